This design comes from an exercise in tuning for small area, a short achievable clock period and few clock cycles on the open sky130 flow, not from production work.
At most, simulation tests tie the RTL to the original design; equivalence was not proved.
The runs stand in the order in which they began. Some may have run side by side, so a run need not build on the results above it, and the first need not be the original design.
Not every run is shown, and edits may drop behaviour that the tests do not exercise.
Function not checked in runs 1, 5 to 11, 24, 25, 33 to 41, 43 and 46: the RTL went through the layout flow alone.
Power and IR drop assume default switching activity.

$ cat design/flow/run.sh
#!/bin/bash
# synth_recipe.tcl (not shown) runs the flow's synth.tcl, then flattens the netlist and writes it again
# the make line also repeats each setting of config.mk as NAME=value (left out here)
make -C /OpenROAD-flow-scripts/flow DESIGN_CONFIG=/design/flow/config.mk WORK_HOME=/design/flow/orfs CLKGATE_MAP_FILE= SYNTH_SCRIPT=/design/flow/synth_recipe.tcl finish
$ cat design/flow/config.mk
export PLATFORM = sky130hd
export DESIGN_NAME = exu_top
export DESIGN_NICKNAME = exu_top
export VERILOG_FILES = /design/flow/design.v
export SDC_FILE = /design/flow/constraint.sdc
export NUM_CORES = 4
export LEC_CHECK = 0
export CAP_MARGIN = 40
export CORE_MARGIN = 2
export CORE_UTILIZATION = 40
export SLEW_MARGIN = 40
$ cat design/flow/constraint.sdc
create_clock -name core_clock -period 9.0 [get_ports {clk}]
set_input_delay 1.8000 -clock core_clock [delete_from_list [all_inputs] [get_ports {clk}]]
set_output_delay 1.8000 -clock core_clock [all_outputs]
set_load 0.01 [all_outputs]
$ cat design/flow/design.v
`default_nettype none
package isa_pkg;
    localparam int xlen = 32;
    localparam int reg_idx_w = 5;
    localparam int instr_bytes = 4;
    localparam int shamt_w = 5;
endpackage
`default_nettype wire
`default_nettype none
package exu_pkg;
    localparam int dec_op_w = 4;
    typedef enum logic [0:0] {
        unit_rglr = 1'b0,
        unit_brch = 1'b1
    } exu_unit_e;
    typedef enum logic [dec_op_w-1:0] {
        rop_add   = 4'd0,
        rop_sub   = 4'd1,
        rop_and   = 4'd2,
        rop_or    = 4'd3,
        rop_xor   = 4'd4,
        rop_sll   = 4'd5,
        rop_srl   = 4'd6,
        rop_sra   = 4'd7,
        rop_slt   = 4'd8,
        rop_sltu  = 4'd9,
        rop_lui   = 4'd10,
        rop_auipc = 4'd11
    } rglr_op_e;
    typedef enum logic [2:0] {
        bop_beq  = 3'd0,
        bop_bne  = 3'd1,
        bop_blt  = 3'd2,
        bop_bge  = 3'd3,
        bop_bltu = 3'd4,
        bop_bgeu = 3'd5,
        bop_jal  = 3'd6,
        bop_jalr = 3'd7
    } brch_op_e;
    typedef enum logic [3:0] {
        alu_add   = 4'd0,
        alu_sub   = 4'd1,
        alu_and   = 4'd2,
        alu_or    = 4'd3,
        alu_xor   = 4'd4,
        alu_sll   = 4'd5,
        alu_srl   = 4'd6,
        alu_sra   = 4'd7,
        alu_slt   = 4'd8,
        alu_sltu  = 4'd9,
        alu_pass2 = 4'd10
    } alu_op_e;
endpackage
`default_nettype wire
`timescale 1ns/1ps
`default_nettype none
import isa_pkg::*;
import exu_pkg::*;
module exu_top
(
    input  wire logic                 clk,
    input  wire logic                 reset,
    input  wire logic                 dec_op_vld,
    output logic                      dec_op_rdy,
    input  wire logic                 dec_unit,
    input  wire logic [dec_op_w-1:0]  dec_op,
    input  wire logic                 dec_use_imm,
    input  wire logic [reg_idx_w-1:0] dec_rd_idx,
    input  wire logic [xlen-1:0]      dec_pc,
    input  wire logic [xlen-1:0]      dec_imm,
    input  wire logic [xlen-1:0]      rs1_rdata,
    input  wire logic [xlen-1:0]      rs2_rdata,
    output logic                      gpr_wbck_vld,
    input  wire logic                 gpr_wbck_rdy,
    output logic [reg_idx_w-1:0]      gpr_wbck_idx,
    output logic [xlen-1:0]           gpr_wbck_wdata,
    output logic                      pipe_flush_req,
    input  wire logic                 pipe_flush_ack,
    output logic [xlen-1:0]           pipe_flush_pc_op1,
    output logic [xlen-1:0]           pipe_flush_pc_op2
);
    logic            w_free;
    logic            f_free;
    logic            accept;
    logic            is_brch;
    logic            is_jump;
    logic            is_lui;
    logic            is_auipc;
    logic            sel_imm;
    logic            use_pc;
    logic            do_sub;
    logic [xlen-1:0] a;
    logic [xlen-1:0] y;
    logic [xlen-1:0] opa;
    logic [xlen-1:0] opb;
    logic [xlen-1:0] sum;
    logic [xlen-1:0] xor_res;
    logic [xlen-1:0] shf_in;
    logic [xlen-1:0] shf_out;
    logic [xlen-1:0] shf_res;
    logic            shf_fill;
    logic            shf_left;
    logic            lt_s;
    logic            lt_u;
    logic            lt;
    logic            eq;
    logic            taken;
    logic            needs_w;
    logic [xlen-1:0] res;
    assign w_free = !gpr_wbck_vld || gpr_wbck_rdy;
    assign f_free = !pipe_flush_req || pipe_flush_ack;
    assign dec_op_rdy = w_free && f_free;
    assign accept     = dec_op_vld && dec_op_rdy;
    assign is_brch  = (dec_unit == unit_brch);
    assign is_jump  = is_brch && (dec_op[2:1] == 2'b11);
    assign is_lui   = !is_brch && (dec_op == rop_lui);
    assign is_auipc = !is_brch && (dec_op == rop_auipc);
    assign needs_w  = !is_brch || is_jump;
    assign sel_imm = !is_brch && dec_use_imm;
    assign a       = rs1_rdata;
    assign y       = sel_imm ? dec_imm : rs2_rdata;
    assign use_pc = is_auipc || is_jump;
    assign do_sub = is_brch ? !is_jump : (dec_op == rop_sub || dec_op == rop_slt || dec_op == rop_sltu);
    assign opa    = use_pc ? dec_pc : a;
    always_comb begin
        if (is_jump)       opb = xlen'(instr_bytes);
        else if (is_auipc) opb = dec_imm;
        else               opb = do_sub ? ~y : y;
    end
    assign sum = opa + opb + xlen'(do_sub);
    assign lt_s = (a[xlen-1] != y[xlen-1]) ? a[xlen-1] : sum[xlen-1];
    assign lt_u = (a[xlen-1] != y[xlen-1]) ? y[xlen-1] : sum[xlen-1];
    assign xor_res = a ^ y;
    assign eq      = (xor_res == '0);
    always_comb begin
        case (dec_op[2:1])
            2'b00:   lt = eq;
            2'b01:   lt = lt_s;
            2'b10:   lt = lt_u;
            default: lt = 1'b0;
        endcase
        taken = is_jump || (lt ^ dec_op[0]);
    end
    assign shf_left = (dec_op == rop_sll);
    assign shf_fill = (dec_op == rop_sra) && a[xlen-1];
    always_comb begin
        for (int i = 0; i < xlen; i++) shf_in[i] = shf_left ? a[xlen-1-i] : a[i];
    end
    assign shf_out = $signed({shf_fill, shf_in}) >>> y[shamt_w-1:0];
    always_comb begin
        for (int i = 0; i < xlen; i++) shf_res[i] = shf_left ? shf_out[xlen-1-i] : shf_out[i];
    end
    always_comb begin
        res = sum;
        if (!is_brch) begin
            case (dec_op)
                rop_and:  res = a & y;
                rop_or:   res = a | y;
                rop_xor:  res = xor_res;
                rop_sll, rop_srl, rop_sra: res = shf_res;
                rop_slt:  res = xlen'(lt_s);
                rop_sltu: res = xlen'(lt_u);
                rop_lui:  res = dec_imm;
                default:  res = sum;
            endcase
        end
    end
    always_ff @(posedge clk) begin
        if (reset) begin
            gpr_wbck_vld <= 1'b0;
        end else if (w_free) begin
            gpr_wbck_vld <= accept && needs_w;
        end
    end
    always_ff @(posedge clk) begin
        if (w_free) begin
            gpr_wbck_idx   <= dec_rd_idx;
            gpr_wbck_wdata <= res;
        end
    end
    always_ff @(posedge clk) begin
        if (reset) begin
            pipe_flush_req <= 1'b0;
        end else if (f_free) begin
            pipe_flush_req <= accept && is_brch && taken;
        end
    end
    always_ff @(posedge clk) begin
        if (f_free) begin
            pipe_flush_pc_op1 <= (dec_op[0] && is_jump) ? a : dec_pc;
            pipe_flush_pc_op2 <= dec_imm;
        end
    end
endmodule
`default_nettype wire
==> results of run 1 <==
-- layout by cell type (no fill, tap or decap), types with 33 or more instances in the layout --
cell type / n
o21ai_0: 132
nor2_1: 82
a22oi_1: 33
a21oi_1: 79
edfxtp_1: 101
xnor2_1: 46
mux2i_1: 125
a211oi_1: 52
nand2_1: 137
inv_1: 74
clkdlybuf4s50_1: 247
ha_1: 95
-- worst reg2reg max path, cell delays in order (launching register included) --
cell and delay [ns]:
dfxtp_1 0.35, nand2b_4 0.39, buf_4 0.55
-- power groups by stage --
stage	Sequential, mW	Clock (mW)	Combinational, mW
2_1_floorplan	0.695	0	0.567
3_3_place_gp	0.661	0	1.05
3_5_place_dp	0.660	0	1.05
4_1_cts	0.650	0.460	1.06
5_1_grt	0.655	0.478	1.15
6_report	0.648	0.453	1.07
-- cell families (layout without fill, tap and decap cells) --
| group | after synthesis | in the layout |
|---|---|---|
| adder cells (fa/ha/maj) | 96 | 96 |
| XOR/XNOR | 64 | 64 |
| AO/OA/AOI/OAI | 421 | 421 |
| other | 0 | 1 |
| flip-flops | 103 | 103 |
| AND/OR/NAND/NOR | 306 | 306 |
| multiplexers | 154 | 154 |
| buffers and inverters | 170 | 364 |
-- layer usage --
| layer | up-vias | track usage [%] |
|---|---|---|
| met2 | 555 | 47.8 |
| met1 | 5292 | 42.3 |
| met4 | 0 | 12.6 |
| li1 | 5236 | - |
| met5 | - | 0 |
| met3 | 74 | 5.20 |
-- per-stage QoR --
stage / hold WS, ns / instance area, um^2 / setup WS (ns) / cells / utilization (%)
2_1_floorplan: 1.40 / 11300 / 2.94 / 1314 / -
3_3_place_gp: 0.953 / 14000 / 1.55 / 1870 / 50.5
3_5_place_dp: 0.973 / 14000 / 1.43 / 1870 / 50.5
4_1_cts: 0.990 / 14400 / 1.80 / 1886 / 51.7
5_1_grt: 1.02 / 14400 / 1.37 / 1886 / 51.7
6_report: 0.937 / 14400 / 1.69 / 1887 / 51.7
-- final timing paths --
kind	startpoint	cells after the start	end	slack, ns
max	dec_unit	20	gpr_wbck_wdata[30]	1.69
min	pipe_flush_req	2	pipe_flush_req	0.94
max reg2reg	pipe_flush_req	2	pipe_flush_pc_op1[13]	7.33
min reg2reg	pipe_flush_req	2	pipe_flush_req	0.94
-- layout make-up --
type	instances	area [um^2]	area share (%)
multi-input cells	1041	7540	52.5
flip-flops and latches	103	3070	21.4
repair buffers	272	2660	18.5
well taps	378	473	3.29
inverters	76	285	1.99
clock buffers	9	225	1.57
clock inverters	7	101	0.706
diodes	1	2.50	0.0174
-- registers in the layout (all words and copies together), names as in the netlist --
register / count
gpr_wbck_idx: 5
pipe_flush_pc_op2: 32
gpr_wbck_wdata: 32
pipe_flush_pc_op1: 32
gpr_wbck_vld: 1
pipe_flush_req: 1
==> summary.txt, run 1 <==
Synth
  – Post-synthesis adder-cell area fraction: 10.7%
  – Number of synthesized flops with an enable pin: 101
  – Largest family of logic cells by synthesized area: compound AO/OA/AOI/OAI gates
  – Post-synthesis compound-gate area fraction: 24.0%
  – Mapped Nets: 1,554
  – Post-synthesis xor/xnor area fraction: 4.97%
  – Post-synth ARST share: 0%
  – Post-Syn Instances: 1,314
  – Multiplexer share of the synthesized area: 14.6%
  – Yosys reg bits: 103
  – Mapped Area: 11,300 um^2
  – Mean Syn Cell Area: 8.59 um^2
  – Synth top area cells: edfxtp_1 (27%), mux2i_1 (11%), ha_1 (11%)
  – Yosys warning count: 1
  – Simple-gate share of the synthesized area: 11.9%
  – Most common cell in the netlist: nand2_1
  – Yosys top cell area share: 26.9%
  – Top cells by count, synth: nand2_1 (140), o21ai_0 (132), mux2i_1 (125)
  – Sequential element share of the synthesized area: 27.2%
  – Post-synthesis cell type count: 75
  – Ys flop type: edfxtp_1
  – Biggest area consumer among synthesized cells: edfxtp_1

Hold path
  – Min-Delay Path Class: register to register

STA
  – Final Hold Fails: 0
  – Fmax: 0.137 GHz
  – Tmin final: 7.31 ns
  – Period utilization: 81.2%
  – Slew Viols, Final: 0
  – Worst-Margin Slew: 0.850 ns
  – Final setup TNS: 0 ns
  – Final setup vio count: 0
  – RSZ-0062 raised after global routing: false
  – Slew HR: 43.3%
  – Setup Skew: 0.0166 ns

Critical path
  – Critical path class: primary input to register
  – Startpoint types: primary input
  – Crit path max-delay cell type: clkdlybuf4s50_1
  – Critical Path AT: 7.42 ns
  – Largest delay share family, worst path: compound AO/OA/AOI/OAI gates
  – CP Max Fanout: 29
  – Max incr delay on CP: 0.77 ns
  – Critical path endpoint category: register
  – Most common cell on crit path: a21oi_1
  – Crit path buf inv count: 3
  – Critical path required time: 9.11 ns
  – Critical-path cell list: clkdlybuf4s50_1, nor2b_4, mux2_4, inv_2, xnor2_1, a211oi_1, ha_1, inv_1, o21bai_1, fa_1, a21oi_1, o21ai_0, a21oi_1, o21bai_1, o21ai_0, a21oi_1, a211oi_1, o21ai_0, xnor2_1, a21oi_1

Placement
  – Global placer's final weighted congestion: 1.00
  – Post-detail-place hpwl: 34.9 mm
  – IO Port Bufs: 247

Cells and area
  – FILL cells: 2,643
  – Area grow syn2layout: 27.3%
  – Final net count: 1,743
  – Share of cells above drive strength 1: 6.23%

CTS
  – Clock slew at reported path FFs: 0.10 ns
  – Clock sinks: 103
  – CTS Buffer Depth: 2
  – Hold-fix buffers, CTS: 0
  – CTS buffer count: 9
  – Clock latency (worst-skew pair): 0.37 ns
  – CTS tree: built
  – H-tree levels: 3
  – Postcts setup bufs: 0
  – Root buf cell: clkbuf_16
  – # resized after CTS: 0

Job
  – Max cap viols: 0

Route
  – Remaining antenna violation count: 0
  – Drt pass-1 iters: 5
  – M1 WL: 19.7 mm
  – # DRC: 0
  – Via count of the routed design: 11,200
  – Routed length on met3: 3.87 mm
  – Detail Route met2 WL: 20.6 mm
  – WL per Instance: 24.4 um
  – Highest routed layer: met4
  – Vias/cell: 5.91
  – DRT iter0 DRCs: 1,073
  – Post-Route WL: 46.1 mm

Floorplan
  – Ports: 248
  – Core Footprint: 27,800 um^2
  – Die X: 172 um
  – Die height: 172 um
  – Rows: 61
  – Die area: 29,600 um^2
  – Initial Util: 40.6%

GRT
  – Largest net degree at the start of global routing: 65
  – Vias in the first global route: 10,500
  – GR Util All Layers: 30.7%
  – Antenna violations before repair: 2
  – Grt total ovfl: 0
  – First-pass GRT wire length: 67.4 mm

Pwr
  – Pwr Total: 2.17 mW
  – VDD IR max: 88.2 uV
  – Logic gate share of total power: 49.3%
  – Switching Fraction: 39.2%
  – Net Switching: 0.852 mW
  – Leak: 5.73 nW
  – P_int: 1.32 mW
  – Pwr/cell area: 151 nW/um^2
  – Clock power frac: 20.9%
  – Sequential Power Share: 29.8%

Run status
  – Outcome: timing/DRC/antenna clean
==> run 2: changes to the inputs <==
--- a/design/flow/design.v
+++ b/design/flow/design.v
@@ -110,5 +110,5 @@
     assign w_free = !gpr_wbck_vld || gpr_wbck_rdy;
     assign f_free = !pipe_flush_req || pipe_flush_ack;
-    assign dec_op_rdy = w_free && f_free;
+    assign dec_op_rdy = (w_free || !needs_w) && (f_free || !is_brch);
     assign accept     = dec_op_vld && dec_op_rdy;
     assign is_brch  = (dec_unit == unit_brch);
==> design/flow/flow/run.sh (new file) <==
#!/bin/bash
# Standard ORFS layout, with the port buffers made from the smallest plain buffer.
set -euo pipefail
export BUFFER_PORTS_ARGS="-buffer_cell sky130_fd_sc_hd__buf_1"
bash standard.sh > standard_flow.log 2>&1
==> design/flow/standard.sh (new file) <==
#!/bin/bash
# synth_recipe.tcl (not shown) runs the flow's synth.tcl, then flattens the netlist and writes it again
# the make line also repeats each setting of config.mk as NAME=value (left out here)
make -C /OpenROAD-flow-scripts/flow DESIGN_CONFIG=/design/flow/config.mk WORK_HOME=/design/flow/orfs CLKGATE_MAP_FILE= SYNTH_SCRIPT=/design/flow/synth_recipe.tcl "${@:-finish}"
removed: design/flow/run.sh
==> run 2 against run 1 <==
Against the previous run: combinational power fell by 11%; synthesized cell count rose by 0.68%; critical endpoint is now gpr_wbck_wdata[22]; still clean; first-iteration DRC count rose by 13%.
==> summary.txt, run 2 <==
Synth
  – Ys flop type: edfxtp_1
  – Most common cell in the netlist: nand2_1
  – Mapped Nets: 1,563 (+0.58%)
  – Sequential element share of the synthesized area: 27.4% (+0.15 points)
  – Post-Syn Instances: 1,323 (+0.68%)
  – Post-synthesis cell type count: 72 (-4.0%)
  – Yosys top cell area share: 27.0% (+0.15 points)
  – Mean Syn Cell Area: 8.48 um^2 (-1.2%)
  – Number of synthesized flops with an enable pin: 101 (unchanged)
  – Mapped Area: 11,200 um^2 (-0.54%)
  – Top cells by count, synth: nand2_1 (169), o21ai_0 (136), mux2i_1 (115)
  – Synth top area cells: edfxtp_1 (27%), ha_1 (11%), mux2i_1 (10%)
  – Biggest area consumer among synthesized cells: edfxtp_1
  – Post-synth ARST share: 0% (unchanged)
  – Yosys reg bits: 103 (unchanged)
  – Yosys warning count: 1 (unchanged)

CTS
  – Clock slew at reported path FFs: 0.07 ns (-0.03 ns)
  – Hold-fix buffers, CTS: 0 (unchanged)
  – H-tree levels: 3 (unchanged)
  – CTS Buffer Depth: 2 (unchanged)
  – Clock latency (worst-skew pair): 0.38 ns (about the same)
  – Clock sinks: 103 (unchanged)
  – # resized after CTS: 0 (unchanged)
  – CTS tree: built
  – CTS buffer count: 9 (unchanged)
  – Postcts setup bufs: 0 (unchanged)
  – Root buf cell: clkbuf_16

Route
  – # DRC: 0 (unchanged)
  – Vias/cell: 6.04 (+2.2%)
  – Via count of the routed design: 11,400 (+2.3%)
  – DRT iter0 DRCs: 1,211 (+13%)
  – Drt pass-1 iters: 5 (unchanged)
  – Post-Route WL: 45.5 mm (-1.3%)
  – Remaining antenna violation count: 0 (unchanged)
  – WL per Instance: 24.0 um (-1.5%)

Cells and area
  – Post-route insts no fill: 1,890 (+0.16%)
  – Area grow syn2layout: 13.6%
  – Share of cells above drive strength 1: 4.89% (-1.3 points)
  – Inserted Diodes: 0 (-1)
  – Most frequent cells in the layout: buf_1 (247), nand2_1 (167), o21ai_0 (135)
  – Top Registers: gpr_wbck_wdata: 32 flops, pipe_flush_pc_op1: 32 flops, pipe_flush_pc_op2: 32 flops
  – Final instance area: 12,700 um^2 (-11%)
  – Final Util: 46.0% (-5.7 points)
  – Final net count: 1,748 (+0.29%)
  – Commonest non-fill, non-tap cell in the layout: buf_1

Critical path
  – Critical path class: primary input to register
  – Critical-path cell list: buf_1, nand2_1, or3_2, buf_4, nand2_2, nand2_1, o21ai_0, ha_1, a31oi_1, nand2_1, fa_1, a21o_1, a221oi_1, o21ai_0, and4_1, nor3_1, o21ai_0, a21o_1, xnor2_1, o21ai_0
  – Register-to-Register Setup Slack: 7.39 ns (+0.06 ns)
  – Reg2Reg Depth: 6 (+4)
  – Crit path max-delay cell type: or3_2
  – Max incr delay on CP: 0.77 ns (about the same)
  – Critical Path AT: 7.38 ns (-0.04 ns)
  – CP Max Fanout: 37 (+28%)
  – Critical Path Source: dec_op[1]
  – Most common cell on crit path: o21ai_0
  – Startpoint types: primary input
  – Critical path endpoint category: register
  – R2R Path Start: gpr_wbck_vld
  – End of the worst register-to-register path: pipe_flush_req
  – Critical path required time: 9.10 ns (about the same)

STA
  – Setup Skew: 0.0143 ns (-0.00229 ns)
  – Final Hold Fails: 0 (unchanged)
  – RSZ-0062 raised after global routing: false
  – Worst-Margin Slew: 0.833 ns (-0.0170 ns)
  – Fmax: 0.137 GHz (+0.34%)
  – Final setup margin: 1.72 ns (+0.0247 ns)
  – Final setup TNS: 0 ns (unchanged)
  – Period utilization: 80.9% (-0.27 points)
  – Slew HR: 44.4% (+1.1 points)
  – Tmin final: 7.28 ns (-0.0247 ns)
  – Slew Viols, Final: 0 (unchanged)
  – Final setup vio count: 0 (unchanged)

Job
  – Max cap viols: 0 (unchanged)

Pwr
  – VDD IR max: 69.6 uV (-21%)
  – Switching Fraction: 41.5% (+2.3 points)
  – Logic gate share of total power: 47.4% (-1.9 points)
  – P_int: 1.18 mW (-11%)
  – Sequential Power Share: 32.3% (+2.5 points)
  – Leak: 5.07 nW (-11%)
  – Net Switching: 0.837 mW (-1.7%)
  – Clock power frac: 20.3% (-0.6 points)
  – Pwr/cell area: 158 nW/um^2 (+4.5%)

GRT
  – First-pass GRT wire length: 67.1 mm (-0.49%)
  – Largest net degree at the start of global routing: 65 (unchanged)
  – Grt total ovfl: 0 (unchanged)
  – Vias in the first global route: 10,700 (+1.5%)
  – GR Util All Layers: 30.7% (-0.041 points)
  – Antenna violations before repair: 0 (-2)

Placement
  – Post-detail-place hpwl: 35.3 mm (+1.0%)
  – Place WS: 1.43 ns (+0.00422 ns)
  – DP Cell Count: 1,875 (+0.27%)
  – Global placer's final weighted congestion: 1.01 (+0.66%)
  – IO Port Bufs: 247 (unchanged)
  – Post-DP Area: 12,500 um^2 (-11%)

Floorplan
  – Die height: 171 um (-0.27%)
  – Ports: 248 (unchanged)
  – Die X: 171 um (-0.27%)
  – Rows: 61 (unchanged)
  – Initial Util: 40.5% (-0.11 points)
  – Core Footprint: 27,700 um^2 (-0.27%)
  – Die area: 29,400 um^2 (-0.53%)

Hold path
  – Hold Startpoint: gpr_wbck_vld
  – WHS Endpoint: gpr_wbck_vld
  – Worst hold path depth: 3 (+1)
  – Min-Delay Path Class: register to register

Run status
  – Outcome: timing/DRC/antenna clean
[run 2: cell count changes after synthesis, moves of 12 or more]
cell	delta
nand2b_1	+12
xnor2_1	-20
nand2_1	+29
a21oi_1	-23
xor2_1	+18
a211oi_1	-13
[run 2: worst max-delay path, delay by kind of cell]
| family | cells | cell delay [ns] |
|---|---|---|
| compound gates | 8 | 1.68 |
| xor+xnor | 1 | 0.11 |
| fa+ha+maj | 2 | 0.76 |
| buf+inv | 2 | 0.98 |
| simple gates | 7 | 2.03 |
[run 2: per-layer routing]
layer	up-vias	wire (um)	track usage (%)
met4	0	1730	12.4
met5	-	0	0
met3	82	4200	5.64
met2	640	20400	48.7
li1	5298	-	-
met1	5396	19100	41.2
[run 2: logic make-up after synthesis]
kind of cell,count (synthesis),share of synthesized area (%)
fa+ha+maj,96,10.8
compound gates,417,24.6
flops,103,27.4
buf+inv,164,6.01
mux,139,13.3
xor+xnor,62,4.84
simple gates,342,13.1
[run 2: cell type report]
class	count	area (um^2)
Fill cell	2766	15000
Multi-Input combinational cell	1056	7540
Sequential cell	103	3070
Timing Repair Buffer	266	1100
Tap cell	378	473
Inverter	72	270
Clock buffer	9	225
Clock inverter	6	62.6
[run 2: worst max path at each step]
stage / cells after the start / slack, ns / to
floorplan: 19 / 2.52 / gpr_wbck_wdata[20]
global placement: 20 / 1.58 / gpr_wbck_wdata[22]
detailed placement: 20 / 1.43 / gpr_wbck_wdata[20]
CTS: 20 / 1.82 / gpr_wbck_wdata[20]
global route: 20 / 1.19 / gpr_wbck_wdata[22]
finish: 20 / 1.72 / gpr_wbck_wdata[22]
[run 2: power groups by stage]
stage | sequential [mW] | combinational [mW] | clock (mW)
3_5_place_dp | 0.663 | 0.934 | 0
3_3_place_gp | 0.664 | 0.931 | 0
2_1_floorplan | 0.696 | 0.569 | 0
4_1_cts | 0.653 | 0.939 | 0.417
5_1_grt | 0.658 | 1.04 | 0.427
6_report | 0.651 | 0.956 | 0.409
[run 2: per-stage QoR]
step | hold WS [ns] | total power [mW]
2_1_floorplan | 0.654 | 1.27
3_3_place_gp | 0.648 | 1.60
3_5_place_dp | 0.659 | 1.60
4_1_cts | 0.679 | 2.01
5_1_grt | 0.772 | 2.12
6_report | 0.666 | 2.02
Testbench counts for the RTL of run 2, summed over its fixed seeds: cycles 17,772.
==> run 3: changes to the inputs <==
--- a/design/flow/config.mk
+++ b/design/flow/config.mk
@@ -9,3 +9,4 @@
 export CORE_MARGIN = 2
 export CORE_UTILIZATION = 40
+export SETUP_SLACK_MARGIN = 4.5
 export SLEW_MARGIN = 40
==> run 3 against run 2 <==
Against the previous run: routed wire length rose by 9.1%; die area did not move; combinational power rose by about 20%; clock-buffer cell count rose by 3; global-route usage rose by 2.1 points; sequential power rose by 0.9%; critical path type unchanged; largest cell class unchanged.
==> summary.txt, run 3 <==
Run status
  – Outcome: timing/DRC/antenna clean

STA
  – Final setup vio count: 0 (unchanged)
  – Fmax: 0.185 GHz (+35%)
  – Worst-Margin Slew: 0.778 ns (-0.0558 ns)
  – Slew Viols, Final: 0 (unchanged)
  – Final hold slack: 0.662 ns (-0.00341 ns)
  – Final setup margin: 3.60 ns (+1.88 ns)
  – Setup Skew: 0.0144 ns (+0.0000617 ns)
  – Tmin final: 5.40 ns (-1.88 ns)
  – Final Hold Fails: 0 (unchanged)
  – Period utilization: 60.0% (-21 points)
  – Slew HR: 48.0% (+3.6 points)
  – Final setup TNS: 0 ns (unchanged)
  – RSZ-0062 raised after global routing: true

CTS
  – CTS buffer count: 9 (unchanged)
  – CTS Buffer Depth: 2 (unchanged)
  – H-tree levels: 3 (unchanged)
  – Hold-fix buffers, CTS: 0 (unchanged)
  – Clock slew at reported path FFs: 0.09 ns (+0.02 ns)
  – Root buf cell: clkbuf_16
  – Clock sinks: 103 (unchanged)
  – Clock latency (worst-skew pair): 0.37 ns (about the same)
  – CTS tree: built

Floorplan
  – Die height: 171 um (unchanged)
  – Die area: 29,400 um^2 (unchanged)
  – Rows: 61 (unchanged)
  – Die X: 171 um (unchanged)
  – Core Footprint: 27,700 um^2 (unchanged)
  – Ports: 248 (unchanged)
  – Initial Util: 40.5% (unchanged)

Critical path
  – Critical Path AT: 5.52 ns (-1.86 ns)
  – Critical-path cell list: buf_8, nor2_2, o31ai_4, buf_12, xnor2_2, a211oi_2, ha_1, a31oi_4, nand2_2, fa_2, a21o_1, a221oi_4, o21ai_2, nand2_2, o21ai_2, a221o_1, a31oi_1, xor2_1, a22oi_1
  – Critical path depth: 19 (-5.0%)
  – Reg2Reg Depth: 6 (unchanged)
  – CP Max Fanout: 11 (-70%)
  – Largest delay share family, worst path: compound AO/OA/AOI/OAI gates
  – Critical path class: primary input to register
  – Max incr delay on CP: 0.39 ns (-0.38 ns)
  – Crit path max-delay cell type: fa_2
  – Critical Path Source: dec_op[3]
  – Crit path buf inv count: 2 (unchanged)
  – Startpoint types: primary input
  – R2R Path Start: gpr_wbck_vld
  – Register-to-Register Setup Slack: 7.44 ns (+0.05 ns)
  – End of the worst register-to-register path: pipe_flush_req
  – Critical path endpoint: gpr_wbck_wdata[28]
  – Critical path endpoint category: register
  – Critical path required time: 9.13 ns (+0.03 ns)

Synth
  – Post-synthesis cell type count: 72 (unchanged)
  – Post-Syn Instances: 1,323 (unchanged)
  – Sequential element share of the synthesized area: 27.4% (unchanged)
  – Number of synthesized flops with an enable pin: 101 (unchanged)
  – Ys flop type: edfxtp_1
  – Yosys warning count: 1 (unchanged)
  – Mapped Area: 11,200 um^2 (unchanged)
  – Top cells by count, synth: nand2_1 (169), o21ai_0 (136), mux2i_1 (115)
  – Synth top area cells: edfxtp_1 (27%), ha_1 (11%), mux2i_1 (10%)
  – Most common cell in the netlist: nand2_1
  – Mean Syn Cell Area: 8.48 um^2 (unchanged)
  – Yosys top cell area share: 27.0% (unchanged)
  – Biggest area consumer among synthesized cells: edfxtp_1
  – Post-synth ARST share: 0% (unchanged)
  – Mapped Nets: 1,563 (unchanged)
  – Yosys reg bits: 103 (unchanged)

Placement
  – Place WS: 1.86 ns (+0.427 ns)
  – Global placer's final weighted congestion: 1.01 (-0.31%)
  – IO Port Bufs: 247 (unchanged)
  – Post-DP Area: 12,500 um^2 (+0.42%)
  – Post-detail-place hpwl: 35.8 mm (+1.6%)
  – DP Cell Count: 1,874 (-0.053%)

GRT
  – Vias in the first global route: 11,100 (+4.1%)
  – Largest net degree at the start of global routing: 65 (unchanged)
  – Grt total ovfl: 0 (unchanged)
  – Antenna violations before repair: 3 (+3)
  – First-pass GRT wire length: 70.7 mm (+5.4%)
  – GR Util All Layers: 32.8% (+2.1 points)

Cells and area
  – Area grow syn2layout: 25.1%
  – Top Registers: gpr_wbck_wdata: 32 flops, pipe_flush_pc_op1: 32 flops, pipe_flush_pc_op2: 32 flops
  – Final net count: 1,802 (+3.1%)
  – Post-route insts no fill: 1,946 (+3.0%)
  – Commonest non-fill, non-tap cell in the layout: buf_1
  – Share of cells above drive strength 1: 14.9% (+10 points)
  – Final instance area: 14,000 um^2 (+10%)
  – Most frequent cells in the layout: buf_1 (242), nand2_1 (164), o21ai_0 (108)
  – Final Util: 50.7% (+4.6 points)
  – FILL cells: 2,678 (-3.2%)

Route
  – Post-Route WL: 49.6 mm (+9.1%)
  – DRT iter0 DRCs: 1,172 (-3.2%)
  – # DRC: 0 (unchanged)
  – Via count of the routed design: 11,800 (+3.8%)
  – Drt pass-1 iters: 6 (+1)
  – Remaining antenna violation count: 0 (unchanged)
  – WL per Instance: 25.5 um (+5.9%)
  – Vias/cell: 6.09 (+0.79%)

Pwr
  – Clock power frac: 17.9% (-2.4 points)
  – Pwr Total: 2.20 mW (+8.9%)
  – VDD IR max: 70.3 uV (+0.95%)
  – Logic gate share of total power: 52.2% (+4.8 points)
  – Pwr/cell area: 156 nW/um^2 (-1.0%)
  – Leak: 5.54 nW (+9.3%)
  – Switching Fraction: 42.6% (+1.1 points)
  – Sequential Power Share: 29.9% (-2.4 points)
  – P_int: 1.26 mW (+6.9%)
  – Net Switching: 0.935 mW (+12%)

Hold path
  – Worst hold path depth: 3 (unchanged)
  – Min-Delay Path Class: register to register

Job
  – Max cap viols: 0 (unchanged)
-- run 3: cell count changes in the layout (fill, tap and decap cells not counted), moves of 9 or more --
cell,delta
a21oi_1,-10
buf_4,+31
buf_6,+9
mux2i_1,-23
mux2i_2,+17
o21ai_0,-27
o21ai_1,+13
o21ai_2,+13
-- run 3: layout make-up --
class	instances	area, um^2	area share [%]
diodes	1	2.50	0.0178
clock buffers	12	236	1.69
clock inverters	4	31.3	0.223
inverters	72	290	2.07
multi-input cells	1060	8220	58.6
flip-flops and latches	103	3070	21.9
well taps	378	473	3.37
repair buffers	314	1690	12.1
repair inverters	2	12.5	0.0892
-- run 3: cell families after synthesis --
kind of cell | Yosys count | share of synthesized area, %
AOI/OAI and AO/OA | 417 | 24.6
and+or+nand+nor | 342 | 13.1
DFF | 103 | 27.4
xor gates and xnor gates | 62 | 4.84
adders and majority gates | 96 | 10.8
buffers and inverters | 164 | 6.01
muxes | 139 | 13.3
-- run 3: power by group through the flow --
stage | Combinational [mW] | Sequential [mW] | Clock [mW]
after floorplan | 0.595 | 0.696 | 0
after global placement | 0.954 | 0.668 | 0
after detailed placement | 0.953 | 0.668 | 0
after CTS | 1.03 | 0.658 | 0.397
after global routing | 1.22 | 0.662 | 0.414
final | 1.15 | 0.657 | 0.394
-- run 3: timing repair --
item	4_1_cts	5_1_grt
resized for setup	96	78
setup endpoints to repair	34	33
setup buffers	30	16
gates cloned	8	1
pin swaps	20	26
-- run 3: routing by layer --
layer	track usage (%)	wire length (um)	vias up
met5	0	11	-
met4	16.8	2660	2
met3	7.62	4780	118
met2	50.6	21800	631
met1	42.8	20300	5685
li1	-	-	5411
-- run 3: worst min-delay path by stage --
| stage | from | end | slack [ns] |
|---|---|---|---|
| finish | gpr_wbck_vld | gpr_wbck_vld | 0.66 |
| global route | gpr_wbck_vld | gpr_wbck_vld | 0.73 |
| CTS | gpr_wbck_vld | gpr_wbck_vld | 0.67 |
| detailed placement | gpr_wbck_vld | gpr_wbck_vld | 0.65 |
| global placement | gpr_wbck_vld | gpr_wbck_vld | 0.65 |
| floorplan | gpr_wbck_vld | gpr_wbck_vld | 0.65 |
-- run 3: worst reg2reg max path, delay by kind of cell (launching register included) --
kind                   cells  cell delay, ns
AO/OA/AOI/OAI              3            0.53
buffers and inverters      2            0.51
flip-flops                 1            0.31
AND/OR/NAND/NOR            1            0.15
==> run 4: changes to the inputs <==
--- a/design/flow/config.mk
+++ b/design/flow/config.mk
@@ -6,4 +6,5 @@
 export NUM_CORES = 4
 export LEC_CHECK = 0
+export ABC_AREA = 1
 export CAP_MARGIN = 40
 export CORE_MARGIN = 2
==> run 4 against run 3 <==
Against the previous run: still clean on timing, DRC and antenna; via count up 23%; sequential share of layout area down 2.7 points; clock power up 6.9%; clock skew down 0.0040 ns; area after synthesis up 1.8%; final area up 14%; hold slack worse by 0.035 ns; critical endpoint unchanged.
==> summary.txt, run 4 <==
Run status
  – Outcome: timing/DRC/antenna clean

CTS
  – CTS Buffer Depth: 2 (unchanged)
  – CTS tree: built
  – Root buf cell: clkbuf_16
  – Hold-fix buffers, CTS: 0 (unchanged)
  – Clock latency (worst-skew pair): 0.39 ns (+0.02 ns)
  – H-tree levels: 3 (unchanged)
  – Clock slew at reported path FFs: 0.09 ns (about the same)
  – CTS buffer count: 9 (unchanged)
  – Clock sinks: 103 (unchanged)

Cells and area
  – Most frequent cells in the layout: nand2_1 (451), buf_1 (240), inv_1 (175)
  – Area grow syn2layout: 40.0%
  – Final net count: 2,311 (+28%)
  – Final instance area: 16,000 um^2 (+14%)
  – Commonest non-fill, non-tap cell in the layout: nand2_1
  – Top Registers: gpr_wbck_wdata: 32 flops, pipe_flush_pc_op1: 32 flops, pipe_flush_pc_op2: 32 flops
  – Share of cells above drive strength 1: 20.9% (+6.0 points)
  – Inserted Diodes: 0 (-1)
  – FILL cells: 2,812 (+5.0%)

Route
  – # DRC: 0 (unchanged)
  – Via count of the routed design: 14,600 (+23%)
  – Post-Route WL: 62.2 mm (+25%)
  – WL per Instance: 25.3 um (-0.54%)
  – Remaining antenna violation count: 0 (unchanged)
  – Drt pass-1 iters: 6 (unchanged)
  – Vias/cell: 5.95 (-2.3%)
  – DRT iter0 DRCs: 1,674 (+43%)

Pwr
  – Clock power frac: 17.8% (about the same)
  – Pwr/cell area: 148 nW/um^2 (-5.7%)
  – VDD IR max: 82.8 uV (+18%)
  – Leak: 7.09 nW (+28%)
  – Net Switching: 1.07 mW (+14%)
  – P_int: 1.29 mW (+2.6%)
  – Switching Fraction: 45.2% (+2.6 points)
  – Logic gate share of total power: 54.7% (+2.5 points)
  – Sequential Power Share: 27.5% (-2.4 points)

Critical path
  – Critical path required time: 9.14 ns (about the same)
  – Critical path class: primary input to register
  – Critical Path AT: 4.99 ns (-0.53 ns)
  – Register-to-Register Setup Slack: 7.42 ns (-0.02 ns)
  – CP Max Fanout: 9 (-2)
  – Critical path endpoint category: register
  – Startpoint types: primary input

Floorplan
  – Core Footprint: 27,900 um^2 (+0.83%)
  – Ports: 248 (unchanged)
  – Die height: 173 um (+0.89%)
  – Die X: 173 um (+0.89%)
  – Initial Util: 40.9% (+0.40 points)
  – Rows: 61 (unchanged)
  – Die area: 29,900 um^2 (+1.8%)

Synth
  – Post-synth ARST share: 0% (unchanged)
  – Post-Syn Instances: 1,728 (+31%)
  – Ys flop type: edfxtp_1
  – Mapped Nets: 1,968 (+26%)
  – Synth top area cells: edfxtp_1 (27%), nand2_1 (16%), ha_1 (10%)
  – Sequential element share of the synthesized area: 26.9% (-0.49 points)
  – Most common cell in the netlist: nand2_1
  – Number of synthesized flops with an enable pin: 101 (unchanged)
  – Mapped Area: 11,400 um^2 (+1.8%)
  – Yosys reg bits: 103 (unchanged)
  – Yosys top cell area share: 26.5% (-0.49 points)
  – Post-synthesis cell type count: 50 (-31%)
  – Mean Syn Cell Area: 6.61 um^2 (-22%)
  – Top cells by count, synth: nand2_1 (488), inv_1 (195), o21ai_0 (170)
  – Yosys warning count: 1 (unchanged)
  – Biggest area consumer among synthesized cells: edfxtp_1

GRT
  – Met1 GRT Util: 53.5% (+11 points)
  – Vias in the first global route: 13,400 (+20%)
  – GRT met2 Usage: 60.3% (+9.6 points)
  – Grt total ovfl: 0 (unchanged)
  – GRT Max-Usage Layer: met2
  – Met3 usage: 7.59% (-0.030 points)
  – Largest net degree at the start of global routing: 65 (unchanged)
  – GR Util All Layers: 39.4% (+6.6 points)
  – First-pass GRT wire length: 87.9 mm (+24%)
  – Antenna violations before repair: 0 (-3)

Job
  – Max cap viols: 0 (unchanged)

STA
  – Final setup TNS: 0 ns (unchanged)
  – Tmin final: 4.85 ns (-0.547 ns)
  – Period utilization: 53.9% (-6.1 points)
  – Slew HR: 33.3% (-15 points)
  – Setup Skew: 0.0104 ns (-0.00403 ns)
  – RSZ-0062 raised after global routing: true
  – Final setup vio count: 0 (unchanged)
  – Slew Viols, Final: 0 (unchanged)
  – Final setup margin: 4.15 ns (+0.547 ns)
  – Fmax: 0.206 GHz (+11%)
  – Worst-Margin Slew: 0.975 ns (+0.198 ns)
  – Final Hold Fails: 0 (unchanged)

Placement
  – Global placer's final weighted congestion: 0.987 (-2.0%)
  – Place WS: 2.14 ns (+0.280 ns)
  – Post-DP Area: 12,800 um^2 (+2.0%)
  – IO Port Bufs: 247 (unchanged)
  – Post-detail-place hpwl: 42.9 mm (+20%)

Hold path
  – Min-Delay Path Class: register to register
[run 4: cell types whose count changed in the layout (fill, tap and decap cells not counted), moves of 22 or more]
cell     before  now
o21ai_1      16  136
nor2_1       84  115
mux2i_1      92    7
ha_4          0   28
nand2_2       3   25
buf_4        48  131
inv_1        67  175
nand3_1      17   72
nand2_1     164  451
a22oi_1      28    2
[run 4: final timing paths]
| check | start | end | depth (start not counted) |
|---|---|---|---|
| setup / recovery | dec_use_imm | gpr_wbck_wdata[28] | 26 |
| hold / removal | pipe_flush_req | pipe_flush_req | 2 |
| setup reg to reg | pipe_flush_req | pipe_flush_pc_op2[0] | 2 |
| hold reg to reg | pipe_flush_req | pipe_flush_req | 2 |
[run 4: logic make-up (layout without fill, tap and decap cells)]
| group | count (synthesis) | count (layout) | share of synthesized area [%] |
|---|---|---|---|
| muxes | 7 | 7 | 0.613 |
| buffers and inverters | 299 | 634 | 10.3 |
| DFF | 103 | 103 | 26.9 |
| AOI/OAI and AO/OA | 466 | 469 | 23.9 |
| adders and majority gates | 96 | 96 | 10.6 |
| xor gates and xnor gates | 22 | 22 | 1.69 |
| and+or+nand+nor | 735 | 745 | 26.0 |
[run 4: power groups by stage]
stage,clock (mW),combinational [mW],sequential (mW)
after global routing,0.436,1.36,0.654
after detailed placement,0,0.896,0.656
final,0.421,1.29,0.648
after CTS,0.423,1.11,0.648
after global placement,0,0.903,0.656
after floorplan,0,0.533,0.685
[run 4: final cells by class]
class                      instances  area, um^2  area share [%]
timing repair buffer             411        2540            15.9
multi-input combinational       1339        8740            54.6
clock inverter                     7        61.3           0.383
tap                              378         473            2.96
inverter                         202         837            5.23
sequential                       103        3070            19.2
clock buffer                       9         225            1.41
timing repair inverter             5        45.0           0.282
[run 4: critical path, cell delays in order]
cell and delay, ns:
buf_8 0.17, nand2_8 0.11, buf_4 0.16, buf_12 0.14
nand2_2 0.08, o21ai_4 0.08, inv_1 0.10, nor2_1 0.07
o311ai_2 0.27, inv_2 0.09, ha_4 0.31, nand2_1 0.09
nor3_2 0.28, a21oi_4 0.10, inv_2 0.08, a21oi_2 0.06
inv_2 0.07, a21oi_4 0.06, buf_4 0.13, buf_4 0.13
inv_1 0.06, nand4_1 0.15, nand3_1 0.13, nand2_1 0.06
nor2_1 0.12, a21oi_1 0.05
[run 4: per-layer routing]
metal | share of wire (%) | wire length (um)
met5 | 0 | 0
met4 | 5.6 | 3470
met3 | 11 | 6950
met2 | 43 | 26900
met1 | 40 | 24900
[run 4: what timing repair did]
item                       4_1_cts  5_1_grt
hold endpoints to repair         0        0
resized for setup              246      170
cloned                          17        5
setup endpoints to repair       34       34
pin swaps                       56       72
setup buffers                   90       48
[run 4: stage by stage]
| stage | utilization (%) | hold slack, ns | instances | power, mW |
|---|---|---|---|---|
| finish | 57.3 | 0.627 | 2454 | 2.36 |
| global route | 57.3 | 0.651 | 2454 | 2.45 |
| detailed placement | 45.7 | 0.622 | 2278 | 1.55 |
| global placement | 45.6 | 0.611 | 2278 | 1.56 |
| CTS | 53.3 | 0.633 | 2401 | 2.18 |
| floorplan | - | 0.759 | 1728 | 1.22 |
==> run 5: changes to the inputs <==
--- a/design/flow/design.v
+++ b/design/flow/design.v
@@ -107,4 +107,12 @@
     logic            taken;
     logic            needs_w;
+    logic            use_a;
+    logic            sel_and;
+    logic            sel_or;
+    logic            sel_xor;
+    logic            sel_shf;
+    logic            sel_slt;
+    logic            sel_ltu;
+    logic            sel_sum;
     logic [xlen-1:0] res;
     assign w_free = !gpr_wbck_vld || gpr_wbck_rdy;
@@ -117,16 +125,13 @@
     assign is_auipc = !is_brch && (dec_op == rop_auipc);
     assign needs_w  = !is_brch || is_jump;
-    assign sel_imm = !is_brch && dec_use_imm;
+    assign sel_imm = !is_brch && (dec_use_imm || is_lui || is_auipc);
     assign a       = rs1_rdata;
     assign y       = sel_imm ? dec_imm : rs2_rdata;
     assign use_pc = is_auipc || is_jump;
+    assign use_a  = !use_pc && !is_lui;
     assign do_sub = is_brch ? !is_jump : (dec_op == rop_sub || dec_op == rop_slt || dec_op == rop_sltu);
-    assign opa    = use_pc ? dec_pc : a;
-    always_comb begin
-        if (is_jump)       opb = xlen'(instr_bytes);
-        else if (is_auipc) opb = dec_imm;
-        else               opb = do_sub ? ~y : y;
-    end
-    assign sum = opa + opb + xlen'(do_sub);
+    assign opa    = ({xlen{use_a}} & a) | ({xlen{use_pc}} & dec_pc);
+    assign opb    = is_jump ? xlen'(instr_bytes) : (y ^ {xlen{do_sub}});
+    assign sum    = opa + opb + xlen'(do_sub);
     assign lt_s = (a[xlen-1] != y[xlen-1]) ? a[xlen-1] : sum[xlen-1];
     assign lt_u = (a[xlen-1] != y[xlen-1]) ? y[xlen-1] : sum[xlen-1];
@@ -151,19 +156,17 @@
         for (int i = 0; i < xlen; i++) shf_res[i] = shf_left ? shf_out[xlen-1-i] : shf_out[i];
     end
-    always_comb begin
-        res = sum;
-        if (!is_brch) begin
-            case (dec_op)
-                rop_and:  res = a & y;
-                rop_or:   res = a | y;
-                rop_xor:  res = xor_res;
-                rop_sll, rop_srl, rop_sra: res = shf_res;
-                rop_slt:  res = xlen'(lt_s);
-                rop_sltu: res = xlen'(lt_u);
-                rop_lui:  res = dec_imm;
-                default:  res = sum;
-            endcase
-        end
-    end
+    assign sel_and = !is_brch && (dec_op == rop_and);
+    assign sel_or  = !is_brch && (dec_op == rop_or);
+    assign sel_xor = !is_brch && (dec_op == rop_xor);
+    assign sel_shf = !is_brch && (dec_op == rop_sll || dec_op == rop_srl || dec_op == rop_sra);
+    assign sel_slt = !is_brch && (dec_op == rop_slt);
+    assign sel_ltu = !is_brch && (dec_op == rop_sltu);
+    assign sel_sum = !(sel_and || sel_or || sel_xor || sel_shf || sel_slt || sel_ltu);
+    assign res = ({xlen{sel_sum}} & sum)
+               | ({xlen{sel_and}} & (a & y))
+               | ({xlen{sel_or}}  & (a | y))
+               | ({xlen{sel_xor}} & xor_res)
+               | ({xlen{sel_shf}} & shf_res)
+               | xlen'((sel_slt && lt_s) || (sel_ltu && lt_u));
     always_ff @(posedge clk) begin
         if (reset) begin
--- a/design/flow/config.mk
+++ b/design/flow/config.mk
@@ -6,5 +6,4 @@
 export NUM_CORES = 4
 export LEC_CHECK = 0
-export ABC_AREA = 1
 export CAP_MARGIN = 40
 export CORE_MARGIN = 2
==> run 5 against run 4 <==
Against the previous run: largest cell class unchanged; via count is 16% lower; sequential share of layout area is 1.7 points higher; die area is 3.0% lower; hold slack better by 0.23 ns; largest power group unchanged; clock-buffer cell count stayed put; final area is 8.1% lower; sequential power is 3.4% higher; non-clock buffer count is 43 lower; first-iteration DRC count is 18% lower; still clean on timing, DRC and antenna; setup slack worse by 0.44 ns; clock skew is 0.0023 ns lower; power is 1.4% lower; critical path type unchanged.
==> summary.txt, run 5 <==
Run status
  – Outcome: timing/DRC/antenna clean

STA
  – Tmin final: 5.29 ns (+0.436 ns)
  – Final setup TNS: 0 ns (unchanged)
  – Slew Viols, Final: 0 (unchanged)
  – Final Hold Fails: 0 (unchanged)
  – RSZ-0062 raised after global routing: true
  – Setup Skew: 0.00803 ns (-0.00232 ns)
  – Period utilization: 58.8% (+4.8 points)
  – Slew HR: 43.7% (+10 points)
  – Fmax: 0.189 GHz (-8.3%)
  – Worst-Margin Slew: 0.845 ns (-0.131 ns)
  – Final setup vio count: 0 (unchanged)

Critical path
  – Largest delay share family, worst path: simple AND/OR/NAND/NOR gates
  – Critical Path AT: 5.38 ns (+0.39 ns)
  – Critical path required time: 9.09 ns (-0.05 ns)
  – Critical-path cell list: buf_12, nand4bb_4, nand2_8, buf_16, buf_12, mux2i_4, xnor2_1, nor2_1, ha_4, and4_4, and4b_1, a211oi_4, nor4bb_4, buf_4, nor2_2, xor2_1, a222oi_1, o221ai_1
  – Critical path class: primary input to register
  – Critical path endpoint category: register
  – Most common cell on crit path: buf_12
  – Max incr delay on CP: 0.43 ns (+0.12 ns)
  – Crit path max-delay cell type: a222oi_1
  – Crit path buf inv count: 4 (-6)
  – CP Max Fanout: 8 (-1)
  – Startpoint types: primary input

Cells and area
  – Final instance area: 14,700 um^2 (-8.1%)
  – FILL cells: 2,554 (-9.2%)
  – Area grow syn2layout: 32.8%
  – Share of cells above drive strength 1: 21.0% (+0.17 points)
  – Final net count: 1,814 (-22%)
  – Top Registers: gpr_wbck_wdata: 32 flops, pipe_flush_pc_op1: 32 flops, pipe_flush_pc_op2: 32 flops
  – Commonest non-fill, non-tap cell in the layout: buf_1
  – Most frequent cells in the layout: buf_1 (241), edfxtp_1 (101), nand2_1 (94)
  – Post-route insts no fill: 1,952 (-20%)

GRT
  – GR Util All Layers: 35.2% (-4.2 points)
  – First-pass GRT wire length: 75.0 mm (-15%)
  – Vias in the first global route: 11,500 (-14%)
  – Largest net degree at the start of global routing: 65 (unchanged)
  – Antenna violations before repair: 1 (+1)
  – Grt total ovfl: 0 (unchanged)

CTS
  – CTS tree: built
  – H-tree levels: 3 (unchanged)
  – CTS Buffer Depth: 2 (unchanged)
  – Clock slew at reported path FFs: 0.09 ns (about the same)
  – Clock latency (worst-skew pair): 0.38 ns (about the same)
  – Clock sinks: 103 (unchanged)
  – Root buf cell: clkbuf_16
  – CTS buffer count: 9 (unchanged)
  – Hold-fix buffers, CTS: 0 (unchanged)

Synth
  – Sequential element share of the synthesized area: 27.7% (+0.85 points)
  – Yosys top cell area share: 27.4% (+0.84 points)
  – Synth top area cells: edfxtp_1 (27%), ha_1 (11%), mux2i_1 (6.8%)
  – Mapped Nets: 1,515 (-23%)
  – Most common cell in the netlist: edfxtp_1
  – Mean Syn Cell Area: 8.69 um^2 (+31%)
  – Top cells by count, synth: edfxtp_1 (101), nand2_1 (100), nor2_1 (98)
  – Yosys reg bits: 103 (unchanged)
  – Ys flop type: edfxtp_1
  – Post-synthesis cell type count: 96 (+92%)
  – Number of synthesized flops with an enable pin: 101 (unchanged)
  – Post-Syn Instances: 1,275 (-26%)
  – Post-synth ARST share: 0% (unchanged)
  – Yosys warning count: 1 (unchanged)
  – Mapped Area: 11,100 um^2 (-3.1%)
  – Biggest area consumer among synthesized cells: edfxtp_1

Floorplan
  – Initial Util: 40.9% (about the same)
  – Die area: 29,000 um^2 (-3.0%)
  – Core Footprint: 27,100 um^2 (-3.0%)
  – Ports: 248 (unchanged)
  – Rows: 60 (-1.6%)
  – Die X: 170 um (-1.5%)
  – Die height: 170 um (-1.5%)

Route
  – Remaining antenna violation count: 0 (unchanged)
  – Post-Route WL: 52.8 mm (-15%)
  – Via count of the routed design: 12,300 (-16%)
  – # DRC: 0 (unchanged)
  – WL per Instance: 27.0 um (+6.8%)
  – Vias/cell: 6.28 (+5.6%)
  – DRT iter0 DRCs: 1,377 (-18%)
  – Drt pass-1 iters: 7 (+1)

Placement
  – IO Port Bufs: 247 (unchanged)
  – Global placer's final weighted congestion: 0.965 (-2.3%)
  – Post-detail-place hpwl: 37.6 mm (-12%)
  – Post-DP Area: 12,400 um^2 (-2.9%)
  – DP Cell Count: 1,825 (-20%)

Pwr
  – Pwr/cell area: 158 nW/um^2 (+7.2%)
  – Leak: 5.83 nW (-18%)
  – VDD IR max: 86.0 uV (+3.9%)
  – Pwr Total: 2.33 mW (-1.4%)

Job
  – Max cap viols: 0 (unchanged)

Hold path
  – Min-Delay Path Class: register to register
==> run 5: timing repair <==
action / 4_1_cts / 5_1_grt
hold endpoints to repair: 0 / 0
setup buffers: 79 / 22
gates resized for setup: 152 / 51
pin swaps: 74 / 48
endpoints found under the setup margin: 34 / 34
gates cloned: 6 / 3
==> run 5: stage by stage <==
| step | hold WS, ns | util, % | setup slack, ns |
|---|---|---|---|
| 3_3_place_gp | 0.853 | 45.6 | 2.12 |
| 2_1_floorplan | 0.794 | - | 3.73 |
| 5_1_grt | 0.881 | 54.3 | 3.62 |
| 3_5_place_dp | 0.837 | 45.7 | 1.99 |
| 4_1_cts | 0.828 | 52.3 | 3.85 |
| 6_report | 0.861 | 54.3 | 3.71 |
==> run 5: layout make-up <==
type / instances / area, um^2 / share of cell area [%]
sequential: 103 / 3070 / 20.9
tap: 372 / 465 / 3.17
clock inverter: 7 / 56.3 / 0.383
multi-input combinational: 1006 / 8330 / 56.6
clock buffer: 9 / 225 / 1.53
timing repair inverter: 1 / 8.76 / 0.0596
timing repair buffer: 368 / 2190 / 14.9
inverter: 85 / 353 / 2.40
antenna: 1 / 2.50 / 0.0170
==> run 5: path summary, 6_finish.rpt <==
kind	from	to	slack, ns	cells past startpoint
min reg2reg	gpr_wbck_vld	gpr_wbck_wdata[19]	0.86	2
max reg2reg	pipe_flush_req	pipe_flush_pc_op1[26]	7.52	3
min	gpr_wbck_vld	gpr_wbck_wdata[19]	0.86	2
max	dec_op[2]	gpr_wbck_wdata[23]	3.71	18
==> run 5: worst reg2reg max path, cell delays in order (launching register included) <==
cell and delay, ns:
dfxtp_1 0.32, nor2b_1 0.17, clkinv_2 0.06, buf_6 0.47
==> run 5: cell families (layout without fill, tap and decap cells) <==
family,count (synthesis),after routing,synth area share [%]
xor gates and xnor gates,50,50,3.95
muxes,105,106,11.0
AOI/OAI and AO/OA,402,402,24.9
DFF,103,103,27.7
adders and majority gates,96,96,11.0
other,0,1,0
buffers and inverters,171,470,6.65
and+or+nand+nor,348,352,14.8
==> run 5: metal layers <==
metal  GRT usage, %  up-vias  share of wire [%]
li1               -     5408                  -
met1           48.5     5957                 42
met2           53.8      763                 44
met3           6.07      132                9.6
met4           15.9        0                5.2
met5              0        -                  0
==> run 5: power breakdown <==
group | internal (mW) | leakage [nW] | switching, mW
combinational | 0.500 | 4.60 | 0.742
sequential | 0.629 | 1.09 | 0.0412
clock | 0.192 | 0.137 | 0.222
total | 1.32 | 5.83 | 1.01
==> run 6: changes to the inputs <==
--- a/design/flow/design.v
+++ b/design/flow/design.v
@@ -133,5 +133,22 @@
     assign opa    = ({xlen{use_a}} & a) | ({xlen{use_pc}} & dec_pc);
     assign opb    = is_jump ? xlen'(instr_bytes) : (y ^ {xlen{do_sub}});
-    assign sum    = opa + opb + xlen'(do_sub);
+    always_comb begin
+        logic [xlen-1:0] g, p, gg, pp, c;
+        g  = opa & opb;
+        p  = opa ^ opb;
+        gg = g;
+        pp = p;
+        gg[0] = g[0] | (p[0] & do_sub);
+        for (int l = 0; l < 5; l++) begin
+            for (int i = 0; i < xlen; i++) begin
+                if (((i >> l) & 1) == 1) begin
+                    gg[i] = gg[i] | (pp[i] & gg[((i >> l) << l) - 1]);
+                    pp[i] = pp[i] & pp[((i >> l) << l) - 1];
+                end
+            end
+        end
+        c   = {gg[xlen-2:0], do_sub};
+        sum = p ^ c;
+    end
     assign lt_s = (a[xlen-1] != y[xlen-1]) ? a[xlen-1] : sum[xlen-1];
     assign lt_u = (a[xlen-1] != y[xlen-1]) ? y[xlen-1] : sum[xlen-1];
==> run 6 against run 5 <==
Against the previous run: sequential cell count did not move; register-to-register slack got worse by 0.47 ns; power fell by 2.4%; critical path type unchanged; still clean; fmax fell by 2.0%; clock power barely moved; highest routed layer unchanged; largest cell class unchanged.
==> summary.txt, run 6 <==
Run status
  – Outcome: timing/DRC/antenna clean

Route
  – Via count of the routed design: 11,900 (-3.3%)
  – Remaining antenna violation count: 0 (unchanged)
  – Drt pass-1 iters: 6 (-1)
  – DRT iter0 DRCs: 1,463 (+6.2%)
  – WL per Instance: 28.0 um (+3.5%)
  – # DRC: 0 (unchanged)
  – Vias/cell: 6.34 (+0.94%)
  – Post-Route WL: 52.3 mm (-0.86%)

Placement
  – Post-DP Area: 11,800 um^2 (-4.6%)
  – Global placer's final weighted congestion: 1.01 (+4.3%)
  – IO Port Bufs: 247 (unchanged)
  – Post-detail-place hpwl: 33.2 mm (-12%)

Critical path
  – Largest delay share family, worst path: compound AO/OA/AOI/OAI gates
  – Crit path max-delay cell type: a222oi_1
  – Critical-path cell list: buf_12, buf_4, nand3_2, nand2_2, fa_2, inv_2, fa_2, a21o_1, nand2_2, o211ai_1, a21oi_4, buf_4, xnor2_1, a222oi_1, o221ai_1
  – Register-to-Register Setup Slack: 7.05 ns (-0.47 ns)
  – End of the worst register-to-register path: pipe_flush_req
  – CP Max Fanout: 11 (+3)
  – Critical path class: primary input to register
  – Startpoint types: primary input
  – R2R Path Start: pipe_flush_req
  – Reg2Reg Depth: 5 (+2)
  – Critical path endpoint category: register
  – Critical Path AT: 5.46 ns (+0.08 ns)
  – Critical path required time: 9.07 ns (-0.02 ns)
  – Crit path buf inv count: 4 (unchanged)
  – Max incr delay on CP: 0.64 ns (+0.21 ns)

STA
  – Tmin final: 5.39 ns (+0.107 ns)
  – Final setup TNS: 0 ns (unchanged)
  – Worst-Margin Slew: 0.828 ns (-0.0169 ns)
  – Slew Viols, Final: 0 (unchanged)
  – Fmax: 0.185 GHz (-2.0%)
  – Final Hold Fails: 0 (unchanged)
  – Period utilization: 59.9% (+1.2 points)
  – RSZ-0062 raised after global routing: true
  – Setup Skew: 0.00904 ns (+0.00100 ns)
  – Final setup vio count: 0 (unchanged)
  – Slew HR: 44.7% (+0.96 points)

Cells and area
  – Final net count: 1,773 (-2.3%)
  – Area grow syn2layout: 36.7%
  – Final instance area: 14,500 um^2 (-1.3%)
  – Inserted Diodes: 0 (-1)
  – Share of cells above drive strength 1: 23.7% (+2.7 points)
  – Top Registers: gpr_wbck_wdata: 32 flops, pipe_flush_pc_op1: 32 flops, pipe_flush_pc_op2: 32 flops
  – Commonest non-fill, non-tap cell in the layout: buf_1
  – Most frequent cells in the layout: buf_1 (241), nor2_1 (103), edfxtp_1 (101)

Synth
  – Ys flop type: edfxtp_1
  – Mean Syn Cell Area: 8.78 um^2 (+1.1%)
  – Yosys top cell area share: 28.6% (+1.2 points)
  – Synth top area cells: edfxtp_1 (29%), ha_1 (11%), mux2i_1 (8.6%)
  – Sequential element share of the synthesized area: 28.9% (+1.2 points)
  – Top cells by count, synth: nand2_1 (109), nor2_1 (109), edfxtp_1 (101)
  – Mapped Area: 10,600 um^2 (-4.2%)
  – Biggest area consumer among synthesized cells: edfxtp_1
  – Post-synthesis cell type count: 82 (-15%)
  – Post-Syn Instances: 1,209 (-5.2%)
  – Number of synthesized flops with an enable pin: 101 (unchanged)
  – Post-synth ARST share: 0% (unchanged)
  – Mapped Nets: 1,452 (-4.2%)
  – Yosys warning count: 1 (unchanged)
  – Yosys reg bits: 103 (unchanged)

Hold path
  – Hold Startpoint: gpr_wbck_vld
  – Worst hold path depth: 3 (+1)
  – Min-Delay Path Class: register to register
  – WHS Endpoint: gpr_wbck_vld

Floorplan
  – Rows: 59 (-1.7%)
  – Initial Util: 40.7% (-0.13 points)
  – Core Footprint: 26,100 um^2 (-3.8%)
  – Die X: 167 um (-2.1%)
  – Die height: 167 um (-2.1%)
  – Die area: 27,900 um^2 (-4.1%)
  – Ports: 248 (unchanged)

Pwr
  – Pwr/cell area: 156 nW/um^2 (-1.1%)
  – Leak: 6.00 nW (+2.9%)
  – VDD IR max: 89.0 uV (+3.4%)

GRT
  – Vias in the first global route: 11,300 (-1.2%)
  – GR Util All Layers: 35.4% (+0.23 points)
  – Largest net degree at the start of global routing: 65 (unchanged)
  – Antenna violations before repair: 0 (-1)
  – First-pass GRT wire length: 73.6 mm (-1.8%)
  – Grt total ovfl: 0 (unchanged)

CTS
  – Clock sinks: 103 (unchanged)
  – CTS buffer count: 9 (unchanged)
  – Clock latency (worst-skew pair): 0.37 ns (about the same)
  – H-tree levels: 3 (unchanged)
  – Root buf cell: clkbuf_16
  – CTS tree: built
  – Clock slew at reported path FFs: 0.08 ns (about the same)
  – CTS Buffer Depth: 2 (unchanged)

Job
  – Max cap viols: 0 (unchanged)
run 6: cell types whose count changed after synthesis, sizes merged, moves of 8 or more:
cell,delta
nor2,+11
mux2i,+16
nand3,-27
o21ai,-17
nor3,-8
xnor2,-8
nand2,+10
run 6: worst max path at each step:
stage	endpoint	cells past startpoint	slack (ns)	from
2_1_floorplan	gpr_wbck_wdata[16]	20	3.66	dec_op[1]
3_3_place_gp	pipe_flush_req	17	1.87	dec_op[1]
3_5_place_dp	pipe_flush_req	17	1.73	dec_op[1]
4_1_cts	gpr_wbck_wdata[16]	20	3.78	dec_op[2]
5_1_grt	gpr_wbck_wdata[22]	21	3.57	dec_unit
6_report	gpr_wbck_wdata[12]	15	3.61	dec_op[1]
run 6: kinds of logic after synthesis:
kind of cell	count (synthesis)	share of synthesized area, %
AO/OA/AOI/OAI	364	23.1
AND/OR/NAND/NOR	316	13.6
buffers and inverters	165	6.68
multiplexers	115	11.6
flip-flops	103	28.9
adder cells (fa/ha/maj)	99	12.1
XOR/XNOR	47	3.88
run 6: area by class of cell:
class	instances	area (um^2)
repair buffers	373	2280
repair inverters	5	43.8
flip-flops and latches	103	3070
inverters	86	400
well taps	335	419
multi-input cells	952	8010
clock inverters	7	66.3
fillers	2398	11500
clock buffers	9	225
run 6: timing repair:
action | CTS | global route
gates cloned | 18 | 5
hold buffers | 0 | 0
hold endpoints to repair | 0 | 0
pin swaps | 64 | 60
endpoints found under the setup margin | 34 | 34
resized for setup | 177 | 78
setup buffers | 79 | 26
run 6: layer usage:
metal  wire length [um]  vias to the layer above  track usage, %
met3               6310                      203            8.86
met4               3580                        0            20.2
met1              20200                     5647            46.2
li1                   -                     5156               -
met5                  0                        -               0
met2              22200                      849            53.4
run 6: worst reg2reg max path: cells and delay by family, from the launching register on:
kind	cells	cell delay [ns]
AOI/OAI and AO/OA	2	0.52
DFF	1	0.33
buffers and inverters	2	0.84
and+or+nand+nor	1	0.16
run 6: where the power goes:
| part | total (mW) | switching [mW] | leakage [nW] | internal (mW) |
|---|---|---|---|---|
| combinational | 1.19 | 0.720 | 4.77 | 0.474 |
| clock | 0.412 | 0.217 | 0.141 | 0.195 |
| sequential | 0.664 | 0.0371 | 1.09 | 0.627 |
| total | 2.27 | 0.974 | 6.00 | 1.30 |
run 6: metrics by stage:
stage	util [%]	hold WS [ns]	power, mW	instances	setup slack (ns)
2_1_floorplan	-	0.795	1.25	1209	3.66
3_3_place_gp	45.3	0.846	1.56	1726	1.87
3_5_place_dp	45.4	0.827	1.57	1726	1.73
4_1_cts	53.2	0.843	2.16	1839	3.78
5_1_grt	55.7	0.857	2.35	1870	3.57
6_report	55.7	0.819	2.27	1870	3.61
==> run 7: changes to the inputs <==
--- a/design/flow/config.mk
+++ b/design/flow/config.mk
@@ -9,4 +9,4 @@
 export CORE_MARGIN = 2
 export CORE_UTILIZATION = 40
-export SETUP_SLACK_MARGIN = 4.5
+export SETUP_SLACK_MARGIN = 5.0
 export SLEW_MARGIN = 40
==> run 7 against run 6 <==
Against the previous run: still clean on timing, DRC and antenna; sequential cell count unchanged; critical path depth increased by 5; area after synthesis unchanged; first-iteration DRC count increased by 7.9%; sequential share of layout area increased by 0.14 points; largest cell class unchanged.
==> summary.txt, run 7 <==
Synth
  – Synth top area cells: edfxtp_1 (29%), ha_1 (11%), mux2i_1 (8.6%)
  – Yosys warning count: 1 (unchanged)
  – Mapped Area: 10,600 um^2 (unchanged)
  – Sequential element share of the synthesized area: 28.9% (unchanged)
  – Post-synthesis cell type count: 82 (unchanged)
  – Mapped Nets: 1,452 (unchanged)
  – Biggest area consumer among synthesized cells: edfxtp_1
  – Post-synth ARST share: 0% (unchanged)
  – Post-Syn Instances: 1,209 (unchanged)
  – Yosys reg bits: 103 (unchanged)
  – Yosys top cell area share: 28.6% (unchanged)
  – Number of synthesized flops with an enable pin: 101 (unchanged)
  – Mean Syn Cell Area: 8.78 um^2 (unchanged)
  – Ys flop type: edfxtp_1
  – Top cells by count, synth: nand2_1 (109), nor2_1 (109), edfxtp_1 (101)

Critical path
  – Critical-path cell list: buf_12, nand4bb_4, buf_6, nand3_4, nand2_8, inv_16, nor2_4, o21ai_2, fa_2, inv_2, fa_2, a21o_1, nand2_2, o211ai_1, a21oi_2, o21bai_2, xor2_1, a222oi_1, o21ai_1, a21o_1
  – Largest delay share family, worst path: compound AO/OA/AOI/OAI gates
  – Critical path endpoint category: register
  – Crit path max-delay cell type: a222oi_1
  – Critical path class: primary input to register
  – Max incr delay on CP: 0.67 ns (+0.03 ns)
  – CP Max Fanout: 5 (-6)
  – Critical path required time: 9.13 ns (+0.06 ns)
  – Critical Path AT: 5.62 ns (+0.16 ns)
  – Crit path buf inv count: 4 (unchanged)
  – Startpoint types: primary input

GRT
  – Vias in the first global route: 11,500 (+1.7%)
  – Largest net degree at the start of global routing: 65 (unchanged)
  – GR Util All Layers: 36.3% (+0.87 points)
  – Antenna violations before repair: 0 (unchanged)
  – First-pass GRT wire length: 75.2 mm (+2.2%)
  – Grt total ovfl: 0 (unchanged)

Hold path
  – Min-Delay Path Class: register to register

Placement
  – Global placer's final weighted congestion: 0.979 (-2.7%)
  – IO Port Bufs: 247 (unchanged)
  – Place WS: 1.74 ns (+0.00862 ns)
  – Post-detail-place hpwl: 33.4 mm (+0.48%)

Cells and area
  – Area grow syn2layout: 35.8%
  – Top Registers: gpr_wbck_wdata: 32 flops, pipe_flush_pc_op1: 32 flops, pipe_flush_pc_op2: 32 flops
  – Most frequent cells in the layout: buf_1 (240), nor2_1 (102), edfxtp_1 (101)
  – Commonest non-fill, non-tap cell in the layout: buf_1
  – Final net count: 1,765 (-0.45%)
  – Share of cells above drive strength 1: 22.6% (-1.1 points)
  – FILL cells: 2,404 (+0.25%)

CTS
  – H-tree levels: 3 (unchanged)
  – Clock sinks: 103 (unchanged)
  – CTS tree: built
  – CTS buffer count: 9 (unchanged)
  – Clock slew at reported path FFs: 0.08 ns (about the same)
  – Clock latency (worst-skew pair): 0.37 ns (about the same)
  – Root buf cell: clkbuf_16
  – CTS Buffer Depth: 2 (unchanged)

Floorplan
  – Rows: 59 (unchanged)
  – Die area: 27,900 um^2 (unchanged)
  – Initial Util: 40.7% (unchanged)
  – Core Footprint: 26,100 um^2 (unchanged)
  – Die height: 167 um (unchanged)
  – Die X: 167 um (unchanged)
  – Ports: 248 (unchanged)

Route
  – # DRC: 0 (unchanged)
  – Remaining antenna violation count: 0 (unchanged)
  – DRT iter0 DRCs: 1,579 (+7.9%)
  – Via count of the routed design: 11,700 (-1.3%)
  – Drt pass-1 iters: 6 (unchanged)
  – WL per Instance: 27.7 um (-0.98%)
  – Vias/cell: 6.28 (-0.99%)
  – Post-Route WL: 51.7 mm (-1.3%)

STA
  – Final setup margin: 3.51 ns (-0.0991 ns)
  – RSZ-0062 raised after global routing: true
  – Period utilization: 61.0% (+1.1 points)
  – Worst-Margin Slew: 0.839 ns (+0.0117 ns)
  – Final Hold Fails: 0 (unchanged)
  – Final setup vio count: 0 (unchanged)
  – Slew Viols, Final: 0 (unchanged)
  – Slew HR: 43.9% (-0.75 points)
  – Fmax: 0.182 GHz (-1.8%)
  – Tmin final: 5.49 ns (+0.0991 ns)
  – Final setup TNS: 0 ns (unchanged)
  – Setup Skew: 0.00828 ns (-0.000754 ns)

Pwr
  – Pwr/cell area: 159 nW/um^2 (+1.4%)
  – VDD IR max: 106 uV (+19%)
  – Leak: 5.95 nW (-0.77%)

Job
  – Max cap viols: 0 (unchanged)

Run status
  – Outcome: timing/DRC/antenna clean
==> run 7: cell counts after synthesis <==
Identical to the previous run, type by type.
==> run 7: stage by stage <==
step	cells	hold slack, ns	area (um^2)	total power [mW]	utilization [%]
floorplan	1209	0.821	10800	1.25	-
global placement	1723	0.874	11800	1.57	45.3
detailed placement	1723	0.884	11800	1.57	45.3
CTS	1848	0.880	14000	2.21	53.9
global route	1862	0.959	14400	2.37	55.3
finish	1864	0.910	14400	2.29	55.3
==> run 7: path summary, 6_finish.rpt <==
kind                  startpoint            endpoint  slack, ns  depth (start not counted)
setup / recovery        dec_unit  gpr_wbck_wdata[13]       3.51                         20
hold / removal    pipe_flush_req        gpr_wbck_vld       0.91                          4
setup reg to reg  pipe_flush_req      pipe_flush_req       6.95                          5
hold reg to reg   pipe_flush_req        gpr_wbck_vld       0.91                          4
==> run 7: cell type report <==
type / instances / area (um^2) / share of cell area, %
timing repair buffer: 365 / 2260 / 15.7
inverter: 86 / 398 / 2.76
multi-input combinational: 952 / 7890 / 54.7
sequential: 103 / 3070 / 21.3
antenna: 2 / 5.00 / 0.0347
clock buffer: 9 / 225 / 1.56
clock inverter: 7 / 104 / 0.720
tap: 335 / 419 / 2.91
timing repair inverter: 5 / 43.8 / 0.304
==> run 7: per-layer routing <==
metal	GRT usage, %	routed length, um
met4	21.4	3440
met3	8.34	5840
met5	0	0
met2	54.1	21800
met1	48.0	20600
==> run 7: report_power, final <==
part	switching (mW)	internal, mW
Clock	0.209	0.249
Combinational	0.705	0.459
Sequential	0.0379	0.627
Total	0.952	1.33
==> run 7: worst register-to-register path: stages (launching register included) <==
cell,delay (ns)
dfxtp_1,0.33
nor2b_1,0.18
clkinv_2,0.27
buf_4,0.61
o21ai_0,0.23
o31a_1,0.32
==> run 7: cells by family after synthesis <==
group / after synthesis / share of synthesized area, %
compound gates: 364 / 23.1
xor+xnor: 47 / 3.88
buf+inv: 165 / 6.68
fa+ha+maj: 99 / 12.1
flops: 103 / 28.9
simple gates: 316 / 13.6
mux: 115 / 11.6
==> run 7: repair_timing <==
item,in CTS,in global routing
pin swaps,62,32
gates cloned,23,1
resized for setup,185,48
hold endpoints to repair,0,0
setup buffers,86,13
hold buffers,0,0
setup endpoints to repair,34,34
==> run 8: changes to the inputs <==
--- a/design/flow/config.mk
+++ b/design/flow/config.mk
@@ -9,4 +9,5 @@
 export CORE_MARGIN = 2
 export CORE_UTILIZATION = 40
-export SETUP_SLACK_MARGIN = 5.0
+export SETUP_SLACK_MARGIN = 4.5
 export SLEW_MARGIN = 40
+export TNS_END_PERCENT = 10
==> run 8 against run 7 <==
Against the previous run: still clean on timing, DRC and antenna; power shrank 6.2%; final area shrank 6.4%; area after synthesis is the same; critical endpoint is now gpr_wbck_wdata[17]; largest power group unchanged; highest routed layer unchanged.
==> summary.txt, run 8 <==
STA
  – Final hold slack: 0.880 ns (-0.0297 ns)
  – Tmin final: 5.48 ns (-0.0183 ns)
  – Period utilization: 60.8% (-0.20 points)
  – Slew Viols, Final: 0 (unchanged)
  – RSZ-0062 raised after global routing: true
  – Fmax: 0.183 GHz (+0.33%)
  – Setup Skew: 0.00798 ns (-0.000301 ns)
  – Worst-Margin Slew: 0.899 ns (+0.0599 ns)
  – Final setup margin: 3.52 ns (+0.0183 ns)
  – Slew HR: 39.9% (-4.0 points)
  – Final Hold Fails: 0 (unchanged)
  – Final setup TNS: 0 ns (unchanged)
  – Final setup vio count: 0 (unchanged)

Cells and area
  – Share of cells above drive strength 1: 16.6% (-6.0 points)
  – Post-route insts no fill: 1,822 (-2.3%)
  – Final instance area: 13,500 um^2 (-6.4%)
  – Commonest non-fill, non-tap cell in the layout: buf_1
  – Final Util: 51.8% (-3.5 points)
  – Area grow syn2layout: 27.1%
  – Top Registers: gpr_wbck_wdata: 32 flops, pipe_flush_pc_op1: 32 flops, pipe_flush_pc_op2: 32 flops
  – FILL cells: 2,531 (+5.3%)
  – Inserted Diodes: 0 (-2)
  – Final net count: 1,725 (-2.3%)
  – Most frequent cells in the layout: buf_1 (242), nand2_1 (103), nor2_1 (102)

Job
  – Max cap viols: 0 (unchanged)

Synth
  – Yosys top cell area share: 28.6% (unchanged)
  – Yosys reg bits: 103 (unchanged)
  – Post-synth ARST share: 0% (unchanged)
  – Synth top area cells: edfxtp_1 (29%), ha_1 (11%), mux2i_1 (8.6%)
  – Mapped Area: 10,600 um^2 (unchanged)
  – Post-synthesis cell type count: 82 (unchanged)
  – Sequential element share of the synthesized area: 28.9% (unchanged)
  – Mean Syn Cell Area: 8.78 um^2 (unchanged)
  – Top cells by count, synth: nand2_1 (109), nor2_1 (109), edfxtp_1 (101)
  – Post-Syn Instances: 1,209 (unchanged)
  – Ys flop type: edfxtp_1
  – Mapped Nets: 1,452 (unchanged)
  – Yosys warning count: 1 (unchanged)
  – Number of synthesized flops with an enable pin: 101 (unchanged)
  – Biggest area consumer among synthesized cells: edfxtp_1

Critical path
  – Critical Path AT: 5.55 ns (-0.07 ns)
  – Critical path required time: 9.07 ns (-0.06 ns)
  – Crit path max-delay cell type: a222oi_1
  – Startpoint types: primary input
  – CP Max Fanout: 12 (+7)
  – Critical path class: primary input to register
  – Max incr delay on CP: 0.56 ns (-0.11 ns)
  – Critical-path cell list: clkbuf_2, o21ai_4, nand2_4, buf_12, nor2_4, o21ai_2, fa_2, inv_2, fa_2, a21o_1, nand2_2, o211ai_1, buf_4, a21oi_4, o21ai_2, a21oi_2, fa_2, xnor2_1, a222oi_1, o221ai_1
  – Most common cell on crit path: fa_2
  – Critical path endpoint category: register

Hold path
  – Min-Delay Path Class: register to register

CTS
  – H-tree levels: 3 (unchanged)
  – Clock sinks: 103 (unchanged)
  – Clock latency (worst-skew pair): 0.36 ns (about the same)
  – Hold-fix buffers, CTS: 0 (unchanged)
  – CTS tree: built
  – CTS Buffer Depth: 2 (unchanged)
  – Clock slew at reported path FFs: 0.08 ns (about the same)
  – Root buf cell: clkbuf_16
  – CTS buffer count: 9 (unchanged)

Route
  – Detail Route met2 WL: 21.3 mm (-2.3%)
  – Routed length on met3: 5.00 mm (-14%)
  – Via count of the routed design: 11,300 (-3.5%)
  – Vias/cell: 6.19 (-1.3%)
  – WL per Instance: 26.7 um (-3.5%)
  – DRT iter0 DRCs: 1,260 (-20%)
  – Highest routed layer: met4
  – M1 WL: 20.3 mm (-1.4%)
  – Remaining antenna violation count: 0 (unchanged)
  – # DRC: 0 (unchanged)
  – Post-Route WL: 48.7 mm (-5.7%)
  – Drt pass-1 iters: 9 (+3)

GRT
  – Grt total ovfl: 0 (unchanged)
  – GR Util All Layers: 33.1% (-3.2 points)
  – Vias in the first global route: 10,400 (-9.9%)
  – First-pass GRT wire length: 68.7 mm (-8.6%)
  – Antenna violations before repair: 0 (unchanged)
  – Largest net degree at the start of global routing: 71 (+9.2%)

Placement
  – Place WS: 1.71 ns (-0.0331 ns)
  – Post-detail-place hpwl: 33.3 mm (-0.34%)
  – Global placer's final weighted congestion: 1.01 (+3.5%)
  – DP Cell Count: 1,725 (+0.12%)
  – Post-DP Area: 11,800 um^2 (-0.19%)
  – IO Port Bufs: 247 (unchanged)

Pwr
  – Pwr Total: 2.15 mW (-6.2%)
  – VDD IR max: 86.1 uV (-19%)
  – Pwr/cell area: 159 nW/um^2 (+0.26%)
  – Leak: 5.57 nW (-6.3%)

Floorplan
  – Die area: 27,900 um^2 (unchanged)
  – Die X: 167 um (unchanged)
  – Die height: 167 um (unchanged)
  – Rows: 59 (unchanged)
  – Core Footprint: 26,100 um^2 (unchanged)
  – Initial Util: 40.7% (unchanged)
  – Ports: 248 (unchanged)

Run status
  – Outcome: timing/DRC/antenna clean
[run 8: path summary, 6_finish.rpt]
path             startpoint                 end  slack [ns]  cells past startpoint
max               dec_op[0]  gpr_wbck_wdata[17]        3.52                     20
min          pipe_flush_req        gpr_wbck_vld        0.88                      4
max reg2reg  pipe_flush_req      pipe_flush_req        6.95                      5
min reg2reg  pipe_flush_req        gpr_wbck_vld        0.88                      4
[run 8: where the power goes]
group / switching [mW] / internal [mW] / leakage [nW]
clock network: 0.218 / 0.197 / 0.143
registers: 0.0329 / 0.626 / 1.09
logic: 0.665 / 0.406 / 4.34
total: 0.917 / 1.23 / 5.57
[run 8: routing by layer]
| metal | vias up | track usage (%) |
|---|---|---|
| met2 | 680 | 51.1 |
| li1 | 5050 | - |
| met5 | - | 0 |
| met3 | 85 | 7.01 |
| met4 | 0 | 13.5 |
| met1 | 5472 | 45.0 |
[run 8: area by class of cell]
type / count / area, um^2 / share of cell area [%]
timing repair buffer: 330 / 1760 / 13.0
inverter: 86 / 380 / 2.82
clock buffer: 10 / 229 / 1.70
clock inverter: 6 / 62.6 / 0.464
timing repair inverter: 3 / 26.3 / 0.195
multi-input combinational: 949 / 7540 / 55.9
tap: 335 / 419 / 3.11
sequential: 103 / 3070 / 22.8
[run 8: worst max-delay path: cells and delay by family]
family	cells	cell delay [ns]
buffers and inverters	4	0.59
and+or+nand+nor	3	0.30
AOI/OAI and AO/OA	9	1.79
adders and majority gates	3	0.95
xor gates and xnor gates	1	0.13
[run 8: what timing repair did]
action | CTS | global route
gates resized for setup | 98 | 53
pin swaps | 34 | 39
cloned | 11 | 4
setup buffers | 42 | 24
endpoints found under the setup margin | 34 | 34
[run 8: cells by family after synthesis]
| family | synth area share, % |
|---|---|
| AOI/OAI and AO/OA | 23.1 |
| and+or+nand+nor | 13.6 |
| buffers and inverters | 6.68 |
| muxes | 11.6 |
| DFF | 28.9 |
| adders and majority gates | 12.1 |
| xor gates and xnor gates | 3.88 |
==> run 9: changes to the inputs <==
--- a/design/flow/config.mk
+++ b/design/flow/config.mk
@@ -9,5 +9,4 @@
 export CORE_MARGIN = 2
 export CORE_UTILIZATION = 40
-export SETUP_SLACK_MARGIN = 4.5
+export SETUP_SLACK_MARGIN = 3.6
 export SLEW_MARGIN = 40
-export TNS_END_PERCENT = 10
==> run 9 against run 8 <==
Against the previous run: hold slack got worse by 0.044 ns; final area increased by 2.7%; clock skew increased by 0.014 ns; clock-buffer cell count decreased by 1; die area unchanged; sequential cell count unchanged.
==> summary.txt, run 9 <==
Critical path
  – Critical path class: primary input to register
  – Reg2Reg Depth: 5 (unchanged)
  – Startpoint types: primary input
  – Crit path max-delay cell type: a222oi_1
  – Crit path buf inv count: 4 (unchanged)
  – Largest delay share family, worst path: compound AO/OA/AOI/OAI gates
  – Critical path depth: 18 (-10%)
  – Max incr delay on CP: 0.45 ns (-0.11 ns)
  – Critical path endpoint category: register
  – CP Max Fanout: 11 (-1)
  – Most common cell on crit path: fa_2
  – Critical-path cell list: clkbuf_16, buf_4, nand3_2, nand2_2, fa_2, inv_2, fa_2, a21o_1, nand2_2, o211ai_1, a21oi_2, buf_6, o21ai_4, a21oi_2, fa_2, xnor2_2, a222oi_1, o221ai_1
  – Critical path required time: 9.10 ns (+0.03 ns)
  – Critical Path AT: 5.62 ns (+0.07 ns)

Synth
  – Mapped Nets: 1,452 (unchanged)
  – Yosys top cell area share: 28.6% (unchanged)
  – Yosys warning count: 1 (unchanged)
  – Top cells by count, synth: nand2_1 (109), nor2_1 (109), edfxtp_1 (101)
  – Yosys reg bits: 103 (unchanged)
  – Mapped Area: 10,600 um^2 (unchanged)
  – Sequential element share of the synthesized area: 28.9% (unchanged)
  – Biggest area consumer among synthesized cells: edfxtp_1
  – Post-synth ARST share: 0% (unchanged)
  – Post-Syn Instances: 1,209 (unchanged)
  – Mean Syn Cell Area: 8.78 um^2 (unchanged)
  – Number of synthesized flops with an enable pin: 101 (unchanged)
  – Ys flop type: edfxtp_1
  – Post-synthesis cell type count: 82 (unchanged)
  – Synth top area cells: edfxtp_1 (29%), ha_1 (11%), mux2i_1 (8.6%)

Floorplan
  – Ports: 248 (unchanged)
  – Core Footprint: 26,100 um^2 (unchanged)
  – Rows: 59 (unchanged)
  – Die area: 27,900 um^2 (unchanged)
  – Initial Util: 40.7% (unchanged)
  – Die X: 167 um (unchanged)
  – Die height: 167 um (unchanged)

GRT
  – Grt total ovfl: 0 (unchanged)
  – First-pass GRT wire length: 67.2 mm (-2.2%)
  – GR Util All Layers: 32.2% (-0.87 points)
  – Antenna violations before repair: 1 (+1)
  – Largest net degree at the start of global routing: 65 (-8.5%)
  – Vias in the first global route: 10,600 (+1.9%)

Cells and area
  – Top Registers: gpr_wbck_wdata: 32 flops, pipe_flush_pc_op1: 32 flops, pipe_flush_pc_op2: 32 flops
  – Share of cells above drive strength 1: 17.8% (+1.2 points)
  – Most frequent cells in the layout: buf_1 (242), nand2_1 (103), nor2_1 (102)
  – Area grow syn2layout: 30.5%
  – Post-route insts no fill: 1,832 (+0.55%)
  – Inserted Diodes: 0 (unchanged)
  – Final Util: 53.2% (+1.4 points)
  – Commonest non-fill, non-tap cell in the layout: buf_1
  – Final net count: 1,735 (+0.58%)

Route
  – Post-Route WL: 47.2 mm (-3.1%)
  – Drt pass-1 iters: 7 (-2)
  – WL per Instance: 25.8 um (-3.7%)
  – DRT iter0 DRCs: 1,285 (+2.0%)
  – Via count of the routed design: 11,200 (-0.89%)
  – # DRC: 0 (unchanged)
  – Remaining antenna violation count: 0 (unchanged)
  – Vias/cell: 6.11 (-1.4%)

CTS
  – Clock slew at reported path FFs: 0.10 ns (+0.02 ns)
  – CTS buffer count: 9 (unchanged)
  – Root buf cell: clkbuf_16
  – Clock latency (worst-skew pair): 0.38 ns (+0.02 ns)
  – CTS tree: built
  – Clock sinks: 103 (unchanged)
  – CTS Buffer Depth: 2 (unchanged)
  – Hold-fix buffers, CTS: 0 (unchanged)
  – H-tree levels: 3 (unchanged)

STA
  – Final Hold Fails: 0 (unchanged)
  – Worst-Margin Slew: 0.824 ns (-0.0757 ns)
  – Fmax: 0.181 GHz (-0.70%)
  – Tmin final: 5.51 ns (+0.0388 ns)
  – Slew Viols, Final: 0 (unchanged)
  – Final setup TNS: 0 ns (unchanged)
  – Setup Skew: 0.0224 ns (+0.0144 ns)
  – Final setup vio count: 0 (unchanged)
  – RSZ-0062 raised after global routing: true
  – Slew HR: 44.9% (+5.1 points)
  – Period utilization: 61.3% (+0.43 points)

Pwr
  – Pwr/cell area: 158 nW/um^2 (-0.38%)
  – Pwr Total: 2.20 mW (+2.3%)
  – VDD IR max: 88.1 uV (+2.3%)
  – Leak: 5.71 nW (+2.5%)

Hold path
  – Worst hold path depth: 2 (-2)
  – Min-Delay Path Class: register to register

Placement
  – Global placer's final weighted congestion: 1.00 (-1.1%)
  – IO Port Bufs: 247 (unchanged)
  – Post-detail-place hpwl: 32.9 mm (-1.3%)
  – DP Cell Count: 1,729 (+0.23%)

Job
  – Max cap viols: 0 (unchanged)

Run status
  – Outcome: timing/DRC/antenna clean
-- run 9: logic make-up (layout without fill, tap and decap cells) --
logic type,count (synthesis),count (layout),synth area share (%)
AO/OA/AOI/OAI,364,364,23.1
AND/OR/NAND/NOR,316,317,13.6
buffers and inverters,165,449,6.68
multiplexers,115,118,11.6
flip-flops,103,103,28.9
adder cells (fa/ha/maj),99,99,12.1
XOR/XNOR,47,47,3.88
-- run 9: worst register-to-register path, delay by kind of cell (launching register included) --
kind,cells,cell delay [ns]
AO/OA/AOI/OAI,2,0.53
flip-flops,1,0.32
buffers and inverters,2,0.85
AND/OR/NAND/NOR,1,0.16
-- run 9: report_power, final --
| part | internal, mW | switching, mW |
|---|---|---|
| clock | 0.223 | 0.219 |
| combinational | 0.429 | 0.665 |
| sequential | 0.626 | 0.0335 |
| total | 1.28 | 0.918 |
-- run 9: layout make-up --
cell class	count	area [um^2]
repair inverters	4	35.0
inverters	86	407
multi-input cells	945	7650
flip-flops and latches	103	3070
clock inverters	7	86.3
well taps	335	419
clock buffers	9	225
fillers	2484	12200
repair buffers	343	1960
-- run 9: path summary, 6_finish.rpt --
path                          endpoint      startpoint  slack (ns)
hold / removal    pipe_flush_pc_op2[1]  pipe_flush_req        0.84
setup reg to reg        pipe_flush_req  pipe_flush_req        7.03
setup / recovery    gpr_wbck_wdata[17]       dec_op[2]        3.49
hold reg to reg   pipe_flush_pc_op2[1]  pipe_flush_req        0.84
-- run 9: timing repair --
action,CTS,global route
gates cloned,10,3
endpoints found under the setup margin,31,23
setup buffers,31,43
pin swaps,31,50
resized for setup,116,67
-- run 9: per-stage QoR --
| step | hold WS, ns | instance area (um^2) | setup WS, ns |
|---|---|---|---|
| after floorplan | 0.795 | 10700 | 3.60 |
| after global placement | 0.830 | 11800 | 1.71 |
| after detailed placement | 0.824 | 11800 | 1.71 |
| after CTS | 0.830 | 13000 | 3.54 |
| after global routing | 0.861 | 13900 | 3.46 |
| final | 0.836 | 13900 | 3.49 |
-- run 9: metal layers --
layer	GRT usage, %	vias to the layer above	wire length (um)
met4	15.1	2	2480
met3	6.32	105	4720
met2	50.0	650	20900
li1	-	5062	-
met1	43.1	5367	19000
met5	0	-	13
==> run 10: changes to the inputs <==
--- a/design/flow/design.v
+++ b/design/flow/design.v
@@ -115,4 +115,10 @@
     logic            sel_ltu;
     logic            sel_sum;
+    logic [xlen-1:0] gen;
+    logic [xlen-1:0] prp;
+    logic [xlen-1:0] cry;
+    logic [xlen-1:0] other;
+    logic [xlen-1:0] res_c0;
+    logic [xlen-1:0] res_c1;
     logic [xlen-1:0] res;
     assign w_free = !gpr_wbck_vld || gpr_wbck_rdy;
@@ -131,13 +137,12 @@
     assign use_a  = !use_pc && !is_lui;
     assign do_sub = is_brch ? !is_jump : (dec_op == rop_sub || dec_op == rop_slt || dec_op == rop_sltu);
-    assign opa    = ({xlen{use_a}} & a) | ({xlen{use_pc}} & dec_pc);
-    assign opb    = is_jump ? xlen'(instr_bytes) : (y ^ {xlen{do_sub}});
-    always_comb begin
-        logic [xlen-1:0] g, p, gg, pp, c;
-        g  = opa & opb;
-        p  = opa ^ opb;
-        gg = g;
-        pp = p;
-        gg[0] = g[0] | (p[0] & do_sub);
+    assign opa    = ({xlen{use_a}} & (a ^ {xlen{do_sub}})) | ({xlen{use_pc}} & dec_pc);
+    assign opb    = is_jump ? xlen'(instr_bytes) : y;
+    always_comb begin
+        logic [xlen-1:0] gg, pp;
+        gen = opa & opb;
+        prp = opa ^ opb;
+        gg  = gen;
+        pp  = prp;
         for (int l = 0; l < 5; l++) begin
             for (int i = 0; i < xlen; i++) begin
@@ -148,7 +153,7 @@
             end
         end
-        c   = {gg[xlen-2:0], do_sub};
-        sum = p ^ c;
-    end
+        cry = {gg[xlen-2:0], 1'b0};
+    end
+    assign sum = prp ^ cry ^ {xlen{do_sub}};
     assign lt_s = (a[xlen-1] != y[xlen-1]) ? a[xlen-1] : sum[xlen-1];
     assign lt_u = (a[xlen-1] != y[xlen-1]) ? y[xlen-1] : sum[xlen-1];
@@ -180,10 +185,14 @@
     assign sel_ltu = !is_brch && (dec_op == rop_sltu);
     assign sel_sum = !(sel_and || sel_or || sel_xor || sel_shf || sel_slt || sel_ltu);
-    assign res = ({xlen{sel_sum}} & sum)
-               | ({xlen{sel_and}} & (a & y))
-               | ({xlen{sel_or}}  & (a | y))
-               | ({xlen{sel_xor}} & xor_res)
-               | ({xlen{sel_shf}} & shf_res)
-               | xlen'((sel_slt && lt_s) || (sel_ltu && lt_u));
+    assign other = ({xlen{sel_and}} & (a & y))
+                 | ({xlen{sel_or}}  & (a | y))
+                 | ({xlen{sel_xor}} & xor_res)
+                 | ({xlen{sel_shf}} & shf_res)
+                 | xlen'((sel_slt && lt_s) || (sel_ltu && lt_u));
+    assign res_c0 = sel_sum ? (prp ^ {xlen{do_sub}}) : other;
+    assign res_c1 = sel_sum ? ~(prp ^ {xlen{do_sub}}) : other;
+    always_comb begin
+        for (int i = 0; i < xlen; i++) res[i] = cry[i] ? res_c1[i] : res_c0[i];
+    end
     always_ff @(posedge clk) begin
         if (reset) begin
--- a/design/flow/config.mk
+++ b/design/flow/config.mk
@@ -9,4 +9,5 @@
 export CORE_MARGIN = 2
 export CORE_UTILIZATION = 40
-export SETUP_SLACK_MARGIN = 3.6
+export SETUP_SLACK_MARGIN = 4.5
 export SLEW_MARGIN = 40
+export TNS_END_PERCENT = 10
==> run 10 against run 9 <==
Against the previous run: sequential cell count unchanged; routed wire length up 3.4%; critical path type unchanged; combinational power grew 8%; largest power group unchanged; clock power is 7.7% lower; sequential share of layout area hardly changed; highest routed layer is now met4; critical endpoint is now gpr_wbck_wdata[31]; core utilization down 1.1 points; clock-buffer cell count did not move; still clean on timing, DRC and antenna; synthesized cell count increased by 2.9%; cell count rose by 1.5%; final area increased by 0.11%; clock skew decreased by 0.0088 ns.
==> summary.txt, run 10 <==
Run status
  – Outcome: timing/DRC/antenna clean

Critical path
  – Critical Path AT: 5.41 ns (-0.21 ns)
  – CP Max Fanout: 11 (unchanged)
  – Startpoint types: primary input
  – Critical path class: primary input to register
  – Critical path endpoint category: register
  – Critical path required time: 9.08 ns (-0.02 ns)

Synth
  – Biggest area consumer among synthesized cells: edfxtp_1
  – Yosys reg bits: 103 (unchanged)
  – Multiplexer share of the synthesized area: 11.1% (-0.50 points)
  – Sequential element share of the synthesized area: 28.6% (-0.36 points)
  – Post-synthesis compound-gate area fraction: 22.8% (-0.27 points)
  – Simple-gate share of the synthesized area: 12.4% (-1.3 points)
  – Post-synth ARST share: 0% (unchanged)
  – Ys flop type: edfxtp_1
  – Synth top area cells: edfxtp_1 (28%), ha_1 (11%), mux2i_1 (9.3%)
  – Post-synthesis xor/xnor area fraction: 7.66% (+3.8 points)
  – Mapped Nets: 1,483 (+2.1%)
  – Yosys warning count: 1 (unchanged)
  – Top cells by count, synth: nor2_1 (141), a21oi_1 (111), edfxtp_1 (101)
  – Number of synthesized flops with an enable pin: 101 (unchanged)
  – Mapped Area: 10,800 um^2 (+1.3%)
  – Most common cell in the netlist: nor2_1
  – Mean Syn Cell Area: 8.64 um^2 (-1.6%)
  – Largest family of logic cells by synthesized area: compound AO/OA/AOI/OAI gates
  – Post-synthesis cell type count: 68 (-17%)
  – Post-Syn Instances: 1,244 (+2.9%)
  – Post-synthesis adder-cell area fraction: 11.1% (-1.0 points)
  – Yosys top cell area share: 28.2% (-0.36 points)

Floorplan
  – Die area: 28,200 um^2 (+1.2%)
  – Core Footprint: 26,700 um^2 (+2.3%)
  – Ports: 248 (unchanged)
  – Die height: 168 um (+0.62%)
  – Rows: 60 (+1.7%)
  – Initial Util: 40.3% (-0.40 points)
  – Die X: 168 um (+0.62%)

STA
  – RSZ-0062 raised after global routing: true
  – Slew Viols, Final: 0 (unchanged)
  – Worst-Margin Slew: 0.881 ns (+0.0574 ns)
  – Final setup margin: 3.67 ns (+0.180 ns)
  – Setup Skew: 0.0136 ns (-0.00879 ns)
  – Final hold slack: 0.767 ns (-0.0692 ns)
  – Fmax: 0.187 GHz (+3.4%)
  – Final Hold Fails: 0 (unchanged)
  – Tmin final: 5.33 ns (-0.180 ns)
  – Final setup TNS: 0 ns (unchanged)
  – Slew HR: 41.3% (-3.7 points)
  – Period utilization: 59.3% (-2.0 points)
  – Final setup vio count: 0 (unchanged)

Cells and area
  – Final instance area: 13,900 um^2 (+0.11%)
  – Commonest non-fill, non-tap cell in the layout: buf_1
  – Inserted Diodes: 0 (unchanged)
  – FILL cells: 2,515 (+1.2%)
  – Most frequent cells in the layout: buf_1 (242), nor2_1 (134), edfxtp_1 (101)
  – Share of cells above drive strength 1: 14.6% (-3.2 points)
  – Top Registers: gpr_wbck_wdata: 32 flops, pipe_flush_pc_op1: 32 flops, pipe_flush_pc_op2: 32 flops
  – Final net count: 1,754 (+1.1%)
  – Post-route insts no fill: 1,860 (+1.5%)
  – Area grow syn2layout: 29.0%

Route
  – Vias/cell: 6.18 (+1.3%)
  – Remaining antenna violation count: 0 (unchanged)
  – WL per Instance: 26.2 um (+1.8%)
  – Via count of the routed design: 11,500 (+2.8%)
  – # DRC: 0 (unchanged)
  – Post-Route WL: 48.8 mm (+3.4%)
  – DRT iter0 DRCs: 1,216 (-5.4%)
  – Drt pass-1 iters: 8 (+1)

CTS
  – H-tree levels: 3 (unchanged)
  – Clock sinks: 103 (unchanged)
  – CTS buffer count: 9 (unchanged)
  – Hold-fix buffers, CTS: 0 (unchanged)
  – CTS tree: built
  – Root buf cell: clkbuf_16
  – CTS Buffer Depth: 2 (unchanged)
  – Clock latency (worst-skew pair): 0.38 ns (about the same)
  – Clock slew at reported path FFs: 0.08 ns (-0.02 ns)

Pwr
  – Leak: 5.76 nW (+0.81%)
  – VDD IR max: 101 uV (+15%)
  – Pwr/cell area: 163 nW/um^2 (+2.8%)

GRT
  – Vias in the first global route: 11,300 (+6.6%)
  – Antenna violations before repair: 0 (-1)
  – First-pass GRT wire length: 71.7 mm (+6.7%)
  – Largest net degree at the start of global routing: 76 (+17%)
  – GR Util All Layers: 34.1% (+1.9 points)
  – Grt total ovfl: 0 (unchanged)

Placement
  – IO Port Bufs: 247 (unchanged)
  – Post-DP Area: 12,100 um^2 (+2.6%)
  – DP Cell Count: 1,768 (+2.3%)
  – Post-detail-place hpwl: 34.9 mm (+6.4%)
  – Place WS: 1.68 ns (-0.0265 ns)
  – Global placer's final weighted congestion: 0.995 (-0.71%)

Job
  – Max cap viols: 0 (unchanged)

Hold path
  – Min-Delay Path Class: register to register
-- run 10: critical path: stages --
cell	delay [ns]
buf_12	0.08
clkinvlp_4	0.19
nand3_4	0.16
nand2_1	0.08
nand2_2	0.15
buf_12	0.15
nor2_4	0.04
buf_12	0.15
a22o_1	0.26
ha_4	0.24
a21oi_1	0.20
o21ai_2	0.13
a221oi_4	0.39
a31oi_4	0.17
a21o_1	0.27
a31oi_4	0.28
xor2_2	0.26
buf_4	0.18
buf_4	0.11
o211ai_1	0.09
-- run 10: layer usage --
layer | share of wire, % | up-vias | GRT usage, % | wire [um]
li1 | - | 5124 | - | -
met1 | 40 | 5534 | 43.5 | 19400
met2 | 45 | 712 | 55.5 | 22100
met3 | 9.1 | 130 | 6.02 | 4460
met4 | 5.8 | 0 | 17.4 | 2820
met5 | 0 | - | 0 | 0
-- run 10: cell families (layout without fill, tap and decap cells) --
logic type / after synthesis / in the layout
AOI/OAI and AO/OA: 366 / 366
and+or+nand+nor: 308 / 309
buffers and inverters: 164 / 435
muxes: 114 / 117
DFF: 103 / 103
adders and majority gates: 95 / 95
xor gates and xnor gates: 94 / 94
-- run 10: area by class of cell --
| type | instances | area (um^2) | area share (%) |
|---|---|---|---|
| sequential | 103 | 3070 | 22.2 |
| inverter | 80 | 360 | 2.60 |
| multi-input combinational | 981 | 7730 | 55.7 |
| clock inverter | 6 | 53.8 | 0.388 |
| timing repair buffer | 338 | 1980 | 14.3 |
| tap | 341 | 427 | 3.08 |
| timing repair inverter | 2 | 17.5 | 0.126 |
| clock buffer | 9 | 225 | 1.62 |
-- run 10: final timing paths --
| check | from | slack [ns] | depth (start not counted) | endpoint |
|---|---|---|---|---|
| setup reg to reg | pipe_flush_req | 7.44 | 3 | pipe_flush_pc_op2[27] |
| hold reg to reg | pipe_flush_req | 0.77 | 2 | pipe_flush_pc_op2[3] |
| hold / removal | pipe_flush_req | 0.77 | 2 | pipe_flush_pc_op2[3] |
| setup / recovery | dec_unit | 3.67 | 20 | gpr_wbck_wdata[31] |
-- run 10: power breakdown --
| part | internal, mW | switching (mW) | total, mW | leakage [nW] |
|---|---|---|---|---|
| Sequential | 0.639 | 0.0378 | 0.676 | 1.09 |
| Combinational | 0.473 | 0.702 | 1.18 | 4.54 |
| Clock | 0.192 | 0.217 | 0.408 | 0.134 |
| Total | 1.30 | 0.956 | 2.26 | 5.76 |
-- run 10: what timing repair did --
| item | CTS | global route |
|---|---|---|
| gates cloned | 11 | 0 |
| setup buffers | 59 | 7 |
| endpoints found under the setup margin | 34 | 33 |
| endpoints found under the hold margin | 0 | 0 |
| resized for setup | 122 | 26 |
| pin swaps | 30 | 19 |
-- run 10: through the flow --
step	total power, mW	util [%]
finish	2.26	52.0
global route	2.36	52.0
CTS	2.21	51.3
detailed placement	1.68	45.4
global placement	1.68	45.2
floorplan	1.33	-
==> run 11: changes to the inputs <==
--- a/design/flow/config.mk
+++ b/design/flow/config.mk
@@ -11,3 +11,3 @@
 export SETUP_SLACK_MARGIN = 4.5
 export SLEW_MARGIN = 40
-export TNS_END_PERCENT = 10
+export TNS_END_PERCENT = 0
==> run 11 against run 10 <==
Against the previous run: area after synthesis unchanged; sequential power barely moved; global-route usage is 0.76 points lower; combinational power barely moved; critical endpoint is now gpr_wbck_wdata[17].
==> summary.txt, run 11 <==
Route
  – Routed length on met3: 4.62 mm (+3.5%)
  – Post-Route WL: 47.9 mm (-1.8%)
  – M1 WL: 19.3 mm (-0.69%)
  – Remaining antenna violation count: 0 (unchanged)
  – Via count of the routed design: 11,400 (-0.96%)
  – # DRC: 0 (unchanged)
  – Detail Route met2 WL: 21.2 mm (-4.1%)
  – Highest routed layer: met5
  – WL per Instance: 25.9 um (-1.4%)
  – Drt pass-1 iters: 9 (+1)
  – Vias/cell: 6.15 (-0.53%)
  – DRT iter0 DRCs: 1,344 (+11%)

Critical path
  – Critical path required time: 9.09 ns (about the same)
  – Critical-path cell list: buf_12, nand3b_4, a21oi_4, buf_12, buf_16, mux2i_4, nor2_1, ha_1, a21oi_2, o21ai_2, a221oi_2, buf_4, buf_4, nand2_2, o21a_1, a21o_1, xnor2_1, a222oi_1, o211ai_1
  – Critical path endpoint category: register
  – Crit path buf inv count: 5 (-1)
  – Largest delay share family, worst path: compound AO/OA/AOI/OAI gates
  – Critical Path Source: dec_op[2]
  – Reg2Reg Depth: 4 (+1)
  – CP Max Fanout: 8 (-3)
  – Register-to-Register Setup Slack: 7.40 ns (-0.04 ns)
  – Critical path endpoint: gpr_wbck_wdata[17]
  – Max incr delay on CP: 0.35 ns (-0.04 ns)
  – Crit path max-delay cell type: a222oi_1
  – Startpoint types: primary input
  – Critical path depth: 19 (-5.0%)
  – Critical path class: primary input to register
  – R2R Path Start: pipe_flush_req
  – End of the worst register-to-register path: pipe_flush_pc_op1[23]
  – Critical Path AT: 5.28 ns (-0.13 ns)

CTS
  – Clock slew at reported path FFs: 0.09 ns (about the same)
  – H-tree levels: 3 (unchanged)
  – CTS Buffer Depth: 2 (unchanged)
  – CTS tree: built
  – Clock sinks: 103 (unchanged)
  – CTS buffer count: 9 (unchanged)
  – Root buf cell: clkbuf_16
  – Clock latency (worst-skew pair): 0.38 ns (about the same)
  – Hold-fix buffers, CTS: 0 (unchanged)

Synth
  – Mapped Area: 10,800 um^2 (unchanged)
  – Number of synthesized flops with an enable pin: 101 (unchanged)
  – Yosys warning count: 1 (unchanged)
  – Post-synth ARST share: 0% (unchanged)
  – Mean Syn Cell Area: 8.64 um^2 (unchanged)
  – Yosys top cell area share: 28.2% (unchanged)
  – Mapped Nets: 1,483 (unchanged)
  – Sequential element share of the synthesized area: 28.6% (unchanged)
  – Multiplexer share of the synthesized area: 11.1% (unchanged)
  – Post-synthesis xor/xnor area fraction: 7.66% (unchanged)
  – Top cells by count, synth: nor2_1 (141), a21oi_1 (111), edfxtp_1 (101)
  – Post-synthesis adder-cell area fraction: 11.1% (unchanged)
  – Most common cell in the netlist: nor2_1
  – Post-Syn Instances: 1,244 (unchanged)
  – Simple-gate share of the synthesized area: 12.4% (unchanged)
  – Largest family of logic cells by synthesized area: compound AO/OA/AOI/OAI gates
  – Synth top area cells: edfxtp_1 (28%), ha_1 (11%), mux2i_1 (9.3%)
  – Yosys reg bits: 103 (unchanged)
  – Post-synthesis compound-gate area fraction: 22.8% (unchanged)
  – Post-synthesis cell type count: 68 (unchanged)
  – Biggest area consumer among synthesized cells: edfxtp_1
  – Ys flop type: edfxtp_1

Cells and area
  – Share of cells above drive strength 1: 14.0% (-0.65 points)
  – Final net count: 1,745 (-0.51%)
  – Top Registers: gpr_wbck_wdata: 32 flops, pipe_flush_pc_op1: 32 flops, pipe_flush_pc_op2: 32 flops
  – Most frequent cells in the layout: buf_1 (242), nor2_1 (134), a21oi_1 (102)
  – Inserted Diodes: 0 (unchanged)
  – Final Util: 51.6% (-0.43 points)
  – Area grow syn2layout: 28.0%
  – Post-route insts no fill: 1,852 (-0.43%)
  – Commonest non-fill, non-tap cell in the layout: buf_1
  – Final instance area: 13,800 um^2 (-0.83%)

Placement
  – DP Cell Count: 1,764 (-0.23%)
  – Post-DP Area: 12,000 um^2 (-0.39%)
  – IO Port Bufs: 247 (unchanged)
  – Post-detail-place hpwl: 34.1 mm (-2.4%)
  – Global placer's final weighted congestion: 1.05 (+5.6%)

STA
  – Final Hold Fails: 0 (unchanged)
  – Slew Viols, Final: 0 (unchanged)
  – Final setup TNS: 0 ns (unchanged)
  – Setup Skew: 0.0206 ns (+0.00698 ns)
  – RSZ-0062 raised after global routing: true
  – Worst-Margin Slew: 0.922 ns (+0.0412 ns)
  – Tmin final: 5.19 ns (-0.149 ns)
  – Slew HR: 38.5% (-2.7 points)
  – Period utilization: 57.6% (-1.7 points)
  – Final setup vio count: 0 (unchanged)
  – Fmax: 0.193 GHz (+2.9%)

Floorplan
  – Rows: 60 (unchanged)
  – Die height: 168 um (unchanged)
  – Die X: 168 um (unchanged)
  – Die area: 28,200 um^2 (unchanged)
  – Ports: 248 (unchanged)
  – Initial Util: 40.3% (unchanged)
  – Core Footprint: 26,700 um^2 (unchanged)

Hold path
  – Min-Delay Path Class: register to register

GRT
  – GR Util All Layers: 33.3% (-0.76 points)
  – Antenna violations before repair: 2 (+2)
  – Grt total ovfl: 0 (unchanged)
  – Vias in the first global route: 11,000 (-2.1%)
  – Largest net degree at the start of global routing: 73 (-3.9%)
  – First-pass GRT wire length: 70.0 mm (-2.4%)

Job
  – Max cap viols: 0 (unchanged)

Pwr
  – VDD IR max: 120 uV (+18%)
  – Pwr/cell area: 163 nW/um^2 (+0.18%)
  – Pwr Total: 2.25 mW (-0.65%)
  – Leak: 5.72 nW (-0.64%)

Run status
  – Outcome: timing/DRC/antenna clean
[run 11: worst min path at each step]
stage | start | endpoint | cells past startpoint
detailed placement | pipe_flush_req | pipe_flush_pc_op2[1] | 2
global route | pipe_flush_req | pipe_flush_pc_op2[4] | 2
finish | pipe_flush_req | pipe_flush_pc_op2[1] | 2
floorplan | pipe_flush_req | pipe_flush_req | 3
CTS | pipe_flush_req | pipe_flush_pc_op2[1] | 2
global placement | pipe_flush_req | pipe_flush_pc_op2[1] | 2
[run 11: layout make-up]
class / instances / area, um^2
multi-input combinational: 981 / 7660
sequential: 103 / 3070
inverter: 80 / 364
tap: 341 / 427
clock buffer: 9 / 225
fill: 2499 / 12900
clock inverter: 7 / 63.8
timing repair inverter: 3 / 26.3
timing repair buffer: 328 / 1910
[run 11: worst reg2reg max path, stage by stage (launching register included)]
cell and delay [ns]:
dfxtp_1 0.33, nor2b_1 0.18, inv_2 0.13, buf_4 0.30, buf_12 0.29
[run 11: stage by stage]
stage | hold WS [ns] | worst slack (ns)
5_1_grt | 0.824 | 3.70
6_report | 0.765 | 3.81
3_5_place_dp | 0.738 | 2.00
3_3_place_gp | 0.736 | 1.76
4_1_cts | 0.760 | 3.86
2_1_floorplan | 0.807 | 3.69
[run 11: cell families (layout without fill, tap and decap cells)]
family / count (synthesis) / after routing
xor gates and xnor gates: 94 / 94
adders and majority gates: 95 / 95
buffers and inverters: 164 / 427
AOI/OAI and AO/OA: 366 / 366
DFF: 103 / 103
muxes: 114 / 117
and+or+nand+nor: 308 / 309
[run 11: report_power, final]
group          switching, mW  leakage [nW]  total [mW]  internal [mW]
Combinational          0.697          4.49        1.15          0.457
Sequential            0.0348          1.09       0.673          0.638
Clock                  0.222         0.141       0.418          0.195
Total                  0.954          5.72        2.25           1.29
[run 11: layer usage]
layer | global-route usage (%) | vias up
li1 | - | 5098
met1 | 42.9 | 5469
met2 | 52.1 | 685
met3 | 7.19 | 134
met4 | 18.6 | 4
met5 | 0 | -
[run 11: timing repair]
item | in CTS | in global routing
gates resized for setup | 114 | 20
setup buffers | 50 | 7
cloned | 13 | 1
pin swaps | 33 | 24
setup endpoints to repair | 34 | 34
==> run 12: changes to the inputs <==
--- a/design/flow/design.v
+++ b/design/flow/design.v
@@ -111,5 +111,6 @@
     logic            sel_or;
     logic            sel_xor;
-    logic            sel_shf;
+    logic            sel_sll;
+    logic            sel_shr;
     logic            sel_slt;
     logic            sel_ltu;
@@ -176,17 +177,18 @@
     assign shf_out = $signed({shf_fill, shf_in}) >>> y[shamt_w-1:0];
     always_comb begin
-        for (int i = 0; i < xlen; i++) shf_res[i] = shf_left ? shf_out[xlen-1-i] : shf_out[i];
+        for (int i = 0; i < xlen; i++) shf_res[i] = shf_out[xlen-1-i];
     end
     assign sel_and = !is_brch && (dec_op == rop_and);
     assign sel_or  = !is_brch && (dec_op == rop_or);
     assign sel_xor = !is_brch && (dec_op == rop_xor);
-    assign sel_shf = !is_brch && (dec_op == rop_sll || dec_op == rop_srl || dec_op == rop_sra);
+    assign sel_sll = !is_brch && (dec_op == rop_sll);
+    assign sel_shr = !is_brch && (dec_op == rop_srl || dec_op == rop_sra);
     assign sel_slt = !is_brch && (dec_op == rop_slt);
     assign sel_ltu = !is_brch && (dec_op == rop_sltu);
-    assign sel_sum = !(sel_and || sel_or || sel_xor || sel_shf || sel_slt || sel_ltu);
-    assign other = ({xlen{sel_and}} & (a & y))
-                 | ({xlen{sel_or}}  & (a | y))
-                 | ({xlen{sel_xor}} & xor_res)
-                 | ({xlen{sel_shf}} & shf_res)
+    assign sel_sum = !(sel_and || sel_or || sel_xor || sel_sll || sel_shr || sel_slt || sel_ltu);
+    assign other = ({xlen{sel_and || sel_or}}  & (a & y))
+                 | ({xlen{sel_or || sel_xor}}  & xor_res)
+                 | ({xlen{sel_sll}} & shf_res)
+                 | ({xlen{sel_shr}} & shf_out)
                  | xlen'((sel_slt && lt_s) || (sel_ltu && lt_u));
     assign res_c0 = sel_sum ? (prp ^ {xlen{do_sub}}) : other;
--- a/design/flow/config.mk
+++ b/design/flow/config.mk
@@ -11,3 +11,3 @@
 export SETUP_SLACK_MARGIN = 4.5
 export SLEW_MARGIN = 40
-export TNS_END_PERCENT = 0
+export TNS_END_PERCENT = 10
==> run 12 against run 11 <==
Against the previous run: power down 4.3%; global-route usage down 2.4 points; critical path depth unchanged; critical endpoint is now gpr_wbck_wdata[29]; still clean on timing, DRC and antenna; routed wire length down 13%; critical path type unchanged; clock-buffer cell count up 1; area after synthesis down 6.7%; core utilization up 0.17 points; hold slack better by 0.077 ns; cell count down 13%; first-iteration DRC count down 22%; clock skew down 0.012 ns.
==> summary.txt, run 12 <==
Cells and area
  – Commonest non-fill, non-tap cell in the layout: buf_1
  – Post-route insts no fill: 1,607 (-13%)
  – Most frequent cells in the layout: buf_1 (242), edfxtp_1 (101), mux2i_1 (88)
  – Inserted Diodes: 0 (unchanged)
  – Final net count: 1,485 (-15%)
  – Share of cells above drive strength 1: 20.5% (+6.5 points)
  – Area grow syn2layout: 26.3%
  – Top Registers: gpr_wbck_wdata: 32 flops, pipe_flush_pc_op1: 32 flops, pipe_flush_pc_op2: 32 flops
  – Final instance area: 12,700 um^2 (-7.9%)

Critical path
  – Largest delay share family, worst path: compound AO/OA/AOI/OAI gates
  – Critical path required time: 9.09 ns (about the same)
  – Crit path max-delay cell type: a311o_2
  – Critical path class: primary input to register
  – Max incr delay on CP: 0.46 ns (+0.11 ns)
  – Startpoint types: primary input
  – Critical-path cell list: buf_12, nand3b_4, a21oi_4, buf_6, buf_12, buf_12, mux2_4, nor2b_4, ha_4, nand4_1, nor2_4, nand3_2, a311o_2, buf_4, o21ai_4, a41o_1, o311a_1, xnor2_1, o221ai_1
  – CP Max Fanout: 7 (-1)
  – Most common cell on crit path: buf_12
  – Crit path buf inv count: 5 (unchanged)
  – Critical Path AT: 5.31 ns (+0.03 ns)
  – Critical path endpoint category: register

Floorplan
  – Rows: 57 (-5.0%)
  – Die height: 162 um (-3.3%)
  – Core Footprint: 24,500 um^2 (-8.2%)
  – Initial Util: 41.0% (+0.66 points)
  – Ports: 248 (unchanged)
  – Die area: 26,400 um^2 (-6.6%)
  – Die X: 162 um (-3.3%)

Synth
  – Most common cell in the netlist: edfxtp_1
  – Synth top area cells: edfxtp_1 (30%), mux2i_1 (9.2%), mux2_2 (8.0%)
  – Number of synthesized flops with an enable pin: 101 (unchanged)
  – Yosys warning count: 1 (unchanged)
  – Ys flop type: edfxtp_1
  – Mean Syn Cell Area: 10.1 um^2 (+16%)
  – Post-Syn Instances: 997 (-20%)
  – Yosys reg bits: 103 (unchanged)
  – Sequential element share of the synthesized area: 30.6% (+2.1 points)
  – Yosys top cell area share: 30.2% (+2.0 points)
  – Post-synth ARST share: 0% (unchanged)
  – Top cells by count, synth: edfxtp_1 (101), mux2i_1 (92), mux2_2 (71)
  – Mapped Area: 10,000 um^2 (-6.7%)
  – Post-synthesis cell type count: 76 (+12%)
  – Biggest area consumer among synthesized cells: edfxtp_1
  – Mapped Nets: 1,204 (-19%)

CTS
  – Clock sinks: 103 (unchanged)
  – Root buf cell: clkbuf_16
  – CTS Buffer Depth: 2 (unchanged)
  – Hold-fix buffers, CTS: 0 (unchanged)
  – Clock latency (worst-skew pair): 0.37 ns (about the same)
  – Clock slew at reported path FFs: 0.08 ns (about the same)
  – CTS buffer count: 9 (unchanged)
  – H-tree levels: 3 (unchanged)
  – CTS tree: built

Pwr
  – VDD IR max: 93.3 uV (-22%)
  – Pwr Total: 2.15 mW (-4.3%)
  – Pwr/cell area: 170 nW/um^2 (+3.9%)
  – Leak: 4.93 nW (-14%)

Route
  – Vias/cell: 6.11 (-0.61%)
  – # DRC: 0 (unchanged)
  – DRT iter0 DRCs: 1,046 (-22%)
  – Via count of the routed design: 9,823 (-14%)
  – Post-Route WL: 41.8 mm (-13%)
  – Remaining antenna violation count: 0 (unchanged)
  – WL per Instance: 26.0 um (+0.65%)
  – Drt pass-1 iters: 6 (-3)

STA
  – RSZ-0062 raised after global routing: true
  – Final setup TNS: 0 ns (unchanged)
  – Setup Skew: 0.00894 ns (-0.0117 ns)
  – Final setup vio count: 0 (unchanged)
  – Worst-Margin Slew: 0.905 ns (-0.0176 ns)
  – Final setup margin: 3.78 ns (-0.0378 ns)
  – Period utilization: 58.0% (+0.42 points)
  – Fmax: 0.191 GHz (-0.72%)
  – Tmin final: 5.22 ns (+0.0378 ns)
  – Slew HR: 39.7% (+1.2 points)
  – Final Hold Fails: 0 (unchanged)
  – Slew Viols, Final: 0 (unchanged)

Placement
  – Post-detail-place hpwl: 30.3 mm (-11%)
  – DP Cell Count: 1,524 (-14%)
  – IO Port Bufs: 247 (unchanged)
  – Global placer's final weighted congestion: 1.01 (-3.8%)
  – Post-DP Area: 11,300 um^2 (-5.8%)
  – Place WS: 2.05 ns (+0.0447 ns)

GRT
  – Vias in the first global route: 9,286 (-16%)
  – Antenna violations before repair: 0 (-2)
  – First-pass GRT wire length: 60.5 mm (-14%)
  – Largest net degree at the start of global routing: 55 (-25%)
  – Grt total ovfl: 0 (unchanged)
  – GR Util All Layers: 31.0% (-2.4 points)

Job
  – Max cap viols: 0 (unchanged)

Hold path
  – Min-Delay Path Class: register to register

Run status
  – Outcome: timing/DRC/antenna clean
run 12: cell count changes in the layout (fill, tap and decap cells not counted), sizes merged, moves of 8 or more:
| cell | delta |
|---|---|
| a221oi | +10 |
| xnor2 | -24 |
| a222oi | -8 |
| xor2 | +26 |
| nor2b | +30 |
| ha | -32 |
| mux2 | +58 |
| inv | -60 |
| buf | +14 |
| nand2 | -44 |
| nor2 | -101 |
| o21ai | -28 |
| a21oi | -66 |
| nand3 | +15 |
run 12: final timing paths:
path              cells past startpoint           start  slack, ns                    end
setup / recovery                     19       dec_op[2]       3.78     gpr_wbck_wdata[29]
hold / removal                        3  pipe_flush_req       0.84         pipe_flush_req
setup reg to reg                      3  pipe_flush_req       7.15  pipe_flush_pc_op1[25]
hold reg to reg                       3  pipe_flush_req       0.84         pipe_flush_req
run 12: metrics by stage:
| stage | hold slack [ns] | utilization (%) |
|---|---|---|
| after floorplan | 0.819 | - |
| after global placement | 0.827 | 46.4 |
| after detailed placement | 0.837 | 46.4 |
| after CTS | 0.843 | 50.8 |
| after global routing | 0.917 | 51.8 |
| final | 0.841 | 51.8 |
run 12: layout make-up:
type,count,area (um^2)
Clock buffer,10,229
Clock inverter,6,51.3
Fill cell,2262,11800
Inverter,20,81.3
Multi-Input combinational cell,805,6990
Sequential cell,103,3070
Tap cell,324,405
Timing Repair Buffer,339,1840
run 12: report_power, final:
| group | switching (mW) | internal [mW] |
|---|---|---|
| Clock | 0.206 | 0.194 |
| Sequential | 0.0408 | 0.634 |
| Combinational | 0.622 | 0.451 |
run 12: metal layers:
layer	vias up	track usage, %	routed length, um
met3	76	4.00	3270
met4	0	12.8	1760
met5	-	0	0
met1	4764	42.8	17800
li1	4454	-	-
met2	529	49.1	19000
run 12: logic make-up after synthesis:
kind of cell / count (synthesis) / share of synthesized area [%]
fa+ha+maj: 63 / 7.86
mux: 170 / 18.6
buf+inv: 91 / 4.30
compound gates: 268 / 19.8
xor+xnor: 96 / 8.38
flops: 103 / 30.6
simple gates: 206 / 10.4
run 12: worst reg2reg max path, cell delays in order (launching register included):
cell	delay, ns
dfxtp_1	0.31
nor2b_1	0.17
inv_2	0.27
buf_4	0.62
run 12: timing repair:
item | in CTS | in global routing
setup buffers | 45 | 17
gates cloned | 5 | 0
setup endpoints to repair | 34 | 34
pin swaps | 34 | 29
gates resized for setup | 67 | 20
Testbench counts for the RTL of run 12, summed over its fixed seeds: cycles 17,772.
==> run 13: changes to the inputs <==
==> design/flow/config.mk (replaced) <==
export PLATFORM = sky130hd
export DESIGN_NAME = exu_top
export DESIGN_NICKNAME = exu_top
export VERILOG_FILES = /design/flow/design.v
export SDC_FILE = /design/flow/constraint.sdc
export NUM_CORES = 4
export LEC_CHECK = 0
export CAP_MARGIN = 10
export CORE_MARGIN = 2
export CORE_UTILIZATION = 50
export PLACE_DENSITY = 0.75
export SETUP_SLACK_MARGIN = 4.5
export SLEW_MARGIN = 10
export TNS_END_PERCENT = 0
==> run 13 against run 12 <==
Against the previous run: area after synthesis is the same; largest power group unchanged; clock-buffer cell count shrank 1; critical path type unchanged; global-route usage grew 7.3 points; synthesized cell count is the same; non-clock buffer count is 3 lower; fmax down 2.8%; clock power fell by 3%; via count is 3.7% higher; core utilization is 13 points higher; still clean; critical path depth is the same.
==> summary.txt, run 13 <==
STA
  – Slew Viols, Final: 0 (unchanged)
  – Final Hold Fails: 0 (unchanged)
  – Setup Skew: 0.00948 ns (+0.000537 ns)
  – Worst-Margin Slew: 1.14 ns (+0.232 ns)
  – Period utilization: 59.7% (+1.7 points)
  – Tmin final: 5.38 ns (+0.153 ns)
  – Final setup TNS: 0 ns (unchanged)
  – Fmax: 0.186 GHz (-2.8%)
  – Slew HR: 24.2% (-15 points)
  – RSZ-0062 raised after global routing: true
  – Final setup vio count: 0 (unchanged)
  – Final hold slack: 0.872 ns (+0.0309 ns)

Floorplan
  – Rows: 51 (-11%)
  – Ports: 248 (unchanged)
  – Die X: 146 um (-10%)
  – Die area: 21,200 um^2 (-20%)
  – Core Footprint: 19,600 um^2 (-20%)
  – Die height: 146 um (-10%)
  – Initial Util: 51.2% (+10 points)

CTS
  – Clock sinks: 103 (unchanged)
  – H-tree levels: 3 (unchanged)
  – Root buf cell: clkbuf_16
  – CTS buffer count: 9 (unchanged)
  – CTS Buffer Depth: 2 (unchanged)
  – Clock latency (worst-skew pair): 0.36 ns (about the same)
  – Clock slew at reported path FFs: 0.08 ns (about the same)
  – CTS tree: built

Critical path
  – Critical path endpoint category: register
  – Critical path class: primary input to register
  – Crit path buf inv count: 5 (unchanged)
  – Crit path max-delay cell type: a311o_1
  – R2R Path Start: pipe_flush_req
  – Largest delay share family, worst path: compound AO/OA/AOI/OAI gates
  – Critical path required time: 9.28 ns (+0.19 ns)
  – Critical Path AT: 5.66 ns (+0.35 ns)
  – Most common cell on crit path: buf_12
  – Reg2Reg Depth: 3 (unchanged)
  – CP Max Fanout: 8 (+1)
  – Critical-path cell list: buf_12, nand3b_4, a21oi_4, buf_12, buf_12, buf_16, mux2i_4, nor2_2, ha_1, a21oi_1, o22ai_2, nand3_2, a311o_1, buf_4, o311a_4, xor2_2, o31ai_2, nor4_1, a311oi_1
  – End of the worst register-to-register path: pipe_flush_pc_op2[30]
  – Max incr delay on CP: 0.44 ns (-0.02 ns)
  – Register-to-Register Setup Slack: 7.16 ns (about the same)
  – Startpoint types: primary input

Route
  – Vias/cell: 6.60 (+7.9%)
  – DRT iter0 DRCs: 1,379 (+32%)
  – Post-Route WL: 41.9 mm (+0.24%)
  – Remaining antenna violation count: 0 (unchanged)
  – WL per Instance: 27.2 um (+4.3%)
  – # DRC: 0 (unchanged)
  – Via count of the routed design: 10,200 (+3.7%)
  – Drt pass-1 iters: 8 (+2)

Pwr
  – Pwr Total: 2.13 mW (-0.63%)
  – Leak: 4.95 nW (+0.34%)
  – VDD IR max: 102 uV (+9.0%)
  – Pwr/cell area: 169 nW/um^2 (-0.29%)

GRT
  – GR Util All Layers: 38.2% (+7.3 points)
  – Grt total ovfl: 0 (unchanged)
  – Antenna violations before repair: 0 (unchanged)
  – Largest net degree at the start of global routing: 55 (unchanged)
  – First-pass GRT wire length: 61.6 mm (+1.9%)
  – Vias in the first global route: 9,841 (+6.0%)

Hold path
  – Hold Startpoint: pipe_flush_req
  – WHS Endpoint: pipe_flush_req
  – Worst hold path depth: 3 (unchanged)
  – Min-Delay Path Class: register to register

Cells and area
  – Top Registers: gpr_wbck_wdata: 32 flops, pipe_flush_pc_op1: 32 flops, pipe_flush_pc_op2: 32 flops
  – Area grow syn2layout: 25.9%
  – Share of cells above drive strength 1: 19.5% (-0.95 points)
  – Most frequent cells in the layout: buf_1 (242), edfxtp_1 (101), mux2i_1 (90)
  – Commonest non-fill, non-tap cell in the layout: buf_1
  – Final net count: 1,482 (-0.20%)
  – Inserted Diodes: 0 (unchanged)
  – FILL cells: 1,637 (-28%)

Synth
  – Mapped Nets: 1,204 (unchanged)
  – Synth top area cells: edfxtp_1 (30%), mux2i_1 (9.2%), mux2_2 (8.0%)
  – Biggest area consumer among synthesized cells: edfxtp_1
  – Post-synth ARST share: 0% (unchanged)
  – Most common cell in the netlist: edfxtp_1
  – Yosys top cell area share: 30.2% (unchanged)
  – Post-synthesis cell type count: 76 (unchanged)
  – Post-Syn Instances: 997 (unchanged)
  – Yosys warning count: 1 (unchanged)
  – Sequential element share of the synthesized area: 30.6% (unchanged)
  – Mean Syn Cell Area: 10.1 um^2 (unchanged)
  – Mapped Area: 10,000 um^2 (unchanged)
  – Yosys reg bits: 103 (unchanged)
  – Number of synthesized flops with an enable pin: 101 (unchanged)
  – Ys flop type: edfxtp_1
  – Top cells by count, synth: edfxtp_1 (101), mux2i_1 (92), mux2_2 (71)

Placement
  – IO Port Bufs: 247 (unchanged)
  – Post-detail-place hpwl: 29.1 mm (-4.2%)
  – Global placer's final weighted congestion: 1.02 (+1.0%)

Job
  – Max cap viols: 0 (unchanged)

Run status
  – Outcome: timing/DRC/antenna clean
## run 13: area by class of cell
cell class / count / area (um^2) / area share [%]
repair buffers: 336 / 1950 / 15.4
multi-input cells: 805 / 6910 / 54.8
clock buffers: 9 / 225 / 1.78
well taps: 265 / 332 / 2.63
clock inverters: 6 / 51.3 / 0.406
flip-flops and latches: 103 / 3070 / 24.3
inverters: 20 / 85.1 / 0.674
## run 13: worst max path at each step
stage / cells after the start / startpoint / end
2_1_floorplan: 16 / dec_op[2] / pipe_flush_req
3_3_place_gp: 17 / dec_op[1] / pipe_flush_req
3_5_place_dp: 17 / dec_op[1] / pipe_flush_req
4_1_cts: 19 / dec_op[2] / gpr_wbck_wdata[25]
5_1_grt: 19 / dec_op[2] / gpr_wbck_wdata[25]
6_report: 19 / dec_op[2] / pipe_flush_req
## run 13: routing by layer
| metal | wire length [um] | up-vias | part of all wire (%) | track usage, % |
|---|---|---|---|---|
| li1 | - | 4442 | - | - |
| met1 | 15900 | 4889 | 38 | 50.5 |
| met2 | 19000 | 731 | 45 | 60.3 |
| met3 | 4550 | 124 | 11 | 6.46 |
| met4 | 2460 | 0 | 5.9 | 20.1 |
| met5 | 0 | - | 0 | 0 |
## run 13: worst register-to-register path, cell delays in order (launching register included)
cell and delay (ns):
dfxtp_1 0.32, nor2b_1 0.17, inv_2 0.28, buf_4 0.62
## run 13: logic make-up after synthesis
family | count (synthesis) | synth area share, %
buffers and inverters | 91 | 4.30
adders and majority gates | 63 | 7.86
muxes | 170 | 18.6
and+or+nand+nor | 206 | 10.4
AOI/OAI and AO/OA | 268 | 19.8
xor gates and xnor gates | 96 | 8.38
DFF | 103 | 30.6
## run 13: where the power goes
part,leakage (nW),internal (mW),switching (mW)
logic,3.73,0.450,0.631
registers,1.08,0.634,0.0322
clock network,0.133,0.191,0.197
total,4.95,1.27,0.860
## run 13: timing repair
action | CTS | global route
gates resized for setup | 74 | 6
pin swaps | 31 | 13
endpoints found under the setup margin | 34 | 34
setup buffers | 55 | 6
cloned | 7 | 1
hold buffers | 0 | 0
## run 13: stage by stage
| step | worst slack [ns] | util, % | std cells | cell area, um^2 |
|---|---|---|---|---|
| after global placement | 2.27 | 57.4 | 1460 | 11200 |
| after floorplan | 3.80 | - | 997 | 10200 |
| after CTS | 3.87 | 64.0 | 1537 | 12500 |
| after detailed placement | 2.31 | 57.4 | 1460 | 11200 |
| after global routing | 3.53 | 64.4 | 1544 | 12600 |
| final | 3.62 | 64.4 | 1544 | 12600 |
==> run 14: changes to the inputs <==
==> design/flow/config.mk (replaced) <==
export PLATFORM = sky130hd
export DESIGN_NAME = exu_top
export DESIGN_NICKNAME = exu_top
export VERILOG_FILES = /design/flow/design.v
export SDC_FILE = /design/flow/constraint.sdc
export NUM_CORES = 4
export LEC_CHECK = 0
export CAP_MARGIN = 40
export CORE_MARGIN = 2
export CORE_UTILIZATION = 40
export SETUP_SLACK_MARGIN = 4.5
export SLEW_MARGIN = 40
export TNS_END_PERCENT = 0
==> run 14 against run 13 <==
Against the previous run: still clean on timing, DRC and antenna; sequential cell count stayed put; combinational power hardly changed; global-route usage is 8.2 points lower; core utilization is 13 points lower; via count is 3.7% lower; clock-buffer cell count stayed put; power is 1.7% higher; synthesized cell count stayed put; critical path type unchanged; critical endpoint is now gpr_wbck_wdata[4].
==> summary.txt, run 14 <==
Critical path
  – Crit path max-delay cell type: mux2i_1
  – Critical-path cell list: buf_12, nand3b_4, a21oi_4, buf_6, buf_12, mux2i_4, buf_12, buf_4, inv_4, mux2_2, mux2i_1, mux2i_1, a22oi_1, nand4_1, a31oi_1
  – Startpoint types: primary input
  – Max incr delay on CP: 0.52 ns (+0.08 ns)
  – Largest delay share family, worst path: multiplexers
  – Critical path endpoint category: register
  – Critical Path AT: 5.39 ns (-0.27 ns)
  – Most common cell on crit path: buf_12
  – Crit path buf inv count: 6 (+1)
  – CP Max Fanout: 30 (+22)
  – Critical path required time: 9.17 ns (-0.11 ns)
  – Critical path class: primary input to register

Pwr
  – Leak: 4.91 nW (-0.77%)
  – Pwr/cell area: 171 nW/um^2 (+1.2%)
  – VDD IR max: 121 uV (+19%)
  – Pwr Total: 2.17 mW (+1.7%)

Route
  – Remaining antenna violation count: 0 (unchanged)
  – Drt pass-1 iters: 8 (unchanged)
  – # DRC: 0 (unchanged)
  – DRT iter0 DRCs: 1,049 (-24%)
  – Via count of the routed design: 9,808 (-3.7%)
  – Vias/cell: 6.13 (-7.0%)
  – WL per Instance: 26.4 um (-2.7%)
  – Post-Route WL: 42.2 mm (+0.74%)

STA
  – Slew Viols, Final: 0 (unchanged)
  – Period utilization: 58.0% (-1.8 points)
  – Worst-Margin Slew: 0.749 ns (-0.387 ns)
  – Final setup vio count: 0 (unchanged)
  – Fmax: 0.192 GHz (+3.0%)
  – Tmin final: 5.22 ns (-0.159 ns)
  – Final Hold Fails: 0 (unchanged)
  – RSZ-0062 raised after global routing: true
  – Setup Skew: 0.0150 ns (+0.00555 ns)
  – Slew HR: 50.0% (+26 points)
  – Final setup TNS: 0 ns (unchanged)

Cells and area
  – FF+latch area: 3070 um^2 (unchanged)
  – Area grow syn2layout: 26.6%
  – Top Registers: gpr_wbck_wdata: 32 flops, pipe_flush_pc_op1: 32 flops, pipe_flush_pc_op2: 32 flops
  – Most frequent cells in the layout: buf_1 (242), edfxtp_1 (101), mux2i_1 (90)
  – FILL cells: 2,273 (+39%)
  – Final net count: 1,477 (-0.34%)
  – Area of the multi-input gates: 6990 um^2 (+1.2%)
  – Commonest non-fill, non-tap cell in the layout: buf_1
  – Share of cells above drive strength 1: 20.3% (+0.78 points)

Synth
  – Biggest area consumer among synthesized cells: edfxtp_1
  – Post-synthesis cell type count: 76 (unchanged)
  – Sequential element share of the synthesized area: 30.6% (unchanged)
  – Synth top area cells: edfxtp_1 (30%), mux2i_1 (9.2%), mux2_2 (8.0%)
  – Top cells by count, synth: edfxtp_1 (101), mux2i_1 (92), mux2_2 (71)
  – Number of synthesized flops with an enable pin: 101 (unchanged)
  – Most common cell in the netlist: edfxtp_1
  – Post-Syn Instances: 997 (unchanged)
  – Ys flop type: edfxtp_1
  – Post-synth ARST share: 0% (unchanged)
  – Mean Syn Cell Area: 10.1 um^2 (unchanged)
  – Mapped Area: 10,000 um^2 (unchanged)
  – Yosys warning count: 1 (unchanged)
  – Mapped Nets: 1,204 (unchanged)
  – Yosys reg bits: 103 (unchanged)
  – Yosys top cell area share: 30.2% (unchanged)

Placement
  – IO Port Bufs: 247 (unchanged)
  – Global placer's final weighted congestion: 1.02 (-0.46%)
  – Post-detail-place hpwl: 30.7 mm (+5.7%)

CTS
  – Clock latency (worst-skew pair): 0.37 ns (about the same)
  – Clock slew at reported path FFs: 0.08 ns (about the same)
  – CTS tree: built
  – CTS Buffer Depth: 2 (unchanged)
  – CTS buffer count: 9 (unchanged)
  – Clock sinks: 103 (unchanged)
  – H-tree levels: 3 (unchanged)
  – Root buf cell: clkbuf_16

GRT
  – GR Util All Layers: 30.1% (-8.2 points)
  – Grt total ovfl: 0 (unchanged)
  – Vias in the first global route: 9,121 (-7.3%)
  – Largest net degree at the start of global routing: 55 (unchanged)
  – First-pass GRT wire length: 58.9 mm (-4.4%)
  – Antenna violations before repair: 0 (unchanged)

Run status
  – Outcome: timing/DRC/antenna clean

Hold path
  – Min-Delay Path Class: register to register

Floorplan
  – Core Footprint: 24,500 um^2 (+25%)
  – Die area: 26,400 um^2 (+24%)
  – Rows: 57 (+12%)
  – Die X: 162 um (+11%)
  – Initial Util: 41.0% (-10 points)
  – Ports: 248 (unchanged)
  – Die height: 162 um (+11%)

Job
  – Max cap viols: 0 (unchanged)
-- run 14: per-stage QoR --
stage	setup slack, ns	hold WS [ns]	area, um^2	std cells	util, %
after global routing	3.65	0.946	12700	1598	51.9
after CTS	3.73	0.893	11900	1545	48.5
after floorplan	3.80	0.819	10200	997	-
after detailed placement	2.08	0.877	11300	1522	46.4
final	3.78	0.909	12700	1599	51.9
after global placement	2.12	0.851	11300	1521	46.3
-- run 14: cells by family (layout without fill, tap and decap cells) --
family                     count (synthesis)  count (layout)  synth area share (%)
adders and majority gates                 63              63                  7.86
and+or+nand+nor                          206             206                  10.4
buffers and inverters                     91             368                  4.30
xor gates and xnor gates                  96              96                  8.38
muxes                                    170             170                  18.6
AOI/OAI and AO/OA                        268             268                  19.8
DFF                                      103             103                  30.6
other                                      0               1                     0
-- run 14: repair_timing --
item	in CTS	in global routing
pin swaps	6	30
endpoints found under the setup margin	34	34
hold buffers	0	0
gates cloned	2	6
gates resized for setup	32	69
setup buffers	6	47
-- run 14: final timing paths --
| check | from | endpoint | slack [ns] | cells after the start |
|---|---|---|---|---|
| setup / recovery | dec_op[2] | gpr_wbck_wdata[4] | 3.78 | 15 |
| hold / removal | pipe_flush_req | pipe_flush_req | 0.91 | 3 |
| hold reg to reg | pipe_flush_req | pipe_flush_req | 0.91 | 3 |
| setup reg to reg | pipe_flush_req | pipe_flush_req | 7.10 | 5 |
-- run 14: worst min-delay path, stage by stage (launching register included) --
cell	delay (ns)
dfxtp_1	0.31
nor2b_1	0.18
nor4_1	0.30
a311oi_1	0.08
-- run 14: final cells by class --
| cell class | instances | area share [%] |
|---|---|---|
| antenna | 1 | 0.0197 |
| clock buffer | 9 | 1.77 |
| clock inverter | 6 | 0.601 |
| inverter | 20 | 0.720 |
| multi-input combinational | 803 | 55.1 |
| sequential | 103 | 24.2 |
| tap | 324 | 3.19 |
| timing repair buffer | 333 | 14.4 |
-- run 14: metal layers --
metal	track usage, %	up-vias	part of all wire [%]
met5	0	-	0
met4	12.3	0	3.9
met3	5.60	90	8.1
met2	45.9	512	45
met1	42.0	4786	43
li1	-	4420	-
-- run 14: power breakdown --
part	internal, mW	total [mW]	switching, mW	leakage [nW]
registers	0.634	0.671	0.0374	1.08
clock network	0.221	0.429	0.209	0.149
logic	0.445	1.07	0.625	3.68
==> run 15: changes to the inputs <==
--- a/design/flow/config.mk
+++ b/design/flow/config.mk
@@ -9,5 +9,5 @@
 export CORE_MARGIN = 2
 export CORE_UTILIZATION = 40
-export SETUP_SLACK_MARGIN = 4.5
+export SETUP_SLACK_MARGIN = 4.0
 export SLEW_MARGIN = 40
 export TNS_END_PERCENT = 0
==> run 15 against run 14 <==
Against the previous run: core utilization did not move; first-iteration DRC count is the same; still clean on timing, DRC and antenna; die area unchanged; critical path depth unchanged; register-to-register slack barely moved.
==> summary.txt, run 15 <==
Run status
  – Outcome: timing/DRC/antenna clean

Cells and area
  – Commonest non-fill, non-tap cell in the layout: buf_1
  – Share of cells above drive strength 1: 20.3% (unchanged)
  – Top Registers: gpr_wbck_wdata: 32 flops, pipe_flush_pc_op1: 32 flops, pipe_flush_pc_op2: 32 flops
  – FILL cells: 2,273 (unchanged)
  – Final net count: 1,477 (unchanged)
  – Area grow syn2layout: 26.6% (unchanged)
  – Post-route insts no fill: 1,599 (unchanged)
  – Most frequent cells in the layout: buf_1 (242), edfxtp_1 (101), mux2i_1 (90)

Synth
  – Synth top area cells: edfxtp_1 (30%), mux2i_1 (9.2%), mux2_2 (8.0%)
  – Mean Syn Cell Area: 10.1 um^2 (unchanged)
  – Yosys reg bits: 103 (unchanged)
  – Yosys top cell area share: 30.2% (unchanged)
  – Ys flop type: edfxtp_1
  – Biggest area consumer among synthesized cells: edfxtp_1
  – Post-synthesis cell type count: 76 (unchanged)
  – Mapped Nets: 1,204 (unchanged)
  – Post-Syn Instances: 997 (unchanged)
  – Mapped Area: 10,000 um^2 (unchanged)
  – Most common cell in the netlist: edfxtp_1
  – Number of synthesized flops with an enable pin: 101 (unchanged)
  – Yosys warning count: 1 (unchanged)
  – Sequential element share of the synthesized area: 30.6% (unchanged)
  – Top cells by count, synth: edfxtp_1 (101), mux2i_1 (92), mux2_2 (71)
  – Post-synth ARST share: 0% (unchanged)

Critical path
  – Critical path required time: 9.17 ns (about the same)
  – Critical Path AT: 5.39 ns (about the same)
  – Critical path class: primary input to register
  – Startpoint types: primary input
  – CP Max Fanout: 30 (unchanged)
  – Critical path endpoint category: register

Route
  – Drt pass-1 iters: 8 (unchanged)
  – DRT iter0 DRCs: 1,049 (unchanged)
  – Vias/cell: 6.13 (unchanged)
  – Post-Route WL: 42.2 mm (unchanged)
  – # DRC: 0 (unchanged)
  – Via count of the routed design: 9,808 (unchanged)
  – WL per Instance: 26.4 um (unchanged)
  – Remaining antenna violation count: 0 (unchanged)

STA
  – RSZ-0062 raised after global routing: true
  – Final hold slack: 0.909 ns (unchanged)
  – Slew Viols, Final: 0 (unchanged)
  – Final setup TNS: 0 ns (unchanged)
  – Final setup vio count: 0 (unchanged)
  – Period utilization: 58.0% (unchanged)
  – Worst-Margin Slew: 0.749 ns (unchanged)
  – Final Hold Fails: 0 (unchanged)
  – Slew HR: 50.0% (unchanged)
  – Tmin final: 5.22 ns (unchanged)
  – Setup Skew: 0.0150 ns (unchanged)
  – Final setup margin: 3.78 ns (unchanged)
  – Fmax: 0.192 GHz (unchanged)

Placement
  – DP Cell Count: 1,522 (unchanged)
  – IO Port Bufs: 247 (unchanged)
  – Global placer's final weighted congestion: 1.02 (unchanged)
  – Place WS: 2.08 ns (unchanged)
  – Post-detail-place hpwl: 30.7 mm (unchanged)

Floorplan
  – Die height: 162 um (unchanged)
  – Rows: 57 (unchanged)
  – Die area: 26,400 um^2 (unchanged)
  – Initial Util: 41.0% (unchanged)
  – Ports: 248 (unchanged)
  – Core Footprint: 24,500 um^2 (unchanged)
  – Die X: 162 um (unchanged)

CTS
  – H-tree levels: 3 (unchanged)
  – Root buf cell: clkbuf_16
  – CTS tree: built
  – Clock slew at reported path FFs: 0.08 ns (about the same)
  – CTS buffer count: 9 (unchanged)
  – Clock sinks: 103 (unchanged)
  – Hold-fix buffers, CTS: 0 (unchanged)
  – CTS Buffer Depth: 2 (unchanged)
  – Clock latency (worst-skew pair): 0.37 ns (about the same)

GRT
  – Grt total ovfl: 0 (unchanged)
  – Largest net degree at the start of global routing: 55 (unchanged)
  – Antenna violations before repair: 0 (unchanged)
  – First-pass GRT wire length: 58.9 mm (unchanged)
  – Vias in the first global route: 9,121 (unchanged)
  – GR Util All Layers: 30.1% (unchanged)

Pwr
  – Leak: 4.91 nW (unchanged)
  – VDD IR max: 121 uV (unchanged)
  – Pwr Total: 2.17 mW (unchanged)
  – Pwr/cell area: 171 nW/um^2 (unchanged)

Job
  – Max cap viols: 0 (unchanged)

Hold path
  – Min-Delay Path Class: register to register
==> run 15: worst max-delay path, stage by stage <==
cell      delay [ns]
buf_12          0.11
nand3b_4        0.16
a21oi_4         0.15
buf_6           0.17
buf_12          0.15
mux2i_4         0.08
buf_12          0.14
buf_4           0.15
inv_4           0.31
mux2_2          0.42
mux2i_1         0.52
mux2i_1         0.30
a22oi_1         0.34
nand4_1         0.21
a31oi_1         0.34
==> run 15: logic make-up after synthesis <==
| kind of cell | count (synthesis) | synth area share, % |
|---|---|---|
| xor gates and xnor gates | 96 | 8.38 |
| and+or+nand+nor | 206 | 10.4 |
| muxes | 170 | 18.6 |
| DFF | 103 | 30.6 |
| buffers and inverters | 91 | 4.30 |
| AOI/OAI and AO/OA | 268 | 19.8 |
| adders and majority gates | 63 | 7.86 |
==> run 15: per-stage QoR <==
stage	utilization, %	cell area (um^2)
3_3_place_gp	46.3	11300
5_1_grt	51.9	12700
3_5_place_dp	46.4	11300
2_1_floorplan	-	10200
6_report	51.9	12700
4_1_cts	48.5	11900
==> run 15: path summary, 6_finish.rpt <==
path,slack [ns],end,from,cells past startpoint
max,3.78,gpr_wbck_wdata[4],dec_op[2],15
min,0.91,pipe_flush_req,pipe_flush_req,3
max reg2reg,7.10,pipe_flush_req,pipe_flush_req,5
min reg2reg,0.91,pipe_flush_req,pipe_flush_req,3
==> run 15: power by group <==
group          switching [mW]  leakage, nW  internal [mW]  total (mW)
registers              0.0374         1.08          0.634       0.671
clock network           0.209        0.149          0.221       0.429
logic                   0.625         3.68          0.445        1.07
==> run 15: final cells by class <==
type | count | area [um^2] | share of cell area [%]
Inverter | 20 | 91.3 | 0.720
Timing Repair Buffer | 333 | 1820 | 14.4
Sequential cell | 103 | 3070 | 24.2
Tap cell | 324 | 405 | 3.19
Antenna cell | 1 | 2.50 | 0.0197
Multi-Input combinational cell | 803 | 6990 | 55.1
Clock inverter | 6 | 76.3 | 0.601
Clock buffer | 9 | 225 | 1.77
==> run 15: routing by layer <==
layer | share of wire, % | global-route usage [%]
met3 | 8.1 | 5.60
met4 | 3.9 | 12.3
met2 | 45 | 45.9
met1 | 43 | 42.0
met5 | 0 | 0
==> run 15: what timing repair did <==
| action | in CTS | in global routing |
|---|---|---|
| resized for setup | 32 | 69 |
| cloned | 2 | 6 |
| setup buffers | 6 | 47 |
| endpoints found under the setup margin | 33 | 32 |
| pin swaps | 6 | 30 |
==> run 16: changes to the inputs <==
--- a/design/flow/design.v
+++ b/design/flow/design.v
@@ -100,4 +100,5 @@
     logic [xlen-1:0] shf_res;
     logic            shf_fill;
+    logic [shamt_w-1:0] shamt;
     logic            shf_left;
     logic            lt_s;
@@ -170,10 +171,11 @@
         taken = is_jump || (lt ^ dec_op[0]);
     end
-    assign shf_left = (dec_op == rop_sll);
-    assign shf_fill = (dec_op == rop_sra) && a[xlen-1];
+    assign shf_left = !dec_op[1];
+    assign shf_fill = dec_op[1] && dec_op[0] && a[xlen-1];
     always_comb begin
         for (int i = 0; i < xlen; i++) shf_in[i] = shf_left ? a[xlen-1-i] : a[i];
     end
-    assign shf_out = $signed({shf_fill, shf_in}) >>> y[shamt_w-1:0];
+    assign shamt   = dec_use_imm ? dec_imm[shamt_w-1:0] : rs2_rdata[shamt_w-1:0];
+    assign shf_out = $signed({shf_fill, shf_in}) >>> shamt;
     always_comb begin
         for (int i = 0; i < xlen; i++) shf_res[i] = shf_out[xlen-1-i];
--- a/design/flow/config.mk
+++ b/design/flow/config.mk
@@ -9,5 +9,5 @@
 export CORE_MARGIN = 2
 export CORE_UTILIZATION = 40
-export SETUP_SLACK_MARGIN = 4.0
+export SETUP_SLACK_MARGIN = 4.5
 export SLEW_MARGIN = 40
 export TNS_END_PERCENT = 0
==> run 16 against run 15 <==
Against the previous run: area after synthesis is 1.5% lower; die area is 1.4% lower; hold slack worse by 0.16 ns; cell count is 4.2% lower; critical path depth is 4 higher; clock power is 3% lower; fmax is 2.0% higher; setup slack better by 0.10 ns; critical path type unchanged.
==> summary.txt, run 16 <==
Route
  – Remaining antenna violation count: 0 (unchanged)
  – DRT iter0 DRCs: 912 (-13%)
  – Via count of the routed design: 9,224 (-6.0%)
  – Post-Route WL: 36.8 mm (-13%)
  – # DRC: 0 (unchanged)
  – Vias/cell: 6.02 (-1.8%)
  – Drt pass-1 iters: 6 (-2)
  – WL per Instance: 24.0 um (-9.0%)

Floorplan
  – Die height: 161 um (-0.72%)
  – Die area: 26,000 um^2 (-1.4%)
  – Rows: 57 (unchanged)
  – Initial Util: 40.6% (-0.37 points)
  – Ports: 248 (unchanged)
  – Core Footprint: 24,300 um^2 (-0.58%)
  – Die X: 161 um (-0.72%)

Critical path
  – Critical Path Source: dec_op[1]
  – Max incr delay on CP: 0.39 ns (-0.13 ns)
  – Critical path endpoint category: register
  – Critical path class: primary input to register
  – Critical Path AT: 5.21 ns (-0.18 ns)
  – Register-to-Register Setup Slack: 7.48 ns (+0.38 ns)
  – Reg2Reg Depth: 4 (-1)
  – Crit path max-delay cell type: or3_4
  – Critical path endpoint: gpr_wbck_wdata[0]
  – Critical path required time: 9.10 ns (-0.07 ns)
  – End of the worst register-to-register path: pipe_flush_pc_op2[16]
  – Startpoint types: primary input
  – R2R Path Start: pipe_flush_req
  – Critical-path cell list: clkbuf_8, buf_12, nand3b_4, a21oi_4, buf_6, buf_12, buf_6, mux2_4, nor2b_4, ha_4, a21oi_2, o21ai_2, nor2b_4, a2111oi_4, a21oi_2, or3_4, a31o_2, nand3_1, a22oi_1
  – CP Max Fanout: 8 (-73%)

Synth
  – Number of synthesized flops with an enable pin: 101 (unchanged)
  – Yosys warning count: 1 (unchanged)
  – Sequential element share of the synthesized area: 31.1% (+0.46 points)
  – Mapped Nets: 1,157 (-3.9%)
  – Yosys top cell area share: 30.7% (+0.46 points)
  – Synth top area cells: edfxtp_1 (31%), ha_1 (8.0%), mux2_2 (7.9%)
  – Post-synthesis cell type count: 69 (-9.2%)
  – Biggest area consumer among synthesized cells: edfxtp_1
  – Post-synth ARST share: 0% (unchanged)
  – Mean Syn Cell Area: 10.4 um^2 (+3.4%)
  – Yosys reg bits: 103 (unchanged)
  – Mapped Area: 9880 um^2 (-1.5%)
  – Top cells by count, synth: edfxtp_1 (101), xnor2_1 (77), nor2_1 (76)
  – Post-Syn Instances: 950 (-4.7%)
  – Ys flop type: edfxtp_1
  – Most common cell in the netlist: edfxtp_1

CTS
  – H-tree levels: 3 (unchanged)
  – CTS buffer count: 9 (unchanged)
  – Clock sinks: 103 (unchanged)
  – Hold-fix buffers, CTS: 0 (unchanged)
  – Clock slew at reported path FFs: 0.08 ns (about the same)
  – Root buf cell: clkbuf_16
  – CTS Buffer Depth: 2 (unchanged)
  – Clock latency (worst-skew pair): 0.37 ns (about the same)
  – CTS tree: built

GRT
  – First-pass GRT wire length: 54.7 mm (-7.1%)
  – Largest net degree at the start of global routing: 44 (-20%)
  – Grt total ovfl: 0 (unchanged)
  – Vias in the first global route: 8,868 (-2.8%)
  – Antenna violations before repair: 2 (+2)
  – GR Util All Layers: 28.0% (-2.1 points)

Cells and area
  – Most frequent cells in the layout: buf_1 (241), edfxtp_1 (101), xnor2_1 (77)
  – Share of cells above drive strength 1: 21.2% (+0.86 points)
  – Commonest non-fill, non-tap cell in the layout: buf_1
  – Area grow syn2layout: 24.2%
  – Final net count: 1,410 (-4.5%)
  – Inserted Diodes: 0 (-1)
  – Top Registers: gpr_wbck_wdata: 32 flops, pipe_flush_pc_op1: 32 flops, pipe_flush_pc_op2: 32 flops

STA
  – Tmin final: 5.12 ns (-0.101 ns)
  – Slew HR: 44.2% (-5.8 points)
  – Final setup TNS: 0 ns (unchanged)
  – Slew Viols, Final: 0 (unchanged)
  – Fmax: 0.195 GHz (+2.0%)
  – Final Hold Fails: 0 (unchanged)
  – Worst-Margin Slew: 0.837 ns (+0.0877 ns)
  – RSZ-0062 raised after global routing: true
  – Period utilization: 56.8% (-1.1 points)
  – Setup Skew: 0.00806 ns (-0.00698 ns)
  – Final setup vio count: 0 (unchanged)

Run status
  – Outcome: timing/DRC/antenna clean

Hold path
  – Min-Delay Path Class: register to register

Placement
  – IO Port Bufs: 247 (unchanged)
  – Post-detail-place hpwl: 28.1 mm (-8.6%)
  – Global placer's final weighted congestion: 0.941 (-7.5%)

Pwr
  – Pwr/cell area: 173 nW/um^2 (+0.87%)
  – VDD IR max: 84.1 uV (-31%)
  – Leak: 4.59 nW (-6.5%)
  – Pwr Total: 2.12 mW (-2.5%)

Job
  – Max cap viols: 0 (unchanged)
run 16: metrics by stage:
stage                     std cells  cell area (um^2)  hold slack (ns)  utilization [%]  worst slack [ns]
final                          1532             12300            0.747             50.4              3.88
after global routing           1532             12300            0.790             50.4              3.73
after CTS                      1531             12200            0.745             50.3              3.96
after detailed placement       1475             11300            0.703             46.4              2.52
after global placement         1472             11200            0.709             46.3              2.35
after floorplan                 950             10100            0.692                -              3.77
run 16: final cells by class:
class	count	area [um^2]
Tap cell	324	405
Sequential cell	103	3070
Timing Repair inverter	1	8.76
Clock buffer	9	225
Inverter	10	53.8
Multi-Input combinational cell	769	6850
Timing Repair Buffer	309	1580
Clock inverter	7	70.1
Fill cell	2303	12100
run 16: kinds of logic after synthesis:
kind of cell | Yosys count | share of synthesized area [%]
buffers and inverters | 78 | 3.47
AND/OR/NAND/NOR | 209 | 10.4
AO/OA/AOI/OAI | 258 | 18.7
XOR/XNOR | 92 | 8.16
flip-flops | 103 | 31.1
adder cells (fa/ha/maj) | 63 | 7.98
multiplexers | 147 | 20.2
run 16: how the worst min path moves through the flow:
stage	cells past startpoint	to	startpoint	slack (ns)
2_1_floorplan	3	pipe_flush_req	pipe_flush_req	0.69
3_3_place_gp	3	pipe_flush_req	pipe_flush_req	0.71
3_5_place_dp	3	pipe_flush_req	pipe_flush_req	0.70
4_1_cts	3	pipe_flush_req	pipe_flush_req	0.74
5_1_grt	3	pipe_flush_req	pipe_flush_req	0.79
6_report	3	pipe_flush_req	pipe_flush_req	0.75
run 16: layer usage:
| layer | vias to the layer above | track usage [%] | share of wire, % |
|---|---|---|---|
| met4 | 2 | 7.18 | 2.1 |
| met3 | 49 | 6.96 | 11 |
| met2 | 529 | 42.1 | 44 |
| met5 | - | 0 | 0.035 |
| met1 | 4429 | 40.4 | 44 |
| li1 | 4215 | - | - |
run 16: critical path, delay by kind of cell:
family	cells	cell delay, ns
muxes	1	0.31
AOI/OAI and AO/OA	7	1.28
adders and majority gates	1	0.24
buffers and inverters	5	0.69
and+or+nand+nor	5	0.88
run 16: timing repair:
action                                  in CTS  in global routing
gates cloned                                 4                  0
gates resized for setup                     76                  6
pin swaps                                   36                  3
endpoints found under the setup margin      34                 32
hold endpoints to repair                     0                  0
setup buffers                               36                  0
run 16: power by group:
part           switching [mW]  internal [mW]  leakage (nW)
clock                   0.201          0.216         0.138
sequential             0.0382          0.634          1.08
combinational           0.591          0.435          3.37
Testbench counts for the RTL of run 16, summed over its fixed seeds: cycles 17,772.
==> run 17: changes to the inputs <==
--- a/design/flow/design.v
+++ b/design/flow/design.v
@@ -100,5 +100,4 @@
     logic [xlen-1:0] shf_res;
     logic            shf_fill;
-    logic [shamt_w-1:0] shamt;
     logic            shf_left;
     logic            lt_s;
@@ -171,11 +170,10 @@
         taken = is_jump || (lt ^ dec_op[0]);
     end
-    assign shf_left = !dec_op[1];
-    assign shf_fill = dec_op[1] && dec_op[0] && a[xlen-1];
+    assign shf_left = (dec_op == rop_sll);
+    assign shf_fill = (dec_op == rop_sra) && a[xlen-1];
     always_comb begin
         for (int i = 0; i < xlen; i++) shf_in[i] = shf_left ? a[xlen-1-i] : a[i];
     end
-    assign shamt   = dec_use_imm ? dec_imm[shamt_w-1:0] : rs2_rdata[shamt_w-1:0];
-    assign shf_out = $signed({shf_fill, shf_in}) >>> shamt;
+    assign shf_out = $signed({shf_fill, shf_in}) >>> y[shamt_w-1:0];
     always_comb begin
         for (int i = 0; i < xlen; i++) shf_res[i] = shf_out[xlen-1-i];
--- a/design/flow/config.mk
+++ b/design/flow/config.mk
@@ -9,5 +9,5 @@
 export CORE_MARGIN = 2
 export CORE_UTILIZATION = 40
-export SETUP_SLACK_MARGIN = 4.5
+export SETUP_SLACK_MARGIN = 5.0
 export SLEW_MARGIN = 40
 export TNS_END_PERCENT = 0
==> run 17 against run 16 <==
Against the previous run: still clean; clock power grew 3%; setup slack lost 0.10 ns; via count grew 6.3%; sequential cell count is the same; routed wire length grew 15%; largest cell class unchanged.
==> summary.txt, run 17 <==
Run status
  – Outcome: timing/DRC/antenna clean

Pwr
  – Net Switching: 0.871 mW (+4.9%)
  – Sequential Power Share: 30.9% (-0.9 points)
  – Leak: 4.91 nW (+7.0%)
  – VDD IR max: 121 uV (+44%)
  – Switching Fraction: 40.1% (+0.89 points)
  – Pwr/cell area: 171 nW/um^2 (-0.87%)
  – Clock power frac: 19.8% (about the same)
  – P_int: 1.30 mW (+1.1%)
  – Logic gate share of total power: 49.3% (+0.8 points)

Floorplan
  – Die X: 162 um (+0.73%)
  – Ports: 248 (unchanged)
  – Rows: 57 (unchanged)
  – Die area: 26,400 um^2 (+1.5%)
  – Initial Util: 41.0% (+0.37 points)
  – Core Footprint: 24,500 um^2 (+0.59%)
  – Die height: 162 um (+0.73%)

Critical path
  – Crit path max-delay cell type: mux2i_1
  – CP Max Fanout: 30 (+22)
  – Startpoint types: primary input
  – Critical path required time: 9.17 ns (+0.07 ns)
  – Max incr delay on CP: 0.52 ns (+0.13 ns)
  – End of the worst register-to-register path: pipe_flush_req
  – Most common cell on crit path: buf_12
  – Critical Path Source: dec_op[2]
  – R2R Path Start: pipe_flush_req
  – Critical path endpoint: gpr_wbck_wdata[4]
  – Register-to-Register Setup Slack: 7.10 ns (-0.38 ns)
  – Critical path class: primary input to register
  – Critical Path AT: 5.39 ns (+0.18 ns)
  – Critical-path cell list: buf_12, nand3b_4, a21oi_4, buf_6, buf_12, mux2i_4, buf_12, buf_4, inv_4, mux2_2, mux2i_1, mux2i_1, a22oi_1, nand4_1, a31oi_1
  – Critical path endpoint category: register
  – Reg2Reg Depth: 5 (+1)

GRT
  – Antenna violations before repair: 0 (-2)
  – First-pass GRT wire length: 58.9 mm (+7.6%)
  – Grt total ovfl: 0 (unchanged)
  – Vias in the first global route: 9,121 (+2.9%)
  – Largest net degree at the start of global routing: 55 (+25%)
  – GR Util All Layers: 30.1% (+2.1 points)

Placement
  – Post-detail-place hpwl: 30.7 mm (+9.4%)
  – Place WS: 2.08 ns (-0.447 ns)
  – IO Port Bufs: 247 (unchanged)
  – Global placer's final weighted congestion: 1.02 (+8.1%)

STA
  – Final setup vio count: 0 (unchanged)
  – Fmax: 0.192 GHz (-1.9%)
  – Final setup TNS: 0 ns (unchanged)
  – Setup Skew: 0.0150 ns (+0.00698 ns)
  – Final hold slack: 0.909 ns (+0.162 ns)
  – Final Hold Fails: 0 (unchanged)
  – Worst-Margin Slew: 0.749 ns (-0.0877 ns)
  – Period utilization: 58.0% (+1.1 points)
  – Slew HR: 50.0% (+5.8 points)
  – Final setup margin: 3.78 ns (-0.101 ns)
  – Tmin final: 5.22 ns (+0.101 ns)
  – RSZ-0062 raised after global routing: true
  – Slew Viols, Final: 0 (unchanged)

CTS
  – CTS buffer count: 9 (unchanged)
  – Clock slew at reported path FFs: 0.08 ns (about the same)
  – CTS Buffer Depth: 2 (unchanged)
  – Root buf cell: clkbuf_16
  – H-tree levels: 3 (unchanged)
  – CTS tree: built
  – Clock latency (worst-skew pair): 0.37 ns (about the same)
  – Clock sinks: 103 (unchanged)

Synth
  – Top cells by count, synth: edfxtp_1 (101), mux2i_1 (92), mux2_2 (71)
  – Synth top area cells: edfxtp_1 (30%), mux2i_1 (9.2%), mux2_2 (8.0%)
  – Sequential element share of the synthesized area: 30.6% (-0.46 points)
  – Post-Syn Instances: 997 (+4.9%)
  – Biggest area consumer among synthesized cells: edfxtp_1
  – Post-synthesis cell type count: 76 (+10%)
  – Yosys warning count: 1 (unchanged)
  – Yosys top cell area share: 30.2% (-0.46 points)
  – Number of synthesized flops with an enable pin: 101 (unchanged)
  – Mapped Nets: 1,204 (+4.1%)
  – Ys flop type: edfxtp_1
  – Most common cell in the netlist: edfxtp_1
  – Post-synth ARST share: 0% (unchanged)
  – Yosys reg bits: 103 (unchanged)
  – Mapped Area: 10,000 um^2 (+1.5%)
  – Mean Syn Cell Area: 10.1 um^2 (-3.3%)

Cells and area
  – Most frequent cells in the layout: buf_1 (242), edfxtp_1 (101), mux2i_1 (90)
  – Final net count: 1,477 (+4.8%)
  – Area grow syn2layout: 26.6%
  – Top Registers: gpr_wbck_wdata: 32 flops, pipe_flush_pc_op1: 32 flops, pipe_flush_pc_op2: 32 flops
  – Commonest non-fill, non-tap cell in the layout: buf_1
  – Share of cells above drive strength 1: 20.3% (-0.86 points)

Hold path
  – Min-Delay Path Class: register to register

Route
  – Drt pass-1 iters: 8 (+2)
  – Via count of the routed design: 9,808 (+6.3%)
  – Remaining antenna violation count: 0 (unchanged)
  – WL per Instance: 26.4 um (+9.9%)
  – Vias/cell: 6.13 (+1.9%)
  – DRT iter0 DRCs: 1,049 (+15%)
  – Post-Route WL: 42.2 mm (+15%)
  – # DRC: 0 (unchanged)

Job
  – Max cap viols: 0 (unchanged)
run 17: changes by cell type after synthesis, sizes merged, moves of 8 or more:
cell,before,now
a21oi,72,46
buf,24,32
inv,10,19
mux2i,46,94
mux4,32,5
nand2,36,54
nand3,5,21
nor2,76,42
nor3,18,9
xnor2,77,53
xor2,15,43
run 17: worst max-delay path: cells and delay by family:
family                 cells  cell delay (ns)
and+or+nand+nor            2             0.37
buffers and inverters      6             1.03
AOI/OAI and AO/OA          3             0.83
muxes                      4             1.32
run 17: logic make-up (layout without fill, tap and decap cells):
logic type                 after synthesis  in the layout  share of synthesized area [%]
muxes                                  170            170                           18.6
AOI/OAI and AO/OA                      268            268                           19.8
other                                    0              1                              0
buffers and inverters                   91            368                           4.30
and+or+nand+nor                        206            206                           10.4
adders and majority gates               63             63                           7.86
DFF                                    103            103                           30.6
xor gates and xnor gates                96             96                           8.38
run 17: final cells by class:
| class | count | area, um^2 |
|---|---|---|
| antenna | 1 | 2.50 |
| clock buffer | 9 | 225 |
| clock inverter | 6 | 76.3 |
| fill | 2273 | 11800 |
| inverter | 20 | 91.3 |
| multi-input combinational | 803 | 6990 |
| sequential | 103 | 3070 |
| tap | 324 | 405 |
| timing repair buffer | 333 | 1820 |
run 17: timing repair:
item                                    4_1_cts  5_1_grt
hold endpoints to repair                      0        0
hold buffers                                  0        0
setup buffers                                 6       47
endpoints found under the setup margin       66       56
gates cloned                                  2        6
gates resized for setup                      32       69
pin swaps                                     6       30
run 17: per-layer routing:
layer	vias up	GRT usage, %	part of all wire [%]
met2	512	45.9	45
met4	0	12.3	3.9
li1	4420	-	-
met5	-	0	0
met3	90	5.60	8.1
met1	4786	42.0	43
run 17: worst min path at each step:
stage / start / endpoint / slack [ns] / cells past startpoint
2_1_floorplan: pipe_flush_req / gpr_wbck_vld / 0.82 / 4
3_3_place_gp: pipe_flush_req / pipe_flush_req / 0.85 / 3
3_5_place_dp: pipe_flush_req / pipe_flush_req / 0.88 / 3
4_1_cts: pipe_flush_req / pipe_flush_req / 0.89 / 3
5_1_grt: pipe_flush_req / pipe_flush_req / 0.95 / 3
6_report: pipe_flush_req / pipe_flush_req / 0.91 / 3
run 17: metrics by stage:
stage	util [%]	cell area (um^2)	std cells	total power, mW
2_1_floorplan	-	10200	997	1.30
3_3_place_gp	46.3	11300	1521	1.62
3_5_place_dp	46.4	11300	1522	1.62
4_1_cts	48.5	11900	1545	2.07
5_1_grt	51.9	12700	1598	2.26
6_report	51.9	12700	1599	2.17
run 17: power by group through the flow:
stage	clock (mW)	combinational, mW	sequential, mW
3_5_place_dp	0	0.936	0.682
5_1_grt	0.448	1.13	0.678
3_3_place_gp	0	0.935	0.682
6_report	0.429	1.07	0.671
2_1_floorplan	0	0.590	0.714
4_1_cts	0.431	0.965	0.671
Testbench counts for the RTL of run 17, summed over its fixed seeds: cycles 17,772.
==> run 18: changes to the inputs <==
--- a/design/flow/config.mk
+++ b/design/flow/config.mk
@@ -9,5 +9,6 @@
 export CORE_MARGIN = 2
 export CORE_UTILIZATION = 40
-export SETUP_SLACK_MARGIN = 5.0
+export PLACE_DENSITY = 0.8
+export SETUP_SLACK_MARGIN = 4.5
 export SLEW_MARGIN = 40
 export TNS_END_PERCENT = 0
==> run 18 against run 17 <==
Against the previous run: largest power group unchanged; final area decreased by 0.46%; die area did not move; still clean; critical path type unchanged; synthesized cell count unchanged; area after synthesis unchanged; sequential share of layout area up 0.11 points; sequential cell count did not move; critical endpoint is now gpr_wbck_wdata[0].
==> summary.txt, run 18 <==
GRT
  – GR Util All Layers: 32.4% (+2.3 points)
  – Largest net degree at the start of global routing: 55 (unchanged)
  – First-pass GRT wire length: 63.1 mm (+7.1%)
  – Antenna violations before repair: 1 (+1)
  – Grt total ovfl: 0 (unchanged)
  – Vias in the first global route: 9,791 (+7.3%)

STA
  – Period utilization: 57.7% (-0.31 points)
  – Final Hold Fails: 0 (unchanged)
  – Slew Viols, Final: 0 (unchanged)
  – Worst-Margin Slew: 0.973 ns (+0.224 ns)
  – Fmax: 0.193 GHz (+0.54%)
  – RSZ-0062 raised after global routing: true
  – Final setup vio count: 0 (unchanged)
  – Final setup TNS: 0 ns (unchanged)
  – Tmin final: 5.19 ns (-0.0280 ns)
  – Setup Skew: 0.00730 ns (-0.00773 ns)
  – Slew HR: 35.1% (-15 points)
  – Final setup margin: 3.81 ns (+0.0280 ns)

Cells and area
  – Inserted Diodes: 0 (-1)
  – Area grow syn2layout: 26.0%
  – Most frequent cells in the layout: buf_1 (242), edfxtp_1 (101), mux2i_1 (90)
  – Commonest non-fill, non-tap cell in the layout: buf_1
  – Final net count: 1,475 (-0.14%)
  – Top Registers: gpr_wbck_wdata: 32 flops, pipe_flush_pc_op1: 32 flops, pipe_flush_pc_op2: 32 flops
  – Share of cells above drive strength 1: 19.2% (-1.1 points)

Placement
  – Global placer's final weighted congestion: 1.05 (+3.2%)
  – Place WS: 2.33 ns (+0.248 ns)
  – IO Port Bufs: 247 (unchanged)
  – Post-detail-place hpwl: 30.9 mm (+0.48%)

CTS
  – CTS buffer count: 9 (unchanged)
  – H-tree levels: 3 (unchanged)
  – Clock latency (worst-skew pair): 0.37 ns (about the same)
  – CTS Buffer Depth: 2 (unchanged)
  – Clock slew at reported path FFs: 0.08 ns (about the same)
  – Root buf cell: clkbuf_16
  – Clock sinks: 103 (unchanged)
  – Hold-fix buffers, CTS: 0 (unchanged)
  – CTS tree: built

Critical path
  – Critical path endpoint category: register
  – CP Max Fanout: 8 (-73%)
  – Startpoint types: primary input
  – Critical Path AT: 5.28 ns (-0.11 ns)
  – Critical path class: primary input to register
  – Critical path required time: 9.09 ns (-0.08 ns)

Synth
  – Post-synth ARST share: 0% (unchanged)
  – Number of synthesized flops with an enable pin: 101 (unchanged)
  – Yosys warning count: 1 (unchanged)
  – Post-Syn Instances: 997 (unchanged)
  – Mapped Nets: 1,204 (unchanged)
  – Mapped Area: 10,000 um^2 (unchanged)
  – Top cells by count, synth: edfxtp_1 (101), mux2i_1 (92), mux2_2 (71)
  – Post-synthesis cell type count: 76 (unchanged)
  – Yosys reg bits: 103 (unchanged)
  – Most common cell in the netlist: edfxtp_1
  – Sequential element share of the synthesized area: 30.6% (unchanged)
  – Mean Syn Cell Area: 10.1 um^2 (unchanged)
  – Biggest area consumer among synthesized cells: edfxtp_1
  – Ys flop type: edfxtp_1
  – Yosys top cell area share: 30.2% (unchanged)
  – Synth top area cells: edfxtp_1 (30%), mux2i_1 (9.2%), mux2_2 (8.0%)

Pwr
  – Leak: 4.91 nW (about the same)
  – VDD IR max: 84.4 uV (-30%)
  – Pwr/cell area: 173 nW/um^2 (+1.1%)

Floorplan
  – Initial Util: 41.0% (unchanged)
  – Die X: 162 um (unchanged)
  – Ports: 248 (unchanged)
  – Core Footprint: 24,500 um^2 (unchanged)
  – Die area: 26,400 um^2 (unchanged)
  – Rows: 57 (unchanged)
  – Die height: 162 um (unchanged)

Route
  – # DRC: 0 (unchanged)
  – WL per Instance: 27.6 um (+4.6%)
  – Remaining antenna violation count: 0 (unchanged)
  – DRT iter0 DRCs: 1,342 (+28%)
  – Drt pass-1 iters: 7 (-1)
  – Vias/cell: 6.48 (+5.6%)
  – Via count of the routed design: 10,300 (+5.5%)
  – Post-Route WL: 44.1 mm (+4.5%)

Run status
  – Outcome: timing/DRC/antenna clean

Hold path
  – Min-Delay Path Class: register to register

Job
  – Max cap viols: 0 (unchanged)
[run 18: changes by cell type in the layout (fill, tap and decap cells not counted), moves of 3 or more]
cell,before,now
buf_8,0,4
clkbuf_16,14,9
buf_6,6,3
nor2b_2,4,0
ha_4,9,5
ha_1,53,58
buf_4,69,65
nor2b_1,24,27
[run 18: cells by family (layout without fill, tap and decap cells)]
group | after synthesis | in the layout | synth area share [%]
flip-flops | 103 | 103 | 30.6
multiplexers | 170 | 170 | 18.6
AND/OR/NAND/NOR | 206 | 209 | 10.4
adder cells (fa/ha/maj) | 63 | 63 | 7.86
AO/OA/AOI/OAI | 268 | 268 | 19.8
buffers and inverters | 91 | 364 | 4.30
XOR/XNOR | 96 | 96 | 8.38
[run 18: path summary, 6_finish.rpt]
path                                      from                     to  slack (ns)  cells past startpoint
worst max-delay path                 dec_op[2]      gpr_wbck_wdata[0]        3.81                     18
worst min-delay path            pipe_flush_req         pipe_flush_req        0.87                      3
worst max register to register  pipe_flush_req  pipe_flush_pc_op1[27]        7.15                      3
worst min register to register  pipe_flush_req         pipe_flush_req        0.87                      3
[run 18: metrics by stage]
stage / std cells / hold slack (ns) / instance area (um^2) / utilization (%) / power, mW
2_1_floorplan: 997 / 0.819 / 10200 / - / 1.30
3_3_place_gp: 1520 / 0.850 / 11300 / 46.3 / 1.61
3_5_place_dp: 1522 / 0.856 / 11400 / 46.5 / 1.62
4_1_cts: 1590 / 0.872 / 12500 / 51.1 / 2.13
5_1_grt: 1597 / 0.985 / 12600 / 51.6 / 2.26
6_report: 1597 / 0.872 / 12600 / 51.6 / 2.19
[run 18: critical path: stages]
cell and delay [ns]:
buf_12 0.11, nand3b_4 0.16, a21oi_4 0.16, buf_12 0.17, buf_16 0.17, buf_12 0.12
mux2_2 0.35, nor2b_1 0.14, ha_1 0.39, a21oi_1 0.25, o21ai_1 0.20, a221oi_4 0.33
o32a_1 0.21, o311a_4 0.25, xor2_4 0.20, o21ai_1 0.08, nand4_1 0.10, o211ai_1 0.08
[run 18: repair_timing]
action / in CTS / in global routing
resized for setup: 72 / 11
gates cloned: 7 / 1
setup buffers: 45 / 6
pin swaps: 35 / 16
setup endpoints to repair: 34 / 34
[run 18: routing by layer]
metal	vias up	wire length (um)	track usage (%)
met3	147	4870	7.79
met5	-	0	0
met4	0	2530	16.4
li1	4423	-	-
met1	5026	16600	40.7
met2	747	20200	52.0
[run 18: report_power, final]
group	internal, mW	switching (mW)	total [mW]
clock	0.219	0.206	0.425
sequential	0.634	0.0407	0.675
combinational	0.443	0.642	1.09
total	1.30	0.889	2.19
[run 18: layout make-up]
class | instances | area, um^2
Clock buffer | 9 | 225
Clock inverter | 7 | 78.8
Fill cell | 2198 | 11800
Inverter | 20 | 82.6
Multi-Input combinational cell | 806 | 6980
Sequential cell | 103 | 3070
Tap cell | 324 | 405
Timing Repair Buffer | 328 | 1780
==> run 19: changes to the inputs <==
--- a/design/flow/design.v
+++ b/design/flow/design.v
@@ -100,4 +100,5 @@
     logic [xlen-1:0] shf_res;
     logic            shf_fill;
+    logic [shamt_w-1:0] shamt;
     logic            shf_left;
     logic            lt_s;
@@ -170,10 +171,11 @@
         taken = is_jump || (lt ^ dec_op[0]);
     end
-    assign shf_left = (dec_op == rop_sll);
-    assign shf_fill = (dec_op == rop_sra) && a[xlen-1];
+    assign shf_left = !dec_op[1];
+    assign shf_fill = dec_op[1] && dec_op[0] && a[xlen-1];
     always_comb begin
         for (int i = 0; i < xlen; i++) shf_in[i] = shf_left ? a[xlen-1-i] : a[i];
     end
-    assign shf_out = $signed({shf_fill, shf_in}) >>> y[shamt_w-1:0];
+    assign shamt   = dec_use_imm ? dec_imm[shamt_w-1:0] : rs2_rdata[shamt_w-1:0];
+    assign shf_out = $signed({shf_fill, shf_in}) >>> shamt;
     always_comb begin
         for (int i = 0; i < xlen; i++) shf_res[i] = shf_out[xlen-1-i];
--- a/design/flow/config.mk
+++ b/design/flow/config.mk
@@ -9,5 +9,5 @@
 export CORE_MARGIN = 2
 export CORE_UTILIZATION = 40
-export PLACE_DENSITY = 0.8
+export CTS_BUF_LIST = sky130_fd_sc_hd__clkbuf_8
 export SETUP_SLACK_MARGIN = 4.5
 export SLEW_MARGIN = 40
==> run 19 against run 18 <==
Against the previous run: combinational power is 6% lower; clock power down 25%; still clean; cell count shrank 4.1%; final area decreased by 3.7%; largest power group unchanged; sequential cell count unchanged.
==> summary.txt, run 19 <==
Route
  – Remaining antenna violation count: 0 (unchanged)
  – Vias/cell: 5.97 (-7.8%)
  – Drt pass-1 iters: 7 (unchanged)
  – # DRC: 0 (unchanged)
  – DRT iter0 DRCs: 917 (-32%)
  – WL per Instance: 24.0 um (-13%)
  – Via count of the routed design: 9,150 (-12%)
  – Post-Route WL: 36.8 mm (-17%)

STA
  – Setup Skew: 0.0133 ns (+0.00604 ns)
  – Slew HR: 43.1% (+8.0 points)
  – Final setup margin: 3.93 ns (+0.117 ns)
  – RSZ-0062 raised after global routing: true
  – Period utilization: 56.4% (-1.3 points)
  – Worst-Margin Slew: 0.853 ns (-0.120 ns)
  – Final Hold Fails: 0 (unchanged)
  – Fmax: 0.197 GHz (+2.3%)
  – Slew Viols, Final: 0 (unchanged)
  – Final setup vio count: 0 (unchanged)
  – Final setup TNS: 0 ns (unchanged)
  – Tmin final: 5.07 ns (-0.117 ns)

Cells and area
  – Share of cells above drive strength 1: 21.2% (+1.9 points)
  – Final net count: 1,410 (-4.4%)
  – Top Registers: gpr_wbck_wdata: 32 flops, pipe_flush_pc_op1: 32 flops, pipe_flush_pc_op2: 32 flops
  – FILL cells: 2,314 (+5.3%)
  – Inserted Diodes: 0 (unchanged)
  – Area grow syn2layout: 23.2%
  – Most frequent cells in the layout: buf_1 (241), edfxtp_1 (101), xnor2_1 (77)
  – Commonest non-fill, non-tap cell in the layout: buf_1

GRT
  – Grt total ovfl: 0 (unchanged)
  – Antenna violations before repair: 2 (+1)
  – Vias in the first global route: 8,870 (-9.4%)
  – GR Util All Layers: 28.1% (-4.3 points)
  – First-pass GRT wire length: 54.8 mm (-13%)
  – Largest net degree at the start of global routing: 44 (-20%)

Floorplan
  – Die area: 26,000 um^2 (-1.4%)
  – Die height: 161 um (-0.72%)
  – Initial Util: 40.6% (-0.37 points)
  – Ports: 248 (unchanged)
  – Die X: 161 um (-0.72%)
  – Rows: 57 (unchanged)
  – Core Footprint: 24,300 um^2 (-0.58%)

Synth
  – Mapped Area: 9880 um^2 (-1.5%)
  – Post-Syn Instances: 950 (-4.7%)
  – Yosys top cell area share: 30.7% (+0.46 points)
  – Sequential element share of the synthesized area: 31.1% (+0.46 points)
  – Mean Syn Cell Area: 10.4 um^2 (+3.4%)
  – Synth top area cells: edfxtp_1 (31%), ha_1 (8.0%), mux2_2 (7.9%)
  – Biggest area consumer among synthesized cells: edfxtp_1
  – Post-synth ARST share: 0% (unchanged)
  – Ys flop type: edfxtp_1
  – Yosys reg bits: 103 (unchanged)
  – Post-synthesis cell type count: 69 (-9.2%)
  – Top cells by count, synth: edfxtp_1 (101), xnor2_1 (77), nor2_1 (76)
  – Mapped Nets: 1,157 (-3.9%)
  – Yosys warning count: 1 (unchanged)
  – Most common cell in the netlist: edfxtp_1
  – Number of synthesized flops with an enable pin: 101 (unchanged)

Placement
  – Place WS: 2.52 ns (+0.199 ns)
  – IO Port Bufs: 247 (unchanged)
  – Global placer's final weighted congestion: 0.941 (-10%)
  – Post-detail-place hpwl: 28.1 mm (-9.0%)

Pwr
  – Switching Fraction: 40.6% (-0.089 points)
  – Clock power frac: 15.7% (-3.8 points)
  – Logic gate share of total power: 51.0% (+1.3 points)
  – Sequential Power Share: 33.3% (+2.4 points)
  – Leak: 4.54 nW (-7.5%)
  – Net Switching: 0.819 mW (-7.9%)
  – Pwr/cell area: 166 nW/um^2 (-4.2%)
  – P_int: 1.20 mW (-7.5%)
  – VDD IR max: 71.4 uV (-15%)

Hold path
  – WHS Endpoint: pipe_flush_req
  – Worst hold path depth: 3 (unchanged)
  – Hold Startpoint: pipe_flush_req
  – Min-Delay Path Class: register to register

Critical path
  – Critical Path AT: 5.22 ns (-0.06 ns)
  – R2R Path Start: pipe_flush_req
  – Critical path endpoint category: register
  – Reg2Reg Depth: 4 (+1)
  – Critical path required time: 9.15 ns (+0.06 ns)
  – Startpoint types: primary input
  – CP Max Fanout: 8 (unchanged)
  – Register-to-Register Setup Slack: 7.48 ns (+0.33 ns)
  – End of the worst register-to-register path: pipe_flush_pc_op2[6]
  – Critical path class: primary input to register

CTS
  – CTS buffer count: 9 (unchanged)
  – H-tree levels: 3 (unchanged)
  – Root buf cell: clkbuf_8
  – Clock latency (worst-skew pair): 0.41 ns (+0.04 ns)
  – CTS tree: built
  – CTS Buffer Depth: 2 (unchanged)
  – Clock sinks: 103 (unchanged)
  – Clock slew at reported path FFs: 0.11 ns (+0.03 ns)

Job
  – Max cap viols: 0 (unchanged)

Run status
  – Outcome: timing/DRC/antenna clean
[run 19: cell types whose count changed after synthesis, moves of 7 or more]
cell	delta
nor2_1	+34
mux2i_1	-48
o22ai_1	-7
mux4_2	+24
xor2_1	-28
a21oi_1	+25
nand3_1	-16
nand2_1	-18
nor3_1	+9
a22oi_1	+7
inv_1	-8
xnor2_1	+24
[run 19: cell type report]
class	instances	area [um^2]	area share [%]
clock buffer	9	124	1.02
clock inverter	7	70.1	0.576
inverter	10	53.8	0.442
multi-input combinational	769	6860	56.3
sequential	103	3070	25.3
tap	324	405	3.33
timing repair buffer	309	1580	13.0
timing repair inverter	1	8.76	0.0720
[run 19: power by group through the flow]
stage | registers, mW | logic (mW) | clock network (mW)
after floorplan | 0.715 | 0.579 | 0
after global placement | 0.683 | 0.918 | 0
after detailed placement | 0.682 | 0.923 | 0
after CTS | 0.671 | 1.00 | 0.325
after global routing | 0.681 | 1.10 | 0.338
final | 0.672 | 1.03 | 0.317
[run 19: cell families after synthesis]
group	Yosys count	synth area share [%]
xor+xnor	92	8.16
compound gates	258	18.7
mux	147	20.2
flops	103	31.1
buf+inv	78	3.47
fa+ha+maj	63	7.98
simple gates	209	10.4
[run 19: repair_timing]
item	4_1_cts	5_1_grt
pin swaps	36	3
setup endpoints to repair	34	32
cloned	4	0
endpoints found under the hold margin	0	0
hold buffers	0	0
setup buffers	36	0
gates resized for setup	77	5
[run 19: how the worst max path moves through the flow]
| stage | cells after the start | slack (ns) | from | endpoint |
|---|---|---|---|---|
| floorplan | 21 | 3.77 | dec_op[1] | pipe_flush_req |
| global placement | 15 | 2.35 | dec_use_imm | gpr_wbck_wdata[19] |
| detailed placement | 18 | 2.52 | dec_op[1] | gpr_wbck_wdata[29] |
| CTS | 18 | 4.02 | dec_op[1] | pipe_flush_req |
| global route | 20 | 3.78 | dec_op[1] | pipe_flush_req |
| finish | 19 | 3.93 | dec_op[1] | gpr_wbck_wdata[0] |
[run 19: routing by layer]
| metal | vias to the layer above | routed length [um] | track usage, % |
|---|---|---|---|
| met1 | 4369 | 16000 | 40.1 |
| met3 | 49 | 3910 | 7.50 |
| met5 | - | 11 | 0 |
| li1 | 4213 | - | - |
| met4 | 2 | 735 | 7.18 |
| met2 | 517 | 16100 | 42.4 |
[run 19: per-stage QoR]
stage / utilization (%) / instances / area [um^2] / total power [mW] / hold WS (ns)
after floorplan: - / 950 / 10100 / 1.29 / 0.692
after CTS: 49.9 / 1531 / 12100 / 2.00 / 0.750
after global routing: 50.0 / 1532 / 12200 / 2.12 / 0.796
after detailed placement: 46.4 / 1475 / 11300 / 1.61 / 0.703
final: 50.0 / 1532 / 12200 / 2.02 / 0.750
after global placement: 46.3 / 1472 / 11200 / 1.60 / 0.709
[run 19: critical path, cell delays in order]
cell,delay [ns]
clkbuf_8,0.12
buf_12,0.13
nand3b_4,0.09
a21oi_4,0.21
buf_6,0.18
buf_12,0.15
buf_6,0.11
mux2_4,0.30
nor2b_4,0.14
ha_4,0.24
a21oi_2,0.15
o21ai_2,0.09
nor2b_4,0.14
a2111oi_4,0.31
a21oi_2,0.14
or3_4,0.39
a31o_2,0.25
nand3_1,0.13
a22oi_1,0.12
Testbench counts for the RTL of run 19, summed over its fixed seeds: cycles 17,772.
==> run 20: changes to the inputs <==
--- a/design/flow/config.mk
+++ b/design/flow/config.mk
@@ -10,4 +10,5 @@
 export CORE_UTILIZATION = 40
 export CTS_BUF_LIST = sky130_fd_sc_hd__clkbuf_8
+export CTS_CLUSTER_SIZE = 20
 export SETUP_SLACK_MARGIN = 4.5
 export SLEW_MARGIN = 40
==> run 20 against run 19 <==
Against the previous run: setup slack stayed put; hold slack unchanged; largest cell class unchanged; cell count unchanged; critical path type unchanged; final area unchanged; non-clock buffer count did not move; clock power is essentially flat; register-to-register slack about the same; still clean on timing, DRC and antenna; fmax stayed put; global-route usage stayed put.
==> summary.txt, run 20 <==
Critical path
  – Critical Path AT: 5.22 ns (about the same)
  – CP Max Fanout: 8 (unchanged)
  – Reg2Reg Depth: 4 (unchanged)
  – Critical path endpoint category: register
  – Critical path required time: 9.15 ns (about the same)
  – Critical path class: primary input to register
  – Startpoint types: primary input

Cells and area
  – Commonest non-fill, non-tap cell in the layout: buf_1
  – Most frequent cells in the layout: buf_1 (241), edfxtp_1 (101), xnor2_1 (77)
  – Area grow syn2layout: 23.2% (unchanged)
  – Share of cells above drive strength 1: 21.2% (unchanged)
  – Final Util: 50.0% (unchanged)
  – Inserted Diodes: 0 (unchanged)
  – FILL cells: 2,314 (unchanged)
  – Final net count: 1,410 (unchanged)
  – Top Registers: gpr_wbck_wdata: 32 flops, pipe_flush_pc_op1: 32 flops, pipe_flush_pc_op2: 32 flops

Pwr
  – Leak: 4.54 nW (unchanged)
  – Pwr/cell area: 166 nW/um^2 (unchanged)
  – VDD IR max: 71.4 uV (unchanged)

GRT
  – First-pass GRT wire length: 54.8 mm (unchanged)
  – GR Util All Layers: 28.1% (unchanged)
  – Antenna violations before repair: 2 (unchanged)
  – Grt total ovfl: 0 (unchanged)
  – Vias in the first global route: 8,870 (unchanged)
  – Largest net degree at the start of global routing: 44 (unchanged)

Run status
  – Outcome: timing/DRC/antenna clean

Job
  – Max cap viols: 0 (unchanged)

Floorplan
  – Die area: 26,000 um^2 (unchanged)
  – Rows: 57 (unchanged)
  – Core Footprint: 24,300 um^2 (unchanged)
  – Ports: 248 (unchanged)
  – Initial Util: 40.6% (unchanged)
  – Die height: 161 um (unchanged)
  – Die X: 161 um (unchanged)

Synth
  – Post-synthesis cell type count: 69 (unchanged)
  – Yosys reg bits: 103 (unchanged)
  – Top cells by count, synth: edfxtp_1 (101), xnor2_1 (77), nor2_1 (76)
  – Yosys top cell area share: 30.7% (unchanged)
  – Mean Syn Cell Area: 10.4 um^2 (unchanged)
  – Synth top area cells: edfxtp_1 (31%), ha_1 (8.0%), mux2_2 (7.9%)
  – Number of synthesized flops with an enable pin: 101 (unchanged)
  – Most common cell in the netlist: edfxtp_1
  – Post-synth ARST share: 0% (unchanged)
  – Mapped Area: 9880 um^2 (unchanged)
  – Biggest area consumer among synthesized cells: edfxtp_1
  – Ys flop type: edfxtp_1
  – Yosys warning count: 1 (unchanged)
  – Post-Syn Instances: 950 (unchanged)
  – Mapped Nets: 1,157 (unchanged)
  – Sequential element share of the synthesized area: 31.1% (unchanged)

CTS
  – CTS tree: built
  – CTS Buffer Depth: 2 (unchanged)
  – Root buf cell: clkbuf_8
  – CTS buffer count: 9 (unchanged)
  – H-tree levels: 3 (unchanged)
  – Clock latency (worst-skew pair): 0.41 ns (about the same)
  – Clock slew at reported path FFs: 0.11 ns (about the same)
  – Clock sinks: 103 (unchanged)
  – Hold-fix buffers, CTS: 0 (unchanged)

STA
  – Final Hold Fails: 0 (unchanged)
  – Fmax: 0.197 GHz (unchanged)
  – Tmin final: 5.07 ns (unchanged)
  – Period utilization: 56.4% (unchanged)
  – Final setup TNS: 0 ns (unchanged)
  – Worst-Margin Slew: 0.853 ns (unchanged)
  – RSZ-0062 raised after global routing: true
  – Setup Skew: 0.0133 ns (unchanged)
  – Final setup vio count: 0 (unchanged)
  – Final hold slack: 0.750 ns (unchanged)
  – Slew HR: 43.1% (unchanged)
  – Slew Viols, Final: 0 (unchanged)

Route
  – Via count of the routed design: 9,150 (unchanged)
  – Post-Route WL: 36.8 mm (unchanged)
  – DRT iter0 DRCs: 917 (unchanged)
  – Vias/cell: 5.97 (unchanged)
  – Drt pass-1 iters: 7 (unchanged)
  – Remaining antenna violation count: 0 (unchanged)
  – WL per Instance: 24.0 um (unchanged)
  – # DRC: 0 (unchanged)

Hold path
  – Min-Delay Path Class: register to register
  – Worst hold path depth: 3 (unchanged)

Placement
  – Global placer's final weighted congestion: 0.941 (unchanged)
  – Post-detail-place hpwl: 28.1 mm (unchanged)
  – IO Port Bufs: 247 (unchanged)
## run 20: cell counts in the layout (fill, tap and decap cells not counted)
No cell type changed its count.
## run 20: timing repair
item,CTS,global route
setup buffers,36,0
pin swaps,36,3
setup endpoints to repair,34,32
gates cloned,4,0
resized for setup,77,5
## run 20: power breakdown
part           internal (mW)  switching, mW
Sequential             0.634         0.0383
Clock                  0.129          0.188
Combinational          0.436          0.593
Total                   1.20          0.819
## run 20: worst max-delay path, stage by stage
cell,delay [ns]
clkbuf_8,0.12
buf_12,0.13
nand3b_4,0.09
a21oi_4,0.21
buf_6,0.18
buf_12,0.15
buf_6,0.11
mux2_4,0.30
nor2b_4,0.14
ha_4,0.24
a21oi_2,0.15
o21ai_2,0.09
nor2b_4,0.14
a2111oi_4,0.31
a21oi_2,0.14
or3_4,0.39
a31o_2,0.25
nand3_1,0.13
a22oi_1,0.12
## run 20: layer usage
metal | track usage [%] | part of all wire [%]
met1 | 40.1 | 44
met2 | 42.4 | 44
met3 | 7.50 | 11
met4 | 7.18 | 2.0
met5 | 0 | 0.030
## run 20: logic make-up after synthesis
family,after synthesis,share of synthesized area [%]
AO/OA/AOI/OAI,258,18.7
AND/OR/NAND/NOR,209,10.4
multiplexers,147,20.2
flip-flops,103,31.1
XOR/XNOR,92,8.16
buffers and inverters,78,3.47
adder cells (fa/ha/maj),63,7.98
## run 20: through the flow
step	std cells	worst slack [ns]	instance area [um^2]	power [mW]
2_1_floorplan	950	3.77	10100	1.29
6_report	1532	3.93	12200	2.02
5_1_grt	1532	3.78	12200	2.12
3_3_place_gp	1472	2.35	11200	1.60
4_1_cts	1531	4.02	12100	2.00
3_5_place_dp	1475	2.52	11300	1.61
## run 20: worst paths after layout
check	start	endpoint	slack (ns)
setup reg to reg	pipe_flush_req	pipe_flush_pc_op2[6]	7.48
hold reg to reg	pipe_flush_req	pipe_flush_req	0.75
setup / recovery	dec_op[1]	gpr_wbck_wdata[0]	3.93
hold / removal	pipe_flush_req	pipe_flush_req	0.75
## run 20: final cells by class
cell class	instances	area (um^2)	share of cell area [%]
Clock buffer	9	124	1.02
Clock inverter	7	70.1	0.576
Inverter	10	53.8	0.442
Multi-Input combinational cell	769	6860	56.3
Sequential cell	103	3070	25.3
Tap cell	324	405	3.33
Timing Repair Buffer	309	1580	13.0
Timing Repair inverter	1	8.76	0.0720
==> run 21: changes to the inputs <==
--- a/design/flow/config.mk
+++ b/design/flow/config.mk
@@ -10,5 +10,5 @@
 export CORE_UTILIZATION = 40
 export CTS_BUF_LIST = sky130_fd_sc_hd__clkbuf_8
-export CTS_CLUSTER_SIZE = 20
+export PLACE_DENSITY = 0.8
 export SETUP_SLACK_MARGIN = 4.5
 export SLEW_MARGIN = 40
==> run 21 against run 20 <==
Against the previous run: setup slack got worse by 0.18 ns; combinational power about the same; routed wire length increased by 0.66%; sequential share of layout area increased by 0.21 points; hold slack improved by 0.023 ns; power decreased by 0.14%; area after synthesis unchanged; core utilization decreased by 0.41 points; non-clock buffer count decreased by 17; final area decreased by 0.81%; first-iteration DRC count increased by 46%; cell count decreased by 1.1%; critical endpoint is now gpr_wbck_wdata[11].
==> summary.txt, run 21 <==
STA
  – Final setup vio count: 0 (unchanged)
  – Slew Viols, Final: 0 (unchanged)
  – Final Hold Fails: 0 (unchanged)
  – RSZ-0062 raised after global routing: true
  – Worst-Margin Slew: 0.865 ns (+0.0120 ns)
  – Tmin final: 5.25 ns (+0.181 ns)
  – Setup Skew: 0.0175 ns (+0.00411 ns)
  – Fmax: 0.190 GHz (-3.5%)
  – Period utilization: 58.4% (+2.0 points)
  – Slew HR: 42.2% (-0.97 points)
  – Final setup TNS: 0 ns (unchanged)

Floorplan
  – Core Footprint: 24,300 um^2 (unchanged)
  – Die area: 26,000 um^2 (unchanged)
  – Ports: 248 (unchanged)
  – Die height: 161 um (unchanged)
  – Initial Util: 40.6% (unchanged)
  – Rows: 57 (unchanged)
  – Die X: 161 um (unchanged)

Synth
  – Top cells by count, synth: edfxtp_1 (101), xnor2_1 (77), nor2_1 (76)
  – Sequential element share of the synthesized area: 31.1% (unchanged)
  – Mapped Nets: 1,157 (unchanged)
  – Ys flop type: edfxtp_1
  – Mapped Area: 9880 um^2 (unchanged)
  – Number of synthesized flops with an enable pin: 101 (unchanged)
  – Post-synthesis xor/xnor area fraction: 8.16% (unchanged)
  – Most common cell in the netlist: edfxtp_1
  – Multiplexer share of the synthesized area: 20.2% (unchanged)
  – Yosys reg bits: 103 (unchanged)
  – Largest family of logic cells by synthesized area: multiplexers
  – Post-synth ARST share: 0% (unchanged)
  – Post-synthesis cell type count: 69 (unchanged)
  – Yosys top cell area share: 30.7% (unchanged)
  – Yosys warning count: 1 (unchanged)
  – Post-synthesis adder-cell area fraction: 7.98% (unchanged)
  – Post-Syn Instances: 950 (unchanged)
  – Biggest area consumer among synthesized cells: edfxtp_1
  – Synth top area cells: edfxtp_1 (31%), ha_1 (8.0%), mux2_2 (7.9%)
  – Mean Syn Cell Area: 10.4 um^2 (unchanged)
  – Post-synthesis compound-gate area fraction: 18.7% (unchanged)
  – Simple-gate share of the synthesized area: 10.4% (unchanged)

Pwr
  – Pwr/cell area: 167 nW/um^2 (+0.68%)
  – Net Switching: 0.824 mW (+0.67%)
  – VDD IR max: 83.9 uV (+17%)
  – Sequential Power Share: 33.6% (+0.3 points)
  – Leak: 4.45 nW (-2.0%)
  – Clock power frac: 15.5% (-0.2 points)
  – Logic gate share of total power: 50.8% (-0.2 points)
  – P_int: 1.19 mW (-0.69%)
  – Switching Fraction: 40.9% (+0.33 points)

Hold path
  – Hold Startpoint: pipe_flush_req
  – Worst hold path depth: 3 (unchanged)
  – Min-Delay Path Class: register to register
  – WHS Endpoint: pipe_flush_req

Critical path
  – Register-to-Register Setup Slack: 7.44 ns (-0.04 ns)
  – Critical path required time: 9.15 ns (about the same)
  – Critical path class: primary input to register
  – Critical path endpoint category: register
  – End of the worst register-to-register path: pipe_flush_req
  – Startpoint types: primary input
  – Reg2Reg Depth: 5 (+1)
  – Critical Path AT: 5.41 ns (+0.19 ns)
  – CP Max Fanout: 5 (-3)
  – R2R Path Start: gpr_wbck_vld

Cells and area
  – Top Registers: gpr_wbck_wdata: 32 flops, pipe_flush_pc_op1: 32 flops, pipe_flush_pc_op2: 32 flops
  – Commonest non-fill, non-tap cell in the layout: buf_1
  – Most frequent cells in the layout: buf_1 (241), edfxtp_1 (101), xnor2_1 (77)
  – Final net count: 1,393 (-1.2%)
  – Share of cells above drive strength 1: 19.5% (-1.7 points)
  – Area grow syn2layout: 22.2%
  – Inserted Diodes: 0 (unchanged)
  – FILL cells: 2,205 (-4.7%)
  – Post-route insts no fill: 1,515 (-1.1%)
  – Final instance area: 12,100 um^2 (-0.81%)

CTS
  – Clock latency (worst-skew pair): 0.40 ns (about the same)
  – CTS buffer count: 9 (unchanged)
  – CTS Buffer Depth: 2 (unchanged)
  – CTS tree: built
  – Root buf cell: clkbuf_8
  – Clock slew at reported path FFs: 0.11 ns (about the same)
  – Clock sinks: 103 (unchanged)
  – H-tree levels: 3 (unchanged)

Route
  – Drt pass-1 iters: 6 (-1)
  – Via count of the routed design: 9,505 (+3.9%)
  – DRT iter0 DRCs: 1,340 (+46%)
  – WL per Instance: 24.4 um (+1.8%)
  – Remaining antenna violation count: 0 (unchanged)
  – # DRC: 0 (unchanged)
  – Post-Route WL: 37.0 mm (+0.66%)
  – Vias/cell: 6.27 (+5.0%)

Placement
  – DP Cell Count: 1,473 (-0.14%)
  – Global placer's final weighted congestion: 0.974 (+3.5%)
  – IO Port Bufs: 247 (unchanged)
  – Post-DP Area: 11,300 um^2 (-0.18%)
  – Post-detail-place hpwl: 27.4 mm (-2.4%)

Run status
  – Outcome: timing/DRC/antenna clean

GRT
  – Antenna violations before repair: 0 (-2)
  – GR Util All Layers: 27.6% (-0.51 points)
  – Vias in the first global route: 9,162 (+3.3%)
  – First-pass GRT wire length: 54.5 mm (-0.67%)
  – Grt total ovfl: 0 (unchanged)
  – Largest net degree at the start of global routing: 65 (+48%)

Job
  – Max cap viols: 0 (unchanged)
[run 21: changes by cell type in the layout (fill, tap and decap cells not counted), sizes merged]
cell and change:
inv -1, buf -18, clkinv +1, bufbuf +1
[run 21: worst max-delay path: stages]
cell	delay, ns
clkbuf_4	0.14
buf_12	0.14
nand3b_4	0.08
a21oi_4	0.18
buf_6	0.12
buf_8	0.09
buf_4	0.13
mux2_2	0.35
nor2b_1	0.14
ha_1	0.40
o21ai_4	0.10
o21bai_2	0.24
nand2_1	0.11
o21ai_0	0.32
a21o_1	0.20
a21oi_1	0.10
o21bai_1	0.22
xnor2_1	0.14
o211ai_1	0.37
[run 21: logic make-up after synthesis]
family | count (synthesis)
AO/OA/AOI/OAI | 258
AND/OR/NAND/NOR | 209
multiplexers | 147
flip-flops | 103
XOR/XNOR | 92
buffers and inverters | 78
adder cells (fa/ha/maj) | 63
[run 21: repair_timing]
action                                 CTS  global route
pin swaps                               32             3
endpoints found under the hold margin    0             0
hold buffers                             0             0
setup buffers                           21             0
gates cloned                             5             0
setup endpoints to repair               34            33
resized for setup                       61             4
[run 21: power groups by stage]
stage / Combinational [mW] / Sequential (mW) / Clock (mW)
detailed placement: 0.912 / 0.687 / 0
global route: 1.09 / 0.684 / 0.332
floorplan: 0.579 / 0.715 / 0
finish: 1.02 / 0.678 / 0.313
CTS: 0.982 / 0.676 / 0.317
global placement: 0.896 / 0.687 / 0
[run 21: worst max-delay path by stage]
stage                start                  to  slack, ns  depth (start not counted)
6_report         dec_op[1]  gpr_wbck_wdata[11]       3.75                         19
5_1_grt          dec_op[1]  gpr_wbck_wdata[29]       3.62                         20
4_1_cts          dec_op[1]      pipe_flush_req       3.96                         20
3_5_place_dp     dec_op[1]      pipe_flush_req       2.63                         19
3_3_place_gp   dec_use_imm  gpr_wbck_wdata[22]       2.33                         15
2_1_floorplan    dec_op[1]      pipe_flush_req       3.77                         21
[run 21: final cells by class]
class | count | area [um^2] | area share, %
repair inverters | 1 | 8.76 | 0.0726
clock inverters | 7 | 71.3 | 0.591
well taps | 324 | 405 | 3.36
inverters | 10 | 53.8 | 0.446
repair buffers | 292 | 1470 | 12.2
multi-input cells | 769 | 6870 | 56.9
clock buffers | 9 | 124 | 1.03
flip-flops and latches | 103 | 3070 | 25.5
[run 21: through the flow]
stage / util (%) / total power, mW / hold WS [ns] / worst slack, ns
2_1_floorplan: - / 1.29 / 0.692 / 3.77
3_3_place_gp: 46.2 / 1.58 / 0.704 / 2.33
3_5_place_dp: 46.4 / 1.60 / 0.721 / 2.63
4_1_cts: 49.4 / 1.98 / 0.770 / 3.96
5_1_grt: 49.6 / 2.10 / 0.837 / 3.62
6_report: 49.6 / 2.01 / 0.772 / 3.75
[run 21: layer usage]
metal / vias up / track usage, % / wire length [um]
met3: 116 / 6.65 / 4090
met1: 4557 / 37.5 / 15200
met2: 651 / 42.5 / 16200
li1: 4181 / - / -
met4: 0 / 10.7 / 1550
met5: - / 0 / 0
==> run 22: changes to the inputs <==
--- a/design/flow/config.mk
+++ b/design/flow/config.mk
@@ -10,5 +10,5 @@
 export CORE_UTILIZATION = 40
 export CTS_BUF_LIST = sky130_fd_sc_hd__clkbuf_8
-export PLACE_DENSITY = 0.8
+export GPL_TIMING_DRIVEN = 0
 export SETUP_SLACK_MARGIN = 4.5
 export SLEW_MARGIN = 40
==> run 22 against run 21 <==
Against the previous run: critical endpoint is now pipe_flush_req; non-clock buffer count is 60 higher; critical path type unchanged; combinational power increased by 6%; clock power decreased by 7.7%; power increased by 0.46%; global-route usage up 2.4 points; sequential share of layout area fell by 0.49 points; clock-buffer cell count is the same; fmax down 1.5%; clock skew grew 0.0013 ns; register-to-register slack got worse by 0.07 ns.
==> summary.txt, run 22 <==
CTS
  – Clock sinks: 103 (unchanged)
  – CTS buffer count: 9 (unchanged)
  – Clock slew at reported path FFs: 0.12 ns (about the same)
  – CTS Buffer Depth: 2 (unchanged)
  – Root buf cell: clkbuf_8
  – Clock latency (worst-skew pair): 0.41 ns (about the same)
  – Hold-fix buffers, CTS: 0 (unchanged)
  – H-tree levels: 3 (unchanged)
  – CTS tree: built

Floorplan
  – Core Footprint: 24,300 um^2 (unchanged)
  – Die height: 161 um (unchanged)
  – Ports: 248 (unchanged)
  – Rows: 57 (unchanged)
  – Initial Util: 40.6% (unchanged)
  – Die area: 26,000 um^2 (unchanged)
  – Die X: 161 um (unchanged)

GRT
  – First-pass GRT wire length: 58.3 mm (+7.0%)
  – Antenna violations before repair: 1 (+1)
  – Vias in the first global route: 9,241 (+0.86%)
  – GR Util All Layers: 30.0% (+2.4 points)
  – Largest net degree at the start of global routing: 44 (-32%)
  – Grt total ovfl: 0 (unchanged)

Placement
  – Post-detail-place hpwl: 32.1 mm (+17%)
  – Post-DP Area: 11,500 um^2 (+1.7%)
  – Global placer's final weighted congestion: 1.00 (+3.2%)
  – IO Port Bufs: 245 (-0.81%)

Critical path
  – Critical Path AT: 5.66 ns (+0.25 ns)
  – Crit path buf inv count: 9 (+4)
  – Startpoint types: primary input
  – Crit path max-delay cell type: o311a_1
  – Register-to-Register Setup Slack: 7.37 ns (-0.07 ns)
  – Max incr delay on CP: 0.36 ns (-0.04 ns)
  – Critical path required time: 9.32 ns (+0.17 ns)
  – Critical path endpoint category: register
  – CP Max Fanout: 6 (+1)
  – Largest delay share family, worst path: compound AO/OA/AOI/OAI gates
  – Critical-path cell list: buf_6, buf_12, clkinv_8, clkbuf_16, o21ai_4, a21oi_4, a21oi_4, buf_6, buf_12, buf_12, xnor2_1, a22o_1, ha_4, a211oi_4, o21bai_2, and3_4, o211ai_1, buf_4, buf_6, a21oi_4, or3_4, and2_4, o311a_1, a2111oi_2
  – Critical path class: primary input to register

STA
  – Final Hold Fails: 0 (unchanged)
  – Fmax: 0.187 GHz (-1.5%)
  – Slew HR: 43.7% (+1.6 points)
  – RSZ-0062 raised after global routing: true
  – Tmin final: 5.33 ns (+0.0807 ns)
  – Worst-Margin Slew: 0.837 ns (-0.0275 ns)
  – Period utilization: 59.3% (+0.90 points)
  – Slew Viols, Final: 0 (unchanged)
  – Setup Skew: 0.0187 ns (+0.00127 ns)
  – Final setup vio count: 0 (unchanged)
  – Final setup TNS: 0 ns (unchanged)

Synth
  – Biggest area consumer among synthesized cells: edfxtp_1
  – Top cells by count, synth: edfxtp_1 (101), xnor2_1 (77), nor2_1 (76)
  – Mapped Nets: 1,157 (unchanged)
  – Yosys reg bits: 103 (unchanged)
  – Yosys top cell area share: 30.7% (unchanged)
  – Sequential element share of the synthesized area: 31.1% (unchanged)
  – Mapped Area: 9880 um^2 (unchanged)
  – Number of synthesized flops with an enable pin: 101 (unchanged)
  – Ys flop type: edfxtp_1
  – Post-synth ARST share: 0% (unchanged)
  – Yosys warning count: 1 (unchanged)
  – Post-Syn Instances: 950 (unchanged)
  – Synth top area cells: edfxtp_1 (31%), ha_1 (8.0%), mux2_2 (7.9%)
  – Mean Syn Cell Area: 10.4 um^2 (unchanged)
  – Post-synthesis cell type count: 69 (unchanged)
  – Most common cell in the netlist: edfxtp_1

Route
  – WL per Instance: 25.3 um (+3.7%)
  – Remaining antenna violation count: 0 (unchanged)
  – Post-Route WL: 39.9 mm (+7.8%)
  – # DRC: 0 (unchanged)
  – DRT iter0 DRCs: 908 (-32%)
  – Drt pass-1 iters: 8 (+2)
  – Via count of the routed design: 9,630 (+1.3%)
  – Vias/cell: 6.12 (-2.5%)

Cells and area
  – Share of cells above drive strength 1: 20.8% (+1.3 points)
  – Area grow syn2layout: 24.5%
  – Top Registers: gpr_wbck_wdata: 32 flops, pipe_flush_pc_op1: 32 flops, pipe_flush_pc_op2: 32 flops
  – Final instance area: 12,300 um^2 (+1.9%)
  – Most frequent cells in the layout: buf_1 (247), edfxtp_1 (101), xnor2_1 (76)
  – Final net count: 1,452 (+4.2%)
  – Commonest non-fill, non-tap cell in the layout: buf_1
  – Inserted Diodes: 0 (unchanged)

Job
  – Max cap viols: 0 (unchanged)

Hold path
  – Min-Delay Path Class: register to register

Run status
  – Outcome: timing/DRC/antenna clean

Pwr
  – VDD IR max: 70.6 uV (-16%)
  – Pwr/cell area: 165 nW/um^2 (-1.5%)
  – Leak: 4.53 nW (+1.8%)
run 22: final cells by class:
class | count | area [um^2]
buffer | 68 | 447
clock buffer | 9 | 124
clock inverter | 7 | 46.3
fill | 2317 | 12000
inverter | 10 | 56.3
multi-input combinational | 769 | 6900
sequential | 103 | 3070
tap | 324 | 405
timing repair buffer | 284 | 1250
run 22: path summary, 6_finish.rpt:
| check | start | end | cells after the start |
|---|---|---|---|
| min reg2reg | pipe_flush_req | pipe_flush_req | 3 |
| max reg2reg | pipe_flush_req | pipe_flush_pc_op2[5] | 3 |
| min | pipe_flush_req | pipe_flush_req | 3 |
| max | dec_op[1] | pipe_flush_req | 24 |
run 22: worst reg2reg max path: stages, from the launching register on:
cell	delay [ns]
dfxtp_1	0.35
nor2b_1	0.44
inv_4	0.26
buf_12	0.27
run 22: layer usage:
metal	GRT usage, %	routed length (um)	part of all wire, %
met5	0	11	0.028
met4	12.0	1760	4.4
met3	5.03	3610	9.0
met1	40.9	16400	41
met2	47.6	18100	45
run 22: where the power goes:
part	switching, mW	total [mW]	internal [mW]	leakage, nW
logic	0.642	1.08	0.440	3.36
clock network	0.187	0.289	0.102	0.0893
registers	0.0211	0.654	0.633	1.08
total	0.850	2.02	1.17	4.53
run 22: kinds of logic (layout without fill, tap and decap cells):
| logic type | Yosys count | in the layout | synth area share [%] |
|---|---|---|---|
| compound gates | 258 | 258 | 18.7 |
| flops | 103 | 103 | 31.1 |
| buf+inv | 78 | 378 | 3.47 |
| fa+ha+maj | 63 | 63 | 7.98 |
| xor+xnor | 92 | 92 | 8.16 |
| mux | 147 | 147 | 20.2 |
| simple gates | 209 | 209 | 10.4 |
run 22: through the flow:
| stage | setup slack (ns) | std cells | utilization [%] | total power [mW] | hold slack [ns] |
|---|---|---|---|---|---|
| 2_1_floorplan | 3.77 | 950 | - | 1.29 | 0.692 |
| 3_3_place_gp | 2.31 | 1519 | 47.0 | 1.63 | 0.753 |
| 3_5_place_dp | 2.30 | 1520 | 47.2 | 1.63 | 0.766 |
| 4_1_cts | 3.71 | 1552 | 49.0 | 1.96 | 0.812 |
| 5_1_grt | 3.63 | 1574 | 50.6 | 2.12 | 0.837 |
| 6_report | 3.67 | 1574 | 50.6 | 2.02 | 0.804 |
run 22: repair_timing:
action,4_1_cts,5_1_grt
endpoints found under the setup margin,34,34
setup buffers,16,22
gates resized for setup,43,49
pin swaps,16,26
==> run 23: changes to the inputs <==
--- a/design/flow/config.mk
+++ b/design/flow/config.mk
@@ -8,7 +8,6 @@
 export CAP_MARGIN = 40
 export CORE_MARGIN = 2
-export CORE_UTILIZATION = 40
+export CORE_UTILIZATION = 50
 export CTS_BUF_LIST = sky130_fd_sc_hd__clkbuf_8
-export GPL_TIMING_DRIVEN = 0
 export SETUP_SLACK_MARGIN = 4.5
 export SLEW_MARGIN = 40
==> run 23 against run 22 <==
Against the previous run: sequential power up 2%; core utilization up 14 points; largest cell class unchanged; clock-buffer cell count unchanged; cell count down 4.8%; setup slack better by 0.24 ns; combinational power about the same; fmax up 4.7%.
==> summary.txt, run 23 <==
Floorplan
  – Initial Util: 50.9% (+10 points)
  – Ports: 248 (unchanged)
  – Core Footprint: 19,400 um^2 (-20%)
  – Die X: 145 um (-10%)
  – Die height: 145 um (-10%)
  – Rows: 51 (-11%)
  – Die area: 20,900 um^2 (-20%)

Cells and area
  – Share of cells above drive strength 1: 24.2% (+3.4 points)
  – Area grow syn2layout: 27.3%
  – Top Registers: gpr_wbck_wdata: 32 flops, pipe_flush_pc_op1: 32 flops, pipe_flush_pc_op2: 32 flops
  – Inserted Diodes: 0 (unchanged)
  – Commonest non-fill, non-tap cell in the layout: buf_1
  – Most frequent cells in the layout: buf_1 (241), edfxtp_1 (101), xnor2_1 (77)
  – Final net count: 1,436 (-1.1%)
  – FILL cells: 1,633 (-30%)

Synth
  – Post-Syn Instances: 950 (unchanged)
  – Ys flop type: edfxtp_1
  – Mapped Nets: 1,157 (unchanged)
  – Yosys reg bits: 103 (unchanged)
  – Mean Syn Cell Area: 10.4 um^2 (unchanged)
  – Yosys top cell area share: 30.7% (unchanged)
  – Synth top area cells: edfxtp_1 (31%), ha_1 (8.0%), mux2_2 (7.9%)
  – Top cells by count, synth: edfxtp_1 (101), xnor2_1 (77), nor2_1 (76)
  – Post-synthesis cell type count: 69 (unchanged)
  – Biggest area consumer among synthesized cells: edfxtp_1
  – Yosys warning count: 1 (unchanged)
  – Most common cell in the netlist: edfxtp_1
  – Number of synthesized flops with an enable pin: 101 (unchanged)
  – Mapped Area: 9880 um^2 (unchanged)
  – Post-synth ARST share: 0% (unchanged)
  – Sequential element share of the synthesized area: 31.1% (unchanged)

GRT
  – First-pass GRT wire length: 51.9 mm (-11%)
  – Antenna violations before repair: 1 (unchanged)
  – Largest net degree at the start of global routing: 65 (+48%)
  – GR Util All Layers: 33.9% (+3.9 points)
  – Vias in the first global route: 8,712 (-5.7%)
  – Grt total ovfl: 0 (unchanged)

STA
  – Final setup margin: 3.90 ns (+0.239 ns)
  – RSZ-0062 raised after global routing: true
  – Final setup TNS: 0 ns (unchanged)
  – Setup Skew: 0.0116 ns (-0.00710 ns)
  – Worst-Margin Slew: 0.852 ns (+0.0142 ns)
  – Slew Viols, Final: 0 (unchanged)
  – Period utilization: 56.6% (-2.7 points)
  – Fmax: 0.196 GHz (+4.7%)
  – Slew HR: 43.2% (-0.52 points)
  – Tmin final: 5.10 ns (-0.239 ns)
  – Final hold slack: 0.742 ns (-0.0617 ns)
  – Final Hold Fails: 0 (unchanged)
  – Final setup vio count: 0 (unchanged)

Critical path
  – Critical path class: primary input to register
  – Startpoint types: primary input
  – CP Max Fanout: 6 (unchanged)
  – Critical path required time: 9.32 ns (about the same)
  – Critical Path AT: 5.41 ns (-0.25 ns)
  – Critical path endpoint category: register

Route
  – Post-Route WL: 36.6 mm (-8.3%)
  – # DRC: 0 (unchanged)
  – Remaining antenna violation count: 0 (unchanged)
  – DRT iter0 DRCs: 1,302 (+43%)
  – Vias/cell: 6.30 (+3.0%)
  – Drt pass-1 iters: 8 (unchanged)
  – Via count of the routed design: 9,450 (-1.9%)
  – WL per Instance: 24.4 um (-3.7%)

CTS
  – Clock slew at reported path FFs: 0.12 ns (about the same)
  – CTS buffer count: 9 (unchanged)
  – Clock latency (worst-skew pair): 0.41 ns (about the same)
  – CTS tree: built
  – Clock sinks: 103 (unchanged)
  – Hold-fix buffers, CTS: 0 (unchanged)
  – Root buf cell: clkbuf_8
  – CTS Buffer Depth: 2 (unchanged)
  – H-tree levels: 3 (unchanged)

Pwr
  – VDD IR max: 81.3 uV (+15%)
  – Pwr/cell area: 162 nW/um^2 (-1.4%)
  – Net Switching: 0.835 mW (-1.8%)
  – Leak: 4.75 nW (+4.9%)
  – Switching Fraction: 40.9% (-1.1 points)
  – P_int: 1.21 mW (+2.8%)
  – Logic gate share of total power: 52.9% (-0.5 points)
  – Sequential Power Share: 32.6% (+0.3 points)
  – Clock power frac: 14.5% (+0.2 points)

Placement
  – Post-detail-place hpwl: 26.4 mm (-18%)
  – Place WS: 2.49 ns (+0.198 ns)
  – Global placer's final weighted congestion: 0.997 (-0.82%)
  – IO Port Bufs: 247 (+0.82%)

Hold path
  – Min-Delay Path Class: register to register

Run status
  – Outcome: timing/DRC/antenna clean

Job
  – Max cap viols: 0 (unchanged)
## run 23: cell type report
| class | count | area, um^2 | area share [%] |
|---|---|---|---|
| Inverter | 10 | 56.3 | 0.448 |
| Timing Repair Buffer | 334 | 1890 | 15.0 |
| Clock buffer | 9 | 124 | 0.985 |
| Timing Repair inverter | 1 | 6.26 | 0.0497 |
| Clock inverter | 7 | 53.8 | 0.428 |
| Multi-Input combinational cell | 770 | 7050 | 56.0 |
| Sequential cell | 103 | 3070 | 24.4 |
| Tap cell | 265 | 332 | 2.64 |
## run 23: path summary, 6_finish.rpt
kind	startpoint	endpoint	slack (ns)	cells past startpoint
worst max-delay path	dec_op[2]	pipe_flush_req	3.90	18
worst max register to register	pipe_flush_req	pipe_flush_pc_op2[22]	7.51	3
worst min register to register	pipe_flush_req	pipe_flush_req	0.74	3
worst min-delay path	pipe_flush_req	pipe_flush_req	0.74	3
## run 23: repair_timing
item / CTS / global route
pin swaps: 27 / 44
endpoints found under the setup margin: 34 / 31
setup buffers: 31 / 29
gates cloned: 6 / 1
resized for setup: 63 / 56
## run 23: metrics by stage
stage | power, mW | std cells | utilization [%] | cell area, um^2
final | 2.04 | 1499 | 64.8 | 12600
after global routing | 2.14 | 1499 | 64.8 | 12600
after CTS | 1.95 | 1468 | 62.1 | 12000
after detailed placement | 1.59 | 1415 | 57.8 | 11200
after global placement | 1.58 | 1413 | 57.7 | 11200
after floorplan | 1.29 | 950 | - | 10100
## run 23: cells by family (layout without fill, tap and decap cells)
kind of cell	count (synthesis)	in the layout	synth area share [%]
and+or+nand+nor	209	209	10.4
adders and majority gates	63	63	7.98
buffers and inverters	78	361	3.47
xor gates and xnor gates	92	92	8.16
DFF	103	103	31.1
muxes	147	147	20.2
AOI/OAI and AO/OA	258	259	18.7
## run 23: metal layers
| layer | vias up | part of all wire (%) | GRT usage [%] |
|---|---|---|---|
| li1 | 4269 | - | - |
| met1 | 4557 | 43 | 48.0 |
| met2 | 553 | 42 | 47.6 |
| met3 | 71 | 12 | 12.7 |
| met4 | 0 | 2.8 | 11.0 |
| met5 | - | 0 | 0 |
## run 23: critical path: stages
cell       delay (ns)
buf_12           0.12
nand3b_4         0.16
a21oi_4          0.20
buf_12           0.17
buf_12           0.14
mux2_4           0.33
nor2b_4          0.14
ha_4             0.26
a21o_1           0.18
a21oi_2          0.18
nor2b_2          0.07
a2111oi_4        0.26
buf_4            0.20
a21oi_4          0.07
or3_4            0.33
and2_4           0.18
o311a_1          0.36
a2111oi_2        0.27
## run 23: power by group through the flow
stage	sequential [mW]	clock [mW]	combinational, mW
after floorplan	0.715	0	0.579
after global placement	0.673	0	0.911
after detailed placement	0.673	0	0.916
after CTS	0.663	0.301	0.986
after global routing	0.674	0.310	1.15
final	0.665	0.296	1.08
==> run 24: changes to the inputs <==
--- a/design/flow/design.v
+++ b/design/flow/design.v
@@ -147,10 +147,14 @@
         gg  = gen;
         pp  = prp;
-        for (int l = 0; l < 5; l++) begin
-            for (int i = 0; i < xlen; i++) begin
-                if (((i >> l) & 1) == 1) begin
-                    gg[i] = gg[i] | (pp[i] & gg[((i >> l) << l) - 1]);
-                    pp[i] = pp[i] & pp[((i >> l) << l) - 1];
-                end
+        for (int l = 1; l < xlen; l = l * 2) begin
+            for (int i = 2 * l - 1; i < xlen; i = i + 2 * l) begin
+                gg[i] = gg[i] | (pp[i] & gg[i - l]);
+                pp[i] = pp[i] & pp[i - l];
+            end
+        end
+        for (int l = xlen / 4; l >= 1; l = l / 2) begin
+            for (int i = 3 * l - 1; i < xlen; i = i + 2 * l) begin
+                gg[i] = gg[i] | (pp[i] & gg[i - l]);
+                pp[i] = pp[i] & pp[i - l];
             end
         end
--- a/design/flow/config.mk
+++ b/design/flow/config.mk
@@ -8,5 +8,5 @@
 export CAP_MARGIN = 40
 export CORE_MARGIN = 2
-export CORE_UTILIZATION = 50
+export CORE_UTILIZATION = 40
 export CTS_BUF_LIST = sky130_fd_sc_hd__clkbuf_8
 export SETUP_SLACK_MARGIN = 4.5
==> run 24 against run 23 <==
Against the previous run: sequential share of layout area increased by 0.22 points; hold slack improved by 0.12 ns; via count increased by 0.31%; fmax increased by 1.9%; combinational power about the same; area after synthesis increased by 0.71%; critical path type unchanged.
==> summary.txt, run 24 <==
Run status
  – Outcome: timing/DRC/antenna clean

Critical path
  – Register-to-Register Setup Slack: 6.88 ns (-0.63 ns)
  – Critical path endpoint category: register
  – CP Max Fanout: 11 (+5)
  – Startpoint types: primary input
  – Critical Path AT: 5.14 ns (-0.27 ns)
  – Critical path required time: 9.14 ns (-0.18 ns)
  – Critical path class: primary input to register

CTS
  – CTS buffer count: 9 (unchanged)
  – CTS tree: built
  – CTS Buffer Depth: 2 (unchanged)
  – Root buf cell: clkbuf_8
  – H-tree levels: 3 (unchanged)
  – Clock latency (worst-skew pair): 0.41 ns (about the same)
  – Hold-fix buffers, CTS: 0 (unchanged)
  – Clock slew at reported path FFs: 0.12 ns (about the same)
  – Clock sinks: 103 (unchanged)

GRT
  – GR Util All Layers: 28.8% (-5.0 points)
  – Largest net degree at the start of global routing: 41 (-37%)
  – Antenna violations before repair: 0 (-1)
  – First-pass GRT wire length: 56.8 mm (+9.5%)
  – Vias in the first global route: 8,971 (+3.0%)
  – Grt total ovfl: 0 (unchanged)

Synth
  – Post-synthesis cell type count: 62 (-10%)
  – Mean Syn Cell Area: 10.2 um^2 (-1.9%)
  – Biggest area consumer among synthesized cells: edfxtp_1
  – Post-Syn Instances: 975 (+2.6%)
  – Yosys top cell area share: 30.5% (-0.22 points)
  – Most common cell in the netlist: edfxtp_1
  – Mapped Area: 9950 um^2 (+0.71%)
  – Top cells by count, synth: edfxtp_1 (101), nor2_1 (76), xnor2_1 (73)
  – Ys flop type: edfxtp_1
  – Number of synthesized flops with an enable pin: 101 (unchanged)
  – Yosys warning count: 1 (unchanged)
  – Mapped Nets: 1,182 (+2.2%)
  – Post-synth ARST share: 0% (unchanged)
  – Synth top area cells: edfxtp_1 (30%), mux2_2 (8.0%), ha_1 (7.9%)
  – Yosys reg bits: 103 (unchanged)
  – Sequential element share of the synthesized area: 30.9% (-0.22 points)

Route
  – WL per Instance: 24.8 um (+1.7%)
  – DRT iter0 DRCs: 1,104 (-15%)
  – Remaining antenna violation count: 0 (unchanged)
  – Vias/cell: 6.12 (-2.9%)
  – Via count of the routed design: 9,479 (+0.31%)
  – # DRC: 0 (unchanged)
  – Drt pass-1 iters: 8 (unchanged)
  – Post-Route WL: 38.4 mm (+5.1%)

Cells and area
  – Area of the multi-input gates: 7120 um^2 (+1.0%)
  – FILL cells: 2,247 (+38%)
  – FF+latch area: 3070 um^2 (unchanged)
  – Most frequent cells in the layout: buf_1 (241), edfxtp_1 (101), nor2_1 (72)
  – Share of cells above drive strength 1: 22.7% (-1.5 points)
  – Area grow syn2layout: 25.3%
  – Final instance area: 12,500 um^2 (-0.88%)
  – Final net count: 1,427 (-0.63%)
  – Commonest non-fill, non-tap cell in the layout: buf_1
  – Inserted Diodes: 0 (unchanged)
  – Top Registers: gpr_wbck_wdata: 32 flops, pipe_flush_pc_op1: 32 flops, pipe_flush_pc_op2: 32 flops
  – Post-route insts no fill: 1,549 (+3.3%)

STA
  – Final Hold Fails: 0 (unchanged)
  – Slew Viols, Final: 0 (unchanged)
  – RSZ-0062 raised after global routing: true
  – Fmax: 0.200 GHz (+1.9%)
  – Setup Skew: 0.0113 ns (-0.000310 ns)
  – Final hold slack: 0.864 ns (+0.122 ns)
  – Tmin final: 5.00 ns (-0.0971 ns)
  – Period utilization: 55.5% (-1.1 points)
  – Worst-Margin Slew: 0.822 ns (-0.0296 ns)
  – Slew HR: 44.0% (+0.80 points)
  – Final setup vio count: 0 (unchanged)
  – Final setup TNS: 0 ns (unchanged)

Floorplan
  – Die X: 162 um (+12%)
  – Die area: 26,200 um^2 (+25%)
  – Initial Util: 40.8% (-10 points)
  – Die height: 162 um (+12%)
  – Core Footprint: 24,400 um^2 (+26%)
  – Rows: 57 (+12%)
  – Ports: 248 (unchanged)

Placement
  – DP Cell Count: 1,494 (+5.6%)
  – Post-detail-place hpwl: 28.4 mm (+7.6%)
  – IO Port Bufs: 247 (unchanged)
  – Global placer's final weighted congestion: 1.03 (+3.8%)
  – Post-DP Area: 11,300 um^2 (+0.53%)

Pwr
  – Leak: 4.62 nW (-2.7%)
  – VDD IR max: 71.7 uV (-12%)
  – Pwr/cell area: 168 nW/um^2 (+3.5%)

Hold path
  – Min-Delay Path Class: register to register

Job
  – Max cap viols: 0 (unchanged)
-- run 24: cell count changes in the layout (fill, tap and decap cells not counted), sizes merged, moves of 6 or more --
cell	previous run	this run
nand3	5	12
nand2	36	47
buf	330	297
a21oi	73	63
nor3	18	11
o211ai	10	16
o21ai	36	47
-- run 24: metal layers --
metal  part of all wire, %  up-vias  GRT usage (%)
li1                      -     4276              -
met1                    43     4568           41.2
met2                    43      567           42.5
met3                    11       68           7.71
met4                   3.0        0           9.25
met5                     0        -              0
-- run 24: cells by family after synthesis --
group | share of synthesized area (%)
AND/OR/NAND/NOR | 10.6
AO/OA/AOI/OAI | 18.4
adder cells (fa/ha/maj) | 7.92
flip-flops | 30.9
XOR/XNOR | 8.19
multiplexers | 20.5
buffers and inverters | 3.53
-- run 24: timing repair --
item,in CTS,in global routing
pin swaps,46,26
setup buffers,22,11
resized for setup,106,19
cloned,5,1
endpoints found under the setup margin,34,33
-- run 24: cell type report --
| type | instances | area share [%] |
|---|---|---|
| inverters | 14 | 0.552 |
| clock inverters | 7 | 0.712 |
| well taps | 324 | 3.25 |
| flip-flops and latches | 103 | 24.6 |
| repair buffers | 301 | 12.7 |
| repair inverters | 1 | 0.0702 |
| multi-input cells | 790 | 57.1 |
| clock buffers | 9 | 0.993 |
-- run 24: per-stage QoR --
stage	util, %	setup slack [ns]	total power, mW
2_1_floorplan	-	4.09	1.29
3_3_place_gp	46.2	2.42	1.60
3_5_place_dp	46.3	2.35	1.60
4_1_cts	50.2	4.04	2.03
5_1_grt	51.1	3.91	2.19
6_report	51.1	4.00	2.09
-- run 24: power by group --
group,internal [mW],switching (mW)
Sequential,0.635,0.0320
Combinational,0.455,0.639
Clock,0.136,0.198
-- run 24: final timing paths --
| check | end | cells past startpoint | startpoint |
|---|---|---|---|
| max | gpr_wbck_wdata[19] | 20 | dec_op[1] |
| min | gpr_wbck_vld | 4 | pipe_flush_req |
| max reg2reg | pipe_flush_req | 6 | pipe_flush_req |
| min reg2reg | gpr_wbck_vld | 4 | pipe_flush_req |
-- run 24: critical path: stages --
cell,delay (ns)
clkbuf_8,0.12
buf_12,0.14
inv_16,0.09
o21ai_1,0.09
a21oi_2,0.20
a21oi_4,0.08
buf_4,0.16
clkbuf_16,0.17
xnor2_1,0.12
a22o_1,0.26
ha_4,0.30
nand2_1,0.05
o21ai_1,0.37
a32oi_4,0.14
nand2_2,0.12
a21oi_2,0.07
o21bai_1,0.30
a21oi_1,0.13
xnor2_1,0.27
o21ai_0,0.13
==> run 25: changes to the inputs <==
--- a/design/flow/design.v
+++ b/design/flow/design.v
@@ -80,48 +80,47 @@
     output logic [xlen-1:0]           pipe_flush_pc_op2
 );
-    logic            w_free;
-    logic            f_free;
-    logic            accept;
-    logic            is_brch;
-    logic            is_jump;
-    logic            is_lui;
-    logic            is_auipc;
-    logic            sel_imm;
-    logic            use_pc;
-    logic            do_sub;
-    logic [xlen-1:0] a;
-    logic [xlen-1:0] y;
-    logic [xlen-1:0] opa;
-    logic [xlen-1:0] opb;
-    logic [xlen-1:0] sum;
-    logic [xlen-1:0] xor_res;
-    logic [xlen-1:0] shf_in;
-    logic [xlen-1:0] shf_out;
-    logic [xlen-1:0] shf_res;
-    logic            shf_fill;
+    logic               w_free;
+    logic               f_free;
+    logic               accept;
+    logic               is_brch;
+    logic               is_jump;
+    logic               is_lui;
+    logic               is_auipc;
+    logic               is_sub;
+    logic               needs_w;
+    logic               sel_imm;
+    logic [xlen-1:0]    a;
+    logic [xlen-1:0]    y;
+    logic [xlen-1:0]    xor_res;
+    logic               lt_u;
+    logic               lt_s;
+    logic               lt;
+    logic               eq;
+    logic               taken;
+    logic [xlen-1:0]    shf_in;
+    logic [xlen-1:0]    shf_out;
+    logic [xlen-1:0]    shf_res;
+    logic               shf_fill;
+    logic               shf_left;
     logic [shamt_w-1:0] shamt;
-    logic            shf_left;
-    logic            lt_s;
-    logic            lt_u;
-    logic            lt;
-    logic            eq;
-    logic            taken;
-    logic            needs_w;
-    logic            use_a;
-    logic            sel_and;
-    logic            sel_or;
-    logic            sel_xor;
-    logic            sel_sll;
-    logic            sel_shr;
-    logic            sel_slt;
-    logic            sel_ltu;
-    logic            sel_sum;
-    logic [xlen-1:0] gen;
-    logic [xlen-1:0] prp;
-    logic [xlen-1:0] cry;
-    logic [xlen-1:0] other;
-    logic [xlen-1:0] res_c0;
-    logic [xlen-1:0] res_c1;
-    logic [xlen-1:0] res;
+    logic               sel_and;
+    logic               sel_or;
+    logic               sel_xor;
+    logic               sel_sll;
+    logic               sel_shr;
+    logic               sel_slt;
+    logic               sel_ltu;
+    logic               sel_sum;
+    logic               sel_pc;
+    logic               sel_a;
+    logic [xlen-1:0]    add_x;
+    logic [xlen-1:0]    add_y;
+    logic               add_inv;
+    logic [xlen-1:0]    wb_x;
+    logic [xlen-1:0]    wb_y;
+    logic               wb_inv;
+    logic [xlen-1:0]    gen;
+    logic [xlen-1:0]    prp;
+    logic [xlen-1:0]    cry;
     assign w_free = !gpr_wbck_vld || gpr_wbck_rdy;
     assign f_free = !pipe_flush_req || pipe_flush_ack;
@@ -132,38 +131,13 @@
     assign is_lui   = !is_brch && (dec_op == rop_lui);
     assign is_auipc = !is_brch && (dec_op == rop_auipc);
+    assign is_sub   = !is_brch && (dec_op == rop_sub);
     assign needs_w  = !is_brch || is_jump;
     assign sel_imm = !is_brch && (dec_use_imm || is_lui || is_auipc);
     assign a       = rs1_rdata;
     assign y       = sel_imm ? dec_imm : rs2_rdata;
-    assign use_pc = is_auipc || is_jump;
-    assign use_a  = !use_pc && !is_lui;
-    assign do_sub = is_brch ? !is_jump : (dec_op == rop_sub || dec_op == rop_slt || dec_op == rop_sltu);
-    assign opa    = ({xlen{use_a}} & (a ^ {xlen{do_sub}})) | ({xlen{use_pc}} & dec_pc);
-    assign opb    = is_jump ? xlen'(instr_bytes) : y;
-    always_comb begin
-        logic [xlen-1:0] gg, pp;
-        gen = opa & opb;
-        prp = opa ^ opb;
-        gg  = gen;
-        pp  = prp;
-        for (int l = 1; l < xlen; l = l * 2) begin
-            for (int i = 2 * l - 1; i < xlen; i = i + 2 * l) begin
-                gg[i] = gg[i] | (pp[i] & gg[i - l]);
-                pp[i] = pp[i] & pp[i - l];
-            end
-        end
-        for (int l = xlen / 4; l >= 1; l = l / 2) begin
-            for (int i = 3 * l - 1; i < xlen; i = i + 2 * l) begin
-                gg[i] = gg[i] | (pp[i] & gg[i - l]);
-                pp[i] = pp[i] & pp[i - l];
-            end
-        end
-        cry = {gg[xlen-2:0], 1'b0};
-    end
-    assign sum = prp ^ cry ^ {xlen{do_sub}};
-    assign lt_s = (a[xlen-1] != y[xlen-1]) ? a[xlen-1] : sum[xlen-1];
-    assign lt_u = (a[xlen-1] != y[xlen-1]) ? y[xlen-1] : sum[xlen-1];
     assign xor_res = a ^ y;
     assign eq      = (xor_res == '0);
+    assign lt_u    = (a < y);
+    assign lt_s    = (a[xlen-1] != y[xlen-1]) ? a[xlen-1] : lt_u;
     always_comb begin
         case (dec_op[2:1])
@@ -193,14 +167,15 @@
     assign sel_ltu = !is_brch && (dec_op == rop_sltu);
     assign sel_sum = !(sel_and || sel_or || sel_xor || sel_sll || sel_shr || sel_slt || sel_ltu);
-    assign other = ({xlen{sel_and || sel_or}}  & (a & y))
-                 | ({xlen{sel_or || sel_xor}}  & xor_res)
+    assign sel_pc  = is_auipc || is_jump;
+    assign sel_a   = sel_sum && !sel_pc && !is_lui;
+    assign add_x = ({xlen{sel_a}}   & (a ^ {xlen{is_sub}}))
+                 | ({xlen{sel_pc}}  & dec_pc)
+                 | ({xlen{sel_and || sel_or}} & (a & y))
+                 | ({xlen{sel_or || sel_xor}} & xor_res)
                  | ({xlen{sel_sll}} & shf_res)
                  | ({xlen{sel_shr}} & shf_out)
                  | xlen'((sel_slt && lt_s) || (sel_ltu && lt_u));
-    assign res_c0 = sel_sum ? (prp ^ {xlen{do_sub}}) : other;
-    assign res_c1 = sel_sum ? ~(prp ^ {xlen{do_sub}}) : other;
-    always_comb begin
-        for (int i = 0; i < xlen; i++) res[i] = cry[i] ? res_c1[i] : res_c0[i];
-    end
+    assign add_y = is_jump ? xlen'(instr_bytes) : ({xlen{sel_sum}} & y);
+    assign add_inv = is_sub;
     always_ff @(posedge clk) begin
         if (reset) begin
@@ -212,8 +187,27 @@
     always_ff @(posedge clk) begin
         if (w_free) begin
-            gpr_wbck_idx   <= dec_rd_idx;
-            gpr_wbck_wdata <= res;
-        end
-    end
+            gpr_wbck_idx <= dec_rd_idx;
+            wb_x         <= add_x;
+            wb_y         <= add_y;
+            wb_inv       <= add_inv;
+        end
+    end
+    always_comb begin
+        logic [xlen-1:0] gg, pp;
+        gen = wb_x & wb_y;
+        prp = wb_x ^ wb_y;
+        gg  = gen;
+        pp  = prp;
+        for (int l = 0; l < 5; l++) begin
+            for (int i = 0; i < xlen; i++) begin
+                if (((i >> l) & 1) == 1) begin
+                    gg[i] = gg[i] | (pp[i] & gg[((i >> l) << l) - 1]);
+                    pp[i] = pp[i] & pp[((i >> l) << l) - 1];
+                end
+            end
+        end
+        cry = {gg[xlen-2:0], 1'b0};
+    end
+    assign gpr_wbck_wdata = prp ^ cry ^ {xlen{wb_inv}};
     always_ff @(posedge clk) begin
         if (reset) begin
==> run 25 against run 24 <==
Against the previous run: register-to-register slack improved by 0.13 ns; final area rose by 6.6%; core utilization fell by 3.1 points; power rose by 6.6%; via count rose by 3.1%; largest power group unchanged; highest routed layer unchanged.
==> summary.txt, run 25 <==
Cells and area
  – Commonest non-fill, non-tap cell in the layout: buf_1
  – Area grow syn2layout: 18.4%
  – Share of cells above drive strength 1: 14.3% (-8.4 points)
  – Final net count: 1,525 (+6.9%)
  – Most frequent cells in the layout: buf_1 (238), edfxtp_1 (134), nor2_1 (92)
  – Final instance area: 13,300 um^2 (+6.6%)
  – Inserted Diodes: 0 (unchanged)

Synth
  – Post-synth ARST share: 0% (unchanged)
  – Number of synthesized flops with an enable pin: 134 (+33%)
  – Mean Syn Cell Area: 10.7 um^2 (+4.6%)
  – Top cells by count, synth: edfxtp_1 (134), ha_1 (94), nor2_1 (94)
  – Biggest area consumer among synthesized cells: edfxtp_1
  – Sequential element share of the synthesized area: 36.2% (+5.3 points)
  – Mapped Area: 11,200 um^2 (+13%)
  – Post-Syn Instances: 1,052 (+7.9%)
  – Post-synthesis cell type count: 61 (-1.6%)
  – Yosys warning count: 1 (unchanged)
  – Mapped Nets: 1,295 (+9.6%)
  – Ys flop type: edfxtp_1
  – Yosys top cell area share: 35.8% (+5.3 points)
  – Yosys reg bits: 136 (+32%)
  – Most common cell in the netlist: edfxtp_1
  – Synth top area cells: edfxtp_1 (36%), ha_1 (10%), mux2i_1 (7.3%)

Route
  – Vias/cell: 5.85 (-4.5%)
  – Via count of the routed design: 9,773 (+3.1%)
  – Post-Route WL: 39.6 mm (+3.1%)
  – Drt pass-1 iters: 8 (unchanged)
  – # DRC: 0 (unchanged)
  – WL per Instance: 23.7 um (-4.5%)
  – Remaining antenna violation count: 0 (unchanged)
  – DRT iter0 DRCs: 1,066 (-3.4%)

Placement
  – IO Port Bufs: 247 (unchanged)
  – Global placer's final weighted congestion: 0.994 (-3.9%)
  – Post-detail-place hpwl: 30.7 mm (+7.9%)
  – Post-DP Area: 12,700 um^2 (+13%)
  – Place WS: 2.23 ns (-0.121 ns)

Pwr
  – VDD IR max: 75.2 uV (+4.9%)
  – P_int: 1.39 mW (+14%)
  – Pwr/cell area: 168 nW/um^2 (about the same)
  – Clock power frac: 24.8% (+8.9 points)
  – Logic gate share of total power: 39.7% (-13 points)
  – Leak: 5.19 nW (+12%)
  – Switching Fraction: 37.6% (-3.9 points)
  – Net Switching: 0.839 mW (-3.5%)
  – Sequential Power Share: 35.5% (+3.6 points)

Critical path
  – Critical Path AT: 3.31 ns (-1.83 ns)
  – Startpoint types: register
  – Crit path buf inv count: 1 (-4)
  – Largest delay share family, worst path: compound AO/OA/AOI/OAI gates
  – CP Max Fanout: 3 (-8)
  – Critical-path cell list: ha_2, fa_2, a211oi_4, o211ai_1, a21oi_2, or2_4, a21oi_4, a31o_2, or4_1, nand3_1, buf_2
  – Max incr delay on CP: 0.47 ns (+0.10 ns)
  – Crit path max-delay cell type: or4_1
  – Critical path required time: 7.20 ns (-1.94 ns)
  – Critical path endpoint category: output pin
  – Critical path class: register to output pin

CTS
  – Clock sinks: 136 (+32%)
  – Clock latency (worst-skew pair): 0.49 ns (+0.08 ns)
  – CTS tree: built
  – CTS Buffer Depth: 2 (unchanged)
  – Clock slew at reported path FFs: 0.11 ns (about the same)
  – Root buf cell: clkbuf_8
  – H-tree levels: 4 (+1)
  – CTS buffer count: 17 (+8)
  – Hold-fix buffers, CTS: 0 (unchanged)

STA
  – RSZ-0062 raised after global routing: true
  – Final setup margin: 3.89 ns (-0.109 ns)
  – Final Hold Fails: 0 (unchanged)
  – Period utilization: 56.7% (+1.2 points)
  – Final setup vio count: 0 (unchanged)
  – Tmin final: 5.11 ns (+0.109 ns)
  – Slew HR: 44.1% (+0.11 points)
  – Worst-Margin Slew: 0.836 ns (+0.0136 ns)
  – Fmax: 0.196 GHz (-2.1%)
  – Final setup TNS: 0 ns (unchanged)
  – Slew Viols, Final: 0 (unchanged)
  – Setup Skew: 0.0271 ns (+0.0157 ns)

GRT
  – Largest net degree at the start of global routing: 46 (+12%)
  – Antenna violations before repair: 2 (+2)
  – Grt total ovfl: 0 (unchanged)
  – GR Util All Layers: 26.8% (-2.0 points)
  – First-pass GRT wire length: 57.8 mm (+1.9%)
  – Vias in the first global route: 9,279 (+3.4%)

Floorplan
  – Initial Util: 40.5% (-0.25 points)
  – Die height: 172 um (+6.1%)
  – Die X: 172 um (+6.1%)
  – Rows: 61 (+7.0%)
  – Ports: 248 (unchanged)
  – Die area: 29,400 um^2 (+13%)
  – Core Footprint: 27,700 um^2 (+14%)

Run status
  – Outcome: timing/DRC/antenna clean

Job
  – Max cap viols: 0 (unchanged)

Hold path
  – Min-Delay Path Class: register to register
## run 25: cell count changes after synthesis, moves of 11 or more
cell / delta
inv_1: +41
nor2b_1: -19
xor2_1: +26
a22oi_1: -11
mux2i_1: +37
a222oi_1: +13
nor2_1: +18
o21ai_0: +20
edfxtp_1: +33
xnor2_1: -26
mux2_2: -35
ha_1: +31
a22o_1: -31
## run 25: worst paths after layout
kind	startpoint	end	slack (ns)	cells after the start
setup / recovery	wb_x[0]	gpr_wbck_wdata[31]	3.89	11
hold reg to reg	gpr_wbck_vld	gpr_wbck_vld	0.89	2
setup reg to reg	pipe_flush_req	pipe_flush_pc_op2[18]	7.01	3
hold / removal	gpr_wbck_vld	gpr_wbck_vld	0.89	2
## run 25: cell type report
class	count	area (um^2)
Clock buffer	17	234
Tap cell	378	473
Fill cell	2642	14400
Clock inverter	14	175
Inverter	55	206
Multi-Input combinational cell	799	6960
Timing Repair Buffer	273	1180
Sequential cell	136	4060
## run 25: stage by stage
stage	hold slack [ns]	utilization, %	std cells	power [mW]
after CTS	0.882	47.8	1672	2.23
after global placement	0.885	45.7	1631	1.65
after global routing	0.915	48.0	1672	2.35
final	0.891	48.0	1672	2.23
after detailed placement	0.870	45.9	1634	1.65
after floorplan	0.795	-	1052	1.36
## run 25: worst min-delay path, cell delays in order (launching register included)
cell,delay [ns]
dfxtp_1,0.34
nand2b_4,0.39
a21oi_1,0.12
## run 25: cells by family (layout without fill, tap and decap cells)
kind of cell,count (synthesis),in the layout,share of synthesized area [%]
DFF,136,136,36.2
buffers and inverters,117,359,4.28
and+or+nand+nor,194,194,7.83
muxes,150,150,17.3
adders and majority gates,99,99,11.4
xor gates and xnor gates,93,93,7.25
AOI/OAI and AO/OA,263,263,15.8
## run 25: what timing repair did
item / in CTS / in global routing
gates cloned: 0 / 0
pin swaps: 14 / 4
setup endpoints to repair: 61 / 49
gates resized for setup: 25 / 11
setup buffers: 7 / 0
## run 25: per-layer routing
metal / up-vias / track usage, % / share of wire (%)
met2: 517 / 40.1 / 44
met3: 72 / 5.80 / 8.7
li1: 4468 / - / -
met4: 0 / 8.51 / 2.7
met5: - / 0 / 0
met1: 4716 / 38.6 / 44
## run 25: power groups by stage
stage	clock (mW)	combinational [mW]	sequential, mW
finish	0.554	0.886	0.793
floorplan	0	0.545	0.815
detailed placement	0	0.845	0.807
global placement	0	0.840	0.806
CTS	0.563	0.873	0.794
global route	0.583	0.963	0.800
==> run 26: changes to the inputs <==
==> design/flow/design.v: back to that of run 16 <==
--- a/design/flow/config.mk
+++ b/design/flow/config.mk
@@ -6,9 +6,9 @@
 export NUM_CORES = 4
 export LEC_CHECK = 0
-export CAP_MARGIN = 40
+export CAP_MARGIN = 5
 export CORE_MARGIN = 2
 export CORE_UTILIZATION = 40
 export CTS_BUF_LIST = sky130_fd_sc_hd__clkbuf_8
 export SETUP_SLACK_MARGIN = 4.5
-export SLEW_MARGIN = 40
+export SLEW_MARGIN = 5
 export TNS_END_PERCENT = 0
==> run 26 against run 25 <==
Against the previous run: critical path depth increased by 8; still clean on timing, DRC and antenna; highest routed layer unchanged; clock power decreased by 43%; register-to-register slack improved by 0.32 ns; first-iteration DRC count decreased by 1.4%; critical path type is now primary input to register; final area decreased by 10%; via count decreased by 5.9%.
==> summary.txt, run 26 <==
Synth
  – Yosys reg bits: 103 (-24%)
  – Post-synthesis cell type count: 69 (+13%)
  – Biggest area consumer among synthesized cells: edfxtp_1
  – Post-Syn Instances: 950 (-9.7%)
  – Top cells by count, synth: edfxtp_1 (101), xnor2_1 (77), nor2_1 (76)
  – Mean Syn Cell Area: 10.4 um^2 (-2.6%)
  – Ys flop type: edfxtp_1
  – Mapped Area: 9880 um^2 (-12%)
  – Most common cell in the netlist: edfxtp_1
  – Sequential element share of the synthesized area: 31.1% (-5.1 points)
  – Yosys top cell area share: 30.7% (-5.1 points)
  – Number of synthesized flops with an enable pin: 101 (-25%)
  – Post-synth ARST share: 0% (unchanged)
  – Synth top area cells: edfxtp_1 (31%), ha_1 (8.0%), mux2_2 (7.9%)
  – Yosys warning count: 1 (unchanged)
  – Mapped Nets: 1,157 (-11%)

STA
  – Fmax: 0.196 GHz (+0.12%)
  – Final Hold Fails: 0 (unchanged)
  – Final setup TNS: 0 ns (unchanged)
  – Slew Viols, Final: 0 (unchanged)
  – RSZ-0062 raised after global routing: true
  – Period utilization: 56.7% (-0.066 points)
  – Final setup vio count: 0 (unchanged)
  – Slew HR: 28.4% (-16 points)
  – Setup Skew: 0.00985 ns (-0.0172 ns)
  – Final setup margin: 3.90 ns (+0.00590 ns)
  – Final hold slack: 0.776 ns (-0.115 ns)
  – Worst-Margin Slew: 1.07 ns (+0.238 ns)
  – Tmin final: 5.10 ns (-0.00590 ns)

Placement
  – IO Port Bufs: 247 (unchanged)
  – DP Cell Count: 1,472 (-9.9%)
  – Global placer's final weighted congestion: 0.941 (-5.3%)
  – Place WS: 2.21 ns (-0.0147 ns)
  – Post-detail-place hpwl: 27.9 mm (-9.2%)

Pwr
  – Leak: 4.41 nW (-15%)
  – Pwr/cell area: 166 nW/um^2 (-0.93%)
  – Pwr Total: 1.99 mW (-11%)
  – VDD IR max: 80.9 uV (+7.5%)

GRT
  – First-pass GRT wire length: 54.2 mm (-6.2%)
  – Antenna violations before repair: 0 (-2)
  – Vias in the first global route: 8,574 (-7.6%)
  – Largest net degree at the start of global routing: 65 (+41%)
  – Grt total ovfl: 0 (unchanged)
  – GR Util All Layers: 27.8% (+1.0 points)

CTS
  – Clock sinks: 103 (-24%)
  – H-tree levels: 3 (-1)
  – Clock slew at reported path FFs: 0.11 ns (about the same)
  – Root buf cell: clkbuf_8
  – Clock latency (worst-skew pair): 0.40 ns (-0.09 ns)
  – CTS tree: built
  – CTS buffer count: 9 (-8)
  – CTS Buffer Depth: 2 (unchanged)

Route
  – Vias/cell: 6.04 (+3.3%)
  – Drt pass-1 iters: 6 (-2)
  – DRT iter0 DRCs: 1,051 (-1.4%)
  – Post-Route WL: 36.9 mm (-6.8%)
  – Remaining antenna violation count: 0 (unchanged)
  – Via count of the routed design: 9,194 (-5.9%)
  – # DRC: 0 (unchanged)
  – WL per Instance: 24.3 um (+2.3%)

Cells and area
  – Final net count: 1,398 (-8.3%)
  – Area grow syn2layout: 21.2%
  – FF+latch area: 3070 um^2 (-24%)
  – Commonest non-fill, non-tap cell in the layout: buf_1
  – Area of the multi-input gates: 6780 um^2 (-2.6%)
  – Most frequent cells in the layout: buf_1 (241), edfxtp_1 (101), xnor2_1 (77)
  – Post-route insts no fill: 1,522 (-9.0%)
  – Top Registers: gpr_wbck_wdata: 32 flops, pipe_flush_pc_op1: 32 flops, pipe_flush_pc_op2: 32 flops
  – FILL cells: 2,323 (-12%)
  – Share of cells above drive strength 1: 19.4% (+5.1 points)

Critical path
  – CP Max Fanout: 13 (+10)
  – Critical path required time: 9.14 ns (+1.94 ns)
  – Critical path class: primary input to register
  – Startpoint types: primary input
  – Critical Path AT: 5.24 ns (+1.93 ns)
  – Critical path endpoint category: register

Floorplan
  – Rows: 57 (-6.6%)
  – Die X: 161 um (-6.1%)
  – Initial Util: 40.6% (+0.083 points)
  – Core Footprint: 24,300 um^2 (-12%)
  – Ports: 248 (unchanged)
  – Die area: 26,000 um^2 (-12%)
  – Die height: 161 um (-6.1%)

Hold path
  – Min-Delay Path Class: register to register

Job
  – Max cap viols: 0 (unchanged)

Run status
  – Outcome: timing/DRC/antenna clean
[run 26: changes by cell type in the layout (fill, tap and decap cells not counted), sizes merged, moves of 11 or more]
cell	before	now
a22o	0	31
a22oi	4	15
buf	272	294
edfxtp	134	101
ha	94	63
inv	59	12
mux2	37	69
mux2i	83	46
nor2	94	76
nor2b	12	35
o21ai	67	36
xnor2	47	77
xor2	46	15
[run 26: cell families after synthesis]
group,synth area share (%)
AOI/OAI and AO/OA,18.7
and+or+nand+nor,10.4
muxes,20.2
xor gates and xnor gates,8.16
adders and majority gates,7.98
DFF,31.1
buffers and inverters,3.47
[run 26: layout make-up]
cell class	instances	area share, %
repair buffers	296	12.1
multi-input cells	770	56.6
clock buffers	9	1.03
flip-flops and latches	103	25.7
well taps	324	3.39
diodes	2	0.0418
inverters	10	0.481
clock inverters	7	0.585
repair inverters	1	0.0732
[run 26: critical path, cell delays in order]
cell	delay, ns
clkbuf_8	0.13
buf_12	0.14
inv_16	0.09
o21ai_1	0.08
a21oi_2	0.19
a21oi_4	0.09
buf_12	0.17
xnor2_1	0.12
a22o_1	0.28
ha_4	0.28
a21o_1	0.20
a21oi_2	0.17
nor2b_2	0.07
a2111oi_4	0.41
a21oi_2	0.14
or3_4	0.38
a31o_2	0.25
nand3_1	0.12
a22oi_1	0.12
[run 26: repair_timing]
item,CTS,global route
setup buffers,25,3
pin swaps,18,10
endpoints found under the setup margin,34,32
resized for setup,47,7
cloned,4,0
hold buffers,0,0
[run 26: routing by layer]
layer / share of wire, % / wire length [um] / track usage, %
met5: 0 / 0 / 0
met3: 10 / 3840 / 7.04
met1: 44 / 16400 / 41.0
met4: 2.6 / 943 / 7.55
met2: 43 / 15800 / 40.6
[run 26: final timing paths]
check                      start               endpoint  slack, ns  cells past startpoint
setup reg to reg  pipe_flush_req  pipe_flush_pc_op2[10]       7.33                      3
hold reg to reg   pipe_flush_req         pipe_flush_req       0.78                      3
setup / recovery       dec_op[1]      gpr_wbck_wdata[0]       3.90                     19
hold / removal    pipe_flush_req         pipe_flush_req       0.78                      3
[run 26: stage by stage]
step | area, um^2 | util [%]
finish | 12000 | 49.2
global route | 12000 | 49.2
CTS | 11900 | 49.0
detailed placement | 11200 | 46.3
global placement | 11200 | 46.3
floorplan | 10100 | -
[run 26: where the power goes]
part | internal, mW | total (mW) | switching, mW
registers | 0.634 | 0.673 | 0.0386
logic | 0.413 | 1.00 | 0.587
clock network | 0.129 | 0.318 | 0.189
total | 1.18 | 1.99 | 0.815
Testbench counts for the RTL of run 26, summed over its fixed seeds: cycles 17,772.
==> run 27: changes to the inputs <==
--- a/design/flow/config.mk
+++ b/design/flow/config.mk
@@ -6,9 +6,9 @@
 export NUM_CORES = 4
 export LEC_CHECK = 0
-export CAP_MARGIN = 5
+export CAP_MARGIN = 20
 export CORE_MARGIN = 2
-export CORE_UTILIZATION = 40
+export CORE_UTILIZATION = 35
 export CTS_BUF_LIST = sky130_fd_sc_hd__clkbuf_8
 export SETUP_SLACK_MARGIN = 4.5
-export SLEW_MARGIN = 5
+export SLEW_MARGIN = 20
 export TNS_END_PERCENT = 0
==> run 27 against run 26 <==
Against the previous run: area after synthesis did not move; critical endpoint is now gpr_wbck_wdata[30]; global-route usage fell by 2.3 points; highest routed layer unchanged; critical path depth fell by 1; die area rose by 14%.
==> summary.txt, run 27 <==
GRT
  – Met1 GRT Util: 35.9% (-5.1 points)
  – GR Util All Layers: 25.5% (-2.3 points)
  – Antenna violations before repair: 0 (unchanged)
  – GRT Max-Usage Layer: met2
  – First-pass GRT wire length: 55.2 mm (+1.8%)
  – Met3 usage: 6.73% (-0.31 points)
  – Largest net degree at the start of global routing: 65 (unchanged)
  – GRT met2 Usage: 38.2% (-2.4 points)
  – Vias in the first global route: 8,660 (+1.0%)
  – Grt total ovfl: 0 (unchanged)

Cells and area
  – Top Registers: gpr_wbck_wdata: 32 flops, pipe_flush_pc_op1: 32 flops, pipe_flush_pc_op2: 32 flops
  – Final net count: 1,402 (+0.29%)
  – Area grow syn2layout: 23.8%
  – Share of cells above drive strength 1: 20.3% (+0.85 points)
  – FILL cells: 2,721 (+17%)
  – Most frequent cells in the layout: buf_1 (241), edfxtp_1 (101), xnor2_1 (77)
  – Inserted Diodes: 0 (-2)
  – Commonest non-fill, non-tap cell in the layout: buf_1

Critical path
  – R2R Path Start: pipe_flush_req
  – Critical Path AT: 5.14 ns (-0.10 ns)
  – Critical path depth: 18 (-1)
  – Critical path required time: 9.11 ns (-0.03 ns)
  – Register-to-Register Setup Slack: 7.28 ns (-0.05 ns)
  – Max incr delay on CP: 0.35 ns (-0.06 ns)
  – Critical path endpoint category: register
  – Reg2Reg Depth: 3 (unchanged)
  – Crit path buf inv count: 5 (+1)
  – Critical path class: primary input to register
  – Critical Path Source: dec_op[2]
  – Critical-path cell list: buf_6, nand3b_4, a21oi_4, buf_12, buf_12, buf_16, mux2_4, nor2b_2, ha_4, a21oi_1, o21a_1, o21ai_1, o211ai_1, buf_4, a21boi_2, a21oi_1, xnor2_1, o21ai_0
  – Startpoint types: primary input
  – Largest delay share family, worst path: compound AO/OA/AOI/OAI gates
  – CP Max Fanout: 13 (unchanged)
  – Crit path max-delay cell type: xnor2_1

Floorplan
  – Die X: 172 um (+6.7%)
  – Initial Util: 35.6% (-5.1 points)
  – Die area: 29,600 um^2 (+14%)
  – Rows: 61 (+7.0%)
  – Ports: 248 (unchanged)
  – Core Footprint: 27,800 um^2 (+14%)
  – Die height: 172 um (+6.7%)

Synth
  – Yosys top cell area share: 30.7% (unchanged)
  – Post-synth ARST share: 0% (unchanged)
  – Post-synthesis cell type count: 69 (unchanged)
  – Number of synthesized flops with an enable pin: 101 (unchanged)
  – Sequential element share of the synthesized area: 31.1% (unchanged)
  – Most common cell in the netlist: edfxtp_1
  – Mean Syn Cell Area: 10.4 um^2 (unchanged)
  – Yosys reg bits: 103 (unchanged)
  – Ys flop type: edfxtp_1
  – Mapped Nets: 1,157 (unchanged)
  – Post-Syn Instances: 950 (unchanged)
  – Yosys warning count: 1 (unchanged)
  – Biggest area consumer among synthesized cells: edfxtp_1
  – Top cells by count, synth: edfxtp_1 (101), xnor2_1 (77), nor2_1 (76)
  – Mapped Area: 9880 um^2 (unchanged)
  – Synth top area cells: edfxtp_1 (31%), ha_1 (8.0%), mux2_2 (7.9%)

STA
  – RSZ-0062 raised after global routing: true
  – Fmax: 0.199 GHz (+1.4%)
  – Final setup vio count: 0 (unchanged)
  – Final Hold Fails: 0 (unchanged)
  – Tmin final: 5.03 ns (-0.0713 ns)
  – Final setup margin: 3.97 ns (+0.0713 ns)
  – Final hold slack: 0.793 ns (+0.0175 ns)
  – Period utilization: 55.9% (-0.79 points)
  – Slew Viols, Final: 0 (unchanged)
  – Slew HR: 31.4% (+3.1 points)
  – Final setup TNS: 0 ns (unchanged)
  – Setup Skew: 0.0101 ns (+0.000274 ns)
  – Worst-Margin Slew: 1.03 ns (-0.0458 ns)

Pwr
  – Clock power frac: 15.2% (-0.8 points)
  – Pwr/cell area: 165 nW/um^2 (-1.1%)
  – Sequential Power Share: 33.4% (-0.4 points)
  – Net Switching: 0.820 mW (+0.67%)
  – Switching Fraction: 40.8% (-0.17 points)
  – VDD IR max: 85.1 uV (+5.3%)
  – Pwr Total: 2.01 mW (+1.1%)
  – Logic gate share of total power: 51.4% (+1.2 points)
  – P_int: 1.19 mW (+1.4%)
  – Leak: 4.54 nW (+3.0%)

Route
  – Post-Route WL: 38.2 mm (+3.4%)
  – DRT iter0 DRCs: 1,042 (-0.86%)
  – Drt pass-1 iters: 6 (unchanged)
  – WL per Instance: 24.2 um (-0.30%)
  – Remaining antenna violation count: 0 (unchanged)
  – # DRC: 0 (unchanged)
  – Vias/cell: 5.85 (-3.2%)
  – Via count of the routed design: 9,231 (+0.40%)

Hold path
  – Worst hold path depth: 3 (unchanged)
  – Hold Startpoint: pipe_flush_req
  – Min-Delay Path Class: register to register

CTS
  – H-tree levels: 3 (unchanged)
  – Clock latency (worst-skew pair): 0.43 ns (+0.03 ns)
  – Root buf cell: clkbuf_8
  – Clock sinks: 103 (unchanged)
  – CTS buffer count: 9 (unchanged)
  – CTS Buffer Depth: 2 (unchanged)
  – Clock slew at reported path FFs: 0.10 ns (about the same)
  – CTS tree: built

Run status
  – Outcome: timing/DRC/antenna clean

Placement
  – Place WS: 2.39 ns (+0.182 ns)
  – IO Port Bufs: 247 (unchanged)
  – Post-detail-place hpwl: 28.1 mm (+0.90%)
  – Global placer's final weighted congestion: 0.978 (+3.9%)

Job
  – Max cap viols: 0 (unchanged)
==> run 27: cell counts after synthesis <==
No cell type changed its count.
==> run 27: worst register-to-register path: stages, from the launching register on <==
cell and delay, ns:
dfxtp_1 0.32, nor2b_1 0.20, inv_2 0.06, buf_4 0.64
==> run 27: logic make-up after synthesis <==
kind of cell / share of synthesized area [%]
AO/OA/AOI/OAI: 18.7
XOR/XNOR: 8.16
adder cells (fa/ha/maj): 7.98
buffers and inverters: 3.47
flip-flops: 31.1
multiplexers: 20.2
AND/OR/NAND/NOR: 10.4
==> run 27: stage by stage <==
stage / std cells / area (um^2) / util, %
6_report: 1578 / 12200 / 44.0
5_1_grt: 1578 / 12200 / 44.0
4_1_cts: 1578 / 12200 / 44.0
3_5_place_dp: 1526 / 11300 / 40.7
3_3_place_gp: 1526 / 11300 / 40.7
2_1_floorplan: 950 / 10100 / -
==> run 27: worst paths after layout <==
| kind | endpoint |
|---|---|
| setup / recovery | gpr_wbck_wdata[30] |
| hold / removal | pipe_flush_req |
| setup reg to reg | pipe_flush_pc_op2[18] |
| hold reg to reg | pipe_flush_req |
==> run 27: what timing repair did <==
action / CTS / global route
setup buffers: 29 / 0
gates resized for setup: 85 / 1
gates cloned: 7 / 0
hold buffers: 0 / 0
pin swaps: 33 / 0
setup endpoints to repair: 34 / 31
==> run 27: power groups by stage <==
stage	clock network (mW)	logic [mW]	registers, mW
6_report	0.306	1.03	0.672
5_1_grt	0.328	1.11	0.682
4_1_cts	0.312	1.01	0.672
3_5_place_dp	0	0.927	0.683
3_3_place_gp	0	0.921	0.685
2_1_floorplan	0	0.579	0.715
==> run 27: routing by layer <==
layer	vias up	routed length, um
li1	4193	-
met1	4480	16600
met2	502	16700
met3	56	3830
met4	0	1060
met5	-	0
==> run 27: final cells by class <==
| class | instances | area, um^2 | area share, % |
|---|---|---|---|
| clock buffers | 9 | 124 | 1.01 |
| flip-flops and latches | 103 | 3070 | 25.1 |
| repair buffers | 301 | 1590 | 13.0 |
| clock inverters | 7 | 55.1 | 0.450 |
| repair inverters | 1 | 8.76 | 0.0716 |
| well taps | 378 | 473 | 3.87 |
| multi-input cells | 769 | 6850 | 56.0 |
| inverters | 10 | 53.8 | 0.440 |
==> run 28: changes to the inputs <==
--- a/design/flow/design.v
+++ b/design/flow/design.v
@@ -109,4 +109,8 @@
     logic            needs_w;
     logic            use_a;
+    logic            a_pos;
+    logic            a_neg;
+    logic            y_imm;
+    logic            y_rs2;
     logic            sel_and;
     logic            sel_or;
@@ -135,10 +139,17 @@
     assign sel_imm = !is_brch && (dec_use_imm || is_lui || is_auipc);
     assign a       = rs1_rdata;
-    assign y       = sel_imm ? dec_imm : rs2_rdata;
+    assign y_imm   = sel_imm && !is_jump;
+    assign y_rs2   = !sel_imm && !is_jump;
+    always_comb begin
+        y = ({xlen{y_imm}} & dec_imm) | ({xlen{y_rs2}} & rs2_rdata);
+        y[2] = y[2] | is_jump;
+    end
     assign use_pc = is_auipc || is_jump;
     assign use_a  = !use_pc && !is_lui;
     assign do_sub = is_brch ? !is_jump : (dec_op == rop_sub || dec_op == rop_slt || dec_op == rop_sltu);
-    assign opa    = ({xlen{use_a}} & (a ^ {xlen{do_sub}})) | ({xlen{use_pc}} & dec_pc);
-    assign opb    = is_jump ? xlen'(instr_bytes) : y;
+    assign a_pos  = use_a && !do_sub;
+    assign a_neg  = use_a && do_sub;
+    assign opa    = ({xlen{a_pos}} & a) | ({xlen{a_neg}} & ~a) | ({xlen{use_pc}} & dec_pc);
+    assign opb    = y;
     always_comb begin
         logic [xlen-1:0] gg, pp;
--- a/design/flow/config.mk
+++ b/design/flow/config.mk
@@ -8,5 +8,5 @@
 export CAP_MARGIN = 20
 export CORE_MARGIN = 2
-export CORE_UTILIZATION = 35
+export CORE_UTILIZATION = 40
 export CTS_BUF_LIST = sky130_fd_sc_hd__clkbuf_8
 export SETUP_SLACK_MARGIN = 4.5
==> run 28 against run 27 <==
Against the previous run: still clean; via count grew 15%; first-iteration DRC count increased by 29%; fmax up 3.0%; clock power up 6.9%; combinational power barely moved; core utilization up 7.9 points; non-clock buffer count increased by 24; clock skew shrank 0.0053 ns; sequential share of layout area down 0.85 points; critical endpoint is now gpr_wbck_wdata[21]; area after synthesis grew 0.79%; power grew 1.1%.
==> summary.txt, run 28 <==
STA
  – Final Hold Fails: 0 (unchanged)
  – Final setup TNS: 0 ns (unchanged)
  – Slew Viols, Final: 0 (unchanged)
  – Fmax: 0.205 GHz (+3.0%)
  – Period utilization: 54.3% (-1.6 points)
  – Setup Skew: 0.00483 ns (-0.00529 ns)
  – Final setup vio count: 0 (unchanged)
  – Tmin final: 4.88 ns (-0.146 ns)
  – Slew HR: 33.3% (+1.9 points)
  – Worst-Margin Slew: 1.00 ns (-0.0272 ns)
  – RSZ-0062 raised after global routing: true

CTS
  – CTS tree: built
  – Clock sinks: 103 (unchanged)
  – Root buf cell: clkbuf_8
  – CTS buffer count: 9 (unchanged)
  – Clock latency (worst-skew pair): 0.41 ns (-0.02 ns)
  – CTS Buffer Depth: 2 (unchanged)
  – Clock slew at reported path FFs: 0.11 ns (about the same)
  – Hold-fix buffers, CTS: 0 (unchanged)
  – H-tree levels: 3 (unchanged)

Hold path
  – Min-Delay Path Class: register to register

Synth
  – Post-synthesis compound-gate area fraction: 22.7% (+4.0 points)
  – Number of synthesized flops with an enable pin: 101 (unchanged)
  – Yosys warning count: 1 (unchanged)
  – Post-synthesis adder-cell area fraction: 7.92% (-0.062 points)
  – Most common cell in the netlist: nand2_1
  – Post-synth ARST share: 0% (unchanged)
  – Post-synthesis xor/xnor area fraction: 5.45% (-2.7 points)
  – Biggest area consumer among synthesized cells: edfxtp_1
  – Mapped Area: 9960 um^2 (+0.79%)
  – Sequential element share of the synthesized area: 30.9% (-0.24 points)
  – Yosys top cell area share: 30.5% (-0.24 points)
  – Yosys reg bits: 103 (unchanged)
  – Synth top area cells: edfxtp_1 (30%), mux2i_1 (8.0%), ha_1 (7.9%)
  – Mapped Nets: 1,272 (+9.9%)
  – Post-Syn Instances: 1,065 (+12%)
  – Simple-gate share of the synthesized area: 12.3% (+1.9 points)
  – Top cells by count, synth: nand2_1 (136), edfxtp_1 (101), o21ai_0 (99)
  – Mean Syn Cell Area: 9.35 um^2 (-10%)
  – Post-synthesis cell type count: 68 (-1.4%)
  – Ys flop type: edfxtp_1
  – Largest family of logic cells by synthesized area: compound AO/OA/AOI/OAI gates
  – Multiplexer share of the synthesized area: 17.0% (-3.2 points)

Placement
  – Global placer's final weighted congestion: 0.968 (-1.1%)
  – IO Port Bufs: 247 (unchanged)
  – Post-detail-place hpwl: 31.2 mm (+11%)
  – DP Cell Count: 1,578 (+3.4%)

GRT
  – GR Util All Layers: 32.2% (+6.7 points)
  – Antenna violations before repair: 0 (unchanged)
  – Largest net degree at the start of global routing: 60 (-7.7%)
  – First-pass GRT wire length: 62.6 mm (+13%)
  – Grt total ovfl: 0 (unchanged)
  – Vias in the first global route: 9,685 (+12%)

Critical path
  – CP Max Fanout: 7 (-6)
  – Critical path class: primary input to register
  – Critical path endpoint category: register
  – Critical path required time: 9.16 ns (+0.05 ns)
  – Startpoint types: primary input
  – Critical Path AT: 5.04 ns (-0.10 ns)

Route
  – Drt pass-1 iters: 8 (+2)
  – # DRC: 0 (unchanged)
  – DRT iter0 DRCs: 1,345 (+29%)
  – WL per Instance: 26.8 um (+11%)
  – Remaining antenna violation count: 0 (unchanged)
  – Vias/cell: 6.41 (+9.7%)
  – Post-Route WL: 44.4 mm (+16%)
  – Via count of the routed design: 10,600 (+15%)

Floorplan
  – Rows: 57 (-6.6%)
  – Die X: 162 um (-6.0%)
  – Ports: 248 (unchanged)
  – Core Footprint: 24,400 um^2 (-12%)
  – Die area: 26,200 um^2 (-12%)
  – Initial Util: 40.8% (+5.3 points)
  – Die height: 162 um (-6.0%)

Cells and area
  – Post-route insts no fill: 1,659 (+5.1%)
  – Inserted Diodes: 0 (unchanged)
  – Most frequent cells in the layout: buf_1 (241), nand2_1 (135), edfxtp_1 (101)
  – FILL cells: 2,313 (-15%)
  – Share of cells above drive strength 1: 18.4% (-1.8 points)
  – Commonest non-fill, non-tap cell in the layout: buf_1
  – Area grow syn2layout: 27.2%
  – Top Registers: gpr_wbck_wdata: 32 flops, pipe_flush_pc_op1: 32 flops, pipe_flush_pc_op2: 32 flops
  – Final net count: 1,538 (+9.7%)

Pwr
  – Logic gate share of total power: 51.5% (about the same)
  – Switching Fraction: 42.3% (+1.6 points)
  – Clock power frac: 16.1% (+0.9 points)
  – P_int: 1.17 mW (-1.6%)
  – VDD IR max: 85.7 uV (+0.73%)
  – Pwr Total: 2.03 mW (+1.1%)
  – Net Switching: 0.861 mW (+5.0%)
  – Sequential Power Share: 32.4% (-1.0 points)
  – Leak: 4.81 nW (+5.9%)
  – Pwr/cell area: 161 nW/um^2 (-2.4%)

Run status
  – Outcome: timing/DRC/antenna clean

Job
  – Max cap viols: 0 (unchanged)
[run 28: cell count changes after synthesis, moves of 14 or more]
cell,before,now
a22o_1,31,4
a22oi_1,15,39
mux2_2,69,45
mux2i_1,44,80
mux4_2,29,15
nand2_1,36,136
nand3_1,5,25
nor2_1,76,46
nor2b_1,35,7
o21ai_0,34,99
xnor2_1,77,54
[run 28: area by class of cell]
class / instances / area (um^2) / share of cell area [%]
Tap cell: 324 / 405 / 3.20
Multi-Input combinational cell: 884 / 7090 / 56.0
Clock buffer: 9 / 124 / 0.978
Inverter: 8 / 30.0 / 0.237
Sequential cell: 103 / 3070 / 24.3
Clock inverter: 6 / 75.1 / 0.593
Timing Repair Buffer: 325 / 1860 / 14.7
[run 28: power by group through the flow]
stage | registers (mW) | clock network (mW) | logic, mW
after floorplan | 0.712 | 0 | 0.523
after global placement | 0.672 | 0 | 0.872
after detailed placement | 0.672 | 0 | 0.870
after CTS | 0.661 | 0.337 | 0.949
after global routing | 0.668 | 0.345 | 1.10
final | 0.660 | 0.327 | 1.05
[run 28: through the flow]
step           setup WS, ns  hold slack [ns]  utilization (%)  instance area (um^2)
2_1_floorplan          4.03            0.794                -                 10100
4_1_cts                4.19            0.753             49.7                 12100
5_1_grt                4.11            0.793             51.9                 12700
3_3_place_gp           2.31            0.731             45.9                 11200
3_5_place_dp           2.22            0.729             45.9                 11200
6_report               4.12            0.750             51.9                 12700
[run 28: layer usage]
layer	GRT usage (%)	vias to the layer above	wire length (um)
li1	-	4688	-
met1	45.6	5158	18300
met2	46.6	694	19000
met3	9.19	102	5340
met4	12.1	0	1770
met5	0	-	0
[run 28: critical path, stage by stage]
cell and delay (ns):
buf_6 0.10, buf_12 0.12, buf_4 0.19, mux2i_1 0.54, mux2i_1 0.22, a2111oi_0 0.73, a21o_1 0.20, a221oi_2 0.13
a222oi_1 0.66, o31a_1 0.23, o21ai_0 0.10
[run 28: kinds of logic after synthesis]
logic type,after synthesis
buf+inv,85
flops,103
compound gates,337
fa+ha+maj,63
xor+xnor,62
simple gates,272
mux,143
[run 28: worst paths after layout]
kind / endpoint / from / depth (start not counted) / slack (ns)
worst min register to register: pipe_flush_req / pipe_flush_req / 3 / 0.75
worst max register to register: pipe_flush_req / gpr_wbck_vld / 7 / 7.23
worst min-delay path: pipe_flush_req / pipe_flush_req / 3 / 0.75
worst max-delay path: gpr_wbck_wdata[21] / dec_op[1] / 11 / 4.12
[run 28: what timing repair did]
action | 4_1_cts | 5_1_grt
pin swaps | 20 | 26
setup buffers | 31 | 23
gates cloned | 9 | 3
resized for setup | 70 | 67
endpoints found under the setup margin | 34 | 33
Testbench counts for the RTL of run 28, summed over its fixed seeds: cycles 17,772.
==> run 29: changes to the inputs <==
--- a/design/flow/design.v
+++ b/design/flow/design.v
@@ -109,8 +109,4 @@
     logic            needs_w;
     logic            use_a;
-    logic            a_pos;
-    logic            a_neg;
-    logic            y_imm;
-    logic            y_rs2;
     logic            sel_and;
     logic            sel_or;
@@ -139,17 +135,10 @@
     assign sel_imm = !is_brch && (dec_use_imm || is_lui || is_auipc);
     assign a       = rs1_rdata;
-    assign y_imm   = sel_imm && !is_jump;
-    assign y_rs2   = !sel_imm && !is_jump;
-    always_comb begin
-        y = ({xlen{y_imm}} & dec_imm) | ({xlen{y_rs2}} & rs2_rdata);
-        y[2] = y[2] | is_jump;
-    end
+    assign y       = sel_imm ? dec_imm : rs2_rdata;
     assign use_pc = is_auipc || is_jump;
     assign use_a  = !use_pc && !is_lui;
     assign do_sub = is_brch ? !is_jump : (dec_op == rop_sub || dec_op == rop_slt || dec_op == rop_sltu);
-    assign a_pos  = use_a && !do_sub;
-    assign a_neg  = use_a && do_sub;
-    assign opa    = ({xlen{a_pos}} & a) | ({xlen{a_neg}} & ~a) | ({xlen{use_pc}} & dec_pc);
-    assign opb    = y;
+    assign opa    = ({xlen{use_a}} & (a ^ {xlen{do_sub}})) | ({xlen{use_pc}} & dec_pc);
+    assign opb    = is_jump ? xlen'(instr_bytes) : y;
     always_comb begin
         logic [xlen-1:0] gg, pp;
==> run 29 against run 28 <==
Against the previous run: clock skew increased by 0.0050 ns; critical path type unchanged; power decreased by 2.1%; still clean; non-clock buffer count shrank 29; combinational power decreased by 5%; sequential share of layout area increased by 1.4 points; fmax down 4.3%; clock power down 3%; first-iteration DRC count decreased by 22%; setup slack worse by 0.22 ns; sequential cell count unchanged; largest power group unchanged.
==> summary.txt, run 29 <==
Cells and area
  – Post-route insts no fill: 1,522 (-8.3%)
  – Area grow syn2layout: 21.2%
  – FILL cells: 2,323 (+0.43%)
  – Area of the multi-input gates: 6780 um^2 (-4.4%)
  – FF+latch area: 3070 um^2 (unchanged)
  – Most frequent cells in the layout: buf_1 (241), edfxtp_1 (101), xnor2_1 (77)
  – Final net count: 1,398 (-9.1%)
  – Top Registers: gpr_wbck_wdata: 32 flops, pipe_flush_pc_op1: 32 flops, pipe_flush_pc_op2: 32 flops
  – Share of cells above drive strength 1: 19.4% (+0.97 points)
  – Commonest non-fill, non-tap cell in the layout: buf_1
  – Final instance area: 12,000 um^2 (-5.5%)

Critical path
  – Crit path buf inv count: 4 (+1)
  – Critical-path cell list: clkbuf_8, buf_12, inv_16, o21ai_1, a21oi_2, a21oi_4, buf_12, xnor2_1, a22o_1, ha_4, a21o_1, a21oi_2, nor2b_2, a2111oi_4, a21oi_2, or3_4, a31o_2, nand3_1, a22oi_1
  – Critical path class: primary input to register
  – Critical Path AT: 5.24 ns (+0.20 ns)
  – CP Max Fanout: 13 (+6)
  – Critical path required time: 9.14 ns (-0.02 ns)
  – Startpoint types: primary input
  – Largest delay share family, worst path: compound AO/OA/AOI/OAI gates
  – Critical path endpoint category: register
  – Most common cell on crit path: a21oi_2
  – Max incr delay on CP: 0.41 ns (-0.32 ns)
  – Crit path max-delay cell type: a2111oi_4

Pwr
  – P_int: 1.18 mW (+0.29%)
  – Pwr Total: 1.99 mW (-2.1%)
  – Pwr/cell area: 166 nW/um^2 (+3.5%)
  – VDD IR max: 80.9 uV (-5.7%)
  – Logic gate share of total power: 50.2% (-1.3 points)
  – Clock power frac: 16.0% (about the same)
  – Sequential Power Share: 33.8% (+1.4 points)
  – Net Switching: 0.815 mW (-5.4%)
  – Switching Fraction: 40.9% (-1.4 points)
  – Leak: 4.41 nW (-8.3%)

Synth
  – Top cells by count, synth: edfxtp_1 (101), xnor2_1 (77), nor2_1 (76)
  – Most common cell in the netlist: edfxtp_1
  – Mapped Nets: 1,157 (-9.0%)
  – Number of synthesized flops with an enable pin: 101 (unchanged)
  – Sequential element share of the synthesized area: 31.1% (+0.24 points)
  – Biggest area consumer among synthesized cells: edfxtp_1
  – Ys flop type: edfxtp_1
  – Mean Syn Cell Area: 10.4 um^2 (+11%)
  – Post-synth ARST share: 0% (unchanged)
  – Yosys top cell area share: 30.7% (+0.24 points)
  – Yosys reg bits: 103 (unchanged)
  – Yosys warning count: 1 (unchanged)
  – Synth top area cells: edfxtp_1 (31%), ha_1 (8.0%), mux2_2 (7.9%)
  – Post-Syn Instances: 950 (-11%)
  – Post-synthesis cell type count: 69 (+1.5%)
  – Mapped Area: 9880 um^2 (-0.78%)

Placement
  – Place WS: 2.21 ns (-0.00913 ns)
  – Post-DP Area: 11,200 um^2 (+0.45%)
  – Global placer's final weighted congestion: 0.941 (-2.7%)
  – DP Cell Count: 1,472 (-6.7%)
  – IO Port Bufs: 247 (unchanged)
  – Post-detail-place hpwl: 27.9 mm (-11%)

Route
  – WL per Instance: 24.3 um (-9.4%)
  – Highest routed layer: met4
  – Detail Route met2 WL: 15.8 mm (-17%)
  – # DRC: 0 (unchanged)
  – M1 WL: 16.4 mm (-10%)
  – Routed length on met3: 3.84 mm (-28%)
  – Remaining antenna violation count: 0 (unchanged)
  – Vias/cell: 6.04 (-5.8%)
  – DRT iter0 DRCs: 1,051 (-22%)
  – Post-Route WL: 36.9 mm (-17%)
  – Drt pass-1 iters: 6 (-2)
  – Via count of the routed design: 9,194 (-14%)

CTS
  – Clock slew at reported path FFs: 0.11 ns (about the same)
  – CTS tree: built
  – Clock latency (worst-skew pair): 0.40 ns (about the same)
  – Clock sinks: 103 (unchanged)
  – Root buf cell: clkbuf_8
  – CTS buffer count: 9 (unchanged)
  – H-tree levels: 3 (unchanged)
  – CTS Buffer Depth: 2 (unchanged)

STA
  – Tmin final: 5.10 ns (+0.217 ns)
  – RSZ-0062 raised after global routing: true
  – Slew Viols, Final: 0 (unchanged)
  – Final setup vio count: 0 (unchanged)
  – Setup Skew: 0.00985 ns (+0.00502 ns)
  – Fmax: 0.196 GHz (-4.3%)
  – Slew HR: 28.4% (-4.9 points)
  – Final Hold Fails: 0 (unchanged)
  – Final setup margin: 3.90 ns (-0.217 ns)
  – Worst-Margin Slew: 1.07 ns (+0.0730 ns)
  – Final setup TNS: 0 ns (unchanged)
  – Period utilization: 56.7% (+2.4 points)

Floorplan
  – Initial Util: 40.6% (-0.20 points)
  – Ports: 248 (unchanged)
  – Core Footprint: 24,300 um^2 (-0.29%)
  – Die height: 161 um (-0.38%)
  – Rows: 57 (unchanged)
  – Die X: 161 um (-0.38%)
  – Die area: 26,000 um^2 (-0.76%)

GRT
  – First-pass GRT wire length: 54.2 mm (-13%)
  – Vias in the first global route: 8,574 (-11%)
  – GR Util All Layers: 27.8% (-4.4 points)
  – Largest net degree at the start of global routing: 65 (+8.3%)
  – Antenna violations before repair: 0 (unchanged)
  – Grt total ovfl: 0 (unchanged)

Run status
  – Outcome: timing/DRC/antenna clean

Hold path
  – Min-Delay Path Class: register to register

Job
  – Max cap viols: 0 (unchanged)
-- run 29: per-layer routing --
| metal | vias to the layer above | track usage, % |
|---|---|---|
| met1 | 4412 | 41.0 |
| met4 | 0 | 7.55 |
| met3 | 50 | 7.04 |
| met2 | 533 | 40.6 |
| met5 | - | 0 |
| li1 | 4199 | - |
-- run 29: final timing paths --
| path | to | depth (start not counted) | slack (ns) | startpoint |
|---|---|---|---|---|
| min | pipe_flush_req | 3 | 0.78 | pipe_flush_req |
| min reg2reg | pipe_flush_req | 3 | 0.78 | pipe_flush_req |
| max reg2reg | pipe_flush_pc_op2[10] | 3 | 7.33 | pipe_flush_req |
| max | gpr_wbck_wdata[0] | 19 | 3.90 | dec_op[1] |
-- run 29: area by class of cell --
cell class / count / share of cell area [%]
diodes: 2 / 0.0418
clock buffers: 9 / 1.03
clock inverters: 7 / 0.585
inverters: 10 / 0.481
multi-input cells: 770 / 56.6
flip-flops and latches: 103 / 25.7
well taps: 324 / 3.39
repair buffers: 296 / 12.1
repair inverters: 1 / 0.0732
-- run 29: kinds of logic after synthesis --
kind of cell,synth area share (%)
AND/OR/NAND/NOR,10.4
adder cells (fa/ha/maj),7.98
flip-flops,31.1
AO/OA/AOI/OAI,18.7
multiplexers,20.2
buffers and inverters,3.47
XOR/XNOR,8.16
-- run 29: worst reg2reg max path, cell delays in order (launching register included) --
cell     delay, ns
dfxtp_1       0.33
nor2b_1       0.19
inv_2         0.06
buf_4         0.62
-- run 29: repair_timing --
action	CTS	global route
setup endpoints to repair	34	32
cloned	4	0
resized for setup	47	7
hold buffers	0	0
pin swaps	18	10
setup buffers	25	3
-- run 29: through the flow --
step,hold WS [ns],utilization [%]
5_1_grt,0.801,49.2
3_5_place_dp,0.711,46.3
6_report,0.776,49.2
4_1_cts,0.759,49.0
2_1_floorplan,0.692,-
3_3_place_gp,0.709,46.3
-- run 29: power groups by stage --
stage / Combinational [mW] / Clock, mW / Sequential, mW
floorplan: 0.579 / 0 / 0.715
global placement: 0.918 / 0 / 0.683
detailed placement: 0.921 / 0 / 0.683
CTS: 0.969 / 0.327 / 0.672
global route: 1.07 / 0.340 / 0.681
finish: 1.00 / 0.318 / 0.673
Testbench counts for the RTL of run 29, summed over its fixed seeds: cycles 17,772.
==> run 30: changes to the inputs <==
--- a/design/flow/config.mk
+++ b/design/flow/config.mk
@@ -6,8 +6,8 @@
 export NUM_CORES = 4
 export LEC_CHECK = 0
+export ABC_AREA = 1
 export CAP_MARGIN = 20
 export CORE_MARGIN = 2
 export CORE_UTILIZATION = 40
-export CTS_BUF_LIST = sky130_fd_sc_hd__clkbuf_8
 export SETUP_SLACK_MARGIN = 4.5
 export SLEW_MARGIN = 20
==> run 30 against run 29 <==
Against the previous run: global-route usage increased by 5.5 points; register-to-register slack better by 0.13 ns; routed wire length rose by 24%; clock-buffer cell count unchanged; largest cell class unchanged; highest routed layer unchanged; fmax rose by 9.7%; sequential share of layout area down 2.5 points; synthesized cell count rose by 52%; via count increased by 27%; clock power up 49%; first-iteration DRC count is 41% higher; final area increased by 11%; setup slack better by 0.45 ns.
==> summary.txt, run 30 <==
Placement
  – Post-DP Area: 11,300 um^2 (+0.59%)
  – Post-detail-place hpwl: 32.9 mm (+18%)
  – DP Cell Count: 1,953 (+33%)
  – Global placer's final weighted congestion: 0.968 (+2.9%)
  – IO Port Bufs: 247 (unchanged)
  – Place WS: 2.61 ns (+0.403 ns)

Floorplan
  – Die X: 164 um (+1.7%)
  – Die area: 26,800 um^2 (+3.3%)
  – Die height: 164 um (+1.7%)
  – Rows: 58 (+1.8%)
  – Ports: 248 (unchanged)
  – Core Footprint: 25,100 um^2 (+3.2%)
  – Initial Util: 40.7% (+0.068 points)

STA
  – Setup Skew: 0.0228 ns (+0.0130 ns)
  – Tmin final: 4.65 ns (-0.453 ns)
  – RSZ-0062 raised after global routing: true
  – Period utilization: 51.7% (-5.0 points)
  – Slew Viols, Final: 0 (unchanged)
  – Worst-Margin Slew: 1.05 ns (-0.0186 ns)
  – Final Hold Fails: 0 (unchanged)
  – Final hold slack: 0.773 ns (-0.00240 ns)
  – Final setup vio count: 0 (unchanged)
  – Final setup margin: 4.35 ns (+0.453 ns)
  – Fmax: 0.215 GHz (+9.7%)
  – Slew HR: 29.6% (+1.2 points)
  – Final setup TNS: 0 ns (unchanged)

Route
  – Remaining antenna violation count: 0 (unchanged)
  – Vias/cell: 5.78 (-4.3%)
  – DRT iter0 DRCs: 1,484 (+41%)
  – Post-Route WL: 45.8 mm (+24%)
  – Via count of the routed design: 11,700 (+27%)
  – WL per Instance: 22.7 um (-6.5%)
  – Drt pass-1 iters: 6 (unchanged)
  – # DRC: 0 (unchanged)

Cells and area
  – Share of cells above drive strength 1: 14.8% (-4.6 points)
  – Final Util: 52.7% (+3.5 points)
  – Final net count: 1,890 (+35%)
  – Commonest non-fill, non-tap cell in the layout: nand2_1
  – Area grow syn2layout: 29.6%
  – Most frequent cells in the layout: nand2_1 (363), buf_1 (240), inv_1 (157)
  – Inserted Diodes: 0 (-2)
  – Final instance area: 13,200 um^2 (+11%)
  – Top Registers: gpr_wbck_wdata: 32 flops, pipe_flush_pc_op1: 32 flops, pipe_flush_pc_op2: 32 flops
  – Post-route insts no fill: 2,018 (+33%)

Synth
  – Synth top area cells: edfxtp_1 (30%), nand2_1 (14%), ha_1 (7.7%)
  – Ys flop type: edfxtp_1
  – Yosys top cell area share: 29.7% (-1.0 points)
  – Biggest area consumer among synthesized cells: edfxtp_1
  – Post-synth ARST share: 0% (unchanged)
  – Post-Syn Instances: 1,442 (+52%)
  – Post-synthesis cell type count: 48 (-30%)
  – Top cells by count, synth: nand2_1 (394), inv_1 (166), o21ai_0 (136)
  – Yosys warning count: 1 (unchanged)
  – Number of synthesized flops with an enable pin: 101 (unchanged)
  – Sequential element share of the synthesized area: 30.1% (-1.0 points)
  – Mean Syn Cell Area: 7.09 um^2 (-32%)
  – Most common cell in the netlist: nand2_1
  – Mapped Nets: 1,649 (+43%)
  – Mapped Area: 10,200 um^2 (+3.4%)
  – Yosys reg bits: 103 (unchanged)

Job
  – Max cap viols: 0 (unchanged)

CTS
  – CTS tree: built
  – CTS Buffer Depth: 2 (unchanged)
  – Clock slew at reported path FFs: 0.10 ns (about the same)
  – CTS buffer count: 9 (unchanged)
  – Hold-fix buffers, CTS: 0 (unchanged)
  – Clock latency (worst-skew pair): 0.38 ns (-0.02 ns)
  – Clock sinks: 103 (unchanged)
  – H-tree levels: 3 (unchanged)
  – Root buf cell: clkbuf_16

Pwr
  – Leak: 5.73 nW (+30%)
  – VDD IR max: 83.4 uV (+3.1%)
  – Pwr/cell area: 166 nW/um^2 (-0.31%)
  – Pwr Total: 2.20 mW (+10%)

Hold path
  – Min-Delay Path Class: register to register

GRT
  – Largest net degree at the start of global routing: 67 (+3.1%)
  – Vias in the first global route: 11,100 (+30%)
  – Antenna violations before repair: 0 (unchanged)
  – GR Util All Layers: 33.4% (+5.5 points)
  – First-pass GRT wire length: 66.4 mm (+22%)
  – Grt total ovfl: 0 (unchanged)

Critical path
  – Max incr delay on CP: 0.34 ns (-0.07 ns)
  – Critical path endpoint category: register
  – Most common cell on crit path: nand2_1
  – Critical path class: primary input to register
  – Critical-path cell list: clkbuf_16, buf_12, nor2_4, o21ai_2, nand2_4, buf_16, buf_6, nand2_1, a32o_2, ha_1, a21oi_1, nand2_1, a21oi_4, nand2_8, a21oi_4, inv_2, nand2_2, nand2_2, xor2_2, nand2_1, nand4_1
  – CP Max Fanout: 11 (-2)
  – Startpoint types: primary input
  – Critical Path AT: 4.74 ns (-0.50 ns)
  – Critical path required time: 9.10 ns (-0.04 ns)
  – Crit path max-delay cell type: ha_1

Run status
  – Outcome: timing/DRC/antenna clean
-- run 30: cell count changes in the layout (fill, tap and decap cells not counted), moves of 32 or more --
cell / delta
o21ai_1: +41
mux2_2: -63
nor2b_1: -32
nand3_1: +106
xnor2_1: -63
inv_1: +150
nand2_1: +329
o21ai_0: +75
-- run 30: critical path, delay by kind of cell --
family          cells  cell delay, ns
xor+xnor            1            0.17
buf+inv             5            0.62
compound gates      5            1.00
fa+ha+maj           1            0.34
simple gates        9            0.81
-- run 30: what timing repair did --
action                                  in CTS  in global routing
setup buffers                               28                  8
endpoints found under the setup margin      34                 32
gates cloned                                13                  0
resized for setup                          178                 68
pin swaps                                   18                 35
-- run 30: cell families (layout without fill, tap and decap cells) --
kind of cell               after synthesis  in the layout  synth area share (%)
and+or+nand+nor                        630            633                  26.0
AOI/OAI and AO/OA                      330            330                  20.4
buffers and inverters                  256            499                  10.6
DFF                                    103            103                  30.1
adders and majority gates               63             63                  7.71
xor gates and xnor gates                50             50                  4.29
muxes                                   10             10                 0.980
-- run 30: worst paths after layout --
check	startpoint	to	slack (ns)	depth (start not counted)
min	gpr_wbck_vld	gpr_wbck_vld	0.77	5
max	dec_op[1]	gpr_wbck_wdata[27]	4.35	21
min reg2reg	gpr_wbck_vld	gpr_wbck_vld	0.77	5
max reg2reg	gpr_wbck_vld	gpr_wbck_wdata[27]	7.46	1
-- run 30: layout make-up --
cell class | count | area (um^2)
well taps | 330 | 413
clock buffers | 9 | 225
clock inverters | 7 | 114
repair inverters | 2 | 16.3
multi-input cells | 1086 | 6950
flip-flops and latches | 103 | 3070
fillers | 2529 | 11900
inverters | 175 | 707
repair buffers | 306 | 1740
-- run 30: power by group --
part,switching (mW),total (mW),internal (mW)
Combinational,0.674,1.06,0.384
Clock,0.222,0.473,0.252
Sequential,0.0345,0.665,0.630
Total,0.930,2.20,1.27
-- run 30: layer usage --
| layer | vias up | part of all wire (%) | track usage (%) |
|---|---|---|---|
| li1 | 5422 | - | - |
| met1 | 5401 | 39 | 42.0 |
| met2 | 670 | 45 | 53.6 |
| met3 | 169 | 9.1 | 5.76 |
| met5 | - | 0 | 0 |
| met4 | 0 | 7.0 | 20.1 |
==> run 31: changes to the inputs <==
--- a/design/flow/config.mk
+++ b/design/flow/config.mk
@@ -10,4 +10,5 @@
 export CORE_MARGIN = 2
 export CORE_UTILIZATION = 40
+export CTS_BUF_LIST = sky130_fd_sc_hd__clkbuf_8 sky130_fd_sc_hd__clkbuf_16
 export SETUP_SLACK_MARGIN = 4.5
 export SLEW_MARGIN = 20
==> run 31 against run 30 <==
Against the previous run: largest cell class unchanged; die area unchanged; clock-buffer cell count unchanged; routed wire length did not move; still clean; clock skew stayed put; hold slack unchanged; sequential share of layout area stayed put; power is the same; critical path depth stayed put; via count unchanged; sequential power barely moved; sequential cell count did not move; critical endpoint unchanged; core utilization unchanged.
==> summary.txt, run 31 <==
Cells and area
  – Post-route insts no fill: 2,018 (unchanged)
  – Top Registers: gpr_wbck_wdata: 32 flops, pipe_flush_pc_op1: 32 flops, pipe_flush_pc_op2: 32 flops
  – Area grow syn2layout: 29.6% (unchanged)
  – Share of cells above drive strength 1: 14.8% (unchanged)
  – Final net count: 1,890 (unchanged)
  – Commonest non-fill, non-tap cell in the layout: nand2_1
  – Most frequent cells in the layout: nand2_1 (363), buf_1 (240), inv_1 (157)
  – Inserted Diodes: 0 (unchanged)

Route
  – DRT iter0 DRCs: 1,484 (unchanged)
  – Post-Route WL: 45.8 mm (unchanged)
  – Remaining antenna violation count: 0 (unchanged)
  – WL per Instance: 22.7 um (unchanged)
  – Drt pass-1 iters: 6 (unchanged)
  – Via count of the routed design: 11,700 (unchanged)
  – # DRC: 0 (unchanged)
  – Vias/cell: 5.78 (unchanged)

Critical path
  – Critical Path Source: dec_op[1]
  – Most common cell on crit path: nand2_1
  – Crit path max-delay cell type: ha_1
  – Max incr delay on CP: 0.34 ns (about the same)
  – End of the worst register-to-register path: gpr_wbck_wdata[27]
  – Critical path endpoint: gpr_wbck_wdata[27]
  – Startpoint types: primary input
  – Critical Path AT: 4.74 ns (about the same)
  – Critical path required time: 9.10 ns (about the same)
  – Reg2Reg Depth: 1 (unchanged)
  – CP Max Fanout: 11 (unchanged)
  – R2R Path Start: gpr_wbck_vld
  – Critical path endpoint category: register
  – Critical-path cell list: clkbuf_16, buf_12, nor2_4, o21ai_2, nand2_4, buf_16, buf_6, nand2_1, a32o_2, ha_1, a21oi_1, nand2_1, a21oi_4, nand2_8, a21oi_4, inv_2, nand2_2, nand2_2, xor2_2, nand2_1, nand4_1
  – Critical path class: primary input to register
  – Register-to-Register Setup Slack: 7.46 ns (about the same)

Hold path
  – Min-Delay Path Class: register to register

Synth
  – Biggest area consumer among synthesized cells: edfxtp_1
  – Mapped Nets: 1,649 (unchanged)
  – Yosys top cell area share: 29.7% (unchanged)
  – Post-Syn Instances: 1,442 (unchanged)
  – Post-synthesis cell type count: 48 (unchanged)
  – Synth top area cells: edfxtp_1 (30%), nand2_1 (14%), ha_1 (7.7%)
  – Post-synth ARST share: 0% (unchanged)
  – Top cells by count, synth: nand2_1 (394), inv_1 (166), o21ai_0 (136)
  – Sequential element share of the synthesized area: 30.1% (unchanged)
  – Number of synthesized flops with an enable pin: 101 (unchanged)
  – Mapped Area: 10,200 um^2 (unchanged)
  – Yosys warning count: 1 (unchanged)
  – Mean Syn Cell Area: 7.09 um^2 (unchanged)
  – Most common cell in the netlist: nand2_1
  – Ys flop type: edfxtp_1
  – Yosys reg bits: 103 (unchanged)

GRT
  – Met1 GRT Util: 42.0% (unchanged)
  – GRT Max-Usage Layer: met2
  – Vias in the first global route: 11,100 (unchanged)
  – Largest net degree at the start of global routing: 67 (unchanged)
  – GR Util All Layers: 33.4% (unchanged)
  – Met3 usage: 5.76% (unchanged)
  – GRT met2 Usage: 53.6% (unchanged)
  – Antenna violations before repair: 0 (unchanged)
  – First-pass GRT wire length: 66.4 mm (unchanged)
  – Grt total ovfl: 0 (unchanged)

Floorplan
  – Core Footprint: 25,100 um^2 (unchanged)
  – Die height: 164 um (unchanged)
  – Rows: 58 (unchanged)
  – Initial Util: 40.7% (unchanged)
  – Die X: 164 um (unchanged)
  – Die area: 26,800 um^2 (unchanged)
  – Ports: 248 (unchanged)

STA
  – Slew Viols, Final: 0 (unchanged)
  – Setup Skew: 0.0228 ns (unchanged)
  – RSZ-0062 raised after global routing: true
  – Final setup TNS: 0 ns (unchanged)
  – Period utilization: 51.7% (unchanged)
  – Worst-Margin Slew: 1.05 ns (unchanged)
  – Tmin final: 4.65 ns (unchanged)
  – Slew HR: 29.6% (unchanged)
  – Final Hold Fails: 0 (unchanged)
  – Fmax: 0.215 GHz (unchanged)
  – Final setup vio count: 0 (unchanged)

CTS
  – Clock latency (worst-skew pair): 0.38 ns (about the same)
  – Clock sinks: 103 (unchanged)
  – CTS tree: built
  – Hold-fix buffers, CTS: 0 (unchanged)
  – CTS buffer count: 9 (unchanged)
  – CTS Buffer Depth: 2 (unchanged)
  – H-tree levels: 3 (unchanged)
  – Root buf cell: clkbuf_16
  – Clock slew at reported path FFs: 0.10 ns (about the same)

Pwr
  – Leak: 5.73 nW (unchanged)
  – VDD IR max: 83.4 uV (unchanged)
  – Pwr/cell area: 166 nW/um^2 (unchanged)

Placement
  – DP Cell Count: 1,953 (unchanged)
  – Post-detail-place hpwl: 32.9 mm (unchanged)
  – IO Port Bufs: 247 (unchanged)
  – Global placer's final weighted congestion: 0.968 (unchanged)

Job
  – Max cap viols: 0 (unchanged)

Run status
  – Outcome: timing/DRC/antenna clean
[run 31: cell counts after synthesis]
No cell type changed its count.
[run 31: kinds of logic (layout without fill, tap and decap cells)]
logic type	Yosys count	after routing	synth area share [%]
mux	10	10	0.980
xor+xnor	50	50	4.29
simple gates	630	633	26.0
flops	103	103	30.1
buf+inv	256	499	10.6
compound gates	330	330	20.4
fa+ha+maj	63	63	7.71
[run 31: cell type report]
type / instances / area (um^2)
clock buffer: 9 / 225
fill: 2529 / 11900
multi-input combinational: 1086 / 6950
timing repair buffer: 306 / 1740
inverter: 175 / 707
clock inverter: 7 / 114
tap: 330 / 413
sequential: 103 / 3070
timing repair inverter: 2 / 16.3
[run 31: where the power goes]
| part | internal [mW] | leakage [nW] | switching [mW] |
|---|---|---|---|
| Sequential | 0.630 | 1.08 | 0.0345 |
| Clock | 0.252 | 0.165 | 0.222 |
| Combinational | 0.384 | 4.48 | 0.674 |
| Total | 1.27 | 5.73 | 0.930 |
[run 31: per-stage QoR]
step | power, mW | worst slack, ns | util (%) | hold WS, ns | cell area, um^2
after global placement | 1.53 | 2.63 | 45.1 | 0.711 | 11300
final | 2.20 | 4.35 | 52.7 | 0.773 | 13200
after global routing | 2.30 | 4.26 | 52.7 | 0.918 | 13200
after detailed placement | 1.53 | 2.61 | 45.1 | 0.763 | 11300
after floorplan | 1.23 | 4.08 | - | 0.759 | 10300
after CTS | 2.12 | 4.48 | 51.3 | 0.784 | 12900
[run 31: worst max-delay path: cells and delay by family]
kind	cells	cell delay [ns]
AND/OR/NAND/NOR	9	0.81
adder cells (fa/ha/maj)	1	0.34
buffers and inverters	5	0.62
AO/OA/AOI/OAI	5	1.00
XOR/XNOR	1	0.17
[run 31: worst min path at each step]
stage / from / to / slack, ns / depth (start not counted)
finish: gpr_wbck_vld / gpr_wbck_vld / 0.77 / 5
CTS: gpr_wbck_vld / gpr_wbck_vld / 0.78 / 5
global route: gpr_wbck_vld / gpr_wbck_vld / 0.92 / 5
global placement: gpr_wbck_vld / gpr_wbck_vld / 0.71 / 5
detailed placement: gpr_wbck_vld / gpr_wbck_vld / 0.76 / 5
floorplan: gpr_wbck_vld / gpr_wbck_vld / 0.76 / 5
[run 31: metal layers]
layer	wire [um]	vias up
met3	4190	169
met2	20500	670
li1	-	5422
met5	0	-
met4	3190	0
met1	17900	5401
[run 31: what timing repair did]
item | CTS | global route
hold endpoints to repair | 0 | 0
setup buffers | 28 | 8
endpoints found under the setup margin | 34 | 32
cloned | 13 | 0
pin swaps | 18 | 35
gates resized for setup | 178 | 68
==> run 32: changes to the inputs <==
--- a/design/flow/design.v
+++ b/design/flow/design.v
@@ -109,4 +109,8 @@
     logic            needs_w;
     logic            use_a;
+    logic            a_pos;
+    logic            a_neg;
+    logic            y_imm;
+    logic            y_rs2;
     logic            sel_and;
     logic            sel_or;
@@ -135,10 +139,17 @@
     assign sel_imm = !is_brch && (dec_use_imm || is_lui || is_auipc);
     assign a       = rs1_rdata;
-    assign y       = sel_imm ? dec_imm : rs2_rdata;
+    assign y_imm   = sel_imm && !is_jump;
+    assign y_rs2   = !sel_imm && !is_jump;
+    always_comb begin
+        y = ({xlen{y_imm}} & dec_imm) | ({xlen{y_rs2}} & rs2_rdata);
+        y[2] = y[2] | is_jump;
+    end
     assign use_pc = is_auipc || is_jump;
     assign use_a  = !use_pc && !is_lui;
     assign do_sub = is_brch ? !is_jump : (dec_op == rop_sub || dec_op == rop_slt || dec_op == rop_sltu);
-    assign opa    = ({xlen{use_a}} & (a ^ {xlen{do_sub}})) | ({xlen{use_pc}} & dec_pc);
-    assign opb    = is_jump ? xlen'(instr_bytes) : y;
+    assign a_pos  = use_a && !do_sub;
+    assign a_neg  = use_a && do_sub;
+    assign opa    = ({xlen{a_pos}} & a) | ({xlen{a_neg}} & ~a) | ({xlen{use_pc}} & dec_pc);
+    assign opb    = y;
     always_comb begin
         logic [xlen-1:0] gg, pp;
--- a/design/flow/config.mk
+++ b/design/flow/config.mk
@@ -10,5 +10,4 @@
 export CORE_MARGIN = 2
 export CORE_UTILIZATION = 40
-export CTS_BUF_LIST = sky130_fd_sc_hd__clkbuf_8 sky130_fd_sc_hd__clkbuf_16
 export SETUP_SLACK_MARGIN = 4.5
 export SLEW_MARGIN = 20
==> run 32 against run 31 <==
Against the previous run: still clean; via count shrank 8.7%; core utilization down 0.91 points; critical endpoint is now gpr_wbck_wdata[0]; clock power is 12% lower; largest cell class unchanged.
==> summary.txt, run 32 <==
Run status
  – Outcome: timing/DRC/antenna clean

GRT
  – Largest net degree at the start of global routing: 67 (unchanged)
  – Vias in the first global route: 9,599 (-14%)
  – GR Util All Layers: 32.1% (-1.3 points)
  – Grt total ovfl: 0 (unchanged)
  – First-pass GRT wire length: 60.9 mm (-8.3%)
  – GRT Max-Usage Layer: met2
  – Met1 GRT Util: 41.1% (-0.86 points)
  – GRT met2 Usage: 52.0% (-1.6 points)
  – Met3 usage: 5.97% (+0.21 points)
  – Antenna violations before repair: 1 (+1)

CTS
  – Clock latency (worst-skew pair): 0.37 ns (about the same)
  – Root buf cell: clkbuf_16
  – Clock slew at reported path FFs: 0.08 ns (-0.02 ns)
  – H-tree levels: 3 (unchanged)
  – CTS Buffer Depth: 2 (unchanged)
  – CTS buffer count: 9 (unchanged)
  – Clock sinks: 103 (unchanged)
  – CTS tree: built

Job
  – Max cap viols: 0 (unchanged)

STA
  – RSZ-0062 raised after global routing: true
  – Final setup vio count: 0 (unchanged)
  – Period utilization: 51.0% (-0.60 points)
  – Worst-Margin Slew: 1.04 ns (-0.0132 ns)
  – Slew HR: 30.3% (+0.69 points)
  – Tmin final: 4.59 ns (-0.0542 ns)
  – Slew Viols, Final: 0 (unchanged)
  – Final Hold Fails: 0 (unchanged)
  – Fmax: 0.218 GHz (+1.2%)
  – Final setup TNS: 0 ns (unchanged)
  – Setup Skew: 0.0117 ns (-0.0111 ns)

Synth
  – Most common cell in the netlist: nand2_1
  – Synth top area cells: edfxtp_1 (31%), nand2_1 (15%), ha_1 (8.2%)
  – Number of synthesized flops with an enable pin: 101 (unchanged)
  – Top cells by count, synth: nand2_1 (375), o21ai_0 (130), edfxtp_1 (101)
  – Sequential element share of the synthesized area: 31.8% (+1.7 points)
  – Ys flop type: edfxtp_1
  – Yosys reg bits: 103 (unchanged)
  – Yosys top cell area share: 31.4% (+1.7 points)
  – Yosys warning count: 1 (unchanged)
  – Post-synth ARST share: 0% (unchanged)
  – Post-synthesis cell type count: 54 (+13%)
  – Mean Syn Cell Area: 7.47 um^2 (+5.4%)
  – Biggest area consumer among synthesized cells: edfxtp_1
  – Post-Syn Instances: 1,294 (-10%)
  – Mapped Area: 9670 um^2 (-5.4%)
  – Mapped Nets: 1,501 (-9.0%)

Hold path
  – Hold Startpoint: gpr_wbck_vld
  – Min-Delay Path Class: register to register

Floorplan
  – Initial Util: 40.9% (+0.25 points)
  – Rows: 56 (-3.4%)
  – Die height: 159 um (-2.7%)
  – Core Footprint: 23,600 um^2 (-6.0%)
  – Ports: 248 (unchanged)
  – Die X: 159 um (-2.7%)
  – Die area: 25,400 um^2 (-5.3%)

Critical path
  – Startpoint types: primary input
  – CP Max Fanout: 7 (-4)
  – Reg2Reg Depth: 6 (+5)
  – Critical path endpoint: gpr_wbck_wdata[0]
  – Critical Path AT: 4.71 ns (-0.03 ns)
  – Register-to-Register Setup Slack: 7.54 ns (+0.08 ns)
  – Crit path max-delay cell type: ha_4
  – Critical path required time: 9.12 ns (+0.02 ns)
  – Critical Path Source: dec_op[1]
  – Critical path class: primary input to register
  – End of the worst register-to-register path: gpr_wbck_vld
  – Critical path endpoint category: register
  – Max incr delay on CP: 0.25 ns (-0.09 ns)
  – R2R Path Start: pipe_flush_req
  – Most common cell on crit path: nand2_1

Pwr
  – Pwr/cell area: 167 nW/um^2 (+0.54%)
  – Leak: 5.03 nW (-12%)
  – VDD IR max: 91.7 uV (+10%)

Route
  – # DRC: 0 (unchanged)
  – Via count of the routed design: 10,700 (-8.7%)
  – Vias/cell: 5.70 (-1.3%)
  – Remaining antenna violation count: 0 (unchanged)
  – DRT iter0 DRCs: 1,045 (-30%)
  – WL per Instance: 22.7 um (+0.14%)
  – Drt pass-1 iters: 8 (+2)
  – Post-Route WL: 42.5 mm (-7.3%)

Placement
  – Post-detail-place hpwl: 32.3 mm (-1.9%)
  – IO Port Bufs: 247 (unchanged)
  – Global placer's final weighted congestion: 1.01 (+4.1%)

Cells and area
  – Commonest non-fill, non-tap cell in the layout: nand2_1
  – Share of cells above drive strength 1: 12.7% (-2.2 points)
  – Final Util: 51.8% (-0.91 points)
  – Top Registers: gpr_wbck_wdata: 32 flops, pipe_flush_pc_op1: 32 flops, pipe_flush_pc_op2: 32 flops
  – Most frequent cells in the layout: nand2_1 (353), buf_1 (241), o21ai_0 (123)
  – Area grow syn2layout: 26.6%
  – Inserted Diodes: 0 (unchanged)
  – Final net count: 1,753 (-7.2%)
## run 32: cell count changes after synthesis, sizes merged, moves of 19 or more
cell   previous run  this run
inv             173        95
nand3           117        78
a32o             31         0
a22o              0        27
nor2             68        49
## run 32: area by class of cell
type                            instances  area [um^2]
Tap cell                              319          399
Fill cell                            2400        11400
Timing Repair inverter                  1         5.00
Timing Repair Buffer                  310         1660
Inverter                               96          378
Clock inverter                          5         58.8
Clock buffer                            9          225
Multi-Input combinational cell       1025         6440
Sequential cell                       103         3070
## run 32: cell families (layout without fill, tap and decap cells)
kind of cell | Yosys count | after routing | synth area share (%)
and+or+nand+nor | 542 | 545 | 23.6
AOI/OAI and AO/OA | 348 | 348 | 22.6
buffers and inverters | 169 | 421 | 7.30
DFF | 103 | 103 | 31.8
adders and majority gates | 63 | 63 | 8.15
xor gates and xnor gates | 55 | 55 | 4.98
muxes | 14 | 14 | 1.55
## run 32: timing repair
item | CTS | global route
cloned | 6 | 2
hold buffers | 0 | 0
setup buffers | 20 | 26
hold endpoints to repair | 0 | 0
gates resized for setup | 58 | 74
pin swaps | 14 | 33
setup endpoints to repair | 34 | 34
## run 32: metrics by stage
stage	instances	worst slack, ns	total power [mW]	cell area [um^2]	hold WS, ns
2_1_floorplan	1294	4.23	1.20	9680	0.991
3_3_place_gp	1800	2.68	1.50	10800	0.914
3_5_place_dp	1800	2.51	1.50	10800	0.932
4_1_cts	1840	4.23	1.96	11600	0.936
5_1_grt	1868	4.25	2.14	12200	0.878
6_report	1868	4.41	2.04	12200	0.837
## run 32: power breakdown
group / internal, mW / total, mW / switching, mW
registers: 0.632 / 0.666 / 0.0346
clock network: 0.214 / 0.416 / 0.202
logic: 0.346 / 0.958 / 0.612
total: 1.19 / 2.04 / 0.848
## run 32: critical path, delay by kind of cell
family          cells  cell delay (ns)
simple gates       17             1.43
buf+inv             5             0.66
compound gates      4             0.56
fa+ha+maj           1             0.25
## run 32: layer usage
metal / part of all wire [%] / wire (um) / vias to the layer above
li1: - / - / 5054
met1: 40 / 17000 / 4934
met2: 46 / 19600 / 558
met3: 8.5 / 3620 / 104
met4: 5.3 / 2250 / 0
met5: 0 / 0 / -
## run 32: worst min path at each step
stage                    endpoint  depth (start not counted)
2_1_floorplan      pipe_flush_req                          2
3_3_place_gp   gpr_wbck_wdata[31]                          2
3_5_place_dp   gpr_wbck_wdata[31]                          2
4_1_cts            pipe_flush_req                          3
5_1_grt        gpr_wbck_wdata[24]                          2
6_report       gpr_wbck_wdata[24]                          2
Testbench counts for the RTL of run 32, summed over its fixed seeds: cycles 17,772.
==> run 33: changes to the inputs <==
--- a/design/flow/design.v
+++ b/design/flow/design.v
@@ -108,9 +108,8 @@
     logic            taken;
     logic            needs_w;
-    logic            use_a;
-    logic            a_pos;
-    logic            a_neg;
-    logic            y_imm;
-    logic            y_rs2;
+    logic            inv_a;
+    logic            keep_a;
+    logic            is_sub;
+    logic            dif_n;
     logic            sel_and;
     logic            sel_or;
@@ -136,20 +135,15 @@
     assign is_lui   = !is_brch && (dec_op == rop_lui);
     assign is_auipc = !is_brch && (dec_op == rop_auipc);
+    assign is_sub   = !is_brch && (dec_op == rop_sub);
     assign needs_w  = !is_brch || is_jump;
     assign sel_imm = !is_brch && (dec_use_imm || is_lui || is_auipc);
     assign a       = rs1_rdata;
-    assign y_imm   = sel_imm && !is_jump;
-    assign y_rs2   = !sel_imm && !is_jump;
-    always_comb begin
-        y = ({xlen{y_imm}} & dec_imm) | ({xlen{y_rs2}} & rs2_rdata);
-        y[2] = y[2] | is_jump;
-    end
+    assign y       = sel_imm ? dec_imm : rs2_rdata;
+    assign inv_a  = is_brch || (dec_op[3] ? !dec_op[2] : dec_op[0]);
+    assign keep_a = is_brch ? !(dec_op[2] && dec_op[1]) : !(dec_op[3] && !dec_op[2] && dec_op[1]);
     assign use_pc = is_auipc || is_jump;
-    assign use_a  = !use_pc && !is_lui;
-    assign do_sub = is_brch ? !is_jump : (dec_op == rop_sub || dec_op == rop_slt || dec_op == rop_sltu);
-    assign a_pos  = use_a && !do_sub;
-    assign a_neg  = use_a && do_sub;
-    assign opa    = ({xlen{a_pos}} & a) | ({xlen{a_neg}} & ~a) | ({xlen{use_pc}} & dec_pc);
-    assign opb    = y;
+    assign do_sub = is_sub;
+    assign opa    = ({xlen{keep_a}} & (a ^ {xlen{inv_a}})) | ({xlen{use_pc}} & dec_pc);
+    assign opb    = is_jump ? xlen'(instr_bytes) : y;
     always_comb begin
         logic [xlen-1:0] gg, pp;
@@ -169,6 +163,7 @@
     end
     assign sum = prp ^ cry ^ {xlen{do_sub}};
-    assign lt_s = (a[xlen-1] != y[xlen-1]) ? a[xlen-1] : sum[xlen-1];
-    assign lt_u = (a[xlen-1] != y[xlen-1]) ? y[xlen-1] : sum[xlen-1];
+    assign dif_n = prp[xlen-1] ^ cry[xlen-1];
+    assign lt_s = (a[xlen-1] != y[xlen-1]) ? a[xlen-1] : !dif_n;
+    assign lt_u = (a[xlen-1] != y[xlen-1]) ? y[xlen-1] : !dif_n;
     assign xor_res = a ^ y;
     assign eq      = (xor_res == '0);
==> run 33 against run 32 <==
Against the previous run: global-route usage up 0.054 points; cell count up 12%; routed wire length up 7.6%; first-iteration DRC count up 28%; final area up 7.2%; hold slack better by 0.024 ns; sequential power down 3.6%; core utilization down 0.92 points; sequential cell count unchanged; clock skew up 0.0024 ns; still clean.
==> summary.txt, run 33 <==
Run status
  – Outcome: timing/DRC/antenna clean

Floorplan
  – Ports: 248 (unchanged)
  – Initial Util: 40.4% (-0.58 points)
  – Die height: 165 um (+3.6%)
  – Rows: 59 (+5.4%)
  – Core Footprint: 25,800 um^2 (+9.1%)
  – Die area: 27,300 um^2 (+7.4%)
  – Die X: 165 um (+3.6%)

Job
  – Max cap viols: 0 (unchanged)

STA
  – Tmin final: 4.52 ns (-0.0791 ns)
  – Final setup TNS: 0 ns (unchanged)
  – Period utilization: 50.2% (-0.88 points)
  – Fmax: 0.221 GHz (+1.8%)
  – RSZ-0062 raised after global routing: true
  – Final setup margin: 4.48 ns (+0.0791 ns)
  – Setup Skew: 0.0141 ns (+0.00243 ns)
  – Worst-Margin Slew: 1.03 ns (-0.00736 ns)
  – Slew HR: 30.8% (+0.51 points)
  – Final Hold Fails: 0 (unchanged)
  – Final setup vio count: 0 (unchanged)
  – Slew Viols, Final: 0 (unchanged)

Synth
  – Post-synthesis cell type count: 46 (-15%)
  – Post-synthesis xor/xnor area fraction: 3.29% (-1.7 points)
  – Multiplexer share of the synthesized area: 0.505% (-1.0 points)
  – Post-Syn Instances: 1,510 (+17%)
  – Top cells by count, synth: nand2_1 (347), inv_1 (167), nand3_1 (156)
  – Mean Syn Cell Area: 6.89 um^2 (-7.8%)
  – Sequential element share of the synthesized area: 29.6% (-2.2 points)
  – Ys flop type: edfxtp_1
  – Simple-gate share of the synthesized area: 27.5% (+3.9 points)
  – Number of synthesized flops with an enable pin: 101 (unchanged)
  – Largest family of logic cells by synthesized area: simple AND/OR/NAND/NOR gates
  – Most common cell in the netlist: nand2_1
  – Post-synthesis compound-gate area fraction: 20.5% (-2.1 points)
  – Post-synthesis adder-cell area fraction: 7.58% (-0.57 points)
  – Yosys reg bits: 103 (unchanged)
  – Synth top area cells: edfxtp_1 (29%), nand2_1 (13%), ha_1 (7.6%)
  – Mapped Area: 10,400 um^2 (+7.6%)
  – Yosys top cell area share: 29.2% (-2.2 points)
  – Biggest area consumer among synthesized cells: edfxtp_1
  – Yosys warning count: 1 (unchanged)
  – Mapped Nets: 1,717 (+14%)
  – Post-synth ARST share: 0% (unchanged)

CTS
  – H-tree levels: 3 (unchanged)
  – CTS tree: built
  – Clock latency (worst-skew pair): 0.37 ns (about the same)
  – Root buf cell: clkbuf_16
  – CTS Buffer Depth: 2 (unchanged)
  – Clock slew at reported path FFs: 0.09 ns (about the same)
  – Clock sinks: 103 (unchanged)
  – CTS buffer count: 9 (unchanged)

Placement
  – Place WS: 2.66 ns (+0.153 ns)
  – Post-DP Area: 11,400 um^2 (+5.6%)
  – IO Port Bufs: 247 (unchanged)
  – Global placer's final weighted congestion: 1.00 (-0.68%)
  – Post-detail-place hpwl: 33.1 mm (+2.5%)

Critical path
  – Crit path max-delay cell type: ha_1
  – Most common cell on crit path: nand2_8
  – CP Max Fanout: 7 (unchanged)
  – Startpoint types: primary input
  – Critical-path cell list: buf_12, clkinv_8, nand3_4, nand2_8, nand2_8, buf_12, o21ai_4, inv_1, nor2_1, ha_1, nand2_1, nand2_2, a21oi_2, nand2_4, nand2_4, nand2_8, a21oi_4, inv_2, or2_1, nand3_1, nand2_1, o21ai_1, inv_1
  – Max incr delay on CP: 0.29 ns (+0.04 ns)
  – Critical Path AT: 4.64 ns (-0.07 ns)
  – Critical path required time: 9.13 ns (about the same)
  – Critical path class: primary input to register
  – Critical path endpoint category: register

GRT
  – First-pass GRT wire length: 64.1 mm (+5.3%)
  – GR Util All Layers: 32.2% (+0.054 points)
  – Antenna violations before repair: 1 (unchanged)
  – Vias in the first global route: 11,000 (+15%)
  – Largest net degree at the start of global routing: 65 (-3.0%)
  – Grt total ovfl: 0 (unchanged)

Pwr
  – Net Switching: 0.852 mW (+0.50%)
  – Pwr/cell area: 155 nW/um^2 (-7.1%)
  – VDD IR max: 106 uV (+16%)
  – Sequential Power Share: 31.6% (-1.1 points)
  – Clock power frac: 21.5% (+1.1 points)
  – Logic gate share of total power: 46.8% (-0.2 points)
  – Pwr Total: 2.03 mW (-0.47%)
  – Leak: 5.73 nW (+14%)
  – Switching Fraction: 42.0% (+0.40 points)
  – P_int: 1.18 mW (-1.2%)

Cells and area
  – FF+latch area: 3070 um^2 (unchanged)
  – Area grow syn2layout: 26.1%
  – Most frequent cells in the layout: nand2_1 (324), buf_1 (240), inv_1 (158)
  – Inserted Diodes: 0 (unchanged)
  – Final instance area: 13,100 um^2 (+7.2%)
  – Final Util: 50.9% (-0.92 points)
  – Commonest non-fill, non-tap cell in the layout: nand2_1
  – Final net count: 1,961 (+12%)
  – Area of the multi-input gates: 6800 um^2 (+5.6%)
  – Top Registers: gpr_wbck_wdata: 32 flops, pipe_flush_pc_op1: 32 flops, pipe_flush_pc_op2: 32 flops
  – Share of cells above drive strength 1: 13.8% (+1.2 points)
  – FILL cells: 2,618 (+9.1%)

Hold path
  – Min-Delay Path Class: register to register

Route
  – Via count of the routed design: 12,000 (+13%)
  – Vias/cell: 5.75 (+0.79%)
  – Post-Route WL: 45.7 mm (+7.6%)
  – WL per Instance: 21.8 um (-4.0%)
  – Remaining antenna violation count: 0 (unchanged)
  – Drt pass-1 iters: 8 (unchanged)
  – # DRC: 0 (unchanged)
  – DRT iter0 DRCs: 1,336 (+28%)
==> run 33: final cells by class <==
cell class / instances / share of cell area, %
Multi-Input combinational cell: 1145 / 51.9
Timing Repair inverter: 3 / 0.172
Clock inverter: 7 / 0.677
Sequential cell: 103 / 23.4
Tap cell: 335 / 3.20
Inverter: 178 / 5.46
Clock buffer: 9 / 1.72
Timing Repair Buffer: 314 / 13.5
==> run 33: routing by layer <==
layer	global-route usage, %	vias to the layer above	part of all wire (%)
li1	-	5651	-
met2	54.6	655	47
met4	15.6	2	5.3
met5	0	-	0.028
met3	6.09	149	9.8
met1	39.1	5576	38
==> run 33: cell families after synthesis <==
logic type,Yosys count
flip-flops,103
buffers and inverters,267
AO/OA/AOI/OAI,368
AND/OR/NAND/NOR,666
adder cells (fa/ha/maj),63
multiplexers,4
XOR/XNOR,39
==> run 33: worst paths after layout <==
kind | from | to | slack [ns] | cells after the start
setup / recovery | dec_op[2] | gpr_wbck_wdata[24] | 4.48 | 23
hold / removal | gpr_wbck_vld | gpr_wbck_vld | 0.86 | 6
setup reg to reg | pipe_flush_req | pipe_flush_req | 7.45 | 8
hold reg to reg | gpr_wbck_vld | gpr_wbck_vld | 0.86 | 6
==> run 33: through the flow <==
| stage | std cells | hold WS [ns] |
|---|---|---|
| 2_1_floorplan | 1510 | 0.759 |
| 3_3_place_gp | 2016 | 0.716 |
| 3_5_place_dp | 2016 | 0.732 |
| 4_1_cts | 2066 | 0.852 |
| 5_1_grt | 2094 | 0.927 |
| 6_report | 2094 | 0.860 |
==> run 33: power groups by stage <==
stage                     Combinational, mW  Sequential [mW]  Clock (mW)
after floorplan                       0.492            0.690           0
after global placement                0.793            0.654           0
after detailed placement              0.794            0.655           0
after CTS                             0.861            0.644       0.448
after global routing                   1.04            0.650       0.462
final                                 0.951            0.642       0.437
==> run 33: repair_timing <==
| action | CTS | global route |
|---|---|---|
| hold buffers | 0 | 0 |
| gates resized for setup | 112 | 118 |
| endpoints found under the hold margin | 0 | 0 |
| pin swaps | 12 | 50 |
| setup buffers | 24 | 25 |
| gates cloned | 10 | 3 |
| setup endpoints to repair | 34 | 27 |
==> run 33: worst max-delay path: cells and delay by family <==
| kind | cells | cell delay [ns] |
|---|---|---|
| and+or+nand+nor | 12 | 1.26 |
| buffers and inverters | 6 | 0.54 |
| AOI/OAI and AO/OA | 4 | 0.72 |
| adders and majority gates | 1 | 0.29 |
==> run 34: changes to the inputs <==
--- a/design/flow/design.v
+++ b/design/flow/design.v
@@ -94,5 +94,4 @@
     logic [xlen-1:0] opa;
     logic [xlen-1:0] opb;
-    logic [xlen-1:0] sum;
     logic [xlen-1:0] xor_res;
     logic [xlen-1:0] shf_in;
@@ -110,6 +109,9 @@
     logic            inv_a;
     logic            keep_a;
-    logic            is_sub;
     logic            dif_n;
+    logic            a_pos;
+    logic            a_neg;
+    logic            y_imm;
+    logic            y_rs2;
     logic            sel_and;
     logic            sel_or;
@@ -135,15 +137,21 @@
     assign is_lui   = !is_brch && (dec_op == rop_lui);
     assign is_auipc = !is_brch && (dec_op == rop_auipc);
-    assign is_sub   = !is_brch && (dec_op == rop_sub);
     assign needs_w  = !is_brch || is_jump;
     assign sel_imm = !is_brch && (dec_use_imm || is_lui || is_auipc);
     assign a       = rs1_rdata;
-    assign y       = sel_imm ? dec_imm : rs2_rdata;
+    assign y_imm   = sel_imm && !is_jump;
+    assign y_rs2   = !sel_imm && !is_jump;
+    always_comb begin
+        y = ({xlen{y_imm}} & dec_imm) | ({xlen{y_rs2}} & rs2_rdata);
+        y[2] = y[2] | is_jump;
+    end
     assign inv_a  = is_brch || (dec_op[3] ? !dec_op[2] : dec_op[0]);
     assign keep_a = is_brch ? !(dec_op[2] && dec_op[1]) : !(dec_op[3] && !dec_op[2] && dec_op[1]);
     assign use_pc = is_auipc || is_jump;
-    assign do_sub = is_sub;
-    assign opa    = ({xlen{keep_a}} & (a ^ {xlen{inv_a}})) | ({xlen{use_pc}} & dec_pc);
-    assign opb    = is_jump ? xlen'(instr_bytes) : y;
+    assign do_sub = !is_brch && (dec_op == rop_sub);
+    assign a_pos  = keep_a && !inv_a;
+    assign a_neg  = keep_a && inv_a;
+    assign opa    = ({xlen{a_pos}} & a) | ({xlen{a_neg}} & ~a) | ({xlen{use_pc}} & dec_pc);
+    assign opb    = y;
     always_comb begin
         logic [xlen-1:0] gg, pp;
@@ -162,5 +170,4 @@
         cry = {gg[xlen-2:0], 1'b0};
     end
-    assign sum = prp ^ cry ^ {xlen{do_sub}};
     assign dif_n = prp[xlen-1] ^ cry[xlen-1];
     assign lt_s = (a[xlen-1] != y[xlen-1]) ? a[xlen-1] : !dif_n;
==> run 34 against run 33 <==
Against the previous run: global-route usage grew 0.86 points; final area down 4.5%; sequential share of layout area is 1.1 points higher; die area decreased by 4.8%; largest power group unchanged.
==> summary.txt, run 34 <==
Route
  – WL per Instance: 22.5 um (+3.1%)
  – Vias/cell: 5.86 (+2.0%)
  – Drt pass-1 iters: 6 (-2)
  – Post-Route WL: 44.4 mm (-2.9%)
  – DRT iter0 DRCs: 1,486 (+11%)
  – # DRC: 0 (unchanged)
  – Remaining antenna violation count: 0 (unchanged)
  – Via count of the routed design: 11,600 (-3.9%)

Placement
  – Place WS: 2.33 ns (-0.331 ns)
  – Global placer's final weighted congestion: 1.02 (+2.0%)
  – Post-detail-place hpwl: 32.4 mm (-2.1%)
  – Post-DP Area: 10,900 um^2 (-3.9%)
  – IO Port Bufs: 247 (unchanged)
  – DP Cell Count: 1,891 (-6.2%)

Pwr
  – VDD IR max: 129 uV (+22%)
  – Pwr Total: 1.99 mW (-1.9%)
  – Pwr/cell area: 159 nW/um^2 (+2.7%)
  – Leak: 5.42 nW (-5.3%)

Synth
  – Yosys reg bits: 103 (unchanged)
  – Post-synth ARST share: 0% (unchanged)
  – Biggest area consumer among synthesized cells: edfxtp_1
  – Top cells by count, synth: nand2_1 (425), o21ai_0 (149), nand3_1 (128)
  – Mapped Area: 9890 um^2 (-4.9%)
  – Ys flop type: edfxtp_1
  – Most common cell in the netlist: nand2_1
  – Mapped Nets: 1,597 (-7.0%)
  – Yosys warning count: 1 (unchanged)
  – Synth top area cells: edfxtp_1 (31%), nand2_1 (16%), ha_1 (8.0%)
  – Post-synthesis cell type count: 52 (+13%)
  – Sequential element share of the synthesized area: 31.1% (+1.5 points)
  – Post-Syn Instances: 1,390 (-7.9%)
  – Number of synthesized flops with an enable pin: 101 (unchanged)
  – Yosys top cell area share: 30.7% (+1.5 points)
  – Mean Syn Cell Area: 7.11 um^2 (+3.3%)

Job
  – Max cap viols: 0 (unchanged)

Cells and area
  – Final instance area: 12,500 um^2 (-4.5%)
  – Final net count: 1,851 (-5.6%)
  – Top Registers: gpr_wbck_wdata: 32 flops, pipe_flush_pc_op1: 32 flops, pipe_flush_pc_op2: 32 flops
  – Post-route insts no fill: 1,973 (-5.8%)
  – Commonest non-fill, non-tap cell in the layout: nand2_1
  – Inserted Diodes: 0 (unchanged)
  – Most frequent cells in the layout: nand2_1 (397), buf_1 (241), nand3_1 (121)
  – Area grow syn2layout: 26.6%
  – Share of cells above drive strength 1: 14.9% (+1.0 points)

Floorplan
  – Die X: 161 um (-2.4%)
  – Core Footprint: 24,300 um^2 (-5.6%)
  – Initial Util: 40.7% (+0.30 points)
  – Rows: 57 (-3.4%)
  – Die area: 26,000 um^2 (-4.8%)
  – Ports: 248 (unchanged)
  – Die height: 161 um (-2.4%)

CTS
  – CTS buffer count: 9 (unchanged)
  – Hold-fix buffers, CTS: 0 (unchanged)
  – Clock sinks: 103 (unchanged)
  – Clock latency (worst-skew pair): 0.37 ns (about the same)
  – Clock slew at reported path FFs: 0.09 ns (about the same)
  – Root buf cell: clkbuf_16
  – H-tree levels: 3 (unchanged)
  – CTS tree: built
  – CTS Buffer Depth: 2 (unchanged)

STA
  – Final setup margin: 4.34 ns (-0.142 ns)
  – Setup Skew: 0.0154 ns (+0.00125 ns)
  – Period utilization: 51.7% (+1.6 points)
  – Worst-Margin Slew: 1.07 ns (+0.0328 ns)
  – RSZ-0062 raised after global routing: true
  – Final Hold Fails: 0 (unchanged)
  – Slew HR: 28.9% (-1.9 points)
  – Final setup TNS: 0 ns (unchanged)
  – Slew Viols, Final: 0 (unchanged)
  – Fmax: 0.215 GHz (-3.0%)
  – Tmin final: 4.66 ns (+0.142 ns)
  – Final setup vio count: 0 (unchanged)

GRT
  – Antenna violations before repair: 0 (-1)
  – GR Util All Layers: 33.0% (+0.86 points)
  – First-pass GRT wire length: 63.7 mm (-0.71%)
  – Grt total ovfl: 0 (unchanged)
  – Largest net degree at the start of global routing: 65 (unchanged)
  – Vias in the first global route: 10,400 (-6.1%)

Critical path
  – Critical path endpoint category: register
  – Startpoint types: primary input
  – Critical path class: primary input to register
  – Critical path required time: 9.11 ns (-0.02 ns)
  – Critical Path AT: 4.77 ns (+0.13 ns)
  – CP Max Fanout: 8 (+1)

Hold path
  – Min-Delay Path Class: register to register

Run status
  – Outcome: timing/DRC/antenna clean
run 34: power breakdown:
group	internal [mW]	switching [mW]
clock network	0.195	0.213
logic	0.335	0.606
registers	0.618	0.0247
total	1.15	0.843
run 34: timing repair:
item                                   4_1_cts  5_1_grt
endpoints found under the hold margin        0        0
gates resized for setup                    102       90
gates cloned                                10        1
setup buffers                               26       29
pin swaps                                   26       40
setup endpoints to repair                   34       31
run 34: final cells by class:
cell class,instances,area [um^2]
Multi-Input combinational cell,1097,6590
Timing Repair Buffer,319,1640
Tap cell,324,405
Sequential cell,103,3070
Inverter,111,478
Fill cell,2443,11800
Clock inverter,7,62.6
Timing Repair inverter,3,38.8
Clock buffer,9,225
run 34: worst paths after layout:
check / from / end / slack [ns] / depth (start not counted)
worst max-delay path: dec_op[1] / gpr_wbck_wdata[0] / 4.34 / 27
worst min-delay path: gpr_wbck_vld / gpr_wbck_vld / 0.74 / 5
worst max register to register: gpr_wbck_vld / gpr_wbck_wdata[12] / 7.47 / 1
worst min register to register: gpr_wbck_vld / gpr_wbck_vld / 0.74 / 5
run 34: critical path, stage by stage:
cell and delay (ns):
buf_12 0.08, buf_12 0.10, nand2_4 0.06, inv_4 0.07
nand2_8 0.06, buf_12 0.13, nand3_4 0.12, buf_6 0.14
clkinv_8 0.07, a22oi_2 0.16, o21ai_2 0.09, ha_1 0.30
nand2_1 0.10, nand2_2 0.09, nand2_2 0.08, nand2_2 0.07
nand2_2 0.09, nand2_4 0.10, nand2_4 0.11, nand2_8 0.09
buf_6 0.13, a21oi_2 0.12, nand2_1 0.10, nand3_2 0.13
nand2_2 0.09, a21oi_2 0.15, a41oi_2 0.12
run 34: cell families (layout without fill, tap and decap cells):
kind of cell	after synthesis	in the layout	synth area share (%)
AND/OR/NAND/NOR	649	654	28.0
AO/OA/AOI/OAI	335	335	20.3
buffers and inverters	195	449	8.59
flip-flops	103	103	31.1
adder cells (fa/ha/maj)	63	63	7.97
XOR/XNOR	42	42	3.72
multiplexers	3	3	0.304
run 34: through the flow:
step	hold slack, ns	utilization (%)
2_1_floorplan	0.759	-
3_3_place_gp	0.719	45.0
3_5_place_dp	0.724	45.0
4_1_cts	0.737	49.1
5_1_grt	0.845	51.5
6_report	0.736	51.5
run 34: metal layers:
layer | part of all wire (%) | routed length (um) | GRT usage [%]
met5 | 0 | 0 | 0
met2 | 45 | 19900 | 54.0
met4 | 5.8 | 2570 | 15.6
met3 | 10 | 4520 | 4.55
met1 | 39 | 17400 | 43.3
==> run 35: changes to the inputs <==
--- a/design/flow/design.v
+++ b/design/flow/design.v
@@ -94,4 +94,5 @@
     logic [xlen-1:0] opa;
     logic [xlen-1:0] opb;
+    logic [xlen-1:0] sum;
     logic [xlen-1:0] xor_res;
     logic [xlen-1:0] shf_in;
@@ -107,7 +108,5 @@
     logic            taken;
     logic            needs_w;
-    logic            inv_a;
-    logic            keep_a;
-    logic            dif_n;
+    logic            use_a;
     logic            a_pos;
     logic            a_neg;
@@ -146,10 +145,9 @@
         y[2] = y[2] | is_jump;
     end
-    assign inv_a  = is_brch || (dec_op[3] ? !dec_op[2] : dec_op[0]);
-    assign keep_a = is_brch ? !(dec_op[2] && dec_op[1]) : !(dec_op[3] && !dec_op[2] && dec_op[1]);
     assign use_pc = is_auipc || is_jump;
-    assign do_sub = !is_brch && (dec_op == rop_sub);
-    assign a_pos  = keep_a && !inv_a;
-    assign a_neg  = keep_a && inv_a;
+    assign use_a  = !use_pc && !is_lui;
+    assign do_sub = is_brch ? !is_jump : (dec_op == rop_sub || dec_op == rop_slt || dec_op == rop_sltu);
+    assign a_pos  = use_a && !do_sub;
+    assign a_neg  = use_a && do_sub;
     assign opa    = ({xlen{a_pos}} & a) | ({xlen{a_neg}} & ~a) | ({xlen{use_pc}} & dec_pc);
     assign opb    = y;
@@ -160,17 +158,21 @@
         gg  = gen;
         pp  = prp;
-        for (int l = 0; l < 5; l++) begin
-            for (int i = 0; i < xlen; i++) begin
-                if (((i >> l) & 1) == 1) begin
-                    gg[i] = gg[i] | (pp[i] & gg[((i >> l) << l) - 1]);
-                    pp[i] = pp[i] & pp[((i >> l) << l) - 1];
-                end
+        for (int l = 1; l < xlen; l = l * 2) begin
+            for (int i = 2 * l - 1; i < xlen; i = i + 2 * l) begin
+                gg[i] = gg[i] | (pp[i] & gg[i - l]);
+                pp[i] = pp[i] & pp[i - l];
             end
         end
+        for (int l = xlen / 4; l >= 1; l = l / 2) begin
+            for (int i = 3 * l - 1; i < xlen; i = i + 2 * l) begin
+                gg[i] = gg[i] | (pp[i] & gg[i - l]);
+                pp[i] = pp[i] & pp[i - l];
+            end
+        end
         cry = {gg[xlen-2:0], 1'b0};
     end
-    assign dif_n = prp[xlen-1] ^ cry[xlen-1];
-    assign lt_s = (a[xlen-1] != y[xlen-1]) ? a[xlen-1] : !dif_n;
-    assign lt_u = (a[xlen-1] != y[xlen-1]) ? y[xlen-1] : !dif_n;
+    assign sum = prp ^ cry ^ {xlen{do_sub}};
+    assign lt_s = (a[xlen-1] != y[xlen-1]) ? a[xlen-1] : sum[xlen-1];
+    assign lt_u = (a[xlen-1] != y[xlen-1]) ? y[xlen-1] : sum[xlen-1];
     assign xor_res = a ^ y;
     assign eq      = (xor_res == '0);
==> run 35 against run 34 <==
Against the previous run: still clean; synthesized cell count fell by 4.7%; fmax down 4.3%; sequential share of layout area grew 0.75 points; combinational power is 2% higher; largest cell class unchanged; largest power group unchanged.
==> summary.txt, run 35 <==
Critical path
  – End of the worst register-to-register path: pipe_flush_req
  – R2R Path Start: gpr_wbck_vld
  – CP Max Fanout: 12 (+4)
  – Critical path required time: 9.24 ns (+0.13 ns)
  – Reg2Reg Depth: 7 (+6)
  – Critical path class: primary input to register
  – Critical Path Source: dec_op[2]
  – Crit path max-delay cell type: or3_1
  – Critical Path AT: 5.10 ns (+0.33 ns)
  – Startpoint types: primary input
  – Critical path endpoint: pipe_flush_req
  – Register-to-Register Setup Slack: 7.47 ns (about the same)
  – Critical path endpoint category: register
  – Critical-path cell list: buf_4, inv_2, nand2_2, nor2_4, a21oi_4, buf_12, buf_12, bufbuf_16, o21ai_1, ha_1, or2_2, nor3_2, nand4_1, or3_1, nand3_1, nand2_1, nand3_1, a21oi_1
  – Max incr delay on CP: 0.46 ns (+0.16 ns)

Synth
  – Most common cell in the netlist: nand2_1
  – Yosys top cell area share: 31.6% (+0.97 points)
  – Post-synthesis cell type count: 51 (-1.9%)
  – Post-synthesis compound-gate area fraction: 24.3% (+3.9 points)
  – Largest family of logic cells by synthesized area: compound AO/OA/AOI/OAI gates
  – Mapped Area: 9590 um^2 (-3.1%)
  – Post-Syn Instances: 1,325 (-4.7%)
  – Biggest area consumer among synthesized cells: edfxtp_1
  – Simple-gate share of the synthesized area: 20.8% (-7.2 points)
  – Ys flop type: edfxtp_1
  – Post-synth ARST share: 0% (unchanged)
  – Top cells by count, synth: nand2_1 (342), inv_1 (126), o21ai_1 (118)
  – Yosys warning count: 1 (unchanged)
  – Mapped Nets: 1,532 (-4.1%)
  – Post-synthesis adder-cell area fraction: 8.22% (+0.25 points)
  – Sequential element share of the synthesized area: 32.1% (+0.98 points)
  – Multiplexer share of the synthesized area: 0.627% (+0.32 points)
  – Synth top area cells: edfxtp_1 (32%), nand2_1 (13%), ha_1 (8.2%)
  – Post-synthesis xor/xnor area fraction: 5.03% (+1.3 points)
  – Number of synthesized flops with an enable pin: 101 (unchanged)
  – Yosys reg bits: 103 (unchanged)
  – Mean Syn Cell Area: 7.23 um^2 (+1.7%)

CTS
  – H-tree levels: 3 (unchanged)
  – CTS tree: built
  – Clock latency (worst-skew pair): 0.36 ns (about the same)
  – CTS buffer count: 9 (unchanged)
  – Root buf cell: clkbuf_16
  – CTS Buffer Depth: 2 (unchanged)
  – Clock slew at reported path FFs: 0.07 ns (-0.02 ns)
  – Clock sinks: 103 (unchanged)

STA
  – Final hold slack: 0.830 ns (+0.0936 ns)
  – Fmax: 0.206 GHz (-4.3%)
  – Final setup vio count: 0 (unchanged)
  – Final Hold Fails: 0 (unchanged)
  – Worst-Margin Slew: 1.17 ns (+0.101 ns)
  – Setup Skew: 0.00903 ns (-0.00633 ns)
  – Final setup margin: 4.14 ns (-0.207 ns)
  – Slew HR: 22.0% (-6.8 points)
  – RSZ-0062 raised after global routing: true
  – Tmin final: 4.86 ns (+0.207 ns)
  – Period utilization: 54.0% (+2.3 points)
  – Slew Viols, Final: 0 (unchanged)
  – Final setup TNS: 0 ns (unchanged)

Hold path
  – Worst hold path depth: 3 (-2)
  – Min-Delay Path Class: register to register

GRT
  – Grt total ovfl: 0 (unchanged)
  – Largest net degree at the start of global routing: 67 (+3.1%)
  – Antenna violations before repair: 0 (unchanged)
  – First-pass GRT wire length: 62.2 mm (-2.3%)
  – GR Util All Layers: 32.4% (-0.62 points)
  – Vias in the first global route: 10,300 (-0.65%)

Floorplan
  – Initial Util: 40.8% (+0.18 points)
  – Die height: 159 um (-1.5%)
  – Core Footprint: 23,500 um^2 (-3.5%)
  – Rows: 56 (-1.8%)
  – Die X: 159 um (-1.5%)
  – Die area: 25,200 um^2 (-3.0%)
  – Ports: 248 (unchanged)

Cells and area
  – Commonest non-fill, non-tap cell in the layout: nand2_1
  – Share of cells above drive strength 1: 12.6% (-2.3 points)
  – FILL cells: 2,377 (-2.7%)
  – Area grow syn2layout: 26.7%
  – Final net count: 1,785 (-3.6%)
  – Most frequent cells in the layout: nand2_1 (316), buf_1 (243), o21ai_1 (131)
  – Top Registers: gpr_wbck_wdata: 32 flops, pipe_flush_pc_op1: 32 flops, pipe_flush_pc_op2: 32 flops
  – Inserted Diodes: 0 (unchanged)

Route
  – Post-Route WL: 41.6 mm (-6.2%)
  – Via count of the routed design: 10,800 (-6.3%)
  – DRT iter0 DRCs: 999 (-33%)
  – # DRC: 0 (unchanged)
  – Drt pass-1 iters: 8 (+2)
  – Remaining antenna violation count: 0 (unchanged)
  – Vias/cell: 5.70 (-2.8%)
  – WL per Instance: 21.9 um (-2.7%)

Pwr
  – Leak: 5.22 nW (-3.7%)
  – VDD IR max: 79.9 uV (-38%)
  – Pwr/cell area: 165 nW/um^2 (+3.5%)

Run status
  – Outcome: timing/DRC/antenna clean

Placement
  – Post-detail-place hpwl: 30.3 mm (-6.5%)
  – Global placer's final weighted congestion: 0.996 (-2.5%)
  – IO Port Bufs: 247 (unchanged)
  – Place WS: 2.42 ns (+0.0891 ns)

Job
  – Max cap viols: 0 (unchanged)
==> run 35: changes by cell type after synthesis, moves of 18 or more <==
| cell | delta |
|---|---|
| o21ai_1 | +93 |
| nand2_1 | -83 |
| nand3_1 | -69 |
| o21ai_0 | -41 |
| a22oi_1 | -30 |
| inv_1 | +23 |
| o211ai_1 | +23 |
| nor2_1 | +18 |
==> run 35: power by group <==
group	leakage (nW)	switching, mW	total [mW]	internal, mW
sequential	1.08	0.0231	0.653	0.630
clock	0.138	0.196	0.387	0.192
combinational	4.00	0.615	0.958	0.343
total	5.22	0.834	2.00	1.16
==> run 35: area by class of cell <==
type / instances / area (um^2) / share of cell area (%)
Clock inverter: 7 / 55.1 / 0.453
Clock buffer: 9 / 225 / 1.85
Inverter: 140 / 548 / 4.51
Multi-Input combinational cell: 1006 / 6090 / 50.1
Sequential cell: 103 / 3070 / 25.3
Tap cell: 319 / 399 / 3.29
Timing Repair Buffer: 317 / 1750 / 14.4
Timing Repair inverter: 1 / 8.76 / 0.0721
==> run 35: stage by stage <==
| step | std cells | power (mW) | cell area (um^2) | util [%] |
|---|---|---|---|---|
| floorplan | 1325 | 1.19 | 9670 | - |
| global placement | 1830 | 1.48 | 10800 | 45.9 |
| detailed placement | 1830 | 1.48 | 10800 | 45.9 |
| CTS | 1891 | 1.96 | 11900 | 50.9 |
| global route | 1902 | 2.10 | 12100 | 51.8 |
| finish | 1902 | 2.00 | 12100 | 51.8 |
==> run 35: cells by family (layout without fill, tap and decap cells) <==
family,count (synthesis),after routing
AND/OR/NAND/NOR,490,492
flip-flops,103,103
AO/OA/AOI/OAI,390,390
multiplexers,6,6
XOR/XNOR,55,55
buffers and inverters,218,474
adder cells (fa/ha/maj),63,63
==> run 35: worst min-delay path by stage <==
stage	from	endpoint
3_5_place_dp	pipe_flush_req	pipe_flush_req
2_1_floorplan	gpr_wbck_vld	gpr_wbck_idx[0]
5_1_grt	pipe_flush_req	pipe_flush_pc_op2[31]
6_report	pipe_flush_req	pipe_flush_req
4_1_cts	pipe_flush_req	pipe_flush_pc_op2[31]
3_3_place_gp	pipe_flush_req	pipe_flush_req
==> run 35: critical path, delay by kind of cell <==
kind | cells | cell delay, ns
AND/OR/NAND/NOR | 9 | 1.66
buffers and inverters | 5 | 0.84
adder cells (fa/ha/maj) | 1 | 0.32
AO/OA/AOI/OAI | 3 | 0.46
==> run 35: routing by layer <==
layer / vias to the layer above / global-route usage (%) / part of all wire (%)
li1: 5092 / - / -
met1: 5080 / 38.0 / 39
met2: 526 / 55.3 / 48
met3: 141 / 4.65 / 6.3
met4: 0 / 21.3 / 7.4
met5: - / 0 / 0
==> run 35: repair_timing <==
action                                 in CTS  in global routing
endpoints found under the hold margin       0                  0
gates resized for setup                   104                 26
pin swaps                                  33                 33
setup endpoints to repair                  34                 30
cloned                                      9                  0
setup buffers                              36                 11
hold buffers                                0                  0
==> run 36: changes to the inputs <==
--- a/design/flow/design.v
+++ b/design/flow/design.v
@@ -95,5 +95,4 @@
     logic [xlen-1:0] opb;
     logic [xlen-1:0] sum;
-    logic [xlen-1:0] xor_res;
     logic [xlen-1:0] shf_in;
     logic [xlen-1:0] shf_out;
@@ -158,14 +157,10 @@
         gg  = gen;
         pp  = prp;
-        for (int l = 1; l < xlen; l = l * 2) begin
-            for (int i = 2 * l - 1; i < xlen; i = i + 2 * l) begin
-                gg[i] = gg[i] | (pp[i] & gg[i - l]);
-                pp[i] = pp[i] & pp[i - l];
-            end
-        end
-        for (int l = xlen / 4; l >= 1; l = l / 2) begin
-            for (int i = 3 * l - 1; i < xlen; i = i + 2 * l) begin
-                gg[i] = gg[i] | (pp[i] & gg[i - l]);
-                pp[i] = pp[i] & pp[i - l];
+        for (int l = 0; l < 5; l++) begin
+            for (int i = 0; i < xlen; i++) begin
+                if (((i >> l) & 1) == 1) begin
+                    gg[i] = gg[i] | (pp[i] & gg[((i >> l) << l) - 1]);
+                    pp[i] = pp[i] & pp[((i >> l) << l) - 1];
+                end
             end
         end
@@ -175,6 +170,5 @@
     assign lt_s = (a[xlen-1] != y[xlen-1]) ? a[xlen-1] : sum[xlen-1];
     assign lt_u = (a[xlen-1] != y[xlen-1]) ? y[xlen-1] : sum[xlen-1];
-    assign xor_res = a ^ y;
-    assign eq      = (xor_res == '0);
+    assign eq      = (prp == '1);
     always_comb begin
         case (dec_op[2:1])
@@ -204,6 +198,6 @@
     assign sel_ltu = !is_brch && (dec_op == rop_sltu);
     assign sel_sum = !(sel_and || sel_or || sel_xor || sel_sll || sel_shr || sel_slt || sel_ltu);
-    assign other = ({xlen{sel_and || sel_or}}  & (a & y))
-                 | ({xlen{sel_or || sel_xor}}  & xor_res)
+    assign other = ({xlen{sel_and || sel_or}}  & gen)
+                 | ({xlen{sel_or || sel_xor}}  & prp)
                  | ({xlen{sel_sll}} & shf_res)
                  | ({xlen{sel_shr}} & shf_out)
==> run 36 against run 35 <==
Against the previous run: critical path type unchanged; synthesized cell count increased by 0.75%; clock power grew 5.7%; setup slack improved by 0.17 ns; area after synthesis fell by 2.5%; register-to-register slack got worse by 0.24 ns; clock-buffer cell count did not move; cell count increased by 0.53%; global-route usage up 1.2 points; largest cell class unchanged; largest power group unchanged.
==> summary.txt, run 36 <==
Synth
  – Biggest area consumer among synthesized cells: edfxtp_1
  – Top cells by count, synth: nand2_1 (386), nand3_1 (173), o21ai_0 (115)
  – Yosys reg bits: 103 (unchanged)
  – Post-synthesis compound-gate area fraction: 18.8% (-5.5 points)
  – Number of synthesized flops with an enable pin: 101 (unchanged)
  – Post-Syn Instances: 1,335 (+0.75%)
  – Post-synth ARST share: 0% (unchanged)
  – Ys flop type: edfxtp_1
  – Sequential element share of the synthesized area: 32.9% (+0.82 points)
  – Largest family of logic cells by synthesized area: simple AND/OR/NAND/NOR gates
  – Multiplexer share of the synthesized area: 0.669% (+0.043 points)
  – Yosys warning count: 1 (unchanged)
  – Yosys top cell area share: 32.4% (+0.81 points)
  – Post-synthesis xor/xnor area fraction: 5.34% (+0.32 points)
  – Mapped Nets: 1,511 (-1.4%)
  – Synth top area cells: edfxtp_1 (32%), nand2_1 (16%), nand3_1 (9.3%)
  – Post-synthesis adder-cell area fraction: 4.28% (-3.9 points)
  – Post-synthesis cell type count: 41 (-20%)
  – Most common cell in the netlist: nand2_1
  – Mapped Area: 9350 um^2 (-2.5%)
  – Mean Syn Cell Area: 7.00 um^2 (-3.2%)
  – Simple-gate share of the synthesized area: 29.6% (+8.8 points)

Route
  – Drt pass-1 iters: 5 (-3)
  – WL per Instance: 22.0 um (+0.49%)
  – Post-Route WL: 42.0 mm (+1.0%)
  – # DRC: 0 (unchanged)
  – Remaining antenna violation count: 0 (unchanged)
  – Via count of the routed design: 10,900 (+0.40%)
  – Vias/cell: 5.69 (-0.13%)
  – DRT iter0 DRCs: 1,070 (+7.1%)

Cells and area
  – Most frequent cells in the layout: nand2_1 (356), buf_1 (240), nand3_1 (169)
  – Final Util: 52.5% (+0.75 points)
  – Top Registers: gpr_wbck_wdata: 32 flops, pipe_flush_pc_op1: 32 flops, pipe_flush_pc_op2: 32 flops
  – Share of cells above drive strength 1: 13.5% (+0.88 points)
  – Commonest non-fill, non-tap cell in the layout: nand2_1
  – Final net count: 1,769 (-0.90%)
  – Area grow syn2layout: 28.0%

Floorplan
  – Die height: 157 um (-1.2%)
  – Rows: 55 (-1.8%)
  – Die area: 24,600 um^2 (-2.4%)
  – Initial Util: 41.0% (+0.20 points)
  – Ports: 248 (unchanged)
  – Die X: 157 um (-1.2%)
  – Core Footprint: 22,800 um^2 (-3.0%)

CTS
  – Clock latency (worst-skew pair): 0.38 ns (+0.02 ns)
  – CTS buffer count: 9 (unchanged)
  – CTS Buffer Depth: 2 (unchanged)
  – Root buf cell: clkbuf_16
  – CTS tree: built
  – Clock sinks: 103 (unchanged)
  – H-tree levels: 3 (unchanged)
  – Clock slew at reported path FFs: 0.07 ns (about the same)

Pwr
  – Switching Fraction: 41.8% (+0.049 points)
  – Clock power frac: 20.3% (+0.9 points)
  – VDD IR max: 92.6 uV (+16%)
  – Pwr/cell area: 168 nW/um^2 (+2.3%)
  – Logic gate share of total power: 46.9% (-1.0 points)
  – Sequential Power Share: 32.8% (about the same)
  – Net Switching: 0.841 mW (+0.85%)
  – Leak: 4.95 nW (-5.3%)
  – P_int: 1.17 mW (+0.65%)

STA
  – Final Hold Fails: 0 (unchanged)
  – Tmin final: 4.69 ns (-0.170 ns)
  – Final setup TNS: 0 ns (unchanged)
  – Fmax: 0.213 GHz (+3.6%)
  – Slew HR: 30.4% (+8.4 points)
  – Setup Skew: 0.0159 ns (+0.00692 ns)
  – Period utilization: 52.2% (-1.9 points)
  – Worst-Margin Slew: 1.04 ns (-0.128 ns)
  – Slew Viols, Final: 0 (unchanged)
  – Final setup vio count: 0 (unchanged)
  – RSZ-0062 raised after global routing: true

Critical path
  – CP Max Fanout: 7 (-5)
  – Critical-path cell list: clkbuf_16, buf_12, nand3_4, nand2_4, nand2_4, clkinvlp_4, o311ai_4, buf_6, buf_16, o211ai_1, ha_1, nand2_2, nor2_2, buf_4, a21oi_4, nand2_4, a21oi_4, buf_4, o21bai_1, xor2_1, nand2_1, nand4_1
  – Critical path required time: 9.10 ns (-0.14 ns)
  – Largest delay share family, worst path: buffers and inverters
  – Critical Path AT: 4.80 ns (-0.30 ns)
  – Crit path buf inv count: 7 (+2)
  – R2R Path Start: pipe_flush_req
  – Most common cell on crit path: nand2_4
  – Critical path class: primary input to register
  – Crit path max-delay cell type: ha_1
  – Startpoint types: primary input
  – Critical path endpoint category: register
  – Critical Path Source: dec_op[1]
  – Max incr delay on CP: 0.31 ns (-0.15 ns)

Job
  – Max cap viols: 0 (unchanged)

GRT
  – First-pass GRT wire length: 61.1 mm (-1.7%)
  – Largest net degree at the start of global routing: 63 (-6.0%)
  – Vias in the first global route: 10,200 (-1.4%)
  – Grt total ovfl: 0 (unchanged)
  – Antenna violations before repair: 0 (unchanged)
  – GR Util All Layers: 33.6% (+1.2 points)

Hold path
  – Min-Delay Path Class: register to register
  – Hold Startpoint: gpr_wbck_vld

Placement
  – Post-detail-place hpwl: 30.3 mm (-0.14%)
  – Global placer's final weighted congestion: 0.945 (-5.0%)
  – IO Port Bufs: 247 (unchanged)

Run status
  – Outcome: timing/DRC/antenna clean
## run 36: cell count changes in the layout (fill, tap and decap cells not counted), moves of 10 or more
cell     change
buf_4       +11
nor2_1      -18
nand4_1     +23
ha_1        -36
a22oi_1     -10
o21ai_1     -71
nand3_1    +111
nand2_1     +40
o21ai_0     +20
inv_1       -34
a32oi_1     +13
## run 36: logic make-up (layout without fill, tap and decap cells)
| group | count (synthesis) | in the layout |
|---|---|---|
| adders and majority gates | 32 | 32 |
| other | 0 | 1 |
| AOI/OAI and AO/OA | 300 | 300 |
| and+or+nand+nor | 649 | 652 |
| xor gates and xnor gates | 57 | 57 |
| DFF | 103 | 103 |
| buffers and inverters | 188 | 448 |
| muxes | 6 | 6 |
## run 36: cell type report
type | instances | area [um^2]
multi-input combinational | 1047 | 5990
clock inverter | 7 | 66.3
antenna | 1 | 2.50
timing repair buffer | 326 | 1790
clock buffer | 9 | 225
timing repair inverter | 1 | 7.51
sequential | 103 | 3070
tap | 313 | 392
fill | 2266 | 10800
inverter | 105 | 412
## run 36: worst reg2reg max path, delay by kind of cell (launching register included)
| kind | cells | cell delay, ns |
|---|---|---|
| compound gates | 2 | 0.37 |
| buf+inv | 1 | 0.14 |
| flops | 1 | 0.59 |
| simple gates | 4 | 0.53 |
## run 36: path summary, 6_finish.rpt
kind	end	slack [ns]	cells after the start
max	gpr_wbck_wdata[26]	4.31	22
min	gpr_wbck_vld	0.91	5
max reg2reg	pipe_flush_req	7.23	7
min reg2reg	gpr_wbck_vld	0.91	5
## run 36: metrics by stage
| step | area [um^2] | hold slack (ns) | power [mW] | setup WS [ns] | cells |
|---|---|---|---|---|---|
| 2_1_floorplan | 9400 | 0.759 | 1.19 | 4.26 | 1335 |
| 3_3_place_gp | 10400 | 0.731 | 1.46 | 2.36 | 1824 |
| 3_5_place_dp | 10400 | 0.754 | 1.46 | 2.28 | 1824 |
| 4_1_cts | 11600 | 0.778 | 1.95 | 4.45 | 1894 |
| 5_1_grt | 12000 | 0.892 | 2.11 | 4.18 | 1911 |
| 6_report | 12000 | 0.911 | 2.01 | 4.31 | 1912 |
## run 36: layer usage
layer / share of wire (%) / GRT usage [%] / vias up
met2: 47 / 55.9 / 597
met1: 39 / 42.1 / 5019
met5: 0 / 0 / -
li1: - / - / 5151
met4: 5.0 / 16.1 / 0
met3: 8.9 / 6.01 / 115
## run 36: power groups by stage
| stage | Clock [mW] | Sequential, mW | Combinational [mW] |
|---|---|---|---|
| after detailed placement | 0 | 0.672 | 0.784 |
| after global routing | 0.427 | 0.670 | 1.02 |
| after global placement | 0 | 0.673 | 0.785 |
| after CTS | 0.411 | 0.663 | 0.877 |
| final | 0.409 | 0.661 | 0.944 |
| after floorplan | 0 | 0.714 | 0.473 |
## run 36: timing repair
item / 4_1_cts / 5_1_grt
cloned: 9 / 1
endpoints found under the setup margin: 34 / 34
setup buffers: 45 / 16
pin swaps: 49 / 37
hold buffers: 0 / 0
gates resized for setup: 94 / 52
==> run 37: changes to the inputs <==
--- a/design/flow/config.mk
+++ b/design/flow/config.mk
@@ -12,3 +12,3 @@
 export SETUP_SLACK_MARGIN = 4.5
 export SLEW_MARGIN = 20
-export TNS_END_PERCENT = 0
+export TNS_END_PERCENT = 10
==> run 37 against run 36 <==
Against the previous run: still clean; clock-buffer cell count stayed put; core utilization is 1.2 points higher; sequential cell count stayed put; via count is 3.3% higher; clock skew is 0.0075 ns lower; routed wire length is 1.3% higher.
==> summary.txt, run 37 <==
Synth
  – Yosys warning count: 1 (unchanged)
  – Ys flop type: edfxtp_1
  – Biggest area consumer among synthesized cells: edfxtp_1
  – Post-synthesis cell type count: 41 (unchanged)
  – Most common cell in the netlist: nand2_1
  – Synth top area cells: edfxtp_1 (32%), nand2_1 (16%), nand3_1 (9.3%)
  – Yosys top cell area share: 32.4% (unchanged)
  – Mapped Area: 9350 um^2 (unchanged)
  – Post-Syn Instances: 1,335 (unchanged)
  – Top cells by count, synth: nand2_1 (386), nand3_1 (173), o21ai_0 (115)
  – Mean Syn Cell Area: 7.00 um^2 (unchanged)
  – Sequential element share of the synthesized area: 32.9% (unchanged)
  – Post-synth ARST share: 0% (unchanged)
  – Yosys reg bits: 103 (unchanged)
  – Number of synthesized flops with an enable pin: 101 (unchanged)
  – Mapped Nets: 1,511 (unchanged)

Floorplan
  – Die X: 157 um (unchanged)
  – Rows: 55 (unchanged)
  – Die area: 24,600 um^2 (unchanged)
  – Core Footprint: 22,800 um^2 (unchanged)
  – Ports: 248 (unchanged)
  – Die height: 157 um (unchanged)
  – Initial Util: 41.0% (unchanged)

Pwr
  – Pwr/cell area: 169 nW/um^2 (+0.58%)
  – Leak: 5.05 nW (+2.2%)
  – Pwr Total: 2.07 mW (+2.9%)
  – VDD IR max: 114 uV (+23%)

CTS
  – CTS tree: built
  – CTS Buffer Depth: 2 (unchanged)
  – Clock sinks: 103 (unchanged)
  – Clock latency (worst-skew pair): 0.37 ns (about the same)
  – CTS buffer count: 9 (unchanged)
  – Root buf cell: clkbuf_16
  – H-tree levels: 3 (unchanged)
  – Hold-fix buffers, CTS: 0 (unchanged)
  – Clock slew at reported path FFs: 0.08 ns (about the same)

Placement
  – Place WS: 1.87 ns (-0.411 ns)
  – IO Port Bufs: 247 (unchanged)
  – DP Cell Count: 1,822 (-0.11%)
  – Post-DP Area: 10,400 um^2 (+0.23%)
  – Post-detail-place hpwl: 30.0 mm (-0.75%)
  – Global placer's final weighted congestion: 0.945 (about the same)

Cells and area
  – Area grow syn2layout: 30.9%
  – Top Registers: gpr_wbck_wdata: 32 flops, pipe_flush_pc_op1: 32 flops, pipe_flush_pc_op2: 32 flops
  – FILL cells: 2,198 (-3.0%)
  – Share of cells above drive strength 1: 14.6% (+1.1 points)
  – Area of the multi-input gates: 6090 um^2 (+1.6%)
  – Most frequent cells in the layout: nand2_1 (358), buf_1 (241), nand3_1 (172)
  – Commonest non-fill, non-tap cell in the layout: nand2_1
  – Final Util: 53.7% (+1.2 points)
  – Final net count: 1,785 (+0.90%)
  – Inserted Diodes: 0 (-1)
  – Final instance area: 12,200 um^2 (+2.3%)
  – Post-route insts no fill: 1,927 (+0.78%)
  – FF+latch area: 3070 um^2 (unchanged)

Critical path
  – Most common cell on crit path: nand2_1
  – Register-to-Register Setup Slack: 7.49 ns (+0.26 ns)
  – Critical Path AT: 4.83 ns (+0.03 ns)
  – R2R Path Start: pipe_flush_req
  – Critical Path Source: dec_op[2]
  – Critical path required time: 9.09 ns (about the same)
  – CP Max Fanout: 7 (unchanged)
  – Startpoint types: primary input
  – Max incr delay on CP: 0.33 ns (+0.02 ns)
  – Largest delay share family, worst path: simple AND/OR/NAND/NOR gates
  – Critical path endpoint category: register
  – Crit path buf inv count: 6 (-1)
  – Crit path max-delay cell type: o311ai_4
  – End of the worst register-to-register path: pipe_flush_pc_op2[13]
  – Critical path class: primary input to register
  – Reg2Reg Depth: 1 (-6)
  – Critical-path cell list: buf_12, nor2_4, nand2_4, o311ai_4, buf_12, buf_12, nand2_1, o21ai_0, nand2_1, ha_4, buf_4, a21oi_2, nand2_1, a21oi_4, nand2_4, buf_4, buf_4, a21oi_1, xnor2_1, nand2_1, nand4_1

STA
  – Period utilization: 52.6% (+0.49 points)
  – Final hold slack: 0.728 ns (-0.183 ns)
  – Worst-Margin Slew: 1.03 ns (-0.00805 ns)
  – Final setup TNS: 0 ns (unchanged)
  – Final setup margin: 4.26 ns (-0.0442 ns)
  – Final setup vio count: 0 (unchanged)
  – Fmax: 0.211 GHz (-0.93%)
  – Slew Viols, Final: 0 (unchanged)
  – Tmin final: 4.74 ns (+0.0442 ns)
  – Slew HR: 31.0% (+0.54 points)
  – RSZ-0062 raised after global routing: true
  – Final Hold Fails: 0 (unchanged)
  – Setup Skew: 0.00849 ns (-0.00745 ns)

GRT
  – GR Util All Layers: 33.9% (+0.30 points)
  – Largest net degree at the start of global routing: 63 (unchanged)
  – Grt total ovfl: 0 (unchanged)
  – Vias in the first global route: 10,300 (+0.93%)
  – Antenna violations before repair: 0 (unchanged)
  – First-pass GRT wire length: 61.3 mm (+0.33%)

Route
  – Drt pass-1 iters: 6 (+1)
  – Post-Route WL: 42.6 mm (+1.3%)
  – # DRC: 0 (unchanged)
  – Via count of the routed design: 11,200 (+3.3%)
  – Vias/cell: 5.83 (+2.5%)
  – Remaining antenna violation count: 0 (unchanged)
  – DRT iter0 DRCs: 1,379 (+29%)
  – WL per Instance: 22.1 um (+0.51%)

Hold path
  – Worst hold path depth: 5 (unchanged)
  – WHS Endpoint: gpr_wbck_vld
  – Hold Startpoint: gpr_wbck_vld
  – Min-Delay Path Class: register to register

Job
  – Max cap viols: 0 (unchanged)

Run status
  – Outcome: timing/DRC/antenna clean
run 37: cell types whose count changed in the layout (fill, tap and decap cells not counted), moves of 4 or more:
| cell | change |
|---|---|
| nand2_2 | -4 |
| o21ai_1 | -6 |
| ha_1 | -4 |
| buf_6 | -4 |
| o21ai_0 | +4 |
| buf_4 | +11 |
run 37: final cells by class:
| class | instances | share of cell area, % |
|---|---|---|
| clock buffers | 9 | 1.84 |
| clock inverters | 7 | 0.777 |
| inverters | 105 | 3.40 |
| multi-input cells | 1049 | 49.8 |
| flip-flops and latches | 103 | 25.1 |
| well taps | 313 | 3.20 |
| repair buffers | 338 | 15.7 |
| repair inverters | 3 | 0.164 |
run 37: cell families (layout without fill, tap and decap cells):
family,after synthesis,count (layout),share of synthesized area [%]
compound gates,300,300,18.8
xor+xnor,57,57,5.34
fa+ha+maj,32,32,4.28
buf+inv,188,462,8.45
flops,103,103,32.9
mux,6,6,0.669
simple gates,649,654,29.6
run 37: routing by layer:
layer  track usage [%]  share of wire, %  vias up
met2              52.8                44      718
met3              6.51                10      159
met5                 0                 0        -
met1              43.7                39     5187
met4              20.1               6.8        0
li1                  -                 -     5175
run 37: how the worst max path moves through the flow:
stage | end | cells after the start
after floorplan | gpr_wbck_wdata[30] | 23
after global placement | gpr_wbck_wdata[30] | 21
after detailed placement | gpr_wbck_wdata[30] | 22
after CTS | pipe_flush_req | 26
after global routing | gpr_wbck_wdata[25] | 22
final | gpr_wbck_wdata[17] | 21
run 37: power breakdown:
part / switching, mW / internal, mW / total, mW
Clock: 0.219 / 0.226 / 0.446
Combinational: 0.607 / 0.356 / 0.964
Sequential: 0.0286 / 0.633 / 0.662
Total: 0.856 / 1.22 / 2.07
run 37: timing repair:
| item | 4_1_cts | 5_1_grt |
|---|---|---|
| setup endpoints to repair | 34 | 34 |
| cloned | 13 | 1 |
| gates resized for setup | 123 | 26 |
| pin swaps | 61 | 32 |
| setup buffers | 67 | 8 |
run 37: tightest hold or removal path, delay by kind of cell, from the launching register on:
kind,cells,cell delay (ns)
simple gates,2,0.14
buf+inv,1,0.06
flops,1,0.37
compound gates,2,0.12
==> run 38: changes to the inputs <==
--- a/design/flow/config.mk
+++ b/design/flow/config.mk
@@ -12,3 +12,3 @@
 export SETUP_SLACK_MARGIN = 4.5
 export SLEW_MARGIN = 20
-export TNS_END_PERCENT = 10
+export TNS_END_PERCENT = 30
==> run 38 against run 37 <==
Against the previous run: via count down 1.2%; cell count down 0.47%; power down 1.6%; clock-buffer cell count up 1; sequential cell count unchanged; clock power down 7.6%; synthesized cell count unchanged; die area unchanged; critical path depth up 1; combinational power about the same.
==> summary.txt, run 38 <==
Run status
  – Outcome: timing/DRC/antenna clean

Route
  – Routed length on met3: 4.47 mm (+4.5%)
  – Highest routed layer: met4
  – Drt pass-1 iters: 6 (unchanged)
  – Post-Route WL: 42.0 mm (-1.4%)
  – Remaining antenna violation count: 0 (unchanged)
  – M1 WL: 15.9 mm (-5.1%)
  – DRT iter0 DRCs: 1,428 (+3.6%)
  – Via count of the routed design: 11,100 (-1.2%)
  – # DRC: 0 (unchanged)
  – Detail Route met2 WL: 19.2 mm (+2.7%)
  – Vias/cell: 5.79 (-0.76%)
  – WL per Instance: 21.9 um (-0.96%)

Cells and area
  – Inserted Diodes: 0 (unchanged)
  – Final net count: 1,776 (-0.50%)
  – Most frequent cells in the layout: nand2_1 (352), buf_1 (241), nand3_1 (166)
  – Commonest non-fill, non-tap cell in the layout: nand2_1
  – Share of cells above drive strength 1: 15.3% (+0.70 points)
  – Area grow syn2layout: 30.4%
  – Top Registers: gpr_wbck_wdata: 32 flops, pipe_flush_pc_op1: 32 flops, pipe_flush_pc_op2: 32 flops
  – Post-route insts no fill: 1,918 (-0.47%)

STA
  – Final Hold Fails: 0 (unchanged)
  – Final hold slack: 0.773 ns (+0.0452 ns)
  – Worst-Margin Slew: 1.02 ns (-0.0169 ns)
  – Period utilization: 53.3% (+0.63 points)
  – Slew Viols, Final: 0 (unchanged)
  – Tmin final: 4.80 ns (+0.0570 ns)
  – Setup Skew: 0.0179 ns (+0.00942 ns)
  – Fmax: 0.209 GHz (-1.2%)
  – Slew HR: 32.1% (+1.1 points)
  – RSZ-0062 raised after global routing: true
  – Final setup vio count: 0 (unchanged)
  – Final setup TNS: 0 ns (unchanged)

Placement
  – Global placer's final weighted congestion: 0.967 (+2.4%)
  – DP Cell Count: 1,824 (+0.11%)
  – Post-detail-place hpwl: 29.7 mm (-0.97%)
  – IO Port Bufs: 247 (unchanged)

Pwr
  – Leak: 5.01 nW (-0.93%)
  – Sequential Power Share: 32.5% (+0.5 points)
  – Clock power frac: 20.2% (-1.3 points)
  – Net Switching: 0.858 mW (+0.24%)
  – Switching Fraction: 42.1% (+0.78 points)
  – Pwr/cell area: 167 nW/um^2 (-1.3%)
  – VDD IR max: 92.5 uV (-19%)
  – Logic gate share of total power: 47.3% (+0.8 points)
  – P_int: 1.18 mW (-2.9%)

Synth
  – Mapped Area: 9350 um^2 (unchanged)
  – Ys flop type: edfxtp_1
  – Mapped Nets: 1,511 (unchanged)
  – Synth top area cells: edfxtp_1 (32%), nand2_1 (16%), nand3_1 (9.3%)
  – Biggest area consumer among synthesized cells: edfxtp_1
  – Yosys warning count: 1 (unchanged)
  – Most common cell in the netlist: nand2_1
  – Sequential element share of the synthesized area: 32.9% (unchanged)
  – Number of synthesized flops with an enable pin: 101 (unchanged)
  – Yosys reg bits: 103 (unchanged)
  – Post-synth ARST share: 0% (unchanged)
  – Post-Syn Instances: 1,335 (unchanged)
  – Top cells by count, synth: nand2_1 (386), nand3_1 (173), o21ai_0 (115)
  – Mean Syn Cell Area: 7.00 um^2 (unchanged)
  – Yosys top cell area share: 32.4% (unchanged)
  – Post-synthesis cell type count: 41 (unchanged)

Floorplan
  – Rows: 55 (unchanged)
  – Die area: 24,600 um^2 (unchanged)
  – Initial Util: 41.0% (unchanged)
  – Die height: 157 um (unchanged)
  – Core Footprint: 22,800 um^2 (unchanged)
  – Ports: 248 (unchanged)
  – Die X: 157 um (unchanged)

Critical path
  – Largest delay share family, worst path: buffers and inverters
  – Critical path class: primary input to register
  – Critical Path Source: dec_op[1]
  – Critical-path cell list: clkbuf_16, nand3_4, buf_12, nand2_8, nand2_8, inv_8, o311ai_4, buf_12, buf_12, buf_6, o211ai_1, ha_2, nand4_1, nor3_4, buf_4, a21oi_4, nand2_1, nand2_2, nand2_2, buf_4, nand2_2, nand4_1
  – R2R Path Start: pipe_flush_req
  – CP Max Fanout: 7 (unchanged)
  – Crit path max-delay cell type: o211ai_1
  – Critical Path AT: 4.87 ns (+0.04 ns)
  – Crit path buf inv count: 8 (+2)
  – Critical path endpoint category: register
  – Critical path required time: 9.08 ns (about the same)
  – Startpoint types: primary input
  – Max incr delay on CP: 0.43 ns (+0.10 ns)

GRT
  – Grt total ovfl: 0 (unchanged)
  – First-pass GRT wire length: 60.0 mm (-2.1%)
  – Largest net degree at the start of global routing: 65 (+3.2%)
  – Antenna violations before repair: 0 (unchanged)
  – Vias in the first global route: 10,000 (-2.2%)
  – GR Util All Layers: 33.1% (-0.85 points)

CTS
  – Clock sinks: 103 (unchanged)
  – Clock latency (worst-skew pair): 0.38 ns (about the same)
  – Root buf cell: clkbuf_16
  – CTS tree: built
  – Clock slew at reported path FFs: 0.08 ns (about the same)
  – CTS buffer count: 9 (unchanged)
  – CTS Buffer Depth: 2 (unchanged)
  – H-tree levels: 3 (unchanged)
  – Hold-fix buffers, CTS: 0 (unchanged)

Hold path
  – Min-Delay Path Class: register to register
  – Hold Startpoint: gpr_wbck_vld

Job
  – Max cap viols: 0 (unchanged)
-- run 38: cell families after synthesis --
| family | after synthesis | share of synthesized area [%] |
|---|---|---|
| and+or+nand+nor | 649 | 29.6 |
| AOI/OAI and AO/OA | 300 | 18.8 |
| buffers and inverters | 188 | 8.45 |
| DFF | 103 | 32.9 |
| xor gates and xnor gates | 57 | 5.34 |
| adders and majority gates | 32 | 4.28 |
| muxes | 6 | 0.669 |
-- run 38: cell type report --
class                   count  area (um^2)
repair buffers            331         1810
clock buffers              10          229
clock inverters             6         62.6
flip-flops and latches    103         3070
well taps                 313          392
multi-input cells        1049         6190
inverters                 105          419
fillers                  2217        10600
repair inverters            1         7.51
-- run 38: final timing paths --
path	slack [ns]	cells after the start	end
max	4.20	22	gpr_wbck_wdata[31]
min	0.77	5	gpr_wbck_vld
max reg2reg	7.33	7	pipe_flush_req
min reg2reg	0.77	5	gpr_wbck_vld
-- run 38: repair_timing --
action,in CTS,in global routing
setup buffers,54,16
pin swaps,55,51
resized for setup,107,71
hold endpoints to repair,0,0
endpoints found under the setup margin,34,34
cloned,7,1
-- run 38: power groups by stage --
stage                     combinational, mW  sequential, mW  clock (mW)
after global routing                   1.04           0.671       0.429
final                                 0.964           0.662       0.412
after CTS                             0.880           0.664       0.415
after detailed placement              0.783           0.674           0
after global placement                0.781           0.675           0
after floorplan                       0.479           0.714           0
-- run 38: through the flow --
stage	power (mW)	cell area, um^2	setup WS [ns]	utilization [%]
final	2.04	12200	4.20	53.5
after global routing	2.14	12200	4.18	53.5
after CTS	1.96	11700	4.39	51.6
after detailed placement	1.46	10500	1.91	45.9
after global placement	1.46	10500	2.16	45.9
after floorplan	1.19	9470	4.37	-
-- run 38: layer usage --
metal,vias to the layer above,GRT usage [%]
met2,721,54.1
li1,5157,-
met1,5095,42.7
met3,128,4.76
met4,0,16.3
met5,-,0
-- run 38: worst reg2reg max path, stage by stage, from the launching register on --
cell     delay (ns)
dfxtp_1        0.59
nand2_8        0.30
o21ai_0        0.25
inv_1          0.11
nand2_1        0.07
nor2_1         0.08
nand3_1        0.09
a21oi_1        0.06
==> run 39: changes to the inputs <==
--- a/design/flow/config.mk
+++ b/design/flow/config.mk
@@ -9,6 +9,6 @@
 export CAP_MARGIN = 20
 export CORE_MARGIN = 2
-export CORE_UTILIZATION = 40
+export CORE_UTILIZATION = 45
 export SETUP_SLACK_MARGIN = 4.5
 export SLEW_MARGIN = 20
-export TNS_END_PERCENT = 30
+export TNS_END_PERCENT = 0
==> run 39 against run 38 <==
Against the previous run: register-to-register slack improved by 0.10 ns; synthesized cell count is the same; global-route usage increased by 2.8 points; sequential share of layout area grew 0.48 points; cell count down 2.8%; hold slack improved by 0.024 ns; setup slack gained 0.086 ns; first-iteration DRC count is 5.0% lower.
==> summary.txt, run 39 <==
Critical path
  – Critical path class: primary input to register
  – CP Max Fanout: 9 (+2)
  – Crit path buf inv count: 8 (unchanged)
  – Startpoint types: primary input
  – End of the worst register-to-register path: pipe_flush_req
  – Critical path required time: 9.12 ns (+0.04 ns)
  – Critical Path AT: 4.83 ns (-0.04 ns)
  – Largest delay share family, worst path: simple AND/OR/NAND/NOR gates
  – Critical path endpoint category: register
  – Critical path depth: 25 (+14%)
  – Max incr delay on CP: 0.28 ns (-0.15 ns)
  – R2R Path Start: pipe_flush_req
  – Register-to-Register Setup Slack: 7.43 ns (+0.10 ns)
  – Reg2Reg Depth: 7 (unchanged)
  – Crit path max-delay cell type: ha_1

Pwr
  – Pwr/cell area: 174 nW/um^2 (+4.1%)
  – Leak: 4.91 nW (-1.9%)
  – VDD IR max: 104 uV (+12%)

Floorplan
  – Die height: 148 um (-5.6%)
  – Die X: 148 um (-5.6%)
  – Die area: 21,900 um^2 (-11%)
  – Ports: 248 (unchanged)
  – Rows: 52 (-5.5%)
  – Core Footprint: 20,300 um^2 (-11%)
  – Initial Util: 46.0% (+5.0 points)

Route
  – Via count of the routed design: 11,100 (+0.24%)
  – Remaining antenna violation count: 0 (unchanged)
  – Detail Route met2 WL: 18.9 mm (-1.4%)
  – # DRC: 0 (unchanged)
  – Post-Route WL: 41.8 mm (-0.37%)
  – Drt pass-1 iters: 6 (unchanged)
  – WL per Instance: 22.4 um (+2.5%)
  – Highest routed layer: met4
  – DRT iter0 DRCs: 1,356 (-5.0%)
  – Vias/cell: 5.97 (+3.1%)
  – Routed length on met3: 4.67 mm (+4.5%)
  – M1 WL: 15.8 mm (-0.98%)

Cells and area
  – Share of cells above drive strength 1: 14.4% (-0.91 points)
  – Commonest non-fill, non-tap cell in the layout: nand2_1
  – Top Registers: gpr_wbck_wdata: 32 flops, pipe_flush_pc_op1: 32 flops, pipe_flush_pc_op2: 32 flops
  – Final net count: 1,766 (-0.56%)
  – FF+latch area: 3070 um^2 (unchanged)
  – Most frequent cells in the layout: nand2_1 (355), buf_1 (241), nand3_1 (170)
  – Inserted Diodes: 0 (unchanged)
  – Final Util: 58.9% (+5.4 points)
  – Area of the multi-input gates: 6140 um^2 (-0.91%)
  – Area grow syn2layout: 28.0%
  – FILL cells: 1,968 (-11%)

Hold path
  – Min-Delay Path Class: register to register
  – Hold Startpoint: gpr_wbck_vld
  – Worst hold path depth: 5 (unchanged)
  – WHS Endpoint: gpr_wbck_vld

Synth
  – Post-synthesis cell type count: 41 (unchanged)
  – Mean Syn Cell Area: 7.00 um^2 (unchanged)
  – Post-Syn Instances: 1,335 (unchanged)
  – Sequential element share of the synthesized area: 32.9% (unchanged)
  – Top cells by count, synth: nand2_1 (386), nand3_1 (173), o21ai_0 (115)
  – Most common cell in the netlist: nand2_1
  – Synth top area cells: edfxtp_1 (32%), nand2_1 (16%), nand3_1 (9.3%)
  – Yosys reg bits: 103 (unchanged)
  – Yosys warning count: 1 (unchanged)
  – Number of synthesized flops with an enable pin: 101 (unchanged)
  – Yosys top cell area share: 32.4% (unchanged)
  – Mapped Nets: 1,511 (unchanged)
  – Ys flop type: edfxtp_1
  – Mapped Area: 9350 um^2 (unchanged)
  – Post-synth ARST share: 0% (unchanged)
  – Biggest area consumer among synthesized cells: edfxtp_1

STA
  – Final setup TNS: 0 ns (unchanged)
  – Fmax: 0.212 GHz (+1.8%)
  – Worst-Margin Slew: 1.05 ns (+0.0354 ns)
  – Setup Skew: 0.00871 ns (-0.00920 ns)
  – Final setup vio count: 0 (unchanged)
  – Final hold slack: 0.797 ns (+0.0240 ns)
  – Slew Viols, Final: 0 (unchanged)
  – Period utilization: 52.3% (-0.96 points)
  – Tmin final: 4.71 ns (-0.0864 ns)
  – RSZ-0062 raised after global routing: true
  – Slew HR: 29.9% (-2.2 points)
  – Final Hold Fails: 0 (unchanged)

CTS
  – Clock latency (worst-skew pair): 0.37 ns (about the same)
  – Root buf cell: clkbuf_16
  – CTS Buffer Depth: 2 (unchanged)
  – Clock slew at reported path FFs: 0.08 ns (about the same)
  – CTS buffer count: 9 (unchanged)
  – CTS tree: built
  – Clock sinks: 103 (unchanged)
  – H-tree levels: 3 (unchanged)

GRT
  – Vias in the first global route: 9,993 (-0.40%)
  – Antenna violations before repair: 2 (+2)
  – GR Util All Layers: 35.8% (+2.8 points)
  – Largest net degree at the start of global routing: 63 (-3.1%)
  – Grt total ovfl: 0 (unchanged)
  – First-pass GRT wire length: 58.6 mm (-2.4%)

Placement
  – Post-detail-place hpwl: 29.7 mm (-0.19%)
  – IO Port Bufs: 247 (unchanged)
  – Global placer's final weighted congestion: 0.965 (-0.24%)

Job
  – Max cap viols: 0 (unchanged)

Run status
  – Outcome: timing/DRC/antenna clean
[run 39: cell counts after synthesis]
Identical to the previous run, type by type.
[run 39: layout make-up]
cell class                 count  area share, %
multi-input combinational   1051           51.3
sequential                   103           25.7
timing repair buffer         318           13.6
inverter                     105           3.47
tap                          270           2.82
clock buffer                   9           1.88
clock inverter                 7           1.08
timing repair inverter         2          0.105
[run 39: cell families (layout without fill, tap and decap cells)]
logic type | Yosys count | in the layout | synth area share (%)
buffers and inverters | 188 | 441 | 8.45
and+or+nand+nor | 649 | 655 | 29.6
DFF | 103 | 103 | 32.9
xor gates and xnor gates | 57 | 57 | 5.34
adders and majority gates | 32 | 32 | 4.28
muxes | 6 | 6 | 0.669
AOI/OAI and AO/OA | 300 | 301 | 18.8
[run 39: worst max path at each step]
stage / startpoint / to / slack (ns)
global placement: dec_use_imm / gpr_wbck_wdata[30] / 2.15
finish: dec_op[3] / gpr_wbck_wdata[30] / 4.29
detailed placement: dec_use_imm / gpr_wbck_wdata[29] / 2.02
global route: dec_op[3] / pipe_flush_req / 4.16
floorplan: dec_op[1] / gpr_wbck_wdata[30] / 4.26
CTS: dec_unit / pipe_flush_req / 4.44
[run 39: worst min-delay path, cell delays in order, from the launching register on]
cell and delay [ns]:
dfxtp_1 0.38, nand3_1 0.10, o21ai_0 0.09, inv_1 0.06, nand3_1 0.07, a21oi_1 0.05
[run 39: metrics by stage]
step | setup slack, ns | cell area (um^2) | instances | total power, mW
after floorplan | 4.26 | 9400 | 1335 | 1.19
after global placement | 2.15 | 10300 | 1779 | 1.45
after detailed placement | 2.02 | 10300 | 1779 | 1.45
after CTS | 4.44 | 11400 | 1831 | 1.98
after global routing | 4.16 | 12000 | 1865 | 2.17
final | 4.29 | 12000 | 1865 | 2.08
[run 39: routing by layer]
layer | GRT usage (%) | vias to the layer above
li1 | - | 5145
met1 | 46.3 | 5047
met4 | 19.3 | 0
met5 | 0 | -
met3 | 7.55 | 156
met2 | 56.4 | 780
[run 39: power by group]
part / leakage, nW / switching (mW) / internal, mW
Sequential: 1.09 / 0.0263 / 0.633
Combinational: 3.66 / 0.615 / 0.335
Clock: 0.170 / 0.219 / 0.255
[run 39: repair_timing]
item | CTS | global route
pin swaps | 22 | 64
gates cloned | 10 | 2
hold buffers | 0 | 0
endpoints found under the setup margin | 34 | 34
gates resized for setup | 74 | 93
setup buffers | 26 | 32
==> run 40: changes to the inputs <==
--- a/design/flow/config.mk
+++ b/design/flow/config.mk
@@ -9,5 +9,6 @@
 export CAP_MARGIN = 20
 export CORE_MARGIN = 2
-export CORE_UTILIZATION = 45
+export CORE_UTILIZATION = 40
+export PLACE_DENSITY = 0.7
 export SETUP_SLACK_MARGIN = 4.5
 export SLEW_MARGIN = 20
==> run 40 against run 39 <==
Against the previous run: register-to-register slack lost 0.03 ns; hold slack worse by 0.0054 ns; largest power group unchanged; global-route usage fell by 2.7 points; sequential share of layout area rose by 0.092 points; first-iteration DRC count grew 19%; sequential cell count is the same.
==> summary.txt, run 40 <==
STA
  – Final setup vio count: 0 (unchanged)
  – Period utilization: 52.9% (+0.62 points)
  – Final setup TNS: 0 ns (unchanged)
  – Setup Skew: 0.00565 ns (-0.00307 ns)
  – Slew Viols, Final: 0 (unchanged)
  – Slew HR: 33.8% (+3.9 points)
  – Worst-Margin Slew: 0.989 ns (-0.0612 ns)
  – RSZ-0062 raised after global routing: true
  – Fmax: 0.210 GHz (-1.2%)
  – Final setup margin: 4.24 ns (-0.0562 ns)
  – Tmin final: 4.76 ns (+0.0562 ns)
  – Final Hold Fails: 0 (unchanged)

Cells and area
  – Share of cells above drive strength 1: 13.4% (-0.95 points)
  – Final Util: 52.3% (-6.6 points)
  – Final net count: 1,775 (+0.51%)
  – Most frequent cells in the layout: nand2_1 (356), buf_1 (241), nand3_1 (172)
  – Commonest non-fill, non-tap cell in the layout: nand2_1
  – Inserted Diodes: 0 (unchanged)
  – Area grow syn2layout: 27.5%
  – Top Registers: gpr_wbck_wdata: 32 flops, pipe_flush_pc_op1: 32 flops, pipe_flush_pc_op2: 32 flops

Critical path
  – Critical Path AT: 4.83 ns (about the same)
  – Critical path class: primary input to register
  – End of the worst register-to-register path: pipe_flush_req
  – R2R Path Start: pipe_flush_req
  – CP Max Fanout: 7 (-2)
  – Register-to-Register Setup Slack: 7.40 ns (-0.03 ns)
  – Startpoint types: primary input
  – Critical path required time: 9.07 ns (-0.05 ns)
  – Reg2Reg Depth: 7 (unchanged)
  – Critical path endpoint category: register

Pwr
  – Net Switching: 0.850 mW (-1.1%)
  – Clock power frac: 20.5% (-2.2 points)
  – Logic gate share of total power: 46.4% (+0.8 points)
  – Switching Fraction: 42.3% (+1.0 points)
  – Leak: 4.93 nW (+0.30%)
  – P_int: 1.16 mW (-5.2%)
  – Pwr/cell area: 169 nW/um^2 (-3.2%)
  – Sequential Power Share: 33.1% (+1.4 points)
  – Pwr Total: 2.01 mW (-3.5%)
  – VDD IR max: 98.8 uV (-4.9%)

Job
  – Max cap viols: 0 (unchanged)

Floorplan
  – Die X: 157 um (+5.9%)
  – Ports: 248 (unchanged)
  – Initial Util: 41.0% (-5.0 points)
  – Core Footprint: 22,800 um^2 (+12%)
  – Die height: 157 um (+5.9%)
  – Rows: 55 (+5.8%)
  – Die area: 24,600 um^2 (+12%)

Synth
  – Post-Syn Instances: 1,335 (unchanged)
  – Top cells by count, synth: nand2_1 (386), nand3_1 (173), o21ai_0 (115)
  – Post-synth ARST share: 0% (unchanged)
  – Post-synthesis cell type count: 41 (unchanged)
  – Ys flop type: edfxtp_1
  – Mapped Area: 9350 um^2 (unchanged)
  – Sequential element share of the synthesized area: 32.9% (unchanged)
  – Mapped Nets: 1,511 (unchanged)
  – Mean Syn Cell Area: 7.00 um^2 (unchanged)
  – Biggest area consumer among synthesized cells: edfxtp_1
  – Yosys warning count: 1 (unchanged)
  – Number of synthesized flops with an enable pin: 101 (unchanged)
  – Most common cell in the netlist: nand2_1
  – Yosys top cell area share: 32.4% (unchanged)
  – Yosys reg bits: 103 (unchanged)
  – Synth top area cells: edfxtp_1 (32%), nand2_1 (16%), nand3_1 (9.3%)

Placement
  – IO Port Bufs: 247 (unchanged)
  – Place WS: 1.64 ns (-0.387 ns)
  – Global placer's final weighted congestion: 0.997 (+3.3%)
  – Post-detail-place hpwl: 29.4 mm (-1.0%)

GRT
  – First-pass GRT wire length: 60.1 mm (+2.6%)
  – GR Util All Layers: 33.1% (-2.7 points)
  – Vias in the first global route: 10,300 (+3.5%)
  – Antenna violations before repair: 0 (-2)
  – Grt total ovfl: 0 (unchanged)
  – Largest net degree at the start of global routing: 63 (unchanged)

Route
  – Via count of the routed design: 11,400 (+2.2%)
  – DRT iter0 DRCs: 1,610 (+19%)
  – Drt pass-1 iters: 6 (unchanged)
  – # DRC: 0 (unchanged)
  – Post-Route WL: 41.7 mm (-0.27%)
  – WL per Instance: 21.8 um (-3.0%)
  – Vias/cell: 5.93 (-0.58%)
  – Remaining antenna violation count: 0 (unchanged)

Hold path
  – Min-Delay Path Class: register to register
  – Worst hold path depth: 5 (unchanged)
  – Hold Startpoint: gpr_wbck_vld
  – WHS Endpoint: gpr_wbck_vld

CTS
  – CTS buffer count: 9 (unchanged)
  – CTS Buffer Depth: 2 (unchanged)
  – Hold-fix buffers, CTS: 0 (unchanged)
  – Clock latency (worst-skew pair): 0.36 ns (about the same)
  – H-tree levels: 3 (unchanged)
  – Root buf cell: clkbuf_16
  – Clock slew at reported path FFs: 0.08 ns (about the same)
  – Clock sinks: 103 (unchanged)
  – CTS tree: built

Run status
  – Outcome: timing/DRC/antenna clean
-- run 40: cell counts after synthesis --
No cell type changed its count.
-- run 40: cells by family (layout without fill, tap and decap cells) --
logic type      count (synthesis)  in the layout  synth area share, %
compound gates                300            301                 18.8
mux                             6              6                0.669
flops                         103            103                 32.9
fa+ha+maj                      32             32                 4.28
buf+inv                       188            450                 8.45
simple gates                  649            655                 29.6
xor+xnor                       57             57                 5.34
-- run 40: final cells by class --
class	count	area, um^2
Tap cell	313	392
Fill cell	2192	10900
Timing Repair Buffer	327	1690
Clock inverter	7	66.3
Clock buffer	9	225
Inverter	105	412
Multi-Input combinational cell	1051	6050
Sequential cell	103	3070
Timing Repair inverter	2	15.0
-- run 40: critical path, stage by stage --
cell	delay (ns)
clkbuf_16	0.12
buf_12	0.14
nand3_4	0.14
nand2_8	0.09
nand2_8	0.09
clkinvlp_4	0.13
o311ai_4	0.17
buf_2	0.28
o211ai_1	0.11
ha_1	0.35
nand2_2	0.10
nor2_4	0.14
and3_4	0.22
nand2_4	0.07
nand2_8	0.11
buf_4	0.13
a31oi_4	0.09
o21ai_2	0.17
a21oi_1	0.08
o21ai_1	0.10
nand4_1	0.17
-- run 40: through the flow --
stage	hold slack [ns]	cell area, um^2	cells
CTS	0.760	11700	1904
detailed placement	0.750	10400	1820
global route	0.881	11900	1917
finish	0.792	11900	1917
global placement	0.709	10400	1820
floorplan	0.759	9400	1335
-- run 40: worst max path at each step --
stage	cells past startpoint	start	to
6_report	21	dec_op[1]	gpr_wbck_wdata[19]
3_3_place_gp	21	dec_op[1]	gpr_wbck_wdata[19]
4_1_cts	28	dec_op[1]	pipe_flush_req
2_1_floorplan	23	dec_op[1]	gpr_wbck_wdata[30]
5_1_grt	24	dec_op[1]	gpr_wbck_wdata[30]
3_5_place_dp	21	dec_op[1]	gpr_wbck_wdata[19]
-- run 40: layer usage --
metal / global-route usage [%] / vias up / wire [um]
met4: 17.5 / 0 / 2570
met2: 54.3 / 838 / 18700
met3: 5.76 / 165 / 4800
met1: 41.6 / 5205 / 15600
li1: - / 5164 / -
met5: 0 / - / 0
-- run 40: power groups by stage --
stage	clock network, mW	logic [mW]	registers, mW
floorplan	0	0.473	0.714
global placement	0	0.771	0.677
CTS	0.415	0.871	0.667
detailed placement	0	0.773	0.677
finish	0.412	0.933	0.665
global route	0.429	1.00	0.673
-- run 40: repair_timing --
item | in CTS | in global routing
pin swaps | 55 | 31
endpoints found under the setup margin | 34 | 33
resized for setup | 115 | 28
endpoints found under the hold margin | 0 | 0
setup buffers | 56 | 12
gates cloned | 12 | 0
==> run 41: changes to the inputs <==
--- a/design/flow/config.mk
+++ b/design/flow/config.mk
@@ -10,5 +10,5 @@
 export CORE_MARGIN = 2
 export CORE_UTILIZATION = 40
-export PLACE_DENSITY = 0.7
+export GPL_ROUTABILITY_DRIVEN = 0
 export SETUP_SLACK_MARGIN = 4.5
 export SLEW_MARGIN = 20
==> run 41 against run 40 <==
Against the previous run: synthesized cell count stayed put; clock skew is 0.0057 ns higher; core utilization increased by 1.1 points; first-iteration DRC count down 13%; register-to-register slack better by 0.06 ns; critical path depth down 7; fmax grew 0.17%; hold slack gained 0.013 ns; critical endpoint is now gpr_wbck_wdata[2]; largest cell class unchanged.
==> summary.txt, run 41 <==
Synth
  – Top cells by count, synth: nand2_1 (386), nand3_1 (173), o21ai_0 (115)
  – Number of synthesized flops with an enable pin: 101 (unchanged)
  – Ys flop type: edfxtp_1
  – Simple-gate share of the synthesized area: 29.6% (unchanged)
  – Post-Syn Instances: 1,335 (unchanged)
  – Post-synthesis cell type count: 41 (unchanged)
  – Sequential element share of the synthesized area: 32.9% (unchanged)
  – Post-synthesis adder-cell area fraction: 4.28% (unchanged)
  – Yosys warning count: 1 (unchanged)
  – Multiplexer share of the synthesized area: 0.669% (unchanged)
  – Mean Syn Cell Area: 7.00 um^2 (unchanged)
  – Yosys top cell area share: 32.4% (unchanged)
  – Mapped Nets: 1,511 (unchanged)
  – Most common cell in the netlist: nand2_1
  – Largest family of logic cells by synthesized area: simple AND/OR/NAND/NOR gates
  – Mapped Area: 9350 um^2 (unchanged)
  – Post-synth ARST share: 0% (unchanged)
  – Post-synthesis xor/xnor area fraction: 5.34% (unchanged)
  – Biggest area consumer among synthesized cells: edfxtp_1
  – Synth top area cells: edfxtp_1 (32%), nand2_1 (16%), nand3_1 (9.3%)
  – Yosys reg bits: 103 (unchanged)
  – Post-synthesis compound-gate area fraction: 18.8% (unchanged)

GRT
  – Met3 usage: 7.17% (+1.4 points)
  – Largest net degree at the start of global routing: 63 (unchanged)
  – First-pass GRT wire length: 59.7 mm (-0.77%)
  – GRT Max-Usage Layer: met2
  – Grt total ovfl: 0 (unchanged)
  – GR Util All Layers: 32.6% (-0.48 points)
  – GRT met2 Usage: 52.3% (-1.9 points)
  – Antenna violations before repair: 0 (unchanged)
  – Met1 GRT Util: 40.0% (-1.6 points)
  – Vias in the first global route: 10,400 (+0.69%)

Route
  – Vias/cell: 5.89 (-0.73%)
  – DRT iter0 DRCs: 1,396 (-13%)
  – # DRC: 0 (unchanged)
  – Post-Route WL: 41.7 mm (about the same)
  – Drt pass-1 iters: 8 (+2)
  – WL per Instance: 21.7 um (-0.32%)
  – Via count of the routed design: 11,300 (-0.47%)
  – Remaining antenna violation count: 0 (unchanged)

Cells and area
  – Area of the multi-input gates: 6130 um^2 (+1.4%)
  – Final net count: 1,780 (+0.28%)
  – Commonest non-fill, non-tap cell in the layout: nand2_1
  – Area grow syn2layout: 30.3%
  – FILL cells: 2,233 (+1.9%)
  – Share of cells above drive strength 1: 14.7% (+1.3 points)
  – Top Registers: gpr_wbck_wdata: 32 flops, pipe_flush_pc_op1: 32 flops, pipe_flush_pc_op2: 32 flops
  – Inserted Diodes: 0 (unchanged)
  – Post-route insts no fill: 1,922 (+0.26%)
  – Most frequent cells in the layout: nand2_1 (349), buf_1 (241), nand3_1 (169)
  – FF+latch area: 3070 um^2 (unchanged)

Critical path
  – Critical path endpoint category: register
  – Startpoint types: primary input
  – Register-to-Register Setup Slack: 7.46 ns (+0.06 ns)
  – Critical path class: primary input to register
  – Critical Path AT: 4.88 ns (+0.05 ns)
  – CP Max Fanout: 25 (+18)
  – Critical path required time: 9.13 ns (+0.06 ns)

CTS
  – Clock latency (worst-skew pair): 0.37 ns (about the same)
  – CTS Buffer Depth: 2 (unchanged)
  – H-tree levels: 3 (unchanged)
  – CTS buffer count: 9 (unchanged)
  – Root buf cell: clkbuf_16
  – Hold-fix buffers, CTS: 0 (unchanged)
  – Clock sinks: 103 (unchanged)
  – Clock slew at reported path FFs: 0.08 ns (about the same)
  – CTS tree: built

Floorplan
  – Die area: 24,600 um^2 (unchanged)
  – Die height: 157 um (unchanged)
  – Core Footprint: 22,800 um^2 (unchanged)
  – Initial Util: 41.0% (unchanged)
  – Die X: 157 um (unchanged)
  – Rows: 55 (unchanged)
  – Ports: 248 (unchanged)

STA
  – Final setup margin: 4.24 ns (+0.00795 ns)
  – RSZ-0062 raised after global routing: true
  – Final setup vio count: 0 (unchanged)
  – Period utilization: 52.9% (-0.088 points)
  – Final setup TNS: 0 ns (unchanged)
  – Slew HR: 30.1% (-3.7 points)
  – Tmin final: 4.76 ns (-0.00795 ns)
  – Fmax: 0.210 GHz (+0.17%)
  – Setup Skew: 0.0113 ns (+0.00566 ns)
  – Worst-Margin Slew: 1.05 ns (+0.0582 ns)
  – Final Hold Fails: 0 (unchanged)
  – Slew Viols, Final: 0 (unchanged)

Placement
  – DP Cell Count: 1,825 (+0.27%)
  – Post-detail-place hpwl: 29.6 mm (+0.92%)
  – IO Port Bufs: 247 (unchanged)
  – Place WS: 2.31 ns (+0.677 ns)

Pwr
  – Pwr/cell area: 169 nW/um^2 (+0.39%)
  – Leak: 5.04 nW (+2.3%)
  – VDD IR max: 114 uV (+16%)

Job
  – Max cap viols: 0 (unchanged)

Hold path
  – Min-Delay Path Class: register to register

Run status
  – Outcome: timing/DRC/antenna clean
==> run 41: kinds of logic after synthesis <==
kind of cell	Yosys count
AOI/OAI and AO/OA	300
xor gates and xnor gates	57
adders and majority gates	32
buffers and inverters	188
DFF	103
muxes	6
and+or+nand+nor	649
==> run 41: area by class of cell <==
class / count / area share, %
clock buffers: 9 / 1.85
clock inverters: 7 / 0.781
inverters: 105 / 3.37
multi-input cells: 1050 / 50.4
flip-flops and latches: 103 / 25.2
well taps: 313 / 3.22
repair buffers: 333 / 15.1
repair inverters: 2 / 0.103
==> run 41: final timing paths <==
kind,end,depth (start not counted),from
worst max register to register,pipe_flush_req,7,pipe_flush_req
worst min register to register,gpr_wbck_vld,5,gpr_wbck_vld
worst max-delay path,gpr_wbck_wdata[2],14,dec_op[1]
worst min-delay path,gpr_wbck_vld,5,gpr_wbck_vld
==> run 41: per-layer routing <==
metal  share of wire, %  up-vias
met1                 37     5139
li1                   -     5173
met2                 45      833
met3                 12      173
met5                  0        -
met4                6.7        0
==> run 41: what timing repair did <==
item                                   in CTS  in global routing
pin swaps                                  29                 57
setup endpoints to repair                  34                 34
setup buffers                              32                 35
gates cloned                               11                  2
endpoints found under the hold margin       0                  0
gates resized for setup                    91                 91
==> run 41: critical path, stage by stage <==
cell and delay [ns]:
clkbuf_16 0.12, buf_12 0.12, buf_4 0.12, inv_2 0.05
nor2_1 0.08, inv_1 0.08, nor2_2 0.79, nor2_1 0.16
nand3_1 0.57, inv_2 0.43, a21oi_1 0.24, nand4_1 0.11
o21ai_1 0.14, inv_1 0.07
==> run 41: where the power goes <==
part	switching [mW]	internal, mW
sequential	0.0271	0.633
clock	0.216	0.226
combinational	0.613	0.347
total	0.855	1.21
==> run 41: stage by stage <==
stage / hold slack [ns] / instance area, um^2 / total power, mW / utilization [%]
2_1_floorplan: 0.759 / 9400 / 1.19 / -
3_3_place_gp: 0.772 / 10400 / 1.45 / 45.8
3_5_place_dp: 0.757 / 10400 / 1.45 / 45.8
4_1_cts: 0.769 / 11600 / 1.97 / 50.7
5_1_grt: 0.856 / 12200 / 2.16 / 53.5
6_report: 0.805 / 12200 / 2.06 / 53.5
==> run 42: changes to the inputs <==
--- a/design/flow/design.v
+++ b/design/flow/design.v
@@ -129,5 +129,5 @@
     assign w_free = !gpr_wbck_vld || gpr_wbck_rdy;
     assign f_free = !pipe_flush_req || pipe_flush_ack;
-    assign dec_op_rdy = (w_free || !needs_w) && (f_free || !is_brch);
+    assign dec_op_rdy = w_free && f_free;
     assign accept     = dec_op_vld && dec_op_rdy;
     assign is_brch  = (dec_unit == unit_brch);
--- a/design/flow/config.mk
+++ b/design/flow/config.mk
@@ -10,5 +10,4 @@
 export CORE_MARGIN = 2
 export CORE_UTILIZATION = 40
-export GPL_ROUTABILITY_DRIVEN = 0
 export SETUP_SLACK_MARGIN = 4.5
 export SLEW_MARGIN = 20
==> run 42 against run 41 <==
Against the previous run: highest routed layer unchanged; sequential share of layout area rose by 0.89 points; cell count fell by 1.2%; hold slack improved by 0.21 ns; still clean on timing, DRC and antenna; fmax fell by 0.87%; final area fell by 3.4%; synthesized cell count fell by 1.3%; largest power group unchanged; setup slack got worse by 0.042 ns; register-to-register slack got worse by 0.07 ns; critical endpoint is now gpr_wbck_wdata[28].
==> summary.txt, run 42 <==
CTS
  – Clock slew at reported path FFs: 0.09 ns (about the same)
  – Clock sinks: 103 (unchanged)
  – CTS buffer count: 9 (unchanged)
  – Root buf cell: clkbuf_16
  – CTS tree: built
  – Hold-fix buffers, CTS: 0 (unchanged)
  – H-tree levels: 3 (unchanged)
  – CTS Buffer Depth: 2 (unchanged)
  – Clock latency (worst-skew pair): 0.37 ns (about the same)

Floorplan
  – Die area: 24,800 um^2 (+0.84%)
  – Ports: 248 (unchanged)
  – Die height: 158 um (+0.42%)
  – Core Footprint: 23,300 um^2 (+2.4%)
  – Initial Util: 40.4% (-0.63 points)
  – Die X: 158 um (+0.42%)
  – Rows: 56 (+1.8%)

STA
  – Slew HR: 32.2% (+2.1 points)
  – Worst-Margin Slew: 1.01 ns (-0.0340 ns)
  – Tmin final: 4.80 ns (+0.0419 ns)
  – Fmax: 0.208 GHz (-0.87%)
  – Period utilization: 53.3% (+0.47 points)
  – Final hold slack: 1.02 ns (+0.214 ns)
  – Final setup TNS: 0 ns (unchanged)
  – Slew Viols, Final: 0 (unchanged)
  – Final setup vio count: 0 (unchanged)
  – Final Hold Fails: 0 (unchanged)
  – Setup Skew: 0.0136 ns (+0.00229 ns)
  – RSZ-0062 raised after global routing: true

Synth
  – Post-synthesis cell type count: 51 (+24%)
  – Yosys reg bits: 103 (unchanged)
  – Mean Syn Cell Area: 7.16 um^2 (+2.2%)
  – Yosys top cell area share: 32.2% (-0.28 points)
  – Biggest area consumer among synthesized cells: edfxtp_1
  – Top cells by count, synth: nand2_1 (313), nand3_1 (165), o21ai_0 (150)
  – Post-Syn Instances: 1,317 (-1.3%)
  – Post-synth ARST share: 0% (unchanged)
  – Most common cell in the netlist: nand2_1
  – Yosys warning count: 1 (unchanged)
  – Ys flop type: edfxtp_1
  – Mapped Area: 9430 um^2 (+0.86%)
  – Number of synthesized flops with an enable pin: 101 (unchanged)
  – Synth top area cells: edfxtp_1 (32%), nand2_1 (12%), nand3_1 (8.8%)
  – Mapped Nets: 1,493 (-1.2%)
  – Sequential element share of the synthesized area: 32.6% (-0.28 points)

Critical path
  – Largest delay share family, worst path: compound AO/OA/AOI/OAI gates
  – Critical path class: primary input to register
  – Crit path max-delay cell type: ha_1
  – Critical path depth: 23 (+9)
  – CP Max Fanout: 8 (-68%)
  – Critical path required time: 9.12 ns (about the same)
  – Startpoint types: primary input
  – Max incr delay on CP: 0.33 ns (-0.46 ns)
  – Critical path endpoint category: register
  – Critical-path cell list: buf_8, inv_6, nor2_4, inv_2, nor2_4, a21boi_4, inv_8, a31oi_4, nand2_8, buf_6, o211ai_1, ha_1, a21oi_1, nand2_2, a21oi_2, nand2_4, a21oi_4, o21bai_4, xnor2_2, a21oi_1, o21ai_1, nand2_1, inv_1
  – Crit path buf inv count: 6 (-1)
  – Reg2Reg Depth: 10 (+3)
  – Critical Path AT: 4.92 ns (+0.04 ns)

Placement
  – DP Cell Count: 1,813 (-0.66%)
  – IO Port Bufs: 247 (unchanged)
  – Global placer's final weighted congestion: 0.952
  – Post-DP Area: 10,500 um^2 (+1.0%)
  – Post-detail-place hpwl: 30.3 mm (+2.1%)

Cells and area
  – Most frequent cells in the layout: nand2_1 (300), buf_1 (242), nand3_1 (163)
  – Post-route insts no fill: 1,898 (-1.2%)
  – Share of cells above drive strength 1: 12.5% (-2.2 points)
  – Inserted Diodes: 0 (unchanged)
  – Final instance area: 11,800 um^2 (-3.4%)
  – FILL cells: 2,366 (+6.0%)
  – Top Registers: gpr_wbck_wdata: 32 flops, pipe_flush_pc_op1: 32 flops, pipe_flush_pc_op2: 32 flops
  – Commonest non-fill, non-tap cell in the layout: nand2_1
  – Area grow syn2layout: 24.8%
  – Final net count: 1,750 (-1.7%)
  – Final Util: 50.4% (-3.1 points)

GRT
  – Grt total ovfl: 0 (unchanged)
  – GR Util All Layers: 32.3% (-0.29 points)
  – Antenna violations before repair: 0 (unchanged)
  – Vias in the first global route: 10,000 (-3.9%)
  – Largest net degree at the start of global routing: 67 (+6.3%)
  – First-pass GRT wire length: 59.5 mm (-0.25%)

Route
  – DRT iter0 DRCs: 1,316 (-5.7%)
  – # DRC: 0 (unchanged)
  – Vias/cell: 5.66 (-3.8%)
  – WL per Instance: 21.5 um (-0.90%)
  – Drt pass-1 iters: 8 (unchanged)
  – Via count of the routed design: 10,700 (-5.0%)
  – Post-Route WL: 40.8 mm (-2.1%)
  – Remaining antenna violation count: 0 (unchanged)

Hold path
  – Min-Delay Path Class: register to register
  – Worst hold path depth: 2 (-3)

Job
  – Max cap viols: 0 (unchanged)

Pwr
  – Pwr/cell area: 169 nW/um^2 (+0.14%)
  – Leak: 4.89 nW (-3.1%)
  – VDD IR max: 84.9 uV (-26%)

Run status
  – Outcome: timing/DRC/antenna clean
run 42: changes by cell type in the layout (fill, tap and decap cells not counted), sizes merged, moves of 14 or more:
cell / before / now
xor2: 46 / 29
o211ai: 29 / 45
nand2: 395 / 321
a22oi: 10 / 31
a32oi: 14 / 0
o21ai: 172 / 187
inv: 106 / 137
run 42: per-stage QoR:
stage | setup WS, ns | total power [mW]
floorplan | 4.25 | 1.19
global placement | 2.51 | 1.45
detailed placement | 2.36 | 1.46
CTS | 4.29 | 1.95
global route | 4.07 | 2.10
finish | 4.20 | 1.99
run 42: cells by family (layout without fill, tap and decap cells):
| family | count (synthesis) | count (layout) | synth area share, % |
|---|---|---|---|
| mux | 14 | 14 | 1.57 |
| simple gates | 559 | 565 | 25.8 |
| fa+ha+maj | 32 | 32 | 4.25 |
| compound gates | 340 | 340 | 21.5 |
| xor+xnor | 48 | 48 | 4.46 |
| flops | 103 | 103 | 32.6 |
| buf+inv | 221 | 477 | 9.85 |
run 42: final timing paths:
path                  start            endpoint  slack (ns)
min          pipe_flush_req      pipe_flush_req        1.02
max               dec_op[3]  gpr_wbck_wdata[28]        4.20
max reg2reg    gpr_wbck_vld      pipe_flush_req        7.39
min reg2reg  pipe_flush_req      pipe_flush_req        1.02
run 42: what timing repair did:
item | in CTS | in global routing
gates cloned | 9 | 1
pin swaps | 30 | 36
resized for setup | 71 | 36
setup buffers | 46 | 13
endpoints found under the setup margin | 34 | 34
run 42: worst reg2reg max path, cell delays in order, from the launching register on:
cell     delay, ns
dfxtp_1       0.33
inv_1         0.05
nor2_1        0.03
inv_1         0.04
buf_4         0.45
nand2_1       0.10
inv_1         0.11
nand2_1       0.07
nor2_1        0.13
nand3_1       0.10
a21oi_1       0.12
run 42: cell type report:
class	instances	area (um^2)	share of cell area, %
Clock buffer	9	225	1.92
Clock inverter	7	90.1	0.766
Inverter	136	538	4.57
Multi-Input combinational cell	999	5850	49.8
Sequential cell	103	3070	26.1
Tap cell	319	399	3.39
Timing Repair Buffer	321	1560	13.2
Timing Repair inverter	4	26.3	0.223
run 42: routing by layer:
layer	wire length [um]	up-vias	GRT usage [%]
li1	-	5105	-
met1	16700	4916	42.4
met2	18600	617	53.0
met3	3570	109	5.40
met4	1920	0	13.1
met5	0	-	0
run 42: where the power goes:
part	leakage [nW]	internal [mW]	switching [mW]
registers	1.09	0.626	0.0254
clock network	0.153	0.223	0.213
logic	3.65	0.316	0.589
Testbench counts for the RTL of run 42, summed over its fixed seeds: cycles 18,693.
==> run 43: changes to the inputs <==
--- a/design/flow/design.v
+++ b/design/flow/design.v
@@ -129,5 +129,5 @@
     assign w_free = !gpr_wbck_vld || gpr_wbck_rdy;
     assign f_free = !pipe_flush_req || pipe_flush_ack;
-    assign dec_op_rdy = w_free && f_free;
+    assign dec_op_rdy = (w_free || !needs_w) && (f_free || !is_brch);
     assign accept     = dec_op_vld && dec_op_rdy;
     assign is_brch  = (dec_unit == unit_brch);
--- a/design/flow/config.mk
+++ b/design/flow/config.mk
@@ -10,5 +10,5 @@
 export CORE_MARGIN = 2
 export CORE_UTILIZATION = 40
-export SETUP_SLACK_MARGIN = 4.5
+export SETUP_SLACK_MARGIN = 5.0
 export SLEW_MARGIN = 20
 export TNS_END_PERCENT = 0
==> run 43 against run 42 <==
Against the previous run: first-iteration DRC count up 4.8%; largest cell class unchanged; clock power up 2%; hold slack worse by 0.29 ns.
==> summary.txt, run 43 <==
Run status
  – Outcome: timing/DRC/antenna clean

Cells and area
  – Area grow syn2layout: 30.9%
  – Share of cells above drive strength 1: 14.6% (+2.0 points)
  – FILL cells: 2,198 (-7.1%)
  – Inserted Diodes: 0 (unchanged)
  – Most frequent cells in the layout: nand2_1 (358), buf_1 (241), nand3_1 (172)
  – Commonest non-fill, non-tap cell in the layout: nand2_1
  – Final net count: 1,785 (+2.0%)
  – Top Registers: gpr_wbck_wdata: 32 flops, pipe_flush_pc_op1: 32 flops, pipe_flush_pc_op2: 32 flops

Pwr
  – Pwr/cell area: 169 nW/um^2 (about the same)
  – Leak: 5.05 nW (+3.5%)
  – Sequential Power Share: 32.0% (-0.7 points)
  – Switching Fraction: 41.3% (-0.22 points)
  – VDD IR max: 114 uV (+34%)
  – P_int: 1.22 mW (+4.3%)
  – Logic gate share of total power: 46.5% (+1.1 points)
  – Clock power frac: 21.5% (-0.4 points)
  – Net Switching: 0.856 mW (+3.4%)

STA
  – Setup Skew: 0.00849 ns (-0.00511 ns)
  – Worst-Margin Slew: 1.03 ns (+0.0185 ns)
  – Final setup TNS: 0 ns (unchanged)
  – Final setup margin: 4.26 ns (+0.0607 ns)
  – Final setup vio count: 0 (unchanged)
  – Final Hold Fails: 0 (unchanged)
  – Slew Viols, Final: 0 (unchanged)
  – RSZ-0062 raised after global routing: true
  – Fmax: 0.211 GHz (+1.3%)
  – Tmin final: 4.74 ns (-0.0607 ns)
  – Period utilization: 52.6% (-0.67 points)
  – Slew HR: 31.0% (-1.2 points)

Route
  – WL per Instance: 22.1 um (+2.8%)
  – Post-Route WL: 42.6 mm (+4.4%)
  – Remaining antenna violation count: 0 (unchanged)
  – Vias/cell: 5.83 (+3.0%)
  – Drt pass-1 iters: 6 (-2)
  – Via count of the routed design: 11,200 (+4.6%)
  – # DRC: 0 (unchanged)
  – DRT iter0 DRCs: 1,379 (+4.8%)

Critical path
  – Critical path endpoint category: register
  – Critical-path cell list: buf_12, nor2_4, nand2_4, o311ai_4, buf_12, buf_12, nand2_1, o21ai_0, nand2_1, ha_4, buf_4, a21oi_2, nand2_1, a21oi_4, nand2_4, buf_4, buf_4, a21oi_1, xnor2_1, nand2_1, nand4_1
  – R2R Path Start: pipe_flush_req
  – Startpoint types: primary input
  – Max incr delay on CP: 0.33 ns (about the same)
  – Critical Path AT: 4.83 ns (-0.09 ns)
  – CP Max Fanout: 7 (-1)
  – Most common cell on crit path: nand2_1
  – Critical Path Source: dec_op[2]
  – Critical path class: primary input to register
  – Crit path max-delay cell type: o311ai_4
  – Critical path required time: 9.09 ns (-0.03 ns)

Synth
  – Yosys reg bits: 103 (unchanged)
  – Mean Syn Cell Area: 7.00 um^2 (-2.2%)
  – Number of synthesized flops with an enable pin: 101 (unchanged)
  – Sequential element share of the synthesized area: 32.9% (+0.28 points)
  – Post-Syn Instances: 1,335 (+1.4%)
  – Top cells by count, synth: nand2_1 (386), nand3_1 (173), o21ai_0 (115)
  – Synth top area cells: edfxtp_1 (32%), nand2_1 (16%), nand3_1 (9.3%)
  – Yosys warning count: 1 (unchanged)
  – Yosys top cell area share: 32.4% (+0.28 points)
  – Mapped Area: 9350 um^2 (-0.85%)
  – Most common cell in the netlist: nand2_1
  – Biggest area consumer among synthesized cells: edfxtp_1
  – Mapped Nets: 1,511 (+1.2%)
  – Post-synth ARST share: 0% (unchanged)
  – Post-synthesis cell type count: 41 (-20%)
  – Ys flop type: edfxtp_1

Floorplan
  – Rows: 55 (-1.8%)
  – Die X: 157 um (-0.42%)
  – Core Footprint: 22,800 um^2 (-2.4%)
  – Ports: 248 (unchanged)
  – Die area: 24,600 um^2 (-0.83%)
  – Die height: 157 um (-0.42%)
  – Initial Util: 41.0% (+0.63 points)

GRT
  – Largest net degree at the start of global routing: 63 (-6.0%)
  – GR Util All Layers: 33.9% (+1.6 points)
  – Antenna violations before repair: 0 (unchanged)
  – Vias in the first global route: 10,300 (+2.5%)
  – Grt total ovfl: 0 (unchanged)
  – First-pass GRT wire length: 61.3 mm (+3.1%)

CTS
  – CTS buffer count: 9 (unchanged)
  – Clock slew at reported path FFs: 0.08 ns (about the same)
  – CTS Buffer Depth: 2 (unchanged)
  – Hold-fix buffers, CTS: 0 (unchanged)
  – Clock latency (worst-skew pair): 0.37 ns (about the same)
  – CTS tree: built
  – Clock sinks: 103 (unchanged)
  – H-tree levels: 3 (unchanged)
  – Root buf cell: clkbuf_16

Hold path
  – Min-Delay Path Class: register to register
  – Hold Startpoint: gpr_wbck_vld

Placement
  – Post-detail-place hpwl: 30.0 mm (-0.76%)
  – Place WS: 1.87 ns (-0.488 ns)
  – IO Port Bufs: 247 (unchanged)
  – Global placer's final weighted congestion: 0.945 (-0.71%)

Job
  – Max cap viols: 0 (unchanged)
[run 43: area by class of cell]
type / count / area [um^2] / share of cell area [%]
inverters: 105 / 415 / 3.40
repair inverters: 3 / 20.0 / 0.164
repair buffers: 338 / 1920 / 15.7
clock buffers: 9 / 225 / 1.84
clock inverters: 7 / 95.1 / 0.777
well taps: 313 / 392 / 3.20
multi-input cells: 1049 / 6090 / 49.8
flip-flops and latches: 103 / 3070 / 25.1
[run 43: kinds of logic after synthesis]
kind of cell | count (synthesis) | synth area share, %
compound gates | 300 | 18.8
xor+xnor | 57 | 5.34
fa+ha+maj | 32 | 4.28
buf+inv | 188 | 8.45
flops | 103 | 32.9
mux | 6 | 0.669
simple gates | 649 | 29.6
[run 43: worst max-delay path: cells and delay by family]
kind                       cells  cell delay [ns]
adders and majority gates      1             0.27
buffers and inverters          6             0.89
and+or+nand+nor                8             0.94
AOI/OAI and AO/OA              5             0.84
xor gates and xnor gates       1             0.08
[run 43: metrics by stage]
stage | power (mW) | cells | cell area, um^2 | util (%) | hold slack (ns)
3_3_place_gp | 1.46 | 1822 | 10400 | 45.8 | 0.701
6_report | 2.07 | 1927 | 12200 | 53.7 | 0.728
5_1_grt | 2.17 | 1927 | 12200 | 53.7 | 0.786
2_1_floorplan | 1.19 | 1335 | 9470 | - | 0.759
3_5_place_dp | 1.45 | 1822 | 10400 | 45.8 | 0.716
4_1_cts | 2.03 | 1918 | 12000 | 52.8 | 0.727
[run 43: path summary, 6_finish.rpt]
path                                              end  slack (ns)  cells past startpoint
worst max-delay path               gpr_wbck_wdata[17]        4.26                     21
worst min register to register           gpr_wbck_vld        0.73                      5
worst max register to register  pipe_flush_pc_op2[13]        7.49                      1
worst min-delay path                     gpr_wbck_vld        0.73                      5
[run 43: power groups by stage]
stage	Combinational [mW]	Clock [mW]	Sequential [mW]
3_3_place_gp	0.783	0	0.672
3_5_place_dp	0.781	0	0.674
5_1_grt	1.04	0.463	0.670
4_1_cts	0.909	0.453	0.663
6_report	0.964	0.446	0.662
2_1_floorplan	0.478	0	0.714
[run 43: what timing repair did]
item / in CTS / in global routing
setup buffers: 67 / 8
pin swaps: 61 / 32
resized for setup: 123 / 26
cloned: 13 / 1
endpoints found under the setup margin: 34 / 34
[run 43: metal layers]
| metal | global-route usage (%) | wire [um] | up-vias |
|---|---|---|---|
| li1 | - | - | 5175 |
| met1 | 43.7 | 16800 | 5187 |
| met2 | 52.8 | 18700 | 718 |
| met3 | 6.51 | 4270 | 159 |
| met4 | 20.1 | 2880 | 0 |
| met5 | 0 | 0 | - |
==> run 44: changes to the inputs <==
--- a/design/flow/design.v
+++ b/design/flow/design.v
@@ -95,4 +95,5 @@
     logic [xlen-1:0] opb;
     logic [xlen-1:0] sum;
+    logic [xlen-1:0] xor_res;
     logic [xlen-1:0] shf_in;
     logic [xlen-1:0] shf_out;
@@ -170,5 +171,6 @@
     assign lt_s = (a[xlen-1] != y[xlen-1]) ? a[xlen-1] : sum[xlen-1];
     assign lt_u = (a[xlen-1] != y[xlen-1]) ? y[xlen-1] : sum[xlen-1];
-    assign eq      = (prp == '1);
+    assign xor_res = a ^ y;
+    assign eq      = (xor_res == '0);
     always_comb begin
         case (dec_op[2:1])
@@ -198,6 +200,6 @@
     assign sel_ltu = !is_brch && (dec_op == rop_sltu);
     assign sel_sum = !(sel_and || sel_or || sel_xor || sel_sll || sel_shr || sel_slt || sel_ltu);
-    assign other = ({xlen{sel_and || sel_or}}  & gen)
-                 | ({xlen{sel_or || sel_xor}}  & prp)
+    assign other = ({xlen{sel_and || sel_or}}  & (a & y))
+                 | ({xlen{sel_or || sel_xor}}  & xor_res)
                  | ({xlen{sel_sll}} & shf_res)
                  | ({xlen{sel_shr}} & shf_out)
==> run 44 against run 43 <==
Against the previous run: critical endpoint is now gpr_wbck_wdata[0]; non-clock buffer count decreased by 9; combinational power is 2% higher; critical path type unchanged; first-iteration DRC count decreased by 15%.
==> summary.txt, run 44 <==
STA
  – Tmin final: 4.55 ns (-0.190 ns)
  – Setup Skew: 0.0170 ns (+0.00851 ns)
  – Final hold slack: 0.832 ns (+0.104 ns)
  – Final setup TNS: 0 ns (unchanged)
  – Slew HR: 31.3% (+0.39 points)
  – Slew Viols, Final: 0 (unchanged)
  – RSZ-0062 raised after global routing: true
  – Worst-Margin Slew: 1.03 ns (-0.00604 ns)
  – Period utilization: 50.5% (-2.1 points)
  – Fmax: 0.220 GHz (+4.2%)
  – Final Hold Fails: 0 (unchanged)
  – Final setup vio count: 0 (unchanged)

CTS
  – Root buf cell: clkbuf_16
  – Clock sinks: 103 (unchanged)
  – Clock slew at reported path FFs: 0.09 ns (about the same)
  – H-tree levels: 3 (unchanged)
  – CTS Buffer Depth: 2 (unchanged)
  – Clock latency (worst-skew pair): 0.37 ns (about the same)
  – Hold-fix buffers, CTS: 0 (unchanged)
  – CTS buffer count: 9 (unchanged)
  – CTS tree: built

Placement
  – DP Cell Count: 1,798 (-1.3%)
  – Post-DP Area: 10,800 um^2 (+3.7%)
  – Post-detail-place hpwl: 32.1 mm (+7.0%)
  – Global placer's final weighted congestion: 0.999 (+5.8%)
  – IO Port Bufs: 247 (unchanged)

Synth
  – Mapped Area: 9670 um^2 (+3.4%)
  – Yosys reg bits: 103 (unchanged)
  – Top cells by count, synth: nand2_1 (375), o21ai_0 (130), edfxtp_1 (101)
  – Yosys top cell area share: 31.4% (-1.1 points)
  – Number of synthesized flops with an enable pin: 101 (unchanged)
  – Yosys warning count: 1 (unchanged)
  – Post-synthesis cell type count: 54 (+32%)
  – Synth top area cells: edfxtp_1 (31%), nand2_1 (15%), ha_1 (8.2%)
  – Biggest area consumer among synthesized cells: edfxtp_1
  – Mean Syn Cell Area: 7.47 um^2 (+6.7%)
  – Post-synth ARST share: 0% (unchanged)
  – Post-Syn Instances: 1,294 (-3.1%)
  – Sequential element share of the synthesized area: 31.8% (-1.1 points)
  – Most common cell in the netlist: nand2_1
  – Mapped Nets: 1,501 (-0.66%)
  – Ys flop type: edfxtp_1

GRT
  – First-pass GRT wire length: 64.3 mm (+4.8%)
  – Grt total ovfl: 0 (unchanged)
  – GR Util All Layers: 33.9% (-0.063 points)
  – Vias in the first global route: 10,400 (+1.6%)
  – Antenna violations before repair: 0 (unchanged)
  – Largest net degree at the start of global routing: 66 (+4.8%)

Cells and area
  – Share of cells above drive strength 1: 15.5% (+0.96 points)
  – Inserted Diodes: 0 (unchanged)
  – Commonest non-fill, non-tap cell in the layout: nand2_1
  – Area of the multi-input gates: 6560 um^2 (+7.7%)
  – Final Util: 53.1% (-0.56 points)
  – Most frequent cells in the layout: nand2_1 (340), buf_1 (240), o21ai_0 (117)
  – Top Registers: gpr_wbck_wdata: 32 flops, pipe_flush_pc_op1: 32 flops, pipe_flush_pc_op2: 32 flops
  – Final net count: 1,774 (-0.62%)
  – Post-route insts no fill: 1,891 (-1.9%)
  – Final instance area: 12,500 um^2 (+2.6%)
  – FF+latch area: 3070 um^2 (unchanged)
  – Area grow syn2layout: 29.8%
  – FILL cells: 2,337 (+6.3%)

Critical path
  – Critical path endpoint category: register
  – Critical Path AT: 4.67 ns (-0.16 ns)
  – Reg2Reg Depth: 2 (+1)
  – Startpoint types: primary input
  – Critical path class: primary input to register
  – CP Max Fanout: 7 (unchanged)
  – Critical path required time: 9.12 ns (+0.03 ns)

Run status
  – Outcome: timing/DRC/antenna clean

Pwr
  – Net Switching: 0.885 mW (+3.4%)
  – Switching Fraction: 42.5% (+1.2 points)
  – Pwr/cell area: 166 nW/um^2 (-2.0%)
  – Leak: 5.15 nW (+1.8%)
  – VDD IR max: 126 uV (+11%)
  – P_int: 1.20 mW (-1.4%)
  – Sequential Power Share: 32.6% (+0.6 points)
  – Clock power frac: 20.2% (-1.3 points)
  – Logic gate share of total power: 47.2% (+0.7 points)

Hold path
  – Min-Delay Path Class: register to register
  – Worst hold path depth: 2 (-3)

Floorplan
  – Initial Util: 40.9% (-0.094 points)
  – Die height: 159 um (+1.7%)
  – Rows: 56 (+1.8%)
  – Ports: 248 (unchanged)
  – Die X: 159 um (+1.7%)
  – Die area: 25,400 um^2 (+3.3%)
  – Core Footprint: 23,600 um^2 (+3.7%)

Route
  – Drt pass-1 iters: 7 (+1)
  – # DRC: 0 (unchanged)
  – Vias/cell: 5.84 (+0.16%)
  – Post-Route WL: 44.2 mm (+3.9%)
  – Via count of the routed design: 11,000 (-1.7%)
  – DRT iter0 DRCs: 1,175 (-15%)
  – Remaining antenna violation count: 0 (unchanged)
  – WL per Instance: 23.4 um (+5.9%)

Job
  – Max cap viols: 0 (unchanged)
-- run 44: layer usage --
layer  up-vias  GRT usage (%)  part of all wire (%)
li1       5114              -                     -
met4         0           19.6                   6.4
met1      5105           43.0                    39
met3       146           5.94                   9.6
met5         -              0                     0
met2       682           54.4                    46
-- run 44: power groups by stage --
| stage | clock [mW] | combinational, mW | sequential [mW] |
|---|---|---|---|
| 3_3_place_gp | 0 | 0.802 | 0.689 |
| 2_1_floorplan | 0 | 0.495 | 0.711 |
| 5_1_grt | 0.440 | 1.06 | 0.683 |
| 3_5_place_dp | 0 | 0.804 | 0.689 |
| 6_report | 0.421 | 0.982 | 0.679 |
| 4_1_cts | 0.429 | 0.925 | 0.678 |
-- run 44: final cells by class --
type	count	share of cell area, %
clock inverters	7	0.568
well taps	319	3.18
flip-flops and latches	103	24.5
repair buffers	329	14.6
repair inverters	1	0.0399
multi-input cells	1027	52.2
clock buffers	9	1.80
inverters	96	3.03
-- run 44: repair_timing --
action / 4_1_cts / 5_1_grt
endpoints found under the setup margin: 34 / 34
hold endpoints to repair: 0 / 0
setup buffers: 53 / 13
gates cloned: 11 / 0
resized for setup: 114 / 37
pin swaps: 57 / 41
-- run 44: kinds of logic after synthesis --
kind of cell,synth area share (%)
buffers and inverters,7.30
xor gates and xnor gates,4.98
muxes,1.55
adders and majority gates,8.15
and+or+nand+nor,23.6
AOI/OAI and AO/OA,22.6
DFF,31.8
-- run 44: worst paths after layout --
kind	start	endpoint	slack (ns)
setup / recovery	dec_op[3]	gpr_wbck_wdata[0]	4.45
hold / removal	gpr_wbck_vld	gpr_wbck_wdata[1]	0.83
setup reg to reg	pipe_flush_req	pipe_flush_pc_op2[13]	7.48
hold reg to reg	gpr_wbck_vld	gpr_wbck_wdata[1]	0.83
-- run 44: worst max-delay path, stage by stage --
cell	delay, ns
clkbuf_4	0.15
inv_1	0.07
nor2_4	0.21
nand3_2	0.13
nand2_4	0.13
buf_12	0.14
nand2_1	0.05
o211ai_1	0.21
ha_1	0.33
nand2_1	0.09
nand2_2	0.07
nand2_1	0.07
nand2_2	0.10
nand2_1	0.09
nand2_2	0.08
nand2_2	0.09
nand2_4	0.12
nand2_2	0.08
nand3_1	0.09
nand2_2	0.10
nand2_2	0.06
nand2_2	0.06
nand2_2	0.06
nand2_1	0.05
o21ai_1	0.06
nor2_1	0.08
o21ai_1	0.08
-- run 44: through the flow --
| stage | total power, mW | setup WS (ns) |
|---|---|---|
| 3_3_place_gp | 1.49 | 2.57 |
| 6_report | 2.08 | 4.45 |
| 3_5_place_dp | 1.49 | 2.44 |
| 4_1_cts | 2.03 | 4.54 |
| 5_1_grt | 2.18 | 4.34 |
| 2_1_floorplan | 1.21 | 4.49 |
Testbench counts for the RTL of run 44, summed over its fixed seeds: cycles 17,772.
==> run 45: changes to the inputs <==
--- a/design/flow/config.mk
+++ b/design/flow/config.mk
@@ -7,8 +7,8 @@
 export LEC_CHECK = 0
 export ABC_AREA = 1
-export CAP_MARGIN = 20
+export CAP_MARGIN = 40
 export CORE_MARGIN = 2
 export CORE_UTILIZATION = 40
-export SETUP_SLACK_MARGIN = 5.0
-export SLEW_MARGIN = 20
+export SETUP_SLACK_MARGIN = 4.5
+export SLEW_MARGIN = 40
 export TNS_END_PERCENT = 0
==> run 45 against run 44 <==
Against the previous run: clock skew fell by 0.0075 ns; routed wire length fell by 3.4%; largest power group unchanged; setup slack got worse by 0.11 ns; register-to-register slack improved by 0.15 ns; cell count fell by 1.1%; clock-buffer cell count did not move; global-route usage fell by 1.1 points; first-iteration DRC count fell by 5.4%; power fell by 1.9%; non-clock buffer count fell by 19; critical path depth fell by 2; clock power fell by 4%.
==> summary.txt, run 45 <==
CTS
  – Clock latency (worst-skew pair): 0.37 ns (about the same)
  – CTS tree: built
  – H-tree levels: 3 (unchanged)
  – Clock sinks: 103 (unchanged)
  – CTS Buffer Depth: 2 (unchanged)
  – Root buf cell: clkbuf_16
  – CTS buffer count: 9 (unchanged)
  – Clock slew at reported path FFs: 0.08 ns (about the same)
  – Hold-fix buffers, CTS: 0 (unchanged)

Cells and area
  – Share of cells above drive strength 1: 13.2% (-2.3 points)
  – Area grow syn2layout: 27.9%
  – Final Util: 52.3% (-0.79 points)
  – FILL cells: 2,375 (+1.6%)
  – Final net count: 1,752 (-1.2%)
  – Commonest non-fill, non-tap cell in the layout: nand2_1
  – Final instance area: 12,400 um^2 (-1.5%)
  – Top Registers: gpr_wbck_wdata: 32 flops, pipe_flush_pc_op1: 32 flops, pipe_flush_pc_op2: 32 flops
  – Most frequent cells in the layout: nand2_1 (349), buf_1 (242), o21ai_0 (120)

STA
  – Slew Viols, Final: 0 (unchanged)
  – RSZ-0062 raised after global routing: true
  – Tmin final: 4.66 ns (+0.110 ns)
  – Period utilization: 51.8% (+1.2 points)
  – Final Hold Fails: 0 (unchanged)
  – Slew HR: 48.1% (+17 points)
  – Final setup TNS: 0 ns (unchanged)
  – Final hold slack: 0.806 ns (-0.0263 ns)
  – Final setup vio count: 0 (unchanged)
  – Setup Skew: 0.00947 ns (-0.00753 ns)
  – Worst-Margin Slew: 0.770 ns (-0.256 ns)
  – Fmax: 0.215 GHz (-2.4%)

Hold path
  – Worst hold path depth: 3 (+1)
  – WHS Endpoint: pipe_flush_req
  – Hold Startpoint: pipe_flush_req
  – Min-Delay Path Class: register to register

Critical path
  – Startpoint types: primary input
  – Critical Path AT: 4.75 ns (+0.08 ns)
  – Critical path endpoint category: register
  – R2R Path Start: gpr_wbck_vld
  – CP Max Fanout: 6 (-1)
  – Critical path required time: 9.09 ns (-0.03 ns)
  – End of the worst register-to-register path: gpr_wbck_vld
  – Critical path class: primary input to register
  – Reg2Reg Depth: 6 (+4)
  – Register-to-Register Setup Slack: 7.63 ns (+0.15 ns)

Synth
  – Post-synthesis cell type count: 54 (unchanged)
  – Sequential element share of the synthesized area: 31.8% (unchanged)
  – Yosys warning count: 1 (unchanged)
  – Synth top area cells: edfxtp_1 (31%), nand2_1 (15%), ha_1 (8.2%)
  – Mapped Area: 9670 um^2 (unchanged)
  – Post-Syn Instances: 1,294 (unchanged)
  – Biggest area consumer among synthesized cells: edfxtp_1
  – Ys flop type: edfxtp_1
  – Top cells by count, synth: nand2_1 (375), o21ai_0 (130), edfxtp_1 (101)
  – Number of synthesized flops with an enable pin: 101 (unchanged)
  – Mean Syn Cell Area: 7.47 um^2 (unchanged)
  – Most common cell in the netlist: nand2_1
  – Yosys top cell area share: 31.4% (unchanged)
  – Mapped Nets: 1,501 (unchanged)
  – Post-synth ARST share: 0% (unchanged)
  – Yosys reg bits: 103 (unchanged)

Route
  – Via count of the routed design: 10,600 (-3.6%)
  – Vias/cell: 5.69 (-2.6%)
  – DRT iter0 DRCs: 1,112 (-5.4%)
  – Remaining antenna violation count: 0 (unchanged)
  – WL per Instance: 22.8 um (-2.4%)
  – # DRC: 0 (unchanged)
  – Drt pass-1 iters: 7 (unchanged)
  – Post-Route WL: 42.7 mm (-3.4%)

Floorplan
  – Die height: 159 um (unchanged)
  – Die X: 159 um (unchanged)
  – Ports: 248 (unchanged)
  – Die area: 25,400 um^2 (unchanged)
  – Core Footprint: 23,600 um^2 (unchanged)
  – Initial Util: 40.9% (unchanged)
  – Rows: 56 (unchanged)

GRT
  – Antenna violations before repair: 2 (+2)
  – First-pass GRT wire length: 62.0 mm (-3.6%)
  – GR Util All Layers: 32.7% (-1.1 points)
  – Grt total ovfl: 0 (unchanged)
  – Largest net degree at the start of global routing: 67 (+1.5%)
  – Vias in the first global route: 9,859 (-5.3%)

Run status
  – Outcome: timing/DRC/antenna clean

Placement
  – Post-detail-place hpwl: 32.4 mm (+0.81%)
  – Post-DP Area: 10,800 um^2 (-0.17%)
  – Global placer's final weighted congestion: 1.01 (+0.85%)
  – IO Port Bufs: 247 (unchanged)

Pwr
  – VDD IR max: 95.3 uV (-24%)
  – Leak: 5.08 nW (-1.2%)
  – Pwr/cell area: 165 nW/um^2 (-0.41%)

Job
  – Max cap viols: 0 (unchanged)
## run 45: timing repair
action                     in CTS  in global routing
pin swaps                      31                 35
setup endpoints to repair      34                 27
setup buffers                  35                 10
cloned                          7                  0
gates resized for setup        96                 48
## run 45: final cells by class
class | instances | area (um^2) | share of cell area [%]
tap | 319 | 399 | 3.23
multi-input combinational | 1025 | 6560 | 53.1
clock inverter | 7 | 53.8 | 0.435
timing repair buffer | 310 | 1670 | 13.5
sequential | 103 | 3070 | 24.9
inverter | 96 | 374 | 3.03
clock buffer | 9 | 225 | 1.82
antenna | 2 | 5.00 | 0.0405
## run 45: worst max path at each step
stage / slack [ns] / from / end
floorplan: 4.23 / dec_op[1] / gpr_wbck_wdata[29]
global placement: 2.68 / dec_op[1] / gpr_wbck_wdata[29]
detailed placement: 2.51 / dec_op[1] / gpr_wbck_wdata[29]
CTS: 4.45 / dec_op[1] / gpr_wbck_wdata[0]
global route: 4.21 / dec_op[1] / pipe_flush_req
finish: 4.34 / dec_op[1] / gpr_wbck_wdata[17]
## run 45: cells by family after synthesis
logic type | share of synthesized area (%)
adder cells (fa/ha/maj) | 8.15
AO/OA/AOI/OAI | 22.6
AND/OR/NAND/NOR | 23.6
buffers and inverters | 7.30
multiplexers | 1.55
XOR/XNOR | 4.98
flip-flops | 31.8
## run 45: per-stage QoR
| step | cells | total power [mW] | setup WS (ns) |
|---|---|---|---|
| floorplan | 1294 | 1.20 | 4.23 |
| global placement | 1800 | 1.50 | 2.68 |
| detailed placement | 1801 | 1.50 | 2.51 |
| CTS | 1859 | 1.99 | 4.45 |
| global route | 1869 | 2.14 | 4.21 |
| finish | 1871 | 2.04 | 4.34 |
## run 45: critical path, cell delays in order
cell and delay [ns]:
clkbuf_16 0.13, buf_12 0.13, inv_8 0.06, nor2_4 0.04, nand2_4 0.14, nand2_8 0.08, nor2_4 0.17, buf_12 0.16
clkinvlp_4 0.18, o21ai_4 0.21, ha_4 0.23, nand2_2 0.05, nand2_2 0.07, nand2_2 0.09, nand2_4 0.08, nand2_4 0.08
nand2_4 0.08, nand2_4 0.11, nand2_8 0.08, buf_4 0.14, buf_4 0.14, a21oi_1 0.16, xor2_1 0.11, nand2_1 0.07
o2111ai_1 0.12
## run 45: where the power goes
part           switching [mW]  internal (mW)  leakage (nW)
Sequential             0.0350          0.631          1.09
Clock                   0.211          0.192         0.138
Combinational           0.619          0.354          3.86
Total                   0.865           1.18          5.08
## run 45: layer usage
layer | vias to the layer above | track usage (%) | share of wire, %
li1 | 5065 | - | -
met1 | 4957 | 41.3 | 40
met2 | 519 | 53.1 | 46
met3 | 103 | 6.72 | 8.4
met4 | 0 | 16.9 | 5.4
met5 | - | 0 | 0
==> run 46: changes to the inputs <==
--- a/design/flow/design.v
+++ b/design/flow/design.v
@@ -95,5 +95,4 @@
     logic [xlen-1:0] opb;
     logic [xlen-1:0] sum;
-    logic [xlen-1:0] xor_res;
     logic [xlen-1:0] shf_in;
     logic [xlen-1:0] shf_out;
@@ -171,6 +170,5 @@
     assign lt_s = (a[xlen-1] != y[xlen-1]) ? a[xlen-1] : sum[xlen-1];
     assign lt_u = (a[xlen-1] != y[xlen-1]) ? y[xlen-1] : sum[xlen-1];
-    assign xor_res = a ^ y;
-    assign eq      = (xor_res == '0);
+    assign eq      = (prp == '1);
     always_comb begin
         case (dec_op[2:1])
@@ -200,6 +198,6 @@
     assign sel_ltu = !is_brch && (dec_op == rop_sltu);
     assign sel_sum = !(sel_and || sel_or || sel_xor || sel_sll || sel_shr || sel_slt || sel_ltu);
-    assign other = ({xlen{sel_and || sel_or}}  & (a & y))
-                 | ({xlen{sel_or || sel_xor}}  & xor_res)
+    assign other = ({xlen{sel_and || sel_or}}  & gen)
+                 | ({xlen{sel_or || sel_xor}}  & prp)
                  | ({xlen{sel_sll}} & shf_res)
                  | ({xlen{sel_shr}} & shf_out)
--- a/design/flow/config.mk
+++ b/design/flow/config.mk
@@ -7,8 +7,8 @@
 export LEC_CHECK = 0
 export ABC_AREA = 1
-export CAP_MARGIN = 40
+export CAP_MARGIN = 10
 export CORE_MARGIN = 2
 export CORE_UTILIZATION = 40
 export SETUP_SLACK_MARGIN = 4.5
-export SLEW_MARGIN = 40
+export SLEW_MARGIN = 10
 export TNS_END_PERCENT = 0
==> run 46 against run 45 <==
Against the previous run: cell count is 2.2% higher; global-route usage is 0.89 points higher; final area is 3.2% lower; combinational power is 3.1% lower; sequential cell count stayed put; synthesized cell count is 3.2% higher; core utilization is 0.16 points higher; sequential share of layout area is 0.83 points higher; largest power group unchanged; highest routed layer unchanged; sequential power is 0.8% lower.
==> summary.txt, run 46 <==
Pwr
  – Clock power frac: 20.2% (+0.5 points)
  – P_int: 1.17 mW (-0.50%)
  – Switching Fraction: 41.8% (-0.60 points)
  – Sequential Power Share: 32.9% (+0.3 points)
  – Net Switching: 0.840 mW (-2.9%)
  – Leak: 4.95 nW (-2.6%)
  – VDD IR max: 92.3 uV (-3.2%)
  – Logic gate share of total power: 46.9% (-0.7 points)
  – Pwr/cell area: 168 nW/um^2 (+1.8%)
  – Pwr Total: 2.01 mW (-1.5%)

Synth
  – Top cells by count, synth: nand2_1 (386), nand3_1 (173), o21ai_0 (115)
  – Synth top area cells: edfxtp_1 (32%), nand2_1 (16%), nand3_1 (9.3%)
  – Post-synthesis cell type count: 41 (-24%)
  – Yosys warning count: 1 (unchanged)
  – Post-Syn Instances: 1,335 (+3.2%)
  – Post-synth ARST share: 0% (unchanged)
  – Biggest area consumer among synthesized cells: edfxtp_1
  – Sequential element share of the synthesized area: 32.9% (+1.1 points)
  – Ys flop type: edfxtp_1
  – Most common cell in the netlist: nand2_1
  – Yosys reg bits: 103 (unchanged)
  – Number of synthesized flops with an enable pin: 101 (unchanged)
  – Mapped Area: 9350 um^2 (-3.3%)
  – Mean Syn Cell Area: 7.00 um^2 (-6.3%)
  – Mapped Nets: 1,511 (+0.67%)
  – Yosys top cell area share: 32.4% (+1.1 points)

Placement
  – Post-DP Area: 10,400 um^2 (-3.6%)
  – Post-detail-place hpwl: 30.3 mm (-6.6%)
  – DP Cell Count: 1,824 (+1.3%)
  – Global placer's final weighted congestion: 0.945 (-6.2%)
  – IO Port Bufs: 247 (unchanged)

Route
  – Post-Route WL: 42.1 mm (-1.4%)
  – # DRC: 0 (unchanged)
  – Detail Route met2 WL: 19.9 mm (+0.64%)
  – M1 WL: 16.5 mm (-3.0%)
  – Routed length on met3: 3.59 mm (about the same)
  – Highest routed layer: met4
  – Remaining antenna violation count: 0 (unchanged)
  – Via count of the routed design: 11,000 (+3.0%)
  – DRT iter0 DRCs: 1,073 (-3.5%)
  – Drt pass-1 iters: 6 (-1)
  – WL per Instance: 22.0 um (-3.5%)
  – Vias/cell: 5.73 (+0.78%)

Run status
  – Outcome: timing/DRC/antenna clean

STA
  – Final setup vio count: 0 (unchanged)
  – Setup Skew: 0.0157 ns (+0.00623 ns)
  – Final setup TNS: 0 ns (unchanged)
  – Slew HR: 27.6% (-21 points)
  – Worst-Margin Slew: 1.09 ns (+0.315 ns)
  – Period utilization: 52.1% (+0.31 points)
  – Final Hold Fails: 0 (unchanged)
  – Fmax: 0.213 GHz (-0.60%)
  – Tmin final: 4.69 ns (+0.0281 ns)
  – Slew Viols, Final: 0 (unchanged)
  – RSZ-0062 raised after global routing: true

GRT
  – Vias in the first global route: 10,200 (+3.1%)
  – Antenna violations before repair: 0 (-2)
  – First-pass GRT wire length: 61.1 mm (-1.4%)
  – Largest net degree at the start of global routing: 63 (-6.0%)
  – GR Util All Layers: 33.6% (+0.89 points)
  – Grt total ovfl: 0 (unchanged)

CTS
  – Clock slew at reported path FFs: 0.07 ns (about the same)
  – CTS buffer count: 9 (unchanged)
  – H-tree levels: 3 (unchanged)
  – Clock latency (worst-skew pair): 0.38 ns (about the same)
  – Clock sinks: 103 (unchanged)
  – Hold-fix buffers, CTS: 0 (unchanged)
  – CTS tree: built
  – CTS Buffer Depth: 2 (unchanged)
  – Root buf cell: clkbuf_16

Critical path
  – Critical path required time: 9.11 ns (+0.02 ns)
  – Critical path endpoint category: register
  – Reg2Reg Depth: 7 (+1)
  – CP Max Fanout: 7 (+1)
  – Register-to-Register Setup Slack: 7.32 ns (-0.31 ns)
  – Startpoint types: primary input
  – R2R Path Start: pipe_flush_req
  – Critical path class: primary input to register
  – End of the worst register-to-register path: pipe_flush_req
  – Critical Path AT: 4.79 ns (+0.04 ns)

Cells and area
  – Top Registers: gpr_wbck_wdata: 32 flops, pipe_flush_pc_op1: 32 flops, pipe_flush_pc_op2: 32 flops
  – Share of cells above drive strength 1: 13.4% (+0.17 points)
  – Area grow syn2layout: 28.0% (about the same)
  – FILL cells: 2,266 (-4.6%)
  – Commonest non-fill, non-tap cell in the layout: nand2_1
  – Final net count: 1,769 (+0.97%)
  – Post-route insts no fill: 1,912 (+2.2%)
  – Final instance area: 12,000 um^2 (-3.2%)
  – Most frequent cells in the layout: nand2_1 (356), buf_1 (240), nand3_1 (169)

Floorplan
  – Initial Util: 41.0% (+0.094 points)
  – Die height: 157 um (-1.6%)
  – Core Footprint: 22,800 um^2 (-3.5%)
  – Ports: 248 (unchanged)
  – Rows: 55 (-1.8%)
  – Die area: 24,600 um^2 (-3.2%)
  – Die X: 157 um (-1.6%)

Hold path
  – Worst hold path depth: 5 (+2)
  – Hold Startpoint: gpr_wbck_vld
  – WHS Endpoint: gpr_wbck_vld
  – Min-Delay Path Class: register to register

Job
  – Max cap viols: 0 (unchanged)
run 46: cell types whose count changed after synthesis, sizes merged, moves of 14 or more:
cell	previous run	this run
ha	63	32
a22oi	31	10
a32oi	0	14
a22o	27	0
nand3	78	173
run 46: area by class of cell:
type                    count  area [um^2]  share of cell area, %
inverters                 105          412                   3.44
multi-input cells        1047         5990                   50.1
clock buffers               9          225                   1.88
diodes                      1         2.50                 0.0209
repair buffers            326         1790                   15.0
flip-flops and latches    103         3070                   25.7
repair inverters            1         7.51                 0.0628
clock inverters             7         66.3                  0.555
well taps                 313          392                   3.27
run 46: power by group through the flow:
stage / registers [mW] / logic, mW / clock network [mW]
final: 0.661 / 0.944 / 0.407
after global routing: 0.670 / 1.02 / 0.427
after CTS: 0.663 / 0.877 / 0.411
after detailed placement: 0.672 / 0.784 / 0
after global placement: 0.673 / 0.785 / 0
after floorplan: 0.714 / 0.473 / 0
run 46: worst max-delay path by stage:
stage | startpoint | to | slack, ns | cells after the start
final | dec_op[1] | gpr_wbck_wdata[26] | 4.31 | 22
after CTS | dec_op[1] | gpr_wbck_wdata[30] | 4.45 | 22
after detailed placement | dec_op[1] | gpr_wbck_wdata[29] | 2.28 | 24
after floorplan | dec_op[1] | gpr_wbck_wdata[30] | 4.26 | 23
after global placement | dec_op[1] | gpr_wbck_wdata[30] | 2.36 | 23
after global routing | dec_op[1] | gpr_wbck_wdata[30] | 4.18 | 25
run 46: layer usage:
| layer | global-route usage, % | up-vias |
|---|---|---|
| li1 | - | 5148 |
| met1 | 42.1 | 5084 |
| met2 | 55.9 | 616 |
| met3 | 6.01 | 114 |
| met4 | 16.1 | 0 |
| met5 | 0 | - |
run 46: kinds of logic (layout without fill, tap and decap cells):
group | count (synthesis) | count (layout) | share of synthesized area, %
DFF | 103 | 103 | 32.9
buffers and inverters | 188 | 448 | 8.45
muxes | 6 | 6 | 0.669
xor gates and xnor gates | 57 | 57 | 5.34
adders and majority gates | 32 | 32 | 4.28
AOI/OAI and AO/OA | 300 | 300 | 18.8
other | 0 | 1 | 0
and+or+nand+nor | 649 | 652 | 29.6
run 46: through the flow:
stage / utilization, % / setup slack [ns] / hold slack (ns)
final: 52.5 / 4.31 / 0.865
after global routing: 52.5 / 4.18 / 0.892
after CTS: 51.0 / 4.45 / 0.778
after detailed placement: 45.7 / 2.28 / 0.754
after global placement: 45.7 / 2.36 / 0.731
after floorplan: - / 4.26 / 0.759
run 46: worst max-delay path, cell delays in order:
cell        delay, ns
clkbuf_16        0.11
buf_12           0.12
nand3_4          0.13
nand2_4          0.12
nand2_4          0.07
clkinvlp_4       0.11
o311ai_4         0.12
buf_6            0.17
buf_16           0.14
o211ai_1         0.30
ha_1             0.31
nand2_2          0.08
nor2_2           0.04
buf_4            0.13
a21oi_4          0.15
nand2_4          0.12
a21oi_4          0.22
buf_4            0.15
o21bai_1         0.07
xor2_1           0.15
nand2_1          0.07
nand4_1          0.10
run 46: repair_timing:
| item | 4_1_cts | 5_1_grt |
|---|---|---|
| cloned | 9 | 1 |
| setup endpoints to repair | 34 | 34 |
| gates resized for setup | 94 | 52 |
| setup buffers | 45 | 16 |
| pin swaps | 49 | 37 |

[static timing again, ports no longer ideal]
How much do the figures lean on ideal ports? The routed layouts below were timed once more, with nothing changed but the port constraints. Step 1 assumes that a clkbuf_16 drives the clock port and a buf_2 every other input. Step 2 adds t to the input delays and takes it off the output delays; t is the mean of the earliest and latest rising clock arrival at the registers after step 1. Input paths then give back, and output paths get back, about the clock's delay inside the block. Three values: ideal, step 1, step 2; two values: the first two.
| run | t, ns | slack for setup (ns) | hold WS [ns] | worst setup path after step 2 | worst register clock-pin slew, ns |
|---|---|---|---|---|---|
| run 1 | 0.416 | 1.695 / 1.725 / 1.308 | 0.937 / 0.937 / 0.937 | input to register | 0.10 / 0.10 |
| run 2 | 0.424 | 1.719 / 1.745 / 1.320 | 0.666 / 0.666 / 0.666 | input to register | 0.09 / 0.09 |
| run 3 | 0.426 | 3.601 / 3.590 / 3.164 | 0.662 / 0.662 / 0.662 | input to register | 0.10 / 0.10 |
| run 4 | 0.430 | 4.148 / 4.141 / 3.711 | 0.627 / 0.627 / 0.627 | input to register | 0.09 / 0.09 |
| run 5 | 0.424 | 3.712 / 3.703 / 3.279 | 0.861 / 0.861 / 0.861 | input to register | 0.09 / 0.09 |
| run 6 | 0.415 | 3.605 / 3.557 / 3.141 | 0.819 / 0.819 / 0.819 | input to register | 0.09 / 0.09 |
| run 7 | 0.413 | 3.506 / 3.457 / 3.044 | 0.910 / 0.910 / 0.910 | input to register | 0.09 / 0.09 |
| run 8 | 0.411 | 3.524 / 3.513 / 3.102 | 0.880 / 0.880 / 0.880 | input to register | 0.09 / 0.09 |
| run 9 | 0.415 | 3.485 / 3.457 / 3.041 | 0.836 / 0.836 / 0.836 | input to register | 0.10 / 0.10 |
| run 10 | 0.416 | 3.665 / 3.647 / 3.231 | 0.767 / 0.767 / 0.767 | input to register | 0.09 / 0.09 |
| run 11 | 0.416 | 3.815 / 3.812 / 3.395 | 0.765 / 0.765 / 0.765 | input to register | 0.09 / 0.09 |
| run 12 | 0.411 | 3.777 / 3.774 / 3.363 | 0.841 / 0.841 / 0.841 | input to register | 0.08 / 0.08 |
| run 13 | 0.403 | 3.623 / 3.598 / 3.195 | 0.872 / 0.872 / 0.872 | input to register | 0.08 / 0.08 |
| run 14 | 0.408 | 3.782 / 3.780 / 3.371 | 0.909 / 0.909 / 0.909 | input to register | 0.08 / 0.08 |
| run 15 | 0.408 | 3.782 / 3.780 / 3.371 | 0.909 / 0.909 / 0.909 | input to register | 0.08 / 0.08 |
| run 16 | 0.410 | 3.884 / 3.898 / 3.487 | 0.747 / 0.747 / 0.747 | input to register | 0.08 / 0.08 |
| run 17 | 0.408 | 3.782 / 3.780 / 3.371 | 0.909 / 0.909 / 0.909 | input to register | 0.08 / 0.08 |
| run 18 | 0.415 | 3.810 / 3.805 / 3.390 | 0.872 / 0.872 / 0.872 | input to register | 0.08 / 0.08 |
| run 19 | 0.441 | 3.927 / 3.936 / 3.495 | 0.750 / 0.750 / 0.750 | input to register | 0.11 / 0.11 |
| run 20 | 0.441 | 3.927 / 3.936 / 3.495 | 0.750 / 0.750 / 0.750 | input to register | 0.11 / 0.11 |
| run 21 | 0.436 | 3.746 / 3.765 / 3.329 | 0.772 / 0.772 / 0.772 | input to register | 0.12 / 0.12 |
| run 22 | 0.446 | 3.665 / 3.678 / 3.233 | 0.804 / 0.804 / 0.804 | input to register | 0.12 / 0.12 |
| run 23 | 0.446 | 3.904 / 3.859 / 3.414 | 0.742 / 0.742 / 0.742 | input to register | 0.12 / 0.12 |
| run 24 | 0.445 | 4.001 / 4.014 / 3.569 | 0.864 / 0.864 / 0.864 | input to register | 0.12 / 0.12 |
| run 25 | 0.528 | 3.893 / 3.844 / 3.381 | 0.891 / 0.891 / 0.891 | input to register | 0.11 / 0.11 |
| run 26 | 0.432 | 3.899 / 3.907 / 3.475 | 0.776 / 0.776 / 0.776 | input to register | 0.11 / 0.11 |
| run 27 | 0.466 | 3.970 / 3.960 / 3.494 | 0.793 / 0.793 / 0.793 | input to register | 0.11 / 0.11 |
| run 28 | 0.455 | 4.116 / 4.120 / 3.665 | 0.750 / 0.750 / 0.750 | input to register | 0.11 / 0.11 |
| run 29 | 0.432 | 3.899 / 3.907 / 3.475 | 0.776 / 0.776 / 0.776 | input to register | 0.11 / 0.11 |
| run 30 | 0.422 | 4.351 / 4.345 / 3.923 | 0.773 / 0.773 / 0.773 | input to register | 0.10 / 0.10 |
| run 31 | 0.422 | 4.351 / 4.345 / 3.923 | 0.773 / 0.773 / 0.773 | input to register | 0.10 / 0.10 |
| run 32 | 0.405 | 4.406 / 4.320 / 3.945 | 0.837 / 0.837 / 0.837 | input to register | 0.08 / 0.08 |
| run 33 | 0.418 | 4.485 / 4.485 / 4.069 | 0.860 / 0.860 / 0.860 | input to register | 0.09 / 0.09 |
| run 34 | 0.412 | 4.343 / 4.319 / 3.906 | 0.736 / 0.736 / 0.736 | input to register | 0.09 / 0.09 |
| run 35 | 0.406 | 4.136 / 4.137 / 3.731 | 0.830 / 0.830 / 0.830 | input to register | 0.08 / 0.08 |
| run 36 | 0.411 | 4.306 / 4.255 / 3.878 | 0.911 / 0.911 / 0.911 | input to register | 0.09 / 0.09 |
| run 37 | 0.406 | 4.262 / 4.258 / 3.852 | 0.728 / 0.728 / 0.728 | input to register | 0.09 / 0.09 |
| run 38 | 0.414 | 4.205 / 4.197 / 3.783 | 0.773 / 0.773 / 0.773 | input to register | 0.09 / 0.09 |
| run 39 | 0.414 | 4.291 / 4.265 / 3.851 | 0.797 / 0.797 / 0.797 | input to register | 0.09 / 0.09 |
| run 40 | 0.415 | 4.235 / 4.244 / 3.828 | 0.792 / 0.792 / 0.792 | input to register | 0.09 / 0.09 |
| run 41 | 0.416 | 4.243 / 4.226 / 3.810 | 0.805 / 0.805 / 0.805 | input to register | 0.09 / 0.09 |
| run 42 | 0.414 | 4.201 / 4.163 / 3.749 | 1.019 / 1.019 / 1.019 | input to register | 0.09 / 0.09 |
| run 43 | 0.406 | 4.262 / 4.258 / 3.852 | 0.728 / 0.728 / 0.728 | input to register | 0.09 / 0.09 |
| run 44 | 0.418 | 4.451 / 4.457 / 4.039 | 0.832 / 0.832 / 0.832 | input to register | 0.09 / 0.09 |
| run 45 | 0.413 | 4.341 / 4.306 / 3.892 | 0.806 / 0.806 / 0.806 | input to register | 0.08 / 0.08 |
| run 46 | 0.411 | 4.313 / 4.297 / 3.886 | 0.865 / 0.865 / 0.865 | input to register | 0.09 / 0.09 |
After both steps setup and hold are still met in every run listed. The setup slack of run 25, which loses most, moves by -0.049 ns with the drivers and by -0.512 ns with both steps.
